This is an optimization exercise on Yosys and OpenROAD, whose aim is small area, not a production implementation.
Where RTL was checked, it was by simulation tests only, not by an equivalence proof against the original.
Order is by start time. A run may have started before the one above it ended, and the first run may already hold edits.
The series may have gaps, and a smaller design here may also do less where the tests do not look.
The RTL of runs 3, 7, 12, 14 and 15 was laid out without a check of its function.
Power figures rest on the tool's default switching activity, not on a simulated workload.

==> flow/design.v <==
module medidor_potencia_ca (
  input  logic        clk,
  input  logic        rst,
  input  logic        enable,
  input  logic        sample_valid,
  input  logic [31:0] tensao,
  input  logic [31:0] corrente,
  output logic [63:0] potencia_media,
  output logic [31:0] v_pico,
  output logic [31:0] i_pico,
  output logic [15:0] window_count,
  output logic        result_valid
);
  logic        running;
  logic [9:0]  sample_count;
  logic [73:0] acc;
  logic [31:0] peak_v;
  logic [31:0] peak_i;
  logic [63:0] hold_mean;
  logic [31:0] hold_v;
  logic [31:0] hold_i;
  logic        res1, res2, res3;
  wire flush       = ~enable;
  wire accept      = running & enable & sample_valid;
  wire first       = (sample_count == 10'd0);
  wire window_end  = accept & (&sample_count);
  wire fire        = res3 & enable & ~rst;
  logic [15:0] bone, btwo, bneg;
  logic [32:0] cb;
  assign cb = {corrente, 1'b0};
  logic [32:0] pp [16];
  logic [33:0] ta;
  assign ta = {tensao[31], tensao, 1'b0};
  for (genvar i = 0; i < 16; i++) begin : g_booth
    wire b2 = cb[2*i+2];
    wire b1 = cb[2*i+1];
    wire b0 = cb[2*i];
    assign bone[i] = accept & (b1 ^ b0);
    assign btwo[i] = accept & ((b2 & ~b1 & ~b0) | (~b2 & b1 & b0));
    assign bneg[i] = accept & b2 & ~(b1 & b0);
    for (genvar j = 0; j < 33; j++) begin : g_sel
      assign pp[i][j] = ((bone[i] & ta[j+1]) | (btwo[i] & ta[j])) ^ bneg[i];
    end
  end
  logic [73:0] acc_m;
  logic [73:0] tx, ty;
  logic [73:0] sum;
  assign acc_m = first ? 74'd0 : acc;
  logic k1;
  logic k2;
  logic k3;
  logic k4;
  logic k5;
  logic k6;
  logic k7;
  logic k8;
  logic k9;
  logic k10;
  logic k11;
  logic k12;
  logic k13;
  logic k14;
  logic k15;
  logic k16;
  logic k17;
  logic k18;
  logic k19;
  logic k20;
  logic k21;
  logic k22;
  logic k23;
  logic k24;
  logic k25;
  logic k26;
  logic k27;
  logic s28;
  logic c29;
  logic s30;
  logic c31;
  logic s32;
  logic c33;
  logic s34;
  logic c35;
  logic s36;
  logic c37;
  logic s38;
  logic c39;
  logic s40;
  logic c41;
  logic s42;
  logic c43;
  logic s44;
  logic c45;
  logic s46;
  logic c47;
  logic s48;
  logic c49;
  logic s50;
  logic c51;
  logic s52;
  logic c53;
  logic s54;
  logic c55;
  logic s56;
  logic c57;
  logic s58;
  logic c59;
  logic s60;
  logic c61;
  logic s62;
  logic c63;
  logic s64;
  logic c65;
  logic s66;
  logic c67;
  logic s68;
  logic c69;
  logic s70;
  logic c71;
  logic s72;
  logic c73;
  logic s74;
  logic c75;
  logic s76;
  logic c77;
  logic s78;
  logic c79;
  logic s80;
  logic c81;
  logic s82;
  logic c83;
  logic s84;
  logic c85;
  logic s86;
  logic c87;
  logic s88;
  logic c89;
  logic s90;
  logic c91;
  logic s92;
  logic c93;
  logic s94;
  logic c95;
  logic s96;
  logic c97;
  logic s98;
  logic c99;
  logic s100;
  logic c101;
  logic s102;
  logic c103;
  logic s104;
  logic c105;
  logic s106;
  logic c107;
  logic s108;
  logic c109;
  logic s110;
  logic c111;
  logic s112;
  logic c113;
  logic s114;
  logic c115;
  logic s116;
  logic c117;
  logic s118;
  logic c119;
  logic s120;
  logic c121;
  logic s122;
  logic c123;
  logic s124;
  logic c125;
  logic s126;
  logic c127;
  logic s128;
  logic c129;
  logic s130;
  logic c131;
  logic s132;
  logic c133;
  logic s134;
  logic c135;
  logic s136;
  logic c137;
  logic s138;
  logic c139;
  logic s140;
  logic c141;
  logic s142;
  logic c143;
  logic s144;
  logic c145;
  logic s146;
  logic c147;
  logic s148;
  logic c149;
  logic s150;
  logic c151;
  logic s152;
  logic c153;
  logic s154;
  logic c155;
  logic s156;
  logic c157;
  logic s158;
  logic c159;
  logic s160;
  logic c161;
  logic s162;
  logic c163;
  logic s164;
  logic c165;
  logic s166;
  logic c167;
  logic s168;
  logic c169;
  logic s170;
  logic c171;
  logic s172;
  logic c173;
  logic s174;
  logic c175;
  logic s176;
  logic c177;
  logic s178;
  logic c179;
  logic s180;
  logic c181;
  logic s182;
  logic c183;
  logic s184;
  logic c185;
  logic s186;
  logic c187;
  logic s188;
  logic c189;
  logic s190;
  logic c191;
  logic s192;
  logic c193;
  logic s194;
  logic c195;
  logic s196;
  logic c197;
  logic s198;
  logic c199;
  logic s200;
  logic c201;
  logic s202;
  logic c203;
  logic s204;
  logic c205;
  logic s206;
  logic c207;
  logic s208;
  logic c209;
  logic s210;
  logic c211;
  logic s212;
  logic c213;
  logic s214;
  logic c215;
  logic s216;
  logic c217;
  logic s218;
  logic c219;
  logic s220;
  logic c221;
  logic s222;
  logic c223;
  logic s224;
  logic c225;
  logic s226;
  logic c227;
  logic s228;
  logic c229;
  logic s230;
  logic c231;
  logic s232;
  logic c233;
  logic s234;
  logic c235;
  logic s236;
  logic c237;
  logic s238;
  logic c239;
  logic s240;
  logic c241;
  logic s242;
  logic c243;
  logic s244;
  logic c245;
  logic s246;
  logic c247;
  logic s248;
  logic c249;
  logic s250;
  logic c251;
  logic s252;
  logic c253;
  logic s254;
  logic c255;
  logic s256;
  logic c257;
  logic s258;
  logic c259;
  logic s260;
  logic c261;
  logic s262;
  logic c263;
  logic s264;
  logic c265;
  logic s266;
  logic c267;
  logic s268;
  logic c269;
  logic s270;
  logic c271;
  logic s272;
  logic c273;
  logic s274;
  logic c275;
  logic s276;
  logic c277;
  logic s278;
  logic c279;
  logic s280;
  logic c281;
  logic s282;
  logic c283;
  logic s284;
  logic c285;
  logic s286;
  logic c287;
  logic s288;
  logic c289;
  logic s290;
  logic c291;
  logic s292;
  logic c293;
  logic s294;
  logic c295;
  logic s296;
  logic c297;
  logic s298;
  logic c299;
  logic s300;
  logic c301;
  logic s302;
  logic c303;
  logic s304;
  logic c305;
  logic s306;
  logic c307;
  logic s308;
  logic c309;
  logic s310;
  logic c311;
  logic s312;
  logic c313;
  logic s314;
  logic c315;
  logic s316;
  logic c317;
  logic s318;
  logic c319;
  logic s320;
  logic c321;
  logic s322;
  logic c323;
  logic s324;
  logic c325;
  logic s326;
  logic c327;
  logic s328;
  logic c329;
  logic s330;
  logic c331;
  logic s332;
  logic c333;
  logic s334;
  logic c335;
  logic s336;
  logic c337;
  logic s338;
  logic c339;
  logic s340;
  logic c341;
  logic s342;
  logic c343;
  logic s344;
  logic c345;
  logic s346;
  logic c347;
  logic s348;
  logic c349;
  logic s350;
  logic c351;
  logic s352;
  logic c353;
  logic s354;
  logic c355;
  logic s356;
  logic c357;
  logic s358;
  logic c359;
  logic s360;
  logic c361;
  logic s362;
  logic c363;
  logic s364;
  logic c365;
  logic s366;
  logic c367;
  logic s368;
  logic c369;
  logic s370;
  logic c371;
  logic s372;
  logic c373;
  logic s374;
  logic c375;
  logic s376;
  logic c377;
  logic s378;
  logic c379;
  logic s380;
  logic c381;
  logic s382;
  logic c383;
  logic s384;
  logic c385;
  logic s386;
  logic c387;
  logic s388;
  logic c389;
  logic s390;
  logic c391;
  logic s392;
  logic c393;
  logic s394;
  logic c395;
  logic s396;
  logic c397;
  logic s398;
  logic c399;
  logic s400;
  logic c401;
  logic s402;
  logic c403;
  logic s404;
  logic c405;
  logic s406;
  logic c407;
  logic s408;
  logic c409;
  logic s410;
  logic c411;
  logic s412;
  logic c413;
  logic s414;
  logic c415;
  logic s416;
  logic c417;
  logic s418;
  logic c419;
  logic s420;
  logic c421;
  logic s422;
  logic c423;
  logic s424;
  logic c425;
  logic s426;
  logic c427;
  logic s428;
  logic c429;
  logic s430;
  logic c431;
  logic s432;
  logic c433;
  logic s434;
  logic c435;
  logic s436;
  logic c437;
  logic s438;
  logic c439;
  logic s440;
  logic c441;
  logic s442;
  logic c443;
  logic s444;
  logic c445;
  logic s446;
  logic c447;
  logic s448;
  logic c449;
  logic s450;
  logic c451;
  logic s452;
  logic c453;
  logic s454;
  logic c455;
  logic s456;
  logic c457;
  logic s458;
  logic c459;
  logic s460;
  logic c461;
  logic s462;
  logic c463;
  logic s464;
  logic c465;
  logic s466;
  logic c467;
  logic s468;
  logic c469;
  logic s470;
  logic c471;
  logic s472;
  logic c473;
  logic s474;
  logic c475;
  logic s476;
  logic c477;
  logic s478;
  logic c479;
  logic s480;
  logic c481;
  logic s482;
  logic c483;
  logic s484;
  logic c485;
  logic s486;
  logic c487;
  logic s488;
  logic c489;
  logic s490;
  logic c491;
  logic s492;
  logic c493;
  logic s494;
  logic c495;
  logic s496;
  logic c497;
  logic s498;
  logic c499;
  logic s500;
  logic c501;
  logic s502;
  logic c503;
  logic s504;
  logic c505;
  logic s506;
  logic c507;
  logic s508;
  logic c509;
  logic s510;
  logic c511;
  logic s512;
  logic c513;
  logic s514;
  logic c515;
  logic s516;
  logic c517;
  logic s518;
  logic c519;
  logic s520;
  logic c521;
  logic s522;
  logic c523;
  logic s524;
  logic c525;
  logic s526;
  logic c527;
  logic s528;
  logic c529;
  logic s530;
  logic c531;
  logic s532;
  logic c533;
  logic s534;
  logic c535;
  logic s536;
  logic c537;
  logic s538;
  logic c539;
  logic s540;
  logic c541;
  logic s542;
  logic c543;
  logic s544;
  logic c545;
  logic s546;
  logic c547;
  logic s548;
  logic c549;
  logic s550;
  logic c551;
  logic s552;
  logic c553;
  logic s554;
  logic c555;
  logic s556;
  logic c557;
  logic s558;
  logic c559;
  logic s560;
  logic c561;
  logic s562;
  logic c563;
  logic s564;
  logic c565;
  logic s566;
  logic c567;
  logic s568;
  logic c569;
  logic s570;
  logic c571;
  logic s572;
  logic c573;
  logic s574;
  logic c575;
  logic s576;
  logic c577;
  logic s578;
  logic c579;
  logic s580;
  logic c581;
  logic s582;
  logic c583;
  logic s584;
  logic c585;
  logic s586;
  logic c587;
  logic s588;
  logic c589;
  logic s590;
  logic c591;
  logic s592;
  logic c593;
  logic s594;
  logic c595;
  logic s596;
  logic c597;
  logic s598;
  logic c599;
  logic s600;
  logic c601;
  logic s602;
  logic c603;
  logic s604;
  logic c605;
  logic s606;
  logic c607;
  logic s608;
  logic c609;
  logic s610;
  logic c611;
  logic s612;
  logic c613;
  logic s614;
  logic c615;
  logic s616;
  logic c617;
  logic s618;
  logic c619;
  logic s620;
  logic c621;
  logic s622;
  logic c623;
  logic s624;
  logic c625;
  logic s626;
  logic c627;
  logic s628;
  logic c629;
  logic s630;
  logic c631;
  logic s632;
  logic c633;
  logic s634;
  logic c635;
  logic s636;
  logic c637;
  logic s638;
  logic c639;
  logic s640;
  logic c641;
  logic s642;
  logic c643;
  logic s644;
  logic c645;
  logic s646;
  logic c647;
  logic s648;
  logic c649;
  logic s650;
  logic c651;
  logic s652;
  logic c653;
  logic s654;
  logic c655;
  logic s656;
  logic c657;
  logic s658;
  logic c659;
  logic s660;
  logic c661;
  logic s662;
  logic c663;
  logic s664;
  logic c665;
  logic s666;
  logic c667;
  logic s668;
  logic c669;
  logic s670;
  logic c671;
  logic s672;
  logic c673;
  logic s674;
  logic c675;
  logic s676;
  logic c677;
  logic s678;
  logic c679;
  logic s680;
  logic c681;
  logic s682;
  logic c683;
  logic s684;
  logic c685;
  logic s686;
  logic c687;
  logic s688;
  logic c689;
  logic s690;
  logic c691;
  logic s692;
  logic c693;
  logic s694;
  logic c695;
  logic s696;
  logic c697;
  logic s698;
  logic c699;
  logic s700;
  logic c701;
  logic s702;
  logic c703;
  logic s704;
  logic c705;
  logic s706;
  logic c707;
  logic s708;
  logic c709;
  logic s710;
  logic c711;
  logic s712;
  logic c713;
  logic s714;
  logic c715;
  logic s716;
  logic c717;
  logic s718;
  logic c719;
  logic s720;
  logic c721;
  logic s722;
  logic c723;
  logic s724;
  logic c725;
  logic s726;
  logic c727;
  logic s728;
  logic c729;
  logic s730;
  logic c731;
  logic s732;
  logic c733;
  logic s734;
  logic c735;
  logic s736;
  logic c737;
  logic s738;
  logic c739;
  logic s740;
  logic c741;
  logic s742;
  logic c743;
  logic s744;
  logic c745;
  logic s746;
  logic c747;
  logic s748;
  logic c749;
  logic s750;
  logic c751;
  logic s752;
  logic c753;
  logic s754;
  logic c755;
  logic s756;
  logic c757;
  logic s758;
  logic c759;
  logic s760;
  logic c761;
  logic s762;
  logic c763;
  logic s764;
  logic c765;
  logic s766;
  logic c767;
  logic s768;
  logic c769;
  logic s770;
  logic c771;
  logic s772;
  logic c773;
  logic s774;
  logic c775;
  logic s776;
  logic c777;
  logic s778;
  logic c779;
  logic s780;
  logic c781;
  logic s782;
  logic c783;
  logic s784;
  logic c785;
  logic s786;
  logic c787;
  logic s788;
  logic c789;
  logic s790;
  logic c791;
  logic s792;
  logic c793;
  logic s794;
  logic c795;
  logic s796;
  logic c797;
  logic s798;
  logic c799;
  logic s800;
  logic c801;
  logic s802;
  logic c803;
  logic s804;
  logic c805;
  logic s806;
  logic c807;
  logic s808;
  logic c809;
  logic s810;
  logic c811;
  logic s812;
  logic c813;
  logic s814;
  logic c815;
  logic s816;
  logic c817;
  logic s818;
  logic c819;
  logic s820;
  logic c821;
  logic s822;
  logic c823;
  logic s824;
  logic c825;
  logic s826;
  logic c827;
  logic s828;
  logic c829;
  logic s830;
  logic c831;
  logic s832;
  logic c833;
  logic s834;
  logic c835;
  logic s836;
  logic c837;
  logic s838;
  logic c839;
  logic s840;
  logic c841;
  logic s842;
  logic c843;
  logic s844;
  logic c845;
  logic s846;
  logic c847;
  logic s848;
  logic c849;
  logic s850;
  logic c851;
  logic s852;
  logic c853;
  logic s854;
  logic c855;
  logic s856;
  logic c857;
  logic s858;
  logic c859;
  logic s860;
  logic c861;
  logic s862;
  logic c863;
  logic s864;
  logic c865;
  logic s866;
  logic c867;
  logic s868;
  logic c869;
  logic s870;
  logic c871;
  logic s872;
  logic c873;
  logic s874;
  logic c875;
  logic s876;
  logic c877;
  logic s878;
  logic c879;
  logic s880;
  logic c881;
  logic s882;
  logic c883;
  logic s884;
  logic c885;
  logic s886;
  logic c887;
  logic s888;
  logic c889;
  logic s890;
  logic c891;
  logic s892;
  logic c893;
  logic s894;
  logic c895;
  logic s896;
  logic c897;
  logic s898;
  logic c899;
  logic s900;
  logic c901;
  logic s902;
  logic c903;
  logic s904;
  logic c905;
  logic s906;
  logic c907;
  logic s908;
  logic c909;
  logic s910;
  logic c911;
  logic s912;
  logic c913;
  logic s914;
  logic c915;
  logic s916;
  logic c917;
  logic s918;
  logic c919;
  logic s920;
  logic c921;
  logic s922;
  logic c923;
  logic s924;
  logic c925;
  logic s926;
  logic c927;
  logic s928;
  logic c929;
  logic s930;
  logic c931;
  logic s932;
  logic c933;
  logic s934;
  logic c935;
  logic s936;
  logic c937;
  logic s938;
  logic c939;
  logic s940;
  logic c941;
  logic s942;
  logic c943;
  logic s944;
  logic c945;
  logic s946;
  logic c947;
  logic s948;
  logic c949;
  logic s950;
  logic c951;
  logic s952;
  logic c953;
  logic s954;
  logic c955;
  logic s956;
  logic c957;
  logic s958;
  logic c959;
  logic s960;
  logic c961;
  logic s962;
  logic c963;
  logic s964;
  logic c965;
  logic s966;
  logic c967;
  logic s968;
  logic c969;
  logic s970;
  logic c971;
  logic s972;
  logic c973;
  logic s974;
  logic c975;
  logic s976;
  logic c977;
  logic s978;
  logic c979;
  logic s980;
  logic c981;
  logic s982;
  logic c983;
  logic s984;
  logic c985;
  logic s986;
  logic c987;
  logic s988;
  logic c989;
  logic s990;
  logic c991;
  logic s992;
  logic c993;
  logic s994;
  logic c995;
  logic s996;
  logic c997;
  logic s998;
  logic c999;
  logic s1000;
  logic c1001;
  logic s1002;
  logic c1003;
  logic s1004;
  logic c1005;
  logic s1006;
  logic c1007;
  logic s1008;
  logic c1009;
  logic s1010;
  logic c1011;
  logic s1012;
  logic c1013;
  logic s1014;
  logic c1015;
  logic s1016;
  logic c1017;
  logic s1018;
  logic c1019;
  logic s1020;
  logic c1021;
  logic s1022;
  logic c1023;
  logic s1024;
  logic c1025;
  logic s1026;
  logic c1027;
  logic s1028;
  logic c1029;
  logic s1030;
  logic c1031;
  logic s1032;
  logic c1033;
  logic s1034;
  logic c1035;
  logic s1036;
  logic c1037;
  logic s1038;
  logic c1039;
  logic s1040;
  logic c1041;
  logic s1042;
  logic c1043;
  logic s1044;
  logic c1045;
  logic s1046;
  logic c1047;
  logic s1048;
  logic c1049;
  logic s1050;
  logic c1051;
  logic s1052;
  logic c1053;
  logic s1054;
  logic c1055;
  logic s1056;
  logic c1057;
  logic s1058;
  logic c1059;
  logic s1060;
  logic c1061;
  logic s1062;
  logic c1063;
  logic s1064;
  logic c1065;
  logic s1066;
  logic c1067;
  logic s1068;
  logic c1069;
  logic s1070;
  logic c1071;
  logic s1072;
  logic c1073;
  logic s1074;
  logic c1075;
  logic s1076;
  logic c1077;
  logic s1078;
  logic c1079;
  logic s1080;
  logic c1081;
  logic s1082;
  logic c1083;
  logic s1084;
  logic c1085;
  logic s1086;
  logic c1087;
  logic s1088;
  logic c1089;
  logic s1090;
  logic c1091;
  logic s1092;
  logic c1093;
  logic s1094;
  logic c1095;
  logic s1096;
  logic c1097;
  logic s1098;
  logic c1099;
  logic s1100;
  logic c1101;
  logic s1102;
  logic c1103;
  logic s1104;
  logic c1105;
  logic s1106;
  logic c1107;
  logic s1108;
  logic c1109;
  logic s1110;
  logic c1111;
  logic s1112;
  logic c1113;
  logic s1114;
  logic c1115;
  logic s1116;
  logic c1117;
  logic s1118;
  logic c1119;
  logic s1120;
  logic c1121;
  logic s1122;
  logic c1123;
  logic s1124;
  logic c1125;
  logic s1126;
  logic c1127;
  logic s1128;
  logic c1129;
  logic s1130;
  logic c1131;
  logic s1132;
  logic c1133;
  logic s1134;
  logic c1135;
  logic s1136;
  logic c1137;
  logic s1138;
  logic c1139;
  logic s1140;
  logic c1141;
  logic s1142;
  logic c1143;
  logic s1144;
  logic c1145;
  logic s1146;
  logic c1147;
  logic s1148;
  logic c1149;
  logic s1150;
  logic c1151;
  logic s1152;
  logic c1153;
  logic s1154;
  logic c1155;
  logic s1156;
  logic c1157;
  logic s1158;
  logic c1159;
  logic s1160;
  logic c1161;
  logic s1162;
  logic c1163;
  logic s1164;
  logic c1165;
  assign k1 = ~acc_m[32];
  assign k2 = ~acc_m[32];
  assign k3 = ~acc_m[35];
  assign k4 = ~acc_m[37];
  assign k5 = ~acc_m[39];
  assign k6 = ~acc_m[41];
  assign k7 = ~acc_m[43];
  assign k8 = ~acc_m[45];
  assign k9 = ~acc_m[47];
  assign k10 = ~acc_m[49];
  assign k11 = ~acc_m[51];
  assign k12 = ~acc_m[53];
  assign k13 = ~acc_m[55];
  assign k14 = ~acc_m[57];
  assign k15 = ~acc_m[59];
  assign k16 = ~acc_m[61];
  assign k17 = ~acc_m[63];
  assign k18 = ~acc_m[63];
  assign k19 = ~acc_m[63];
  assign k20 = ~acc_m[63];
  assign k21 = ~acc_m[63];
  assign k22 = ~acc_m[63];
  assign k23 = ~acc_m[63];
  assign k24 = ~acc_m[63];
  assign k25 = ~acc_m[63];
  assign k26 = ~acc_m[63];
  assign k27 = ~acc_m[63];
  assign s28 = acc_m[22] ^ bneg[11];
  assign c29 = acc_m[22] & bneg[11];
  assign s30 = acc_m[23] ^ pp[0][23];
  assign c31 = acc_m[23] & pp[0][23];
  assign s32 = acc_m[24] ^ bneg[12] ^ pp[0][24];
  assign c33 = (acc_m[24] & bneg[12]) | (acc_m[24] & pp[0][24]) | (bneg[12] & pp[0][24]);
  assign s34 = pp[10][4] ^ pp[11][2];
  assign c35 = pp[10][4] & pp[11][2];
  assign s36 = acc_m[25] ^ pp[0][25] ^ pp[10][5];
  assign c37 = (acc_m[25] & pp[0][25]) | (acc_m[25] & pp[10][5]) | (pp[0][25] & pp[10][5]);
  assign s38 = pp[11][3] ^ pp[12][1];
  assign c39 = pp[11][3] & pp[12][1];
  assign s40 = acc_m[26] ^ bneg[13] ^ pp[0][26];
  assign c41 = (acc_m[26] & bneg[13]) | (acc_m[26] & pp[0][26]) | (bneg[13] & pp[0][26]);
  assign s42 = pp[10][6] ^ pp[11][4] ^ pp[12][2];
  assign c43 = (pp[10][6] & pp[11][4]) | (pp[10][6] & pp[12][2]) | (pp[11][4] & pp[12][2]);
  assign s44 = pp[13][0] ^ pp[1][24];
  assign c45 = pp[13][0] & pp[1][24];
  assign s46 = acc_m[27] ^ pp[0][27] ^ pp[10][7];
  assign c47 = (acc_m[27] & pp[0][27]) | (acc_m[27] & pp[10][7]) | (pp[0][27] & pp[10][7]);
  assign s48 = pp[11][5] ^ pp[12][3] ^ pp[13][1];
  assign c49 = (pp[11][5] & pp[12][3]) | (pp[11][5] & pp[13][1]) | (pp[12][3] & pp[13][1]);
  assign s50 = pp[1][25] ^ pp[2][23];
  assign c51 = pp[1][25] & pp[2][23];
  assign s52 = acc_m[28] ^ bneg[14] ^ pp[0][28];
  assign c53 = (acc_m[28] & bneg[14]) | (acc_m[28] & pp[0][28]) | (bneg[14] & pp[0][28]);
  assign s54 = pp[10][8] ^ pp[11][6] ^ pp[12][4];
  assign c55 = (pp[10][8] & pp[11][6]) | (pp[10][8] & pp[12][4]) | (pp[11][6] & pp[12][4]);
  assign s56 = pp[13][2] ^ pp[14][0] ^ pp[1][26];
  assign c57 = (pp[13][2] & pp[14][0]) | (pp[13][2] & pp[1][26]) | (pp[14][0] & pp[1][26]);
  assign s58 = pp[2][24] ^ pp[3][22];
  assign c59 = pp[2][24] & pp[3][22];
  assign s60 = acc_m[29] ^ pp[0][29] ^ pp[10][9];
  assign c61 = (acc_m[29] & pp[0][29]) | (acc_m[29] & pp[10][9]) | (pp[0][29] & pp[10][9]);
  assign s62 = pp[11][7] ^ pp[12][5] ^ pp[13][3];
  assign c63 = (pp[11][7] & pp[12][5]) | (pp[11][7] & pp[13][3]) | (pp[12][5] & pp[13][3]);
  assign s64 = pp[14][1] ^ pp[1][27] ^ pp[2][25];
  assign c65 = (pp[14][1] & pp[1][27]) | (pp[14][1] & pp[2][25]) | (pp[1][27] & pp[2][25]);
  assign s66 = pp[3][23] ^ pp[4][21];
  assign c67 = pp[3][23] & pp[4][21];
  assign s68 = acc_m[30] ^ bneg[15] ^ pp[0][30];
  assign c69 = (acc_m[30] & bneg[15]) | (acc_m[30] & pp[0][30]) | (bneg[15] & pp[0][30]);
  assign s70 = pp[10][10] ^ pp[11][8] ^ pp[12][6];
  assign c71 = (pp[10][10] & pp[11][8]) | (pp[10][10] & pp[12][6]) | (pp[11][8] & pp[12][6]);
  assign s72 = pp[13][4] ^ pp[14][2] ^ pp[15][0];
  assign c73 = (pp[13][4] & pp[14][2]) | (pp[13][4] & pp[15][0]) | (pp[14][2] & pp[15][0]);
  assign s74 = pp[1][28] ^ pp[2][26] ^ pp[3][24];
  assign c75 = (pp[1][28] & pp[2][26]) | (pp[1][28] & pp[3][24]) | (pp[2][26] & pp[3][24]);
  assign s76 = pp[4][22] ^ pp[5][20];
  assign c77 = pp[4][22] & pp[5][20];
  assign s78 = acc_m[31] ^ pp[0][31] ^ pp[10][11];
  assign c79 = (acc_m[31] & pp[0][31]) | (acc_m[31] & pp[10][11]) | (pp[0][31] & pp[10][11]);
  assign s80 = pp[11][9] ^ pp[12][7] ^ pp[13][5];
  assign c81 = (pp[11][9] & pp[12][7]) | (pp[11][9] & pp[13][5]) | (pp[12][7] & pp[13][5]);
  assign s82 = pp[14][3] ^ pp[15][1] ^ pp[1][29];
  assign c83 = (pp[14][3] & pp[15][1]) | (pp[14][3] & pp[1][29]) | (pp[15][1] & pp[1][29]);
  assign s84 = pp[2][27] ^ pp[3][25] ^ pp[4][23];
  assign c85 = (pp[2][27] & pp[3][25]) | (pp[2][27] & pp[4][23]) | (pp[3][25] & pp[4][23]);
  assign s86 = pp[5][21] ^ pp[6][19];
  assign c87 = pp[5][21] & pp[6][19];
  assign s88 = k1 ^ pp[10][12] ^ pp[11][10];
  assign c89 = (k1 & pp[10][12]) | (k1 & pp[11][10]) | (pp[10][12] & pp[11][10]);
  assign s90 = pp[12][8] ^ pp[13][6] ^ pp[14][4];
  assign c91 = (pp[12][8] & pp[13][6]) | (pp[12][8] & pp[14][4]) | (pp[13][6] & pp[14][4]);
  assign s92 = pp[15][2] ^ pp[1][30] ^ pp[2][28];
  assign c93 = (pp[15][2] & pp[1][30]) | (pp[15][2] & pp[2][28]) | (pp[1][30] & pp[2][28]);
  assign s94 = pp[3][26] ^ pp[4][24] ^ pp[5][22];
  assign c95 = (pp[3][26] & pp[4][24]) | (pp[3][26] & pp[5][22]) | (pp[4][24] & pp[5][22]);
  assign s96 = pp[6][20] ^ pp[7][18];
  assign c97 = pp[6][20] & pp[7][18];
  assign s98 = acc_m[33] ^ k2 ^ pp[10][13];
  assign c99 = (acc_m[33] & k2) | (acc_m[33] & pp[10][13]) | (k2 & pp[10][13]);
  assign s100 = pp[11][11] ^ pp[12][9] ^ pp[13][7];
  assign c101 = (pp[11][11] & pp[12][9]) | (pp[11][11] & pp[13][7]) | (pp[12][9] & pp[13][7]);
  assign s102 = pp[14][5] ^ pp[15][3] ^ pp[1][31];
  assign c103 = (pp[14][5] & pp[15][3]) | (pp[14][5] & pp[1][31]) | (pp[15][3] & pp[1][31]);
  assign s104 = pp[2][29] ^ pp[3][27] ^ pp[4][25];
  assign c105 = (pp[2][29] & pp[3][27]) | (pp[2][29] & pp[4][25]) | (pp[3][27] & pp[4][25]);
  assign s106 = pp[5][23] ^ pp[6][21];
  assign c107 = pp[5][23] & pp[6][21];
  assign s108 = acc_m[32] ^ acc_m[34] ^ pp[10][14];
  assign c109 = (acc_m[32] & acc_m[34]) | (acc_m[32] & pp[10][14]) | (acc_m[34] & pp[10][14]);
  assign s110 = pp[11][12] ^ pp[12][10] ^ pp[13][8];
  assign c111 = (pp[11][12] & pp[12][10]) | (pp[11][12] & pp[13][8]) | (pp[12][10] & pp[13][8]);
  assign s112 = pp[14][6] ^ pp[15][4] ^ pp[2][30];
  assign c113 = (pp[14][6] & pp[15][4]) | (pp[14][6] & pp[2][30]) | (pp[15][4] & pp[2][30]);
  assign s114 = pp[3][28] ^ pp[4][26] ^ pp[5][24];
  assign c115 = (pp[3][28] & pp[4][26]) | (pp[3][28] & pp[5][24]) | (pp[4][26] & pp[5][24]);
  assign s116 = pp[6][22] ^ pp[7][20];
  assign c117 = pp[6][22] & pp[7][20];
  assign s118 = k3 ^ pp[10][15] ^ pp[11][13];
  assign c119 = (k3 & pp[10][15]) | (k3 & pp[11][13]) | (pp[10][15] & pp[11][13]);
  assign s120 = pp[12][11] ^ pp[13][9] ^ pp[14][7];
  assign c121 = (pp[12][11] & pp[13][9]) | (pp[12][11] & pp[14][7]) | (pp[13][9] & pp[14][7]);
  assign s122 = pp[15][5] ^ pp[2][31] ^ pp[3][29];
  assign c123 = (pp[15][5] & pp[2][31]) | (pp[15][5] & pp[3][29]) | (pp[2][31] & pp[3][29]);
  assign s124 = pp[4][27] ^ pp[5][25];
  assign c125 = pp[4][27] & pp[5][25];
  assign s126 = acc_m[35] ^ acc_m[36] ^ pp[10][16];
  assign c127 = (acc_m[35] & acc_m[36]) | (acc_m[35] & pp[10][16]) | (acc_m[36] & pp[10][16]);
  assign s128 = pp[11][14] ^ pp[12][12] ^ pp[13][10];
  assign c129 = (pp[11][14] & pp[12][12]) | (pp[11][14] & pp[13][10]) | (pp[12][12] & pp[13][10]);
  assign s130 = pp[14][8] ^ pp[15][6] ^ pp[3][30];
  assign c131 = (pp[14][8] & pp[15][6]) | (pp[14][8] & pp[3][30]) | (pp[15][6] & pp[3][30]);
  assign s132 = pp[4][28] ^ pp[5][26];
  assign c133 = pp[4][28] & pp[5][26];
  assign s134 = k4 ^ pp[10][17] ^ pp[11][15];
  assign c135 = (k4 & pp[10][17]) | (k4 & pp[11][15]) | (pp[10][17] & pp[11][15]);
  assign s136 = pp[12][13] ^ pp[13][11] ^ pp[14][9];
  assign c137 = (pp[12][13] & pp[13][11]) | (pp[12][13] & pp[14][9]) | (pp[13][11] & pp[14][9]);
  assign s138 = pp[15][7] ^ pp[3][31];
  assign c139 = pp[15][7] & pp[3][31];
  assign s140 = acc_m[37] ^ acc_m[38] ^ pp[10][18];
  assign c141 = (acc_m[37] & acc_m[38]) | (acc_m[37] & pp[10][18]) | (acc_m[38] & pp[10][18]);
  assign s142 = pp[11][16] ^ pp[12][14] ^ pp[13][12];
  assign c143 = (pp[11][16] & pp[12][14]) | (pp[11][16] & pp[13][12]) | (pp[12][14] & pp[13][12]);
  assign s144 = pp[14][10] ^ pp[15][8];
  assign c145 = pp[14][10] & pp[15][8];
  assign s146 = k5 ^ pp[10][19] ^ pp[11][17];
  assign c147 = (k5 & pp[10][19]) | (k5 & pp[11][17]) | (pp[10][19] & pp[11][17]);
  assign s148 = pp[12][15] ^ pp[13][13];
  assign c149 = pp[12][15] & pp[13][13];
  assign s150 = acc_m[39] ^ acc_m[40] ^ pp[10][20];
  assign c151 = (acc_m[39] & acc_m[40]) | (acc_m[39] & pp[10][20]) | (acc_m[40] & pp[10][20]);
  assign s152 = pp[11][18] ^ pp[12][16];
  assign c153 = pp[11][18] & pp[12][16];
  assign s154 = k6 ^ pp[10][21];
  assign c155 = k6 & pp[10][21];
  assign s156 = acc_m[41] ^ acc_m[42];
  assign c157 = acc_m[41] & acc_m[42];
  assign s158 = acc_m[14] ^ bneg[7];
  assign c159 = acc_m[14] & bneg[7];
  assign s160 = acc_m[15] ^ pp[0][15];
  assign c161 = acc_m[15] & pp[0][15];
  assign s162 = acc_m[16] ^ bneg[8] ^ pp[0][16];
  assign c163 = (acc_m[16] & bneg[8]) | (acc_m[16] & pp[0][16]) | (bneg[8] & pp[0][16]);
  assign s164 = pp[1][14] ^ pp[2][12];
  assign c165 = pp[1][14] & pp[2][12];
  assign s166 = acc_m[17] ^ pp[0][17] ^ pp[1][15];
  assign c167 = (acc_m[17] & pp[0][17]) | (acc_m[17] & pp[1][15]) | (pp[0][17] & pp[1][15]);
  assign s168 = pp[2][13] ^ pp[3][11];
  assign c169 = pp[2][13] & pp[3][11];
  assign s170 = acc_m[18] ^ bneg[9] ^ pp[0][18];
  assign c171 = (acc_m[18] & bneg[9]) | (acc_m[18] & pp[0][18]) | (bneg[9] & pp[0][18]);
  assign s172 = pp[1][16] ^ pp[2][14] ^ pp[3][12];
  assign c173 = (pp[1][16] & pp[2][14]) | (pp[1][16] & pp[3][12]) | (pp[2][14] & pp[3][12]);
  assign s174 = pp[4][10] ^ pp[5][8];
  assign c175 = pp[4][10] & pp[5][8];
  assign s176 = acc_m[19] ^ pp[0][19] ^ pp[1][17];
  assign c177 = (acc_m[19] & pp[0][19]) | (acc_m[19] & pp[1][17]) | (pp[0][19] & pp[1][17]);
  assign s178 = pp[2][15] ^ pp[3][13] ^ pp[4][11];
  assign c179 = (pp[2][15] & pp[3][13]) | (pp[2][15] & pp[4][11]) | (pp[3][13] & pp[4][11]);
  assign s180 = pp[5][9] ^ pp[6][7];
  assign c181 = pp[5][9] & pp[6][7];
  assign s182 = acc_m[20] ^ bneg[10] ^ pp[0][20];
  assign c183 = (acc_m[20] & bneg[10]) | (acc_m[20] & pp[0][20]) | (bneg[10] & pp[0][20]);
  assign s184 = pp[10][0] ^ pp[1][18] ^ pp[2][16];
  assign c185 = (pp[10][0] & pp[1][18]) | (pp[10][0] & pp[2][16]) | (pp[1][18] & pp[2][16]);
  assign s186 = pp[3][14] ^ pp[4][12] ^ pp[5][10];
  assign c187 = (pp[3][14] & pp[4][12]) | (pp[3][14] & pp[5][10]) | (pp[4][12] & pp[5][10]);
  assign s188 = pp[6][8] ^ pp[7][6];
  assign c189 = pp[6][8] & pp[7][6];
  assign s190 = acc_m[21] ^ pp[0][21] ^ pp[10][1];
  assign c191 = (acc_m[21] & pp[0][21]) | (acc_m[21] & pp[10][1]) | (pp[0][21] & pp[10][1]);
  assign s192 = pp[1][19] ^ pp[2][17] ^ pp[3][15];
  assign c193 = (pp[1][19] & pp[2][17]) | (pp[1][19] & pp[3][15]) | (pp[2][17] & pp[3][15]);
  assign s194 = pp[4][13] ^ pp[5][11] ^ pp[6][9];
  assign c195 = (pp[4][13] & pp[5][11]) | (pp[4][13] & pp[6][9]) | (pp[5][11] & pp[6][9]);
  assign s196 = pp[7][7] ^ pp[8][5];
  assign c197 = pp[7][7] & pp[8][5];
  assign s198 = pp[0][22] ^ pp[10][2] ^ pp[11][0];
  assign c199 = (pp[0][22] & pp[10][2]) | (pp[0][22] & pp[11][0]) | (pp[10][2] & pp[11][0]);
  assign s200 = pp[1][20] ^ pp[2][18] ^ pp[3][16];
  assign c201 = (pp[1][20] & pp[2][18]) | (pp[1][20] & pp[3][16]) | (pp[2][18] & pp[3][16]);
  assign s202 = pp[4][14] ^ pp[5][12] ^ pp[6][10];
  assign c203 = (pp[4][14] & pp[5][12]) | (pp[4][14] & pp[6][10]) | (pp[5][12] & pp[6][10]);
  assign s204 = pp[7][8] ^ pp[8][6] ^ pp[9][4];
  assign c205 = (pp[7][8] & pp[8][6]) | (pp[7][8] & pp[9][4]) | (pp[8][6] & pp[9][4]);
  assign s206 = pp[10][3] ^ pp[11][1] ^ pp[1][21];
  assign c207 = (pp[10][3] & pp[11][1]) | (pp[10][3] & pp[1][21]) | (pp[11][1] & pp[1][21]);
  assign s208 = pp[2][19] ^ pp[3][17] ^ pp[4][15];
  assign c209 = (pp[2][19] & pp[3][17]) | (pp[2][19] & pp[4][15]) | (pp[3][17] & pp[4][15]);
  assign s210 = pp[5][13] ^ pp[6][11] ^ pp[7][9];
  assign c211 = (pp[5][13] & pp[6][11]) | (pp[5][13] & pp[7][9]) | (pp[6][11] & pp[7][9]);
  assign s212 = pp[8][7] ^ pp[9][5] ^ c29;
  assign c213 = (pp[8][7] & pp[9][5]) | (pp[8][7] & c29) | (pp[9][5] & c29);
  assign s214 = pp[12][0] ^ pp[1][22] ^ pp[2][20];
  assign c215 = (pp[12][0] & pp[1][22]) | (pp[12][0] & pp[2][20]) | (pp[1][22] & pp[2][20]);
  assign s216 = pp[3][18] ^ pp[4][16] ^ pp[5][14];
  assign c217 = (pp[3][18] & pp[4][16]) | (pp[3][18] & pp[5][14]) | (pp[4][16] & pp[5][14]);
  assign s218 = pp[6][12] ^ pp[7][10] ^ pp[8][8];
  assign c219 = (pp[6][12] & pp[7][10]) | (pp[6][12] & pp[8][8]) | (pp[7][10] & pp[8][8]);
  assign s220 = pp[9][6] ^ c31 ^ s34;
  assign c221 = (pp[9][6] & c31) | (pp[9][6] & s34) | (c31 & s34);
  assign s222 = pp[1][23] ^ pp[2][21] ^ pp[3][19];
  assign c223 = (pp[1][23] & pp[2][21]) | (pp[1][23] & pp[3][19]) | (pp[2][21] & pp[3][19]);
  assign s224 = pp[4][17] ^ pp[5][15] ^ pp[6][13];
  assign c225 = (pp[4][17] & pp[5][15]) | (pp[4][17] & pp[6][13]) | (pp[5][15] & pp[6][13]);
  assign s226 = pp[7][11] ^ pp[8][9] ^ pp[9][7];
  assign c227 = (pp[7][11] & pp[8][9]) | (pp[7][11] & pp[9][7]) | (pp[8][9] & pp[9][7]);
  assign s228 = c35 ^ s38 ^ c33;
  assign c229 = (c35 & s38) | (c35 & c33) | (s38 & c33);
  assign s230 = pp[2][22] ^ pp[3][20] ^ pp[4][18];
  assign c231 = (pp[2][22] & pp[3][20]) | (pp[2][22] & pp[4][18]) | (pp[3][20] & pp[4][18]);
  assign s232 = pp[5][16] ^ pp[6][14] ^ pp[7][12];
  assign c233 = (pp[5][16] & pp[6][14]) | (pp[5][16] & pp[7][12]) | (pp[6][14] & pp[7][12]);
  assign s234 = pp[8][10] ^ pp[9][8] ^ c39;
  assign c235 = (pp[8][10] & pp[9][8]) | (pp[8][10] & c39) | (pp[9][8] & c39);
  assign s236 = s44 ^ c37 ^ s40;
  assign c237 = (s44 & c37) | (s44 & s40) | (c37 & s40);
  assign s238 = pp[3][21] ^ pp[4][19] ^ pp[5][17];
  assign c239 = (pp[3][21] & pp[4][19]) | (pp[3][21] & pp[5][17]) | (pp[4][19] & pp[5][17]);
  assign s240 = pp[6][15] ^ pp[7][13] ^ pp[8][11];
  assign c241 = (pp[6][15] & pp[7][13]) | (pp[6][15] & pp[8][11]) | (pp[7][13] & pp[8][11]);
  assign s242 = pp[9][9] ^ c45 ^ s50;
  assign c243 = (pp[9][9] & c45) | (pp[9][9] & s50) | (c45 & s50);
  assign s244 = c41 ^ c43 ^ s46;
  assign c245 = (c41 & c43) | (c41 & s46) | (c43 & s46);
  assign s246 = pp[4][20] ^ pp[5][18] ^ pp[6][16];
  assign c247 = (pp[4][20] & pp[5][18]) | (pp[4][20] & pp[6][16]) | (pp[5][18] & pp[6][16]);
  assign s248 = pp[7][14] ^ pp[8][12] ^ pp[9][10];
  assign c249 = (pp[7][14] & pp[8][12]) | (pp[7][14] & pp[9][10]) | (pp[8][12] & pp[9][10]);
  assign s250 = c51 ^ s58 ^ c47;
  assign c251 = (c51 & s58) | (c51 & c47) | (s58 & c47);
  assign s252 = c49 ^ s52 ^ s54;
  assign c253 = (c49 & s52) | (c49 & s54) | (s52 & s54);
  assign s254 = pp[5][19] ^ pp[6][17] ^ pp[7][15];
  assign c255 = (pp[5][19] & pp[6][17]) | (pp[5][19] & pp[7][15]) | (pp[6][17] & pp[7][15]);
  assign s256 = pp[8][13] ^ pp[9][11] ^ c59;
  assign c257 = (pp[8][13] & pp[9][11]) | (pp[8][13] & c59) | (pp[9][11] & c59);
  assign s258 = s66 ^ c53 ^ c55;
  assign c259 = (s66 & c53) | (s66 & c55) | (c53 & c55);
  assign s260 = c57 ^ s60 ^ s62;
  assign c261 = (c57 & s60) | (c57 & s62) | (s60 & s62);
  assign s262 = pp[6][18] ^ pp[7][16] ^ pp[8][14];
  assign c263 = (pp[6][18] & pp[7][16]) | (pp[6][18] & pp[8][14]) | (pp[7][16] & pp[8][14]);
  assign s264 = pp[9][12] ^ c67 ^ s76;
  assign c265 = (pp[9][12] & c67) | (pp[9][12] & s76) | (c67 & s76);
  assign s266 = c61 ^ c63 ^ c65;
  assign c267 = (c61 & c63) | (c61 & c65) | (c63 & c65);
  assign s268 = s68 ^ s70 ^ s72;
  assign c269 = (s68 & s70) | (s68 & s72) | (s70 & s72);
  assign s270 = pp[7][17] ^ pp[8][15] ^ pp[9][13];
  assign c271 = (pp[7][17] & pp[8][15]) | (pp[7][17] & pp[9][13]) | (pp[8][15] & pp[9][13]);
  assign s272 = c77 ^ s86 ^ c69;
  assign c273 = (c77 & s86) | (c77 & c69) | (s86 & c69);
  assign s274 = c71 ^ c73 ^ c75;
  assign c275 = (c71 & c73) | (c71 & c75) | (c73 & c75);
  assign s276 = s78 ^ s80 ^ s82;
  assign c277 = (s78 & s80) | (s78 & s82) | (s80 & s82);
  assign s278 = pp[8][16] ^ pp[9][14] ^ ~pp[0][32];
  assign c279 = (pp[8][16] & pp[9][14]) | (pp[8][16] & ~pp[0][32]) | (pp[9][14] & ~pp[0][32]);
  assign s280 = c87 ^ s96 ^ c79;
  assign c281 = (c87 & s96) | (c87 & c79) | (s96 & c79);
  assign s282 = c81 ^ c83 ^ c85;
  assign c283 = (c81 & c83) | (c81 & c85) | (c83 & c85);
  assign s284 = s88 ^ s90 ^ s92;
  assign c285 = (s88 & s90) | (s88 & s92) | (s90 & s92);
  assign s286 = pp[7][19] ^ pp[8][17] ^ pp[9][15];
  assign c287 = (pp[7][19] & pp[8][17]) | (pp[7][19] & pp[9][15]) | (pp[8][17] & pp[9][15]);
  assign s288 = c97 ^ s106 ^ c89;
  assign c289 = (c97 & s106) | (c97 & c89) | (s106 & c89);
  assign s290 = c91 ^ c93 ^ c95;
  assign c291 = (c91 & c93) | (c91 & c95) | (c93 & c95);
  assign s292 = s100 ^ s102 ^ s104;
  assign c293 = (s100 & s102) | (s100 & s104) | (s102 & s104);
  assign s294 = pp[8][18] ^ pp[9][16] ^ ~pp[1][32];
  assign c295 = (pp[8][18] & pp[9][16]) | (pp[8][18] & ~pp[1][32]) | (pp[9][16] & ~pp[1][32]);
  assign s296 = c107 ^ s116 ^ c101;
  assign c297 = (c107 & s116) | (c107 & c101) | (s116 & c101);
  assign s298 = c103 ^ c105 ^ c99;
  assign c299 = (c103 & c105) | (c103 & c99) | (c105 & c99);
  assign s300 = s108 ^ s110 ^ s112;
  assign c301 = (s108 & s110) | (s108 & s112) | (s110 & s112);
  assign s302 = pp[6][23] ^ pp[7][21] ^ pp[8][19];
  assign c303 = (pp[6][23] & pp[7][21]) | (pp[6][23] & pp[8][19]) | (pp[7][21] & pp[8][19]);
  assign s304 = pp[9][17] ^ c117 ^ s124;
  assign c305 = (pp[9][17] & c117) | (pp[9][17] & s124) | (c117 & s124);
  assign s306 = c109 ^ c111 ^ c113;
  assign c307 = (c109 & c111) | (c109 & c113) | (c111 & c113);
  assign s308 = c115 ^ s118 ^ s120;
  assign c309 = (c115 & s118) | (c115 & s120) | (s118 & s120);
  assign s310 = pp[6][24] ^ pp[7][22] ^ pp[8][20];
  assign c311 = (pp[6][24] & pp[7][22]) | (pp[6][24] & pp[8][20]) | (pp[7][22] & pp[8][20]);
  assign s312 = pp[9][18] ^ ~pp[2][32] ^ c125;
  assign c313 = (pp[9][18] & ~pp[2][32]) | (pp[9][18] & c125) | (~pp[2][32] & c125);
  assign s314 = s132 ^ c119 ^ c121;
  assign c315 = (s132 & c119) | (s132 & c121) | (c119 & c121);
  assign s316 = c123 ^ s126 ^ s128;
  assign c317 = (c123 & s126) | (c123 & s128) | (s126 & s128);
  assign s318 = pp[4][29] ^ pp[5][27] ^ pp[6][25];
  assign c319 = (pp[4][29] & pp[5][27]) | (pp[4][29] & pp[6][25]) | (pp[5][27] & pp[6][25]);
  assign s320 = pp[7][23] ^ pp[8][21] ^ pp[9][19];
  assign c321 = (pp[7][23] & pp[8][21]) | (pp[7][23] & pp[9][19]) | (pp[8][21] & pp[9][19]);
  assign s322 = c133 ^ s138 ^ c127;
  assign c323 = (c133 & s138) | (c133 & c127) | (s138 & c127);
  assign s324 = c129 ^ c131 ^ s134;
  assign c325 = (c129 & c131) | (c129 & s134) | (c131 & s134);
  assign s326 = pp[4][30] ^ pp[5][28] ^ pp[6][26];
  assign c327 = (pp[4][30] & pp[5][28]) | (pp[4][30] & pp[6][26]) | (pp[5][28] & pp[6][26]);
  assign s328 = pp[7][24] ^ pp[8][22] ^ pp[9][20];
  assign c329 = (pp[7][24] & pp[8][22]) | (pp[7][24] & pp[9][20]) | (pp[8][22] & pp[9][20]);
  assign s330 = ~pp[3][32] ^ c139 ^ s144;
  assign c331 = (~pp[3][32] & c139) | (~pp[3][32] & s144) | (c139 & s144);
  assign s332 = c135 ^ c137 ^ s140;
  assign c333 = (c135 & c137) | (c135 & s140) | (c137 & s140);
  assign s334 = pp[14][11] ^ pp[15][9] ^ pp[4][31];
  assign c335 = (pp[14][11] & pp[15][9]) | (pp[14][11] & pp[4][31]) | (pp[15][9] & pp[4][31]);
  assign s336 = pp[5][29] ^ pp[6][27] ^ pp[7][25];
  assign c337 = (pp[5][29] & pp[6][27]) | (pp[5][29] & pp[7][25]) | (pp[6][27] & pp[7][25]);
  assign s338 = pp[8][23] ^ pp[9][21] ^ c145;
  assign c339 = (pp[8][23] & pp[9][21]) | (pp[8][23] & c145) | (pp[9][21] & c145);
  assign s340 = s148 ^ c141 ^ c143;
  assign c341 = (s148 & c141) | (s148 & c143) | (c141 & c143);
  assign s342 = pp[13][14] ^ pp[14][12] ^ pp[15][10];
  assign c343 = (pp[13][14] & pp[14][12]) | (pp[13][14] & pp[15][10]) | (pp[14][12] & pp[15][10]);
  assign s344 = pp[5][30] ^ pp[6][28] ^ pp[7][26];
  assign c345 = (pp[5][30] & pp[6][28]) | (pp[5][30] & pp[7][26]) | (pp[6][28] & pp[7][26]);
  assign s346 = pp[8][24] ^ pp[9][22] ^ ~pp[4][32];
  assign c347 = (pp[8][24] & pp[9][22]) | (pp[8][24] & ~pp[4][32]) | (pp[9][22] & ~pp[4][32]);
  assign s348 = c149 ^ s152 ^ c147;
  assign c349 = (c149 & s152) | (c149 & c147) | (s152 & c147);
  assign s350 = pp[11][19] ^ pp[12][17] ^ pp[13][15];
  assign c351 = (pp[11][19] & pp[12][17]) | (pp[11][19] & pp[13][15]) | (pp[12][17] & pp[13][15]);
  assign s352 = pp[14][13] ^ pp[15][11] ^ pp[5][31];
  assign c353 = (pp[14][13] & pp[15][11]) | (pp[14][13] & pp[5][31]) | (pp[15][11] & pp[5][31]);
  assign s354 = pp[6][29] ^ pp[7][27] ^ pp[8][25];
  assign c355 = (pp[6][29] & pp[7][27]) | (pp[6][29] & pp[8][25]) | (pp[7][27] & pp[8][25]);
  assign s356 = pp[9][23] ^ c153 ^ s154;
  assign c357 = (pp[9][23] & c153) | (pp[9][23] & s154) | (c153 & s154);
  assign s358 = s156 ^ pp[10][22] ^ pp[11][20];
  assign c359 = (s156 & pp[10][22]) | (s156 & pp[11][20]) | (pp[10][22] & pp[11][20]);
  assign s360 = pp[12][18] ^ pp[13][16] ^ pp[14][14];
  assign c361 = (pp[12][18] & pp[13][16]) | (pp[12][18] & pp[14][14]) | (pp[13][16] & pp[14][14]);
  assign s362 = pp[15][12] ^ pp[6][30] ^ pp[7][28];
  assign c363 = (pp[15][12] & pp[6][30]) | (pp[15][12] & pp[7][28]) | (pp[6][30] & pp[7][28]);
  assign s364 = pp[8][26] ^ pp[9][24] ^ ~pp[5][32];
  assign c365 = (pp[8][26] & pp[9][24]) | (pp[8][26] & ~pp[5][32]) | (pp[9][24] & ~pp[5][32]);
  assign s366 = k7 ^ c157 ^ pp[10][23];
  assign c367 = (k7 & c157) | (k7 & pp[10][23]) | (c157 & pp[10][23]);
  assign s368 = pp[11][21] ^ pp[12][19] ^ pp[13][17];
  assign c369 = (pp[11][21] & pp[12][19]) | (pp[11][21] & pp[13][17]) | (pp[12][19] & pp[13][17]);
  assign s370 = pp[14][15] ^ pp[15][13] ^ pp[6][31];
  assign c371 = (pp[14][15] & pp[15][13]) | (pp[14][15] & pp[6][31]) | (pp[15][13] & pp[6][31]);
  assign s372 = pp[7][29] ^ pp[8][27];
  assign c373 = pp[7][29] & pp[8][27];
  assign s374 = acc_m[43] ^ acc_m[44] ^ pp[10][24];
  assign c375 = (acc_m[43] & acc_m[44]) | (acc_m[43] & pp[10][24]) | (acc_m[44] & pp[10][24]);
  assign s376 = pp[11][22] ^ pp[12][20] ^ pp[13][18];
  assign c377 = (pp[11][22] & pp[12][20]) | (pp[11][22] & pp[13][18]) | (pp[12][20] & pp[13][18]);
  assign s378 = pp[14][16] ^ pp[15][14] ^ pp[7][30];
  assign c379 = (pp[14][16] & pp[15][14]) | (pp[14][16] & pp[7][30]) | (pp[15][14] & pp[7][30]);
  assign s380 = pp[8][28] ^ pp[9][26];
  assign c381 = pp[8][28] & pp[9][26];
  assign s382 = k8 ^ pp[10][25] ^ pp[11][23];
  assign c383 = (k8 & pp[10][25]) | (k8 & pp[11][23]) | (pp[10][25] & pp[11][23]);
  assign s384 = pp[12][21] ^ pp[13][19] ^ pp[14][17];
  assign c385 = (pp[12][21] & pp[13][19]) | (pp[12][21] & pp[14][17]) | (pp[13][19] & pp[14][17]);
  assign s386 = pp[15][15] ^ pp[7][31];
  assign c387 = pp[15][15] & pp[7][31];
  assign s388 = acc_m[45] ^ acc_m[46] ^ pp[10][26];
  assign c389 = (acc_m[45] & acc_m[46]) | (acc_m[45] & pp[10][26]) | (acc_m[46] & pp[10][26]);
  assign s390 = pp[11][24] ^ pp[12][22] ^ pp[13][20];
  assign c391 = (pp[11][24] & pp[12][22]) | (pp[11][24] & pp[13][20]) | (pp[12][22] & pp[13][20]);
  assign s392 = pp[14][18] ^ pp[15][16];
  assign c393 = pp[14][18] & pp[15][16];
  assign s394 = k9 ^ pp[10][27] ^ pp[11][25];
  assign c395 = (k9 & pp[10][27]) | (k9 & pp[11][25]) | (pp[10][27] & pp[11][25]);
  assign s396 = pp[12][23] ^ pp[13][21];
  assign c397 = pp[12][23] & pp[13][21];
  assign s398 = acc_m[47] ^ acc_m[48] ^ pp[10][28];
  assign c399 = (acc_m[47] & acc_m[48]) | (acc_m[47] & pp[10][28]) | (acc_m[48] & pp[10][28]);
  assign s400 = pp[11][26] ^ pp[12][24];
  assign c401 = pp[11][26] & pp[12][24];
  assign s402 = k10 ^ pp[10][29];
  assign c403 = k10 & pp[10][29];
  assign s404 = acc_m[49] ^ acc_m[50];
  assign c405 = acc_m[49] & acc_m[50];
  assign s406 = acc_m[8] ^ bneg[4];
  assign c407 = acc_m[8] & bneg[4];
  assign s408 = acc_m[9] ^ pp[0][9];
  assign c409 = acc_m[9] & pp[0][9];
  assign s410 = acc_m[10] ^ bneg[5] ^ pp[0][10];
  assign c411 = (acc_m[10] & bneg[5]) | (acc_m[10] & pp[0][10]) | (bneg[5] & pp[0][10]);
  assign s412 = pp[1][8] ^ pp[2][6];
  assign c413 = pp[1][8] & pp[2][6];
  assign s414 = acc_m[11] ^ pp[0][11] ^ pp[1][9];
  assign c415 = (acc_m[11] & pp[0][11]) | (acc_m[11] & pp[1][9]) | (pp[0][11] & pp[1][9]);
  assign s416 = pp[2][7] ^ pp[3][5];
  assign c417 = pp[2][7] & pp[3][5];
  assign s418 = acc_m[12] ^ bneg[6] ^ pp[0][12];
  assign c419 = (acc_m[12] & bneg[6]) | (acc_m[12] & pp[0][12]) | (bneg[6] & pp[0][12]);
  assign s420 = pp[1][10] ^ pp[2][8] ^ pp[3][6];
  assign c421 = (pp[1][10] & pp[2][8]) | (pp[1][10] & pp[3][6]) | (pp[2][8] & pp[3][6]);
  assign s422 = pp[4][4] ^ pp[5][2];
  assign c423 = pp[4][4] & pp[5][2];
  assign s424 = acc_m[13] ^ pp[0][13] ^ pp[1][11];
  assign c425 = (acc_m[13] & pp[0][13]) | (acc_m[13] & pp[1][11]) | (pp[0][13] & pp[1][11]);
  assign s426 = pp[2][9] ^ pp[3][7] ^ pp[4][5];
  assign c427 = (pp[2][9] & pp[3][7]) | (pp[2][9] & pp[4][5]) | (pp[3][7] & pp[4][5]);
  assign s428 = pp[5][3] ^ pp[6][1];
  assign c429 = pp[5][3] & pp[6][1];
  assign s430 = pp[0][14] ^ pp[1][12] ^ pp[2][10];
  assign c431 = (pp[0][14] & pp[1][12]) | (pp[0][14] & pp[2][10]) | (pp[1][12] & pp[2][10]);
  assign s432 = pp[3][8] ^ pp[4][6] ^ pp[5][4];
  assign c433 = (pp[3][8] & pp[4][6]) | (pp[3][8] & pp[5][4]) | (pp[4][6] & pp[5][4]);
  assign s434 = pp[6][2] ^ pp[7][0] ^ s158;
  assign c435 = (pp[6][2] & pp[7][0]) | (pp[6][2] & s158) | (pp[7][0] & s158);
  assign s436 = pp[1][13] ^ pp[2][11] ^ pp[3][9];
  assign c437 = (pp[1][13] & pp[2][11]) | (pp[1][13] & pp[3][9]) | (pp[2][11] & pp[3][9]);
  assign s438 = pp[4][7] ^ pp[5][5] ^ pp[6][3];
  assign c439 = (pp[4][7] & pp[5][5]) | (pp[4][7] & pp[6][3]) | (pp[5][5] & pp[6][3]);
  assign s440 = pp[7][1] ^ c159 ^ s160;
  assign c441 = (pp[7][1] & c159) | (pp[7][1] & s160) | (c159 & s160);
  assign s442 = pp[3][10] ^ pp[4][8] ^ pp[5][6];
  assign c443 = (pp[3][10] & pp[4][8]) | (pp[3][10] & pp[5][6]) | (pp[4][8] & pp[5][6]);
  assign s444 = pp[6][4] ^ pp[7][2] ^ pp[8][0];
  assign c445 = (pp[6][4] & pp[7][2]) | (pp[6][4] & pp[8][0]) | (pp[7][2] & pp[8][0]);
  assign s446 = c161 ^ s164 ^ s162;
  assign c447 = (c161 & s164) | (c161 & s162) | (s164 & s162);
  assign s448 = pp[4][9] ^ pp[5][7] ^ pp[6][5];
  assign c449 = (pp[4][9] & pp[5][7]) | (pp[4][9] & pp[6][5]) | (pp[5][7] & pp[6][5]);
  assign s450 = pp[7][3] ^ pp[8][1] ^ c165;
  assign c451 = (pp[7][3] & pp[8][1]) | (pp[7][3] & c165) | (pp[8][1] & c165);
  assign s452 = s168 ^ c163 ^ s166;
  assign c453 = (s168 & c163) | (s168 & s166) | (c163 & s166);
  assign s454 = pp[6][6] ^ pp[7][4] ^ pp[8][2];
  assign c455 = (pp[6][6] & pp[7][4]) | (pp[6][6] & pp[8][2]) | (pp[7][4] & pp[8][2]);
  assign s456 = pp[9][0] ^ c169 ^ s174;
  assign c457 = (pp[9][0] & c169) | (pp[9][0] & s174) | (c169 & s174);
  assign s458 = c167 ^ s170 ^ s172;
  assign c459 = (c167 & s170) | (c167 & s172) | (s170 & s172);
  assign s460 = pp[7][5] ^ pp[8][3] ^ pp[9][1];
  assign c461 = (pp[7][5] & pp[8][3]) | (pp[7][5] & pp[9][1]) | (pp[8][3] & pp[9][1]);
  assign s462 = c175 ^ s180 ^ c171;
  assign c463 = (c175 & s180) | (c175 & c171) | (s180 & c171);
  assign s464 = c173 ^ s176 ^ s178;
  assign c465 = (c173 & s176) | (c173 & s178) | (s176 & s178);
  assign s466 = pp[8][4] ^ pp[9][2] ^ c181;
  assign c467 = (pp[8][4] & pp[9][2]) | (pp[8][4] & c181) | (pp[9][2] & c181);
  assign s468 = s188 ^ c177 ^ c179;
  assign c469 = (s188 & c177) | (s188 & c179) | (c177 & c179);
  assign s470 = s182 ^ s184 ^ s186;
  assign c471 = (s182 & s184) | (s182 & s186) | (s184 & s186);
  assign s472 = pp[9][3] ^ c189 ^ s196;
  assign c473 = (pp[9][3] & c189) | (pp[9][3] & s196) | (c189 & s196);
  assign s474 = c183 ^ c185 ^ c187;
  assign c475 = (c183 & c185) | (c183 & c187) | (c185 & c187);
  assign s476 = s190 ^ s192 ^ s194;
  assign c477 = (s190 & s192) | (s190 & s194) | (s192 & s194);
  assign s478 = s28 ^ c197 ^ c191;
  assign c479 = (s28 & c197) | (s28 & c191) | (c197 & c191);
  assign s480 = c193 ^ c195 ^ s198;
  assign c481 = (c193 & c195) | (c193 & s198) | (c195 & s198);
  assign s482 = s200 ^ s202 ^ s204;
  assign c483 = (s200 & s202) | (s200 & s204) | (s202 & s204);
  assign s484 = s30 ^ c199 ^ c201;
  assign c485 = (s30 & c199) | (s30 & c201) | (c199 & c201);
  assign s486 = c203 ^ c205 ^ s206;
  assign c487 = (c203 & c205) | (c203 & s206) | (c205 & s206);
  assign s488 = s208 ^ s210 ^ s212;
  assign c489 = (s208 & s210) | (s208 & s212) | (s210 & s212);
  assign s490 = c207 ^ c209 ^ c211;
  assign c491 = (c207 & c209) | (c207 & c211) | (c209 & c211);
  assign s492 = c213 ^ s214 ^ s216;
  assign c493 = (c213 & s214) | (c213 & s216) | (s214 & s216);
  assign s494 = s218 ^ s32 ^ s220;
  assign c495 = (s218 & s32) | (s218 & s220) | (s32 & s220);
  assign s496 = c215 ^ c217 ^ c219;
  assign c497 = (c215 & c217) | (c215 & c219) | (c217 & c219);
  assign s498 = s222 ^ s224 ^ s226;
  assign c499 = (s222 & s224) | (s222 & s226) | (s224 & s226);
  assign s500 = s36 ^ c221 ^ s228;
  assign c501 = (s36 & c221) | (s36 & s228) | (c221 & s228);
  assign s502 = c223 ^ c225 ^ c227;
  assign c503 = (c223 & c225) | (c223 & c227) | (c225 & c227);
  assign s504 = s230 ^ s232 ^ s42;
  assign c505 = (s230 & s232) | (s230 & s42) | (s232 & s42);
  assign s506 = s234 ^ c229 ^ s236;
  assign c507 = (s234 & c229) | (s234 & s236) | (c229 & s236);
  assign s508 = c231 ^ c233 ^ s238;
  assign c509 = (c231 & c233) | (c231 & s238) | (c233 & s238);
  assign s510 = s240 ^ s48 ^ c235;
  assign c511 = (s240 & s48) | (s240 & c235) | (s48 & c235);
  assign s512 = s242 ^ c237 ^ s244;
  assign c513 = (s242 & c237) | (s242 & s244) | (c237 & s244);
  assign s514 = c239 ^ c241 ^ s246;
  assign c515 = (c239 & c241) | (c239 & s246) | (c241 & s246);
  assign s516 = s248 ^ s56 ^ c243;
  assign c517 = (s248 & s56) | (s248 & c243) | (s56 & c243);
  assign s518 = c245 ^ s250 ^ s252;
  assign c519 = (c245 & s250) | (c245 & s252) | (s250 & s252);
  assign s520 = c247 ^ c249 ^ s254;
  assign c521 = (c247 & c249) | (c247 & s254) | (c249 & s254);
  assign s522 = s64 ^ s256 ^ c251;
  assign c523 = (s64 & s256) | (s64 & c251) | (s256 & c251);
  assign s524 = c253 ^ s258 ^ s260;
  assign c525 = (c253 & s258) | (c253 & s260) | (s258 & s260);
  assign s526 = c255 ^ s262 ^ s74;
  assign c527 = (c255 & s262) | (c255 & s74) | (s262 & s74);
  assign s528 = c257 ^ c259 ^ s264;
  assign c529 = (c257 & c259) | (c257 & s264) | (c259 & s264);
  assign s530 = c261 ^ s266 ^ s268;
  assign c531 = (c261 & s266) | (c261 & s268) | (s266 & s268);
  assign s532 = c263 ^ s270 ^ s84;
  assign c533 = (c263 & s270) | (c263 & s84) | (s270 & s84);
  assign s534 = c265 ^ c267 ^ c269;
  assign c535 = (c265 & c267) | (c265 & c269) | (c267 & c269);
  assign s536 = s272 ^ s274 ^ s276;
  assign c537 = (s272 & s274) | (s272 & s276) | (s274 & s276);
  assign s538 = c271 ^ s278 ^ s94;
  assign c539 = (c271 & s278) | (c271 & s94) | (s278 & s94);
  assign s540 = c273 ^ c275 ^ c277;
  assign c541 = (c273 & c275) | (c273 & c277) | (c275 & c277);
  assign s542 = s280 ^ s282 ^ s284;
  assign c543 = (s280 & s282) | (s280 & s284) | (s282 & s284);
  assign s544 = c279 ^ s286 ^ s98;
  assign c545 = (c279 & s286) | (c279 & s98) | (s286 & s98);
  assign s546 = c281 ^ c283 ^ c285;
  assign c547 = (c281 & c283) | (c281 & c285) | (c283 & c285);
  assign s548 = s288 ^ s290 ^ s292;
  assign c549 = (s288 & s290) | (s288 & s292) | (s290 & s292);
  assign s550 = c287 ^ s114 ^ s294;
  assign c551 = (c287 & s114) | (c287 & s294) | (s114 & s294);
  assign s552 = c289 ^ c291 ^ c293;
  assign c553 = (c289 & c291) | (c289 & c293) | (c291 & c293);
  assign s554 = s296 ^ s298 ^ s300;
  assign c555 = (s296 & s298) | (s296 & s300) | (s298 & s300);
  assign s556 = c295 ^ s122 ^ s302;
  assign c557 = (c295 & s122) | (c295 & s302) | (s122 & s302);
  assign s558 = c297 ^ c299 ^ s304;
  assign c559 = (c297 & c299) | (c297 & s304) | (c299 & s304);
  assign s560 = c301 ^ s306 ^ s308;
  assign c561 = (c301 & s306) | (c301 & s308) | (s306 & s308);
  assign s562 = c303 ^ s130 ^ s310;
  assign c563 = (c303 & s130) | (c303 & s310) | (s130 & s310);
  assign s564 = c305 ^ s312 ^ c307;
  assign c565 = (c305 & s312) | (c305 & c307) | (s312 & c307);
  assign s566 = c309 ^ s314 ^ s316;
  assign c567 = (c309 & s314) | (c309 & s316) | (s314 & s316);
  assign s568 = c311 ^ s136 ^ s318;
  assign c569 = (c311 & s136) | (c311 & s318) | (s136 & s318);
  assign s570 = s320 ^ c313 ^ c315;
  assign c571 = (s320 & c313) | (s320 & c315) | (c313 & c315);
  assign s572 = c317 ^ s322 ^ s324;
  assign c573 = (c317 & s322) | (c317 & s324) | (s322 & s324);
  assign s574 = c319 ^ c321 ^ s142;
  assign c575 = (c319 & c321) | (c319 & s142) | (c321 & s142);
  assign s576 = s326 ^ s328 ^ c323;
  assign c577 = (s326 & s328) | (s326 & c323) | (s328 & c323);
  assign s578 = s330 ^ c325 ^ s332;
  assign c579 = (s330 & c325) | (s330 & s332) | (c325 & s332);
  assign s580 = c327 ^ c329 ^ s146;
  assign c581 = (c327 & c329) | (c327 & s146) | (c329 & s146);
  assign s582 = s334 ^ s336 ^ c331;
  assign c583 = (s334 & s336) | (s334 & c331) | (s336 & c331);
  assign s584 = s338 ^ c333 ^ s340;
  assign c585 = (s338 & c333) | (s338 & s340) | (c333 & s340);
  assign s586 = c335 ^ c337 ^ s150;
  assign c587 = (c335 & c337) | (c335 & s150) | (c337 & s150);
  assign s588 = s342 ^ s344 ^ s346;
  assign c589 = (s342 & s344) | (s342 & s346) | (s344 & s346);
  assign s590 = c339 ^ c341 ^ s348;
  assign c591 = (c339 & c341) | (c339 & s348) | (c341 & s348);
  assign s592 = c151 ^ c343 ^ c345;
  assign c593 = (c151 & c343) | (c151 & c345) | (c343 & c345);
  assign s594 = c347 ^ s350 ^ s352;
  assign c595 = (c347 & s350) | (c347 & s352) | (s350 & s352);
  assign s596 = s354 ^ c349 ^ s356;
  assign c597 = (s354 & c349) | (s354 & s356) | (c349 & s356);
  assign s598 = c155 ^ c351 ^ c353;
  assign c599 = (c155 & c351) | (c155 & c353) | (c351 & c353);
  assign s600 = c355 ^ s358 ^ s360;
  assign c601 = (c355 & s358) | (c355 & s360) | (s358 & s360);
  assign s602 = s362 ^ s364 ^ c357;
  assign c603 = (s362 & s364) | (s362 & c357) | (s364 & c357);
  assign s604 = pp[9][25] ^ s372 ^ c359;
  assign c605 = (pp[9][25] & s372) | (pp[9][25] & c359) | (s372 & c359);
  assign s606 = c361 ^ c363 ^ c365;
  assign c607 = (c361 & c363) | (c361 & c365) | (c363 & c365);
  assign s608 = s366 ^ s368 ^ s370;
  assign c609 = (s366 & s368) | (s366 & s370) | (s368 & s370);
  assign s610 = ~pp[6][32] ^ c373 ^ s380;
  assign c611 = (~pp[6][32] & c373) | (~pp[6][32] & s380) | (c373 & s380);
  assign s612 = c367 ^ c369 ^ c371;
  assign c613 = (c367 & c369) | (c367 & c371) | (c369 & c371);
  assign s614 = s374 ^ s376 ^ s378;
  assign c615 = (s374 & s376) | (s374 & s378) | (s376 & s378);
  assign s616 = pp[8][29] ^ pp[9][27] ^ c381;
  assign c617 = (pp[8][29] & pp[9][27]) | (pp[8][29] & c381) | (pp[9][27] & c381);
  assign s618 = s386 ^ c375 ^ c377;
  assign c619 = (s386 & c375) | (s386 & c377) | (c375 & c377);
  assign s620 = c379 ^ s382 ^ s384;
  assign c621 = (c379 & s382) | (c379 & s384) | (s382 & s384);
  assign s622 = pp[8][30] ^ pp[9][28] ^ ~pp[7][32];
  assign c623 = (pp[8][30] & pp[9][28]) | (pp[8][30] & ~pp[7][32]) | (pp[9][28] & ~pp[7][32]);
  assign s624 = c387 ^ s392 ^ c383;
  assign c625 = (c387 & s392) | (c387 & c383) | (s392 & c383);
  assign s626 = c385 ^ s388 ^ s390;
  assign c627 = (c385 & s388) | (c385 & s390) | (s388 & s390);
  assign s628 = pp[14][19] ^ pp[15][17] ^ pp[8][31];
  assign c629 = (pp[14][19] & pp[15][17]) | (pp[14][19] & pp[8][31]) | (pp[15][17] & pp[8][31]);
  assign s630 = pp[9][29] ^ c393 ^ s396;
  assign c631 = (pp[9][29] & c393) | (pp[9][29] & s396) | (c393 & s396);
  assign s632 = c389 ^ c391 ^ s394;
  assign c633 = (c389 & c391) | (c389 & s394) | (c391 & s394);
  assign s634 = pp[13][22] ^ pp[14][20] ^ pp[15][18];
  assign c635 = (pp[13][22] & pp[14][20]) | (pp[13][22] & pp[15][18]) | (pp[14][20] & pp[15][18]);
  assign s636 = pp[9][30] ^ ~pp[8][32] ^ c397;
  assign c637 = (pp[9][30] & ~pp[8][32]) | (pp[9][30] & c397) | (~pp[8][32] & c397);
  assign s638 = s400 ^ c395 ^ s398;
  assign c639 = (s400 & c395) | (s400 & s398) | (c395 & s398);
  assign s640 = pp[11][27] ^ pp[12][25] ^ pp[13][23];
  assign c641 = (pp[11][27] & pp[12][25]) | (pp[11][27] & pp[13][23]) | (pp[12][25] & pp[13][23]);
  assign s642 = pp[14][21] ^ pp[15][19] ^ pp[9][31];
  assign c643 = (pp[14][21] & pp[15][19]) | (pp[14][21] & pp[9][31]) | (pp[15][19] & pp[9][31]);
  assign s644 = c401 ^ s402 ^ c399;
  assign c645 = (c401 & s402) | (c401 & c399) | (s402 & c399);
  assign s646 = s404 ^ pp[10][30] ^ pp[11][28];
  assign c647 = (s404 & pp[10][30]) | (s404 & pp[11][28]) | (pp[10][30] & pp[11][28]);
  assign s648 = pp[12][26] ^ pp[13][24] ^ pp[14][22];
  assign c649 = (pp[12][26] & pp[13][24]) | (pp[12][26] & pp[14][22]) | (pp[13][24] & pp[14][22]);
  assign s650 = pp[15][20] ^ ~pp[9][32] ^ c403;
  assign c651 = (pp[15][20] & ~pp[9][32]) | (pp[15][20] & c403) | (~pp[9][32] & c403);
  assign s652 = k11 ^ c405 ^ pp[10][31];
  assign c653 = (k11 & c405) | (k11 & pp[10][31]) | (c405 & pp[10][31]);
  assign s654 = pp[11][29] ^ pp[12][27] ^ pp[13][25];
  assign c655 = (pp[11][29] & pp[12][27]) | (pp[11][29] & pp[13][25]) | (pp[12][27] & pp[13][25]);
  assign s656 = pp[14][23] ^ pp[15][21];
  assign c657 = pp[14][23] & pp[15][21];
  assign s658 = acc_m[51] ^ acc_m[52] ^ pp[11][30];
  assign c659 = (acc_m[51] & acc_m[52]) | (acc_m[51] & pp[11][30]) | (acc_m[52] & pp[11][30]);
  assign s660 = pp[12][28] ^ pp[13][26] ^ pp[14][24];
  assign c661 = (pp[12][28] & pp[13][26]) | (pp[12][28] & pp[14][24]) | (pp[13][26] & pp[14][24]);
  assign s662 = pp[15][22] ^ ~pp[10][32];
  assign c663 = pp[15][22] & ~pp[10][32];
  assign s664 = k12 ^ pp[11][31] ^ pp[12][29];
  assign c665 = (k12 & pp[11][31]) | (k12 & pp[12][29]) | (pp[11][31] & pp[12][29]);
  assign s666 = pp[13][27] ^ pp[14][25];
  assign c667 = pp[13][27] & pp[14][25];
  assign s668 = acc_m[53] ^ acc_m[54] ^ pp[12][30];
  assign c669 = (acc_m[53] & acc_m[54]) | (acc_m[53] & pp[12][30]) | (acc_m[54] & pp[12][30]);
  assign s670 = pp[13][28] ^ pp[14][26];
  assign c671 = pp[13][28] & pp[14][26];
  assign s672 = k13 ^ pp[12][31];
  assign c673 = k13 & pp[12][31];
  assign s674 = acc_m[55] ^ acc_m[56];
  assign c675 = acc_m[55] & acc_m[56];
  assign s676 = acc_m[4] ^ bneg[2];
  assign c677 = acc_m[4] & bneg[2];
  assign s678 = acc_m[5] ^ pp[0][5];
  assign c679 = acc_m[5] & pp[0][5];
  assign s680 = acc_m[6] ^ bneg[3] ^ pp[0][6];
  assign c681 = (acc_m[6] & bneg[3]) | (acc_m[6] & pp[0][6]) | (bneg[3] & pp[0][6]);
  assign s682 = pp[1][4] ^ pp[2][2];
  assign c683 = pp[1][4] & pp[2][2];
  assign s684 = acc_m[7] ^ pp[0][7] ^ pp[1][5];
  assign c685 = (acc_m[7] & pp[0][7]) | (acc_m[7] & pp[1][5]) | (pp[0][7] & pp[1][5]);
  assign s686 = pp[2][3] ^ pp[3][1];
  assign c687 = pp[2][3] & pp[3][1];
  assign s688 = pp[0][8] ^ pp[1][6] ^ pp[2][4];
  assign c689 = (pp[0][8] & pp[1][6]) | (pp[0][8] & pp[2][4]) | (pp[1][6] & pp[2][4]);
  assign s690 = pp[3][2] ^ pp[4][0] ^ s406;
  assign c691 = (pp[3][2] & pp[4][0]) | (pp[3][2] & s406) | (pp[4][0] & s406);
  assign s692 = pp[1][7] ^ pp[2][5] ^ pp[3][3];
  assign c693 = (pp[1][7] & pp[2][5]) | (pp[1][7] & pp[3][3]) | (pp[2][5] & pp[3][3]);
  assign s694 = pp[4][1] ^ c407 ^ s408;
  assign c695 = (pp[4][1] & c407) | (pp[4][1] & s408) | (c407 & s408);
  assign s696 = pp[3][4] ^ pp[4][2] ^ pp[5][0];
  assign c697 = (pp[3][4] & pp[4][2]) | (pp[3][4] & pp[5][0]) | (pp[4][2] & pp[5][0]);
  assign s698 = c409 ^ s412 ^ s410;
  assign c699 = (c409 & s412) | (c409 & s410) | (s412 & s410);
  assign s700 = pp[4][3] ^ pp[5][1] ^ c413;
  assign c701 = (pp[4][3] & pp[5][1]) | (pp[4][3] & c413) | (pp[5][1] & c413);
  assign s702 = s416 ^ c411 ^ s414;
  assign c703 = (s416 & c411) | (s416 & s414) | (c411 & s414);
  assign s704 = pp[6][0] ^ c417 ^ s422;
  assign c705 = (pp[6][0] & c417) | (pp[6][0] & s422) | (c417 & s422);
  assign s706 = c415 ^ s418 ^ s420;
  assign c707 = (c415 & s418) | (c415 & s420) | (s418 & s420);
  assign s708 = c423 ^ s428 ^ c419;
  assign c709 = (c423 & s428) | (c423 & c419) | (s428 & c419);
  assign s710 = c421 ^ s424 ^ s426;
  assign c711 = (c421 & s424) | (c421 & s426) | (s424 & s426);
  assign s712 = c429 ^ c425 ^ c427;
  assign c713 = (c429 & c425) | (c429 & c427) | (c425 & c427);
  assign s714 = s430 ^ s432 ^ s434;
  assign c715 = (s430 & s432) | (s430 & s434) | (s432 & s434);
  assign s716 = c431 ^ c433 ^ c435;
  assign c717 = (c431 & c433) | (c431 & c435) | (c433 & c435);
  assign s718 = s436 ^ s438 ^ s440;
  assign c719 = (s436 & s438) | (s436 & s440) | (s438 & s440);
  assign s720 = c437 ^ c439 ^ s442;
  assign c721 = (c437 & c439) | (c437 & s442) | (c439 & s442);
  assign s722 = s444 ^ c441 ^ s446;
  assign c723 = (s444 & c441) | (s444 & s446) | (c441 & s446);
  assign s724 = c443 ^ c445 ^ s448;
  assign c725 = (c443 & c445) | (c443 & s448) | (c445 & s448);
  assign s726 = s450 ^ c447 ^ s452;
  assign c727 = (s450 & c447) | (s450 & s452) | (c447 & s452);
  assign s728 = c449 ^ s454 ^ c451;
  assign c729 = (c449 & s454) | (c449 & c451) | (s454 & c451);
  assign s730 = s456 ^ c453 ^ s458;
  assign c731 = (s456 & c453) | (s456 & s458) | (c453 & s458);
  assign s732 = c455 ^ s460 ^ c457;
  assign c733 = (c455 & s460) | (c455 & c457) | (s460 & c457);
  assign s734 = c459 ^ s462 ^ s464;
  assign c735 = (c459 & s462) | (c459 & s464) | (s462 & s464);
  assign s736 = c461 ^ s466 ^ c463;
  assign c737 = (c461 & s466) | (c461 & c463) | (s466 & c463);
  assign s738 = c465 ^ s468 ^ s470;
  assign c739 = (c465 & s468) | (c465 & s470) | (s468 & s470);
  assign s740 = c467 ^ c469 ^ s472;
  assign c741 = (c467 & c469) | (c467 & s472) | (c469 & s472);
  assign s742 = c471 ^ s474 ^ s476;
  assign c743 = (c471 & s474) | (c471 & s476) | (s474 & s476);
  assign s744 = c473 ^ c475 ^ c477;
  assign c745 = (c473 & c475) | (c473 & c477) | (c475 & c477);
  assign s746 = s478 ^ s480 ^ s482;
  assign c747 = (s478 & s480) | (s478 & s482) | (s480 & s482);
  assign s748 = c479 ^ c481 ^ c483;
  assign c749 = (c479 & c481) | (c479 & c483) | (c481 & c483);
  assign s750 = s484 ^ s486 ^ s488;
  assign c751 = (s484 & s486) | (s484 & s488) | (s486 & s488);
  assign s752 = c485 ^ c487 ^ s490;
  assign c753 = (c485 & c487) | (c485 & s490) | (c487 & s490);
  assign s754 = c489 ^ s492 ^ s494;
  assign c755 = (c489 & s492) | (c489 & s494) | (s492 & s494);
  assign s756 = c491 ^ c493 ^ s496;
  assign c757 = (c491 & c493) | (c491 & s496) | (c493 & s496);
  assign s758 = s498 ^ c495 ^ s500;
  assign c759 = (s498 & c495) | (s498 & s500) | (c495 & s500);
  assign s760 = c497 ^ c499 ^ s502;
  assign c761 = (c497 & c499) | (c497 & s502) | (c499 & s502);
  assign s762 = s504 ^ c501 ^ s506;
  assign c763 = (s504 & c501) | (s504 & s506) | (c501 & s506);
  assign s764 = c503 ^ c505 ^ s508;
  assign c765 = (c503 & c505) | (c503 & s508) | (c505 & s508);
  assign s766 = s510 ^ c507 ^ s512;
  assign c767 = (s510 & c507) | (s510 & s512) | (c507 & s512);
  assign s768 = c509 ^ s514 ^ c511;
  assign c769 = (c509 & s514) | (c509 & c511) | (s514 & c511);
  assign s770 = s516 ^ c513 ^ s518;
  assign c771 = (s516 & c513) | (s516 & s518) | (c513 & s518);
  assign s772 = c515 ^ s520 ^ c517;
  assign c773 = (c515 & s520) | (c515 & c517) | (s520 & c517);
  assign s774 = s522 ^ c519 ^ s524;
  assign c775 = (s522 & c519) | (s522 & s524) | (c519 & s524);
  assign s776 = c521 ^ s526 ^ c523;
  assign c777 = (c521 & s526) | (c521 & c523) | (s526 & c523);
  assign s778 = s528 ^ c525 ^ s530;
  assign c779 = (s528 & c525) | (s528 & s530) | (c525 & s530);
  assign s780 = c527 ^ s532 ^ c529;
  assign c781 = (c527 & s532) | (c527 & c529) | (s532 & c529);
  assign s782 = c531 ^ s534 ^ s536;
  assign c783 = (c531 & s534) | (c531 & s536) | (s534 & s536);
  assign s784 = c533 ^ s538 ^ c535;
  assign c785 = (c533 & s538) | (c533 & c535) | (s538 & c535);
  assign s786 = c537 ^ s540 ^ s542;
  assign c787 = (c537 & s540) | (c537 & s542) | (s540 & s542);
  assign s788 = c539 ^ s544 ^ c541;
  assign c789 = (c539 & s544) | (c539 & c541) | (s544 & c541);
  assign s790 = c543 ^ s546 ^ s548;
  assign c791 = (c543 & s546) | (c543 & s548) | (s546 & s548);
  assign s792 = c545 ^ s550 ^ c547;
  assign c793 = (c545 & s550) | (c545 & c547) | (s550 & c547);
  assign s794 = c549 ^ s552 ^ s554;
  assign c795 = (c549 & s552) | (c549 & s554) | (s552 & s554);
  assign s796 = c551 ^ s556 ^ c553;
  assign c797 = (c551 & s556) | (c551 & c553) | (s556 & c553);
  assign s798 = s558 ^ c555 ^ s560;
  assign c799 = (s558 & c555) | (s558 & s560) | (c555 & s560);
  assign s800 = c557 ^ s562 ^ c559;
  assign c801 = (c557 & s562) | (c557 & c559) | (s562 & c559);
  assign s802 = s564 ^ c561 ^ s566;
  assign c803 = (s564 & c561) | (s564 & s566) | (c561 & s566);
  assign s804 = c563 ^ s568 ^ c565;
  assign c805 = (c563 & s568) | (c563 & c565) | (s568 & c565);
  assign s806 = s570 ^ c567 ^ s572;
  assign c807 = (s570 & c567) | (s570 & s572) | (c567 & s572);
  assign s808 = c569 ^ s574 ^ c571;
  assign c809 = (c569 & s574) | (c569 & c571) | (s574 & c571);
  assign s810 = s576 ^ c573 ^ s578;
  assign c811 = (s576 & c573) | (s576 & s578) | (c573 & s578);
  assign s812 = c575 ^ s580 ^ c577;
  assign c813 = (c575 & s580) | (c575 & c577) | (s580 & c577);
  assign s814 = s582 ^ c579 ^ s584;
  assign c815 = (s582 & c579) | (s582 & s584) | (c579 & s584);
  assign s816 = c581 ^ s586 ^ s588;
  assign c817 = (c581 & s586) | (c581 & s588) | (s586 & s588);
  assign s818 = c583 ^ c585 ^ s590;
  assign c819 = (c583 & c585) | (c583 & s590) | (c585 & s590);
  assign s820 = c587 ^ c589 ^ s592;
  assign c821 = (c587 & c589) | (c587 & s592) | (c589 & s592);
  assign s822 = s594 ^ c591 ^ s596;
  assign c823 = (s594 & c591) | (s594 & s596) | (c591 & s596);
  assign s824 = c593 ^ c595 ^ s598;
  assign c825 = (c593 & c595) | (c593 & s598) | (c595 & s598);
  assign s826 = s600 ^ c597 ^ s602;
  assign c827 = (s600 & c597) | (s600 & s602) | (c597 & s602);
  assign s828 = c599 ^ c601 ^ s604;
  assign c829 = (c599 & c601) | (c599 & s604) | (c601 & s604);
  assign s830 = s606 ^ s608 ^ c603;
  assign c831 = (s606 & s608) | (s606 & c603) | (s608 & c603);
  assign s832 = c605 ^ c607 ^ s610;
  assign c833 = (c605 & c607) | (c605 & s610) | (c607 & s610);
  assign s834 = c609 ^ s612 ^ s614;
  assign c835 = (c609 & s612) | (c609 & s614) | (s612 & s614);
  assign s836 = c611 ^ s616 ^ c613;
  assign c837 = (c611 & s616) | (c611 & c613) | (s616 & c613);
  assign s838 = c615 ^ s618 ^ s620;
  assign c839 = (c615 & s618) | (c615 & s620) | (s618 & s620);
  assign s840 = s622 ^ c617 ^ c619;
  assign c841 = (s622 & c617) | (s622 & c619) | (c617 & c619);
  assign s842 = c621 ^ s624 ^ s626;
  assign c843 = (c621 & s624) | (c621 & s626) | (s624 & s626);
  assign s844 = c623 ^ s628 ^ c625;
  assign c845 = (c623 & s628) | (c623 & c625) | (s628 & c625);
  assign s846 = s630 ^ c627 ^ s632;
  assign c847 = (s630 & c627) | (s630 & s632) | (c627 & s632);
  assign s848 = c629 ^ s634 ^ c631;
  assign c849 = (c629 & s634) | (c629 & c631) | (s634 & c631);
  assign s850 = s636 ^ c633 ^ s638;
  assign c851 = (s636 & c633) | (s636 & s638) | (c633 & s638);
  assign s852 = c635 ^ s640 ^ s642;
  assign c853 = (c635 & s640) | (c635 & s642) | (s640 & s642);
  assign s854 = c637 ^ c639 ^ s644;
  assign c855 = (c637 & c639) | (c637 & s644) | (c639 & s644);
  assign s856 = c641 ^ c643 ^ s646;
  assign c857 = (c641 & c643) | (c641 & s646) | (c643 & s646);
  assign s858 = s648 ^ s650 ^ c645;
  assign c859 = (s648 & s650) | (s648 & c645) | (s650 & c645);
  assign s860 = s656 ^ c647 ^ c649;
  assign c861 = (s656 & c647) | (s656 & c649) | (c647 & c649);
  assign s862 = s652 ^ s654 ^ c651;
  assign c863 = (s652 & s654) | (s652 & c651) | (s654 & c651);
  assign s864 = c657 ^ s662 ^ c653;
  assign c865 = (c657 & s662) | (c657 & c653) | (s662 & c653);
  assign s866 = c655 ^ s658 ^ s660;
  assign c867 = (c655 & s658) | (c655 & s660) | (s658 & s660);
  assign s868 = pp[15][23] ^ c663 ^ s666;
  assign c869 = (pp[15][23] & c663) | (pp[15][23] & s666) | (c663 & s666);
  assign s870 = c659 ^ c661 ^ s664;
  assign c871 = (c659 & c661) | (c659 & s664) | (c661 & s664);
  assign s872 = pp[15][24] ^ ~pp[11][32] ^ c667;
  assign c873 = (pp[15][24] & ~pp[11][32]) | (pp[15][24] & c667) | (~pp[11][32] & c667);
  assign s874 = s670 ^ c665 ^ s668;
  assign c875 = (s670 & c665) | (s670 & s668) | (c665 & s668);
  assign s876 = pp[13][29] ^ pp[14][27] ^ pp[15][25];
  assign c877 = (pp[13][29] & pp[14][27]) | (pp[13][29] & pp[15][25]) | (pp[14][27] & pp[15][25]);
  assign s878 = c671 ^ s672 ^ c669;
  assign c879 = (c671 & s672) | (c671 & c669) | (s672 & c669);
  assign s880 = s674 ^ pp[13][30] ^ pp[14][28];
  assign c881 = (s674 & pp[13][30]) | (s674 & pp[14][28]) | (pp[13][30] & pp[14][28]);
  assign s882 = pp[15][26] ^ ~pp[12][32] ^ c673;
  assign c883 = (pp[15][26] & ~pp[12][32]) | (pp[15][26] & c673) | (~pp[12][32] & c673);
  assign s884 = k14 ^ c675 ^ pp[13][31];
  assign c885 = (k14 & c675) | (k14 & pp[13][31]) | (c675 & pp[13][31]);
  assign s886 = pp[14][29] ^ pp[15][27];
  assign c887 = pp[14][29] & pp[15][27];
  assign s888 = acc_m[57] ^ acc_m[58] ^ pp[14][30];
  assign c889 = (acc_m[57] & acc_m[58]) | (acc_m[57] & pp[14][30]) | (acc_m[58] & pp[14][30]);
  assign s890 = pp[15][28] ^ ~pp[13][32];
  assign c891 = pp[15][28] & ~pp[13][32];
  assign s892 = k15 ^ pp[14][31];
  assign c893 = k15 & pp[14][31];
  assign s894 = acc_m[59] ^ acc_m[60];
  assign c895 = acc_m[59] & acc_m[60];
  assign s896 = acc_m[2] ^ bneg[1];
  assign c897 = acc_m[2] & bneg[1];
  assign s898 = acc_m[3] ^ pp[0][3];
  assign c899 = acc_m[3] & pp[0][3];
  assign s900 = pp[0][4] ^ pp[1][2] ^ pp[2][0];
  assign c901 = (pp[0][4] & pp[1][2]) | (pp[0][4] & pp[2][0]) | (pp[1][2] & pp[2][0]);
  assign s902 = pp[1][3] ^ pp[2][1] ^ c677;
  assign c903 = (pp[1][3] & pp[2][1]) | (pp[1][3] & c677) | (pp[2][1] & c677);
  assign s904 = pp[3][0] ^ c679 ^ s682;
  assign c905 = (pp[3][0] & c679) | (pp[3][0] & s682) | (c679 & s682);
  assign s906 = c683 ^ s686 ^ c681;
  assign c907 = (c683 & s686) | (c683 & c681) | (s686 & c681);
  assign s908 = c687 ^ c685 ^ s688;
  assign c909 = (c687 & c685) | (c687 & s688) | (c685 & s688);
  assign s910 = c689 ^ c691 ^ s692;
  assign c911 = (c689 & c691) | (c689 & s692) | (c691 & s692);
  assign s912 = c693 ^ s696 ^ c695;
  assign c913 = (c693 & s696) | (c693 & c695) | (s696 & c695);
  assign s914 = c697 ^ s700 ^ c699;
  assign c915 = (c697 & s700) | (c697 & c699) | (s700 & c699);
  assign s916 = c701 ^ s704 ^ c703;
  assign c917 = (c701 & s704) | (c701 & c703) | (s704 & c703);
  assign s918 = c705 ^ c707 ^ s708;
  assign c919 = (c705 & c707) | (c705 & s708) | (c707 & s708);
  assign s920 = c709 ^ c711 ^ s712;
  assign c921 = (c709 & c711) | (c709 & s712) | (c711 & s712);
  assign s922 = c713 ^ c715 ^ s716;
  assign c923 = (c713 & c715) | (c713 & s716) | (c715 & s716);
  assign s924 = c717 ^ s720 ^ c719;
  assign c925 = (c717 & s720) | (c717 & c719) | (s720 & c719);
  assign s926 = c721 ^ s724 ^ c723;
  assign c927 = (c721 & s724) | (c721 & c723) | (s724 & c723);
  assign s928 = c725 ^ s728 ^ c727;
  assign c929 = (c725 & s728) | (c725 & c727) | (s728 & c727);
  assign s930 = c729 ^ s732 ^ c731;
  assign c931 = (c729 & s732) | (c729 & c731) | (s732 & c731);
  assign s932 = c733 ^ s736 ^ c735;
  assign c933 = (c733 & s736) | (c733 & c735) | (s736 & c735);
  assign s934 = c737 ^ s740 ^ c739;
  assign c935 = (c737 & s740) | (c737 & c739) | (s740 & c739);
  assign s936 = c741 ^ c743 ^ s744;
  assign c937 = (c741 & c743) | (c741 & s744) | (c743 & s744);
  assign s938 = c745 ^ c747 ^ s748;
  assign c939 = (c745 & c747) | (c745 & s748) | (c747 & s748);
  assign s940 = c749 ^ s752 ^ c751;
  assign c941 = (c749 & s752) | (c749 & c751) | (s752 & c751);
  assign s942 = c753 ^ s756 ^ c755;
  assign c943 = (c753 & s756) | (c753 & c755) | (s756 & c755);
  assign s944 = c757 ^ s760 ^ c759;
  assign c945 = (c757 & s760) | (c757 & c759) | (s760 & c759);
  assign s946 = c761 ^ s764 ^ c763;
  assign c947 = (c761 & s764) | (c761 & c763) | (s764 & c763);
  assign s948 = c765 ^ s768 ^ c767;
  assign c949 = (c765 & s768) | (c765 & c767) | (s768 & c767);
  assign s950 = c769 ^ s772 ^ c771;
  assign c951 = (c769 & s772) | (c769 & c771) | (s772 & c771);
  assign s952 = c773 ^ s776 ^ c775;
  assign c953 = (c773 & s776) | (c773 & c775) | (s776 & c775);
  assign s954 = c777 ^ s780 ^ c779;
  assign c955 = (c777 & s780) | (c777 & c779) | (s780 & c779);
  assign s956 = c781 ^ s784 ^ c783;
  assign c957 = (c781 & s784) | (c781 & c783) | (s784 & c783);
  assign s958 = c785 ^ s788 ^ c787;
  assign c959 = (c785 & s788) | (c785 & c787) | (s788 & c787);
  assign s960 = c789 ^ s792 ^ c791;
  assign c961 = (c789 & s792) | (c789 & c791) | (s792 & c791);
  assign s962 = c793 ^ s796 ^ c795;
  assign c963 = (c793 & s796) | (c793 & c795) | (s796 & c795);
  assign s964 = c797 ^ s800 ^ c799;
  assign c965 = (c797 & s800) | (c797 & c799) | (s800 & c799);
  assign s966 = c801 ^ s804 ^ c803;
  assign c967 = (c801 & s804) | (c801 & c803) | (s804 & c803);
  assign s968 = c805 ^ s808 ^ c807;
  assign c969 = (c805 & s808) | (c805 & c807) | (s808 & c807);
  assign s970 = c809 ^ s812 ^ c811;
  assign c971 = (c809 & s812) | (c809 & c811) | (s812 & c811);
  assign s972 = s816 ^ c813 ^ c815;
  assign c973 = (s816 & c813) | (s816 & c815) | (c813 & c815);
  assign s974 = c817 ^ s820 ^ c819;
  assign c975 = (c817 & s820) | (c817 & c819) | (s820 & c819);
  assign s976 = c821 ^ s824 ^ c823;
  assign c977 = (c821 & s824) | (c821 & c823) | (s824 & c823);
  assign s978 = c825 ^ s828 ^ c827;
  assign c979 = (c825 & s828) | (c825 & c827) | (s828 & c827);
  assign s980 = c829 ^ s832 ^ c831;
  assign c981 = (c829 & s832) | (c829 & c831) | (s832 & c831);
  assign s982 = c833 ^ s836 ^ c835;
  assign c983 = (c833 & s836) | (c833 & c835) | (s836 & c835);
  assign s984 = c837 ^ s840 ^ c839;
  assign c985 = (c837 & s840) | (c837 & c839) | (s840 & c839);
  assign s986 = c841 ^ s844 ^ c843;
  assign c987 = (c841 & s844) | (c841 & c843) | (s844 & c843);
  assign s988 = c845 ^ s848 ^ c847;
  assign c989 = (c845 & s848) | (c845 & c847) | (s848 & c847);
  assign s990 = s852 ^ c849 ^ c851;
  assign c991 = (s852 & c849) | (s852 & c851) | (c849 & c851);
  assign s992 = c853 ^ s856 ^ c855;
  assign c993 = (c853 & s856) | (c853 & c855) | (s856 & c855);
  assign s994 = c857 ^ s860 ^ s862;
  assign c995 = (c857 & s860) | (c857 & s862) | (s860 & s862);
  assign s996 = c861 ^ s864 ^ s866;
  assign c997 = (c861 & s864) | (c861 & s866) | (s864 & s866);
  assign s998 = c865 ^ s868 ^ c867;
  assign c999 = (c865 & s868) | (c865 & c867) | (s868 & c867);
  assign s1000 = c869 ^ s872 ^ c871;
  assign c1001 = (c869 & s872) | (c869 & c871) | (s872 & c871);
  assign s1002 = s876 ^ c873 ^ c875;
  assign c1003 = (s876 & c873) | (s876 & c875) | (c873 & c875);
  assign s1004 = c877 ^ s880 ^ s882;
  assign c1005 = (c877 & s880) | (c877 & s882) | (s880 & s882);
  assign s1006 = s886 ^ c881 ^ s884;
  assign c1007 = (s886 & c881) | (s886 & s884) | (c881 & s884);
  assign s1008 = c887 ^ s890 ^ c885;
  assign c1009 = (c887 & s890) | (c887 & c885) | (s890 & c885);
  assign s1010 = pp[15][29] ^ c891 ^ s892;
  assign c1011 = (pp[15][29] & c891) | (pp[15][29] & s892) | (c891 & s892);
  assign s1012 = s894 ^ pp[15][30] ^ ~pp[14][32];
  assign c1013 = (s894 & pp[15][30]) | (s894 & ~pp[14][32]) | (pp[15][30] & ~pp[14][32]);
  assign s1014 = k16 ^ c895;
  assign c1015 = k16 & c895;
  assign s1016 = acc_m[61] ^ acc_m[62];
  assign c1017 = acc_m[61] & acc_m[62];
  assign s1018 = acc_m[0] ^ bneg[0];
  assign c1019 = acc_m[0] & bneg[0];
  assign s1020 = acc_m[1] ^ pp[0][1];
  assign c1021 = acc_m[1] & pp[0][1];
  assign s1022 = pp[0][2] ^ pp[1][0] ^ s896;
  assign c1023 = (pp[0][2] & pp[1][0]) | (pp[0][2] & s896) | (pp[1][0] & s896);
  assign s1024 = pp[1][1] ^ c897 ^ s898;
  assign c1025 = (pp[1][1] & c897) | (pp[1][1] & s898) | (c897 & s898);
  assign s1026 = s676 ^ c899 ^ s900;
  assign c1027 = (s676 & c899) | (s676 & s900) | (c899 & s900);
  assign s1028 = s678 ^ c901 ^ s902;
  assign c1029 = (s678 & c901) | (s678 & s902) | (c901 & s902);
  assign s1030 = c903 ^ s680 ^ s904;
  assign c1031 = (c903 & s680) | (c903 & s904) | (s680 & s904);
  assign s1032 = s684 ^ c905 ^ s906;
  assign c1033 = (s684 & c905) | (s684 & s906) | (c905 & s906);
  assign s1034 = s690 ^ c907 ^ s908;
  assign c1035 = (s690 & c907) | (s690 & s908) | (c907 & s908);
  assign s1036 = s694 ^ c909 ^ s910;
  assign c1037 = (s694 & c909) | (s694 & s910) | (c909 & s910);
  assign s1038 = c911 ^ s698 ^ s912;
  assign c1039 = (c911 & s698) | (c911 & s912) | (s698 & s912);
  assign s1040 = s702 ^ c913 ^ s914;
  assign c1041 = (s702 & c913) | (s702 & s914) | (c913 & s914);
  assign s1042 = s706 ^ c915 ^ s916;
  assign c1043 = (s706 & c915) | (s706 & s916) | (c915 & s916);
  assign s1044 = s710 ^ c917 ^ s918;
  assign c1045 = (s710 & c917) | (s710 & s918) | (c917 & s918);
  assign s1046 = s714 ^ c919 ^ s920;
  assign c1047 = (s714 & c919) | (s714 & s920) | (c919 & s920);
  assign s1048 = c921 ^ s718 ^ s922;
  assign c1049 = (c921 & s718) | (c921 & s922) | (s718 & s922);
  assign s1050 = c923 ^ s722 ^ s924;
  assign c1051 = (c923 & s722) | (c923 & s924) | (s722 & s924);
  assign s1052 = s726 ^ c925 ^ s926;
  assign c1053 = (s726 & c925) | (s726 & s926) | (c925 & s926);
  assign s1054 = s730 ^ c927 ^ s928;
  assign c1055 = (s730 & c927) | (s730 & s928) | (c927 & s928);
  assign s1056 = s734 ^ c929 ^ s930;
  assign c1057 = (s734 & c929) | (s734 & s930) | (c929 & s930);
  assign s1058 = s738 ^ c931 ^ s932;
  assign c1059 = (s738 & c931) | (s738 & s932) | (c931 & s932);
  assign s1060 = s742 ^ c933 ^ s934;
  assign c1061 = (s742 & c933) | (s742 & s934) | (c933 & s934);
  assign s1062 = s746 ^ c935 ^ s936;
  assign c1063 = (s746 & c935) | (s746 & s936) | (c935 & s936);
  assign s1064 = s750 ^ c937 ^ s938;
  assign c1065 = (s750 & c937) | (s750 & s938) | (c937 & s938);
  assign s1066 = c939 ^ s754 ^ s940;
  assign c1067 = (c939 & s754) | (c939 & s940) | (s754 & s940);
  assign s1068 = c941 ^ s758 ^ s942;
  assign c1069 = (c941 & s758) | (c941 & s942) | (s758 & s942);
  assign s1070 = s762 ^ c943 ^ s944;
  assign c1071 = (s762 & c943) | (s762 & s944) | (c943 & s944);
  assign s1072 = s766 ^ c945 ^ s946;
  assign c1073 = (s766 & c945) | (s766 & s946) | (c945 & s946);
  assign s1074 = s770 ^ c947 ^ s948;
  assign c1075 = (s770 & c947) | (s770 & s948) | (c947 & s948);
  assign s1076 = s774 ^ c949 ^ s950;
  assign c1077 = (s774 & c949) | (s774 & s950) | (c949 & s950);
  assign s1078 = s778 ^ c951 ^ s952;
  assign c1079 = (s778 & c951) | (s778 & s952) | (c951 & s952);
  assign s1080 = s782 ^ c953 ^ s954;
  assign c1081 = (s782 & c953) | (s782 & s954) | (c953 & s954);
  assign s1082 = s786 ^ c955 ^ s956;
  assign c1083 = (s786 & c955) | (s786 & s956) | (c955 & s956);
  assign s1084 = s790 ^ c957 ^ s958;
  assign c1085 = (s790 & c957) | (s790 & s958) | (c957 & s958);
  assign s1086 = s794 ^ c959 ^ s960;
  assign c1087 = (s794 & c959) | (s794 & s960) | (c959 & s960);
  assign s1088 = s798 ^ c961 ^ s962;
  assign c1089 = (s798 & c961) | (s798 & s962) | (c961 & s962);
  assign s1090 = s802 ^ c963 ^ s964;
  assign c1091 = (s802 & c963) | (s802 & s964) | (c963 & s964);
  assign s1092 = s806 ^ c965 ^ s966;
  assign c1093 = (s806 & c965) | (s806 & s966) | (c965 & s966);
  assign s1094 = s810 ^ c967 ^ s968;
  assign c1095 = (s810 & c967) | (s810 & s968) | (c967 & s968);
  assign s1096 = s814 ^ c969 ^ s970;
  assign c1097 = (s814 & c969) | (s814 & s970) | (c969 & s970);
  assign s1098 = s818 ^ c971 ^ s972;
  assign c1099 = (s818 & c971) | (s818 & s972) | (c971 & s972);
  assign s1100 = s822 ^ c973 ^ s974;
  assign c1101 = (s822 & c973) | (s822 & s974) | (c973 & s974);
  assign s1102 = s826 ^ c975 ^ s976;
  assign c1103 = (s826 & c975) | (s826 & s976) | (c975 & s976);
  assign s1104 = s830 ^ c977 ^ s978;
  assign c1105 = (s830 & c977) | (s830 & s978) | (c977 & s978);
  assign s1106 = s834 ^ c979 ^ s980;
  assign c1107 = (s834 & c979) | (s834 & s980) | (c979 & s980);
  assign s1108 = s838 ^ c981 ^ s982;
  assign c1109 = (s838 & c981) | (s838 & s982) | (c981 & s982);
  assign s1110 = s842 ^ c983 ^ s984;
  assign c1111 = (s842 & c983) | (s842 & s984) | (c983 & s984);
  assign s1112 = s846 ^ c985 ^ s986;
  assign c1113 = (s846 & c985) | (s846 & s986) | (c985 & s986);
  assign s1114 = s850 ^ c987 ^ s988;
  assign c1115 = (s850 & c987) | (s850 & s988) | (c987 & s988);
  assign s1116 = s854 ^ c989 ^ s990;
  assign c1117 = (s854 & c989) | (s854 & s990) | (c989 & s990);
  assign s1118 = s858 ^ c991 ^ s992;
  assign c1119 = (s858 & c991) | (s858 & s992) | (c991 & s992);
  assign s1120 = c859 ^ s994 ^ c993;
  assign c1121 = (c859 & s994) | (c859 & c993) | (s994 & c993);
  assign s1122 = c863 ^ s996 ^ c995;
  assign c1123 = (c863 & s996) | (c863 & c995) | (s996 & c995);
  assign s1124 = s870 ^ c997 ^ s998;
  assign c1125 = (s870 & c997) | (s870 & s998) | (c997 & s998);
  assign s1126 = s874 ^ c999 ^ s1000;
  assign c1127 = (s874 & c999) | (s874 & s1000) | (c999 & s1000);
  assign s1128 = s878 ^ c1001 ^ s1002;
  assign c1129 = (s878 & c1001) | (s878 & s1002) | (c1001 & s1002);
  assign s1130 = c879 ^ s1004 ^ c1003;
  assign c1131 = (c879 & s1004) | (c879 & c1003) | (s1004 & c1003);
  assign s1132 = c883 ^ s1006 ^ c1005;
  assign c1133 = (c883 & s1006) | (c883 & c1005) | (s1006 & c1005);
  assign s1134 = s888 ^ c1007 ^ s1008;
  assign c1135 = (s888 & c1007) | (s888 & s1008) | (c1007 & s1008);
  assign s1136 = c889 ^ c1009 ^ s1010;
  assign c1137 = (c889 & c1009) | (c889 & s1010) | (c1009 & s1010);
  assign s1138 = c893 ^ s1012 ^ c1011;
  assign c1139 = (c893 & s1012) | (c893 & c1011) | (s1012 & c1011);
  assign s1140 = pp[15][31] ^ s1014 ^ c1013;
  assign c1141 = (pp[15][31] & s1014) | (pp[15][31] & c1013) | (s1014 & c1013);
  assign s1142 = s1016 ^ ~pp[15][32] ^ c1015;
  assign c1143 = (s1016 & ~pp[15][32]) | (s1016 & c1015) | (~pp[15][32] & c1015);
  assign s1144 = k17 ^ c1017;
  assign c1145 = k17 & c1017;
  assign s1146 = acc_m[64] ^ k18;
  assign c1147 = acc_m[64] & k18;
  assign s1148 = acc_m[65] ^ k19;
  assign c1149 = acc_m[65] & k19;
  assign s1150 = acc_m[66] ^ k20;
  assign c1151 = acc_m[66] & k20;
  assign s1152 = acc_m[67] ^ k21;
  assign c1153 = acc_m[67] & k21;
  assign s1154 = acc_m[68] ^ k22;
  assign c1155 = acc_m[68] & k22;
  assign s1156 = acc_m[69] ^ k23;
  assign c1157 = acc_m[69] & k23;
  assign s1158 = acc_m[70] ^ k24;
  assign c1159 = acc_m[70] & k24;
  assign s1160 = acc_m[71] ^ k25;
  assign c1161 = acc_m[71] & k25;
  assign s1162 = acc_m[72] ^ k26;
  assign c1163 = acc_m[72] & k26;
  assign s1164 = acc_m[73] ^ k27;
  assign c1165 = acc_m[73] & k27;
  assign tx = {s1164, s1162, s1160, s1158, s1156, s1154, s1152, s1150, s1148, s1146, s1144, s1142, s1140, s1138, s1136, s1134, s1132, s1130, s1128, s1126, s1124, s1122, s1120, s1118, s1116, s1114, s1112, s1110, s1108, s1106, s1104, s1102, s1100, s1098, s1096, s1094, s1092, s1090, s1088, s1086, s1084, s1082, s1080, s1078, s1076, s1074, s1072, s1070, s1068, s1066, s1064, s1062, s1060, s1058, s1056, s1054, s1052, s1050, s1048, s1046, s1044, s1042, s1040, s1038, s1036, s1034, s1032, s1030, s1028, s1026, s1024, s1022, s1020, pp[0][0]};
  assign ty = {c1163, c1161, c1159, c1157, c1155, c1153, c1151, c1149, c1147, c1145, c1143, c1141, c1139, c1137, c1135, c1133, c1131, c1129, c1127, c1125, c1123, c1121, c1119, c1117, c1115, c1113, c1111, c1109, c1107, c1105, c1103, c1101, c1099, c1097, c1095, c1093, c1091, c1089, c1087, c1085, c1083, c1081, c1079, c1077, c1075, c1073, c1071, c1069, c1067, c1065, c1063, c1061, c1059, c1057, c1055, c1053, c1051, c1049, c1047, c1045, c1043, c1041, c1039, c1037, c1035, c1033, c1031, c1029, c1027, c1025, c1023, c1021, c1019, s1018};
  assign sum = tx + ty;
  logic [31:0] abs_v, abs_i, pv_m, pi_m, pv_next, pi_next;
  assign abs_v   = tensao[31]   ? (~tensao + 32'd1)   : tensao;
  assign abs_i   = corrente[31] ? (~corrente + 32'd1) : corrente;
  assign pv_m    = first ? 32'd0 : peak_v;
  assign pi_m    = first ? 32'd0 : peak_i;
  assign pv_next = (accept && abs_v > pv_m) ? abs_v : pv_m;
  assign pi_next = (accept && abs_i > pi_m) ? abs_i : pi_m;
  always_ff @(posedge clk) begin
    if (rst)
      running <= 1'b0;
    else
      running <= enable;
  end
  always_ff @(posedge clk) begin
    if (rst || flush)
      sample_count <= '0;
    else if (accept)
      sample_count <= sample_count + 10'd1;
  end
  always_ff @(posedge clk) begin
    acc    <= sum;
    peak_v <= pv_next;
    peak_i <= pi_next;
  end
  always_ff @(posedge clk) begin
    if (window_end) begin
      hold_mean <= sum[73:10];
      hold_v    <= pv_next;
      hold_i    <= pi_next;
    end
  end
  always_ff @(posedge clk) begin
    if (rst) begin
      res1 <= 1'b0;
      res2 <= 1'b0;
      res3 <= 1'b0;
    end else begin
      res1 <= window_end;
      res2 <= res1 & enable;
      res3 <= res2 & enable;
    end
  end
  always_ff @(posedge clk) begin
    if (rst) begin
      potencia_media <= '0;
      v_pico         <= '0;
      i_pico         <= '0;
      window_count   <= '0;
      result_valid   <= 1'b0;
    end else begin
      result_valid <= fire;
      if (fire) begin
        potencia_media <= hold_mean;
        v_pico         <= hold_v;
        i_pico         <= hold_i;
        window_count   <= window_count + 16'd1;
      end
    end
  end
endmodule
==> flow/run.sh <==
#!/bin/bash
# synth_recipe.tcl (not shown) runs the flow's synth.tcl, then flattens the netlist and writes it again
# the make line also repeats each setting of config.mk as NAME=value (left out here)
make -C /OpenROAD-flow-scripts/flow DESIGN_CONFIG=/design/flow/config.mk WORK_HOME=/design/flow/orfs CLKGATE_MAP_FILE= SYNTH_SCRIPT=/design/flow/synth_recipe.tcl finish
==> flow/config.mk <==
export PLATFORM = sky130hd
export DESIGN_NAME = medidor_potencia_ca
export DESIGN_NICKNAME = medidor_potencia_ca
export VERILOG_FILES = /design/flow/design.v
export SDC_FILE = /design/flow/constraint.sdc
export NUM_CORES = 4
export LEC_CHECK = 0
export CAP_MARGIN = 20
export CORE_MARGIN = 2
export CORE_UTILIZATION = 40
export SLEW_MARGIN = 20
==> flow/constraint.sdc <==
create_clock -name core_clock -period 11.0 [get_ports {clk}]
set_input_delay 2.2000 -clock core_clock [delete_from_list [all_inputs] [get_ports {clk}]]
set_output_delay 2.2000 -clock core_clock [all_outputs]
set_load 0.01 [all_outputs]
==> impl_metrics.xml, run 1 <==
<?xml version="1.0" encoding="UTF-8"?>
<metrics>
  <group name="outcome">
    <metric name="status" unit="">timing/DRC/antenna clean</metric>
  </group>
  <group name="floorplan">
    <metric name="core" unit="um^2">111000</metric>
    <metric name="chipWidth" unit="um">339</metric>
    <metric name="fp.dieArea" unit="um^2">115000</metric>
    <metric name="design.portCount" unit="">213</metric>
    <metric name="initial_core_util" unit="">0.404</metric>
    <metric name="rows" unit="">122</metric>
    <metric name="die_h" unit="um">339</metric>
  </group>
  <group name="global_routing">
    <metric name="busiest_layer" unit="">met2</metric>
    <metric name="vias_in_the_first_global_route" unit="">36600</metric>
    <metric name="total_congestion_overflow" unit="">0</metric>
    <metric name="grt_antenna_before_repair" unit="">9</metric>
    <metric name="grt_use_met1" unit="">0.353</metric>
    <metric name="use_met2" unit="">0.382</metric>
    <metric name="use_met3" unit="">0.0665</metric>
    <metric name="groute.usage.overall" unit="">0.255</metric>
    <metric name="grt_start_max_net_pins" unit="">111</metric>
    <metric name="grt_pass1_wl" unit="um">228000</metric>
  </group>
  <group name="yosys">
    <metric name="postSynthRegisterBits" unit="">425</metric>
    <metric name="yosysSeqAreaShare" unit="">0.218</metric>
    <metric name="synthFlopType" unit="">sky130_fd_sc_hd__dfxtp_1</metric>
    <metric name="syn_inst" unit="">4941</metric>
    <metric name="synth_enable_flop_cells" unit="">128</metric>
    <metric name="post_synth_num_cell_types" unit="">76</metric>
    <metric name="syn_area_per_cell" unit="um^2">9.08</metric>
    <metric name="synthArstFlopShare" unit="">0</metric>
    <metric name="syn_area" unit="um^2">44900</metric>
    <metric name="yosys_warnings" unit="">2</metric>
  </group>
  <group name="sta">
    <metric name="finalClockSkew" unit="ns">0.0371</metric>
    <metric name="max_slew.worst_pin.slew" unit="ns">1.16</metric>
    <metric name="layout_worst_path_cycle_share" unit="">0.947</metric>
    <metric name="maximum_clock_frequency" unit="MHz">96.0</metric>
    <metric name="report.final.slew_viol_count" unit="">0</metric>
    <metric name="grt_setup_unrepaired" unit="">false</metric>
    <metric name="crit_path_setup_slack_layout" unit="ns">0.586</metric>
    <metric name="fin_worst_hold_slack" unit="ns">0.425</metric>
    <metric name="relSlewSlack" unit="">0.226</metric>
    <metric name="finalHoldViolCount" unit="">0</metric>
    <metric name="finalSetupTns" unit="ns">0</metric>
    <metric name="min_cycle_time_layout" unit="ns">10.41</metric>
    <metric name="total_of_endpoints_with_negative_setup_slack_in_the_final_report" unit="">0</metric>
  </group>
  <group name="cells_and_area">
    <metric name="layout_commonest_cell" unit="">sky130_fd_sc_hd__inv_1</metric>
    <metric name="post_route_cells_drive_above_1_share" unit="">0.0635</metric>
    <metric name="area_growth_syn_to_layout" unit="%">13.1</metric>
    <metric name="final_nets" unit="">5771</metric>
    <metric name="final_cells" unit="">6502</metric>
    <metric name="mostFrequentLayoutCells" unit="">sky130_fd_sc_hd__inv_1 (692), sky130_fd_sc_hd__a22oi_1 (497), sky130_fd_sc_hd__fa_1 (484), sky130_fd_sc_hd__nand2_1 (476), sky130_fd_sc_hd__xnor2_1 (381)</metric>
    <metric name="filler_cell_count" unit="">10700</metric>
  </group>
  <group name="setup_path">
    <metric name="r2r.worst_path.cells" unit="">24</metric>
    <metric name="worst_r2r_endpoint" unit="">hold_mean[63]</metric>
    <metric name="timing.critical_path.fanout_max" unit="">14</metric>
    <metric name="critical_path.startpoint_type" unit="">input pin</metric>
    <metric name="crit_top_cell" unit="">sky130_fd_sc_hd__fa_1</metric>
    <metric name="critical_path.endpoint_type" unit="">register</metric>
    <metric name="timing.critical_path.slowest_cell_delay" unit="ns">0.66</metric>
    <metric name="reg2reg_start" unit="">running</metric>
    <metric name="worst_path_max_delay_cell" unit="">sky130_fd_sc_hd__and2_1</metric>
    <metric name="ff2ff_setup_slack" unit="ns">2.31</metric>
    <metric name="cp_data_arrival_time" unit="ns">10.74</metric>
    <metric name="path_class" unit="">in -&gt; reg</metric>
    <metric name="timing.critical_path.required" unit="ns">11.32</metric>
  </group>
  <group name="clock_network">
    <metric name="cts_hold_buffers" unit="">0</metric>
    <metric name="maximum_root_to_sink_buffer_count" unit="">3</metric>
    <metric name="cts_root_buffer" unit="">sky130_fd_sc_hd__clkbuf_16</metric>
    <metric name="cts.htree.levels" unit="">2</metric>
    <metric name="cts_sinks" unit="">425</metric>
    <metric name="cts.repair.resized" unit="">0</metric>
    <metric name="clock_slew_at_the_register_clock_pins_of_the_worst_setup_and_hold_paths" unit="ns">0.06</metric>
    <metric name="number_of_cts_inserted_buffers" unit="">48</metric>
    <metric name="insertion_delay" unit="ns">0.64</metric>
    <metric name="tritoncts_clock_tree" unit="">built</metric>
    <metric name="cts.repair_timing.setup_buffer_count" unit="">0</metric>
  </group>
  <group name="power_and_ir_drop">
    <metric name="powerDensity" unit="nW/um^2">140</metric>
    <metric name="pwr-share-clk" unit="">0.241</metric>
    <metric name="p_sw_frac" unit="">0.431</metric>
    <metric name="worst_ir_drop_vdd" unit="mV">0.201</metric>
    <metric name="totalPowerFinal" unit="mW">7.10</metric>
    <metric name="p_switching" unit="mW">3.06</metric>
    <metric name="seqPwrFrac" unit="">0.269</metric>
    <metric name="power_leakage" unit="nW">21.3</metric>
    <metric name="comb_power_share" unit="">0.490</metric>
    <metric name="cellInternalPower" unit="mW">4.04</metric>
  </group>
  <group name="routing">
    <metric name="dr.pass1.iters" unit="">7</metric>
    <metric name="vias_per_cell" unit="">5.55</metric>
    <metric name="routed_wl" unit="um">147000</metric>
    <metric name="drt_first_iter_violations" unit="">3660</metric>
    <metric name="route.detailed.wl_per_inst" unit="um">22.6</metric>
    <metric name="vias" unit="">36100</metric>
    <metric name="post-route-drc-count" unit="">0</metric>
    <metric name="ant_nets" unit="">0</metric>
  </group>
  <group name="worst_hold_path">
    <metric name="classification_of_the_worst_slack_hold_path" unit="">reg -&gt; reg</metric>
    <metric name="hold_startpoint" unit="">res2</metric>
    <metric name="worstHoldPathCells" unit="">1</metric>
    <metric name="worst_hold_path.endpoint" unit="">res3</metric>
  </group>
  <group name="place">
    <metric name="numPortBuffers" unit="">212</metric>
    <metric name="dp_worst_setup_slack" unit="ns">0.148</metric>
    <metric name="hpwl" unit="um">110000</metric>
    <metric name="gpl.final_weighted_congestion" unit="">0.971</metric>
    <metric name="dpl.cell_count" unit="">6408</metric>
  </group>
  <group name="run">
    <metric name="drv.max_cap_violation_count" unit="">0</metric>
  </group>
</metrics>
-- synthesized netlist by cell type, types with 14 or more instances --
cell type / instances / area (um^2)
sky130_fd_sc_hd__nand2b_1: 17 / 106
sky130_fd_sc_hd__xor2_1: 317 / 2780
sky130_fd_sc_hd__ha_1: 249 / 3120
sky130_fd_sc_hd__nand2_1: 483 / 1810
sky130_fd_sc_hd__a21o_1: 66 / 495
sky130_fd_sc_hd__a22oi_1: 497 / 3730
sky130_fd_sc_hd__nor2_1: 114 / 428
sky130_fd_sc_hd__and2_1: 75 / 469
sky130_fd_sc_hd__o21ai_0: 85 / 425
sky130_fd_sc_hd__inv_1: 692 / 2600
sky130_fd_sc_hd__edfxtp_1: 128 / 3840
sky130_fd_sc_hd__buf_1: 46 / 173
sky130_fd_sc_hd__fa_1: 484 / 9690
sky130_fd_sc_hd__or3_1: 14 / 87.6
sky130_fd_sc_hd__xnor2_1: 381 / 3340
sky130_fd_sc_hd__a21oi_1: 124 / 621
sky130_fd_sc_hd__nand4_1: 53 / 332
sky130_fd_sc_hd__dfxtp_1: 297 / 5950
sky130_fd_sc_hd__nand3b_1: 131 / 983
sky130_fd_sc_hd__nor3_1: 19 / 95.1
sky130_fd_sc_hd__mux2i_1: 54 / 541
sky130_fd_sc_hd__and3_1: 18 / 113
sky130_fd_sc_hd__clkbuf_1: 358 / 1340
sky130_fd_sc_hd__o21bai_1: 21 / 158
sky130_fd_sc_hd__nand3_1: 41 / 205
-- per-layer routing --
metal / part of all wire / vias to the layer above / wire length (um)
met5: 0.00039 / - / 57
met4: 0.042 / 8 / 6120
met3: 0.10 / 342 / 15000
met2: 0.43 / 1681 / 63200
met1: 0.43 / 17800 / 62900
li1: - / 16200 / -
-- area by class of cell --
type	instances	area, um^2	area share
clock buffer	68	1410	0.0278
inverter	696	2620	0.0516
timing repair buffer	385	3720	0.0734
antenna	4	10.0	0.000197
tap	1488	1860	0.0367
multi-input combinational	3414	31100	0.612
sequential	425	9790	0.193
clock inverter	22	253	0.00498
-- through the flow --
step	util	area (um^2)
2_1_floorplan	-	44900
3_5_place_dp	0.442	49100
3_3_place_gp	0.442	49100
4_1_cts	0.457	50700
5_1_grt	0.457	50700
6_report	0.457	50700
-- power groups by stage --
stage          clock network [mW]  logic (mW)  registers [mW]
6_report                     1.71        3.48            1.91
5_1_grt                      1.80        3.75            1.92
4_1_cts                      1.76        3.42            1.91
3_5_place_dp                    0        3.39            1.94
3_3_place_gp                    0        3.39            1.94
2_1_floorplan                   0        2.03            1.92
-- worst max path at each step --
stage	from	endpoint	slack, ns	depth (start not counted)
2_1_floorplan	enable	hold_mean[61]	1.14	30
3_3_place_gp	sample_valid	hold_mean[63]	0.26	27
3_5_place_dp	sample_valid	hold_mean[63]	0.15	27
4_1_cts	sample_valid	hold_mean[63]	0.78	27
5_1_grt	sample_valid	hold_mean[63]	0.36	26
6_report	sample_valid	hold_mean[63]	0.59	25
-- state kept, by name, summed over array words and instances, names as in the netlist, 10 cells and up --
| name | count |
|---|---|
| peak_i | 32 |
| hold_mean | 64 |
| window_count | 16 |
| v_pico | 32 |
| i_pico | 32 |
| sample_count | 10 |
| hold_v | 32 |
| peak_v | 32 |
| hold_i | 32 |
| acc | 74 |
| potencia_media | 64 |
-- logic make-up (layout without fill, tap and decap cells) --
group / Yosys count / in the layout / share of synthesized area
flip-flops: 425 / 425 / 0.218
AND/OR/NAND/NOR: 1017 / 1017 / 0.112
XOR/XNOR: 698 / 698 / 0.136
other: 0 / 4 / 0
AO/OA/AOI/OAI: 897 / 897 / 0.140
adder cells (fa/ha/maj): 738 / 738 / 0.287
multiplexers: 64 / 64 / 0.0146
buffers and inverters: 1102 / 1171 / 0.0924
-- critical path: cells and delay by family --
kind            cells  cell delay, ns
simple gates        3            1.34
buf+inv             5            1.33
compound gates     10            2.75
fa+ha+maj           6            2.90
xor+xnor            1            0.20
==> inputs of run 2 (changes only) <==
--- a/flow/config.mk
+++ b/flow/config.mk
@@ -9,3 +9,4 @@
 export CORE_MARGIN = 2
-export CORE_UTILIZATION = 40
+export CORE_UTILIZATION = 70
+export CTS_BUF_LIST = sky130_fd_sc_hd__clkbuf_4 sky130_fd_sc_hd__clkbuf_8
 export SLEW_MARGIN = 20
==> impl_metrics.xml, run 2 <==
<?xml version="1.0" encoding="UTF-8"?>
<metrics>
  <group name="yosys">
    <metric name="synth_enable_flop_cells" unit="">128</metric>
    <metric name="syn_inst" unit="">4941</metric>
    <metric name="yosys_warnings" unit="">2</metric>
    <metric name="syn_area" unit="um^2">44900</metric>
    <metric name="yosysSeqAreaShare" unit="">0.218</metric>
    <metric name="syn_area_per_cell" unit="um^2">9.08</metric>
    <metric name="synth_most_common_cell" unit="">sky130_fd_sc_hd__inv_1</metric>
    <metric name="post_synth_num_cell_types" unit="">76</metric>
    <metric name="proportion_of_netlist_area_held_by_the_largest_area_contributor" unit="">0.216</metric>
    <metric name="postSynthRegisterBits" unit="">425</metric>
    <metric name="synthTopCellsByCount" unit="">sky130_fd_sc_hd__inv_1 (692), sky130_fd_sc_hd__a22oi_1 (497), sky130_fd_sc_hd__fa_1 (484), sky130_fd_sc_hd__nand2_1 (483), sky130_fd_sc_hd__xnor2_1 (381)</metric>
    <metric name="yosys-top-cells-area" unit="">sky130_fd_sc_hd__fa_1 (22%), sky130_fd_sc_hd__dfxtp_1 (13%), sky130_fd_sc_hd__edfxtp_1 (8.6%), sky130_fd_sc_hd__a22oi_1 (8.3%), sky130_fd_sc_hd__xnor2_1 (7.4%)</metric>
    <metric name="yosysTopAreaCell" unit="">sky130_fd_sc_hd__fa_1</metric>
    <metric name="synthFlopType" unit="">sky130_fd_sc_hd__dfxtp_1</metric>
    <metric name="synthArstFlopShare" unit="">0</metric>
  </group>
  <group name="cells_and_area">
    <metric name="final_nets" unit="">5807</metric>
    <metric name="largest_registers" unit="">acc x74, hold_mean x64, potencia_media x64</metric>
    <metric name="largest_register" unit="">acc</metric>
    <metric name="post_route_cells_drive_above_1_share" unit="">0.0744</metric>
    <metric name="number_of_flip_flops_in_the_largest_register" unit="">74</metric>
    <metric name="filler_cell_count" unit="">4333</metric>
    <metric name="layout_commonest_cell" unit="">sky130_fd_sc_hd__inv_1</metric>
    <metric name="area_growth_syn_to_layout" unit="%">11.5</metric>
    <metric name="mostFrequentLayoutCells" unit="">sky130_fd_sc_hd__inv_1 (692), sky130_fd_sc_hd__a22oi_1 (497), sky130_fd_sc_hd__fa_1 (484), sky130_fd_sc_hd__nand2_1 (476), sky130_fd_sc_hd__xnor2_1 (381)</metric>
    <metric name="multi_input_comb_area" unit="um^2">31100</metric>
    <metric name="seqCellArea" unit="um^2">9790</metric>
  </group>
  <group name="global_routing">
    <metric name="total_congestion_overflow" unit="">0</metric>
    <metric name="grt_start_max_net_pins" unit="">98</metric>
    <metric name="vias_in_the_first_global_route" unit="">37700</metric>
    <metric name="grt_pass1_wl" unit="um">220000</metric>
    <metric name="grt_antenna_before_repair" unit="">8</metric>
    <metric name="groute.usage.overall" unit="">0.430</metric>
  </group>
  <group name="sta">
    <metric name="maximum_clock_frequency" unit="MHz">97.8</metric>
    <metric name="max_slew.worst_pin.slew" unit="ns">1.20</metric>
    <metric name="grt_setup_unrepaired" unit="">false</metric>
    <metric name="relSlewSlack" unit="">0.198</metric>
    <metric name="finalHoldViolCount" unit="">0</metric>
    <metric name="total_of_endpoints_with_negative_setup_slack_in_the_final_report" unit="">0</metric>
    <metric name="layout_worst_path_cycle_share" unit="">0.929</metric>
    <metric name="finalClockSkew" unit="ns">0.0779</metric>
    <metric name="finalSetupTns" unit="ns">0</metric>
    <metric name="report.final.slew_viol_count" unit="">0</metric>
    <metric name="min_cycle_time_layout" unit="ns">10.22</metric>
  </group>
  <group name="setup_path">
    <metric name="timing.critical_path.slowest_cell_delay" unit="ns">0.68</metric>
    <metric name="path_class" unit="">in -&gt; reg</metric>
    <metric name="worst_path_max_delay_cell" unit="">sky130_fd_sc_hd__a221oi_1</metric>
    <metric name="worst_path_dominant_cell_family" unit="">adder cells</metric>
    <metric name="crit_top_cell" unit="">sky130_fd_sc_hd__fa_1</metric>
    <metric name="critical_path.startpoint_type" unit="">input pin</metric>
    <metric name="timing.critical_path.fanout_max" unit="">14</metric>
    <metric name="count_of_buffer_and_inverter_cells_on_the_critical_path" unit="">6</metric>
    <metric name="timing.critical_path.required" unit="ns">11.43</metric>
    <metric name="critical_path.endpoint_type" unit="">register</metric>
    <metric name="cp_data_arrival_time" unit="ns">10.65</metric>
  </group>
  <group name="clock_network">
    <metric name="cts.htree.levels" unit="">3</metric>
    <metric name="insertion_delay" unit="ns">0.74</metric>
    <metric name="clock_slew_at_the_register_clock_pins_of_the_worst_setup_and_hold_paths" unit="ns">0.06</metric>
    <metric name="number_of_cts_inserted_buffers" unit="">75</metric>
    <metric name="cts_root_buffer" unit="">sky130_fd_sc_hd__clkbuf_8</metric>
    <metric name="cts_hold_buffers" unit="">0</metric>
    <metric name="maximum_root_to_sink_buffer_count" unit="">3</metric>
    <metric name="tritoncts_clock_tree" unit="">built</metric>
    <metric name="cts.repair.resized" unit="">0</metric>
    <metric name="cts.repair_timing.setup_buffer_count" unit="">0</metric>
    <metric name="cts_sinks" unit="">425</metric>
  </group>
  <group name="power_and_ir_drop">
    <metric name="cellInternalPower" unit="mW">3.95</metric>
    <metric name="powerDensity" unit="nW/um^2">139</metric>
    <metric name="p_sw_frac" unit="">0.433</metric>
    <metric name="comb_power_share" unit="">0.485</metric>
    <metric name="p_switching" unit="mW">3.02</metric>
    <metric name="pwr-share-clk" unit="">0.240</metric>
    <metric name="worst_ir_drop_vdd" unit="mV">0.321</metric>
    <metric name="power_leakage" unit="nW">21.4</metric>
    <metric name="seqPwrFrac" unit="">0.275</metric>
    <metric name="totalPowerFinal" unit="mW">6.96</metric>
  </group>
  <group name="outcome">
    <metric name="status" unit="">timing/DRC/antenna clean</metric>
  </group>
  <group name="routing">
    <metric name="ant_nets" unit="">0</metric>
    <metric name="routed_wl" unit="um">141000</metric>
    <metric name="post-route-drc-count" unit="">0</metric>
    <metric name="route.detailed.wl_per_inst" unit="um">23.9</metric>
    <metric name="vias" unit="">37700</metric>
    <metric name="drt_first_iter_violations" unit="">5108</metric>
    <metric name="dr.pass1.iters" unit="">10</metric>
    <metric name="vias_per_cell" unit="">6.37</metric>
  </group>
  <group name="floorplan">
    <metric name="design.portCount" unit="">213</metric>
    <metric name="fp.dieArea" unit="um^2">66100</metric>
    <metric name="core" unit="um^2">63200</metric>
    <metric name="chipWidth" unit="um">257</metric>
    <metric name="initial_core_util" unit="">0.710</metric>
    <metric name="rows" unit="">92</metric>
    <metric name="die_h" unit="um">257</metric>
  </group>
  <group name="run">
    <metric name="drv.max_cap_violation_count" unit="">0</metric>
  </group>
  <group name="worst_hold_path">
    <metric name="classification_of_the_worst_slack_hold_path" unit="">reg -&gt; reg</metric>
  </group>
  <group name="place">
    <metric name="numPortBuffers" unit="">212</metric>
    <metric name="gpl.final_weighted_congestion" unit="">1.01</metric>
    <metric name="hpwl" unit="um">104000</metric>
  </group>
</metrics>
run 2: cell count changes in the layout (fill, tap and decap cells not counted), moves of 3 or more:
cell                        change
sky130_fd_sc_hd__clkbuf_1      -10
sky130_fd_sc_hd__clkinv_1       +8
sky130_fd_sc_hd__clkbuf_16     -51
sky130_fd_sc_hd__clkbuf_4      +17
sky130_fd_sc_hd__clkbuf_8      +82
sky130_fd_sc_hd__buf_12         -3
sky130_fd_sc_hd__inv_6          -5
sky130_fd_sc_hd__diode_2        +4
sky130_fd_sc_hd__buf_4         +12
run 2: path summary, 6_finish.rpt:
check                              startpoint                  to  slack, ns  cells after the start
worst max-delay path             corrente[23]       hold_mean[55]       0.78                     27
worst max register to register        running       hold_mean[55]       2.50                     24
worst min-delay path            hold_mean[37]  potencia_media[37]       0.40                      2
worst min register to register  hold_mean[37]  potencia_media[37]       0.40                      2
run 2: through the flow:
step / area [um^2] / cells / setup WS (ns) / hold WS (ns) / util
final: 50000 / 5923 / 0.779 / 0.400 / 0.792
after global placement: 48300 / 5775 / 0.397 / 0.409 / 0.764
after global routing: 50000 / 5921 / 0.431 / 0.420 / 0.791
after detailed placement: 48300 / 5775 / 0.307 / 0.414 / 0.764
after floorplan: 44900 / 4941 / 1.14 / 0.406 / -
after CTS: 50000 / 5915 / 0.987 / 0.407 / 0.791
run 2: layout make-up:
| cell class | instances | share of cell area |
|---|---|---|
| Tap cell | 846 | 0.0212 |
| Sequential cell | 425 | 0.196 |
| Clock buffer | 106 | 0.0270 |
| Antenna cell | 8 | 0.000400 |
| Multi-Input combinational cell | 3414 | 0.621 |
| Timing Repair Buffer | 394 | 0.0751 |
| Clock inverter | 34 | 0.00730 |
| Inverter | 696 | 0.0523 |
run 2: routing by layer:
layer  GRT usage  part of all wire  wire length (um)
met1       0.578              0.38             53300
met2       0.612              0.41             58300
met3       0.175              0.16             22000
met4       0.187             0.054              7620
met5           0          0.000071                10
run 2: worst min-delay path, cell delays in order (launching register included):
cell	delay [ns]
sky130_fd_sc_hd__edfxtp_1	0.32
sky130_fd_sc_hd__nand2_1	0.04
sky130_fd_sc_hd__nand2_1	0.04
run 2: power groups by stage:
stage               logic, mW  registers, mW  clock network, mW
floorplan                2.03           1.92                  0
global placement         3.16           1.94                  0
detailed placement       3.19           1.94                  0
CTS                      3.23           1.91               1.69
global route             3.60           1.92               1.76
finish                   3.38           1.91               1.67
run 2: cell families (layout without fill, tap and decap cells):
kind of cell,Yosys count,count (layout),share of synthesized area
buffers and inverters,1102,1230,0.0924
and+or+nand+nor,1017,1017,0.112
AOI/OAI and AO/OA,897,897,0.140
adders and majority gates,738,738,0.287
xor gates and xnor gates,698,698,0.136
DFF,425,425,0.218
muxes,64,64,0.0146
other,0,8,0
--- run 3: outline of the changes from run 2 ---
flow/design.v: 2441 -> 2716 lines; modules unchanged: 0
  medidor_potencia_ca: edited, 2441 -> 2716 lines, shown in part
==> module medidor_potencia_ca, changes in run 3, first 118 of 2568 lines <==
@@ -45,3 +45,2 @@
   logic [73:0] acc_m;
-  logic [73:0] tx, ty;
   logic [73:0] sum;
@@ -1213,2 +1212,426 @@
   logic c1165;
+  logic cp0;
+  logic cg0;
+  logic cp1;
+  logic cg1;
+  logic cp2;
+  logic cg2;
+  logic cp3;
+  logic cg3;
+  logic cp4;
+  logic cg4;
+  logic cp5;
+  logic cg5;
+  logic cp6;
+  logic cg6;
+  logic cp7;
+  logic cg7;
+  logic cp8;
+  logic cg8;
+  logic cp9;
+  logic cg9;
+  logic cp10;
+  logic cg10;
+  logic cp11;
+  logic cg11;
+  logic cp12;
+  logic cg12;
+  logic cp13;
+  logic cg13;
+  logic cp14;
+  logic cg14;
+  logic cp15;
+  logic cg15;
+  logic cp16;
+  logic cg16;
+  logic cp17;
+  logic cg17;
+  logic cp18;
+  logic cg18;
+  logic cp19;
+  logic cg19;
+  logic cp20;
+  logic cg20;
+  logic cp21;
+  logic cg21;
+  logic cp22;
+  logic cg22;
+  logic cp23;
+  logic cg23;
+  logic cp24;
+  logic cg24;
+  logic cp25;
+  logic cg25;
+  logic cp26;
+  logic cg26;
+  logic cp27;
+  logic cg27;
+  logic cp28;
+  logic cg28;
+  logic cp29;
+  logic cg29;
+  logic cp30;
+  logic cg30;
+  logic cp31;
+  logic cg31;
+  logic cp32;
+  logic cg32;
+  logic cp33;
+  logic cg33;
+  logic cp34;
+  logic cg34;
+  logic cp35;
+  logic cg35;
+  logic cp36;
+  logic cg36;
+  logic cp37;
+  logic cg37;
+  logic cp38;
+  logic cg38;
+  logic cp39;
+  logic cg39;
+  logic cp40;
+  logic cg40;
+  logic cp41;
+  logic cg41;
+  logic cp42;
+  logic cg42;
+  logic cp43;
+  logic cg43;
+  logic cp44;
+  logic cg44;
+  logic cp45;
+  logic cg45;
+  logic cp46;
+  logic cg46;
+  logic cp47;
+  logic cg47;
+  logic cp48;
+  logic cg48;
+  logic cp49;
+  logic cg49;
+  logic cp50;
+  logic cg50;
+  logic cp51;
+  logic cg51;
+  logic cp52;
+  logic cg52;
+  logic cp53;
+  logic cg53;
+  logic cp54;
+  logic cg54;
+  logic cp55;
+  logic cg55;
--- a/flow/config.mk
+++ b/flow/config.mk
@@ -9,4 +9,3 @@
 export CORE_MARGIN = 2
-export CORE_UTILIZATION = 70
-export CTS_BUF_LIST = sky130_fd_sc_hd__clkbuf_4 sky130_fd_sc_hd__clkbuf_8
+export CORE_UTILIZATION = 40
 export SLEW_MARGIN = 20
==> impl_metrics.xml, run 3 <==
<?xml version="1.0" encoding="UTF-8"?>
<metrics>
  <group name="cells_and_area">
    <metric name="number_of_flip_flops_in_the_largest_register" unit="">74</metric>
    <metric name="finalInstanceArea" unit="um^2">48000</metric>
    <metric name="multi_input_comb_area" unit="um^2">29700</metric>
    <metric name="final_cells" unit="">5807</metric>
    <metric name="largest_register" unit="">acc</metric>
    <metric name="layout_commonest_cell" unit="">sky130_fd_sc_hd__fa_1</metric>
    <metric name="largest_registers" unit="">acc x74, hold_mean x64, potencia_media x64</metric>
    <metric name="finish.utilization" unit="">0.457</metric>
    <metric name="mostFrequentLayoutCells" unit="">sky130_fd_sc_hd__fa_1 (532), sky130_fd_sc_hd__a22oi_1 (497), sky130_fd_sc_hd__nand2_1 (442), sky130_fd_sc_hd__inv_1 (417), sky130_fd_sc_hd__xor2_1 (336)</metric>
    <metric name="seqCellArea" unit="um^2">9790</metric>
    <metric name="final_nets" unit="">5218</metric>
    <metric name="area_growth_syn_to_layout" unit="%">13.6</metric>
    <metric name="post_route_cells_drive_above_1_share" unit="">0.0703</metric>
    <metric name="filler_cell_count" unit="">9910</metric>
  </group>
  <group name="sta">
    <metric name="finalClockSkew" unit="ns">0.0233</metric>
    <metric name="max_slew.worst_pin.slew" unit="ns">0.970</metric>
    <metric name="crit_path_setup_slack_layout" unit="ns">0.576</metric>
    <metric name="report.final.slew_viol_count" unit="">0</metric>
    <metric name="layout_worst_path_cycle_share" unit="">0.948</metric>
    <metric name="finalHoldViolCount" unit="">0</metric>
    <metric name="grt_setup_unrepaired" unit="">false</metric>
    <metric name="total_of_endpoints_with_negative_setup_slack_in_the_final_report" unit="">0</metric>
    <metric name="relSlewSlack" unit="">0.351</metric>
    <metric name="maximum_clock_frequency" unit="MHz">95.9</metric>
    <metric name="min_cycle_time_layout" unit="ns">10.42</metric>
  </group>
  <group name="yosys">
    <metric name="yosys_warnings" unit="">2</metric>
    <metric name="synthFlopType" unit="">sky130_fd_sc_hd__dfxtp_1</metric>
    <metric name="syn_area_per_cell" unit="um^2">9.82</metric>
    <metric name="synth_most_common_cell" unit="">sky130_fd_sc_hd__fa_1</metric>
    <metric name="syn_area" unit="um^2">42300</metric>
    <metric name="synthTopCellsByCount" unit="">sky130_fd_sc_hd__fa_1 (532), sky130_fd_sc_hd__a22oi_1 (497), sky130_fd_sc_hd__nand2_1 (443), sky130_fd_sc_hd__inv_1 (417), sky130_fd_sc_hd__clkbuf_1 (340)</metric>
    <metric name="yosys-top-cells-area" unit="">sky130_fd_sc_hd__fa_1 (25%), sky130_fd_sc_hd__dfxtp_1 (14%), sky130_fd_sc_hd__edfxtp_1 (9.1%), sky130_fd_sc_hd__a22oi_1 (8.8%), sky130_fd_sc_hd__ha_1 (7.2%)</metric>
    <metric name="proportion_of_netlist_area_held_by_the_largest_area_contributor" unit="">0.252</metric>
    <metric name="postSynthRegisterBits" unit="">425</metric>
    <metric name="synth_enable_flop_cells" unit="">128</metric>
    <metric name="syn_inst" unit="">4304</metric>
    <metric name="synthArstFlopShare" unit="">0</metric>
    <metric name="yosysTopAreaCell" unit="">sky130_fd_sc_hd__fa_1</metric>
    <metric name="post_synth_num_cell_types" unit="">59</metric>
    <metric name="yosysSeqAreaShare" unit="">0.232</metric>
  </group>
  <group name="routing">
    <metric name="route.detailed.wl_per_inst" unit="um">23.7</metric>
    <metric name="drt_first_iter_violations" unit="">3210</metric>
    <metric name="ant_nets" unit="">0</metric>
    <metric name="vias" unit="">32300</metric>
    <metric name="vias_per_cell" unit="">5.56</metric>
    <metric name="routed_wl" unit="um">138000</metric>
    <metric name="dr.pass1.iters" unit="">7</metric>
    <metric name="post-route-drc-count" unit="">0</metric>
  </group>
  <group name="clock_network">
    <metric name="cts_hold_buffers" unit="">0</metric>
    <metric name="cts.repair_timing.setup_buffer_count" unit="">0</metric>
    <metric name="insertion_delay" unit="ns">0.60</metric>
    <metric name="clock_slew_at_the_register_clock_pins_of_the_worst_setup_and_hold_paths" unit="ns">0.07</metric>
    <metric name="cts_root_buffer" unit="">sky130_fd_sc_hd__clkbuf_16</metric>
    <metric name="cts.htree.levels" unit="">2</metric>
    <metric name="cts.repair.resized" unit="">0</metric>
    <metric name="number_of_cts_inserted_buffers" unit="">45</metric>
    <metric name="tritoncts_clock_tree" unit="">built</metric>
    <metric name="cts_sinks" unit="">425</metric>
    <metric name="maximum_root_to_sink_buffer_count" unit="">3</metric>
  </group>
  <group name="place">
    <metric name="dp_worst_setup_slack" unit="ns">-0.0878</metric>
    <metric name="hpwl" unit="um">103000</metric>
    <metric name="placedInstanceArea" unit="um^2">46500</metric>
    <metric name="gpl.final_weighted_congestion" unit="">0.937</metric>
    <metric name="numPortBuffers" unit="">212</metric>
    <metric name="dpl.cell_count" unit="">5718</metric>
  </group>
  <group name="setup_path">
    <metric name="worst_r2r_endpoint" unit="">hold_mean[63]</metric>
    <metric name="critical_path.endpoint_type" unit="">register</metric>
    <metric name="timing.critical_path.slowest_cell_delay" unit="ns">0.61</metric>
    <metric name="cp_data_arrival_time" unit="ns">10.76</metric>
    <metric name="cp-startpoint" unit="">corrente[19]</metric>
    <metric name="reg2reg_start" unit="">running</metric>
    <metric name="worst_path_max_delay_cell" unit="">sky130_fd_sc_hd__clkdlybuf4s50_1</metric>
    <metric name="crit_top_cell" unit="">sky130_fd_sc_hd__fa_1</metric>
    <metric name="worst_path_dominant_cell_family" unit="">adder cells</metric>
    <metric name="timing.critical_path.fanout_max" unit="">25</metric>
    <metric name="ff2ff_setup_slack" unit="ns">2.42</metric>
    <metric name="timing.critical_path.required" unit="ns">11.33</metric>
    <metric name="critical_path.startpoint_type" unit="">input pin</metric>
    <metric name="path_class" unit="">in -&gt; reg</metric>
    <metric name="count_of_buffer_and_inverter_cells_on_the_critical_path" unit="">4</metric>
    <metric name="r2r.worst_path.cells" unit="">24</metric>
  </group>
  <group name="global_routing">
    <metric name="grt_pass1_wl" unit="um">210000</metric>
    <metric name="grt_antenna_before_repair" unit="">19</metric>
    <metric name="grt_start_max_net_pins" unit="">89</metric>
    <metric name="total_congestion_overflow" unit="">0</metric>
    <metric name="vias_in_the_first_global_route" unit="">33100</metric>
    <metric name="groute.usage.overall" unit="">0.254</metric>
  </group>
  <group name="floorplan">
    <metric name="core" unit="um^2">105000</metric>
    <metric name="initial_core_util" unit="">0.402</metric>
    <metric name="die_h" unit="um">329</metric>
    <metric name="fp.dieArea" unit="um^2">108000</metric>
    <metric name="rows" unit="">119</metric>
    <metric name="design.portCount" unit="">213</metric>
    <metric name="chipWidth" unit="um">329</metric>
  </group>
  <group name="outcome">
    <metric name="status" unit="">timing/DRC/antenna clean</metric>
  </group>
  <group name="power_and_ir_drop">
    <metric name="power_leakage" unit="nW">18.1</metric>
    <metric name="powerDensity" unit="nW/um^2">118</metric>
    <metric name="worst_ir_drop_vdd" unit="mV">0.134</metric>
  </group>
  <group name="worst_hold_path">
    <metric name="hold_startpoint" unit="">hold_mean[59]</metric>
    <metric name="worst_hold_path.endpoint" unit="">potencia_media[59]</metric>
    <metric name="classification_of_the_worst_slack_hold_path" unit="">reg -&gt; reg</metric>
    <metric name="worstHoldPathCells" unit="">2</metric>
  </group>
  <group name="run">
    <metric name="drv.max_cap_violation_count" unit="">0</metric>
  </group>
</metrics>
## run 3: worst max path at each step
stage	slack (ns)	end	depth (start not counted)
2_1_floorplan	1.27	hold_mean[63]	25
3_3_place_gp	0.07	hold_mean[63]	26
3_5_place_dp	-0.09	hold_mean[63]	26
4_1_cts	0.55	hold_mean[63]	26
5_1_grt	0.15	hold_mean[63]	26
6_report	0.58	hold_mean[63]	26
## run 3: report_power, final
group	total, mW	switching [mW]	leakage (nW)	internal [mW]
Clock	1.55	0.679	0.714	0.874
Combinational	2.23	1.39	13.7	0.844
Sequential	1.89	0.0344	3.69	1.85
Total	5.67	2.10	18.1	3.57
## run 3: logic make-up after synthesis
group                      synth area share
and+or+nand+nor                       0.101
buffers and inverters                0.0706
adders and majority gates             0.324
AOI/OAI and AO/OA                     0.123
xor gates and xnor gates              0.134
DFF                                   0.232
muxes                                0.0154
## run 3: final cells by class
class,count,share of cell area
antenna,6,0.000312
sequential,425,0.204
multi-input combinational,3086,0.618
clock buffer,59,0.0256
tap,1391,0.0362
inverter,424,0.0332
timing repair buffer,392,0.0779
clock inverter,24,0.00536
## run 3: worst register-to-register path: stages (launching register included)
cell                        delay [ns]
sky130_fd_sc_hd__dfxtp_1          0.38
sky130_fd_sc_hd__nand3_2          0.42
sky130_fd_sc_hd__buf_4            0.39
sky130_fd_sc_hd__nor3_2           0.46
sky130_fd_sc_hd__buf_4            0.38
sky130_fd_sc_hd__fa_1             0.46
sky130_fd_sc_hd__inv_1            0.09
sky130_fd_sc_hd__fa_1             0.42
sky130_fd_sc_hd__fa_1             0.52
sky130_fd_sc_hd__fa_1             0.44
sky130_fd_sc_hd__fa_1             0.50
sky130_fd_sc_hd__fa_1             0.54
sky130_fd_sc_hd__inv_1            0.05
sky130_fd_sc_hd__ha_1             0.32
sky130_fd_sc_hd__nand4_1          0.12
sky130_fd_sc_hd__or2_2            0.33
sky130_fd_sc_hd__o221ai_1         0.47
sky130_fd_sc_hd__o211ai_1         0.21
sky130_fd_sc_hd__o211ai_1         0.42
sky130_fd_sc_hd__a2111oi_0        0.23
sky130_fd_sc_hd__o21ai_0          0.29
sky130_fd_sc_hd__a41oi_1          0.18
sky130_fd_sc_hd__fa_1             0.41
sky130_fd_sc_hd__xor2_1           0.17
sky130_fd_sc_hd__xnor2_1          0.14
## run 3: metrics by stage
step	TNS, ns	total power [mW]	hold WS, ns
3_5_place_dp	-0.0878	4.13	0.414
3_3_place_gp	0	4.09	0.409
6_report	0	5.67	0.423
4_1_cts	0	5.71	0.425
5_1_grt	0	6.04	0.436
2_1_floorplan	0	3.32	0.406
## run 3: layer usage
metal | GRT usage | vias to the layer above | wire, um
li1 | - | 14400 | -
met1 | 0.368 | 16100 | 61300
met2 | 0.377 | 1488 | 58700
met3 | 0.0576 | 259 | 13400
met4 | 0.0744 | 22 | 4060
met5 | 0 | - | 149
==> run 4: too many edits to list; what changed since run 3 <==
flow/design.v: 2716 -> 2714 lines; modules unchanged: 0
  medidor_potencia_ca: edited, 2716 -> 2708 lines, shown in part
  csa_fa: new, 3 lines
  csa_ha: new, 3 lines
==> module medidor_potencia_ca as of run 4, first 71 of 2708 lines <==
module medidor_potencia_ca (
  input  logic        clk,
  input  logic        rst,
  input  logic        enable,
  input  logic        sample_valid,
  input  logic [31:0] tensao,
  input  logic [31:0] corrente,
  output logic [63:0] potencia_media,
  output logic [31:0] v_pico,
  output logic [31:0] i_pico,
  output logic [15:0] window_count,
  output logic        result_valid
);
  logic        running;
  logic [9:0]  sample_count;
  logic [73:0] acc;
  logic [31:0] peak_v;
  logic [31:0] peak_i;
  logic [63:0] hold_mean;
  logic [31:0] hold_v;
  logic [31:0] hold_i;
  logic        res1, res2, res3;
  wire flush       = ~enable;
  wire accept      = running & enable & sample_valid;
  wire first       = (sample_count == 10'd0);
  wire window_end  = accept & (&sample_count);
  wire fire        = res3 & enable & ~rst;
  logic [15:0] bone, btwo, bneg;
  logic [32:0] cb;
  assign cb = {corrente, 1'b0};
  logic [32:0] pp [16];
  logic [33:0] ta;
  assign ta = {tensao[31], tensao, 1'b0};
  for (genvar i = 0; i < 16; i++) begin : g_booth
    wire b2 = cb[2*i+2];
    wire b1 = cb[2*i+1];
    wire b0 = cb[2*i];
    assign bone[i] = accept & (b1 ^ b0);
    assign btwo[i] = accept & ((b2 & ~b1 & ~b0) | (~b2 & b1 & b0));
    assign bneg[i] = accept & b2 & ~(b1 & b0);
    for (genvar j = 0; j < 33; j++) begin : g_sel
      assign pp[i][j] = ((bone[i] & ta[j+1]) | (btwo[i] & ta[j])) ^ bneg[i];
    end
  end
  logic [73:0] acc_m;
  logic [73:0] sum;
  assign acc_m = first ? 74'd0 : acc;
  logic k1;
  logic k2;
  logic k3;
  logic k4;
  logic k5;
  logic k6;
  logic k7;
  logic k8;
  logic k9;
  logic k10;
  logic k11;
  logic k12;
  logic k13;
  logic k14;
  logic k15;
  logic k16;
  logic k17;
  logic k18;
  logic k19;
  logic k20;
  logic k21;
  logic k22;
  logic k23;
  logic k24;
==> module csa_fa as of run 4 <==
module csa_fa (input logic a, input logic b, input logic c, output logic s, output logic co);
  assign {co, s} = {1'b0, a} + {1'b0, b} + {1'b0, c};
endmodule
==> module csa_ha as of run 4 <==
module csa_ha (input logic a, input logic b, output logic s, output logic co);
  assign {co, s} = {1'b0, a} + {1'b0, b};
endmodule
removed: flow/run.sh
==> flow/flow/run.sh (new file) <==
#!/bin/bash
# Standard layout, with the port buffers made from the smallest buffer cell.
set -euo pipefail
bash standard.sh "BUFFER_PORTS_ARGS=-buffer_cell sky130_fd_sc_hd__buf_1" finish > flow_make.log 2>&1
==> flow/standard.sh (new file) <==
#!/bin/bash
# synth_recipe.tcl (not shown) runs the flow's synth.tcl, then flattens the netlist and writes it again
# the make line also repeats each setting of config.mk as NAME=value (left out here)
make -C /OpenROAD-flow-scripts/flow DESIGN_CONFIG=/design/flow/config.mk WORK_HOME=/design/flow/orfs CLKGATE_MAP_FILE= SYNTH_SCRIPT=/design/flow/synth_recipe.tcl "${@:-finish}"
--- a/flow/config.mk
+++ b/flow/config.mk
@@ -11 +11,3 @@
 export SLEW_MARGIN = 20
+export SYNTH_HIERARCHICAL = 1
+export SYNTH_MINIMUM_KEEP_SIZE = 0
==> impl_metrics.xml, run 4 <==
<?xml version="1.0" encoding="UTF-8"?>
<metrics>
  <group name="outcome">
    <metric name="status" unit="">timing/DRC/antenna clean</metric>
  </group>
  <group name="yosys">
    <metric name="synth_most_common_cell" unit="">sky130_fd_sc_hd__xnor2_1</metric>
    <metric name="syn_inst" unit="">3797</metric>
    <metric name="yosysSeqAreaShare" unit="">0.243</metric>
    <metric name="postSynthRegisterBits" unit="">425</metric>
    <metric name="yosysTopAreaCell" unit="">sky130_fd_sc_hd__fa_1</metric>
    <metric name="yosys-top-cells-area" unit="">sky130_fd_sc_hd__fa_1 (25%), sky130_fd_sc_hd__dfxtp_1 (15%), sky130_fd_sc_hd__xnor2_1 (13%), sky130_fd_sc_hd__edfxtp_1 (9.5%), sky130_fd_sc_hd__a22oi_1 (9.2%)</metric>
    <metric name="synthTopCellsByCount" unit="">sky130_fd_sc_hd__xnor2_1 (621), sky130_fd_sc_hd__a22oi_1 (496), sky130_fd_sc_hd__fa_1 (495), sky130_fd_sc_hd__clkbuf_1 (322), sky130_fd_sc_hd__dfxtp_1 (297)</metric>
    <metric name="syn_area" unit="um^2">40300</metric>
    <metric name="synthFlopType" unit="">sky130_fd_sc_hd__dfxtp_1</metric>
    <metric name="synth_enable_flop_cells" unit="">128</metric>
    <metric name="post_synth_num_cell_types" unit="">60</metric>
    <metric name="syn_area_per_cell" unit="um^2">10.6</metric>
    <metric name="proportion_of_netlist_area_held_by_the_largest_area_contributor" unit="">0.246</metric>
    <metric name="synthArstFlopShare" unit="">0</metric>
    <metric name="yosys_warnings" unit="">9</metric>
  </group>
  <group name="cells_and_area">
    <metric name="final_nets" unit="">4705</metric>
    <metric name="area_growth_syn_to_layout" unit="%">10.6</metric>
    <metric name="largest_register" unit="">acc</metric>
    <metric name="layout_commonest_cell" unit="">sky130_fd_sc_hd__xnor2_1</metric>
    <metric name="finalInstanceArea" unit="um^2">44600</metric>
    <metric name="number_of_flip_flops_in_the_largest_register" unit="">74</metric>
    <metric name="largest_registers" unit="">acc x74, hold_mean x64, potencia_media x64</metric>
    <metric name="post_route_cells_drive_above_1_share" unit="">0.0834</metric>
    <metric name="mostFrequentLayoutCells" unit="">sky130_fd_sc_hd__xnor2_1 (621), sky130_fd_sc_hd__a22oi_1 (496), sky130_fd_sc_hd__fa_1 (495), sky130_fd_sc_hd__dfxtp_1 (297), sky130_fd_sc_hd__ha_1 (285)</metric>
  </group>
  <group name="routing">
    <metric name="routed_wl" unit="um">128000</metric>
    <metric name="post-route-drc-count" unit="">0</metric>
    <metric name="detailroute.wirelength.met3" unit="um">13000</metric>
    <metric name="vias" unit="">30200</metric>
    <metric name="dr.pass1.iters" unit="">9</metric>
    <metric name="vias_per_cell" unit="">5.81</metric>
    <metric name="route.detailed.wl_per_inst" unit="um">24.6</metric>
    <metric name="ant_nets" unit="">0</metric>
    <metric name="dr.max_layer_used" unit="">met5</metric>
    <metric name="met1_length" unit="um">54500</metric>
    <metric name="wl_met2" unit="um">55700</metric>
    <metric name="drt_first_iter_violations" unit="">3116</metric>
  </group>
  <group name="setup_path">
    <metric name="reg2reg_start" unit="">running</metric>
    <metric name="path_class" unit="">in -&gt; reg</metric>
    <metric name="cp-startpoint" unit="">enable</metric>
    <metric name="count_of_buffer_and_inverter_cells_on_the_critical_path" unit="">6</metric>
    <metric name="worst_path_max_delay_cell" unit="">sky130_fd_sc_hd__fa_1</metric>
    <metric name="critical_path.endpoint_type" unit="">register</metric>
    <metric name="cp_data_arrival_time" unit="ns">10.53</metric>
    <metric name="timing.critical_path.fanout_max" unit="">15</metric>
    <metric name="critical_path.startpoint_type" unit="">input pin</metric>
    <metric name="timing.critical_path.slowest_cell_delay" unit="ns">0.51</metric>
    <metric name="timing.critical_path.required" unit="ns">11.40</metric>
    <metric name="worst_path_dominant_cell_family" unit="">adder cells</metric>
  </group>
  <group name="clock_network">
    <metric name="cts_root_buffer" unit="">sky130_fd_sc_hd__clkbuf_16</metric>
    <metric name="maximum_root_to_sink_buffer_count" unit="">3</metric>
    <metric name="cts_sinks" unit="">425</metric>
    <metric name="clock_slew_at_the_register_clock_pins_of_the_worst_setup_and_hold_paths" unit="ns">0.06</metric>
    <metric name="cts.repair.resized" unit="">0</metric>
    <metric name="cts.htree.levels" unit="">2</metric>
    <metric name="number_of_cts_inserted_buffers" unit="">49</metric>
    <metric name="cts_hold_buffers" unit="">0</metric>
    <metric name="cts.repair_timing.setup_buffer_count" unit="">0</metric>
    <metric name="tritoncts_clock_tree" unit="">built</metric>
    <metric name="insertion_delay" unit="ns">0.66</metric>
  </group>
  <group name="floorplan">
    <metric name="chipWidth" unit="um">321</metric>
    <metric name="die_h" unit="um">321</metric>
    <metric name="design.portCount" unit="">213</metric>
    <metric name="fp.dieArea" unit="um^2">103000</metric>
    <metric name="core" unit="um^2">100000</metric>
    <metric name="rows" unit="">116</metric>
    <metric name="initial_core_util" unit="">0.403</metric>
  </group>
  <group name="sta">
    <metric name="maximum_clock_frequency" unit="MHz">98.7</metric>
    <metric name="layout_worst_path_cycle_share" unit="">0.921</metric>
    <metric name="total_of_endpoints_with_negative_setup_slack_in_the_final_report" unit="">0</metric>
    <metric name="report.final.slew_viol_count" unit="">0</metric>
    <metric name="finalHoldViolCount" unit="">0</metric>
    <metric name="grt_setup_unrepaired" unit="">false</metric>
    <metric name="finalSetupTns" unit="ns">0</metric>
    <metric name="min_cycle_time_layout" unit="ns">10.13</metric>
    <metric name="finalClockSkew" unit="ns">0.0366</metric>
    <metric name="max_slew.worst_pin.slew" unit="ns">1.12</metric>
    <metric name="relSlewSlack" unit="">0.252</metric>
  </group>
  <group name="power_and_ir_drop">
    <metric name="power_leakage" unit="nW">18.1</metric>
    <metric name="cellInternalPower" unit="mW">3.70</metric>
    <metric name="pwr-share-clk" unit="">0.305</metric>
    <metric name="worst_ir_drop_vdd" unit="mV">0.118</metric>
    <metric name="p_sw_frac" unit="">0.349</metric>
    <metric name="powerDensity" unit="nW/um^2">128</metric>
    <metric name="seqPwrFrac" unit="">0.330</metric>
    <metric name="p_switching" unit="mW">1.98</metric>
    <metric name="comb_power_share" unit="">0.365</metric>
  </group>
  <group name="place">
    <metric name="placedInstanceArea" unit="um^2">42900</metric>
    <metric name="numPortBuffers" unit="">212</metric>
    <metric name="gpl.final_weighted_congestion" unit="">0.940</metric>
    <metric name="hpwl" unit="um">96100</metric>
  </group>
  <group name="global_routing">
    <metric name="vias_in_the_first_global_route" unit="">31100</metric>
    <metric name="grt_pass1_wl" unit="um">196000</metric>
    <metric name="total_congestion_overflow" unit="">0</metric>
    <metric name="grt_antenna_before_repair" unit="">10</metric>
    <metric name="grt_start_max_net_pins" unit="">139</metric>
    <metric name="groute.usage.overall" unit="">0.249</metric>
  </group>
  <group name="run">
    <metric name="drv.max_cap_violation_count" unit="">0</metric>
  </group>
  <group name="worst_hold_path">
    <metric name="classification_of_the_worst_slack_hold_path" unit="">reg -&gt; reg</metric>
    <metric name="hold_startpoint" unit="">res2</metric>
  </group>
</metrics>
run 4: cell count changes in the layout (fill, tap and decap cells not counted), sizes merged, moves of 20 or more:
cell / before / now
o22ai: 0 / 23
inv: 428 / 124
a22o: 0 / 129
nand3: 27 / 48
nand3b: 129 / 3
xor2: 336 / 20
nor2: 81 / 101
clkdlybuf4s50: 210 / 0
xnor2: 309 / 621
fa: 532 / 495
ha: 244 / 285
nand2: 443 / 178
and2: 65 / 87
buf: 182 / 357
run 4: cell families (layout without fill, tap and decap cells):
kind of cell             Yosys count  after routing  synth area share
flip-flops                       425            425             0.243
XOR/XNOR                         641            641             0.139
buffers and inverters            479            579            0.0449
AND/OR/NAND/NOR                  565            565            0.0697
multiplexers                      41             41            0.0103
AO/OA/AOI/OAI                    866            866             0.158
other                              0              6                 0
adder cells (fa/ha/maj)          780            780             0.334
run 4: worst reg2reg max path: stages (launching register included):
cell                       delay, ns
sky130_fd_sc_hd__dfxtp_1        0.34
sky130_fd_sc_hd__nand3_2        0.36
sky130_fd_sc_hd__buf_4          0.37
sky130_fd_sc_hd__nor2_2         0.35
sky130_fd_sc_hd__buf_4          0.23
sky130_fd_sc_hd__buf_4          0.21
sky130_fd_sc_hd__a22oi_1        0.14
sky130_fd_sc_hd__xnor2_1        0.27
sky130_fd_sc_hd__fa_1           0.49
sky130_fd_sc_hd__fa_1           0.46
sky130_fd_sc_hd__fa_1           0.39
sky130_fd_sc_hd__fa_1           0.51
sky130_fd_sc_hd__fa_1           0.42
sky130_fd_sc_hd__ha_1           0.45
sky130_fd_sc_hd__a21oi_1        0.31
sky130_fd_sc_hd__o21ai_0        0.20
sky130_fd_sc_hd__a221o_1        0.50
sky130_fd_sc_hd__a211o_1        0.35
sky130_fd_sc_hd__o211ai_1       0.21
sky130_fd_sc_hd__buf_4          0.20
sky130_fd_sc_hd__o311ai_0       0.15
sky130_fd_sc_hd__buf_4          0.19
sky130_fd_sc_hd__a221o_1        0.33
sky130_fd_sc_hd__a21o_1         0.21
sky130_fd_sc_hd__a211o_1        0.27
sky130_fd_sc_hd__ha_1           0.19
sky130_fd_sc_hd__nor2_1         0.13
sky130_fd_sc_hd__xnor2_1        0.09
run 4: through the flow:
| step | cells | hold WS, ns | worst slack [ns] | utilization | total power [mW] |
|---|---|---|---|---|---|
| floorplan | 3797 | 0.406 | 1.46 | - | 3.26 |
| global placement | 5104 | 0.415 | 0.325 | 0.429 | 3.96 |
| detailed placement | 5104 | 0.415 | 0.313 | 0.429 | 3.94 |
| CTS | 5195 | 0.431 | 0.985 | 0.446 | 5.73 |
| global route | 5197 | 0.448 | 0.650 | 0.446 | 6.06 |
| finish | 5201 | 0.427 | 0.870 | 0.446 | 5.69 |
run 4: final timing paths:
kind                   endpoint  slack, ns  cells after the start
setup / recovery  hold_mean[63]       0.87                     28
hold / removal             res3       0.43                      1
setup reg to reg  hold_mean[63]       2.44                     27
hold reg to reg            res3       0.43                      1
run 4: power by group through the flow:
stage	logic [mW]	registers, mW	clock network [mW]
6_report	2.08	1.88	1.73
5_1_grt	2.32	1.89	1.85
4_1_cts	2.07	1.88	1.78
3_5_place_dp	2.03	1.91	0
3_3_place_gp	2.05	1.91	0
2_1_floorplan	1.36	1.90	0
run 4: per-layer routing:
layer / vias up / global-route usage
met1: 15100 / 0.345
li1: 13400 / -
met2: 1493 / 0.373
met4: 12 / 0.0858
met3: 242 / 0.0694
met5: - / 0
run 4: modules after synthesis, one instance, submodules excluded:
module	cells inside	cell area, um^2	times used
medidor_potencia_ca	3154	28500	1
csa_ha	1	12.5	148
csa_fa	1	20.0	495
run 4: cell type report:
cell class,instances,area [um^2]
inverters,118,443
diodes,6,15.0
clock buffers,60,1320
well taps,1298,1620
repair buffers,370,2190
flip-flops and latches,425,9790
multi-input cells,2893,28800
clock inverters,31,399
fillers,9350,55400
==> inputs of run 5 (changes only) <==
==> flow/run.sh (new file) <==
#!/bin/bash
# synth_recipe.tcl (not shown) runs the flow's synth.tcl, then flattens the netlist and writes it again
# the make line also repeats each setting of config.mk as NAME=value (left out here)
make -C /OpenROAD-flow-scripts/flow DESIGN_CONFIG=/design/flow/config.mk WORK_HOME=/design/flow/orfs CLKGATE_MAP_FILE= SYNTH_SCRIPT=/design/flow/synth_recipe.tcl finish
removed: flow/flow/run.sh
removed: flow/standard.sh
==> impl_metrics.xml, run 5 <==
<?xml version="1.0" encoding="UTF-8"?>
<metrics>
  <group name="outcome">
    <metric name="status" unit="">timing/DRC/antenna clean</metric>
  </group>
  <group name="routing">
    <metric name="route.detailed.wl_per_inst" unit="um">24.5</metric>
    <metric name="dr.pass1.iters" unit="">7</metric>
    <metric name="vias_per_cell" unit="">5.76</metric>
    <metric name="post-route-drc-count" unit="">0</metric>
    <metric name="vias" unit="">30000</metric>
    <metric name="routed_wl" unit="um">128000</metric>
    <metric name="drt_first_iter_violations" unit="">2821</metric>
    <metric name="ant_nets" unit="">0</metric>
  </group>
  <group name="yosys">
    <metric name="syn_area" unit="um^2">40300</metric>
    <metric name="yosys_warnings" unit="">9</metric>
    <metric name="syn_inst" unit="">3797</metric>
    <metric name="synthFlopType" unit="">sky130_fd_sc_hd__dfxtp_1</metric>
    <metric name="syn_area_per_cell" unit="um^2">10.6</metric>
    <metric name="synthTopCellsByCount" unit="">sky130_fd_sc_hd__xnor2_1 (621), sky130_fd_sc_hd__a22oi_1 (496), sky130_fd_sc_hd__fa_1 (495), sky130_fd_sc_hd__clkbuf_1 (322), sky130_fd_sc_hd__dfxtp_1 (297)</metric>
    <metric name="synthArstFlopShare" unit="">0</metric>
    <metric name="synthSimpleGateAreaFrac" unit="">0.0697</metric>
    <metric name="synth_mux_area_frac" unit="">0.0103</metric>
    <metric name="postSynthRegisterBits" unit="">425</metric>
    <metric name="synth_most_common_cell" unit="">sky130_fd_sc_hd__xnor2_1</metric>
    <metric name="yosys-top-cells-area" unit="">sky130_fd_sc_hd__fa_1 (25%), sky130_fd_sc_hd__dfxtp_1 (15%), sky130_fd_sc_hd__xnor2_1 (13%), sky130_fd_sc_hd__edfxtp_1 (9.5%), sky130_fd_sc_hd__a22oi_1 (9.2%)</metric>
    <metric name="synth_enable_flop_cells" unit="">128</metric>
    <metric name="post_synth_num_cell_types" unit="">60</metric>
    <metric name="synth-compound-area-share" unit="">0.158</metric>
    <metric name="dominant_combinational_cell_family_by_area_after_synthesis" unit="">adder cells</metric>
    <metric name="yosys.area_share.adder" unit="">0.334</metric>
    <metric name="synth_xor_xnor_area_share" unit="">0.139</metric>
    <metric name="proportion_of_netlist_area_held_by_the_largest_area_contributor" unit="">0.246</metric>
    <metric name="yosysTopAreaCell" unit="">sky130_fd_sc_hd__fa_1</metric>
    <metric name="yosysSeqAreaShare" unit="">0.243</metric>
  </group>
  <group name="sta">
    <metric name="maximum_clock_frequency" unit="MHz">99.4</metric>
    <metric name="min_cycle_time_layout" unit="ns">10.06</metric>
    <metric name="layout_worst_path_cycle_share" unit="">0.915</metric>
    <metric name="finalSetupTns" unit="ns">0</metric>
    <metric name="grt_setup_unrepaired" unit="">false</metric>
    <metric name="finalClockSkew" unit="ns">0.0545</metric>
    <metric name="relSlewSlack" unit="">0.301</metric>
    <metric name="total_of_endpoints_with_negative_setup_slack_in_the_final_report" unit="">0</metric>
    <metric name="max_slew.worst_pin.slew" unit="ns">1.05</metric>
    <metric name="report.final.slew_viol_count" unit="">0</metric>
    <metric name="finalHoldViolCount" unit="">0</metric>
  </group>
  <group name="run">
    <metric name="drv.max_cap_violation_count" unit="">0</metric>
  </group>
  <group name="clock_network">
    <metric name="cts_sinks" unit="">425</metric>
    <metric name="tritoncts_clock_tree" unit="">built</metric>
    <metric name="cts.repair_timing.setup_buffer_count" unit="">0</metric>
    <metric name="insertion_delay" unit="ns">0.65</metric>
    <metric name="maximum_root_to_sink_buffer_count" unit="">3</metric>
    <metric name="clock_slew_at_the_register_clock_pins_of_the_worst_setup_and_hold_paths" unit="ns">0.06</metric>
    <metric name="cts.repair.resized" unit="">0</metric>
    <metric name="cts.htree.levels" unit="">2</metric>
    <metric name="number_of_cts_inserted_buffers" unit="">48</metric>
    <metric name="cts_root_buffer" unit="">sky130_fd_sc_hd__clkbuf_16</metric>
    <metric name="cts_hold_buffers" unit="">0</metric>
  </group>
  <group name="cells_and_area">
    <metric name="largest_register" unit="">acc</metric>
    <metric name="mostFrequentLayoutCells" unit="">sky130_fd_sc_hd__xnor2_1 (621), sky130_fd_sc_hd__a22oi_1 (496), sky130_fd_sc_hd__fa_1 (495), sky130_fd_sc_hd__dfxtp_1 (297), sky130_fd_sc_hd__ha_1 (285)</metric>
    <metric name="final_nets" unit="">4725</metric>
    <metric name="number_of_flip_flops_in_the_largest_register" unit="">74</metric>
    <metric name="multi_input_comb_area" unit="um^2">28800</metric>
    <metric name="seqCellArea" unit="um^2">9790</metric>
    <metric name="filler_cell_count" unit="">9283</metric>
    <metric name="final_cells" unit="">5219</metric>
    <metric name="largest_registers" unit="">acc x74, hold_mean x64, potencia_media x64</metric>
    <metric name="layout_commonest_cell" unit="">sky130_fd_sc_hd__xnor2_1</metric>
    <metric name="post_route_cells_drive_above_1_share" unit="">0.0842</metric>
    <metric name="area_growth_syn_to_layout" unit="%">13.9</metric>
  </group>
  <group name="global_routing">
    <metric name="groute.usage.overall" unit="">0.249</metric>
    <metric name="vias_in_the_first_global_route" unit="">30900</metric>
    <metric name="grt_start_max_net_pins" unit="">72</metric>
    <metric name="total_congestion_overflow" unit="">0</metric>
    <metric name="grt_pass1_wl" unit="um">196000</metric>
    <metric name="busiest_layer" unit="">met2</metric>
    <metric name="use_met3" unit="">0.0514</metric>
    <metric name="grt_antenna_before_repair" unit="">13</metric>
    <metric name="use_met2" unit="">0.379</metric>
    <metric name="grt_use_met1" unit="">0.355</metric>
  </group>
  <group name="setup_path">
    <metric name="timing.critical_path.fanout_max" unit="">30</metric>
    <metric name="timing.critical_path.slowest_cell_delay" unit="ns">0.56</metric>
    <metric name="critical_path.endpoint_type" unit="">register</metric>
    <metric name="worst_path_max_delay_cell" unit="">sky130_fd_sc_hd__fa_1</metric>
    <metric name="reg2reg_start" unit="">running</metric>
    <metric name="r2r.worst_path.cells" unit="">26</metric>
    <metric name="worst_r2r_endpoint" unit="">hold_mean[63]</metric>
    <metric name="ff2ff_setup_slack" unit="ns">2.64</metric>
    <metric name="cp_data_arrival_time" unit="ns">10.46</metric>
    <metric name="path_class" unit="">in -&gt; reg</metric>
    <metric name="critical_path.startpoint_type" unit="">input pin</metric>
    <metric name="timing.critical_path.required" unit="ns">11.39</metric>
  </group>
  <group name="place">
    <metric name="dpl.cell_count" unit="">5125</metric>
    <metric name="gpl.final_weighted_congestion" unit="">0.937</metric>
    <metric name="hpwl" unit="um">98100</metric>
    <metric name="numPortBuffers" unit="">212</metric>
  </group>
  <group name="floorplan">
    <metric name="design.portCount" unit="">213</metric>
    <metric name="rows" unit="">116</metric>
    <metric name="fp.dieArea" unit="um^2">103000</metric>
    <metric name="chipWidth" unit="um">321</metric>
    <metric name="initial_core_util" unit="">0.403</metric>
    <metric name="die_h" unit="um">321</metric>
    <metric name="core" unit="um^2">100000</metric>
  </group>
  <group name="power_and_ir_drop">
    <metric name="powerDensity" unit="nW/um^2">124</metric>
    <metric name="power_leakage" unit="nW">18.6</metric>
    <metric name="worst_ir_drop_vdd" unit="mV">0.131</metric>
  </group>
  <group name="worst_hold_path">
    <metric name="worst_hold_path.endpoint" unit="">res2</metric>
    <metric name="worstHoldPathCells" unit="">1</metric>
    <metric name="classification_of_the_worst_slack_hold_path" unit="">reg -&gt; reg</metric>
    <metric name="hold_startpoint" unit="">res1</metric>
  </group>
</metrics>
[run 5: cell types whose count changed in the layout (fill, tap and decap cells not counted), sizes merged]
cell / change
inv: -3
clkinvlp: +6
clkbuf: -17
diode: -2
clkdlybuf4s50: +211
buf: -177
[run 5: cell families after synthesis]
| logic type | after synthesis |
|---|---|
| simple gates | 565 |
| fa+ha+maj | 780 |
| buf+inv | 479 |
| flops | 425 |
| xor+xnor | 641 |
| compound gates | 866 |
| mux | 41 |
[run 5: per-layer routing]
layer,vias up,wire [um]
met5,-,88
met4,14,4150
met3,237,11100
met2,1341,56500
met1,15100,56200
li1,13400,-
[run 5: where the power goes]
group	leakage [nW]	switching (mW)	internal, mW	total, mW
Combinational	14.1	1.24	0.880	2.12
Clock	0.788	0.715	0.972	1.69
Sequential	3.71	0.0241	1.85	1.88
Total	18.6	1.98	3.70	5.69
[run 5: critical path: cells and delay by family]
kind,cells,cell delay (ns)
AOI/OAI and AO/OA,9,2.44
adders and majority gates,6,2.61
buffers and inverters,7,2.11
xor gates and xnor gates,2,0.22
and+or+nand+nor,3,0.81
[run 5: worst max-delay path by stage]
| stage | from | endpoint | slack (ns) | depth (start not counted) |
|---|---|---|---|---|
| 2_1_floorplan | corrente[31] | hold_mean[63] | 1.46 | 25 |
| 3_5_place_dp | enable | hold_mean[63] | 0.27 | 27 |
| 3_3_place_gp | sample_valid | hold_mean[63] | 0.31 | 27 |
| 5_1_grt | corrente[23] | hold_mean[63] | 0.65 | 27 |
| 6_report | enable | hold_mean[63] | 0.94 | 27 |
| 4_1_cts | enable | hold_mean[63] | 0.97 | 27 |
[run 5: metrics by stage]
step	hold slack, ns	power [mW]	setup WS, ns	instance area (um^2)	utilization
floorplan	0.406	3.26	1.46	40300	-
global placement	0.411	4.01	0.314	44200	0.442
detailed placement	0.414	4.01	0.270	44200	0.442
CTS	0.429	5.76	0.969	45900	0.459
global route	0.450	6.06	0.651	45900	0.459
finish	0.425	5.69	0.936	45900	0.459
[run 5: area by class of cell]
type | count | area share
Antenna cell | 4 | 0.000218
Clock buffer | 56 | 0.0273
Clock inverter | 34 | 0.00919
Inverter | 118 | 0.00965
Multi-Input combinational cell | 2893 | 0.628
Sequential cell | 425 | 0.213
Tap cell | 1298 | 0.0354
Timing Repair Buffer | 391 | 0.0773
[run 5: modules after synthesis (local to each module, per instance)]
| module | area (um^2) | cells inside | times used |
|---|---|---|---|
| medidor_potencia_ca | 28500 | 3154 | 1 |
| csa_fa | 20.0 | 1 | 495 |
| csa_ha | 12.5 | 1 | 148 |
==> inputs of run 6 (changes only) <==
==> flow/flow/run.sh (new file) <==
#!/bin/bash
# Standard layout, with the port buffers made from the smallest buffer cell and
# a clock tree with larger sink clusters and no dummy loads.
set -euo pipefail
bash standard.sh "BUFFER_PORTS_ARGS=-buffer_cell sky130_fd_sc_hd__buf_1" \
  "CTS_ARGS=-sink_clustering_enable -repair_clock_nets -dont_use_dummy_load -sink_clustering_size 30 -sink_clustering_max_diameter 120" \
  finish > flow_make.log 2>&1
==> flow/standard.sh (new file) <==
#!/bin/bash
# synth_recipe.tcl (not shown) runs the flow's synth.tcl, then flattens the netlist and writes it again
# the make line also repeats each setting of config.mk as NAME=value (left out here)
make -C /OpenROAD-flow-scripts/flow DESIGN_CONFIG=/design/flow/config.mk WORK_HOME=/design/flow/orfs CLKGATE_MAP_FILE= SYNTH_SCRIPT=/design/flow/synth_recipe.tcl "${@:-finish}"
--- a/flow/config.mk
+++ b/flow/config.mk
@@ -7,6 +7,6 @@
 export LEC_CHECK = 0
-export CAP_MARGIN = 20
+export CAP_MARGIN = 0
 export CORE_MARGIN = 2
 export CORE_UTILIZATION = 40
-export SLEW_MARGIN = 20
+export SLEW_MARGIN = 0
 export SYNTH_HIERARCHICAL = 1
removed: flow/run.sh
==> impl_metrics.xml, run 6 <==
<?xml version="1.0" encoding="UTF-8"?>
<metrics>
  <group name="cells_and_area">
    <metric name="area_growth_syn_to_layout" unit="%">7.67</metric>
    <metric name="largest_register" unit="">acc</metric>
    <metric name="post_route_cells_drive_above_1_share" unit="">0.0690</metric>
    <metric name="final_nets" unit="">4677</metric>
    <metric name="layout_commonest_cell" unit="">sky130_fd_sc_hd__xnor2_1</metric>
    <metric name="finalInstanceArea" unit="um^2">43400</metric>
    <metric name="final_cells" unit="">5129</metric>
    <metric name="largest_registers" unit="">acc x74, hold_mean x64, potencia_media x64</metric>
    <metric name="mostFrequentLayoutCells" unit="">sky130_fd_sc_hd__xnor2_1 (621), sky130_fd_sc_hd__a22oi_1 (496), sky130_fd_sc_hd__fa_1 (495), sky130_fd_sc_hd__dfxtp_1 (297), sky130_fd_sc_hd__ha_1 (285)</metric>
    <metric name="number_of_flip_flops_in_the_largest_register" unit="">74</metric>
  </group>
  <group name="sta">
    <metric name="finalHoldViolCount" unit="">0</metric>
    <metric name="finalSetupTns" unit="ns">0</metric>
    <metric name="report.final.slew_viol_count" unit="">0</metric>
    <metric name="relSlewSlack" unit="">0.133</metric>
    <metric name="min_cycle_time_layout" unit="ns">10.06</metric>
    <metric name="finalClockSkew" unit="ns">0.0952</metric>
    <metric name="maximum_clock_frequency" unit="MHz">99.4</metric>
    <metric name="layout_worst_path_cycle_share" unit="">0.914</metric>
    <metric name="total_of_endpoints_with_negative_setup_slack_in_the_final_report" unit="">0</metric>
    <metric name="max_slew.worst_pin.slew" unit="ns">1.30</metric>
    <metric name="grt_setup_unrepaired" unit="">false</metric>
  </group>
  <group name="routing">
    <metric name="vias_per_cell" unit="">5.85</metric>
    <metric name="dr.pass1.iters" unit="">6</metric>
    <metric name="ant_nets" unit="">0</metric>
    <metric name="route.detailed.wl_per_inst" unit="um">24.7</metric>
    <metric name="drt_first_iter_violations" unit="">3230</metric>
    <metric name="routed_wl" unit="um">127000</metric>
    <metric name="vias" unit="">30000</metric>
    <metric name="post-route-drc-count" unit="">0</metric>
  </group>
  <group name="worst_hold_path">
    <metric name="classification_of_the_worst_slack_hold_path" unit="">reg -&gt; reg</metric>
  </group>
  <group name="setup_path">
    <metric name="critical_path.endpoint_type" unit="">register</metric>
    <metric name="worst_r2r_endpoint" unit="">hold_mean[63]</metric>
    <metric name="r2r.worst_path.cells" unit="">27</metric>
    <metric name="worst_path_max_delay_cell" unit="">sky130_fd_sc_hd__fa_1</metric>
    <metric name="timing.critical_path.slowest_cell_delay" unit="ns">0.51</metric>
    <metric name="cp_data_arrival_time" unit="ns">10.42</metric>
    <metric name="path_class" unit="">in -&gt; reg</metric>
    <metric name="cp-startpoint" unit="">enable</metric>
    <metric name="worst_setup_path_endpoint" unit="">hold_mean[63]</metric>
    <metric name="reg2reg_start" unit="">running</metric>
    <metric name="timing.critical_path.required" unit="ns">11.36</metric>
    <metric name="ff2ff_setup_slack" unit="ns">2.51</metric>
    <metric name="timing.critical_path.fanout_max" unit="">15</metric>
    <metric name="critical_path.startpoint_type" unit="">input pin</metric>
  </group>
  <group name="yosys">
    <metric name="proportion_of_netlist_area_held_by_the_largest_area_contributor" unit="">0.246</metric>
    <metric name="synthFlopType" unit="">sky130_fd_sc_hd__dfxtp_1</metric>
    <metric name="post_synth_num_cell_types" unit="">60</metric>
    <metric name="synthTopCellsByCount" unit="">sky130_fd_sc_hd__xnor2_1 (621), sky130_fd_sc_hd__a22oi_1 (496), sky130_fd_sc_hd__fa_1 (495), sky130_fd_sc_hd__clkbuf_1 (322), sky130_fd_sc_hd__dfxtp_1 (297)</metric>
    <metric name="yosys_warnings" unit="">9</metric>
    <metric name="postSynthRegisterBits" unit="">425</metric>
    <metric name="yosysTopAreaCell" unit="">sky130_fd_sc_hd__fa_1</metric>
    <metric name="synth_most_common_cell" unit="">sky130_fd_sc_hd__xnor2_1</metric>
    <metric name="synth_enable_flop_cells" unit="">128</metric>
    <metric name="syn_inst" unit="">3797</metric>
    <metric name="syn_area_per_cell" unit="um^2">10.6</metric>
    <metric name="syn_area" unit="um^2">40300</metric>
    <metric name="yosys-top-cells-area" unit="">sky130_fd_sc_hd__fa_1 (25%), sky130_fd_sc_hd__dfxtp_1 (15%), sky130_fd_sc_hd__xnor2_1 (13%), sky130_fd_sc_hd__edfxtp_1 (9.5%), sky130_fd_sc_hd__a22oi_1 (9.2%)</metric>
    <metric name="synthArstFlopShare" unit="">0</metric>
    <metric name="yosysSeqAreaShare" unit="">0.243</metric>
  </group>
  <group name="global_routing">
    <metric name="grt_pass1_wl" unit="um">195000</metric>
    <metric name="vias_in_the_first_global_route" unit="">31000</metric>
    <metric name="grt_antenna_before_repair" unit="">6</metric>
    <metric name="grt_start_max_net_pins" unit="">139</metric>
    <metric name="total_congestion_overflow" unit="">0</metric>
    <metric name="groute.usage.overall" unit="">0.247</metric>
  </group>
  <group name="power_and_ir_drop">
    <metric name="p_sw_frac" unit="">0.369</metric>
    <metric name="cellInternalPower" unit="mW">3.03</metric>
    <metric name="p_switching" unit="mW">1.78</metric>
    <metric name="powerDensity" unit="nW/um^2">111</metric>
    <metric name="comb_power_share" unit="">0.433</metric>
    <metric name="pwr-share-clk" unit="">0.178</metric>
    <metric name="power_leakage" unit="nW">17.5</metric>
    <metric name="seqPwrFrac" unit="">0.390</metric>
    <metric name="totalPowerFinal" unit="mW">4.81</metric>
    <metric name="worst_ir_drop_vdd" unit="mV">0.120</metric>
  </group>
  <group name="floorplan">
    <metric name="design.portCount" unit="">213</metric>
    <metric name="initial_core_util" unit="">0.403</metric>
    <metric name="fp.dieArea" unit="um^2">103000</metric>
    <metric name="chipWidth" unit="um">321</metric>
    <metric name="core" unit="um^2">100000</metric>
    <metric name="die_h" unit="um">321</metric>
    <metric name="rows" unit="">116</metric>
  </group>
  <group name="clock_network">
    <metric name="cts_hold_buffers" unit="">0</metric>
    <metric name="cts.htree.levels" unit="">1</metric>
    <metric name="cts.repair.resized" unit="">0</metric>
    <metric name="maximum_root_to_sink_buffer_count" unit="">3</metric>
    <metric name="clock_slew_at_the_register_clock_pins_of_the_worst_setup_and_hold_paths" unit="ns">0.12</metric>
    <metric name="insertion_delay" unit="ns">0.62</metric>
    <metric name="cts_root_buffer" unit="">sky130_fd_sc_hd__clkbuf_16</metric>
    <metric name="cts.repair_timing.setup_buffer_count" unit="">0</metric>
    <metric name="number_of_cts_inserted_buffers" unit="">21</metric>
    <metric name="cts_sinks" unit="">425</metric>
    <metric name="tritoncts_clock_tree" unit="">built</metric>
  </group>
  <group name="place">
    <metric name="gpl.final_weighted_congestion" unit="">0.940</metric>
    <metric name="hpwl" unit="um">96000</metric>
    <metric name="numPortBuffers" unit="">212</metric>
    <metric name="dpl.cell_count" unit="">5104</metric>
    <metric name="placedInstanceArea" unit="um^2">42900</metric>
  </group>
  <group name="outcome">
    <metric name="status" unit="">timing/DRC/antenna clean</metric>
  </group>
  <group name="run">
    <metric name="drv.max_cap_violation_count" unit="">0</metric>
  </group>
</metrics>
run 6: layer usage:
| metal | track usage | routed length (um) | up-vias |
|---|---|---|---|
| met5 | 0 | 26 | - |
| met1 | 0.351 | 55000 | 15100 |
| li1 | - | - | 13200 |
| met3 | 0.0535 | 11800 | 215 |
| met2 | 0.376 | 55900 | 1461 |
| met4 | 0.0719 | 4130 | 6 |
run 6: cell type report:
class | instances | area, um^2
fillers | 9521 | 56600
multi-input cells | 2893 | 28800
flip-flops and latches | 425 | 9790
repair buffers | 370 | 2180
well taps | 1298 | 1620
clock buffers | 21 | 526
inverters | 118 | 443
diodes | 4 | 10.0
run 6: metrics by stage:
step / hold WS, ns / utilization / worst slack [ns]
floorplan: 0.406 / - / 1.46
CTS: 0.444 / 0.434 / 0.959
finish: 0.442 / 0.434 / 0.941
detailed placement: 0.415 / 0.429 / 0.318
global route: 0.462 / 0.434 / 0.605
global placement: 0.415 / 0.429 / 0.325
run 6: how the worst min path moves through the flow:
| stage | to | slack (ns) | depth (start not counted) | start |
|---|---|---|---|---|
| after global routing | res3 | 0.46 | 1 | res2 |
| after detailed placement | res3 | 0.41 | 1 | res2 |
| after floorplan | res2 | 0.41 | 1 | res1 |
| after CTS | res3 | 0.44 | 1 | res2 |
| final | res3 | 0.44 | 1 | res2 |
| after global placement | res2 | 0.41 | 1 | res1 |
run 6: worst max-delay path, delay by kind of cell:
family | cells | cell delay (ns)
buffers and inverters | 6 | 1.47
adders and majority gates | 7 | 2.90
and+or+nand+nor | 3 | 0.90
AOI/OAI and AO/OA | 10 | 2.58
xor gates and xnor gates | 2 | 0.34
run 6: cell families (layout without fill, tap and decap cells):
group           count (synthesis)  after routing  synth area share
other cells                     0              4                 0
simple gates                  565            565            0.0697
compound gates                866            866             0.158
mux                            41             41            0.0103
flops                         425            425             0.243
buf+inv                       479            509            0.0449
xor+xnor                      641            641             0.139
fa+ha+maj                     780            780             0.334
run 6: Yosys stat by module, one instance, submodules excluded:
module	cells inside	times used	area [um^2]	flops+latches
medidor_potencia_ca	3154	1	28500	425
csa_fa	1	495	20.0	0
csa_ha	1	148	12.5	0
run 6: power groups by stage:
| stage | combinational [mW] | sequential [mW] | clock (mW) |
|---|---|---|---|
| after floorplan | 1.36 | 1.90 | 0 |
| after global placement | 2.05 | 1.91 | 0 |
| after detailed placement | 2.03 | 1.91 | 0 |
| after CTS | 2.07 | 1.87 | 0.896 |
| after global routing | 2.32 | 1.89 | 0.942 |
| final | 2.08 | 1.87 | 0.855 |
==> inputs of run 7 (changes only) <==
--- a/flow/design.v
+++ b/flow/design.v
@@ -27,3 +27,3 @@
   wire fire        = res3 & enable & ~rst;
-  logic [15:0] bone, btwo, bneg;
+  logic [15:0] bneg;
   logic [32:0] cb;
@@ -33,2 +33,5 @@
   assign ta = {tensao[31], tensao, 1'b0};
+  logic [15:0] bone_n, btwo_n;
+  logic [33:0] ta_n;
+  assign ta_n = ~ta;
   for (genvar i = 0; i < 16; i++) begin : g_booth
@@ -37,7 +40,10 @@
     wire b0 = cb[2*i];
-    assign bone[i] = accept & (b1 ^ b0);
-    assign btwo[i] = accept & ((b2 & ~b1 & ~b0) | (~b2 & b1 & b0));
-    assign bneg[i] = accept & b2 & ~(b1 & b0);
+    assign bone_n[i] = ~(accept & (b1 ^ b0));
+    assign btwo_n[i] = ~(accept & ((b2 & ~b1 & ~b0) | (~b2 & b1 & b0)));
+    assign bneg[i]   = accept & b2 & ~(b1 & b0);
     for (genvar j = 0; j < 33; j++) begin : g_sel
-      assign pp[i][j] = ((bone[i] & ta[j+1]) | (btwo[i] & ta[j])) ^ bneg[i];
+      wire sel;
+      booth_sel u_sel (.one_n(bone_n[i]), .two_n(btwo_n[i]),
+                       .a_n(ta_n[j+1]), .b_n(ta_n[j]), .sel(sel));
+      assign pp[i][j] = sel ^ bneg[i];
     end
@@ -2708,2 +2714,11 @@
 endmodule
+module booth_sel (
+  input  logic one_n,
+  input  logic two_n,
+  input  logic a_n,
+  input  logic b_n,
+  output logic sel
+);
+  assign sel = ~((one_n | a_n) & (two_n | b_n));
+endmodule
 module csa_fa (input logic a, input logic b, input logic c, output logic s, output logic co);
==> flow/flow/run.sh (replaced) <==
#!/bin/bash
# Standard layout, with the port buffers made from the smallest buffer cell and
# a clock tree with larger sink clusters and no dummy loads.
set -euo pipefail
bash standard.sh "BUFFER_PORTS_ARGS=-buffer_cell sky130_fd_sc_hd__buf_1" \
  "CTS_ARGS=-sink_clustering_enable -repair_clock_nets -dont_use_dummy_load -sink_clustering_size 24 -sink_clustering_max_diameter 100" \
  finish > flow_make.log 2>&1
==> impl_metrics.xml, run 7 <==
<?xml version="1.0" encoding="UTF-8"?>
<metrics>
  <group name="outcome">
    <metric name="status" unit="">timing/DRC/antenna clean</metric>
  </group>
  <group name="floorplan">
    <metric name="rows" unit="">114</metric>
    <metric name="die_h" unit="um">316</metric>
    <metric name="design.portCount" unit="">213</metric>
    <metric name="initial_core_util" unit="">0.403</metric>
    <metric name="fp.dieArea" unit="um^2">99800</metric>
    <metric name="chipWidth" unit="um">316</metric>
    <metric name="core" unit="um^2">96600</metric>
  </group>
  <group name="global_routing">
    <metric name="busiest_layer" unit="">met2</metric>
    <metric name="groute.usage.overall" unit="">0.251</metric>
    <metric name="grt_use_met1" unit="">0.355</metric>
    <metric name="total_congestion_overflow" unit="">0</metric>
    <metric name="use_met2" unit="">0.381</metric>
    <metric name="vias_in_the_first_global_route" unit="">30600</metric>
    <metric name="grt_start_max_net_pins" unit="">91</metric>
    <metric name="grt_pass1_wl" unit="um">192000</metric>
    <metric name="grt_antenna_before_repair" unit="">15</metric>
    <metric name="use_met3" unit="">0.0491</metric>
  </group>
  <group name="yosys">
    <metric name="yosysSeqAreaShare" unit="">0.251</metric>
    <metric name="syn_area" unit="um^2">38900</metric>
    <metric name="synthFlopType" unit="">sky130_fd_sc_hd__dfxtp_1</metric>
    <metric name="synthTopCellsByCount" unit="">sky130_fd_sc_hd__xnor2_1 (612), sky130_fd_sc_hd__o22ai_1 (530), sky130_fd_sc_hd__fa_1 (495), sky130_fd_sc_hd__dfxtp_1 (297), sky130_fd_sc_hd__ha_1 (285)</metric>
    <metric name="yosys_warnings" unit="">9</metric>
    <metric name="syn_area_per_cell" unit="um^2">10.9</metric>
    <metric name="proportion_of_netlist_area_held_by_the_largest_area_contributor" unit="">0.255</metric>
    <metric name="synth_most_common_cell" unit="">sky130_fd_sc_hd__xnor2_1</metric>
    <metric name="synth_enable_flop_cells" unit="">128</metric>
    <metric name="yosys-top-cells-area" unit="">sky130_fd_sc_hd__fa_1 (25%), sky130_fd_sc_hd__dfxtp_1 (15%), sky130_fd_sc_hd__xnor2_1 (14%), sky130_fd_sc_hd__edfxtp_1 (9.9%), sky130_fd_sc_hd__ha_1 (9.2%)</metric>
    <metric name="yosysTopAreaCell" unit="">sky130_fd_sc_hd__fa_1</metric>
    <metric name="synthArstFlopShare" unit="">0</metric>
    <metric name="postSynthRegisterBits" unit="">425</metric>
    <metric name="syn_inst" unit="">3557</metric>
    <metric name="post_synth_num_cell_types" unit="">68</metric>
  </group>
  <group name="cells_and_area">
    <metric name="number_of_flip_flops_in_the_largest_register" unit="">74</metric>
    <metric name="largest_register" unit="">acc</metric>
    <metric name="layout_commonest_cell" unit="">sky130_fd_sc_hd__xnor2_1</metric>
    <metric name="filler_cell_count" unit="">9131</metric>
    <metric name="final_nets" unit="">4680</metric>
    <metric name="finalInstanceArea" unit="um^2">42900</metric>
    <metric name="post_route_cells_drive_above_1_share" unit="">0.0590</metric>
    <metric name="mostFrequentLayoutCells" unit="">sky130_fd_sc_hd__xnor2_1 (612), sky130_fd_sc_hd__o22ai_1 (530), sky130_fd_sc_hd__fa_1 (495), sky130_fd_sc_hd__dfxtp_1 (297), sky130_fd_sc_hd__ha_1 (285)</metric>
    <metric name="area_growth_syn_to_layout" unit="%">10.1</metric>
    <metric name="largest_registers" unit="">acc x74, hold_mean x64, potencia_media x64</metric>
  </group>
  <group name="routing">
    <metric name="routed_wl" unit="um">126000</metric>
    <metric name="dr.pass1.iters" unit="">6</metric>
    <metric name="drt_first_iter_violations" unit="">3125</metric>
    <metric name="ant_nets" unit="">0</metric>
    <metric name="route.detailed.wl_per_inst" unit="um">24.5</metric>
    <metric name="post-route-drc-count" unit="">0</metric>
    <metric name="vias_per_cell" unit="">5.89</metric>
    <metric name="vias" unit="">30100</metric>
  </group>
  <group name="power_and_ir_drop">
    <metric name="seqPwrFrac" unit="">0.372</metric>
    <metric name="worst_ir_drop_vdd" unit="mV">0.120</metric>
    <metric name="p_sw_frac" unit="">0.373</metric>
    <metric name="powerDensity" unit="nW/um^2">118</metric>
    <metric name="power_leakage" unit="nW">18.0</metric>
    <metric name="p_switching" unit="mW">1.89</metric>
    <metric name="cellInternalPower" unit="mW">3.17</metric>
    <metric name="pwr-share-clk" unit="">0.191</metric>
    <metric name="comb_power_share" unit="">0.437</metric>
  </group>
  <group name="setup_path">
    <metric name="timing.critical_path.required" unit="ns">11.40</metric>
    <metric name="timing.critical_path.fanout_max" unit="">21</metric>
    <metric name="critical_path.endpoint_type" unit="">register</metric>
    <metric name="critical_path.startpoint_type" unit="">input pin</metric>
    <metric name="path_class" unit="">in -&gt; reg</metric>
    <metric name="cp_data_arrival_time" unit="ns">10.42</metric>
  </group>
  <group name="place">
    <metric name="placedInstanceArea" unit="um^2">42200</metric>
    <metric name="gpl.final_weighted_congestion" unit="">0.972</metric>
    <metric name="hpwl" unit="um">91600</metric>
    <metric name="numPortBuffers" unit="">212</metric>
  </group>
  <group name="sta">
    <metric name="min_cycle_time_layout" unit="ns">10.02</metric>
    <metric name="finalClockSkew" unit="ns">0.0846</metric>
    <metric name="finalHoldViolCount" unit="">0</metric>
    <metric name="finalSetupTns" unit="ns">0</metric>
    <metric name="report.final.slew_viol_count" unit="">0</metric>
    <metric name="total_of_endpoints_with_negative_setup_slack_in_the_final_report" unit="">0</metric>
    <metric name="fin_worst_hold_slack" unit="ns">0.430</metric>
    <metric name="max_slew.worst_pin.slew" unit="ns">1.29</metric>
    <metric name="layout_worst_path_cycle_share" unit="">0.911</metric>
    <metric name="grt_setup_unrepaired" unit="">false</metric>
    <metric name="relSlewSlack" unit="">0.138</metric>
    <metric name="maximum_clock_frequency" unit="MHz">99.8</metric>
  </group>
  <group name="clock_network">
    <metric name="cts.repair_timing.setup_buffer_count" unit="">0</metric>
    <metric name="clock_slew_at_the_register_clock_pins_of_the_worst_setup_and_hold_paths" unit="ns">0.10</metric>
    <metric name="cts.repair.resized" unit="">0</metric>
    <metric name="cts_root_buffer" unit="">sky130_fd_sc_hd__clkbuf_16</metric>
    <metric name="number_of_cts_inserted_buffers" unit="">27</metric>
    <metric name="maximum_root_to_sink_buffer_count" unit="">3</metric>
    <metric name="insertion_delay" unit="ns">0.64</metric>
    <metric name="cts_hold_buffers" unit="">0</metric>
    <metric name="cts.htree.levels" unit="">1</metric>
    <metric name="tritoncts_clock_tree" unit="">built</metric>
    <metric name="cts_sinks" unit="">425</metric>
  </group>
  <group name="worst_hold_path">
    <metric name="classification_of_the_worst_slack_hold_path" unit="">reg -&gt; reg</metric>
  </group>
  <group name="run">
    <metric name="drv.max_cap_violation_count" unit="">0</metric>
  </group>
</metrics>
==> run 7: cell types whose count changed after synthesis, sizes merged, moves of 22 or more <==
cell / before / now
a22oi: 496 / 0
mux2i: 38 / 60
nand3: 48 / 18
clkbuf: 323 / 127
nor3: 12 / 39
inv: 118 / 170
buf: 38 / 3
o22ai: 23 / 530
nand2: 178 / 147
==> run 7: cells by family (layout without fill, tap and decap cells) <==
kind of cell	count (synthesis)	in the layout	share of synthesized area
AO/OA/AOI/OAI	856	856	0.148
XOR/XNOR	643	643	0.145
adder cells (fa/ha/maj)	780	780	0.346
buffers and inverters	301	559	0.0290
flip-flops	425	425	0.251
multiplexers	63	63	0.0163
other	1	26	0.0000963
AND/OR/NAND/NOR	488	488	0.0644
==> run 7: layout make-up <==
type | instances | area, um^2 | share of cell area
antenna | 10 | 25.0 | 0.000584
multi-input combinational | 2846 | 28200 | 0.657
inverter | 171 | 642 | 0.0150
clock buffer | 27 | 676 | 0.0158
tap | 1276 | 1600 | 0.0372
timing repair buffer | 361 | 1960 | 0.0458
sequential | 425 | 9790 | 0.228
==> run 7: Yosys stat by module, one instance, submodules excluded <==
module,times used,flops+latches,area [um^2],cells
medidor_potencia_ca,1,425,23900,2386
csa_ha,148,0,12.5,1
booth_sel,528,0,6.26,1
csa_fa,495,0,20.0,1
==> run 7: metrics by stage <==
| stage | utilization | total power, mW | worst slack [ns] | instances |
|---|---|---|---|---|
| 6_report | 0.444 | 5.06 | 0.976 | 5116 |
| 5_1_grt | 0.444 | 5.38 | 0.752 | 5116 |
| 4_1_cts | 0.444 | 5.07 | 1.08 | 5106 |
| 3_5_place_dp | 0.437 | 4.07 | 0.406 | 5079 |
| 2_1_floorplan | - | 3.29 | 0.584 | 3572 |
| 3_3_place_gp | 0.437 | 4.05 | 0.448 | 5079 |
==> run 7: power by group through the flow <==
stage	registers (mW)	logic, mW	clock network [mW]
global route	1.89	2.43	1.05
global placement	1.91	2.14	0
detailed placement	1.92	2.15	0
floorplan	1.91	1.38	0
finish	1.88	2.21	0.969
CTS	1.88	2.18	1.01
==> run 7: final timing paths <==
check | from | cells past startpoint | endpoint | slack, ns
max | enable | 26 | hold_mean[63] | 0.98
min | hold_mean[11] | 1 | potencia_media[11] | 0.43
max reg2reg | running | 25 | hold_mean[63] | 2.50
min reg2reg | hold_mean[11] | 1 | potencia_media[11] | 0.43
==> run 7: worst max-delay path, cell delays in order <==
cell and delay, ns:
sky130_fd_sc_hd__buf_1 0.22, sky130_fd_sc_hd__and3_2 0.55, sky130_fd_sc_hd__buf_4 0.25, sky130_fd_sc_hd__nand2_1 0.53, sky130_fd_sc_hd__o22ai_1 0.45, sky130_fd_sc_hd__xnor2_1 0.19
sky130_fd_sc_hd__fa_1 0.47, sky130_fd_sc_hd__fa_1 0.51, sky130_fd_sc_hd__fa_1 0.43, sky130_fd_sc_hd__fa_1 0.39, sky130_fd_sc_hd__fa_1 0.51, sky130_fd_sc_hd__fa_1 0.42
sky130_fd_sc_hd__ha_1 0.36, sky130_fd_sc_hd__a21oi_1 0.35, sky130_fd_sc_hd__o21ai_1 0.12, sky130_fd_sc_hd__and2_1 0.18, sky130_fd_sc_hd__o41a_1 0.39, sky130_fd_sc_hd__o31ai_1 0.26
sky130_fd_sc_hd__o311ai_1 0.19, sky130_fd_sc_hd__buf_4 0.23, sky130_fd_sc_hd__a221o_1 0.34, sky130_fd_sc_hd__a21o_1 0.20, sky130_fd_sc_hd__a211o_1 0.25, sky130_fd_sc_hd__ha_1 0.18
sky130_fd_sc_hd__nor2_1 0.14, sky130_fd_sc_hd__xnor2_1 0.09
==> run 7: metal layers <==
layer  wire length [um]  up-vias
li1                   -    13300
met1              53700    14900
met2              55400     1600
met3              11900      296
met4               4570        2
met5                 10        -
==> inputs of run 8 (changes only) <==
--- a/flow/design.v
+++ b/flow/design.v
@@ -2662,9 +2662,7 @@
   assign sum[73] = cp73 ^ pgd13_72;
-  logic [31:0] abs_v, abs_i, pv_m, pi_m, pv_next, pi_next;
+  logic [31:0] abs_v, abs_i, pv_next, pi_next;
   assign abs_v   = tensao[31]   ? (~tensao + 32'd1)   : tensao;
   assign abs_i   = corrente[31] ? (~corrente + 32'd1) : corrente;
-  assign pv_m    = first ? 32'd0 : peak_v;
-  assign pi_m    = first ? 32'd0 : peak_i;
-  assign pv_next = (accept && abs_v > pv_m) ? abs_v : pv_m;
-  assign pi_next = (accept && abs_i > pi_m) ? abs_i : pi_m;
+  assign pv_next = (accept && (first || abs_v > peak_v)) ? abs_v : peak_v;
+  assign pi_next = (accept && (first || abs_i > peak_i)) ? abs_i : peak_i;
   always_ff @(posedge clk) begin
==> impl_metrics.xml, run 8 <==
<?xml version="1.0" encoding="UTF-8"?>
<metrics>
  <group name="outcome">
    <metric name="status" unit="">timing/DRC/antenna clean</metric>
  </group>
  <group name="clock_network">
    <metric name="cts.htree.levels" unit="">1</metric>
    <metric name="maximum_root_to_sink_buffer_count" unit="">3</metric>
    <metric name="cts_sinks" unit="">425</metric>
    <metric name="tritoncts_clock_tree" unit="">built</metric>
    <metric name="cts.repair.resized" unit="">0</metric>
    <metric name="cts_root_buffer" unit="">sky130_fd_sc_hd__clkbuf_16</metric>
    <metric name="cts.repair_timing.setup_buffer_count" unit="">0</metric>
    <metric name="insertion_delay" unit="ns">0.64</metric>
    <metric name="clock_slew_at_the_register_clock_pins_of_the_worst_setup_and_hold_paths" unit="ns">0.09</metric>
    <metric name="cts_hold_buffers" unit="">0</metric>
    <metric name="number_of_cts_inserted_buffers" unit="">28</metric>
  </group>
  <group name="routing">
    <metric name="vias_per_cell" unit="">5.93</metric>
    <metric name="dr.pass1.iters" unit="">5</metric>
    <metric name="route.detailed.wl_per_inst" unit="um">24.7</metric>
    <metric name="ant_nets" unit="">0</metric>
    <metric name="drt_first_iter_violations" unit="">2936</metric>
    <metric name="vias" unit="">29900</metric>
    <metric name="post-route-drc-count" unit="">0</metric>
    <metric name="routed_wl" unit="um">124000</metric>
  </group>
  <group name="global_routing">
    <metric name="total_congestion_overflow" unit="">0</metric>
    <metric name="groute.usage.overall" unit="">0.249</metric>
    <metric name="grt_antenna_before_repair" unit="">4</metric>
    <metric name="vias_in_the_first_global_route" unit="">30400</metric>
    <metric name="grt_pass1_wl" unit="um">190000</metric>
    <metric name="grt_start_max_net_pins" unit="">69</metric>
  </group>
  <group name="yosys">
    <metric name="synth_enable_flop_cells" unit="">128</metric>
    <metric name="synthArstFlopShare" unit="">0</metric>
    <metric name="proportion_of_netlist_area_held_by_the_largest_area_contributor" unit="">0.256</metric>
    <metric name="postSynthRegisterBits" unit="">425</metric>
    <metric name="post_synth_num_cell_types" unit="">54</metric>
    <metric name="syn_area" unit="um^2">38600</metric>
    <metric name="yosysTopAreaCell" unit="">sky130_fd_sc_hd__fa_1</metric>
    <metric name="synthTopCellsByCount" unit="">sky130_fd_sc_hd__xnor2_1 (610), sky130_fd_sc_hd__o22ai_1 (529), sky130_fd_sc_hd__fa_1 (495), sky130_fd_sc_hd__dfxtp_1 (297), sky130_fd_sc_hd__ha_1 (285)</metric>
    <metric name="synth_most_common_cell" unit="">sky130_fd_sc_hd__xnor2_1</metric>
    <metric name="yosysSeqAreaShare" unit="">0.253</metric>
    <metric name="syn_area_per_cell" unit="um^2">11.1</metric>
    <metric name="yosys-top-cells-area" unit="">sky130_fd_sc_hd__fa_1 (26%), sky130_fd_sc_hd__dfxtp_1 (15%), sky130_fd_sc_hd__xnor2_1 (14%), sky130_fd_sc_hd__edfxtp_1 (9.9%), sky130_fd_sc_hd__ha_1 (9.2%)</metric>
    <metric name="yosys_warnings" unit="">9</metric>
    <metric name="syn_inst" unit="">3491</metric>
    <metric name="synthFlopType" unit="">sky130_fd_sc_hd__dfxtp_1</metric>
  </group>
  <group name="sta">
    <metric name="fin_worst_hold_slack" unit="ns">0.421</metric>
    <metric name="finalHoldViolCount" unit="">0</metric>
    <metric name="report.final.slew_viol_count" unit="">0</metric>
    <metric name="max_slew.worst_pin.slew" unit="ns">1.25</metric>
    <metric name="total_of_endpoints_with_negative_setup_slack_in_the_final_report" unit="">0</metric>
    <metric name="finalClockSkew" unit="ns">0.0853</metric>
    <metric name="layout_worst_path_cycle_share" unit="">0.901</metric>
    <metric name="maximum_clock_frequency" unit="MHz">101</metric>
    <metric name="min_cycle_time_layout" unit="ns">9.91</metric>
    <metric name="grt_setup_unrepaired" unit="">false</metric>
    <metric name="relSlewSlack" unit="">0.166</metric>
    <metric name="crit_path_setup_slack_layout" unit="ns">1.09</metric>
    <metric name="finalSetupTns" unit="ns">0</metric>
  </group>
  <group name="floorplan">
    <metric name="rows" unit="">114</metric>
    <metric name="fp.dieArea" unit="um^2">99100</metric>
    <metric name="initial_core_util" unit="">0.401</metric>
    <metric name="design.portCount" unit="">213</metric>
    <metric name="chipWidth" unit="um">315</metric>
    <metric name="core" unit="um^2">96300</metric>
    <metric name="die_h" unit="um">315</metric>
  </group>
  <group name="cells_and_area">
    <metric name="multi_input_comb_area" unit="um^2">27900</metric>
    <metric name="finalInstanceArea" unit="um^2">42500</metric>
    <metric name="largest_registers" unit="">acc x74, hold_mean x64, potencia_media x64</metric>
    <metric name="layout_commonest_cell" unit="">sky130_fd_sc_hd__xnor2_1</metric>
    <metric name="final_cells" unit="">5039</metric>
    <metric name="post_route_cells_drive_above_1_share" unit="">0.0734</metric>
    <metric name="filler_cell_count" unit="">9197</metric>
    <metric name="final_nets" unit="">4608</metric>
    <metric name="largest_register" unit="">acc</metric>
    <metric name="finish.utilization" unit="">0.441</metric>
    <metric name="area_growth_syn_to_layout" unit="%">9.97</metric>
    <metric name="seqCellArea" unit="um^2">9790</metric>
    <metric name="number_of_flip_flops_in_the_largest_register" unit="">74</metric>
    <metric name="mostFrequentLayoutCells" unit="">sky130_fd_sc_hd__xnor2_1 (610), sky130_fd_sc_hd__o22ai_1 (529), sky130_fd_sc_hd__fa_1 (495), sky130_fd_sc_hd__dfxtp_1 (297), sky130_fd_sc_hd__ha_1 (285)</metric>
  </group>
  <group name="place">
    <metric name="hpwl" unit="um">91000</metric>
    <metric name="dpl.cell_count" unit="">5006</metric>
    <metric name="dp_worst_setup_slack" unit="ns">0.635</metric>
    <metric name="numPortBuffers" unit="">212</metric>
    <metric name="gpl.final_weighted_congestion" unit="">0.996</metric>
    <metric name="placedInstanceArea" unit="um^2">41800</metric>
  </group>
  <group name="setup_path">
    <metric name="cp-startpoint" unit="">enable</metric>
    <metric name="timing.critical_path.fanout_max" unit="">28</metric>
    <metric name="reg2reg_start" unit="">running</metric>
    <metric name="timing.critical_path.required" unit="ns">11.39</metric>
    <metric name="cp_data_arrival_time" unit="ns">10.30</metric>
    <metric name="path_class" unit="">in -&gt; reg</metric>
    <metric name="critical_path.startpoint_type" unit="">input pin</metric>
    <metric name="critical_path.endpoint_type" unit="">register</metric>
  </group>
  <group name="worst_hold_path">
    <metric name="hold_startpoint" unit="">hold_mean[6]</metric>
    <metric name="classification_of_the_worst_slack_hold_path" unit="">reg -&gt; reg</metric>
  </group>
  <group name="power_and_ir_drop">
    <metric name="powerDensity" unit="nW/um^2">122</metric>
    <metric name="totalPowerFinal" unit="mW">5.19</metric>
    <metric name="worst_ir_drop_vdd" unit="mV">0.102</metric>
    <metric name="power_leakage" unit="nW">18.0</metric>
  </group>
  <group name="run">
    <metric name="drv.max_cap_violation_count" unit="">0</metric>
  </group>
</metrics>
run 8: per-layer routing:
metal	wire length [um]	GRT usage	up-vias
met3	12000	0.0561	304
met4	5410	0.103	0
met5	0	0	-
met2	56000	0.389	1593
li1	-	-	13100
met1	51000	0.334	14900
run 8: logic make-up (layout without fill, tap and decap cells):
family,Yosys count,after routing,share of synthesized area
xor+xnor,640,640,0.145
fa+ha+maj,780,780,0.349
buf+inv,295,547,0.0287
simple gates,420,420,0.0557
other cells,1,21,0.0000970
mux,65,65,0.0189
compound gates,865,865,0.150
flops,425,425,0.253
run 8: path summary, 6_finish.rpt:
| path | end | slack [ns] | depth (start not counted) |
|---|---|---|---|
| hold reg to reg | potencia_media[6] | 0.42 | 1 |
| hold / removal | potencia_media[6] | 0.42 | 1 |
| setup / recovery | hold_mean[63] | 1.09 | 27 |
| setup reg to reg | hold_mean[63] | 2.71 | 26 |
run 8: power breakdown:
part	total [mW]	switching, mW	leakage (nW)	internal (mW)
clock network	0.980	0.533	0.345	0.447
logic	2.23	1.32	14.1	0.910
registers	1.98	0.0538	3.59	1.93
total	5.19	1.91	18.0	3.29
run 8: worst max-delay path, stage by stage:
cell	delay (ns)
sky130_fd_sc_hd__buf_1	0.29
sky130_fd_sc_hd__and3_2	0.52
sky130_fd_sc_hd__buf_4	0.28
sky130_fd_sc_hd__nand2_1	0.30
sky130_fd_sc_hd__buf_4	0.37
sky130_fd_sc_hd__o22ai_1	0.26
sky130_fd_sc_hd__xnor2_1	0.19
sky130_fd_sc_hd__fa_1	0.50
sky130_fd_sc_hd__fa_1	0.54
sky130_fd_sc_hd__fa_1	0.43
sky130_fd_sc_hd__fa_1	0.43
sky130_fd_sc_hd__fa_1	0.52
sky130_fd_sc_hd__fa_1	0.42
sky130_fd_sc_hd__ha_1	0.37
sky130_fd_sc_hd__a21oi_1	0.27
sky130_fd_sc_hd__o21ai_0	0.19
sky130_fd_sc_hd__a21oi_1	0.22
sky130_fd_sc_hd__o21ai_0	0.12
sky130_fd_sc_hd__a21oi_1	0.28
sky130_fd_sc_hd__o22ai_1	0.25
sky130_fd_sc_hd__and4_1	0.26
sky130_fd_sc_hd__o21a_1	0.21
sky130_fd_sc_hd__a41oi_1	0.30
sky130_fd_sc_hd__a21oi_1	0.11
sky130_fd_sc_hd__ha_1	0.19
sky130_fd_sc_hd__nor2_1	0.12
sky130_fd_sc_hd__xnor2_1	0.09
run 8: Yosys stat by module, one instance, submodules excluded:
module	flip-flops and latches	cell area (um^2)
booth_sel	0	6.26
csa_fa	0	20.0
csa_ha	0	12.5
medidor_potencia_ca	425	23600
run 8: final cells by class:
| class | instances | share of cell area |
|---|---|---|
| inverters | 174 | 0.0154 |
| clock buffers | 28 | 0.0165 |
| well taps | 1276 | 0.0376 |
| multi-input cells | 2786 | 0.657 |
| flip-flops and latches | 425 | 0.230 |
| repair buffers | 345 | 0.0431 |
| diodes | 5 | 0.000294 |
==> inputs of run 9 (changes only) <==
--- a/flow/design.v
+++ b/flow/design.v
@@ -43,3 +43,4 @@
     assign bneg[i]   = accept & b2 & ~(b1 & b0);
-    for (genvar j = 0; j < 33; j++) begin : g_sel
+    assign pp[i][0] = (~bone_n[i] & tensao[0]) ^ bneg[i];
+    for (genvar j = 1; j < 33; j++) begin : g_sel
       wire sel;
--- a/flow/config.mk
+++ b/flow/config.mk
@@ -10,2 +10,3 @@
 export CORE_UTILIZATION = 40
+export GPL_TIMING_DRIVEN = 0
 export SLEW_MARGIN = 0
==> impl_metrics.xml, run 9 <==
<?xml version="1.0" encoding="UTF-8"?>
<metrics>
  <group name="cells_and_area">
    <metric name="mostFrequentLayoutCells" unit="">sky130_fd_sc_hd__xnor2_1 (609), sky130_fd_sc_hd__o22ai_1 (512), sky130_fd_sc_hd__fa_1 (495), sky130_fd_sc_hd__dfxtp_1 (297), sky130_fd_sc_hd__ha_1 (285)</metric>
    <metric name="layout_commonest_cell" unit="">sky130_fd_sc_hd__xnor2_1</metric>
    <metric name="multi_input_comb_area" unit="um^2">28200</metric>
    <metric name="finalInstanceArea" unit="um^2">42900</metric>
    <metric name="finish.utilization" unit="">0.445</metric>
    <metric name="largest_register" unit="">acc</metric>
    <metric name="seqCellArea" unit="um^2">9790</metric>
    <metric name="final_nets" unit="">4638</metric>
    <metric name="final_cells" unit="">5074</metric>
    <metric name="largest_registers" unit="">acc x74, hold_mean x64, potencia_media x64</metric>
    <metric name="area_growth_syn_to_layout" unit="%">10.5</metric>
    <metric name="number_of_flip_flops_in_the_largest_register" unit="">74</metric>
    <metric name="filler_cell_count" unit="">9288</metric>
    <metric name="post_route_cells_drive_above_1_share" unit="">0.0525</metric>
  </group>
  <group name="yosys">
    <metric name="yosysSeqAreaShare" unit="">0.252</metric>
    <metric name="synthFlopType" unit="">sky130_fd_sc_hd__dfxtp_1</metric>
    <metric name="synthArstFlopShare" unit="">0</metric>
    <metric name="synthTopCellsByCount" unit="">sky130_fd_sc_hd__xnor2_1 (609), sky130_fd_sc_hd__o22ai_1 (512), sky130_fd_sc_hd__fa_1 (495), sky130_fd_sc_hd__dfxtp_1 (297), sky130_fd_sc_hd__ha_1 (285)</metric>
    <metric name="yosysTopAreaCell" unit="">sky130_fd_sc_hd__fa_1</metric>
    <metric name="synth_enable_flop_cells" unit="">128</metric>
    <metric name="post_synth_num_cell_types" unit="">57</metric>
    <metric name="synth_most_common_cell" unit="">sky130_fd_sc_hd__xnor2_1</metric>
    <metric name="postSynthRegisterBits" unit="">425</metric>
    <metric name="yosys-top-cells-area" unit="">sky130_fd_sc_hd__fa_1 (26%), sky130_fd_sc_hd__dfxtp_1 (15%), sky130_fd_sc_hd__xnor2_1 (14%), sky130_fd_sc_hd__edfxtp_1 (9.9%), sky130_fd_sc_hd__ha_1 (9.2%)</metric>
    <metric name="syn_inst" unit="">3524</metric>
    <metric name="yosys_warnings" unit="">9</metric>
    <metric name="syn_area" unit="um^2">38800</metric>
    <metric name="proportion_of_netlist_area_held_by_the_largest_area_contributor" unit="">0.255</metric>
    <metric name="syn_area_per_cell" unit="um^2">11.0</metric>
  </group>
  <group name="global_routing">
    <metric name="vias_in_the_first_global_route" unit="">31100</metric>
    <metric name="grt_antenna_before_repair" unit="">10</metric>
    <metric name="grt_start_max_net_pins" unit="">54</metric>
    <metric name="grt_pass1_wl" unit="um">195000</metric>
    <metric name="total_congestion_overflow" unit="">0</metric>
    <metric name="groute.usage.overall" unit="">0.257</metric>
  </group>
  <group name="setup_path">
    <metric name="reg2reg_start" unit="">sample_count[0]</metric>
    <metric name="cp_data_arrival_time" unit="ns">10.99</metric>
    <metric name="cp-startpoint" unit="">enable</metric>
    <metric name="critical_path.startpoint_type" unit="">input pin</metric>
    <metric name="worst_path_max_delay_cell" unit="">sky130_fd_sc_hd__clkbuf_1</metric>
    <metric name="timing.critical_path.slowest_cell_delay" unit="ns">0.80</metric>
    <metric name="worst_r2r_endpoint" unit="">hold_mean[63]</metric>
    <metric name="worst_setup_path_endpoint" unit="">hold_mean[63]</metric>
    <metric name="worst_path_dominant_cell_family" unit="">adder cells</metric>
    <metric name="path_class" unit="">in -&gt; reg</metric>
    <metric name="critical_path.endpoint_type" unit="">register</metric>
    <metric name="count_of_buffer_and_inverter_cells_on_the_critical_path" unit="">5</metric>
    <metric name="critical_path_cell_count" unit="">26</metric>
    <metric name="timing.critical_path.fanout_max" unit="">10</metric>
    <metric name="ff2ff_setup_slack" unit="ns">1.43</metric>
    <metric name="timing.critical_path.required" unit="ns">11.29</metric>
    <metric name="r2r.worst_path.cells" unit="">26</metric>
    <metric name="crit_top_cell" unit="">sky130_fd_sc_hd__fa_1</metric>
  </group>
  <group name="routing">
    <metric name="drt_first_iter_violations" unit="">3196</metric>
    <metric name="post-route-drc-count" unit="">0</metric>
    <metric name="routed_wl" unit="um">129000</metric>
    <metric name="vias_per_cell" unit="">5.99</metric>
    <metric name="vias" unit="">30400</metric>
    <metric name="route.detailed.wl_per_inst" unit="um">25.5</metric>
    <metric name="ant_nets" unit="">0</metric>
    <metric name="dr.pass1.iters" unit="">5</metric>
  </group>
  <group name="run">
    <metric name="drv.max_cap_violation_count" unit="">1</metric>
  </group>
  <group name="sta">
    <metric name="fin_worst_hold_slack" unit="ns">0.379</metric>
    <metric name="report.final.slew_viol_count" unit="">33</metric>
    <metric name="grt_setup_unrepaired" unit="">false</metric>
    <metric name="finalClockSkew" unit="ns">0.102</metric>
    <metric name="total_of_endpoints_with_negative_setup_slack_in_the_final_report" unit="">0</metric>
    <metric name="max_slew.worst_pin.slew" unit="ns">1.50</metric>
    <metric name="crit_path_setup_slack_layout" unit="ns">0.301</metric>
    <metric name="maximum_clock_frequency" unit="MHz">93.5</metric>
    <metric name="layout_worst_path_cycle_share" unit="">0.973</metric>
    <metric name="finalSetupTns" unit="ns">0</metric>
    <metric name="finalHoldViolCount" unit="">0</metric>
    <metric name="min_cycle_time_layout" unit="ns">10.70</metric>
    <metric name="relSlewSlack" unit="">-0.00276</metric>
  </group>
  <group name="floorplan">
    <metric name="design.portCount" unit="">213</metric>
    <metric name="rows" unit="">114</metric>
    <metric name="initial_core_util" unit="">0.402</metric>
    <metric name="chipWidth" unit="um">315</metric>
    <metric name="die_h" unit="um">315</metric>
    <metric name="fp.dieArea" unit="um^2">99500</metric>
    <metric name="core" unit="um^2">96400</metric>
  </group>
  <group name="clock_network">
    <metric name="insertion_delay" unit="ns">0.64</metric>
    <metric name="number_of_cts_inserted_buffers" unit="">25</metric>
    <metric name="maximum_root_to_sink_buffer_count" unit="">3</metric>
    <metric name="clock_slew_at_the_register_clock_pins_of_the_worst_setup_and_hold_paths" unit="ns">0.10</metric>
    <metric name="cts.htree.levels" unit="">1</metric>
    <metric name="cts_hold_buffers" unit="">0</metric>
    <metric name="tritoncts_clock_tree" unit="">built</metric>
    <metric name="cts_sinks" unit="">425</metric>
    <metric name="cts_root_buffer" unit="">sky130_fd_sc_hd__clkbuf_16</metric>
  </group>
  <group name="power_and_ir_drop">
    <metric name="powerDensity" unit="nW/um^2">120</metric>
    <metric name="totalPowerFinal" unit="mW">5.16</metric>
    <metric name="power_leakage" unit="nW">18.1</metric>
    <metric name="worst_ir_drop_vdd" unit="mV">0.156</metric>
  </group>
  <group name="worst_hold_path">
    <metric name="classification_of_the_worst_slack_hold_path" unit="">reg -&gt; reg</metric>
  </group>
  <group name="place">
    <metric name="hpwl" unit="um">93300</metric>
    <metric name="gpl.final_weighted_congestion" unit="">0.931</metric>
    <metric name="numPortBuffers" unit="">210</metric>
    <metric name="dp_worst_setup_slack" unit="ns">-1.77</metric>
    <metric name="dpl.cell_count" unit="">5030</metric>
    <metric name="placedInstanceArea" unit="um^2">41900</metric>
  </group>
  <group name="outcome">
    <metric name="violatedChecks" unit="">max-capacitance violations, max-slew violations</metric>
    <metric name="status" unit="">failed layout checks</metric>
  </group>
</metrics>
-- run 9: layout make-up --
cell class,instances,area share
Sequential cell,425,0.228
Clock buffer,25,0.0146
Inverter,172,0.0151
Buffer,125,0.0117
Multi-Input combinational cell,2799,0.658
Antenna cell,10,0.000583
Tap cell,1276,0.0372
Timing Repair Buffer,242,0.0350
-- run 9: per-layer routing --
metal | routed length (um) | global-route usage | part of all wire | vias up
met5 | 13 | 0 | 0.00010 | -
met4 | 6610 | 0.120 | 0.051 | 2
met3 | 12600 | 0.0598 | 0.097 | 383
met2 | 57900 | 0.400 | 0.45 | 1787
met1 | 52000 | 0.338 | 0.40 | 15100
li1 | - | - | - | 13200
-- run 9: modules after synthesis (local to each module, per instance) --
module | times used | cells inside
csa_ha | 148 | 1
csa_fa | 495 | 1
booth_sel | 512 | 1
medidor_potencia_ca | 1 | 2369
-- run 9: worst min-delay path by stage --
stage                              from                  to  cells after the start
final                     hold_mean[19]  potencia_media[19]                      1
after global routing      hold_mean[17]  potencia_media[17]                      1
after CTS                 hold_mean[19]  potencia_media[19]                      1
after detailed placement           res2                res3                      1
after global placement             res1                res2                      1
after floorplan                    res1                res2                      1
-- run 9: kinds of logic (layout without fill, tap and decap cells) --
| family | after synthesis | in the layout | share of synthesized area |
|---|---|---|---|
| compound gates | 840 | 840 | 0.145 |
| xor+xnor | 644 | 644 | 0.145 |
| fa+ha+maj | 780 | 780 | 0.347 |
| buf+inv | 300 | 564 | 0.0290 |
| flops | 425 | 425 | 0.252 |
| mux | 65 | 65 | 0.0189 |
| other cells | 0 | 10 | 0 |
| simple gates | 470 | 470 | 0.0622 |
-- run 9: what timing repair did --
item / 4_1_cts / 5_1_grt
setup buffers: 0 / 5
setup endpoints to repair: 80 / 4
pin swaps: 0 / 0
gates resized for setup: 32 / 52
-- run 9: power breakdown --
part           internal [mW]  total [mW]  switching [mW]
logic                  0.903        2.25            1.34
registers               1.93        1.98          0.0515
clock network          0.402       0.933           0.530
total                   3.23        5.16            1.92
==> inputs of run 10 (changes only) <==
==> flow/flow/run.sh (replaced) <==
#!/bin/bash
# Standard layout, with the port buffers made from the smallest buffer cell and
# a clock tree with larger sink clusters and no dummy loads.
set -euo pipefail
bash standard.sh "BUFFER_PORTS_ARGS=-buffer_cell sky130_fd_sc_hd__buf_1" \
  "CTS_ARGS=-sink_clustering_enable -repair_clock_nets -dont_use_dummy_load -sink_clustering_size 16 -sink_clustering_max_diameter 80 -buf_list sky130_fd_sc_hd__clkbuf_8" \
  finish > flow_make.log 2>&1
--- a/flow/config.mk
+++ b/flow/config.mk
@@ -10,3 +10,2 @@
 export CORE_UTILIZATION = 40
-export GPL_TIMING_DRIVEN = 0
 export SLEW_MARGIN = 0
==> impl_metrics.xml, run 10 <==
<?xml version="1.0" encoding="UTF-8"?>
<metrics>
  <group name="outcome">
    <metric name="status" unit="">timing/DRC/antenna clean</metric>
  </group>
  <group name="power_and_ir_drop">
    <metric name="power_leakage" unit="nW">17.9</metric>
    <metric name="p_sw_frac" unit="">0.386</metric>
    <metric name="totalPowerFinal" unit="mW">5.13</metric>
    <metric name="comb_power_share" unit="">0.453</metric>
    <metric name="cellInternalPower" unit="mW">3.15</metric>
    <metric name="p_switching" unit="mW">1.98</metric>
    <metric name="seqPwrFrac" unit="">0.385</metric>
    <metric name="powerDensity" unit="nW/um^2">122</metric>
    <metric name="pwr-share-clk" unit="">0.162</metric>
    <metric name="worst_ir_drop_vdd" unit="mV">0.127</metric>
  </group>
  <group name="sta">
    <metric name="finalClockSkew" unit="ns">0.131</metric>
    <metric name="finalHoldViolCount" unit="">0</metric>
    <metric name="total_of_endpoints_with_negative_setup_slack_in_the_final_report" unit="">0</metric>
    <metric name="relSlewSlack" unit="">0.165</metric>
    <metric name="layout_worst_path_cycle_share" unit="">0.886</metric>
    <metric name="crit_path_setup_slack_layout" unit="ns">1.25</metric>
    <metric name="finalSetupTns" unit="ns">0</metric>
    <metric name="report.final.slew_viol_count" unit="">0</metric>
    <metric name="max_slew.worst_pin.slew" unit="ns">1.25</metric>
    <metric name="grt_setup_unrepaired" unit="">false</metric>
    <metric name="min_cycle_time_layout" unit="ns">9.75</metric>
    <metric name="maximum_clock_frequency" unit="MHz">103</metric>
  </group>
  <group name="place">
    <metric name="numPortBuffers" unit="">212</metric>
    <metric name="hpwl" unit="um">90900</metric>
    <metric name="placedInstanceArea" unit="um^2">41600</metric>
    <metric name="gpl.final_weighted_congestion" unit="">0.956</metric>
    <metric name="dp_worst_setup_slack" unit="ns">0.691</metric>
  </group>
  <group name="yosys">
    <metric name="synth_enable_flop_cells" unit="">128</metric>
    <metric name="syn_inst" unit="">3524</metric>
    <metric name="yosys_warnings" unit="">9</metric>
    <metric name="postSynthRegisterBits" unit="">425</metric>
    <metric name="synthFlopType" unit="">sky130_fd_sc_hd__dfxtp_1</metric>
    <metric name="yosysTopAreaCell" unit="">sky130_fd_sc_hd__fa_1</metric>
    <metric name="yosysSeqAreaShare" unit="">0.252</metric>
    <metric name="syn_area" unit="um^2">38800</metric>
    <metric name="yosys-top-cells-area" unit="">sky130_fd_sc_hd__fa_1 (26%), sky130_fd_sc_hd__dfxtp_1 (15%), sky130_fd_sc_hd__xnor2_1 (14%), sky130_fd_sc_hd__edfxtp_1 (9.9%), sky130_fd_sc_hd__ha_1 (9.2%)</metric>
    <metric name="post_synth_num_cell_types" unit="">57</metric>
    <metric name="proportion_of_netlist_area_held_by_the_largest_area_contributor" unit="">0.255</metric>
    <metric name="synthArstFlopShare" unit="">0</metric>
    <metric name="synthTopCellsByCount" unit="">sky130_fd_sc_hd__xnor2_1 (609), sky130_fd_sc_hd__o22ai_1 (512), sky130_fd_sc_hd__fa_1 (495), sky130_fd_sc_hd__dfxtp_1 (297), sky130_fd_sc_hd__ha_1 (285)</metric>
    <metric name="syn_area_per_cell" unit="um^2">11.0</metric>
    <metric name="synth_most_common_cell" unit="">sky130_fd_sc_hd__xnor2_1</metric>
  </group>
  <group name="setup_path">
    <metric name="critical_path.endpoint_type" unit="">register</metric>
    <metric name="worst_path_max_delay_cell" unit="">sky130_fd_sc_hd__and3_2</metric>
    <metric name="timing.critical_path.required" unit="ns">11.46</metric>
    <metric name="crit_top_cell" unit="">sky130_fd_sc_hd__fa_1</metric>
    <metric name="timing.critical_path.slowest_cell_delay" unit="ns">0.62</metric>
    <metric name="critical_path.startpoint_type" unit="">input pin</metric>
    <metric name="timing.critical_path.fanout_max" unit="">22</metric>
    <metric name="path_class" unit="">in -&gt; reg</metric>
    <metric name="timing.critical_path.cells" unit="">buf_1, and3_2, buf_4, nand2_1, buf_4, o22ai_1, xnor2_1, fa_1, fa_1, fa_1, fa_1, fa_1, ha_1, nand4_1, nor3_1, nand4_1, nor4b_1, nor4_1, o31ai_1, a21o_1, a21o_1, ha_1, nor2_1, xnor2_1</metric>
    <metric name="cp_data_arrival_time" unit="ns">10.21</metric>
  </group>
  <group name="clock_network">
    <metric name="cts_hold_buffers" unit="">0</metric>
    <metric name="insertion_delay" unit="ns">0.70</metric>
    <metric name="cts_sinks" unit="">425</metric>
    <metric name="cts_root_buffer" unit="">sky130_fd_sc_hd__clkbuf_8</metric>
    <metric name="tritoncts_clock_tree" unit="">built</metric>
    <metric name="cts.repair.resized" unit="">0</metric>
    <metric name="number_of_cts_inserted_buffers" unit="">38</metric>
    <metric name="cts.repair_timing.setup_buffer_count" unit="">0</metric>
    <metric name="maximum_root_to_sink_buffer_count" unit="">3</metric>
    <metric name="clock_slew_at_the_register_clock_pins_of_the_worst_setup_and_hold_paths" unit="ns">0.11</metric>
    <metric name="cts.htree.levels" unit="">2</metric>
  </group>
  <group name="cells_and_area">
    <metric name="finalInstanceArea" unit="um^2">42100</metric>
    <metric name="number_of_flip_flops_in_the_largest_register" unit="">74</metric>
    <metric name="largest_registers" unit="">acc x74, hold_mean x64, potencia_media x64</metric>
    <metric name="final_nets" unit="">4601</metric>
    <metric name="layout_commonest_cell" unit="">sky130_fd_sc_hd__xnor2_1</metric>
    <metric name="post_route_cells_drive_above_1_share" unit="">0.0629</metric>
    <metric name="mostFrequentLayoutCells" unit="">sky130_fd_sc_hd__xnor2_1 (609), sky130_fd_sc_hd__o22ai_1 (512), sky130_fd_sc_hd__fa_1 (495), sky130_fd_sc_hd__dfxtp_1 (297), sky130_fd_sc_hd__ha_1 (285)</metric>
    <metric name="area_growth_syn_to_layout" unit="%">8.58</metric>
    <metric name="largest_register" unit="">acc</metric>
    <metric name="filler_cell_count" unit="">9235</metric>
  </group>
  <group name="worst_hold_path">
    <metric name="classification_of_the_worst_slack_hold_path" unit="">reg -&gt; reg</metric>
  </group>
  <group name="global_routing">
    <metric name="groute.usage.overall" unit="">0.250</metric>
    <metric name="grt_start_max_net_pins" unit="">71</metric>
    <metric name="total_congestion_overflow" unit="">0</metric>
    <metric name="vias_in_the_first_global_route" unit="">30200</metric>
    <metric name="grt_antenna_before_repair" unit="">4</metric>
    <metric name="grt_pass1_wl" unit="um">190000</metric>
  </group>
  <group name="run">
    <metric name="drv.max_cap_violation_count" unit="">0</metric>
  </group>
  <group name="routing">
    <metric name="dr.pass1.iters" unit="">6</metric>
    <metric name="vias_per_cell" unit="">5.91</metric>
    <metric name="routed_wl" unit="um">125000</metric>
    <metric name="ant_nets" unit="">0</metric>
    <metric name="drt_first_iter_violations" unit="">2707</metric>
    <metric name="post-route-drc-count" unit="">0</metric>
    <metric name="route.detailed.wl_per_inst" unit="um">24.9</metric>
    <metric name="vias" unit="">29700</metric>
  </group>
  <group name="floorplan">
    <metric name="die_h" unit="um">315</metric>
    <metric name="core" unit="um^2">96400</metric>
    <metric name="initial_core_util" unit="">0.402</metric>
    <metric name="chipWidth" unit="um">315</metric>
    <metric name="rows" unit="">114</metric>
    <metric name="design.portCount" unit="">213</metric>
    <metric name="fp.dieArea" unit="um^2">99500</metric>
  </group>
</metrics>
run 10: cell counts after synthesis:
No cell type changed its count.
run 10: area by class of cell:
class | instances | area, um^2 | area share
inverter | 172 | 646 | 0.0153
antenna | 3 | 7.51 | 0.000178
timing repair buffer | 317 | 1600 | 0.0379
sequential | 425 | 9790 | 0.232
clock buffer | 38 | 523 | 0.0124
tap | 1276 | 1600 | 0.0379
multi-input combinational | 2799 | 28000 | 0.664
run 10: critical path: cells and delay by family:
family / cells / cell delay (ns)
simple gates: 8 / 2.87
fa+ha+maj: 7 / 2.99
xor+xnor: 2 / 0.27
compound gates: 4 / 0.80
buf+inv: 3 / 1.03
run 10: power groups by stage:
stage / sequential (mW) / combinational [mW] / clock, mW
finish: 1.98 / 2.32 / 0.833
global route: 1.99 / 2.55 / 0.917
floorplan: 2.00 / 1.51 / 0
CTS: 1.98 / 2.30 / 0.870
detailed placement: 2.01 / 2.27 / 0
global placement: 2.01 / 2.27 / 0
run 10: layer usage:
| layer | track usage | vias to the layer above | wire (um) |
|---|---|---|---|
| met1 | 0.342 | 14900 | 52800 |
| met4 | 0.0896 | 2 | 4570 |
| li1 | - | 13000 | - |
| met3 | 0.0465 | 261 | 10700 |
| met5 | 0 | - | 13 |
| met2 | 0.395 | 1498 | 57000 |
run 10: per-module statistics from Yosys (local to each module, per instance):
module | times used | cells inside
csa_fa | 495 | 1
booth_sel | 512 | 1
medidor_potencia_ca | 1 | 2369
csa_ha | 148 | 1
run 10: per-stage QoR:
stage	hold slack [ns]	utilization	instances
6_report	0.414	0.437	5030
5_1_grt	0.425	0.437	5030
4_1_cts	0.417	0.437	5027
3_5_place_dp	0.414	0.431	4989
3_3_place_gp	0.410	0.431	4989
2_1_floorplan	0.406	-	3524
run 10: worst paths after layout:
| check | startpoint | end | slack [ns] | cells after the start |
|---|---|---|---|---|
| worst min-delay path | hold_mean[8] | potencia_media[8] | 0.41 | 1 |
| worst max-delay path | enable | hold_mean[63] | 1.25 | 24 |
| worst min register to register | hold_mean[8] | potencia_media[8] | 0.41 | 1 |
| worst max register to register | running | hold_mean[63] | 2.82 | 23 |
run 10: cells by family (layout without fill, tap and decap cells):
logic type | after synthesis | after routing | share of synthesized area
buffers and inverters | 300 | 527 | 0.0290
flip-flops | 425 | 425 | 0.252
AND/OR/NAND/NOR | 470 | 470 | 0.0622
adder cells (fa/ha/maj) | 780 | 780 | 0.347
XOR/XNOR | 644 | 644 | 0.145
AO/OA/AOI/OAI | 840 | 840 | 0.145
multiplexers | 65 | 65 | 0.0189
other | 0 | 3 | 0
==> inputs of run 11 (changes only) <==
==> flow/flow/run.sh (replaced) <==
#!/bin/bash
# Standard layout, with the port buffers made from the smallest buffer cell and
# a clock tree with larger sink clusters and no dummy loads.
set -euo pipefail
bash standard.sh "BUFFER_PORTS_ARGS=-buffer_cell sky130_fd_sc_hd__buf_1" \
  "CTS_ARGS=-sink_clustering_enable -repair_clock_nets -dont_use_dummy_load -sink_clustering_size 24 -sink_clustering_max_diameter 100" \
  finish > flow_make.log 2>&1
==> impl_metrics.xml, run 11 <==
<?xml version="1.0" encoding="UTF-8"?>
<metrics>
  <group name="outcome">
    <metric name="status" unit="">timing/DRC/antenna clean</metric>
  </group>
  <group name="worst_hold_path">
    <metric name="worstHoldPathCells" unit="">1</metric>
    <metric name="classification_of_the_worst_slack_hold_path" unit="">reg -&gt; reg</metric>
  </group>
  <group name="cells_and_area">
    <metric name="number_of_flip_flops_in_the_largest_register" unit="">74</metric>
    <metric name="layout_commonest_cell" unit="">sky130_fd_sc_hd__xnor2_1</metric>
    <metric name="area_growth_syn_to_layout" unit="%">8.85</metric>
    <metric name="largest_register" unit="">acc</metric>
    <metric name="mostFrequentLayoutCells" unit="">sky130_fd_sc_hd__xnor2_1 (609), sky130_fd_sc_hd__o22ai_1 (512), sky130_fd_sc_hd__fa_1 (495), sky130_fd_sc_hd__dfxtp_1 (297), sky130_fd_sc_hd__ha_1 (285)</metric>
    <metric name="filler_cell_count" unit="">9215</metric>
    <metric name="post_route_cells_drive_above_1_share" unit="">0.0597</metric>
    <metric name="final_nets" unit="">4588</metric>
    <metric name="largest_registers" unit="">acc x74, hold_mean x64, potencia_media x64</metric>
  </group>
  <group name="power_and_ir_drop">
    <metric name="worst_ir_drop_vdd" unit="mV">0.138</metric>
    <metric name="powerDensity" unit="nW/um^2">124</metric>
    <metric name="power_leakage" unit="nW">17.9</metric>
  </group>
  <group name="clock_network">
    <metric name="number_of_cts_inserted_buffers" unit="">25</metric>
    <metric name="cts.repair.resized" unit="">0</metric>
    <metric name="cts_hold_buffers" unit="">0</metric>
    <metric name="cts.repair_timing.setup_buffer_count" unit="">0</metric>
    <metric name="clock_slew_at_the_register_clock_pins_of_the_worst_setup_and_hold_paths" unit="ns">0.11</metric>
    <metric name="cts.htree.levels" unit="">1</metric>
    <metric name="maximum_root_to_sink_buffer_count" unit="">3</metric>
    <metric name="cts_root_buffer" unit="">sky130_fd_sc_hd__clkbuf_16</metric>
    <metric name="cts_sinks" unit="">425</metric>
    <metric name="tritoncts_clock_tree" unit="">built</metric>
    <metric name="insertion_delay" unit="ns">0.62</metric>
  </group>
  <group name="sta">
    <metric name="grt_setup_unrepaired" unit="">false</metric>
    <metric name="crit_path_setup_slack_layout" unit="ns">1.14</metric>
    <metric name="max_slew.worst_pin.slew" unit="ns">1.23</metric>
    <metric name="report.final.slew_viol_count" unit="">0</metric>
    <metric name="finalClockSkew" unit="ns">0.0728</metric>
    <metric name="relSlewSlack" unit="">0.181</metric>
    <metric name="min_cycle_time_layout" unit="ns">9.86</metric>
    <metric name="total_of_endpoints_with_negative_setup_slack_in_the_final_report" unit="">0</metric>
    <metric name="finalHoldViolCount" unit="">0</metric>
    <metric name="maximum_clock_frequency" unit="MHz">101</metric>
    <metric name="layout_worst_path_cycle_share" unit="">0.896</metric>
    <metric name="finalSetupTns" unit="ns">0</metric>
  </group>
  <group name="global_routing">
    <metric name="grt_antenna_before_repair" unit="">3</metric>
    <metric name="grt_start_max_net_pins" unit="">71</metric>
    <metric name="total_congestion_overflow" unit="">0</metric>
    <metric name="groute.usage.overall" unit="">0.248</metric>
    <metric name="grt_pass1_wl" unit="um">189000</metric>
    <metric name="vias_in_the_first_global_route" unit="">30200</metric>
  </group>
  <group name="floorplan">
    <metric name="chipWidth" unit="um">315</metric>
    <metric name="die_h" unit="um">315</metric>
    <metric name="rows" unit="">114</metric>
    <metric name="design.portCount" unit="">213</metric>
    <metric name="initial_core_util" unit="">0.402</metric>
    <metric name="core" unit="um^2">96400</metric>
    <metric name="fp.dieArea" unit="um^2">99500</metric>
  </group>
  <group name="setup_path">
    <metric name="critical_path.startpoint_type" unit="">input pin</metric>
    <metric name="timing.critical_path.fanout_max" unit="">22</metric>
    <metric name="critical_path.endpoint_type" unit="">register</metric>
    <metric name="cp_data_arrival_time" unit="ns">10.25</metric>
    <metric name="timing.critical_path.required" unit="ns">11.39</metric>
    <metric name="path_class" unit="">in -&gt; reg</metric>
    <metric name="r2r.worst_path.cells" unit="">24</metric>
  </group>
  <group name="place">
    <metric name="hpwl" unit="um">90900</metric>
    <metric name="dp_worst_setup_slack" unit="ns">0.691</metric>
    <metric name="numPortBuffers" unit="">212</metric>
    <metric name="gpl.final_weighted_congestion" unit="">0.956</metric>
  </group>
  <group name="yosys">
    <metric name="synth_most_common_cell" unit="">sky130_fd_sc_hd__xnor2_1</metric>
    <metric name="yosysSeqAreaShare" unit="">0.252</metric>
    <metric name="proportion_of_netlist_area_held_by_the_largest_area_contributor" unit="">0.255</metric>
    <metric name="syn_area" unit="um^2">38800</metric>
    <metric name="yosys-top-cells-area" unit="">sky130_fd_sc_hd__fa_1 (26%), sky130_fd_sc_hd__dfxtp_1 (15%), sky130_fd_sc_hd__xnor2_1 (14%), sky130_fd_sc_hd__edfxtp_1 (9.9%), sky130_fd_sc_hd__ha_1 (9.2%)</metric>
    <metric name="postSynthRegisterBits" unit="">425</metric>
    <metric name="syn_inst" unit="">3524</metric>
    <metric name="post_synth_num_cell_types" unit="">57</metric>
    <metric name="synth_enable_flop_cells" unit="">128</metric>
    <metric name="synthArstFlopShare" unit="">0</metric>
    <metric name="synthTopCellsByCount" unit="">sky130_fd_sc_hd__xnor2_1 (609), sky130_fd_sc_hd__o22ai_1 (512), sky130_fd_sc_hd__fa_1 (495), sky130_fd_sc_hd__dfxtp_1 (297), sky130_fd_sc_hd__ha_1 (285)</metric>
    <metric name="syn_area_per_cell" unit="um^2">11.0</metric>
    <metric name="yosysTopAreaCell" unit="">sky130_fd_sc_hd__fa_1</metric>
    <metric name="yosys_warnings" unit="">9</metric>
    <metric name="synthFlopType" unit="">sky130_fd_sc_hd__dfxtp_1</metric>
  </group>
  <group name="routing">
    <metric name="vias" unit="">29600</metric>
    <metric name="dr.pass1.iters" unit="">6</metric>
    <metric name="route.detailed.wl_per_inst" unit="um">24.8</metric>
    <metric name="drt_first_iter_violations" unit="">2717</metric>
    <metric name="vias_per_cell" unit="">5.90</metric>
    <metric name="post-route-drc-count" unit="">0</metric>
    <metric name="routed_wl" unit="um">125000</metric>
    <metric name="ant_nets" unit="">0</metric>
  </group>
  <group name="run">
    <metric name="drv.max_cap_violation_count" unit="">0</metric>
  </group>
</metrics>
## run 11: Yosys stat by module, one instance, submodules excluded
module / times used / cells inside / flops+latches / area [um^2]
booth_sel: 512 / 1 / 0 / 6.26
csa_ha: 148 / 1 / 0 / 12.5
medidor_potencia_ca: 1 / 2369 / 425 / 23800
csa_fa: 495 / 1 / 0 / 20.0
## run 11: cell families (layout without fill, tap and decap cells)
group | after synthesis | in the layout | synth area share
multiplexers | 65 | 65 | 0.0189
other | 0 | 3 | 0
flip-flops | 425 | 425 | 0.252
buffers and inverters | 300 | 514 | 0.0290
AND/OR/NAND/NOR | 470 | 470 | 0.0622
adder cells (fa/ha/maj) | 780 | 780 | 0.347
AO/OA/AOI/OAI | 840 | 840 | 0.145
XOR/XNOR | 644 | 644 | 0.145
## run 11: per-layer routing
| metal | GRT usage | part of all wire |
|---|---|---|
| met1 | 0.340 | 0.42 |
| met2 | 0.393 | 0.45 |
| met3 | 0.0478 | 0.088 |
| met4 | 0.0861 | 0.036 |
| met5 | 0 | 0.00010 |
## run 11: worst paths after layout
path              slack, ns     from       endpoint
setup reg to reg       2.80  running  hold_mean[63]
hold reg to reg        0.43     res2           res3
hold / removal         0.43     res2           res3
setup / recovery       1.14   enable  hold_mean[63]
## run 11: cell type report
| class | instances | area (um^2) | area share |
|---|---|---|---|
| Antenna cell | 3 | 7.51 | 0.000178 |
| Multi-Input combinational cell | 2799 | 28000 | 0.662 |
| Sequential cell | 425 | 9790 | 0.232 |
| Clock buffer | 25 | 626 | 0.0148 |
| Timing Repair Buffer | 317 | 1600 | 0.0378 |
| Tap cell | 1276 | 1600 | 0.0378 |
| Inverter | 172 | 646 | 0.0153 |
## run 11: worst max-delay path, stage by stage
cell	delay (ns)
sky130_fd_sc_hd__buf_1	0.30
sky130_fd_sc_hd__and3_2	0.62
sky130_fd_sc_hd__buf_4	0.33
sky130_fd_sc_hd__nand2_1	0.55
sky130_fd_sc_hd__buf_4	0.41
sky130_fd_sc_hd__o22ai_1	0.19
sky130_fd_sc_hd__xnor2_1	0.11
sky130_fd_sc_hd__ha_1	0.32
sky130_fd_sc_hd__fa_1	0.46
sky130_fd_sc_hd__fa_1	0.47
sky130_fd_sc_hd__fa_1	0.45
sky130_fd_sc_hd__fa_1	0.40
sky130_fd_sc_hd__fa_1	0.44
sky130_fd_sc_hd__ha_1	0.37
sky130_fd_sc_hd__nand4_1	0.34
sky130_fd_sc_hd__nor3_1	0.49
sky130_fd_sc_hd__nand4_1	0.22
sky130_fd_sc_hd__nor4b_1	0.49
sky130_fd_sc_hd__nor4_1	0.14
sky130_fd_sc_hd__o31ai_1	0.34
sky130_fd_sc_hd__a21o_1	0.17
sky130_fd_sc_hd__a21o_1	0.11
sky130_fd_sc_hd__ha_1	0.13
sky130_fd_sc_hd__nor2_1	0.05
sky130_fd_sc_hd__xnor2_1	0.12
## run 11: where the power goes
| part | internal [mW] | switching (mW) |
|---|---|---|
| combinational | 0.913 | 1.41 |
| clock | 0.402 | 0.526 |
| sequential | 1.93 | 0.0485 |
| total | 3.24 | 1.99 |
## run 11: metrics by stage
step | total power [mW] | area, um^2 | utilization | cells | hold slack [ns]
after global placement | 4.28 | 41600 | 0.431 | 4989 | 0.410
after floorplan | 3.51 | 38800 | - | 3524 | 0.406
final | 5.23 | 42200 | 0.438 | 5017 | 0.433
after detailed placement | 4.29 | 41600 | 0.431 | 4989 | 0.414
after CTS | 5.24 | 42200 | 0.438 | 5014 | 0.437
after global routing | 5.56 | 42200 | 0.438 | 5016 | 0.467
--- run 12: outline of the changes from run 11 ---
flow/design.v: 2728 -> 2577 lines; modules unchanged: 3
  medidor_potencia_ca: edited, 2713 -> 2540 lines, shown in part
  sel3n: new, 11 lines
  csa_han: new, 11 lines
==> module medidor_potencia_ca, changes in run 12, first 48 of 5050 lines <==
@@ -27,29 +27,36 @@
   wire fire        = res3 & enable & ~rst;
-  logic [15:0] bneg;
-  logic [32:0] cb;
-  assign cb = {corrente, 1'b0};
-  logic [32:0] pp [16];
-  logic [33:0] ta;
-  assign ta = {tensao[31], tensao, 1'b0};
-  logic [15:0] bone_n, btwo_n;
-  logic [33:0] ta_n;
-  assign ta_n = ~ta;
-  for (genvar i = 0; i < 16; i++) begin : g_booth
-    wire b2 = cb[2*i+2];
-    wire b1 = cb[2*i+1];
-    wire b0 = cb[2*i];
-    assign bone_n[i] = ~(accept & (b1 ^ b0));
-    assign btwo_n[i] = ~(accept & ((b2 & ~b1 & ~b0) | (~b2 & b1 & b0)));
-    assign bneg[i]   = accept & b2 & ~(b1 & b0);
-    assign pp[i][0] = (~bone_n[i] & tensao[0]) ^ bneg[i];
-    for (genvar j = 1; j < 33; j++) begin : g_sel
-      wire sel;
-      booth_sel u_sel (.one_n(bone_n[i]), .two_n(btwo_n[i]),
-                       .a_n(ta_n[j+1]), .b_n(ta_n[j]), .sel(sel));
-      assign pp[i][j] = sel ^ bneg[i];
+  logic [33:0] ta;      
+  logic [33:0] t3;      
+  assign ta = {{2{tensao[31]}}, tensao};
+  assign t3 = ta + {ta[32:0], 1'b0};
+  logic [14:0] m1, m2, m3;    
+  logic [33:0] ppn [15];
+  for (genvar i = 0; i < 15; i++) begin : g_row
+    wire b1 = corrente[2*i+1];
+    wire b0 = corrente[2*i];
+    assign m1[i] = accept & ~b1 & b0;
+    assign m2[i] = accept & b1 & ~b0;
+    assign m3[i] = accept & b1 & b0;
+    assign ppn[i][0] = ~((m1[i] | m3[i]) & tensao[0]);
+    for (genvar j = 1; j < 34; j++) begin : g_sel
+      sel3n u_sel (.s1(m1[i]), .a1(ta[j]), .s2(m2[i]), .a2(ta[j-1]),
+                   .s3(m3[i]), .a3(t3[j]), .yn(ppn[i][j]));
     end
   end
-  logic [73:0] acc_m;
+  wire pb_one_n = ~(accept & corrente[30]);
+  wire pb_two_n = ~(accept & corrente[31] & ~corrente[30]);
+  wire pbneg    = accept & corrente[31];
+  logic [32:0] pbn;
+  logic [33:0] ta_n;
==> module sel3n as of run 12 <==
module sel3n (
  input  logic s1,
  input  logic a1,
  input  logic s2,
  input  logic a2,
  input  logic s3,
  input  logic a3,
  output logic yn
);
  assign yn = ~((s1 & a1) | (s2 & a2) | (s3 & a3));
endmodule
==> module csa_han as of run 12 <==
module csa_han (
  input  logic an,
  input  logic bn,
  input  logic an2,
  input  logic bn2,
  output logic sn,
  output logic con
);
  assign sn  = ~(an ^ bn);
  assign con = an2 | bn2;
endmodule
==> impl_metrics.xml, run 12 <==
<?xml version="1.0" encoding="UTF-8"?>
<metrics>
  <group name="cells_and_area">
    <metric name="largest_register" unit="">acc</metric>
    <metric name="final_nets" unit="">4457</metric>
    <metric name="largest_registers" unit="">acc x74, hold_mean x64, potencia_media x64</metric>
    <metric name="finalInstanceArea" unit="um^2">42200</metric>
    <metric name="post_route_cells_drive_above_1_share" unit="">0.140</metric>
    <metric name="area_growth_syn_to_layout" unit="%">15.2</metric>
    <metric name="layout_commonest_cell" unit="">sky130_fd_sc_hd__fa_1</metric>
    <metric name="number_of_flip_flops_in_the_largest_register" unit="">74</metric>
    <metric name="mostFrequentLayoutCells" unit="">sky130_fd_sc_hd__fa_1 (496), sky130_fd_sc_hd__a222oi_1 (495), sky130_fd_sc_hd__buf_4 (333), sky130_fd_sc_hd__dfxtp_1 (297), sky130_fd_sc_hd__ha_1 (240)</metric>
    <metric name="finish.utilization" unit="">0.463</metric>
    <metric name="final_cells" unit="">4841</metric>
  </group>
  <group name="floorplan">
    <metric name="core" unit="um^2">91200</metric>
    <metric name="die_h" unit="um">307</metric>
    <metric name="fp.dieArea" unit="um^2">94100</metric>
    <metric name="rows" unit="">111</metric>
    <metric name="design.portCount" unit="">213</metric>
    <metric name="chipWidth" unit="um">307</metric>
    <metric name="initial_core_util" unit="">0.402</metric>
  </group>
  <group name="place">
    <metric name="gpl.final_weighted_congestion" unit="">1.02</metric>
    <metric name="numPortBuffers" unit="">212</metric>
    <metric name="placedInstanceArea" unit="um^2">41600</metric>
    <metric name="hpwl" unit="um">105000</metric>
    <metric name="dpl.cell_count" unit="">4812</metric>
  </group>
  <group name="global_routing">
    <metric name="total_congestion_overflow" unit="">0</metric>
    <metric name="grt_antenna_before_repair" unit="">4</metric>
    <metric name="groute.usage.overall" unit="">0.292</metric>
    <metric name="grt_start_max_net_pins" unit="">81</metric>
    <metric name="vias_in_the_first_global_route" unit="">32200</metric>
    <metric name="grt_pass1_wl" unit="um">208000</metric>
  </group>
  <group name="power_and_ir_drop">
    <metric name="cellInternalPower" unit="mW">3.28</metric>
    <metric name="power_leakage" unit="nW">13.9</metric>
    <metric name="comb_power_share" unit="">0.456</metric>
    <metric name="worst_ir_drop_vdd" unit="mV">0.0943</metric>
    <metric name="p_switching" unit="mW">1.97</metric>
    <metric name="p_sw_frac" unit="">0.375</metric>
    <metric name="pwr-share-clk" unit="">0.169</metric>
    <metric name="seqPwrFrac" unit="">0.376</metric>
    <metric name="powerDensity" unit="nW/um^2">124</metric>
    <metric name="totalPowerFinal" unit="mW">5.25</metric>
  </group>
  <group name="sta">
    <metric name="layout_worst_path_cycle_share" unit="">0.968</metric>
    <metric name="grt_setup_unrepaired" unit="">false</metric>
    <metric name="max_slew.worst_pin.slew" unit="ns">1.38</metric>
    <metric name="fin_worst_hold_slack" unit="ns">0.440</metric>
    <metric name="maximum_clock_frequency" unit="MHz">93.9</metric>
    <metric name="total_of_endpoints_with_negative_setup_slack_in_the_final_report" unit="">0</metric>
    <metric name="finalClockSkew" unit="ns">0.0674</metric>
    <metric name="report.final.slew_viol_count" unit="">0</metric>
    <metric name="finalHoldViolCount" unit="">0</metric>
    <metric name="min_cycle_time_layout" unit="ns">10.65</metric>
    <metric name="relSlewSlack" unit="">0.0785</metric>
  </group>
  <group name="clock_network">
    <metric name="insertion_delay" unit="ns">0.62</metric>
    <metric name="cts_root_buffer" unit="">sky130_fd_sc_hd__clkbuf_16</metric>
    <metric name="maximum_root_to_sink_buffer_count" unit="">3</metric>
    <metric name="number_of_cts_inserted_buffers" unit="">23</metric>
    <metric name="cts_sinks" unit="">425</metric>
    <metric name="cts.htree.levels" unit="">1</metric>
    <metric name="clock_slew_at_the_register_clock_pins_of_the_worst_setup_and_hold_paths" unit="ns">0.09</metric>
    <metric name="tritoncts_clock_tree" unit="">built</metric>
  </group>
  <group name="setup_path">
    <metric name="worst_path_max_delay_cell" unit="">sky130_fd_sc_hd__fa_1</metric>
    <metric name="timing.critical_path.fanout_max" unit="">5</metric>
    <metric name="timing.critical_path.slowest_cell_delay" unit="ns">0.51</metric>
    <metric name="path_class" unit="">in -&gt; reg</metric>
    <metric name="count_of_buffer_and_inverter_cells_on_the_critical_path" unit="">7</metric>
    <metric name="cp_data_arrival_time" unit="ns">10.99</metric>
    <metric name="timing.critical_path.required" unit="ns">11.34</metric>
    <metric name="worst_path_dominant_cell_family" unit="">adder cells</metric>
    <metric name="critical_path.startpoint_type" unit="">input pin</metric>
    <metric name="critical_path.endpoint_type" unit="">register</metric>
    <metric name="crit_top_cell" unit="">sky130_fd_sc_hd__fa_1</metric>
  </group>
  <group name="yosys">
    <metric name="post_synth_num_cell_types" unit="">65</metric>
    <metric name="yosysTopAreaCell" unit="">sky130_fd_sc_hd__fa_1</metric>
    <metric name="synthArstFlopShare" unit="">0</metric>
    <metric name="yosysSeqAreaShare" unit="">0.267</metric>
    <metric name="syn_area" unit="um^2">36700</metric>
    <metric name="postSynthRegisterBits" unit="">425</metric>
    <metric name="synth_most_common_cell" unit="">sky130_fd_sc_hd__fa_1</metric>
    <metric name="syn_inst" unit="">3140</metric>
    <metric name="synth_enable_flop_cells" unit="">128</metric>
    <metric name="proportion_of_netlist_area_held_by_the_largest_area_contributor" unit="">0.271</metric>
    <metric name="syn_area_per_cell" unit="um^2">11.7</metric>
    <metric name="yosys_warnings" unit="">9</metric>
    <metric name="synthFlopType" unit="">sky130_fd_sc_hd__dfxtp_1</metric>
    <metric name="synthTopCellsByCount" unit="">sky130_fd_sc_hd__fa_1 (496), sky130_fd_sc_hd__a222oi_1 (495), sky130_fd_sc_hd__dfxtp_1 (297), sky130_fd_sc_hd__ha_1 (240), sky130_fd_sc_hd__nand2_1 (193)</metric>
    <metric name="yosys-top-cells-area" unit="">sky130_fd_sc_hd__fa_1 (27%), sky130_fd_sc_hd__dfxtp_1 (16%), sky130_fd_sc_hd__a222oi_1 (14%), sky130_fd_sc_hd__edfxtp_1 (10%), sky130_fd_sc_hd__ha_1 (8.2%)</metric>
  </group>
  <group name="routing">
    <metric name="vias_per_cell" unit="">6.65</metric>
    <metric name="routed_wl" unit="um">140000</metric>
    <metric name="drt_first_iter_violations" unit="">7670</metric>
    <metric name="ant_nets" unit="">0</metric>
    <metric name="vias" unit="">32200</metric>
    <metric name="dr.pass1.iters" unit="">23</metric>
    <metric name="post-route-drc-count" unit="">0</metric>
    <metric name="route.detailed.wl_per_inst" unit="um">28.9</metric>
  </group>
  <group name="run">
    <metric name="drv.max_cap_violation_count" unit="">0</metric>
  </group>
  <group name="outcome">
    <metric name="status" unit="">timing/DRC/antenna clean</metric>
  </group>
  <group name="worst_hold_path">
    <metric name="classification_of_the_worst_slack_hold_path" unit="">reg -&gt; reg</metric>
  </group>
</metrics>
run 12: worst reg2reg max path: stages (launching register included):
cell and delay [ns]:
sky130_fd_sc_hd__dfxtp_1 0.33, sky130_fd_sc_hd__and3_2 0.52, sky130_fd_sc_hd__nand2_2 0.15, sky130_fd_sc_hd__or2_2 0.57
sky130_fd_sc_hd__o22ai_1 0.26, sky130_fd_sc_hd__xor2_1 0.72, sky130_fd_sc_hd__fa_1 0.58, sky130_fd_sc_hd__fa_1 0.53
sky130_fd_sc_hd__fa_1 0.43, sky130_fd_sc_hd__fa_1 0.39, sky130_fd_sc_hd__fa_1 0.51, sky130_fd_sc_hd__fa_1 0.42
sky130_fd_sc_hd__ha_1 0.32, sky130_fd_sc_hd__nand2_1 0.09, sky130_fd_sc_hd__nor3_1 0.20, sky130_fd_sc_hd__buf_4 0.16
sky130_fd_sc_hd__nand4_1 0.09, sky130_fd_sc_hd__o32ai_1 0.23, sky130_fd_sc_hd__buf_4 0.22, sky130_fd_sc_hd__o21ai_2 0.11
sky130_fd_sc_hd__buf_4 0.17, sky130_fd_sc_hd__a2111oi_2 0.36, sky130_fd_sc_hd__buf_4 0.18, sky130_fd_sc_hd__o21ai_0 0.15
sky130_fd_sc_hd__o21bai_1 0.17, sky130_fd_sc_hd__ha_1 0.16, sky130_fd_sc_hd__nor2_1 0.05, sky130_fd_sc_hd__xor2_1 0.15
run 12: path summary, 6_finish.rpt:
path	from	end	slack, ns	cells past startpoint
min reg2reg	hold_mean[48]	potencia_media[48]	0.44	1
max	tensao[3]	hold_mean[61]	0.35	35
max reg2reg	running	hold_mean[61]	2.56	27
min	hold_mean[48]	potencia_media[48]	0.44	1
run 12: timing repair:
item,CTS,global route
endpoints found under the hold margin,0,0
setup buffers,0,2
setup endpoints to repair,0,23
resized for setup,0,13
hold buffers,0,0
run 12: cell type report:
cell class / instances / area, um^2
Clock buffer: 23 / 576
Timing Repair Buffer: 560 / 3610
Tap cell: 1186 / 1480
Inverter: 189 / 713
Sequential cell: 425 / 9790
Antenna cell: 4 / 10.0
Fill cell: 8494 / 49000
Multi-Input combinational cell: 2454 / 26100
run 12: power by group through the flow:
| stage | sequential, mW | clock, mW | combinational, mW |
|---|---|---|---|
| 2_1_floorplan | 1.99 | 0 | 1.35 |
| 3_3_place_gp | 2.00 | 0 | 2.34 |
| 3_5_place_dp | 2.01 | 0 | 2.33 |
| 4_1_cts | 1.97 | 0.925 | 2.36 |
| 5_1_grt | 1.99 | 0.977 | 2.66 |
| 6_report | 1.97 | 0.888 | 2.39 |
run 12: per-module statistics from Yosys (local to each module, per instance):
module	cell area, um^2	flip-flops and latches	cells inside	copies in the design
medidor_potencia_ca	20500	425	2016	1
csa_fa	20.0	0	1	495
booth_sel	6.26	0	1	32
csa_ha	12.5	0	1	74
csa_han	15.0	0	2	14
sel3n	10.0	0	1	495
run 12: logic make-up after synthesis:
kind of cell,Yosys count,share of synthesized area
adders and majority gates,736,0.353
AOI/OAI and AO/OA,949,0.223
xor gates and xnor gates,185,0.0442
buffers and inverters,261,0.0267
and+or+nand+nor,517,0.0666
DFF,425,0.267
muxes,67,0.0205
run 12: metrics by stage:
step / setup TNS [ns] / worst slack [ns]
after floorplan: 0 / 0.174
after global placement: -7.78 / -0.562
after detailed placement: -8.71 / -0.598
after CTS: 0 / 0.0304
after global routing: 0 / 0.0260
final: 0 / 0.348
run 12: metal layers:
layer	track usage	up-vias	share of wire
li1	-	13600	-
met1	0.383	15800	0.38
met2	0.436	2321	0.43
met3	0.0981	549	0.13
met4	0.130	6	0.061
met5	0.0160	-	0.0014
==> inputs of run 13 (changes only) <==
--- a/flow/design.v
+++ b/flow/design.v
@@ -30,3 +30,2 @@
   assign ta = {{2{tensao[31]}}, tensao};
-  assign t3 = ta + {ta[32:0], 1'b0};
   logic [14:0] m1, m2, m3;    
@@ -1530,2 +1529,234 @@
   logic ppd13_1469;
+  logic tp1470;
+  logic tg1471;
+  logic tp1472;
+  logic tg1473;
+  logic tp1474;
+  logic tg1475;
+  logic tp1476;
+  logic tg1477;
+  logic tp1478;
+  logic tg1479;
+  logic tp1480;
+  logic tg1481;
+  logic tp1482;
+  logic tg1483;
+  logic tp1484;
+  logic tg1485;
+  logic tp1486;
+  logic tg1487;
+  logic tp1488;
+  logic tg1489;
+  logic tp1490;
+  logic tg1491;
+  logic tp1492;
+  logic tg1493;
+  logic tp1494;
+  logic tg1495;
+  logic tp1496;
+  logic tg1497;
+  logic tp1498;
+  logic tg1499;
+  logic tp1500;
+  logic tg1501;
+  logic tp1502;
+  logic tg1503;
+  logic tp1504;
+  logic tg1505;
+  logic tp1506;
+  logic tg1507;
+  logic tp1508;
+  logic tg1509;
+  logic tp1510;
+  logic tg1511;
+  logic tp1512;
+  logic tg1513;
+  logic tp1514;
+  logic tg1515;
+  logic tp1516;
+  logic tg1517;
+  logic tp1518;
+  logic tg1519;
+  logic tp1520;
+  logic tg1521;
+  logic tp1522;
+  logic tg1523;
+  logic tp1524;
+  logic tg1525;
+  logic tp1526;
+  logic tg1527;
+  logic tp1528;
+  logic tg1529;
+  logic tp1530;
+  logic tg1531;
+  logic tp1532;
+  logic tg1533;
+  logic tp1534;
+  logic tg1535;
+  logic tgs0_1536;
+  logic tqs0_1537;
+  logic tgs0_1538;
+  logic tqs0_1539;
+  logic tgs0_1540;
+  logic tqs0_1541;
+  logic tgs0_1542;
+  logic tqs0_1543;
+  logic tgs0_1544;
+  logic tqs0_1545;
+  logic tgs0_1546;
+  logic tqs0_1547;
+  logic tgs0_1548;
+  logic tqs0_1549;
+  logic tgs0_1550;
+  logic tqs0_1551;
+  logic tgs0_1552;
+  logic tqs0_1553;
+  logic tgs0_1554;
+  logic tqs0_1555;
+  logic tgs0_1556;
+  logic tqs0_1557;
+  logic tgs0_1558;
+  logic tqs0_1559;
+  logic tgs0_1560;
+  logic tqs0_1561;
+  logic tgs0_1562;
+  logic tqs0_1563;
+  logic tgs0_1564;
+  logic tqs0_1565;
+  logic tgs0_1566;
+  logic tqs0_1567;
+  logic tgs0_1568;
+  logic tqs0_1569;
+  logic tgs1_1570;
+  logic tqs1_1571;
+  logic tgs1_1572;
+  logic tqs1_1573;
+  logic tgs1_1574;
+  logic tqs1_1575;
+  logic tgs1_1576;
+  logic tqs1_1577;
+  logic tgs1_1578;
+  logic tqs1_1579;
+  logic tgs1_1580;
+  logic tqs1_1581;
+  logic tgs1_1582;
+  logic tqs1_1583;
+  logic tgs1_1584;
+  logic tqs1_1585;
+  logic tgs1_1586;
+  logic tqs1_1587;
+  logic tgs1_1588;
+  logic tqs1_1589;
+  logic tgs1_1590;
+  logic tqs1_1591;
+  logic tgs1_1592;
+  logic tqs1_1593;
+  logic tgs1_1594;
+  logic tqs1_1595;
+  logic tgs1_1596;
+  logic tqs1_1597;
+  logic tgs1_1598;
+  logic tqs1_1599;
+  logic tgs1_1600;
+  logic tqs1_1601;
+  logic tgs2_1602;
+  logic tqs2_1603;
+  logic tgs2_1604;
+  logic tqs2_1605;
+  logic tgs2_1606;
+  logic tqs2_1607;
+  logic tgs2_1608;
+  logic tqs2_1609;
+  logic tgs2_1610;
+  logic tqs2_1611;
+  logic tgs2_1612;
+  logic tqs2_1613;
+  logic tgs2_1614;
+  logic tqs2_1615;
+  logic tgs2_1616;
+  logic tqs2_1617;
+  logic tgs2_1618;
+  logic tqs2_1619;
+  logic tgs2_1620;
+  logic tqs2_1621;
+  logic tgs2_1622;
+  logic tqs2_1623;
+  logic tgs2_1624;
+  logic tqs2_1625;
+  logic tgs2_1626;
+  logic tqs2_1627;
+  logic tgs2_1628;
+  logic tqs2_1629;
+  logic tgs2_1630;
+  logic tqs2_1631;
+  logic tgs2_1632;
+  logic tqs2_1633;
+  logic tgs3_1634;
+  logic tqs3_1635;
+  logic tgs3_1636;
+  logic tqs3_1637;
+  logic tgs3_1638;
+  logic tqs3_1639;
+  logic tgs3_1640;
+  logic tqs3_1641;
+  logic tgs3_1642;
+  logic tqs3_1643;
+  logic tgs3_1644;
+  logic tqs3_1645;
+  logic tgs3_1646;
+  logic tqs3_1647;
+  logic tgs3_1648;
+  logic tqs3_1649;
+  logic tgs3_1650;
+  logic tqs3_1651;
+  logic tgs3_1652;
+  logic tqs3_1653;
+  logic tgs3_1654;
+  logic tqs3_1655;
+  logic tgs3_1656;
+  logic tqs3_1657;
+  logic tgs3_1658;
+  logic tqs3_1659;
+  logic tgs3_1660;
+  logic tqs3_1661;
+  logic tgs3_1662;
+  logic tqs3_1663;
+  logic tgs3_1664;
+  logic tqs3_1665;
+  logic tgs4_1666;
+  logic tqs4_1667;
+  logic tgs4_1668;
+  logic tqs4_1669;
+  logic tgs4_1670;
+  logic tqs4_1671;
+  logic tgs4_1672;
+  logic tqs4_1673;
+  logic tgs4_1674;
+  logic tqs4_1675;
+  logic tgs4_1676;
+  logic tqs4_1677;
+  logic tgs4_1678;
+  logic tqs4_1679;
+  logic tgs4_1680;
+  logic tqs4_1681;
+  logic tgs4_1682;
+  logic tqs4_1683;
+  logic tgs4_1684;
+  logic tqs4_1685;
+  logic tgs4_1686;
+  logic tqs4_1687;
+  logic tgs4_1688;
+  logic tqs4_1689;
+  logic tgs4_1690;
+  logic tqs4_1691;
+  logic tgs4_1692;
+  logic tqs4_1693;
+  logic tgs4_1694;
+  logic tqs4_1695;
+  logic tgs4_1696;
+  logic tqs4_1697;
+  logic tgs5_1698;
+  logic tqs5_1699;
+  logic tgs5_1700;
+  logic tqs5_1701;
   assign k1 = ~acc_mn[33];
@@ -2065,2 +2296,235 @@
   csa_fa u_s1043 (.a(acc_mn[62]), .b(~pbn[32]), .c(c922), .s(s1043), .co(c1044));
+  csa_ha u_tp1470 (.a(ta[1]), .b(ta[0]), .s(tp1470), .co(tg1471));
+  csa_ha u_tp1472 (.a(ta[2]), .b(ta[1]), .s(tp1472), .co(tg1473));
+  csa_ha u_tp1474 (.a(ta[3]), .b(ta[2]), .s(tp1474), .co(tg1475));
+  csa_ha u_tp1476 (.a(ta[4]), .b(ta[3]), .s(tp1476), .co(tg1477));
+  csa_ha u_tp1478 (.a(ta[5]), .b(ta[4]), .s(tp1478), .co(tg1479));
+  csa_ha u_tp1480 (.a(ta[6]), .b(ta[5]), .s(tp1480), .co(tg1481));
+  csa_ha u_tp1482 (.a(ta[7]), .b(ta[6]), .s(tp1482), .co(tg1483));
+  csa_ha u_tp1484 (.a(ta[8]), .b(ta[7]), .s(tp1484), .co(tg1485));
+  csa_ha u_tp1486 (.a(ta[9]), .b(ta[8]), .s(tp1486), .co(tg1487));
+  csa_ha u_tp1488 (.a(ta[10]), .b(ta[9]), .s(tp1488), .co(tg1489));
+  csa_ha u_tp1490 (.a(ta[11]), .b(ta[10]), .s(tp1490), .co(tg1491));
+  csa_ha u_tp1492 (.a(ta[12]), .b(ta[11]), .s(tp1492), .co(tg1493));
+  csa_ha u_tp1494 (.a(ta[13]), .b(ta[12]), .s(tp1494), .co(tg1495));
+  csa_ha u_tp1496 (.a(ta[14]), .b(ta[13]), .s(tp1496), .co(tg1497));
+  csa_ha u_tp1498 (.a(ta[15]), .b(ta[14]), .s(tp1498), .co(tg1499));
+  csa_ha u_tp1500 (.a(ta[16]), .b(ta[15]), .s(tp1500), .co(tg1501));
+  csa_ha u_tp1502 (.a(ta[17]), .b(ta[16]), .s(tp1502), .co(tg1503));
+  csa_ha u_tp1504 (.a(ta[18]), .b(ta[17]), .s(tp1504), .co(tg1505));
+  csa_ha u_tp1506 (.a(ta[19]), .b(ta[18]), .s(tp1506), .co(tg1507));
+  csa_ha u_tp1508 (.a(ta[20]), .b(ta[19]), .s(tp1508), .co(tg1509));
+  csa_ha u_tp1510 (.a(ta[21]), .b(ta[20]), .s(tp1510), .co(tg1511));
+  csa_ha u_tp1512 (.a(ta[22]), .b(ta[21]), .s(tp1512), .co(tg1513));
+  csa_ha u_tp1514 (.a(ta[23]), .b(ta[22]), .s(tp1514), .co(tg1515));
+  csa_ha u_tp1516 (.a(ta[24]), .b(ta[23]), .s(tp1516), .co(tg1517));
+  csa_ha u_tp1518 (.a(ta[25]), .b(ta[24]), .s(tp1518), .co(tg1519));
+  csa_ha u_tp1520 (.a(ta[26]), .b(ta[25]), .s(tp1520), .co(tg1521));
+  csa_ha u_tp1522 (.a(ta[27]), .b(ta[26]), .s(tp1522), .co(tg1523));
+  csa_ha u_tp1524 (.a(ta[28]), .b(ta[27]), .s(tp1524), .co(tg1525));
+  csa_ha u_tp1526 (.a(ta[29]), .b(ta[28]), .s(tp1526), .co(tg1527));
+  csa_ha u_tp1528 (.a(ta[30]), .b(ta[29]), .s(tp1528), .co(tg1529));
+  csa_ha u_tp1530 (.a(ta[31]), .b(ta[30]), .s(tp1530), .co(tg1531));
+  csa_ha u_tp1532 (.a(ta[32]), .b(ta[31]), .s(tp1532), .co(tg1533));
+  csa_ha u_tp1534 (.a(ta[33]), .b(ta[32]), .s(tp1534), .co(tg1535));
+  assign tgs0_1536 = tg1471 | (tp1470 & 1'b0);
+  assign tqs0_1537 = tp1470 & ta[0];
+  assign tgs0_1538 = tg1475 | (tp1474 & tg1473);
+  assign tqs0_1539 = tp1474 & tp1472;
+  assign tgs0_1540 = tg1479 | (tp1478 & tg1477);
+  assign tqs0_1541 = tp1478 & tp1476;
+  assign tgs0_1542 = tg1483 | (tp1482 & tg1481);
+  assign tqs0_1543 = tp1482 & tp1480;
+  assign tgs0_1544 = tg1487 | (tp1486 & tg1485);
+  assign tqs0_1545 = tp1486 & tp1484;
+  assign tgs0_1546 = tg1491 | (tp1490 & tg1489);
+  assign tqs0_1547 = tp1490 & tp1488;
+  assign tgs0_1548 = tg1495 | (tp1494 & tg1493);
+  assign tqs0_1549 = tp1494 & tp1492;
+  assign tgs0_1550 = tg1499 | (tp1498 & tg1497);
+  assign tqs0_1551 = tp1498 & tp1496;
+  assign tgs0_1552 = tg1503 | (tp1502 & tg1501);
+  assign tqs0_1553 = tp1502 & tp1500;
+  assign tgs0_1554 = tg1507 | (tp1506 & tg1505);
+  assign tqs0_1555 = tp1506 & tp1504;
+  assign tgs0_1556 = tg1511 | (tp1510 & tg1509);
+  assign tqs0_1557 = tp1510 & tp1508;
+  assign tgs0_1558 = tg1515 | (tp1514 & tg1513);
+  assign tqs0_1559 = tp1514 & tp1512;
+  assign tgs0_1560 = tg1519 | (tp1518 & tg1517);
+  assign tqs0_1561 = tp1518 & tp1516;
+  assign tgs0_1562 = tg1523 | (tp1522 & tg1521);
+  assign tqs0_1563 = tp1522 & tp1520;
+  assign tgs0_1564 = tg1527 | (tp1526 & tg1525);
+  assign tqs0_1565 = tp1526 & tp1524;
+  assign tgs0_1566 = tg1531 | (tp1530 & tg1529);
+  assign tqs0_1567 = tp1530 & tp1528;
+  assign tgs0_1568 = tg1535 | (tp1534 & tg1533);
+  assign tqs0_1569 = tp1534 & tp1532;
+  assign tgs1_1570 = tg1473 | (tp1472 & tgs0_1536);
+  assign tqs1_1571 = tp1472 & tqs0_1537;
+  assign tgs1_1572 = tgs0_1538 | (tqs0_1539 & tgs0_1536);
+  assign tqs1_1573 = tqs0_1539 & tqs0_1537;
+  assign tgs1_1574 = tg1481 | (tp1480 & tgs0_1540);
+  assign tqs1_1575 = tp1480 & tqs0_1541;
+  assign tgs1_1576 = tgs0_1542 | (tqs0_1543 & tgs0_1540);
+  assign tqs1_1577 = tqs0_1543 & tqs0_1541;
+  assign tgs1_1578 = tg1489 | (tp1488 & tgs0_1544);
+  assign tqs1_1579 = tp1488 & tqs0_1545;
+  assign tgs1_1580 = tgs0_1546 | (tqs0_1547 & tgs0_1544);
+  assign tqs1_1581 = tqs0_1547 & tqs0_1545;
+  assign tgs1_1582 = tg1497 | (tp1496 & tgs0_1548);
+  assign tqs1_1583 = tp1496 & tqs0_1549;
+  assign tgs1_1584 = tgs0_1550 | (tqs0_1551 & tgs0_1548);
+  assign tqs1_1585 = tqs0_1551 & tqs0_1549;
+  assign tgs1_1586 = tg1505 | (tp1504 & tgs0_1552);
+  assign tqs1_1587 = tp1504 & tqs0_1553;
+  assign tgs1_1588 = tgs0_1554 | (tqs0_1555 & tgs0_1552);
+  assign tqs1_1589 = tqs0_1555 & tqs0_1553;
+  assign tgs1_1590 = tg1513 | (tp1512 & tgs0_1556);
+  assign tqs1_1591 = tp1512 & tqs0_1557;
+  assign tgs1_1592 = tgs0_1558 | (tqs0_1559 & tgs0_1556);
+  assign tqs1_1593 = tqs0_1559 & tqs0_1557;
+  assign tgs1_1594 = tg1521 | (tp1520 & tgs0_1560);
+  assign tqs1_1595 = tp1520 & tqs0_1561;
+  assign tgs1_1596 = tgs0_1562 | (tqs0_1563 & tgs0_1560);
+  assign tqs1_1597 = tqs0_1563 & tqs0_1561;
+  assign tgs1_1598 = tg1529 | (tp1528 & tgs0_1564);
+  assign tqs1_1599 = tp1528 & tqs0_1565;
+  assign tgs1_1600 = tgs0_1566 | (tqs0_1567 & tgs0_1564);
+  assign tqs1_1601 = tqs0_1567 & tqs0_1565;
+  assign tgs2_1602 = tg1477 | (tp1476 & tgs1_1572);
+  assign tqs2_1603 = tp1476 & tqs1_1573;
+  assign tgs2_1604 = tgs0_1540 | (tqs0_1541 & tgs1_1572);
+  assign tqs2_1605 = tqs0_1541 & tqs1_1573;
+  assign tgs2_1606 = tgs1_1574 | (tqs1_1575 & tgs1_1572);
+  assign tqs2_1607 = tqs1_1575 & tqs1_1573;
+  assign tgs2_1608 = tgs1_1576 | (tqs1_1577 & tgs1_1572);
+  assign tqs2_1609 = tqs1_1577 & tqs1_1573;
+  assign tgs2_1610 = tg1493 | (tp1492 & tgs1_1580);
+  assign tqs2_1611 = tp1492 & tqs1_1581;
+  assign tgs2_1612 = tgs0_1548 | (tqs0_1549 & tgs1_1580);
+  assign tqs2_1613 = tqs0_1549 & tqs1_1581;
+  assign tgs2_1614 = tgs1_1582 | (tqs1_1583 & tgs1_1580);
+  assign tqs2_1615 = tqs1_1583 & tqs1_1581;
+  assign tgs2_1616 = tgs1_1584 | (tqs1_1585 & tgs1_1580);
+  assign tqs2_1617 = tqs1_1585 & tqs1_1581;
+  assign tgs2_1618 = tg1509 | (tp1508 & tgs1_1588);
+  assign tqs2_1619 = tp1508 & tqs1_1589;
+  assign tgs2_1620 = tgs0_1556 | (tqs0_1557 & tgs1_1588);
+  assign tqs2_1621 = tqs0_1557 & tqs1_1589;
+  assign tgs2_1622 = tgs1_1590 | (tqs1_1591 & tgs1_1588);
+  assign tqs2_1623 = tqs1_1591 & tqs1_1589;
+  assign tgs2_1624 = tgs1_1592 | (tqs1_1593 & tgs1_1588);
+  assign tqs2_1625 = tqs1_1593 & tqs1_1589;
+  assign tgs2_1626 = tg1525 | (tp1524 & tgs1_1596);
+  assign tqs2_1627 = tp1524 & tqs1_1597;
+  assign tgs2_1628 = tgs0_1564 | (tqs0_1565 & tgs1_1596);
+  assign tqs2_1629 = tqs0_1565 & tqs1_1597;
+  assign tgs2_1630 = tgs1_1598 | (tqs1_1599 & tgs1_1596);
+  assign tqs2_1631 = tqs1_1599 & tqs1_1597;
+  assign tgs2_1632 = tgs1_1600 | (tqs1_1601 & tgs1_1596);
+  assign tqs2_1633 = tqs1_1601 & tqs1_1597;
+  assign tgs3_1634 = tg1485 | (tp1484 & tgs2_1608);
+  assign tqs3_1635 = tp1484 & tqs2_1609;
+  assign tgs3_1636 = tgs0_1544 | (tqs0_1545 & tgs2_1608);
+  assign tqs3_1637 = tqs0_1545 & tqs2_1609;
+  assign tgs3_1638 = tgs1_1578 | (tqs1_1579 & tgs2_1608);
+  assign tqs3_1639 = tqs1_1579 & tqs2_1609;
+  assign tgs3_1640 = tgs1_1580 | (tqs1_1581 & tgs2_1608);
+  assign tqs3_1641 = tqs1_1581 & tqs2_1609;
+  assign tgs3_1642 = tgs2_1610 | (tqs2_1611 & tgs2_1608);
+  assign tqs3_1643 = tqs2_1611 & tqs2_1609;
+  assign tgs3_1644 = tgs2_1612 | (tqs2_1613 & tgs2_1608);
+  assign tqs3_1645 = tqs2_1613 & tqs2_1609;
+  assign tgs3_1646 = tgs2_1614 | (tqs2_1615 & tgs2_1608);
+  assign tqs3_1647 = tqs2_1615 & tqs2_1609;
+  assign tgs3_1648 = tgs2_1616 | (tqs2_1617 & tgs2_1608);
+  assign tqs3_1649 = tqs2_1617 & tqs2_1609;
+  assign tgs3_1650 = tg1517 | (tp1516 & tgs2_1624);
+  assign tqs3_1651 = tp1516 & tqs2_1625;
+  assign tgs3_1652 = tgs0_1560 | (tqs0_1561 & tgs2_1624);
+  assign tqs3_1653 = tqs0_1561 & tqs2_1625;
+  assign tgs3_1654 = tgs1_1594 | (tqs1_1595 & tgs2_1624);
+  assign tqs3_1655 = tqs1_1595 & tqs2_1625;
+  assign tgs3_1656 = tgs1_1596 | (tqs1_1597 & tgs2_1624);
+  assign tqs3_1657 = tqs1_1597 & tqs2_1625;
+  assign tgs3_1658 = tgs2_1626 | (tqs2_1627 & tgs2_1624);
+  assign tqs3_1659 = tqs2_1627 & tqs2_1625;
+  assign tgs3_1660 = tgs2_1628 | (tqs2_1629 & tgs2_1624);
+  assign tqs3_1661 = tqs2_1629 & tqs2_1625;
+  assign tgs3_1662 = tgs2_1630 | (tqs2_1631 & tgs2_1624);
+  assign tqs3_1663 = tqs2_1631 & tqs2_1625;
+  assign tgs3_1664 = tgs2_1632 | (tqs2_1633 & tgs2_1624);
+  assign tqs3_1665 = tqs2_1633 & tqs2_1625;
+  assign tgs4_1666 = tg1501 | (tp1500 & tgs3_1648);
+  assign tqs4_1667 = tp1500 & tqs3_1649;
+  assign tgs4_1668 = tgs0_1552 | (tqs0_1553 & tgs3_1648);
+  assign tqs4_1669 = tqs0_1553 & tqs3_1649;
+  assign tgs4_1670 = tgs1_1586 | (tqs1_1587 & tgs3_1648);
+  assign tqs4_1671 = tqs1_1587 & tqs3_1649;
+  assign tgs4_1672 = tgs1_1588 | (tqs1_1589 & tgs3_1648);
+  assign tqs4_1673 = tqs1_1589 & tqs3_1649;
+  assign tgs4_1674 = tgs2_1618 | (tqs2_1619 & tgs3_1648);
+  assign tqs4_1675 = tqs2_1619 & tqs3_1649;
+  assign tgs4_1676 = tgs2_1620 | (tqs2_1621 & tgs3_1648);
+  assign tqs4_1677 = tqs2_1621 & tqs3_1649;
+  assign tgs4_1678 = tgs2_1622 | (tqs2_1623 & tgs3_1648);
+  assign tqs4_1679 = tqs2_1623 & tqs3_1649;
+  assign tgs4_1680 = tgs2_1624 | (tqs2_1625 & tgs3_1648);
+  assign tqs4_1681 = tqs2_1625 & tqs3_1649;
+  assign tgs4_1682 = tgs3_1650 | (tqs3_1651 & tgs3_1648);
+  assign tqs4_1683 = tqs3_1651 & tqs3_1649;
+  assign tgs4_1684 = tgs3_1652 | (tqs3_1653 & tgs3_1648);
+  assign tqs4_1685 = tqs3_1653 & tqs3_1649;
+  assign tgs4_1686 = tgs3_1654 | (tqs3_1655 & tgs3_1648);
+  assign tqs4_1687 = tqs3_1655 & tqs3_1649;
+  assign tgs4_1688 = tgs3_1656 | (tqs3_1657 & tgs3_1648);
+  assign tqs4_1689 = tqs3_1657 & tqs3_1649;
+  assign tgs4_1690 = tgs3_1658 | (tqs3_1659 & tgs3_1648);
+  assign tqs4_1691 = tqs3_1659 & tqs3_1649;
+  assign tgs4_1692 = tgs3_1660 | (tqs3_1661 & tgs3_1648);
+  assign tqs4_1693 = tqs3_1661 & tqs3_1649;
+  assign tgs4_1694 = tgs3_1662 | (tqs3_1663 & tgs3_1648);
+  assign tqs4_1695 = tqs3_1663 & tqs3_1649;
+  assign tgs4_1696 = tgs3_1664 | (tqs3_1665 & tgs3_1648);
+  assign tqs4_1697 = tqs3_1665 & tqs3_1649;
+  assign tgs5_1698 = tg1533 | (tp1532 & tgs4_1696);
+  assign tqs5_1699 = tp1532 & tqs4_1697;
+  assign tgs5_1700 = tgs0_1568 | (tqs0_1569 & tgs4_1696);
+  assign tqs5_1701 = tqs0_1569 & tqs4_1697;
+  assign t3[0] = ta[0];
+  assign t3[1] = tp1470 ^ 1'b0;
+  assign t3[2] = tp1472 ^ tgs0_1536;
+  assign t3[3] = tp1474 ^ tgs1_1570;
+  assign t3[4] = tp1476 ^ tgs1_1572;
+  assign t3[5] = tp1478 ^ tgs2_1602;
+  assign t3[6] = tp1480 ^ tgs2_1604;
+  assign t3[7] = tp1482 ^ tgs2_1606;
+  assign t3[8] = tp1484 ^ tgs2_1608;
+  assign t3[9] = tp1486 ^ tgs3_1634;
+  assign t3[10] = tp1488 ^ tgs3_1636;
+  assign t3[11] = tp1490 ^ tgs3_1638;
+  assign t3[12] = tp1492 ^ tgs3_1640;
+  assign t3[13] = tp1494 ^ tgs3_1642;
+  assign t3[14] = tp1496 ^ tgs3_1644;
+  assign t3[15] = tp1498 ^ tgs3_1646;
+  assign t3[16] = tp1500 ^ tgs3_1648;
+  assign t3[17] = tp1502 ^ tgs4_1666;
+  assign t3[18] = tp1504 ^ tgs4_1668;
+  assign t3[19] = tp1506 ^ tgs4_1670;
+  assign t3[20] = tp1508 ^ tgs4_1672;
+  assign t3[21] = tp1510 ^ tgs4_1674;
+  assign t3[22] = tp1512 ^ tgs4_1676;
+  assign t3[23] = tp1514 ^ tgs4_1678;
+  assign t3[24] = tp1516 ^ tgs4_1680;
+  assign t3[25] = tp1518 ^ tgs4_1682;
+  assign t3[26] = tp1520 ^ tgs4_1684;
+  assign t3[27] = tp1522 ^ tgs4_1686;
+  assign t3[28] = tp1524 ^ tgs4_1688;
+  assign t3[29] = tp1526 ^ tgs4_1690;
+  assign t3[30] = tp1528 ^ tgs4_1692;
+  assign t3[31] = tp1530 ^ tgs4_1694;
+  assign t3[32] = tp1532 ^ tgs4_1696;
+  assign t3[33] = tp1534 ^ tgs5_1698;
   csa_ha u_cp1045 (.a(acc_mn[0]), .b(ppn[0][0]), .s(cp1045), .co(cg1046));
@@ -2493,4 +2957,7 @@
   assign abs_i   = corrente[31] ? (~corrente + 32'd1) : corrente;
-  assign pv_next = (accept && (first || abs_v > peak_v)) ? abs_v : peak_v;
-  assign pi_next = (accept && (first || abs_i > peak_i)) ? abs_i : peak_i;
+  logic gt_v, gt_i;
+  cmp_gt u_cmp_v (.a(abs_v), .b(peak_v), .gt(gt_v));
+  cmp_gt u_cmp_i (.a(abs_i), .b(peak_i), .gt(gt_i));
+  assign pv_next = (accept && (first || gt_v)) ? abs_v : peak_v;
+  assign pi_next = (accept && (first || gt_i)) ? abs_i : peak_i;
   always_ff @(posedge clk) begin
@@ -2540,2 +3007,32 @@
 endmodule
+module cmp_gt (
+  input  logic [31:0] a,
+  input  logic [31:0] b,
+  output logic        gt
+);
+  logic [31:0] g0, t0;
+  assign g0 = a & ~b;
+  assign t0 = a | ~b;
+  logic [15:0] g1, t1;
+  logic [7:0]  g2, t2;
+  logic [3:0]  g3, t3;
+  logic [1:0]  g4, t4;
+  for (genvar i = 0; i < 16; i++) begin : l1
+    assign g1[i] = g0[2*i+1] | (t0[2*i+1] & g0[2*i]);
+    assign t1[i] = t0[2*i+1] & t0[2*i];
+  end
+  for (genvar i = 0; i < 8; i++) begin : l2
+    assign g2[i] = g1[2*i+1] | (t1[2*i+1] & g1[2*i]);
+    assign t2[i] = t1[2*i+1] & t1[2*i];
+  end
+  for (genvar i = 0; i < 4; i++) begin : l3
+    assign g3[i] = g2[2*i+1] | (t2[2*i+1] & g2[2*i]);
+    assign t3[i] = t2[2*i+1] & t2[2*i];
+  end
+  for (genvar i = 0; i < 2; i++) begin : l4
+    assign g4[i] = g3[2*i+1] | (t3[2*i+1] & g3[2*i]);
+    assign t4[i] = t3[2*i+1] & t3[2*i];
+  end
+  assign gt = g4[1] | (t4[1] & g4[0]);
+endmodule
 module sel3n (
--- a/flow/config.mk
+++ b/flow/config.mk
@@ -8,4 +8,7 @@
 export CAP_MARGIN = 0
+export CELL_PAD_IN_SITES_DETAIL_PLACEMENT = 1
+export CELL_PAD_IN_SITES_GLOBAL_PLACEMENT = 2
 export CORE_MARGIN = 2
-export CORE_UTILIZATION = 40
+export CORE_UTILIZATION = 25
+export PLACE_DENSITY = 0.35
 export SLEW_MARGIN = 0
==> impl_metrics.xml, run 13 <==
<?xml version="1.0" encoding="UTF-8"?>
<metrics>
  <group name="routing">
    <metric name="dr.pass1.iters" unit="">11</metric>
    <metric name="route.detailed.wl_per_inst" unit="um">34.2</metric>
    <metric name="vias" unit="">32300</metric>
    <metric name="ant_nets" unit="">0</metric>
    <metric name="vias_per_cell" unit="">5.90</metric>
    <metric name="post-route-drc-count" unit="">0</metric>
    <metric name="routed_wl" unit="um">187000</metric>
    <metric name="drt_first_iter_violations" unit="">5782</metric>
  </group>
  <group name="cells_and_area">
    <metric name="area_growth_syn_to_layout" unit="%">20.1</metric>
    <metric name="layout_commonest_cell" unit="">sky130_fd_sc_hd__a222oi_1</metric>
    <metric name="final_nets" unit="">4295</metric>
    <metric name="largest_register" unit="">acc</metric>
    <metric name="number_of_flip_flops_in_the_largest_register" unit="">74</metric>
    <metric name="finish.utilization" unit="">0.302</metric>
    <metric name="final_cells" unit="">5471</metric>
    <metric name="mostFrequentLayoutCells" unit="">sky130_fd_sc_hd__a222oi_1 (499), sky130_fd_sc_hd__fa_1 (495), sky130_fd_sc_hd__buf_4 (365), sky130_fd_sc_hd__dfxtp_1 (297), sky130_fd_sc_hd__nand2_1 (195)</metric>
    <metric name="post_route_cells_drive_above_1_share" unit="">0.166</metric>
    <metric name="filler_cell_count" unit="">15600</metric>
    <metric name="finalInstanceArea" unit="um^2">42800</metric>
    <metric name="largest_registers" unit="">acc x74, hold_mean x64, potencia_media x64</metric>
  </group>
  <group name="clock_network">
    <metric name="cts_hold_buffers" unit="">0</metric>
    <metric name="cts_root_buffer" unit="">sky130_fd_sc_hd__clkbuf_16</metric>
    <metric name="cts_sinks" unit="">425</metric>
    <metric name="number_of_cts_inserted_buffers" unit="">29</metric>
    <metric name="clock_slew_at_the_register_clock_pins_of_the_worst_setup_and_hold_paths" unit="ns">0.09</metric>
    <metric name="maximum_root_to_sink_buffer_count" unit="">3</metric>
    <metric name="insertion_delay" unit="ns">0.68</metric>
    <metric name="cts.htree.levels" unit="">1</metric>
    <metric name="tritoncts_clock_tree" unit="">built</metric>
  </group>
  <group name="setup_path">
    <metric name="worst_path_max_delay_cell" unit="">sky130_fd_sc_hd__a222oi_1</metric>
    <metric name="cp_data_arrival_time" unit="ns">11.03</metric>
    <metric name="timing.critical_path.slowest_cell_delay" unit="ns">0.68</metric>
    <metric name="timing.critical_path.fanout_max" unit="">8</metric>
    <metric name="timing.critical_path.required" unit="ns">11.45</metric>
    <metric name="critical_path.endpoint_type" unit="">register</metric>
    <metric name="ff2ff_setup_slack" unit="ns">2.53</metric>
    <metric name="critical_path.startpoint_type" unit="">input pin</metric>
    <metric name="path_class" unit="">in -&gt; reg</metric>
    <metric name="crit_top_cell" unit="">sky130_fd_sc_hd__buf_4</metric>
  </group>
  <group name="yosys">
    <metric name="postSynthRegisterBits" unit="">425</metric>
    <metric name="yosys_warnings" unit="">9</metric>
    <metric name="synth_most_common_cell" unit="">sky130_fd_sc_hd__a222oi_1</metric>
    <metric name="post_synth_num_cell_types" unit="">74</metric>
    <metric name="syn_inst" unit="">3018</metric>
    <metric name="yosysSeqAreaShare" unit="">0.274</metric>
    <metric name="synth_enable_flop_cells" unit="">128</metric>
    <metric name="syn_area_per_cell" unit="um^2">11.8</metric>
    <metric name="syn_area" unit="um^2">35700</metric>
    <metric name="synthTopCellsByCount" unit="">sky130_fd_sc_hd__a222oi_1 (499), sky130_fd_sc_hd__fa_1 (495), sky130_fd_sc_hd__dfxtp_1 (297), sky130_fd_sc_hd__nand2_1 (196), sky130_fd_sc_hd__inv_1 (161)</metric>
    <metric name="yosysTopAreaCell" unit="">sky130_fd_sc_hd__fa_1</metric>
    <metric name="synthArstFlopShare" unit="">0</metric>
    <metric name="proportion_of_netlist_area_held_by_the_largest_area_contributor" unit="">0.278</metric>
    <metric name="synthFlopType" unit="">sky130_fd_sc_hd__dfxtp_1</metric>
    <metric name="yosys-top-cells-area" unit="">sky130_fd_sc_hd__fa_1 (28%), sky130_fd_sc_hd__dfxtp_1 (17%), sky130_fd_sc_hd__a222oi_1 (14%), sky130_fd_sc_hd__edfxtp_1 (11%), sky130_fd_sc_hd__ha_1 (5.4%)</metric>
  </group>
  <group name="worst_hold_path">
    <metric name="classification_of_the_worst_slack_hold_path" unit="">reg -&gt; reg</metric>
  </group>
  <group name="global_routing">
    <metric name="vias_in_the_first_global_route" unit="">35200</metric>
    <metric name="grt_pass1_wl" unit="um">267000</metric>
    <metric name="grt_start_max_net_pins" unit="">129</metric>
    <metric name="groute.usage.overall" unit="">0.251</metric>
    <metric name="total_congestion_overflow" unit="">0</metric>
    <metric name="grt_antenna_before_repair" unit="">14</metric>
  </group>
  <group name="floorplan">
    <metric name="design.portCount" unit="">213</metric>
    <metric name="chipWidth" unit="um">382</metric>
    <metric name="die_h" unit="um">382</metric>
    <metric name="rows" unit="">138</metric>
    <metric name="initial_core_util" unit="">0.252</metric>
    <metric name="fp.dieArea" unit="um^2">146000</metric>
    <metric name="core" unit="um^2">142000</metric>
  </group>
  <group name="place">
    <metric name="numPortBuffers" unit="">212</metric>
    <metric name="placedInstanceArea" unit="um^2">42000</metric>
    <metric name="hpwl" unit="um">132000</metric>
    <metric name="dpl.cell_count" unit="">5435</metric>
    <metric name="gpl.final_weighted_congestion" unit="">0.880</metric>
  </group>
  <group name="power_and_ir_drop">
    <metric name="p_sw_frac" unit="">0.402</metric>
    <metric name="cellInternalPower" unit="mW">3.52</metric>
    <metric name="powerDensity" unit="nW/um^2">138</metric>
    <metric name="power_leakage" unit="nW">13.5</metric>
    <metric name="worst_ir_drop_vdd" unit="mV">0.154</metric>
    <metric name="p_switching" unit="mW">2.37</metric>
    <metric name="pwr-share-clk" unit="">0.178</metric>
    <metric name="comb_power_share" unit="">0.484</metric>
    <metric name="seqPwrFrac" unit="">0.338</metric>
  </group>
  <group name="sta">
    <metric name="relSlewSlack" unit="">0.105</metric>
    <metric name="finalClockSkew" unit="ns">0.0800</metric>
    <metric name="layout_worst_path_cycle_share" unit="">0.962</metric>
    <metric name="max_slew.worst_pin.slew" unit="ns">1.34</metric>
    <metric name="report.final.slew_viol_count" unit="">0</metric>
    <metric name="finalHoldViolCount" unit="">0</metric>
    <metric name="maximum_clock_frequency" unit="MHz">94.5</metric>
    <metric name="finalSetupTns" unit="ns">0</metric>
    <metric name="grt_setup_unrepaired" unit="">false</metric>
    <metric name="min_cycle_time_layout" unit="ns">10.58</metric>
    <metric name="total_of_endpoints_with_negative_setup_slack_in_the_final_report" unit="">0</metric>
  </group>
  <group name="run">
    <metric name="drv.max_cap_violation_count" unit="">0</metric>
  </group>
  <group name="outcome">
    <metric name="status" unit="">timing/DRC/antenna clean</metric>
  </group>
</metrics>
-- run 13: changes by cell type in the layout (fill, tap and decap cells not counted), sizes merged, moves of 15 or more --
cell	delta
buf	+26
nand2b	+18
a21o	-19
clkbuf	+27
inv	-24
a21oi	-33
nand4	-16
nor2b	+15
ha	-86
-- run 13: path summary, 6_finish.rpt --
check | start | end | cells past startpoint
hold / removal | hold_mean[14] | potencia_media[14] | 1
hold reg to reg | hold_mean[14] | potencia_media[14] | 1
setup reg to reg | running | hold_mean[33] | 26
setup / recovery | tensao[1] | hold_mean[33] | 34
-- run 13: through the flow --
stage	setup WS, ns	total power, mW	hold WS [ns]
floorplan	0.723	3.35	0.406
global placement	-0.687	4.83	0.411
detailed placement	-0.723	4.83	0.421
CTS	0.0303	5.94	0.425
global route	0.00959	6.29	0.448
finish	0.417	5.89	0.427
-- run 13: kinds of logic after synthesis --
group | synth area share
adder cells (fa/ha/maj) | 0.334
AO/OA/AOI/OAI | 0.231
XOR/XNOR | 0.0457
multiplexers | 0.0193
AND/OR/NAND/NOR | 0.0698
buffers and inverters | 0.0258
flip-flops | 0.274
-- run 13: cell type report --
type / instances / area (um^2) / share of cell area
timing repair buffer: 607 / 4180 / 0.0976
sequential: 425 / 9790 / 0.229
antenna: 5 / 12.5 / 0.000292
tap: 1890 / 2360 / 0.0552
clock buffer: 29 / 726 / 0.0169
inverter: 163 / 612 / 0.0143
multi-input combinational: 2352 / 25100 / 0.587
-- run 13: routing by layer --
layer / vias to the layer above / global-route usage / wire [um]
li1: 13200 / - / -
met1: 16900 / 0.339 / 79800
met2: 1801 / 0.395 / 83600
met3: 380 / 0.0509 / 16500
met4: 0 / 0.0903 / 7480
met5: - / 0 / 0
-- run 13: per-module statistics from Yosys, one instance, submodules excluded --
module               flip-flops and latches  copies in the design  cells inside
booth_sel                                 0                    32             1
cmp_gt                                    0                     2            94
csa_fa                                    0                   495             1
csa_ha                                    0                   107             1
csa_han                                   0                    14             2
medidor_potencia_ca                     425                     1          1673
sel3n                                     0                   495             1
-- run 13: timing repair --
action                     CTS  global route
pin swaps                    1             8
gates resized for setup      2            13
setup buffers                0             1
setup endpoints to repair    2            53
-- run 13: power groups by stage --
stage | logic, mW | clock network, mW | registers [mW]
after floorplan | 1.35 | 0 | 2.00
after global placement | 2.80 | 0 | 2.03
after detailed placement | 2.80 | 0 | 2.03
after CTS | 2.83 | 1.12 | 1.99
after global routing | 3.11 | 1.17 | 2.01
final | 2.85 | 1.05 | 1.99
-- run 13: worst max-delay path, delay by kind of cell --
family                   cells  cell delay (ns)
AO/OA/AOI/OAI               14             3.50
AND/OR/NAND/NOR              3             0.54
adder cells (fa/ha/maj)      8             3.17
XOR/XNOR                     2             0.32
buffers and inverters        7             1.27
==> run 14: too many edits to list; what changed since run 13 <==
flow/design.v: 3074 -> 2761 lines; modules unchanged: 4
  medidor_potencia_ca: edited, 3007 -> 2716 lines, shown in part
  removed: sel3n, csa_han
==> module medidor_potencia_ca, changes in run 14, first 47 of 5514 lines <==
@@ -27,35 +27,29 @@
   wire fire        = res3 & enable & ~rst;
-  logic [33:0] ta;      
-  logic [33:0] t3;      
-  assign ta = {{2{tensao[31]}}, tensao};
-  logic [14:0] m1, m2, m3;    
-  logic [33:0] ppn [15];
-  for (genvar i = 0; i < 15; i++) begin : g_row
-    wire b1 = corrente[2*i+1];
-    wire b0 = corrente[2*i];
-    assign m1[i] = accept & ~b1 & b0;
-    assign m2[i] = accept & b1 & ~b0;
-    assign m3[i] = accept & b1 & b0;
-    assign ppn[i][0] = ~((m1[i] | m3[i]) & tensao[0]);
-    for (genvar j = 1; j < 34; j++) begin : g_sel
-      sel3n u_sel (.s1(m1[i]), .a1(ta[j]), .s2(m2[i]), .a2(ta[j-1]),
-                   .s3(m3[i]), .a3(t3[j]), .yn(ppn[i][j]));
-    end
-  end
-  wire pb_one_n = ~(accept & corrente[30]);
-  wire pb_two_n = ~(accept & corrente[31] & ~corrente[30]);
-  wire pbneg    = accept & corrente[31];
-  logic [32:0] pbn;
+  logic [15:0] bneg;
+  logic [32:0] cb;
+  assign cb = {corrente, 1'b0};
+  logic [32:0] pp [16];
+  logic [33:0] ta;
+  assign ta = {tensao[31], tensao, 1'b0};
+  logic [15:0] bone_n, btwo_n;
   logic [33:0] ta_n;
-  assign ta_n = ~{ta[32:0], 1'b0};
-  assign pbn[0] = ~((~pb_one_n & tensao[0]) ^ pbneg);
-  for (genvar j = 1; j < 33; j++) begin : g_top
-    wire sel;
-    booth_sel u_sel (.one_n(pb_one_n), .two_n(pb_two_n),
-                     .a_n(ta_n[j+1]), .b_n(ta_n[j]), .sel(sel));
-    assign pbn[j] = ~(sel ^ pbneg);
+  assign ta_n = ~ta;
+  for (genvar i = 0; i < 16; i++) begin : g_booth
+    wire b2 = cb[2*i+2];
+    wire b1 = cb[2*i+1];
+    wire b0 = cb[2*i];
+    assign bone_n[i] = ~(accept & (b1 ^ b0));
+    assign btwo_n[i] = ~(accept & ((b2 & ~b1 & ~b0) | (~b2 & b1 & b0)));
+    assign bneg[i]   = accept & b2 & ~(b1 & b0);
+    assign pp[i][0] = (~bone_n[i] & tensao[0]) ^ bneg[i];
--- a/flow/config.mk
+++ b/flow/config.mk
@@ -8,7 +8,4 @@
 export CAP_MARGIN = 0
-export CELL_PAD_IN_SITES_DETAIL_PLACEMENT = 1
-export CELL_PAD_IN_SITES_GLOBAL_PLACEMENT = 2
 export CORE_MARGIN = 2
-export CORE_UTILIZATION = 25
-export PLACE_DENSITY = 0.35
+export CORE_UTILIZATION = 40
 export SLEW_MARGIN = 0
==> impl_metrics.xml, run 14 <==
<?xml version="1.0" encoding="UTF-8"?>
<metrics>
  <group name="power_and_ir_drop">
    <metric name="power_leakage" unit="nW">17.4</metric>
    <metric name="cellInternalPower" unit="mW">3.27</metric>
    <metric name="p_switching" unit="mW">2.04</metric>
    <metric name="powerDensity" unit="nW/um^2">126</metric>
    <metric name="comb_power_share" unit="">0.442</metric>
    <metric name="pwr-share-clk" unit="">0.182</metric>
    <metric name="seqPwrFrac" unit="">0.375</metric>
    <metric name="p_sw_frac" unit="">0.384</metric>
    <metric name="worst_ir_drop_vdd" unit="mV">0.167</metric>
  </group>
  <group name="yosys">
    <metric name="yosysSeqAreaShare" unit="">0.254</metric>
    <metric name="synthArstFlopShare" unit="">0</metric>
    <metric name="syn_area_per_cell" unit="um^2">11.0</metric>
    <metric name="syn_inst" unit="">3518</metric>
    <metric name="yosys-top-cells-area" unit="">sky130_fd_sc_hd__fa_1 (26%), sky130_fd_sc_hd__dfxtp_1 (15%), sky130_fd_sc_hd__xnor2_1 (14%), sky130_fd_sc_hd__edfxtp_1 (10%), sky130_fd_sc_hd__o22ai_1 (8.4%)</metric>
    <metric name="synth_most_common_cell" unit="">sky130_fd_sc_hd__xnor2_1</metric>
    <metric name="postSynthRegisterBits" unit="">425</metric>
    <metric name="syn_area" unit="um^2">38500</metric>
    <metric name="synthFlopType" unit="">sky130_fd_sc_hd__dfxtp_1</metric>
    <metric name="yosysTopAreaCell" unit="">sky130_fd_sc_hd__fa_1</metric>
    <metric name="post_synth_num_cell_types" unit="">69</metric>
    <metric name="proportion_of_netlist_area_held_by_the_largest_area_contributor" unit="">0.257</metric>
    <metric name="synthTopCellsByCount" unit="">sky130_fd_sc_hd__xnor2_1 (608), sky130_fd_sc_hd__o22ai_1 (517), sky130_fd_sc_hd__fa_1 (495), sky130_fd_sc_hd__dfxtp_1 (297), sky130_fd_sc_hd__ha_1 (221)</metric>
    <metric name="yosys_warnings" unit="">9</metric>
    <metric name="synth_enable_flop_cells" unit="">128</metric>
  </group>
  <group name="sta">
    <metric name="layout_worst_path_cycle_share" unit="">0.892</metric>
    <metric name="min_cycle_time_layout" unit="ns">9.81</metric>
    <metric name="total_of_endpoints_with_negative_setup_slack_in_the_final_report" unit="">0</metric>
    <metric name="finalSetupTns" unit="ns">0</metric>
    <metric name="finalHoldViolCount" unit="">0</metric>
    <metric name="relSlewSlack" unit="">0.207</metric>
    <metric name="max_slew.worst_pin.slew" unit="ns">1.19</metric>
    <metric name="grt_setup_unrepaired" unit="">false</metric>
    <metric name="maximum_clock_frequency" unit="MHz">102</metric>
    <metric name="report.final.slew_viol_count" unit="">0</metric>
    <metric name="finalClockSkew" unit="ns">0.0730</metric>
  </group>
  <group name="floorplan">
    <metric name="initial_core_util" unit="">0.404</metric>
    <metric name="fp.dieArea" unit="um^2">98800</metric>
    <metric name="chipWidth" unit="um">314</metric>
    <metric name="rows" unit="">113</metric>
    <metric name="core" unit="um^2">95300</metric>
    <metric name="design.portCount" unit="">213</metric>
    <metric name="die_h" unit="um">314</metric>
  </group>
  <group name="worst_hold_path">
    <metric name="classification_of_the_worst_slack_hold_path" unit="">reg -&gt; reg</metric>
    <metric name="worstHoldPathCells" unit="">1</metric>
    <metric name="worst_hold_path.endpoint" unit="">i_pico[0]</metric>
    <metric name="hold_startpoint" unit="">hold_i[0]</metric>
  </group>
  <group name="cells_and_area">
    <metric name="post_route_cells_drive_above_1_share" unit="">0.0709</metric>
    <metric name="largest_register" unit="">acc</metric>
    <metric name="area_growth_syn_to_layout" unit="%">9.18</metric>
    <metric name="layout_commonest_cell" unit="">sky130_fd_sc_hd__xnor2_1</metric>
    <metric name="number_of_flip_flops_in_the_largest_register" unit="">74</metric>
    <metric name="final_nets" unit="">4524</metric>
    <metric name="final_cells" unit="">5008</metric>
    <metric name="finish.utilization" unit="">0.442</metric>
    <metric name="largest_registers" unit="">acc x74, hold_mean x64, potencia_media x64</metric>
    <metric name="mostFrequentLayoutCells" unit="">sky130_fd_sc_hd__xnor2_1 (608), sky130_fd_sc_hd__o22ai_1 (517), sky130_fd_sc_hd__fa_1 (495), sky130_fd_sc_hd__dfxtp_1 (297), sky130_fd_sc_hd__ha_1 (221)</metric>
  </group>
  <group name="routing">
    <metric name="vias_per_cell" unit="">6.04</metric>
    <metric name="dr.max_layer_used" unit="">met5</metric>
    <metric name="detailroute.wirelength.met3" unit="um">13900</metric>
    <metric name="route.detailed.wl_per_inst" unit="um">25.7</metric>
    <metric name="wl_met2" unit="um">57500</metric>
    <metric name="drt_first_iter_violations" unit="">3516</metric>
    <metric name="post-route-drc-count" unit="">0</metric>
    <metric name="vias" unit="">30300</metric>
    <metric name="ant_nets" unit="">0</metric>
    <metric name="routed_wl" unit="um">129000</metric>
    <metric name="dr.pass1.iters" unit="">7</metric>
    <metric name="met1_length" unit="um">51500</metric>
  </group>
  <group name="place">
    <metric name="numPortBuffers" unit="">212</metric>
    <metric name="gpl.final_weighted_congestion" unit="">0.960</metric>
    <metric name="dpl.cell_count" unit="">4976</metric>
    <metric name="hpwl" unit="um">93200</metric>
  </group>
  <group name="setup_path">
    <metric name="ff2ff_setup_slack" unit="ns">2.56</metric>
    <metric name="r2r.worst_path.cells" unit="">25</metric>
    <metric name="timing.critical_path.required" unit="ns">11.40</metric>
    <metric name="path_class" unit="">in -&gt; reg</metric>
    <metric name="critical_path.endpoint_type" unit="">register</metric>
    <metric name="cp_data_arrival_time" unit="ns">10.21</metric>
    <metric name="timing.critical_path.fanout_max" unit="">16</metric>
    <metric name="reg2reg_start" unit="">running</metric>
    <metric name="critical_path.startpoint_type" unit="">input pin</metric>
    <metric name="worst_r2r_endpoint" unit="">hold_mean[45]</metric>
  </group>
  <group name="clock_network">
    <metric name="number_of_cts_inserted_buffers" unit="">27</metric>
    <metric name="maximum_root_to_sink_buffer_count" unit="">3</metric>
    <metric name="cts.repair_timing.setup_buffer_count" unit="">0</metric>
    <metric name="clock_slew_at_the_register_clock_pins_of_the_worst_setup_and_hold_paths" unit="ns">0.09</metric>
    <metric name="cts_root_buffer" unit="">sky130_fd_sc_hd__clkbuf_16</metric>
    <metric name="cts_sinks" unit="">425</metric>
    <metric name="tritoncts_clock_tree" unit="">built</metric>
    <metric name="cts_hold_buffers" unit="">0</metric>
    <metric name="cts.repair.resized" unit="">0</metric>
    <metric name="cts.htree.levels" unit="">1</metric>
    <metric name="insertion_delay" unit="ns">0.65</metric>
  </group>
  <group name="global_routing">
    <metric name="grt_start_max_net_pins" unit="">70</metric>
    <metric name="total_congestion_overflow" unit="">0</metric>
    <metric name="groute.usage.overall" unit="">0.257</metric>
    <metric name="grt_antenna_before_repair" unit="">15</metric>
    <metric name="grt_pass1_wl" unit="um">193000</metric>
    <metric name="vias_in_the_first_global_route" unit="">30400</metric>
  </group>
  <group name="run">
    <metric name="drv.max_cap_violation_count" unit="">0</metric>
  </group>
  <group name="outcome">
    <metric name="status" unit="">timing/DRC/antenna clean</metric>
  </group>
</metrics>
-- run 14: changes by cell type in the layout (fill, tap and decap cells not counted), moves of 28 or more --
cell | previous run | this run
sky130_fd_sc_hd__xor2_1 | 86 | 33
sky130_fd_sc_hd__nand2_1 | 195 | 125
sky130_fd_sc_hd__buf_1 | 180 | 212
sky130_fd_sc_hd__o22ai_1 | 38 | 517
sky130_fd_sc_hd__a222oi_1 | 499 | 4
sky130_fd_sc_hd__nor3_1 | 14 | 47
sky130_fd_sc_hd__xnor2_1 | 98 | 608
sky130_fd_sc_hd__ha_1 | 154 | 221
sky130_fd_sc_hd__and2_1 | 6 | 62
sky130_fd_sc_hd__clkbuf_2 | 31 | 0
sky130_fd_sc_hd__buf_12 | 30 | 2
sky130_fd_sc_hd__nor2_2 | 28 | 0
sky130_fd_sc_hd__buf_4 | 365 | 106
-- run 14: metrics by stage --
stage | hold slack, ns | power, mW | cell area (um^2) | worst slack, ns
global route | 0.432 | 5.66 | 42100 | 0.943
finish | 0.423 | 5.31 | 42100 | 1.19
detailed placement | 0.412 | 4.32 | 41400 | 0.716
floorplan | 0.406 | 3.50 | 38500 | 0.964
CTS | 0.400 | 5.33 | 42100 | 1.39
global placement | 0.419 | 4.33 | 41400 | 0.812
-- run 14: power by group through the flow --
stage | Sequential [mW] | Combinational (mW) | Clock, mW
after floorplan | 2.00 | 1.49 | 0
after global placement | 2.02 | 2.30 | 0
after detailed placement | 2.03 | 2.30 | 0
after CTS | 1.99 | 2.33 | 1.01
after global routing | 2.01 | 2.59 | 1.06
final | 1.99 | 2.35 | 0.969
-- run 14: worst max-delay path by stage --
| stage | slack, ns | startpoint | cells past startpoint | end |
|---|---|---|---|---|
| global placement | 0.81 | enable | 25 | hold_mean[45] |
| global route | 0.94 | corrente[9] | 26 | hold_mean[45] |
| finish | 1.19 | corrente[9] | 26 | hold_mean[45] |
| floorplan | 0.96 | corrente[19] | 24 | hold_mean[45] |
| CTS | 1.39 | enable | 25 | hold_mean[45] |
| detailed placement | 0.72 | enable | 25 | hold_mean[45] |
-- run 14: critical path: stages --
cell,delay [ns]
sky130_fd_sc_hd__buf_1,0.30
sky130_fd_sc_hd__inv_1,0.13
sky130_fd_sc_hd__ha_1,0.33
sky130_fd_sc_hd__nand2_1,0.87
sky130_fd_sc_hd__buf_4,0.35
sky130_fd_sc_hd__o22ai_1,0.14
sky130_fd_sc_hd__xnor2_1,0.32
sky130_fd_sc_hd__ha_1,0.30
sky130_fd_sc_hd__fa_1,0.50
sky130_fd_sc_hd__fa_1,0.57
sky130_fd_sc_hd__fa_1,0.50
sky130_fd_sc_hd__fa_1,0.59
sky130_fd_sc_hd__ha_1,0.38
sky130_fd_sc_hd__nand4_1,0.15
sky130_fd_sc_hd__or2_2,0.34
sky130_fd_sc_hd__nand2b_1,0.15
sky130_fd_sc_hd__a211oi_1,0.24
sky130_fd_sc_hd__buf_4,0.23
sky130_fd_sc_hd__o21bai_1,0.16
sky130_fd_sc_hd__o21ai_0,0.20
sky130_fd_sc_hd__buf_4,0.18
sky130_fd_sc_hd__a21boi_0,0.23
sky130_fd_sc_hd__o311ai_0,0.41
sky130_fd_sc_hd__ha_1,0.22
sky130_fd_sc_hd__nor2_1,0.05
sky130_fd_sc_hd__xnor2_1,0.13
-- run 14: final cells by class --
type	instances	area, um^2
inverters	155	582
multi-input cells	2811	27800
repair buffers	320	1630
well taps	1265	1580
fillers	9045	53200
diodes	5	12.5
clock buffers	27	676
flip-flops and latches	425	9790
-- run 14: Yosys stat by module, one instance, submodules excluded --
module / times used / cells inside / area, um^2
booth_sel: 512 / 1 / 6.26
medidor_potencia_ca: 1 / 2175 / 22300
cmp_gt: 2 / 94 / 627
csa_ha: 148 / 1 / 12.5
csa_fa: 495 / 1 / 20.0
-- run 14: logic make-up after synthesis --
kind of cell | share of synthesized area
xor gates and xnor gates | 0.146
DFF | 0.254
muxes | 0.0181
and+or+nand+nor | 0.0683
buffers and inverters | 0.0275
adders and majority gates | 0.331
AOI/OAI and AO/OA | 0.155
-- run 14: routing by layer --
metal / GRT usage / vias to the layer above
li1: - / 13100
met1: 0.344 / 15100
met2: 0.402 / 1716
met3: 0.0623 / 344
met4: 0.0973 / 16
met5: 0 / -
==> inputs of run 15 (changes only) <==
--- a/flow/config.mk
+++ b/flow/config.mk
@@ -10,2 +10,3 @@
 export CORE_UTILIZATION = 40
+export PLACE_DENSITY = 0.75
 export SLEW_MARGIN = 0
==> impl_metrics.xml, run 15 <==
<?xml version="1.0" encoding="UTF-8"?>
<metrics>
  <group name="sta">
    <metric name="relSlewSlack" unit="">0.249</metric>
    <metric name="total_of_endpoints_with_negative_setup_slack_in_the_final_report" unit="">0</metric>
    <metric name="grt_setup_unrepaired" unit="">false</metric>
    <metric name="max_slew.worst_pin.slew" unit="ns">1.12</metric>
    <metric name="min_cycle_time_layout" unit="ns">10.32</metric>
    <metric name="finalSetupTns" unit="ns">0</metric>
    <metric name="finalHoldViolCount" unit="">0</metric>
    <metric name="report.final.slew_viol_count" unit="">0</metric>
    <metric name="finalClockSkew" unit="ns">0.0528</metric>
    <metric name="maximum_clock_frequency" unit="MHz">96.9</metric>
    <metric name="layout_worst_path_cycle_share" unit="">0.938</metric>
  </group>
  <group name="cells_and_area">
    <metric name="filler_cell_count" unit="">8886</metric>
    <metric name="final_nets" unit="">4525</metric>
    <metric name="layout_commonest_cell" unit="">sky130_fd_sc_hd__xnor2_1</metric>
    <metric name="largest_registers" unit="">acc x74, hold_mean x64, potencia_media x64</metric>
    <metric name="final_cells" unit="">5007</metric>
    <metric name="multi_input_comb_area" unit="um^2">27800</metric>
    <metric name="area_growth_syn_to_layout" unit="%">9.09</metric>
    <metric name="largest_register" unit="">acc</metric>
    <metric name="number_of_flip_flops_in_the_largest_register" unit="">74</metric>
    <metric name="finalInstanceArea" unit="um^2">42000</metric>
    <metric name="mostFrequentLayoutCells" unit="">sky130_fd_sc_hd__xnor2_1 (608), sky130_fd_sc_hd__o22ai_1 (517), sky130_fd_sc_hd__fa_1 (495), sky130_fd_sc_hd__dfxtp_1 (297), sky130_fd_sc_hd__ha_1 (221)</metric>
    <metric name="post_route_cells_drive_above_1_share" unit="">0.0706</metric>
    <metric name="seqCellArea" unit="um^2">9790</metric>
  </group>
  <group name="place">
    <metric name="hpwl" unit="um">91000</metric>
    <metric name="numPortBuffers" unit="">212</metric>
    <metric name="dpl.cell_count" unit="">4980</metric>
    <metric name="placedInstanceArea" unit="um^2">41400</metric>
    <metric name="gpl.final_weighted_congestion" unit="">1.01</metric>
  </group>
  <group name="yosys">
    <metric name="synthArstFlopShare" unit="">0</metric>
    <metric name="synthSimpleGateAreaFrac" unit="">0.0683</metric>
    <metric name="synth_mux_area_frac" unit="">0.0181</metric>
    <metric name="synth_xor_xnor_area_share" unit="">0.146</metric>
    <metric name="syn_area_per_cell" unit="um^2">11.0</metric>
    <metric name="syn_area" unit="um^2">38500</metric>
    <metric name="yosys.area_share.adder" unit="">0.331</metric>
    <metric name="postSynthRegisterBits" unit="">425</metric>
    <metric name="synthTopCellsByCount" unit="">sky130_fd_sc_hd__xnor2_1 (608), sky130_fd_sc_hd__o22ai_1 (517), sky130_fd_sc_hd__fa_1 (495), sky130_fd_sc_hd__dfxtp_1 (297), sky130_fd_sc_hd__ha_1 (221)</metric>
    <metric name="synth-compound-area-share" unit="">0.155</metric>
    <metric name="yosys-top-cells-area" unit="">sky130_fd_sc_hd__fa_1 (26%), sky130_fd_sc_hd__dfxtp_1 (15%), sky130_fd_sc_hd__xnor2_1 (14%), sky130_fd_sc_hd__edfxtp_1 (10%), sky130_fd_sc_hd__o22ai_1 (8.4%)</metric>
    <metric name="synth_most_common_cell" unit="">sky130_fd_sc_hd__xnor2_1</metric>
    <metric name="yosys_warnings" unit="">9</metric>
    <metric name="yosysSeqAreaShare" unit="">0.254</metric>
    <metric name="dominant_combinational_cell_family_by_area_after_synthesis" unit="">adder cells</metric>
    <metric name="yosysTopAreaCell" unit="">sky130_fd_sc_hd__fa_1</metric>
    <metric name="synthFlopType" unit="">sky130_fd_sc_hd__dfxtp_1</metric>
    <metric name="synth_enable_flop_cells" unit="">128</metric>
    <metric name="syn_inst" unit="">3518</metric>
    <metric name="post_synth_num_cell_types" unit="">69</metric>
    <metric name="proportion_of_netlist_area_held_by_the_largest_area_contributor" unit="">0.257</metric>
  </group>
  <group name="setup_path">
    <metric name="crit_top_cell" unit="">sky130_fd_sc_hd__fa_1</metric>
    <metric name="timing.critical_path.fanout_max" unit="">31</metric>
    <metric name="reg2reg_start" unit="">running</metric>
    <metric name="worst_path_max_delay_cell" unit="">sky130_fd_sc_hd__and3_2</metric>
    <metric name="cp_data_arrival_time" unit="ns">10.65</metric>
    <metric name="critical_path.endpoint_type" unit="">register</metric>
    <metric name="cp-startpoint" unit="">enable</metric>
    <metric name="critical_path.startpoint_type" unit="">input pin</metric>
    <metric name="timing.critical_path.slowest_cell_delay" unit="ns">0.75</metric>
    <metric name="path_class" unit="">in -&gt; reg</metric>
    <metric name="timing.critical_path.required" unit="ns">11.33</metric>
  </group>
  <group name="power_and_ir_drop">
    <metric name="pwr-share-clk" unit="">0.179</metric>
    <metric name="comb_power_share" unit="">0.428</metric>
    <metric name="seqPwrFrac" unit="">0.393</metric>
    <metric name="cellInternalPower" unit="mW">3.21</metric>
    <metric name="p_switching" unit="mW">1.85</metric>
    <metric name="p_sw_frac" unit="">0.366</metric>
    <metric name="power_leakage" unit="nW">17.4</metric>
    <metric name="powerDensity" unit="nW/um^2">121</metric>
    <metric name="worst_ir_drop_vdd" unit="mV">0.108</metric>
  </group>
  <group name="floorplan">
    <metric name="initial_core_util" unit="">0.404</metric>
    <metric name="fp.dieArea" unit="um^2">98800</metric>
    <metric name="core" unit="um^2">95300</metric>
    <metric name="chipWidth" unit="um">314</metric>
    <metric name="die_h" unit="um">314</metric>
    <metric name="design.portCount" unit="">213</metric>
    <metric name="rows" unit="">113</metric>
  </group>
  <group name="clock_network">
    <metric name="cts_sinks" unit="">425</metric>
    <metric name="cts_hold_buffers" unit="">0</metric>
    <metric name="cts.repair.resized" unit="">0</metric>
    <metric name="tritoncts_clock_tree" unit="">built</metric>
    <metric name="maximum_root_to_sink_buffer_count" unit="">3</metric>
    <metric name="clock_slew_at_the_register_clock_pins_of_the_worst_setup_and_hold_paths" unit="ns">0.09</metric>
    <metric name="cts.htree.levels" unit="">1</metric>
    <metric name="cts_root_buffer" unit="">sky130_fd_sc_hd__clkbuf_16</metric>
    <metric name="number_of_cts_inserted_buffers" unit="">24</metric>
    <metric name="cts.repair_timing.setup_buffer_count" unit="">0</metric>
    <metric name="insertion_delay" unit="ns">0.62</metric>
  </group>
  <group name="routing">
    <metric name="routed_wl" unit="um">123000</metric>
    <metric name="post-route-drc-count" unit="">0</metric>
    <metric name="route.detailed.wl_per_inst" unit="um">24.6</metric>
    <metric name="ant_nets" unit="">0</metric>
    <metric name="vias_per_cell" unit="">6.11</metric>
    <metric name="vias" unit="">30600</metric>
    <metric name="drt_first_iter_violations" unit="">3707</metric>
    <metric name="dr.pass1.iters" unit="">10</metric>
  </group>
  <group name="global_routing">
    <metric name="groute.usage.overall" unit="">0.246</metric>
    <metric name="total_congestion_overflow" unit="">0</metric>
    <metric name="grt_antenna_before_repair" unit="">10</metric>
    <metric name="grt_start_max_net_pins" unit="">74</metric>
    <metric name="vias_in_the_first_global_route" unit="">31100</metric>
    <metric name="grt_pass1_wl" unit="um">188000</metric>
  </group>
  <group name="run">
    <metric name="drv.max_cap_violation_count" unit="">0</metric>
  </group>
  <group name="worst_hold_path">
    <metric name="classification_of_the_worst_slack_hold_path" unit="">reg -&gt; reg</metric>
    <metric name="hold_startpoint" unit="">res1</metric>
  </group>
  <group name="outcome">
    <metric name="status" unit="">timing/DRC/antenna clean</metric>
  </group>
</metrics>
==> run 15: per-module statistics from Yosys (local to each module, per instance) <==
module / area [um^2] / cells / times used
csa_ha: 12.5 / 1 / 148
booth_sel: 6.26 / 1 / 512
medidor_potencia_ca: 22300 / 2175 / 1
csa_fa: 20.0 / 1 / 495
cmp_gt: 627 / 94 / 2
==> run 15: final timing paths <==
check	end	slack, ns	depth (start not counted)
min reg2reg	res2	0.43	1
max	hold_mean[33]	0.68	25
min	res2	0.43	1
max reg2reg	hold_mean[33]	2.12	24
==> run 15: power groups by stage <==
| stage | Combinational, mW | Sequential, mW | Clock (mW) |
|---|---|---|---|
| floorplan | 1.49 | 2.00 | 0 |
| global placement | 2.09 | 2.02 | 0 |
| detailed placement | 2.11 | 2.03 | 0 |
| CTS | 2.15 | 1.99 | 0.937 |
| global route | 2.40 | 2.01 | 0.985 |
| finish | 2.17 | 1.99 | 0.906 |
==> run 15: worst max-delay path: cells and delay by family <==
kind / cells / cell delay, ns
AO/OA/AOI/OAI: 6 / 2.13
AND/OR/NAND/NOR: 6 / 2.13
buffers and inverters: 3 / 0.69
XOR/XNOR: 2 / 0.25
adder cells (fa/ha/maj): 8 / 3.18
==> run 15: cells by family after synthesis <==
| logic type | Yosys count |
|---|---|
| simple gates | 516 |
| compound gates | 869 |
| flops | 425 |
| xor+xnor | 642 |
| buf+inv | 282 |
| mux | 62 |
| fa+ha+maj | 722 |
==> run 15: layout make-up <==
cell class	count	area share
multi-input cells	2811	0.662
flip-flops and latches	425	0.233
repair buffers	324	0.0395
well taps	1265	0.0377
clock buffers	24	0.0143
inverters	155	0.0138
diodes	3	0.000179
==> run 15: stage by stage <==
| step | hold WS [ns] | util | worst slack, ns | power, mW |
|---|---|---|---|---|
| after floorplan | 0.406 | - | 0.964 | 3.50 |
| after global placement | 0.411 | 0.435 | 0.414 | 4.11 |
| after detailed placement | 0.413 | 0.435 | 0.228 | 4.14 |
| after CTS | 0.419 | 0.441 | 0.832 | 5.08 |
| after global routing | 0.442 | 0.441 | 0.362 | 5.40 |
| final | 0.433 | 0.441 | 0.683 | 5.07 |
==> run 15: per-layer routing <==
metal	wire [um]	vias up	track usage
li1	-	13100	-
met1	46300	15000	0.317
met2	54100	2011	0.376
met3	15500	483	0.0743
met4	7050	18	0.121
met5	129	-	0
==> inputs of run 16 (changes only) <==
==> flow/design.v: back to that of run 13 <==
--- a/flow/config.mk
+++ b/flow/config.mk
@@ -7,7 +7,10 @@
 export LEC_CHECK = 0
-export CAP_MARGIN = 0
+export CAP_MARGIN = 20
+export CELL_PAD_IN_SITES_DETAIL_PLACEMENT = 1
+export CELL_PAD_IN_SITES_GLOBAL_PLACEMENT = 2
 export CORE_MARGIN = 2
-export CORE_UTILIZATION = 40
-export PLACE_DENSITY = 0.75
-export SLEW_MARGIN = 0
+export CORE_UTILIZATION = 30
+export GPL_TIMING_DRIVEN = 0
+export PLACE_DENSITY = 0.45
+export SLEW_MARGIN = 20
 export SYNTH_HIERARCHICAL = 1
==> impl_metrics.xml, run 16 <==
<?xml version="1.0" encoding="UTF-8"?>
<metrics>
  <group name="sta">
    <metric name="finalSetupTns" unit="ns">0</metric>
    <metric name="crit_path_setup_slack_layout" unit="ns">0.339</metric>
    <metric name="layout_worst_path_cycle_share" unit="">0.969</metric>
    <metric name="min_cycle_time_layout" unit="ns">10.66</metric>
    <metric name="grt_setup_unrepaired" unit="">false</metric>
    <metric name="max_slew.worst_pin.slew" unit="ns">1.21</metric>
    <metric name="report.final.slew_viol_count" unit="">0</metric>
    <metric name="relSlewSlack" unit="">0.196</metric>
    <metric name="maximum_clock_frequency" unit="MHz">93.8</metric>
    <metric name="fin_worst_hold_slack" unit="ns">0.441</metric>
    <metric name="finalHoldViolCount" unit="">0</metric>
    <metric name="total_of_endpoints_with_negative_setup_slack_in_the_final_report" unit="">0</metric>
    <metric name="finalClockSkew" unit="ns">0.129</metric>
  </group>
  <group name="global_routing">
    <metric name="grt_start_max_net_pins" unit="">39</metric>
    <metric name="grt_pass1_wl" unit="um">255000</metric>
    <metric name="vias_in_the_first_global_route" unit="">35000</metric>
    <metric name="groute.usage.overall" unit="">0.286</metric>
    <metric name="total_congestion_overflow" unit="">0</metric>
    <metric name="grt_antenna_before_repair" unit="">10</metric>
  </group>
  <group name="yosys">
    <metric name="post_synth_num_cell_types" unit="">74</metric>
    <metric name="synthFlopType" unit="">sky130_fd_sc_hd__dfxtp_1</metric>
    <metric name="syn_area" unit="um^2">35700</metric>
    <metric name="yosysSeqAreaShare" unit="">0.274</metric>
    <metric name="proportion_of_netlist_area_held_by_the_largest_area_contributor" unit="">0.278</metric>
    <metric name="yosys_warnings" unit="">9</metric>
    <metric name="synthArstFlopShare" unit="">0</metric>
    <metric name="synthTopCellsByCount" unit="">sky130_fd_sc_hd__a222oi_1 (499), sky130_fd_sc_hd__fa_1 (495), sky130_fd_sc_hd__dfxtp_1 (297), sky130_fd_sc_hd__nand2_1 (196), sky130_fd_sc_hd__inv_1 (161)</metric>
    <metric name="syn_area_per_cell" unit="um^2">11.8</metric>
    <metric name="yosysTopAreaCell" unit="">sky130_fd_sc_hd__fa_1</metric>
    <metric name="yosys-top-cells-area" unit="">sky130_fd_sc_hd__fa_1 (28%), sky130_fd_sc_hd__dfxtp_1 (17%), sky130_fd_sc_hd__a222oi_1 (14%), sky130_fd_sc_hd__edfxtp_1 (11%), sky130_fd_sc_hd__ha_1 (5.4%)</metric>
    <metric name="synth_enable_flop_cells" unit="">128</metric>
    <metric name="postSynthRegisterBits" unit="">425</metric>
    <metric name="syn_inst" unit="">3018</metric>
    <metric name="synth_most_common_cell" unit="">sky130_fd_sc_hd__a222oi_1</metric>
  </group>
  <group name="setup_path">
    <metric name="timing.critical_path.required" unit="ns">11.47</metric>
    <metric name="reg2reg_start" unit="">sample_count[0]</metric>
    <metric name="cp_data_arrival_time" unit="ns">11.13</metric>
    <metric name="worst_path_max_delay_cell" unit="">sky130_fd_sc_hd__fa_1</metric>
    <metric name="count_of_buffer_and_inverter_cells_on_the_critical_path" unit="">2</metric>
    <metric name="critical_path.startpoint_type" unit="">input pin</metric>
    <metric name="worst_path_dominant_cell_family" unit="">adder cells</metric>
    <metric name="critical_path.endpoint_type" unit="">register</metric>
    <metric name="timing.critical_path.slowest_cell_delay" unit="ns">0.53</metric>
    <metric name="cp-startpoint" unit="">tensao[16]</metric>
    <metric name="timing.critical_path.fanout_max" unit="">18</metric>
    <metric name="crit_top_cell" unit="">sky130_fd_sc_hd__fa_1</metric>
    <metric name="path_class" unit="">in -&gt; reg</metric>
  </group>
  <group name="place">
    <metric name="gpl.final_weighted_congestion" unit="">0.847</metric>
    <metric name="dpl.cell_count" unit="">4888</metric>
    <metric name="numPortBuffers" unit="">198</metric>
    <metric name="dp_worst_setup_slack" unit="ns">-2.23</metric>
    <metric name="hpwl" unit="um">134000</metric>
    <metric name="placedInstanceArea" unit="um^2">41600</metric>
  </group>
  <group name="cells_and_area">
    <metric name="largest_registers" unit="">acc x74, hold_mean x64, potencia_media x64</metric>
    <metric name="number_of_flip_flops_in_the_largest_register" unit="">74</metric>
    <metric name="largest_register" unit="">acc</metric>
    <metric name="layout_commonest_cell" unit="">sky130_fd_sc_hd__a222oi_1</metric>
    <metric name="final_cells" unit="">4925</metric>
    <metric name="finish.utilization" unit="">0.361</metric>
    <metric name="mostFrequentLayoutCells" unit="">sky130_fd_sc_hd__a222oi_1 (499), sky130_fd_sc_hd__fa_1 (495), sky130_fd_sc_hd__dfxtp_1 (297), sky130_fd_sc_hd__nand2_1 (195), sky130_fd_sc_hd__buf_1 (171)</metric>
    <metric name="finalInstanceArea" unit="um^2">42600</metric>
    <metric name="post_route_cells_drive_above_1_share" unit="">0.117</metric>
    <metric name="final_nets" unit="">4107</metric>
    <metric name="area_growth_syn_to_layout" unit="%">19.4</metric>
  </group>
  <group name="power_and_ir_drop">
    <metric name="worst_ir_drop_vdd" unit="mV">0.111</metric>
    <metric name="power_leakage" unit="nW">12.9</metric>
    <metric name="totalPowerFinal" unit="mW">5.54</metric>
    <metric name="powerDensity" unit="nW/um^2">130</metric>
  </group>
  <group name="clock_network">
    <metric name="cts_root_buffer" unit="">sky130_fd_sc_hd__clkbuf_16</metric>
    <metric name="insertion_delay" unit="ns">0.67</metric>
    <metric name="clock_slew_at_the_register_clock_pins_of_the_worst_setup_and_hold_paths" unit="ns">0.09</metric>
    <metric name="cts.htree.levels" unit="">1</metric>
    <metric name="number_of_cts_inserted_buffers" unit="">28</metric>
    <metric name="tritoncts_clock_tree" unit="">built</metric>
    <metric name="cts_sinks" unit="">425</metric>
    <metric name="cts_hold_buffers" unit="">0</metric>
    <metric name="maximum_root_to_sink_buffer_count" unit="">3</metric>
  </group>
  <group name="floorplan">
    <metric name="initial_core_util" unit="">0.302</metric>
    <metric name="die_h" unit="um">349</metric>
    <metric name="core" unit="um^2">118000</metric>
    <metric name="fp.dieArea" unit="um^2">122000</metric>
    <metric name="chipWidth" unit="um">349</metric>
    <metric name="design.portCount" unit="">213</metric>
    <metric name="rows" unit="">126</metric>
  </group>
  <group name="routing">
    <metric name="vias" unit="">32100</metric>
    <metric name="dr.pass1.iters" unit="">14</metric>
    <metric name="drt_first_iter_violations" unit="">5814</metric>
    <metric name="route.detailed.wl_per_inst" unit="um">36.1</metric>
    <metric name="wl_met2" unit="um">79900</metric>
    <metric name="routed_wl" unit="um">178000</metric>
    <metric name="detailroute.wirelength.met3" unit="um">17600</metric>
    <metric name="vias_per_cell" unit="">6.52</metric>
    <metric name="dr.max_layer_used" unit="">met5</metric>
    <metric name="met1_length" unit="um">72200</metric>
    <metric name="ant_nets" unit="">0</metric>
    <metric name="post-route-drc-count" unit="">0</metric>
  </group>
  <group name="worst_hold_path">
    <metric name="classification_of_the_worst_slack_hold_path" unit="">reg -&gt; reg</metric>
    <metric name="hold_startpoint" unit="">res1</metric>
  </group>
  <group name="outcome">
    <metric name="status" unit="">timing/DRC/antenna clean</metric>
  </group>
  <group name="run">
    <metric name="drv.max_cap_violation_count" unit="">0</metric>
  </group>
</metrics>
run 16: cell types whose count changed in the layout (fill, tap and decap cells not counted), sizes merged, moves of 67 or more:
cell / before / now
xnor2: 609 / 98
a222oi: 4 / 499
clkbuf: 24 / 107
nand2: 126 / 196
ha: 221 / 154
o22ai: 517 / 38
run 16: logic make-up (layout without fill, tap and decap cells):
group / after synthesis / after routing / share of synthesized area
buf+inv: 241 / 611 / 0.0258
compound gates: 926 / 926 / 0.231
other cells: 0 / 1 / 0
simple gates: 524 / 524 / 0.0698
mux: 61 / 61 / 0.0193
fa+ha+maj: 655 / 655 / 0.334
xor+xnor: 186 / 186 / 0.0457
flops: 425 / 425 / 0.274
run 16: path summary, 6_finish.rpt:
path	endpoint	slack, ns	depth (start not counted)
hold reg to reg	res2	0.44	1
hold / removal	res2	0.44	1
setup reg to reg	hold_mean[63]	1.85	26
setup / recovery	hold_mean[33]	0.34	32
run 16: metal layers:
layer | up-vias | GRT usage
met3 | 451 | 0.0658
met4 | 8 | 0.118
met1 | 16600 | 0.379
li1 | 12900 | -
met2 | 2163 | 0.450
met5 | - | 0
run 16: what timing repair did:
item,in CTS,in global routing
pin swaps,3,7
gates cloned,0,0
setup buffers,4,4
setup endpoints to repair,84,48
resized for setup,20,24
run 16: per-module statistics from Yosys, one instance, submodules excluded:
module	flip-flops and latches	times used
cmp_gt	0	2
booth_sel	0	32
medidor_potencia_ca	425	1
sel3n	0	495
csa_fa	0	495
csa_ha	0	107
csa_han	0	14
run 16: cell type report:
class / instances / area, um^2
tap: 1536 / 1920
timing repair buffer: 342 / 3650
multi-input combinational: 2352 / 25600
clock buffer: 28 / 701
buffer: 78 / 312
inverter: 163 / 612
sequential: 425 / 9790
fill: 12700 / 75300
antenna: 1 / 2.50
run 16: worst reg2reg max path, stage by stage (launching register included):
cell,delay [ns]
sky130_fd_sc_hd__dfxtp_1,0.41
sky130_fd_sc_hd__inv_1,0.06
sky130_fd_sc_hd__ha_1,0.20
sky130_fd_sc_hd__nand4b_1,0.52
sky130_fd_sc_hd__clkbuf_1,0.92
sky130_fd_sc_hd__clkbuf_1,0.77
sky130_fd_sc_hd__nand2_1,0.21
sky130_fd_sc_hd__fa_1,0.57
sky130_fd_sc_hd__fa_1,0.61
sky130_fd_sc_hd__fa_1,0.49
sky130_fd_sc_hd__fa_1,0.41
sky130_fd_sc_hd__fa_1,0.56
sky130_fd_sc_hd__fa_1,0.45
sky130_fd_sc_hd__ha_1,0.36
sky130_fd_sc_hd__nand4_1,0.16
sky130_fd_sc_hd__or2_2,0.38
sky130_fd_sc_hd__o221ai_2,0.30
sky130_fd_sc_hd__o211ai_1,0.14
sky130_fd_sc_hd__buf_4,0.18
sky130_fd_sc_hd__buf_12,0.13
sky130_fd_sc_hd__o22ai_2,0.19
sky130_fd_sc_hd__a21o_1,0.21
sky130_fd_sc_hd__a211oi_1,0.09
sky130_fd_sc_hd__nor3_1,0.23
sky130_fd_sc_hd__ha_1,0.18
sky130_fd_sc_hd__nor2_1,0.06
sky130_fd_sc_hd__xor2_1,0.15
run 16: power breakdown:
part / total [mW] / switching, mW / internal [mW]
Sequential: 1.99 / 0.0735 / 1.92
Clock: 0.993 / 0.547 / 0.447
Combinational: 2.55 / 1.64 / 0.905
Total: 5.54 / 2.26 / 3.27
==> run 17: too many edits to list; what changed since run 16 <==
flow/design.v: 3074 -> 3390 lines; modules unchanged: 6
  medidor_potencia_ca: edited, 3007 -> 3323 lines, shown in part
==> module medidor_potencia_ca as of run 17, first 53 of 3323 lines <==
module medidor_potencia_ca (
  input  logic        clk,
  input  logic        rst,
  input  logic        enable,
  input  logic        sample_valid,
  input  logic [31:0] tensao,
  input  logic [31:0] corrente,
  output logic [63:0] potencia_media,
  output logic [31:0] v_pico,
  output logic [31:0] i_pico,
  output logic [15:0] window_count,
  output logic        result_valid
);
  logic        running;
  logic [9:0]  sample_count;
  logic [73:0] acc;
  logic [31:0] peak_v;
  logic [31:0] peak_i;
  logic [63:0] hold_mean;
  logic [31:0] hold_v;
  logic [31:0] hold_i;
  logic        res1, res2, res3;
  wire flush       = ~enable;
  wire accept      = running & enable & sample_valid;
  wire first       = (sample_count == 10'd0);
  wire window_end  = accept & (&sample_count);
  wire fire        = res3 & enable & ~rst;
  logic [33:0] ta;      
  logic [33:0] t3;      
  assign ta = {{2{tensao[31]}}, tensao};
  logic [14:0] m1, m2, m3;    
  logic [33:0] ppn [15];
  for (genvar i = 0; i < 15; i++) begin : g_row
    wire b1 = corrente[2*i+1];
    wire b0 = corrente[2*i];
    assign m1[i] = accept & ~b1 & b0;
    assign m2[i] = accept & b1 & ~b0;
    assign m3[i] = accept & b1 & b0;
    assign ppn[i][0] = ~((m1[i] | m3[i]) & tensao[0]);
    for (genvar j = 1; j < 34; j++) begin : g_sel
      sel3n u_sel (.s1(m1[i]), .a1(ta[j]), .s2(m2[i]), .a2(ta[j-1]),
                   .s3(m3[i]), .a3(t3[j]), .yn(ppn[i][j]));
    end
  end
  wire pb_one_n = ~(accept & corrente[30]);
  wire pb_two_n = ~(accept & corrente[31] & ~corrente[30]);
  wire pbneg    = accept & corrente[31];
  logic [32:0] pbn;
  logic [33:0] ta_n;
  assign ta_n = ~{ta[32:0], 1'b0};
  assign pbn[0] = ~((~pb_one_n & tensao[0]) ^ pbneg);
  for (genvar j = 1; j < 33; j++) begin : g_top
    wire sel;
--- a/flow/config.mk
+++ b/flow/config.mk
@@ -7,3 +7,3 @@
 export LEC_CHECK = 0
-export CAP_MARGIN = 20
+export CAP_MARGIN = 0
 export CELL_PAD_IN_SITES_DETAIL_PLACEMENT = 1
@@ -11,6 +11,5 @@
 export CORE_MARGIN = 2
-export CORE_UTILIZATION = 30
-export GPL_TIMING_DRIVEN = 0
-export PLACE_DENSITY = 0.45
-export SLEW_MARGIN = 20
+export CORE_UTILIZATION = 25
+export PLACE_DENSITY = 0.35
+export SLEW_MARGIN = 0
 export SYNTH_HIERARCHICAL = 1
==> impl_metrics.xml, run 17 <==
<?xml version="1.0" encoding="UTF-8"?>
<metrics>
  <group name="floorplan">
    <metric name="die_h" unit="um">382</metric>
    <metric name="initial_core_util" unit="">0.252</metric>
    <metric name="fp.dieArea" unit="um^2">146000</metric>
    <metric name="rows" unit="">138</metric>
    <metric name="design.portCount" unit="">213</metric>
    <metric name="core" unit="um^2">142000</metric>
    <metric name="chipWidth" unit="um">382</metric>
  </group>
  <group name="yosys">
    <metric name="synthFlopType" unit="">sky130_fd_sc_hd__dfxtp_1</metric>
    <metric name="proportion_of_netlist_area_held_by_the_largest_area_contributor" unit="">0.277</metric>
    <metric name="synthArstFlopShare" unit="">0</metric>
    <metric name="syn_inst" unit="">3033</metric>
    <metric name="yosysTopAreaCell" unit="">sky130_fd_sc_hd__fa_1</metric>
    <metric name="synth_most_common_cell" unit="">sky130_fd_sc_hd__a222oi_1</metric>
    <metric name="yosys_warnings" unit="">9</metric>
    <metric name="syn_area_per_cell" unit="um^2">11.8</metric>
    <metric name="synth_enable_flop_cells" unit="">128</metric>
    <metric name="post_synth_num_cell_types" unit="">80</metric>
    <metric name="synthTopCellsByCount" unit="">sky130_fd_sc_hd__a222oi_1 (499), sky130_fd_sc_hd__fa_1 (495), sky130_fd_sc_hd__dfxtp_1 (297), sky130_fd_sc_hd__nand2_1 (205), sky130_fd_sc_hd__inv_1 (136)</metric>
    <metric name="yosys-top-cells-area" unit="">sky130_fd_sc_hd__fa_1 (28%), sky130_fd_sc_hd__dfxtp_1 (17%), sky130_fd_sc_hd__a222oi_1 (14%), sky130_fd_sc_hd__edfxtp_1 (11%), sky130_fd_sc_hd__ha_1 (4.3%)</metric>
    <metric name="yosysSeqAreaShare" unit="">0.274</metric>
    <metric name="postSynthRegisterBits" unit="">425</metric>
    <metric name="syn_area" unit="um^2">35700</metric>
  </group>
  <group name="cells_and_area">
    <metric name="largest_registers" unit="">acc x74, hold_mean x64, potencia_media x64</metric>
    <metric name="final_nets" unit="">4239</metric>
    <metric name="largest_register" unit="">acc</metric>
    <metric name="finalInstanceArea" unit="um^2">42400</metric>
    <metric name="mostFrequentLayoutCells" unit="">sky130_fd_sc_hd__a222oi_1 (499), sky130_fd_sc_hd__fa_1 (495), sky130_fd_sc_hd__buf_4 (332), sky130_fd_sc_hd__dfxtp_1 (297), sky130_fd_sc_hd__nand2_1 (204)</metric>
    <metric name="area_growth_syn_to_layout" unit="%">18.5</metric>
    <metric name="finish.utilization" unit="">0.299</metric>
    <metric name="filler_cell_count" unit="">15700</metric>
    <metric name="layout_commonest_cell" unit="">sky130_fd_sc_hd__a222oi_1</metric>
    <metric name="number_of_flip_flops_in_the_largest_register" unit="">74</metric>
    <metric name="final_cells" unit="">5442</metric>
    <metric name="post_route_cells_drive_above_1_share" unit="">0.156</metric>
  </group>
  <group name="place">
    <metric name="hpwl" unit="um">135000</metric>
    <metric name="numPortBuffers" unit="">212</metric>
    <metric name="dpl.cell_count" unit="">5412</metric>
    <metric name="placedInstanceArea" unit="um^2">41600</metric>
    <metric name="gpl.final_weighted_congestion" unit="">0.866</metric>
  </group>
  <group name="run">
    <metric name="drv.max_cap_violation_count" unit="">0</metric>
  </group>
  <group name="setup_path">
    <metric name="timing.critical_path.required" unit="ns">11.32</metric>
    <metric name="crit_top_cell" unit="">sky130_fd_sc_hd__fa_1</metric>
    <metric name="r2r.worst_path.cells" unit="">24</metric>
    <metric name="cp_data_arrival_time" unit="ns">10.92</metric>
    <metric name="timing.critical_path.slowest_cell_delay" unit="ns">0.56</metric>
    <metric name="path_class" unit="">in -&gt; reg</metric>
    <metric name="timing.critical_path.fanout_max" unit="">4</metric>
    <metric name="critical_path.endpoint_type" unit="">register</metric>
    <metric name="worst_path_max_delay_cell" unit="">sky130_fd_sc_hd__fa_1</metric>
    <metric name="ff2ff_setup_slack" unit="ns">2.52</metric>
    <metric name="critical_path.startpoint_type" unit="">input pin</metric>
  </group>
  <group name="sta">
    <metric name="maximum_clock_frequency" unit="MHz">94.4</metric>
    <metric name="layout_worst_path_cycle_share" unit="">0.964</metric>
    <metric name="finalHoldViolCount" unit="">0</metric>
    <metric name="total_of_endpoints_with_negative_setup_slack_in_the_final_report" unit="">0</metric>
    <metric name="finalClockSkew" unit="ns">0.107</metric>
    <metric name="report.final.slew_viol_count" unit="">0</metric>
    <metric name="finalSetupTns" unit="ns">0</metric>
    <metric name="relSlewSlack" unit="">0.231</metric>
    <metric name="min_cycle_time_layout" unit="ns">10.60</metric>
    <metric name="max_slew.worst_pin.slew" unit="ns">1.15</metric>
  </group>
  <group name="global_routing">
    <metric name="grt_start_max_net_pins" unit="">80</metric>
    <metric name="vias_in_the_first_global_route" unit="">35200</metric>
    <metric name="groute.usage.overall" unit="">0.252</metric>
    <metric name="grt_antenna_before_repair" unit="">10</metric>
    <metric name="grt_pass1_wl" unit="um">269000</metric>
    <metric name="total_congestion_overflow" unit="">0</metric>
  </group>
  <group name="routing">
    <metric name="vias" unit="">32400</metric>
    <metric name="dr.pass1.iters" unit="">14</metric>
    <metric name="post-route-drc-count" unit="">0</metric>
    <metric name="drt_first_iter_violations" unit="">5265</metric>
    <metric name="vias_per_cell" unit="">5.95</metric>
    <metric name="routed_wl" unit="um">189000</metric>
    <metric name="route.detailed.wl_per_inst" unit="um">34.6</metric>
    <metric name="ant_nets" unit="">0</metric>
  </group>
  <group name="power_and_ir_drop">
    <metric name="totalPowerFinal" unit="mW">5.80</metric>
    <metric name="worst_ir_drop_vdd" unit="mV">0.132</metric>
    <metric name="powerDensity" unit="nW/um^2">137</metric>
    <metric name="power_leakage" unit="nW">13.0</metric>
  </group>
  <group name="worst_hold_path">
    <metric name="worstHoldPathCells" unit="">1</metric>
    <metric name="classification_of_the_worst_slack_hold_path" unit="">reg -&gt; reg</metric>
  </group>
  <group name="clock_network">
    <metric name="cts_root_buffer" unit="">sky130_fd_sc_hd__clkbuf_16</metric>
    <metric name="cts_hold_buffers" unit="">0</metric>
    <metric name="clock_slew_at_the_register_clock_pins_of_the_worst_setup_and_hold_paths" unit="ns">0.10</metric>
    <metric name="cts.htree.levels" unit="">1</metric>
    <metric name="maximum_root_to_sink_buffer_count" unit="">3</metric>
    <metric name="insertion_delay" unit="ns">0.68</metric>
    <metric name="number_of_cts_inserted_buffers" unit="">28</metric>
    <metric name="cts_sinks" unit="">425</metric>
    <metric name="tritoncts_clock_tree" unit="">built</metric>
  </group>
  <group name="outcome">
    <metric name="status" unit="">timing/DRC/antenna clean</metric>
  </group>
</metrics>
==> run 17: cell count changes in the layout (fill, tap and decap cells not counted), sizes merged, moves of 9 or more <==
cell	previous run	this run
inv	163	138
a21oi	56	66
a21o	49	28
nor2	131	109
nand3	18	28
xnor2	98	117
ha	154	124
clkbuf	107	58
buf	341	531
nand2	196	205
==> run 17: logic make-up (layout without fill, tap and decap cells) <==
kind of cell / after synthesis / count (layout) / synth area share
compound gates: 954 / 954 / 0.236
fa+ha+maj: 625 / 625 / 0.322
simple gates: 550 / 550 / 0.0749
flops: 425 / 425 / 0.274
buf+inv: 211 / 728 / 0.0222
xor+xnor: 204 / 204 / 0.0500
mux: 64 / 64 / 0.0201
other cells: 0 / 2 / 0
==> run 17: layer usage <==
layer  global-route usage  share of wire
met2                0.415           0.47
met5                    0       0.000090
met3               0.0396          0.075
met4                0.102          0.045
met1                0.329           0.41
==> run 17: final timing paths <==
kind            startpoint                 end
max             tensao[11]       hold_mean[62]
min          hold_mean[62]  potencia_media[62]
max reg2reg        running       hold_mean[62]
min reg2reg  hold_mean[62]  potencia_media[62]
==> run 17: cell type report <==
cell class,count,area (um^2),area share
multi-input combinational,2397,25300,0.597
sequential,425,9790,0.231
timing repair buffer,561,3670,0.0866
tap,1890,2360,0.0558
clock buffer,28,701,0.0165
inverter,139,522,0.0123
antenna,2,5.00,0.000118
==> run 17: critical path, delay by kind of cell <==
kind / cells / cell delay (ns)
AO/OA/AOI/OAI: 13 / 2.88
adder cells (fa/ha/maj): 9 / 3.81
buffers and inverters: 7 / 1.20
AND/OR/NAND/NOR: 6 / 0.78
==> run 17: per-module statistics from Yosys, one instance, submodules excluded, a selection <==
module | flip-flops and latches | copies in the design | cells inside
sel3n | 0 | 495 | 1
booth_sel | 0 | 32 | 1
csa_han | 0 | 14 | 2
csa_fa | 0 | 495 | 1
medidor_potencia_ca | 425 | 1 | 1688
csa_ha | 0 | 107 | 1
==> run 17: per-stage QoR <==
stage | hold WS [ns] | setup WS (ns)
2_1_floorplan | 0.406 | 0.652
5_1_grt | 0.440 | -0.00979
4_1_cts | 0.428 | 0.232
3_3_place_gp | 0.416 | -0.252
6_report | 0.423 | 0.401
3_5_place_dp | 0.417 | -0.436
==> run 17: power by group <==
part / internal (mW) / switching, mW / total [mW]
clock network: 0.447 / 0.568 / 1.01
registers: 1.91 / 0.0798 / 1.99
logic: 1.11 / 1.68 / 2.79
==> run 17: repair_timing <==
item,in CTS,in global routing
resized for setup,0,8
setup buffers,0,0
endpoints found under the setup margin,0,17
hold endpoints to repair,0,0
==> inputs of run 18 (changes only) <==
--- a/flow/config.mk
+++ b/flow/config.mk
@@ -11,4 +11,4 @@
 export CORE_MARGIN = 2
-export CORE_UTILIZATION = 25
-export PLACE_DENSITY = 0.35
+export CORE_UTILIZATION = 30
+export PLACE_DENSITY = 0.45
 export SLEW_MARGIN = 0
==> impl_metrics.xml, run 18 <==
<?xml version="1.0" encoding="UTF-8"?>
<metrics>
  <group name="setup_path">
    <metric name="cp_data_arrival_time" unit="ns">11.06</metric>
    <metric name="count_of_buffer_and_inverter_cells_on_the_critical_path" unit="">6</metric>
    <metric name="critical_path.endpoint_type" unit="">register</metric>
    <metric name="timing.critical_path.required" unit="ns">11.43</metric>
    <metric name="timing.critical_path.slowest_cell_delay" unit="ns">0.57</metric>
    <metric name="path_class" unit="">in -&gt; reg</metric>
    <metric name="timing.critical_path.fanout_max" unit="">5</metric>
    <metric name="crit_top_cell" unit="">sky130_fd_sc_hd__fa_1</metric>
    <metric name="worst_path_dominant_cell_family" unit="">adder cells</metric>
    <metric name="worst_path_max_delay_cell" unit="">sky130_fd_sc_hd__fa_1</metric>
    <metric name="critical_path.startpoint_type" unit="">input pin</metric>
  </group>
  <group name="clock_network">
    <metric name="number_of_cts_inserted_buffers" unit="">24</metric>
    <metric name="insertion_delay" unit="ns">0.65</metric>
    <metric name="maximum_root_to_sink_buffer_count" unit="">3</metric>
    <metric name="cts.repair_timing.setup_buffer_count" unit="">0</metric>
    <metric name="tritoncts_clock_tree" unit="">built</metric>
    <metric name="cts_sinks" unit="">425</metric>
    <metric name="cts.htree.levels" unit="">1</metric>
    <metric name="cts_root_buffer" unit="">sky130_fd_sc_hd__clkbuf_16</metric>
    <metric name="clock_slew_at_the_register_clock_pins_of_the_worst_setup_and_hold_paths" unit="ns">0.09</metric>
  </group>
  <group name="sta">
    <metric name="total_of_endpoints_with_negative_setup_slack_in_the_final_report" unit="">0</metric>
    <metric name="maximum_clock_frequency" unit="MHz">94.1</metric>
    <metric name="finalClockSkew" unit="ns">0.0390</metric>
    <metric name="report.final.slew_viol_count" unit="">0</metric>
    <metric name="finalSetupTns" unit="ns">0</metric>
    <metric name="relSlewSlack" unit="">0.238</metric>
    <metric name="max_slew.worst_pin.slew" unit="ns">1.14</metric>
    <metric name="layout_worst_path_cycle_share" unit="">0.966</metric>
    <metric name="grt_setup_unrepaired" unit="">false</metric>
    <metric name="min_cycle_time_layout" unit="ns">10.63</metric>
    <metric name="fin_worst_hold_slack" unit="ns">0.433</metric>
    <metric name="finalHoldViolCount" unit="">0</metric>
  </group>
  <group name="floorplan">
    <metric name="initial_core_util" unit="">0.303</metric>
    <metric name="rows" unit="">126</metric>
    <metric name="chipWidth" unit="um">349</metric>
    <metric name="core" unit="um^2">118000</metric>
    <metric name="fp.dieArea" unit="um^2">122000</metric>
    <metric name="design.portCount" unit="">213</metric>
    <metric name="die_h" unit="um">349</metric>
  </group>
  <group name="yosys">
    <metric name="synthArstFlopShare" unit="">0</metric>
    <metric name="syn_inst" unit="">3033</metric>
    <metric name="postSynthRegisterBits" unit="">425</metric>
    <metric name="yosys_warnings" unit="">9</metric>
    <metric name="yosysTopAreaCell" unit="">sky130_fd_sc_hd__fa_1</metric>
    <metric name="syn_area" unit="um^2">35700</metric>
    <metric name="synth_most_common_cell" unit="">sky130_fd_sc_hd__a222oi_1</metric>
    <metric name="yosys-top-cells-area" unit="">sky130_fd_sc_hd__fa_1 (28%), sky130_fd_sc_hd__dfxtp_1 (17%), sky130_fd_sc_hd__a222oi_1 (14%), sky130_fd_sc_hd__edfxtp_1 (11%), sky130_fd_sc_hd__ha_1 (4.3%)</metric>
    <metric name="yosysSeqAreaShare" unit="">0.274</metric>
    <metric name="syn_area_per_cell" unit="um^2">11.8</metric>
    <metric name="synthFlopType" unit="">sky130_fd_sc_hd__dfxtp_1</metric>
    <metric name="synth_enable_flop_cells" unit="">128</metric>
    <metric name="synthTopCellsByCount" unit="">sky130_fd_sc_hd__a222oi_1 (499), sky130_fd_sc_hd__fa_1 (495), sky130_fd_sc_hd__dfxtp_1 (297), sky130_fd_sc_hd__nand2_1 (205), sky130_fd_sc_hd__inv_1 (136)</metric>
    <metric name="proportion_of_netlist_area_held_by_the_largest_area_contributor" unit="">0.277</metric>
    <metric name="post_synth_num_cell_types" unit="">80</metric>
  </group>
  <group name="cells_and_area">
    <metric name="post_route_cells_drive_above_1_share" unit="">0.138</metric>
    <metric name="final_nets" unit="">4165</metric>
    <metric name="area_growth_syn_to_layout" unit="%">15.4</metric>
    <metric name="largest_registers" unit="">acc x74, hold_mean x64, potencia_media x64</metric>
    <metric name="finish.utilization" unit="">0.349</metric>
    <metric name="largest_register" unit="">acc</metric>
    <metric name="finalInstanceArea" unit="um^2">41200</metric>
    <metric name="filler_cell_count" unit="">13000</metric>
    <metric name="number_of_flip_flops_in_the_largest_register" unit="">74</metric>
    <metric name="mostFrequentLayoutCells" unit="">sky130_fd_sc_hd__a222oi_1 (499), sky130_fd_sc_hd__fa_1 (495), sky130_fd_sc_hd__dfxtp_1 (297), sky130_fd_sc_hd__buf_4 (266), sky130_fd_sc_hd__nand2_1 (204)</metric>
    <metric name="layout_commonest_cell" unit="">sky130_fd_sc_hd__a222oi_1</metric>
  </group>
  <group name="place">
    <metric name="placedInstanceArea" unit="um^2">40600</metric>
    <metric name="hpwl" unit="um">125000</metric>
    <metric name="gpl.final_weighted_congestion" unit="">0.905</metric>
    <metric name="numPortBuffers" unit="">212</metric>
  </group>
  <group name="power_and_ir_drop">
    <metric name="pwr-share-clk" unit="">0.170</metric>
    <metric name="powerDensity" unit="nW/um^2">133</metric>
    <metric name="p_sw_frac" unit="">0.393</metric>
    <metric name="totalPowerFinal" unit="mW">5.48</metric>
    <metric name="seqPwrFrac" unit="">0.363</metric>
    <metric name="cellInternalPower" unit="mW">3.33</metric>
    <metric name="p_switching" unit="mW">2.15</metric>
    <metric name="comb_power_share" unit="">0.467</metric>
    <metric name="power_leakage" unit="nW">12.6</metric>
    <metric name="worst_ir_drop_vdd" unit="mV">0.144</metric>
  </group>
  <group name="global_routing">
    <metric name="vias_in_the_first_global_route" unit="">34600</metric>
    <metric name="grt_antenna_before_repair" unit="">6</metric>
    <metric name="grt_start_max_net_pins" unit="">60</metric>
    <metric name="groute.usage.overall" unit="">0.279</metric>
    <metric name="total_congestion_overflow" unit="">0</metric>
    <metric name="grt_pass1_wl" unit="um">250000</metric>
  </group>
  <group name="routing">
    <metric name="drt_first_iter_violations" unit="">5018</metric>
    <metric name="post-route-drc-count" unit="">0</metric>
    <metric name="ant_nets" unit="">0</metric>
    <metric name="routed_wl" unit="um">173000</metric>
    <metric name="vias" unit="">32100</metric>
    <metric name="vias_per_cell" unit="">6.40</metric>
    <metric name="route.detailed.wl_per_inst" unit="um">34.4</metric>
    <metric name="dr.pass1.iters" unit="">15</metric>
  </group>
  <group name="outcome">
    <metric name="status" unit="">timing/DRC/antenna clean</metric>
  </group>
  <group name="run">
    <metric name="drv.max_cap_violation_count" unit="">0</metric>
  </group>
  <group name="worst_hold_path">
    <metric name="classification_of_the_worst_slack_hold_path" unit="">reg -&gt; reg</metric>
  </group>
</metrics>
-- run 18: cell counts after synthesis --
Identical to the previous run, type by type.
-- run 18: routing by layer --
layer	GRT usage	part of all wire	vias to the layer above
met5	0	0.000041	-
met4	0.0947	0.038	2
met3	0.0666	0.10	363
met2	0.449	0.46	1971
met1	0.365	0.40	16600
li1	-	-	13100
-- run 18: stage by stage --
step                cells  setup slack (ns)
CTS                  5012             0.166
finish               5015             0.375
detailed placement   4988            -0.461
global placement     4988            -0.265
global route         5013            0.0536
floorplan            3033             0.652
-- run 18: cells by family after synthesis --
logic type	count (synthesis)	share of synthesized area
compound gates	954	0.236
fa+ha+maj	625	0.322
simple gates	550	0.0749
flops	425	0.274
buf+inv	211	0.0222
xor+xnor	204	0.0500
mux	64	0.0201
-- run 18: power groups by stage --
stage	sequential [mW]	combinational (mW)	clock, mW
2_1_floorplan	2.00	1.38	0
3_3_place_gp	2.02	2.51	0
3_5_place_dp	2.02	2.52	0
4_1_cts	1.99	2.55	0.987
5_1_grt	2.01	2.79	1.03
6_report	1.99	2.56	0.931
-- run 18: final cells by class --
type	count	area, um^2	share of cell area
diodes	3	7.51	0.000182
clock buffers	24	601	0.0146
inverters	139	522	0.0127
multi-input cells	2397	25300	0.614
flip-flops and latches	425	9790	0.237
well taps	1536	1920	0.0466
repair buffers	491	3090	0.0750
-- run 18: path summary, 6_finish.rpt --
check | start | endpoint | slack, ns | cells after the start
max | tensao[4] | hold_mean[60] | 0.37 | 34
min | res1 | res2 | 0.43 | 1
max reg2reg | running | hold_mean[58] | 2.65 | 24
min reg2reg | res1 | res2 | 0.43 | 1
-- run 18: repair_timing --
item	CTS	global route
hold buffers	0	0
gates resized for setup	0	10
endpoints found under the setup margin	0	38
-- run 18: worst reg2reg max path, stage by stage, from the launching register on --
cell and delay (ns):
sky130_fd_sc_hd__dfxtp_1 0.34, sky130_fd_sc_hd__and3_2 0.49, sky130_fd_sc_hd__buf_4 0.39, sky130_fd_sc_hd__and3_1 0.72
sky130_fd_sc_hd__buf_4 0.52, sky130_fd_sc_hd__a222oi_1 0.20, sky130_fd_sc_hd__fa_1 0.54, sky130_fd_sc_hd__fa_1 0.52
sky130_fd_sc_hd__fa_1 0.47, sky130_fd_sc_hd__fa_1 0.52, sky130_fd_sc_hd__fa_1 0.42, sky130_fd_sc_hd__ha_1 0.36
sky130_fd_sc_hd__a21oi_1 0.16, sky130_fd_sc_hd__nand2_1 0.07, sky130_fd_sc_hd__a221oi_1 0.37, sky130_fd_sc_hd__a21boi_1 0.12
sky130_fd_sc_hd__buf_4 0.18, sky130_fd_sc_hd__o21bai_1 0.48, sky130_fd_sc_hd__buf_4 0.21, sky130_fd_sc_hd__a2111oi_1 0.07
sky130_fd_sc_hd__buf_4 0.19, sky130_fd_sc_hd__or2_2 0.31, sky130_fd_sc_hd__a21oi_1 0.22, sky130_fd_sc_hd__buf_4 0.15
sky130_fd_sc_hd__o31ai_1 0.07
-- run 18: modules after synthesis, one instance, submodules excluded, excerpt --
module | cells inside | copies in the design | area [um^2] | flops+latches
medidor_potencia_ca | 1688 | 1 | 17900 | 425
cmp_gt | 94 | 2 | 627 | 0
csa_fa | 1 | 495 | 20.0 | 0
csa_ha | 1 | 107 | 12.5 | 0
sel3n | 1 | 495 | 10.0 | 0
booth_sel | 1 | 32 | 6.26 | 0
==> inputs of run 19 (changes only) <==
--- a/flow/config.mk
+++ b/flow/config.mk
@@ -11,4 +11,4 @@
 export CORE_MARGIN = 2
-export CORE_UTILIZATION = 30
-export PLACE_DENSITY = 0.45
+export CORE_UTILIZATION = 35
+export PLACE_DENSITY = 0.52
 export SLEW_MARGIN = 0
==> impl_metrics.xml, run 19 <==
<?xml version="1.0" encoding="UTF-8"?>
<metrics>
  <group name="outcome">
    <metric name="status" unit="">timing/DRC/antenna clean</metric>
  </group>
  <group name="cells_and_area">
    <metric name="finalInstanceArea" unit="um^2">40900</metric>
    <metric name="post_route_cells_drive_above_1_share" unit="">0.134</metric>
    <metric name="multi_input_comb_area" unit="um^2">25300</metric>
    <metric name="largest_register" unit="">acc</metric>
    <metric name="largest_registers" unit="">acc x74, hold_mean x64, potencia_media x64</metric>
    <metric name="final_nets" unit="">4154</metric>
    <metric name="number_of_flip_flops_in_the_largest_register" unit="">74</metric>
    <metric name="mostFrequentLayoutCells" unit="">sky130_fd_sc_hd__a222oi_1 (499), sky130_fd_sc_hd__fa_1 (495), sky130_fd_sc_hd__dfxtp_1 (297), sky130_fd_sc_hd__buf_4 (256), sky130_fd_sc_hd__nand2_1 (204)</metric>
    <metric name="seqCellArea" unit="um^2">9790</metric>
    <metric name="area_growth_syn_to_layout" unit="%">14.5</metric>
    <metric name="layout_commonest_cell" unit="">sky130_fd_sc_hd__a222oi_1</metric>
    <metric name="filler_cell_count" unit="">11100</metric>
  </group>
  <group name="global_routing">
    <metric name="grt_start_max_net_pins" unit="">72</metric>
    <metric name="total_congestion_overflow" unit="">0</metric>
    <metric name="groute.usage.overall" unit="">0.312</metric>
    <metric name="grt_antenna_before_repair" unit="">4</metric>
    <metric name="vias_in_the_first_global_route" unit="">34100</metric>
    <metric name="grt_pass1_wl" unit="um">240000</metric>
  </group>
  <group name="setup_path">
    <metric name="timing.critical_path.fanout_max" unit="">6</metric>
    <metric name="worst_r2r_endpoint" unit="">hold_mean[58]</metric>
    <metric name="ff2ff_setup_slack" unit="ns">2.40</metric>
    <metric name="cp_data_arrival_time" unit="ns">11.08</metric>
    <metric name="crit_top_cell" unit="">sky130_fd_sc_hd__fa_1</metric>
    <metric name="critical_path.startpoint_type" unit="">input pin</metric>
    <metric name="r2r.worst_path.cells" unit="">24</metric>
    <metric name="critical_path.endpoint_type" unit="">register</metric>
    <metric name="path_class" unit="">in -&gt; reg</metric>
    <metric name="worst_path_max_delay_cell" unit="">sky130_fd_sc_hd__fa_1</metric>
    <metric name="timing.critical_path.slowest_cell_delay" unit="ns">0.54</metric>
    <metric name="reg2reg_start" unit="">sample_count[6]</metric>
    <metric name="timing.critical_path.required" unit="ns">11.43</metric>
  </group>
  <group name="yosys">
    <metric name="syn_area" unit="um^2">35700</metric>
    <metric name="yosys_warnings" unit="">9</metric>
    <metric name="synth_enable_flop_cells" unit="">128</metric>
    <metric name="proportion_of_netlist_area_held_by_the_largest_area_contributor" unit="">0.277</metric>
    <metric name="yosysSeqAreaShare" unit="">0.274</metric>
    <metric name="postSynthRegisterBits" unit="">425</metric>
    <metric name="yosys-top-cells-area" unit="">sky130_fd_sc_hd__fa_1 (28%), sky130_fd_sc_hd__dfxtp_1 (17%), sky130_fd_sc_hd__a222oi_1 (14%), sky130_fd_sc_hd__edfxtp_1 (11%), sky130_fd_sc_hd__ha_1 (4.3%)</metric>
    <metric name="synth_most_common_cell" unit="">sky130_fd_sc_hd__a222oi_1</metric>
    <metric name="yosysTopAreaCell" unit="">sky130_fd_sc_hd__fa_1</metric>
    <metric name="syn_inst" unit="">3033</metric>
    <metric name="syn_area_per_cell" unit="um^2">11.8</metric>
    <metric name="synthFlopType" unit="">sky130_fd_sc_hd__dfxtp_1</metric>
    <metric name="synthArstFlopShare" unit="">0</metric>
    <metric name="synthTopCellsByCount" unit="">sky130_fd_sc_hd__a222oi_1 (499), sky130_fd_sc_hd__fa_1 (495), sky130_fd_sc_hd__dfxtp_1 (297), sky130_fd_sc_hd__nand2_1 (205), sky130_fd_sc_hd__inv_1 (136)</metric>
    <metric name="post_synth_num_cell_types" unit="">80</metric>
  </group>
  <group name="sta">
    <metric name="layout_worst_path_cycle_share" unit="">0.968</metric>
    <metric name="finalHoldViolCount" unit="">0</metric>
    <metric name="max_slew.worst_pin.slew" unit="ns">1.30</metric>
    <metric name="min_cycle_time_layout" unit="ns">10.65</metric>
    <metric name="total_of_endpoints_with_negative_setup_slack_in_the_final_report" unit="">0</metric>
    <metric name="report.final.slew_viol_count" unit="">0</metric>
    <metric name="grt_setup_unrepaired" unit="">false</metric>
    <metric name="relSlewSlack" unit="">0.130</metric>
    <metric name="maximum_clock_frequency" unit="MHz">93.9</metric>
    <metric name="finalSetupTns" unit="ns">0</metric>
    <metric name="finalClockSkew" unit="ns">0.0428</metric>
  </group>
  <group name="floorplan">
    <metric name="chipWidth" unit="um">324</metric>
    <metric name="die_h" unit="um">324</metric>
    <metric name="initial_core_util" unit="">0.352</metric>
    <metric name="core" unit="um^2">102000</metric>
    <metric name="fp.dieArea" unit="um^2">105000</metric>
    <metric name="design.portCount" unit="">213</metric>
    <metric name="rows" unit="">117</metric>
  </group>
  <group name="routing">
    <metric name="vias" unit="">32300</metric>
    <metric name="routed_wl" unit="um">166000</metric>
    <metric name="dr.pass1.iters" unit="">15</metric>
    <metric name="drt_first_iter_violations" unit="">5714</metric>
    <metric name="post-route-drc-count" unit="">0</metric>
    <metric name="vias_per_cell" unit="">6.68</metric>
    <metric name="route.detailed.wl_per_inst" unit="um">34.3</metric>
    <metric name="ant_nets" unit="">0</metric>
  </group>
  <group name="place">
    <metric name="hpwl" unit="um">118000</metric>
    <metric name="placedInstanceArea" unit="um^2">40300</metric>
    <metric name="numPortBuffers" unit="">212</metric>
    <metric name="gpl.final_weighted_congestion" unit="">0.937</metric>
  </group>
  <group name="clock_network">
    <metric name="number_of_cts_inserted_buffers" unit="">24</metric>
    <metric name="cts.repair_timing.setup_buffer_count" unit="">0</metric>
    <metric name="cts.htree.levels" unit="">1</metric>
    <metric name="cts_sinks" unit="">425</metric>
    <metric name="cts_hold_buffers" unit="">0</metric>
    <metric name="maximum_root_to_sink_buffer_count" unit="">3</metric>
    <metric name="insertion_delay" unit="ns">0.63</metric>
    <metric name="tritoncts_clock_tree" unit="">built</metric>
    <metric name="cts_root_buffer" unit="">sky130_fd_sc_hd__clkbuf_16</metric>
    <metric name="clock_slew_at_the_register_clock_pins_of_the_worst_setup_and_hold_paths" unit="ns">0.10</metric>
  </group>
  <group name="run">
    <metric name="drv.max_cap_violation_count" unit="">0</metric>
  </group>
  <group name="worst_hold_path">
    <metric name="hold_startpoint" unit="">res2</metric>
    <metric name="worst_hold_path.endpoint" unit="">res3</metric>
    <metric name="worstHoldPathCells" unit="">1</metric>
    <metric name="classification_of_the_worst_slack_hold_path" unit="">reg -&gt; reg</metric>
  </group>
  <group name="power_and_ir_drop">
    <metric name="worst_ir_drop_vdd" unit="mV">0.159</metric>
    <metric name="powerDensity" unit="nW/um^2">133</metric>
    <metric name="power_leakage" unit="nW">12.5</metric>
  </group>
</metrics>
[run 19: changes by cell type in the layout (fill, tap and decap cells not counted), moves of 2 or more]
| cell | delta |
|---|---|
| sky130_fd_sc_hd__o21a_1 | -2 |
| sky130_fd_sc_hd__buf_4 | -10 |
| sky130_fd_sc_hd__o21a_2 | +2 |
| sky130_fd_sc_hd__a211oi_2 | -2 |
| sky130_fd_sc_hd__buf_1 | +3 |
| sky130_fd_sc_hd__a211oi_1 | +2 |
| sky130_fd_sc_hd__diode_2 | -2 |
| sky130_fd_sc_hd__clkbuf_2 | -3 |
[run 19: how the worst max path moves through the flow]
stage,startpoint,to,slack (ns),cells after the start
4_1_cts,tensao[2],hold_mean[59],0.17,33
3_5_place_dp,tensao[2],hold_mean[58],-0.48,34
3_3_place_gp,tensao[6],hold_mean[58],-0.35,33
2_1_floorplan,tensao[11],hold_mean[60],0.65,27
6_report,tensao[3],hold_mean[60],0.35,33
5_1_grt,tensao[6],hold_mean[58],0.01,33
[run 19: repair_timing]
item | 4_1_cts | 5_1_grt
endpoints found under the setup margin | 0 | 20
hold endpoints to repair | 0 | 0
resized for setup | 0 | 5
[run 19: cell families after synthesis]
| family | Yosys count | synth area share |
|---|---|---|
| fa+ha+maj | 625 | 0.322 |
| mux | 64 | 0.0201 |
| simple gates | 550 | 0.0749 |
| buf+inv | 211 | 0.0222 |
| flops | 425 | 0.274 |
| xor+xnor | 204 | 0.0500 |
| compound gates | 954 | 0.236 |
[run 19: Yosys stat by module, one instance, submodules excluded]
module	flip-flops and latches	cells	times used	cell area, um^2
medidor_potencia_ca	425	1688	1	17900
cmp_gt	0	94	2	627
csa_fa	0	1	495	20.0
csa_han	0	2	14	15.0
csa_ha	0	1	107	12.5
sel3n	0	1	495	10.0
booth_sel	0	1	32	6.26
[run 19: layout make-up]
class | count | area share
well taps | 1368 | 0.0418
clock buffers | 24 | 0.0147
flip-flops and latches | 425 | 0.239
diodes | 1 | 0.0000612
repair buffers | 480 | 0.0732
inverters | 139 | 0.0128
multi-input cells | 2397 | 0.618
[run 19: per-stage QoR]
step	setup slack (ns)	power (mW)	utilization	hold slack, ns	instances
2_1_floorplan	0.652	3.37	-	0.406	3033
3_3_place_gp	-0.350	4.47	0.397	0.414	4809
3_5_place_dp	-0.483	4.51	0.397	0.420	4809
4_1_cts	0.169	5.48	0.403	0.449	4833
5_1_grt	0.0128	5.79	0.403	0.471	4833
6_report	0.348	5.46	0.403	0.444	4834
[run 19: per-layer routing]
metal	global-route usage	wire, um	up-vias
li1	-	-	13100
met1	0.412	65100	16600
met2	0.485	73700	2190
met3	0.0810	19300	442
met4	0.130	7750	2
met5	0.00278	13	-
[run 19: critical path, delay by kind of cell]
kind	cells	cell delay, ns
AO/OA/AOI/OAI	14	3.58
adder cells (fa/ha/maj)	8	3.51
buffers and inverters	6	1.07
AND/OR/NAND/NOR	5	0.73
[run 19: power breakdown]
| group | internal, mW | total (mW) | leakage, nW | switching [mW] |
|---|---|---|---|---|
| logic | 1.03 | 2.55 | 8.60 | 1.52 |
| clock network | 0.387 | 0.919 | 0.296 | 0.533 |
| registers | 1.91 | 1.99 | 3.60 | 0.0760 |

-- port drivers added, routing unchanged --
Ports are ideal in the flow. The routed layouts listed here were re-timed in OpenROAD.
Step 1, drivers: a clkbuf_16 drives clk and a buf_2 each remaining input, both assumed.
Step 2 times the ports against the registers' clock, not the clock port: input delays grow and output delays shrink by t, the midpoint of the rising clock arrivals with the driver on.
Three values: ideal, step 1, step 2; two values: the first two.
| run | shift t [ns] | setup slack, ns | slew at the worst register clock pin (ns) |
|---|---|---|---|
| run 1 | 0.699 | 0.586 / 0.625 / -0.074 | 0.08 / 0.08 |
| run 2 | 0.766 | 0.779 / 0.809 / 0.044 | 0.09 / 0.09 |
| run 3 | 0.649 | 0.576 / 0.534 / -0.116 | 0.07 / 0.07 |
| run 4 | 0.714 | 0.870 / 0.924 / 0.210 | 0.07 / 0.07 |
| run 5 | 0.696 | 0.936 / 0.974 / 0.278 | 0.07 / 0.07 |
| run 6 | 0.649 | 0.941 / 0.993 / 0.344 | 0.12 / 0.12 |
| run 7 | 0.664 | 0.976 / 1.017 / 0.352 | 0.10 / 0.10 |
| run 8 | 0.664 | 1.092 / 1.131 / 0.467 | 0.10 / 0.10 |
| run 9 | 0.659 | 0.301 / 0.326 / -0.334 | 0.10 / 0.10 |
| run 10 | 0.699 | 1.254 / 1.290 / 0.592 | 0.11 / 0.11 |
| run 11 | 0.661 | 1.141 / 1.186 / 0.524 | 0.11 / 0.11 |
| run 12 | 0.652 | 0.348 / 0.322 / -0.330 | 0.10 / 0.10 |
| run 13 | 0.730 | 0.417 / 0.471 / -0.258 | 0.11 / 0.11 |
| run 14 | 0.683 | 1.192 / 1.186 / 0.503 | 0.10 / 0.10 |
| run 15 | 0.657 | 0.683 / 0.692 / 0.035 | 0.10 / 0.10 |
| run 16 | 0.682 | 0.339 / 0.383 / -0.299 | 0.10 / 0.10 |
| run 17 | 0.701 | 0.401 / 0.453 / -0.247 | 0.10 / 0.10 |
| run 18 | 0.700 | 0.375 / 0.420 / -0.280 | 0.10 / 0.10 |
| run 19 | 0.681 | 0.348 / 0.400 / -0.282 | 0.10 / 0.10 |
For run 2, which loses most, drivers alone change the setup slack by +0.030 ns; drivers and shift together by -0.735 ns.
